Background: an optimization exercise with open tools, aiming at small area, a short achievable clock period and few clock cycles per item. Do not read the settings as production practice.
RTL that was checked went through simulation tests only; none was proved equivalent to the original.
Runs are listed by start time; runs that overlapped did not see each other's results, and the first one shown may already differ from the original design.
The series may have gaps, and a smaller design here may also do less where the tests do not look.
Function not checked in runs 2, 5 to 10, 12, 13, 18, 19 and 22: the RTL went through the layout flow alone.

**config.mk**
```make
export PLATFORM = sky130hd
export DESIGN_NAME = rgb_to_hsl_convert
export DESIGN_NICKNAME = rgb_to_hsl_convert
export VERILOG_FILES = /design/flow/design.v
export SDC_FILE = /design/flow/constraint.sdc
export NUM_CORES = 4
export LEC_CHECK = 0
export CAP_MARGIN = 20
export CORE_MARGIN = 2
export CORE_UTILIZATION = 40
export SLEW_MARGIN = 20
```
**constraint.sdc**
```tcl
create_clock -name core_clock -period 8.0 [get_ports {i_clk}]
set_input_delay 1.6000 -clock core_clock [delete_from_list [all_inputs] [get_ports {i_clk}]]
set_output_delay 1.6000 -clock core_clock [all_outputs]
set_load 0.01 [all_outputs]
```
**design.v**
```verilog
package r2h_pkg;
    localparam int     CHANNEL_BITS  = 8;
    localparam int     HUE_FRAC_BITS = 4;
    localparam longint CHAN_FULL = (longint'(1) << CHANNEL_BITS) - 1;
    localparam longint HUE_STEP  = longint'(60) << HUE_FRAC_BITS;
    localparam longint HUE_TURN  = longint'(360) << HUE_FRAC_BITS;
    localparam int HUE_W  = $clog2(HUE_TURN);
    localparam int HQ_W   = $clog2(HUE_TURN + 1);
    localparam int SQ_W   = CHANNEL_BITS;
    localparam int DV_W   = CHANNEL_BITS + 1;
    localparam int SEC_W  = $clog2(6 * CHAN_FULL + 1);
    localparam int HR_W   = HQ_W + DV_W;
    localparam int SR_W   = SQ_W + DV_W;
    localparam int DIV_BITS   = (HQ_W > SQ_W) ? HQ_W : SQ_W;
    localparam int DIV_STEPS  = 2;
    localparam int DIV_STAGES = (DIV_BITS + DIV_STEPS - 1) / DIV_STEPS;
    typedef logic [CHANNEL_BITS-1:0] t_chan;
    typedef struct packed {
        logic [SEC_W-1:0] sector;
        t_chan            diff;
        t_chan            den;
        t_chan            lum;
        t_chan            alpha;
        logic             grey;
    } t_prep;
    typedef struct packed {
        logic [HR_W-1:0] hue_rem;
        logic [DV_W-1:0] hue_div;
        logic [HQ_W-1:0] hue_quo;
        logic [SR_W-1:0] sat_rem;
        logic [DV_W-1:0] sat_div;
        logic [SQ_W-1:0] sat_quo;
        t_chan           lum;
        t_chan           alpha;
        logic            grey;
    } t_div;
endpackage
module r2h_prep (
    input  logic  i_clk,
    input  logic  i_rst_n,
    input  logic  i_valid,
    output logic  o_stall,
    input  r2h_pkg::t_chan i_red,
    input  r2h_pkg::t_chan i_green,
    input  r2h_pkg::t_chan i_blue,
    input  r2h_pkg::t_chan i_alpha,
    output logic  o_valid,
    input  logic  i_stall,
    output r2h_pkg::t_div  o_data
);
    r2h_pkg::t_chan            mx;
    r2h_pkg::t_chan            mn;
    r2h_pkg::t_chan            diff;
    logic [r2h_pkg::DV_W-1:0]  sum;
    logic [r2h_pkg::SEC_W-1:0] sector;
    r2h_pkg::t_prep            n_a;
    r2h_pkg::t_prep            r_a;
    r2h_pkg::t_div             n_b;
    r2h_pkg::t_div             r_b;
    logic             r_a_vld;
    logic             r_b_vld;
    logic             en_a;
    logic             en_b;
    always_comb begin
        mx = i_red;
        if (i_green > mx) mx = i_green;
        if (i_blue > mx) mx = i_blue;
        mn = i_red;
        if (i_green < mn) mn = i_green;
        if (i_blue < mn) mn = i_blue;
        diff = mx - mn;
        sum  = {1'b0, mx} + {1'b0, mn};
        if (mx == i_red) begin
            if (i_green >= i_blue) begin
                sector = r2h_pkg::SEC_W'(i_green - i_blue);
            end else begin
                sector = r2h_pkg::SEC_W'(6 * diff) - r2h_pkg::SEC_W'(i_blue - i_green);
            end
        end else if (mx == i_green) begin
            sector = r2h_pkg::SEC_W'(2 * diff) + r2h_pkg::SEC_W'(i_blue) - r2h_pkg::SEC_W'(i_red);
        end else begin
            sector = r2h_pkg::SEC_W'(4 * diff) + r2h_pkg::SEC_W'(i_red) - r2h_pkg::SEC_W'(i_green);
        end
        n_a.sector = sector;
        n_a.diff   = diff;
        n_a.den    = (sum <= r2h_pkg::DV_W'(r2h_pkg::CHAN_FULL)) ? sum[r2h_pkg::CHANNEL_BITS-1:0]
                                               : r2h_pkg::t_chan'(r2h_pkg::DV_W'(2 * r2h_pkg::CHAN_FULL) - sum);
        n_a.lum    = sum[r2h_pkg::DV_W-1:1];
        n_a.alpha  = i_alpha;
        n_a.grey   = (diff == '0);
    end
    always_comb begin
        n_b.hue_rem = r2h_pkg::HR_W'(r_a.sector) * r2h_pkg::HR_W'(2 * r2h_pkg::HUE_STEP) + r2h_pkg::HR_W'(r_a.diff);
        n_b.hue_div = {r_a.diff, 1'b0};
        n_b.hue_quo = '0;
        n_b.sat_rem = r2h_pkg::SR_W'(r_a.diff) * r2h_pkg::SR_W'(2 * r2h_pkg::CHAN_FULL) + r2h_pkg::SR_W'(r_a.den);
        n_b.sat_div = {r_a.den, 1'b0};
        n_b.sat_quo = '0;
        n_b.lum     = r_a.lum;
        n_b.alpha   = r_a.alpha;
        n_b.grey    = r_a.grey;
    end
    assign en_b    = !r_b_vld || !i_stall;
    assign en_a    = !r_a_vld || en_b;
    assign o_stall = !en_a;
    assign o_valid = r_b_vld;
    assign o_data  = r_b;
    always_ff @(posedge i_clk) begin
        if (!i_rst_n) begin
            r_a_vld <= 1'b0;
            r_b_vld <= 1'b0;
        end else begin
            if (en_a) r_a_vld <= i_valid;
            if (en_b) r_b_vld <= r_a_vld;
        end
    end
    always_ff @(posedge i_clk) begin
        if (en_a) r_a <= n_a;
        if (en_b) r_b <= n_b;
    end
endmodule
module r2h_div (
    input  logic i_clk,
    input  logic i_rst_n,
    input  logic i_valid,
    output logic o_stall,
    input  r2h_pkg::t_div i_data,
    output logic o_valid,
    input  logic i_stall,
    output r2h_pkg::t_div o_data
);
    localparam int W = r2h_pkg::HR_W + r2h_pkg::DV_W + r2h_pkg::HQ_W + r2h_pkg::SR_W
                       + r2h_pkg::DV_W + r2h_pkg::SQ_W + 2 * r2h_pkg::CHANNEL_BITS + 1;
    logic [r2h_pkg::DIV_STAGES*W-1:0] r_stg;
    logic [r2h_pkg::DIV_STAGES*W-1:0] n_stg;
    logic [r2h_pkg::DIV_STAGES*W-1:0] d_in;
    logic [r2h_pkg::DIV_STAGES-1:0] v_in;
    logic [r2h_pkg::DIV_STAGES-1:0] r_vld;
    logic [r2h_pkg::DIV_STAGES-1:0] en;
    genvar g;
    generate
        for (g = 0; g < r2h_pkg::DIV_STAGES; g++) begin : g_stage
            if (g == 0) begin : g_first
                assign d_in[g*W +: W] = i_data;
                assign v_in[g] = i_valid;
            end else begin : g_next
                assign d_in[g*W +: W] = r_stg[(g-1)*W +: W];
                assign v_in[g] = r_vld[g-1];
            end
            if (g == r2h_pkg::DIV_STAGES - 1) begin : g_last
                assign en[g] = !r_vld[g] || !i_stall;
            end else begin : g_mid
                assign en[g] = !r_vld[g] || en[g+1];
            end
            r2h_pkg::t_div            x;
            logic [r2h_pkg::HR_W-1:0] hsh;
            logic [r2h_pkg::SR_W-1:0] ssh;
            always_comb begin
                x   = d_in[g*W +: W];
                hsh = '0;
                ssh = '0;
                for (int j = 0; j < r2h_pkg::DIV_STEPS; j++) begin
                    if (g * r2h_pkg::DIV_STEPS + j < r2h_pkg::HQ_W) begin
                        hsh = r2h_pkg::HR_W'(x.hue_div) << (r2h_pkg::HQ_W - 1 - (g * r2h_pkg::DIV_STEPS + j));
                        if (x.hue_rem >= hsh) begin
                            x.hue_rem = x.hue_rem - hsh;
                            x.hue_quo = {x.hue_quo[r2h_pkg::HQ_W-2:0], 1'b1};
                        end else begin
                            x.hue_quo = {x.hue_quo[r2h_pkg::HQ_W-2:0], 1'b0};
                        end
                    end
                    if (g * r2h_pkg::DIV_STEPS + j < r2h_pkg::SQ_W) begin
                        ssh = r2h_pkg::SR_W'(x.sat_div) << (r2h_pkg::SQ_W - 1 - (g * r2h_pkg::DIV_STEPS + j));
                        if (x.sat_rem >= ssh) begin
                            x.sat_rem = x.sat_rem - ssh;
                            x.sat_quo = {x.sat_quo[r2h_pkg::SQ_W-2:0], 1'b1};
                        end else begin
                            x.sat_quo = {x.sat_quo[r2h_pkg::SQ_W-2:0], 1'b0};
                        end
                    end
                end
                n_stg[g*W +: W] = x;
            end
            always_ff @(posedge i_clk) begin
                if (!i_rst_n) begin
                    r_vld[g] <= 1'b0;
                end else if (en[g]) begin
                    r_vld[g] <= v_in[g];
                end
            end
            always_ff @(posedge i_clk) begin
                if (en[g]) r_stg[g*W +: W] <= n_stg[g*W +: W];
            end
        end
    endgenerate
    assign o_stall = !en[0];
    assign o_valid = r_vld[r2h_pkg::DIV_STAGES-1];
    assign o_data  = r_stg[(r2h_pkg::DIV_STAGES-1)*W +: W];
endmodule
module r2h_post (
    input  logic             i_clk,
    input  logic             i_rst_n,
    input  logic             i_valid,
    output logic             o_stall,
    input  r2h_pkg::t_div             i_data,
    output logic             o_valid,
    input  logic             i_stall,
    output logic [r2h_pkg::HUE_W-1:0] o_hue,
    output r2h_pkg::t_chan            o_saturation,
    output r2h_pkg::t_chan            o_luminance,
    output r2h_pkg::t_chan            o_alpha_out
);
    logic [r2h_pkg::HQ_W-1:0]  hq;
    logic [r2h_pkg::HUE_W-1:0] n_hue;
    r2h_pkg::t_chan            n_sat;
    logic [r2h_pkg::HUE_W-1:0] r_hue;
    r2h_pkg::t_chan            r_sat;
    r2h_pkg::t_chan            r_lum;
    r2h_pkg::t_chan            r_alpha;
    logic             r_vld;
    logic             en;
    always_comb begin
        hq = i_data.hue_quo;
        if (hq >= r2h_pkg::HQ_W'(r2h_pkg::HUE_TURN)) hq = hq - r2h_pkg::HQ_W'(r2h_pkg::HUE_TURN);
        n_hue = i_data.grey ? '0 : hq[r2h_pkg::HUE_W-1:0];
        n_sat = i_data.grey ? '0 : i_data.sat_quo;
    end
    assign en      = !r_vld || !i_stall;
    assign o_stall = !en;
    always_ff @(posedge i_clk) begin
        if (!i_rst_n) begin
            r_vld <= 1'b0;
        end else if (en) begin
            r_vld <= i_valid;
        end
    end
    always_ff @(posedge i_clk) begin
        if (en) begin
            r_hue   <= n_hue;
            r_sat   <= n_sat;
            r_lum   <= i_data.lum;
            r_alpha <= i_data.alpha;
        end
    end
    assign o_valid      = r_vld;
    assign o_hue        = r_hue;
    assign o_saturation = r_sat;
    assign o_luminance  = r_lum;
    assign o_alpha_out  = r_alpha;
endmodule
module rgb_to_hsl_convert (
    input  logic             i_clk,
    input  logic             i_rst_n,
    input  logic             i_valid,
    output logic             o_stall,
    input  r2h_pkg::t_chan            i_red,
    input  r2h_pkg::t_chan            i_green,
    input  r2h_pkg::t_chan            i_blue,
    input  r2h_pkg::t_chan            i_alpha,
    output logic             o_valid,
    input  logic             i_stall,
    output logic [r2h_pkg::HUE_W-1:0] o_hue,
    output r2h_pkg::t_chan            o_saturation,
    output r2h_pkg::t_chan            o_luminance,
    output r2h_pkg::t_chan            o_alpha_out
);
    r2h_pkg::t_div prep_data;
    logic prep_valid;
    logic div_stall;
    r2h_pkg::t_div div_data;
    logic div_valid;
    logic post_stall;
    r2h_prep u_prep (
        .i_clk   (i_clk),
        .i_rst_n (i_rst_n),
        .i_valid (i_valid),
        .o_stall (o_stall),
        .i_red   (i_red),
        .i_green (i_green),
        .i_blue  (i_blue),
        .i_alpha (i_alpha),
        .o_valid (prep_valid),
        .i_stall (div_stall),
        .o_data  (prep_data)
    );
    r2h_div u_div (
        .i_clk   (i_clk),
        .i_rst_n (i_rst_n),
        .i_valid (prep_valid),
        .o_stall (div_stall),
        .i_data  (prep_data),
        .o_valid (div_valid),
        .i_stall (post_stall),
        .o_data  (div_data)
    );
    r2h_post u_post (
        .i_clk        (i_clk),
        .i_rst_n      (i_rst_n),
        .i_valid      (div_valid),
        .o_stall      (post_stall),
        .i_data       (div_data),
        .o_valid      (o_valid),
        .i_stall      (i_stall),
        .o_hue        (o_hue),
        .o_saturation (o_saturation),
        .o_luminance  (o_luminance),
        .o_alpha_out  (o_alpha_out)
    );
endmodule
```
**run.sh**
```bash
#!/bin/bash
# synth_recipe.tcl (not shown) runs the flow's synth.tcl, then flattens the netlist and writes it again
# the make line also repeats each setting of config.mk as NAME=value (left out here)
make -C /OpenROAD-flow-scripts/flow DESIGN_CONFIG=/design/flow/config.mk WORK_HOME=/design/flow/orfs CLKGATE_MAP_FILE= SYNTH_SCRIPT=/design/flow/synth_recipe.tcl finish
```
==> results of run 1 <==
[state kept, by name, indices dropped and copies added, names as in the netlist]
signal and cells:
u_prep.r_b_vld 1, u_post.r_lum 8, u_prep.r_a_vld 1, u_prep.r_b 63, u_post.r_hue 13, u_div.r_vld 7, u_div.r_stg 434, u_post.r_alpha 8
u_post.r_vld 1, u_post.r_sat 8, u_prep.r_a 43
[repair_timing]
| action | in CTS | in global routing |
|---|---|---|
| pin swaps | 1 | 27 |
| endpoints found under the setup margin | 3 | 5 |
| gates cloned | 0 | 0 |
| gates resized for setup | 7 | 62 |
| setup buffers | 2 | 5 |
[final cells by class]
| cell class | count | area share [%] |
|---|---|---|
| Inverter | 303 | 2.60 |
| Timing Repair Buffer | 262 | 5.04 |
| Sequential cell | 587 | 40.0 |
| Clock inverter | 42 | 1.06 |
| Tap cell | 1254 | 3.58 |
| Multi-Input combinational cell | 2419 | 43.7 |
| Clock buffer | 80 | 4.03 |
| Antenna cell | 1 | 0.00571 |
[stage by stage]
step	util, %	area, um^2	hold slack, ps
5_1_grt	46.9	43800	397
4_1_cts	46.7	43600	396
3_5_place_dp	44.2	41300	405
6_report	46.9	43800	395
3_3_place_gp	44.2	41300	400
2_1_floorplan	-	37900	400
[critical path, delay by kind of cell]
kind / cells / cell delay (ps)
XOR/XNOR: 3 / 540
multiplexers: 2 / 420
buffers and inverters: 6 / 980
adder cells (fa/ha/maj): 6 / 1540
AO/OA/AOI/OAI: 11 / 2260
AND/OR/NAND/NOR: 5 / 820
[how the worst min path moves through the flow]
stage	start	end	slack [ps]	depth (start not counted)
final	u_div.r_stg[202]$_DFFE_PP_	u_div.r_stg[297]$_DFFE_PP_	390	0
after CTS	u_div.r_stg[202]$_DFFE_PP_	u_div.r_stg[297]$_DFFE_PP_	400	0
after floorplan	u_prep.r_b[0]$_DFFE_PP_	u_div.r_stg[0]$_DFFE_PP_	400	0
after detailed placement	u_div.r_stg[12]$_DFFE_PP_	u_div.r_stg[107]$_DFFE_PP_	400	0
after global placement	u_div.r_stg[111]$_DFFE_PP_	u_div.r_stg[206]$_DFFE_PP_	400	0
after global routing	u_div.r_stg[210]$_DFFE_PP_	u_div.r_stg[307]$_DFFE_PP_	400	0
[layer usage]
layer	global-route usage, %	vias to the layer above
li1	-	12900
met1	21.4	12000
met3	2.26	126
met4	4.97	0
met5	0	-
met2	28.2	353
[cells in the mapped netlist, types with 8 or more instances]
library cell  count
a31oi_1          19
a21oi_1         207
nor4_1           34
o21a_1           50
and3_1           24
o211ai_1         15
a21boi_0         23
o31ai_1          18
fa_1             84
xnor2_1         157
mux2i_1          61
or4_1             8
inv_1           299
mux2_2           50
nand3b_1         11
nand4_1          48
or2_2            19
o21ai_1           9
nor3b_1          10
clkbuf_1         38
edfxtp_1        577
o21bai_1         17
xor2_1          104
o31a_1           12
nor3_1           64
nor2_1          230
o21ai_0         173
a21o_1           69
nand2b_1         37
o2111ai_1         9
a211o_1           9
and2_1           14
nand2_1         188
dfxtp_1          10
a211oi_1         18
or3_1            24
nand3_1          45
nor2b_1          85
ha_1            335
[cell families after synthesis]
| kind of cell | after synthesis | synth area share (%) |
|---|---|---|
| AO/OA/AOI/OAI | 723 | 12.3 |
| XOR/XNOR | 263 | 6.19 |
| adder cells (fa/ha/maj) | 419 | 15.6 |
| buffers and inverters | 353 | 3.58 |
| flip-flops | 587 | 46.5 |
| multiplexers | 122 | 3.50 |
| AND/OR/NAND/NOR | 892 | 12.3 |
==> flow_summary.json, run 1 <==
{
  "area_delta_synth_final_pct": 16.3,
  "synthesis.area_mm2": 0.0377,
  "drive_gt1_share_pct": 12.6,
  "totalWireLength_mm": 79.4,
  "rrSetupSlack_ps": 2140,
  "reg2regPathDepth": 17,
  "drcViolationCount": 0,
  "clk_latency_ps": 610,
  "via_count": 25300,
  "yosys_warnings": 3,
  "yosys-top-cells-area": "edfxtp_1, ha_1, fa_1, xnor2_1, inv_1",
  "cts.root.buffer_cell": "clkbuf_16",
  "holdBufCountCts": 0,
  "path_clk_slew_ps": 60,
  "report.final.slew_viol_count": 0,
  "fin_nets": 4095,
  "core-area_mm2": 0.0933,
  "grt_pass1_vias": 25300,
  "avgViaCountPerCell": 5.12,
  "cts_buffers": 67,
  "wl_met3_mm": 2.38,
  "worstSetupPathType": "in -> reg",
  "io_pins": 75,
  "worstPathArrival_ps": 8170,
  "min_period_ps": 7710,
  "clk_path_buf_depth": 3,
  "rr_endpoint": "u_div.r_stg[181]$_DFFE_PP_",
  "ys_ff_latch": 587,
  "slowest_delay_ps": 440,
  "grt_use_total_pct": 16.4,
  "clock_skew_ps": 27.5,
  "synth-edff-count": 577,
  "overflow": 0,
  "critPathLaunch": "i_green[4]",
  "critPathMaxFanout": 7,
  "drt_first_pass_iters": 7,
  "m1WireLength_mm": 36.8,
  "crit_end": "u_prep.r_a[43]$_DFFE_PN_",
  "grt_max_degree": 72,
  "path_common_cell": "ha_1",
  "rows": 112,
  "seqCellArea_mm2": 0.0175,
  "setup-tns-final_ps": 0,
  "synth-async-reset-ratio_pct": 0,
  "top_layer": "met4",
  "wl_met2_mm": 38.1,
  "drt_iter0_drc": 1350,
  "antenna_found_initial": 1,
  "cts_sinks": 587,
  "grt_pass1_wl_mm": 130,
  "cts_max_level": 3,
  "setup_violations": 0,
  "finalCritPeriodShare_pct": 96.4,
  "worst_hold_path_type": "reg -> reg",
  "crit_path_end_kind": "flop",
  "cp.required_ps": 8450,
  "max_slew_margin_pct": 36.7,
  "synthCells": 3359,
  "dp_cells": 4819,
  "fill_cells": 8622,
  "postSynthAreaPerCell_um2": 11.2,
  "setup_slack_ps": 286,
  "start_kind": "input pin",
  "die_width_um": 311,
  "slowest_stage": "clkdlybuf4s50_1",
  "cap_violations": 0,
  "stdcell_count": 4948,
  "synthesis.nets": 3814,
  "gp_congestion": 0.896,
  "synth.largest_area_cell": "edfxtp_1",
  "synth_flop_cell": "edfxtp_1",
  "cts_tree": "built",
  "antenna_left": 0,
  "start_util_pct": 40.4,
  "port_buffers": 74,
  "outcome": "timing/DRC/antenna clean",
  "max_freq_mhz": 130,
  "yosysSeqAreaShare_pct": 46.5,
  "final_cell_mix": "edfxtp_1, ha_1, inv_1",
  "critical_path.reg2reg.startpoint": "u_div.r_stg[79]$_DFFE_PP_",
  "wire_per_inst_um": 16.0,
  "final_common_cell": "edfxtp_1",
  "worstMarginPinSlew_ps": 950,
  "fp.dieH_um": 311,
  "final_hold_viol_count": 0,
  "yosysTopAreaCellShare_pct": 46.0,
  "dp_hpwl_mm": 62.5,
  "multi_input_comb_area_mm2": 0.0191,
  "place_ws_ps": -792,
  "die_area_mm2": 0.0966,
  "yosysUniqueCellTypes": 101
}
Testbench counts, summed over its fixed seeds: cycles 32,080, pixels 32,000.
Power of run 1 is not shown: default switching activity piles up to over one toggle a cycle in this logic, so the estimate is an artifact.
==> run 2, diff against run 1 <==
==> design.v (replaced) <==
module rgb_to_hsl_convert (
    input  logic        i_clk,
    input  logic        i_rst_n,
    input  logic        i_valid,
    output logic        o_stall,
    input  logic [7:0]  i_red,
    input  logic [7:0]  i_green,
    input  logic [7:0]  i_blue,
    input  logic [7:0]  i_alpha,
    output logic        o_valid,
    input  logic        i_stall,
    output logic [12:0] o_hue,
    output logic [7:0]  o_saturation,
    output logic [7:0]  o_luminance,
    output logic [7:0]  o_alpha_out
);
    logic        en;
    logic [6:0]  vld;
    logic [12:0] n_hue;
    logic [7:0]  n_sat, n_lum, n_alpha;
    logic [7:0]  red, green, blue, alpha;
    assign red   = i_red;
    assign green = i_green;
    assign blue  = i_blue;
    assign alpha = i_alpha;
    assign en      = !(o_valid && i_stall);
    assign o_stall = !en;
    logic [8:0] xrg__1;
    assign xrg__1 = {1'b0, red} - {1'b0, green};
    logic [8:0] xgr__2;
    assign xgr__2 = {1'b0, green} - {1'b0, red};
    logic [8:0] xrb__3;
    assign xrb__3 = {1'b0, red} - {1'b0, blue};
    logic [8:0] xbr__4;
    assign xbr__4 = {1'b0, blue} - {1'b0, red};
    logic [8:0] xgb__5;
    assign xgb__5 = {1'b0, green} - {1'b0, blue};
    logic [8:0] xbg__6;
    assign xbg__6 = {1'b0, blue} - {1'b0, green};
    logic [0:0] ge_rg__7;
    assign ge_rg__7 = !xrg__1[8];
    logic [0:0] ge_rb__8;
    assign ge_rb__8 = !xrb__3[8];
    logic [0:0] ge_gb__9;
    assign ge_gb__9 = !xgb__5[8];
    logic [0:0] selr__10;
    assign selr__10 = ge_rg__7 & ge_rb__8;
    logic [0:0] selg__11;
    assign selg__11 = !selr__10 & ge_gb__9;
    logic [8:0] srg__12;
    assign srg__12 = {1'b0, red} + {1'b0, green};
    logic [8:0] srb__13;
    assign srb__13 = {1'b0, red} + {1'b0, blue};
    logic [8:0] sgb__14;
    assign sgb__14 = {1'b0, green} + {1'b0, blue};
    logic [7:0] d__15;
    assign d__15 = 8'(selr__10 ? (ge_gb__9 ? xrb__3 : xrg__1) : (selg__11 ? (ge_rb__8 ? xgb__5 : xgr__2) : (ge_rg__7 ? xbg__6 : xbr__4)));
    logic [7:0] f__16;
    assign f__16 = 8'(selr__10 ? (ge_gb__9 ? xgb__5 : xbg__6) : (selg__11 ? (ge_rb__8 ? xrb__3 : xbr__4) : (ge_rg__7 ? xrg__1 : xgr__2)));
    logic [8:0] sum__17;
    assign sum__17 = selr__10 ? (ge_gb__9 ? srb__13 : srg__12) : (selg__11 ? (ge_rb__8 ? sgb__14 : srg__12) : (ge_rg__7 ? sgb__14 : srb__13));
    logic [0:0] neg__18;
    assign neg__18 = selr__10 ? !ge_gb__9 : (selg__11 ? ge_rb__8 : !ge_rg__7);
    logic [1:0] sec__19;
    assign sec__19 = selr__10 ? 2'd0 : (selg__11 ? 2'd1 : 2'd2);
    logic [8:0] sm__20;
    assign sm__20 = sum__17;
    logic [7:0] alpha__r1;
    logic [7:0] d__r1;
    logic [7:0] f__r1;
    logic [0:0] neg__r1;
    logic [1:0] sec__r1;
    logic [8:0] sm__r1;
    logic [7:0] den__21;
    assign den__21 = sm__r1[8] ? 8'(8'd254 - sm__r1[7:0]) : sm__r1[7:0];
    logic [0:0] shi__22;
    assign shi__22 = sm__r1[8];
    logic [11:0] mh__23;
    assign mh__23 = ({4'b0, f__r1} << 4) - {4'b0, f__r1} + {11'b0, d__r1[7]};
    logic [17:0] hq__24;
    assign hq__24 = {mh__23, d__r1[6:1]};
    logic [15:0] sq__25;
    assign sq__25 = ({8'b0, d__r1} << 8) - {8'b0, d__r1} + {9'b0, den__21[7:1]};
    logic [8:0] ht__26;
    assign ht__26 = hq__24[17:9];
    logic [9:0] hs__27;
    assign hs__27 = {1'b0, ht__26} - {2'b0, d__r1};
    logic [17:0] hq__28;
    assign hq__28 = hs__27[9] ? {hq__24[16:0], 1'b0} : {hs__27[7:0], hq__24[8:0], 1'b1};
    logic [7:0] alpha__r2;
    logic [7:0] d__r2;
    logic [0:0] neg__r2;
    logic [1:0] sec__r2;
    logic [7:0] den__r2;
    logic [0:0] shi__r2;
    logic [15:0] sq__r2;
    logic [17:0] hq__r2;
    logic [8:0] ht__29;
    assign ht__29 = hq__r2[17:9];
    logic [9:0] hs__30;
    assign hs__30 = {1'b0, ht__29} - {2'b0, d__r2};
    logic [17:0] hq__31;
    assign hq__31 = hs__30[9] ? {hq__r2[16:0], 1'b0} : {hs__30[7:0], hq__r2[8:0], 1'b1};
    logic [8:0] st__32;
    assign st__32 = sq__r2[15:7];
    logic [9:0] ss__33;
    assign ss__33 = {1'b0, st__32} - {2'b0, den__r2};
    logic [15:0] sq__34;
    assign sq__34 = ss__33[9] ? {sq__r2[14:0], 1'b0} : {ss__33[7:0], sq__r2[6:0], 1'b1};
    logic [8:0] ht__35;
    assign ht__35 = hq__31[17:9];
    logic [9:0] hs__36;
    assign hs__36 = {1'b0, ht__35} - {2'b0, d__r2};
    logic [17:0] hq__37;
    assign hq__37 = hs__36[9] ? {hq__31[16:0], 1'b0} : {hs__36[7:0], hq__31[8:0], 1'b1};
    logic [8:0] st__38;
    assign st__38 = sq__34[15:7];
    logic [9:0] ss__39;
    assign ss__39 = {1'b0, st__38} - {2'b0, den__r2};
    logic [15:0] sq__40;
    assign sq__40 = ss__39[9] ? {sq__34[14:0], 1'b0} : {ss__39[7:0], sq__34[6:0], 1'b1};
    logic [7:0] alpha__r3;
    logic [7:0] d__r3;
    logic [0:0] neg__r3;
    logic [1:0] sec__r3;
    logic [7:0] den__r3;
    logic [0:0] shi__r3;
    logic [17:0] hq__r3;
    logic [15:0] sq__r3;
    logic [8:0] ht__41;
    assign ht__41 = hq__r3[17:9];
    logic [9:0] hs__42;
    assign hs__42 = {1'b0, ht__41} - {2'b0, d__r3};
    logic [17:0] hq__43;
    assign hq__43 = hs__42[9] ? {hq__r3[16:0], 1'b0} : {hs__42[7:0], hq__r3[8:0], 1'b1};
    logic [8:0] st__44;
    assign st__44 = sq__r3[15:7];
    logic [9:0] ss__45;
    assign ss__45 = {1'b0, st__44} - {2'b0, den__r3};
    logic [15:0] sq__46;
    assign sq__46 = ss__45[9] ? {sq__r3[14:0], 1'b0} : {ss__45[7:0], sq__r3[6:0], 1'b1};
    logic [8:0] ht__47;
    assign ht__47 = hq__43[17:9];
    logic [9:0] hs__48;
    assign hs__48 = {1'b0, ht__47} - {2'b0, d__r3};
    logic [17:0] hq__49;
    assign hq__49 = hs__48[9] ? {hq__43[16:0], 1'b0} : {hs__48[7:0], hq__43[8:0], 1'b1};
    logic [8:0] st__50;
    assign st__50 = sq__46[15:7];
    logic [9:0] ss__51;
    assign ss__51 = {1'b0, st__50} - {2'b0, den__r3};
    logic [15:0] sq__52;
    assign sq__52 = ss__51[9] ? {sq__46[14:0], 1'b0} : {ss__51[7:0], sq__46[6:0], 1'b1};
    logic [7:0] alpha__r4;
    logic [7:0] d__r4;
    logic [0:0] neg__r4;
    logic [1:0] sec__r4;
    logic [7:0] den__r4;
    logic [0:0] shi__r4;
    logic [17:0] hq__r4;
    logic [15:0] sq__r4;
    logic [8:0] ht__53;
    assign ht__53 = hq__r4[17:9];
    logic [9:0] hs__54;
    assign hs__54 = {1'b0, ht__53} - {2'b0, d__r4};
    logic [17:0] hq__55;
    assign hq__55 = hs__54[9] ? {hq__r4[16:0], 1'b0} : {hs__54[7:0], hq__r4[8:0], 1'b1};
    logic [8:0] st__56;
    assign st__56 = sq__r4[15:7];
    logic [9:0] ss__57;
    assign ss__57 = {1'b0, st__56} - {2'b0, den__r4};
    logic [15:0] sq__58;
    assign sq__58 = ss__57[9] ? {sq__r4[14:0], 1'b0} : {ss__57[7:0], sq__r4[6:0], 1'b1};
    logic [8:0] ht__59;
    assign ht__59 = hq__55[17:9];
    logic [9:0] hs__60;
    assign hs__60 = {1'b0, ht__59} - {2'b0, d__r4};
    logic [17:0] hq__61;
    assign hq__61 = hs__60[9] ? {hq__55[16:0], 1'b0} : {hs__60[7:0], hq__55[8:0], 1'b1};
    logic [8:0] st__62;
    assign st__62 = sq__58[15:7];
    logic [9:0] ss__63;
    assign ss__63 = {1'b0, st__62} - {2'b0, den__r4};
    logic [15:0] sq__64;
    assign sq__64 = ss__63[9] ? {sq__58[14:0], 1'b0} : {ss__63[7:0], sq__58[6:0], 1'b1};
    logic [7:0] alpha__r5;
    logic [7:0] d__r5;
    logic [0:0] neg__r5;
    logic [1:0] sec__r5;
    logic [7:0] den__r5;
    logic [0:0] shi__r5;
    logic [17:0] hq__r5;
    logic [15:0] sq__r5;
    logic [8:0] ht__65;
    assign ht__65 = hq__r5[17:9];
    logic [9:0] hs__66;
    assign hs__66 = {1'b0, ht__65} - {2'b0, d__r5};
    logic [17:0] hq__67;
    assign hq__67 = hs__66[9] ? {hq__r5[16:0], 1'b0} : {hs__66[7:0], hq__r5[8:0], 1'b1};
    logic [8:0] st__68;
    assign st__68 = sq__r5[15:7];
    logic [9:0] ss__69;
    assign ss__69 = {1'b0, st__68} - {2'b0, den__r5};
    logic [15:0] sq__70;
    assign sq__70 = ss__69[9] ? {sq__r5[14:0], 1'b0} : {ss__69[7:0], sq__r5[6:0], 1'b1};
    logic [8:0] ht__71;
    assign ht__71 = hq__67[17:9];
    logic [9:0] hs__72;
    assign hs__72 = {1'b0, ht__71} - {2'b0, d__r5};
    logic [17:0] hq__73;
    assign hq__73 = hs__72[9] ? {hq__67[16:0], 1'b0} : {hs__72[7:0], hq__67[8:0], 1'b1};
    logic [8:0] st__74;
    assign st__74 = sq__70[15:7];
    logic [9:0] ss__75;
    assign ss__75 = {1'b0, st__74} - {2'b0, den__r5};
    logic [15:0] sq__76;
    assign sq__76 = ss__75[9] ? {sq__70[14:0], 1'b0} : {ss__75[7:0], sq__70[6:0], 1'b1};
    logic [7:0] sat__77;
    assign sat__77 = sq__76[7:0];
    logic [7:0] alpha__r6;
    logic [7:0] d__r6;
    logic [0:0] neg__r6;
    logic [1:0] sec__r6;
    logic [7:0] den__r6;
    logic [0:0] shi__r6;
    logic [17:0] hq__r6;
    logic [7:0] sat__r6;
    logic [8:0] ht__78;
    assign ht__78 = hq__r6[17:9];
    logic [9:0] hs__79;
    assign hs__79 = {1'b0, ht__78} - {2'b0, d__r6};
    logic [17:0] hq__80;
    assign hq__80 = hs__79[9] ? {hq__r6[16:0], 1'b0} : {hs__79[7:0], hq__r6[8:0], 1'b1};
    logic [9:0] q__81;
    assign q__81 = hq__80[9:0];
    logic [0:0] tie__82;
    assign tie__82 = (hq__80[17:10] == 8'd0) & !d__r6[0];
    logic [0:0] grey__83;
    assign grey__83 = d__r6 == 8'd0;
    logic [12:0] base__84;
    assign base__84 = (sec__r6 == 2'd0) ? (neg__r6 ? 13'd5760 : 13'd0) : ((sec__r6 == 2'd1) ? 13'd1920 : 13'd3840);
    logic [12:0] hue__85;
    assign hue__85 = (base__84 | {12'b0, neg__r6 & tie__82}) + ({3'b0, q__81} ^ {13{neg__r6}}) + {12'b0, neg__r6};
    assign n_hue = grey__83 ? 13'd0 : hue__85;
    assign n_sat = grey__83 ? 8'd0 : sat__r6;
    assign n_lum = shi__r6 ? ~(8'(den__r6[7:1]) + 8'(den__r6[0])) : 8'(den__r6[7:1]);
    assign n_alpha = alpha__r6;
    always_ff @(posedge i_clk) begin
        if (!i_rst_n) begin
            vld <= '0;
        end else if (en) begin
            vld <= {vld[5:0], i_valid};
        end
    end
    always_ff @(posedge i_clk) begin
        if (en) begin
            alpha__r1 <= alpha;
            d__r1 <= d__15;
            f__r1 <= f__16;
            neg__r1 <= neg__18;
            sec__r1 <= sec__19;
            sm__r1 <= sm__20;
            alpha__r2 <= alpha__r1;
            d__r2 <= d__r1;
            neg__r2 <= neg__r1;
            sec__r2 <= sec__r1;
            den__r2 <= den__21;
            shi__r2 <= shi__22;
            sq__r2 <= sq__25;
            hq__r2 <= hq__28;
            alpha__r3 <= alpha__r2;
            d__r3 <= d__r2;
            neg__r3 <= neg__r2;
            sec__r3 <= sec__r2;
            den__r3 <= den__r2;
            shi__r3 <= shi__r2;
            hq__r3 <= hq__37;
            sq__r3 <= sq__40;
            alpha__r4 <= alpha__r3;
            d__r4 <= d__r3;
            neg__r4 <= neg__r3;
            sec__r4 <= sec__r3;
            den__r4 <= den__r3;
            shi__r4 <= shi__r3;
            hq__r4 <= hq__49;
            sq__r4 <= sq__52;
            alpha__r5 <= alpha__r4;
            d__r5 <= d__r4;
            neg__r5 <= neg__r4;
            sec__r5 <= sec__r4;
            den__r5 <= den__r4;
            shi__r5 <= shi__r4;
            hq__r5 <= hq__61;
            sq__r5 <= sq__64;
            alpha__r6 <= alpha__r5;
            d__r6 <= d__r5;
            neg__r6 <= neg__r5;
            sec__r6 <= sec__r5;
            den__r6 <= den__r5;
            shi__r6 <= shi__r5;
            hq__r6 <= hq__73;
            sat__r6 <= sat__77;
            o_hue        <= n_hue;
            o_saturation <= n_sat;
            o_luminance  <= n_lum;
            o_alpha_out  <= n_alpha;
        end
    end
    assign o_valid = vld[6];
endmodule
--- a/config.mk
+++ b/config.mk
@@ -7,2 +7,3 @@
 export LEC_CHECK = 0
+export ABC_AREA = 1
 export CAP_MARGIN = 20
@@ -10,2 +11,3 @@
 export CORE_UTILIZATION = 40
+export SETUP_SLACK_MARGIN = 4.2
 export SLEW_MARGIN = 20
==> run 2 against run 1 <==
  * Routed wire length is 36% lower
  * Critical path type unchanged
  * Synthesized cell count is 31% lower
  * Die area is 39% lower
  * Register-to-register slack better by 2200 ps
  * Flip-flop and latch count is 232 lower
  * Design area is 38% lower
  * Critical endpoint is now d__r1[1]$_DFFE_PN_
==> flow_summary.json, run 2 <==
{
  "synth-edff-count": 348,
  "cp.required_ps": 8280,
  "area_delta_synth_final_pct": 18.8,
  "report.final.slew_viol_count": 0,
  "path_clk_slew_ps": 60,
  "totalWireLength_mm": 50.4,
  "drive_gt1_share_pct": 13.9,
  "critPathLaunch": "i_red[7]",
  "worstPathArrival_ps": 3990,
  "ys_ff_latch": 355,
  "synth.largest_area_cell": "edfxtp_1",
  "rows": 87,
  "die_area_mm2": 0.0589,
  "synthesis.nets": 2615,
  "largest_reg_flops": 18,
  "critPathMaxFanout": 13,
  "die_width_um": 243,
  "grt_setup_unrepaired": "yes",
  "postSynthAreaPerCell_um2": 9.83,
  "drt_iter0_drc": 675,
  "core-area_mm2": 0.0564,
  "worstSetupPathType": "in -> reg",
  "critical_path.reg2reg.startpoint": "d__r5[2]$_DFFE_PN_",
  "synth_flop_cell": "edfxtp_1",
  "fp.dieH_um": 243,
  "final_common_cell": "edfxtp_1",
  "worst_hold_path_type": "reg -> reg",
  "io_pins": 75,
  "max_freq_mhz": 269,
  "post-route-util_pct": 48.0,
  "antenna_left": 0,
  "yosysSeqAreaShare_pct": 46.5,
  "drt_first_pass_iters": 5,
  "grt_use_total_pct": 16.7,
  "final_cell_mix": "edfxtp_1, nand2_1, inv_1",
  "setup-tns-final_ps": 0,
  "min_period_ps": 3720,
  "final_hold_viol_count": 0,
  "port_buffers": 74,
  "outcome": "timing/DRC/antenna clean",
  "crit_path_end_kind": "flop",
  "seqCellArea_mm2": 0.0106,
  "clk_latency_ps": 550,
  "clk_path_buf_depth": 3,
  "holdBufCountCts": 0,
  "cap_violations": 0,
  "fill_cells": 5258,
  "via_count": 16400,
  "grt_max_degree": 197,
  "synthCells": 2316,
  "cts_buffers": 39,
  "grt_pass1_vias": 16500,
  "worstMarginPinSlew_ps": 1000,
  "yosys-top-cells-area": "edfxtp_1, ha_1, nand2_1, inv_1, a21oi_1",
  "fin_nets": 2790,
  "drcViolationCount": 0,
  "dp_hpwl_mm": 36.2,
  "start_util_pct": 40.4,
  "max_slew_margin_pct": 33.2,
  "avgViaCountPerCell": 4.99,
  "overflow": 0,
  "hp-start": "alpha__r2[2]$_DFFE_PN_",
  "num_antenna_cells": 0,
  "cts_max_level": 2,
  "setup_violations": 0,
  "multi_input_comb_area_mm2": 0.0115,
  "cts_sinks": 355,
  "start_kind": "input pin",
  "finalCritPeriodShare_pct": 46.5,
  "cts_tree": "built",
  "yosysTopAreaCellShare_pct": 45.9,
  "synthTopCellsByCount": "nand2_1, edfxtp_1, inv_1",
  "clock_skew_ps": 25.9,
  "yosys_warnings": 1,
  "synthesis.area_mm2": 0.0228,
  "antenna_found_initial": 0,
  "top_register": "hq__r6",
  "grt_pass1_wl_mm": 80.6,
  "yosysUniqueCellTypes": 57,
  "cts.root.buffer_cell": "clkbuf_16",
  "gp_congestion": 0.926,
  "wire_per_inst_um": 15.4,
  "synth-async-reset-ratio_pct": 0,
  "yosysMostFrequentCell": "nand2_1"
}
run 2: area by class of cell:
cell class	count	share of cell area, %
multi-input combinational	1607	42.4
sequential	355	39.2
timing repair buffer	158	5.14
inverter	327	4.67
clock buffer	40	3.62
tap	756	3.50
clock inverter	32	1.40
timing repair inverter	3	0.0833
run 2: timing repair:
item                       CTS  global route
pin swaps                   23            43
setup buffers               42            39
gates resized for setup     93           104
cloned                       9             3
setup endpoints to repair   94            94
run 2: final timing paths:
path	slack [ps]	end	cells after the start
setup / recovery	4280	d__r1[1]$_DFFE_PN_	11
setup reg to reg	4330	hq__r6[14]$_DFFE_PN_	20
hold / removal	410	alpha__r3[2]$_DFFE_PN_	0
hold reg to reg	410	alpha__r3[2]$_DFFE_PN_	0
run 2: cell families after synthesis:
kind of cell	count (synthesis)	share of synthesized area, %
AO/OA/AOI/OAI	457	11.3
AND/OR/NAND/NOR	697	13.4
adder cells (fa/ha/maj)	263	15.3
buffers and inverters	363	6.49
XOR/XNOR	173	6.65
multiplexers	8	0.385
flip-flops	355	46.5
run 2: metal layers:
metal	global-route usage (%)	up-vias	wire length, um
li1	-	8287	-
met1	19.2	7650	20600
met2	31.1	318	26100
met3	2.06	103	1640
met4	7.34	0	2140
met5	0	-	0
run 2: critical path, stage by stage:
cell and delay [ps]:
clkdlybuf4s50_1 590, ha_2 400, a21o_1 240, a31oi_4 290, nand2_8 100, nand2_8 160, inv_4 90, nand2_4 130
inv_2 120, a22oi_1 140, o21ai_1 110
run 2: stage by stage:
stage          instance area [um^2]  worst slack, ps  hold slack, ps  instances
6_report                      27000             4280             409       3278
5_1_grt                       27000             4090             410       3278
4_1_cts                       26300             4170             411       3236
2_1_floorplan                 22800             2800             400       2316
3_5_place_dp                  24300             2830             405       3113
3_3_place_gp                  24300             2890             401       3113
Power of run 2 is left out for the same reason.
==> run 3, diff against run 2 <==
==> design.v (replaced) <==
module rgb_to_hsl_convert (
    input  logic        i_clk,
    input  logic        i_rst_n,
    input  logic        i_valid,
    output logic        o_stall,
    input  logic [7:0]  i_red,
    input  logic [7:0]  i_green,
    input  logic [7:0]  i_blue,
    input  logic [7:0]  i_alpha,
    output logic        o_valid,
    input  logic        i_stall,
    output logic [12:0] o_hue,
    output logic [7:0]  o_saturation,
    output logic [7:0]  o_luminance,
    output logic [7:0]  o_alpha_out
);
    logic        en;
    logic [6:0]  vld;
    logic [12:0] n_hue;
    logic [7:0]  n_sat, n_lum, n_alpha;
    logic [7:0]  red, green, blue, alpha;
    assign red   = i_red;
    assign green = i_green;
    assign blue  = i_blue;
    assign alpha = i_alpha;
    assign en      = !(o_valid && i_stall);
    assign o_stall = !en;
    logic [8:0] xrg__1;
    assign xrg__1 = {1'b0, red} - {1'b0, green};
    logic [8:0] xgr__2;
    assign xgr__2 = {1'b0, green} - {1'b0, red};
    logic [8:0] xrb__3;
    assign xrb__3 = {1'b0, red} - {1'b0, blue};
    logic [8:0] xbr__4;
    assign xbr__4 = {1'b0, blue} - {1'b0, red};
    logic [8:0] xgb__5;
    assign xgb__5 = {1'b0, green} - {1'b0, blue};
    logic [8:0] xbg__6;
    assign xbg__6 = {1'b0, blue} - {1'b0, green};
    logic [0:0] ge_rg__7;
    assign ge_rg__7 = !xrg__1[8];
    logic [0:0] ge_rb__8;
    assign ge_rb__8 = !xrb__3[8];
    logic [0:0] ge_gb__9;
    assign ge_gb__9 = !xgb__5[8];
    logic [0:0] selr__10;
    assign selr__10 = ge_rg__7 & ge_rb__8;
    logic [0:0] selg__11;
    assign selg__11 = !selr__10 & ge_gb__9;
    logic [8:0] srg__12;
    assign srg__12 = {1'b0, red} + {1'b0, green};
    logic [8:0] srb__13;
    assign srb__13 = {1'b0, red} + {1'b0, blue};
    logic [8:0] sgb__14;
    assign sgb__14 = {1'b0, green} + {1'b0, blue};
    logic [7:0] d__15;
    assign d__15 = 8'(selr__10 ? (ge_gb__9 ? xrb__3 : xrg__1) : (selg__11 ? (ge_rb__8 ? xgb__5 : xgr__2) : (ge_rg__7 ? xbg__6 : xbr__4)));
    logic [7:0] f__16;
    assign f__16 = 8'(selr__10 ? (ge_gb__9 ? xgb__5 : xbg__6) : (selg__11 ? (ge_rb__8 ? xrb__3 : xbr__4) : (ge_rg__7 ? xrg__1 : xgr__2)));
    logic [8:0] sum__17;
    assign sum__17 = selr__10 ? (ge_gb__9 ? srb__13 : srg__12) : (selg__11 ? (ge_rb__8 ? sgb__14 : srg__12) : (ge_rg__7 ? sgb__14 : srb__13));
    logic [0:0] neg__18;
    assign neg__18 = selr__10 ? !ge_gb__9 : (selg__11 ? ge_rb__8 : !ge_rg__7);
    logic [1:0] sec__19;
    assign sec__19 = selr__10 ? 2'd0 : (selg__11 ? 2'd1 : 2'd2);
    logic [8:0] sm__20;
    assign sm__20 = sum__17;
    logic [7:0] alpha__r1;
    logic [7:0] d__r1;
    logic [7:0] f__r1;
    logic [0:0] neg__r1;
    logic [1:0] sec__r1;
    logic [8:0] sm__r1;
    logic [7:0] den__21;
    assign den__21 = sm__r1[8] ? 8'(8'd254 - sm__r1[7:0]) : sm__r1[7:0];
    logic [0:0] shi__22;
    assign shi__22 = sm__r1[8];
    logic [11:0] mh__23;
    assign mh__23 = ({4'b0, f__r1} << 4) - {4'b0, f__r1} + {11'b0, d__r1[7]};
    logic [7:0] hr__24;
    assign hr__24 = mh__23[11:4];
    logic [3:0] hm__25;
    assign hm__25 = mh__23[3:0];
    logic [8:0] ht__26;
    assign ht__26 = {hr__24, hm__25[3]};
    logic [9:0] hs__27;
    assign hs__27 = {1'b0, ht__26} - {2'b0, d__r1};
    logic [7:0] hr__28;
    assign hr__28 = hs__27[9] ? ht__26[7:0] : hs__27[7:0];
    logic [0:0] hq__29;
    assign hq__29 = !hs__27[9];
    logic [2:0] hm__30;
    assign hm__30 = hm__25[2:0];
    logic [7:0] alpha__r2;
    logic [7:0] d__r2;
    logic [0:0] neg__r2;
    logic [1:0] sec__r2;
    logic [7:0] den__r2;
    logic [0:0] shi__r2;
    logic [7:0] hr__r2;
    logic [0:0] hq__r2;
    logic [2:0] hm__r2;
    logic [8:0] ht__31;
    assign ht__31 = {hr__r2, hm__r2[2]};
    logic [9:0] hs__32;
    assign hs__32 = {1'b0, ht__31} - {2'b0, d__r2};
    logic [7:0] hr__33;
    assign hr__33 = hs__32[9] ? ht__31[7:0] : hs__32[7:0];
    logic [1:0] hq__34;
    assign hq__34 = {hq__r2, !hs__32[9]};
    logic [1:0] hm__35;
    assign hm__35 = hm__r2[1:0];
    logic [8:0] ht__36;
    assign ht__36 = {hr__33, hm__35[1]};
    logic [9:0] hs__37;
    assign hs__37 = {1'b0, ht__36} - {2'b0, d__r2};
    logic [7:0] hr__38;
    assign hr__38 = hs__37[9] ? ht__36[7:0] : hs__37[7:0];
    logic [2:0] hq__39;
    assign hq__39 = {hq__34, !hs__37[9]};
    logic [0:0] hm__40;
    assign hm__40 = hm__35[0:0];
    logic [15:0] ns__41;
    assign ns__41 = ({8'b0, d__r2} << 8) - {8'b0, d__r2} + {9'b0, den__r2[7:1]};
    logic [7:0] sr__42;
    assign sr__42 = ns__41[15:8];
    logic [7:0] sl__43;
    assign sl__43 = ns__41[7:0];
    logic [8:0] st__44;
    assign st__44 = {sr__42, sl__43[7]};
    logic [9:0] ss__45;
    assign ss__45 = {1'b0, st__44} - {2'b0, den__r2};
    logic [7:0] sr__46;
    assign sr__46 = ss__45[9] ? st__44[7:0] : ss__45[7:0];
    logic [0:0] sq__47;
    assign sq__47 = !ss__45[9];
    logic [6:0] sl__48;
    assign sl__48 = sl__43[6:0];
    logic [7:0] alpha__r3;
    logic [7:0] d__r3;
    logic [0:0] neg__r3;
    logic [1:0] sec__r3;
    logic [7:0] den__r3;
    logic [0:0] shi__r3;
    logic [7:0] hr__r3;
    logic [2:0] hq__r3;
    logic [0:0] hm__r3;
    logic [7:0] sr__r3;
    logic [0:0] sq__r3;
    logic [6:0] sl__r3;
    logic [8:0] ht__49;
    assign ht__49 = {hr__r3, hm__r3[0]};
    logic [9:0] hs__50;
    assign hs__50 = {1'b0, ht__49} - {2'b0, d__r3};
    logic [7:0] hr__51;
    assign hr__51 = hs__50[9] ? ht__49[7:0] : hs__50[7:0];
    logic [3:0] hq__52;
    assign hq__52 = {hq__r3, !hs__50[9]};
    logic [8:0] st__53;
    assign st__53 = {sr__r3, sl__r3[6]};
    logic [9:0] ss__54;
    assign ss__54 = {1'b0, st__53} - {2'b0, den__r3};
    logic [7:0] sr__55;
    assign sr__55 = ss__54[9] ? st__53[7:0] : ss__54[7:0];
    logic [1:0] sq__56;
    assign sq__56 = {sq__r3, !ss__54[9]};
    logic [5:0] sl__57;
    assign sl__57 = sl__r3[5:0];
    logic [8:0] ht__58;
    assign ht__58 = {hr__51, d__r3[6]};
    logic [9:0] hs__59;
    assign hs__59 = {1'b0, ht__58} - {2'b0, d__r3};
    logic [7:0] hr__60;
    assign hr__60 = hs__59[9] ? ht__58[7:0] : hs__59[7:0];
    logic [4:0] hq__61;
    assign hq__61 = {hq__52, !hs__59[9]};
    logic [8:0] st__62;
    assign st__62 = {sr__55, sl__57[5]};
    logic [9:0] ss__63;
    assign ss__63 = {1'b0, st__62} - {2'b0, den__r3};
    logic [7:0] sr__64;
    assign sr__64 = ss__63[9] ? st__62[7:0] : ss__63[7:0];
    logic [2:0] sq__65;
    assign sq__65 = {sq__56, !ss__63[9]};
    logic [4:0] sl__66;
    assign sl__66 = sl__57[4:0];
    logic [7:0] alpha__r4;
    logic [7:0] d__r4;
    logic [0:0] neg__r4;
    logic [1:0] sec__r4;
    logic [7:0] den__r4;
    logic [0:0] shi__r4;
    logic [7:0] hr__r4;
    logic [4:0] hq__r4;
    logic [7:0] sr__r4;
    logic [2:0] sq__r4;
    logic [4:0] sl__r4;
    logic [8:0] ht__67;
    assign ht__67 = {hr__r4, d__r4[5]};
    logic [9:0] hs__68;
    assign hs__68 = {1'b0, ht__67} - {2'b0, d__r4};
    logic [7:0] hr__69;
    assign hr__69 = hs__68[9] ? ht__67[7:0] : hs__68[7:0];
    logic [5:0] hq__70;
    assign hq__70 = {hq__r4, !hs__68[9]};
    logic [8:0] st__71;
    assign st__71 = {sr__r4, sl__r4[4]};
    logic [9:0] ss__72;
    assign ss__72 = {1'b0, st__71} - {2'b0, den__r4};
    logic [7:0] sr__73;
    assign sr__73 = ss__72[9] ? st__71[7:0] : ss__72[7:0];
    logic [3:0] sq__74;
    assign sq__74 = {sq__r4, !ss__72[9]};
    logic [3:0] sl__75;
    assign sl__75 = sl__r4[3:0];
    logic [8:0] ht__76;
    assign ht__76 = {hr__69, d__r4[4]};
    logic [9:0] hs__77;
    assign hs__77 = {1'b0, ht__76} - {2'b0, d__r4};
    logic [7:0] hr__78;
    assign hr__78 = hs__77[9] ? ht__76[7:0] : hs__77[7:0];
    logic [6:0] hq__79;
    assign hq__79 = {hq__70, !hs__77[9]};
    logic [8:0] st__80;
    assign st__80 = {sr__73, sl__75[3]};
    logic [9:0] ss__81;
    assign ss__81 = {1'b0, st__80} - {2'b0, den__r4};
    logic [7:0] sr__82;
    assign sr__82 = ss__81[9] ? st__80[7:0] : ss__81[7:0];
    logic [4:0] sq__83;
    assign sq__83 = {sq__74, !ss__81[9]};
    logic [2:0] sl__84;
    assign sl__84 = sl__75[2:0];
    logic [7:0] alpha__r5;
    logic [7:0] d__r5;
    logic [0:0] neg__r5;
    logic [1:0] sec__r5;
    logic [7:0] den__r5;
    logic [0:0] shi__r5;
    logic [7:0] hr__r5;
    logic [6:0] hq__r5;
    logic [7:0] sr__r5;
    logic [4:0] sq__r5;
    logic [2:0] sl__r5;
    logic [8:0] ht__85;
    assign ht__85 = {hr__r5, d__r5[3]};
    logic [9:0] hs__86;
    assign hs__86 = {1'b0, ht__85} - {2'b0, d__r5};
    logic [7:0] hr__87;
    assign hr__87 = hs__86[9] ? ht__85[7:0] : hs__86[7:0];
    logic [7:0] hq__88;
    assign hq__88 = {hq__r5, !hs__86[9]};
    logic [8:0] st__89;
    assign st__89 = {sr__r5, sl__r5[2]};
    logic [9:0] ss__90;
    assign ss__90 = {1'b0, st__89} - {2'b0, den__r5};
    logic [7:0] sr__91;
    assign sr__91 = ss__90[9] ? st__89[7:0] : ss__90[7:0];
    logic [5:0] sq__92;
    assign sq__92 = {sq__r5, !ss__90[9]};
    logic [1:0] sl__93;
    assign sl__93 = sl__r5[1:0];
    logic [8:0] ht__94;
    assign ht__94 = {hr__87, d__r5[2]};
    logic [9:0] hs__95;
    assign hs__95 = {1'b0, ht__94} - {2'b0, d__r5};
    logic [7:0] hr__96;
    assign hr__96 = hs__95[9] ? ht__94[7:0] : hs__95[7:0];
    logic [8:0] hq__97;
    assign hq__97 = {hq__88, !hs__95[9]};
    logic [8:0] st__98;
    assign st__98 = {sr__91, sl__93[1]};
    logic [9:0] ss__99;
    assign ss__99 = {1'b0, st__98} - {2'b0, den__r5};
    logic [7:0] sr__100;
    assign sr__100 = ss__99[9] ? st__98[7:0] : ss__99[7:0];
    logic [6:0] sq__101;
    assign sq__101 = {sq__92, !ss__99[9]};
    logic [0:0] sl__102;
    assign sl__102 = sl__93[0:0];
    logic [7:0] alpha__r6;
    logic [7:0] d__r6;
    logic [0:0] neg__r6;
    logic [1:0] sec__r6;
    logic [7:0] den__r6;
    logic [0:0] shi__r6;
    logic [7:0] hr__r6;
    logic [8:0] hq__r6;
    logic [7:0] sr__r6;
    logic [6:0] sq__r6;
    logic [0:0] sl__r6;
    logic [8:0] ht__103;
    assign ht__103 = {hr__r6, d__r6[1]};
    logic [9:0] hs__104;
    assign hs__104 = {1'b0, ht__103} - {2'b0, d__r6};
    logic [7:0] hr__105;
    assign hr__105 = hs__104[9] ? ht__103[7:0] : hs__104[7:0];
    logic [9:0] hq__106;
    assign hq__106 = {hq__r6, !hs__104[9]};
    logic [8:0] st__107;
    assign st__107 = {sr__r6, sl__r6[0]};
    logic [9:0] ss__108;
    assign ss__108 = {1'b0, st__107} - {2'b0, den__r6};
    logic [7:0] sr__109;
    assign sr__109 = ss__108[9] ? st__107[7:0] : ss__108[7:0];
    logic [7:0] sq__110;
    assign sq__110 = {sq__r6, !ss__108[9]};
    logic [0:0] tie__111;
    assign tie__111 = (hr__105 == 8'd0) & !d__r6[0];
    logic [0:0] grey__112;
    assign grey__112 = d__r6 == 8'd0;
    logic [12:0] base__113;
    assign base__113 = (sec__r6 == 2'd0) ? (neg__r6 ? 13'd5760 : 13'd0) : ((sec__r6 == 2'd1) ? 13'd1920 : 13'd3840);
    logic [12:0] hue__114;
    assign hue__114 = (base__113 | {12'b0, neg__r6 & tie__111}) + ({3'b0, hq__106} ^ {13{neg__r6}}) + {12'b0, neg__r6};
    assign n_hue = grey__112 ? 13'd0 : hue__114;
    assign n_sat = grey__112 ? 8'd0 : sq__110;
    assign n_lum = shi__r6 ? ~(8'(den__r6[7:1]) + 8'(den__r6[0])) : 8'(den__r6[7:1]);
    assign n_alpha = alpha__r6;
    always_ff @(posedge i_clk) begin
        if (!i_rst_n) begin
            vld <= '0;
        end else if (en) begin
            vld <= {vld[5:0], i_valid};
        end
    end
    always_ff @(posedge i_clk) begin
        if (en) begin
            alpha__r1 <= alpha;
            d__r1 <= d__15;
            f__r1 <= f__16;
            neg__r1 <= neg__18;
            sec__r1 <= sec__19;
            sm__r1 <= sm__20;
            alpha__r2 <= alpha__r1;
            d__r2 <= d__r1;
            neg__r2 <= neg__r1;
            sec__r2 <= sec__r1;
            den__r2 <= den__21;
            shi__r2 <= shi__22;
            hr__r2 <= hr__28;
            hq__r2 <= hq__29;
            hm__r2 <= hm__30;
            alpha__r3 <= alpha__r2;
            d__r3 <= d__r2;
            neg__r3 <= neg__r2;
            sec__r3 <= sec__r2;
            den__r3 <= den__r2;
            shi__r3 <= shi__r2;
            hr__r3 <= hr__38;
            hq__r3 <= hq__39;
            hm__r3 <= hm__40;
            sr__r3 <= sr__46;
            sq__r3 <= sq__47;
            sl__r3 <= sl__48;
            alpha__r4 <= alpha__r3;
            d__r4 <= d__r3;
            neg__r4 <= neg__r3;
            sec__r4 <= sec__r3;
            den__r4 <= den__r3;
            shi__r4 <= shi__r3;
            hr__r4 <= hr__60;
            hq__r4 <= hq__61;
            sr__r4 <= sr__64;
            sq__r4 <= sq__65;
            sl__r4 <= sl__66;
            alpha__r5 <= alpha__r4;
            d__r5 <= d__r4;
            neg__r5 <= neg__r4;
            sec__r5 <= sec__r4;
            den__r5 <= den__r4;
            shi__r5 <= shi__r4;
            hr__r5 <= hr__78;
            hq__r5 <= hq__79;
            sr__r5 <= sr__82;
            sq__r5 <= sq__83;
            sl__r5 <= sl__84;
            alpha__r6 <= alpha__r5;
            d__r6 <= d__r5;
            neg__r6 <= neg__r5;
            sec__r6 <= sec__r5;
            den__r6 <= den__r5;
            shi__r6 <= shi__r5;
            hr__r6 <= hr__96;
            hq__r6 <= hq__97;
            sr__r6 <= sr__100;
            sq__r6 <= sq__101;
            sl__r6 <= sl__102;
            o_hue        <= n_hue;
            o_saturation <= n_sat;
            o_luminance  <= n_lum;
            o_alpha_out  <= n_alpha;
        end
    end
    assign o_valid = vld[6];
endmodule
--- a/config.mk
+++ b/config.mk
@@ -11,3 +11,3 @@
 export CORE_UTILIZATION = 40
-export SETUP_SLACK_MARGIN = 4.2
+export SETUP_SLACK_MARGIN = 4.4
 export SLEW_MARGIN = 20
==> run 3 against run 2 <==
  * Still clean
  * Cell count up 2.3%
  * Worst hold slack better by 0.75 ps
  * Die area about the same
  * Register-to-register slack better by 80 ps
  * Count of clock-buffer cells in the layout up 4
  * Non-clock buffer count up 36
  * Design area up 2.0%
  * Via count up 5.1%
  * Core utilization up 0.98 points
  * Largest cell class unchanged
  * Highest routed layer unchanged
==> flow_summary.json, run 3 <==
{
  "yosys_warnings": 1,
  "final_hold_viol_count": 0,
  "postSynthAreaPerCell_um2": 9.62,
  "yosysSeqAreaShare_pct": 45.4,
  "synth-async-reset-ratio_pct": 0,
  "crit_path_cell_trace": "inv_4 -> ha_4 -> a21oi_1 -> nand2_2 -> buf_4 -> a21oi_1 -> o21ai_0 -> xnor2_1 -> nand2_1 -> o21ai_2 -> inv_1 -> ha_4 -> nand2_1 -> o211ai_1 -> a21oi_1 -> nand2_2 -> clkinvlp_4 -> nand2_1 -> o21ai_0",
  "yosysUniqueCellTypes": 57,
  "cp_num_buf_inv": 4,
  "largest_reg_flops": 13,
  "hold_end": "sec__r3[1]$_DFFE_PN_",
  "die_width_um": 243,
  "top_register": "o_hue",
  "totalWireLength_mm": 54.4,
  "dp_hpwl_mm": 38.9,
  "cap_violations": 0,
  "final_cell_mix": "nand2_1, edfxtp_1, inv_1",
  "min_period_ps": 3590,
  "worst_hold_path_type": "reg -> reg",
  "synth.largest_area_cell": "edfxtp_1",
  "io_pins": 75,
  "overflow": 0,
  "area_delta_synth_final_pct": 21.2,
  "reg2regPathDepth": 19,
  "ys_ff_latch": 347,
  "finalCritPeriodShare_pct": 44.8,
  "worstSetupPathType": "reg -> reg",
  "critical_path.reg2reg.startpoint": "d__r2[2]$_DFFE_PN_",
  "antenna_found_initial": 0,
  "cts_tree": "built",
  "start_util_pct": 40.4,
  "setup-tns-final_ps": 0,
  "slowest_delay_ps": 480,
  "synthTopCellsByCount": "nand2_1, edfxtp_1, inv_1",
  "slowest_stage": "edfxtp_1",
  "holdBufCountCts": 0,
  "grt_max_degree": 82,
  "start_kind": "flop",
  "gp_congestion": 0.879,
  "grt_use_total_pct": 17.5,
  "drive_gt1_share_pct": 16.1,
  "path_clk_slew_ps": 60,
  "crit_family": "compound AO/OA/AOI/OAI gates",
  "via_count": 17200,
  "worstMarginPinSlew_ps": 885,
  "num_antenna_cells": 0,
  "cts_buffers": 39,
  "grt_setup_unrepaired": "yes",
  "reg.largest.list": "o_hue: 13 flops, hq__r6: 9 flops",
  "clock_skew_ps": 9.96,
  "drcViolationCount": 0,
  "cp.required_ps": 8270,
  "clk_path_buf_depth": 3,
  "final_common_cell": "nand2_1",
  "antenna_left": 0,
  "setup_violations": 0,
  "grt_pass1_vias": 16800,
  "cts_max_level": 2,
  "drt_first_pass_iters": 5,
  "rr_endpoint": "hr__r3[4]$_DFFE_PN_",
  "synthesis.nets": 2666,
  "fp.dieH_um": 243,
  "critPathMaxFanout": 7,
  "worstPathArrival_ps": 3860,
  "cts_sinks": 347,
  "worstHoldPathCells": 0,
  "drt_iter0_drc": 863,
  "yosys-top-cells-area": "edfxtp_1, ha_1, nand2_1, inv_1, a21oi_1",
  "fin_nets": 2870,
  "crit_path_end_kind": "flop",
  "rrSetupSlack_ps": 4410,
  "port_buffers": 74,
  "hp-start": "sec__r2[1]$_DFFE_PN_",
  "rows": 87,
  "synth-edff-count": 340,
  "max_slew_margin_pct": 40.5,
  "max_freq_mhz": 279,
  "yosysMostFrequentCell": "nand2_1",
  "core-area_mm2": 0.0564,
  "report.final.slew_viol_count": 0,
  "synthesis.area_mm2": 0.0228,
  "synth_flop_cell": "edfxtp_1",
  "avgViaCountPerCell": 5.13,
  "die_area_mm2": 0.0589,
  "clk_latency_ps": 530,
  "yosysTopAreaCellShare_pct": 44.8,
  "outcome": "timing/DRC/antenna clean",
  "grt_pass1_wl_mm": 84.1,
  "synthCells": 2367,
  "wire_per_inst_um": 16.2,
  "cts.root.buffer_cell": "clkbuf_16"
}
run 3: changes by cell type after synthesis, sizes merged, moves of 7 or more:
| cell | before | now |
|---|---|---|
| or2 | 20 | 10 |
| edfxtp | 348 | 340 |
| xnor2 | 74 | 67 |
| o21ai | 150 | 161 |
| a21oi | 205 | 220 |
| nand3 | 73 | 90 |
| inv | 326 | 350 |
| buf | 33 | 42 |
| nor2 | 182 | 140 |
| nand2 | 374 | 415 |
run 3: cell type report:
type,count,area [um^2]
multi-input combinational,1636,11900
sequential,347,10400
inverter,351,1370
clock inverter,24,254
clock buffer,44,1040
timing repair inverter,2,15.0
fill,5121,28800
timing repair buffer,194,1740
tap,756,946
run 3: per-layer routing:
layer	up-vias	part of all wire [%]	wire, um	GRT usage, %
met1	8150	40	21800	20.2
met2	424	53	28800	33.2
met3	116	3.6	1950	1.85
li1	8510	-	-	-
met5	-	0	0	0
met4	0	3.4	1830	6.57
run 3: what timing repair did:
item / in CTS / in global routing
gates cloned: 7 / 7
endpoints found under the setup margin: 248 / 186
setup buffers: 50 / 64
gates resized for setup: 143 / 153
pin swaps: 15 / 44
run 3: logic make-up after synthesis:
logic type / Yosys count / share of synthesized area [%]
flops: 347 / 45.4
simple gates: 706 / 13.2
fa+ha+maj: 263 / 15.3
compound gates: 481 / 12.0
mux: 4 / 0.187
xor+xnor: 171 / 6.58
buf+inv: 395 / 7.22
run 3: how the worst max path moves through the flow:
stage,from,end,slack (ps),cells after the start
6_report,d__r2[2]$_DFFE_PN_,hr__r3[4]$_DFFE_PN_,4410,19
4_1_cts,i_stall,o_stall,4210,4
5_1_grt,d__r2[0]$_DFFE_PN_,sr__r3[3]$_DFFE_PN_,4280,20
2_1_floorplan,i_stall,o_stall,2830,2
3_5_place_dp,i_stall,o_stall,2600,4
3_3_place_gp,i_stall,o_stall,2610,4
run 3: per-stage QoR:
| step | cells | instance area, um^2 | util (%) | hold slack [ps] | setup slack [ps] |
|---|---|---|---|---|---|
| final | 3354 | 27600 | 49.0 | 410 | 4410 |
| after global routing | 3354 | 27600 | 49.0 | 422 | 4280 |
| after CTS | 3283 | 26400 | 46.9 | 410 | 4210 |
| after detailed placement | 3158 | 24200 | 42.9 | 405 | 2600 |
| after global placement | 3158 | 24200 | 42.9 | 400 | 2610 |
| after floorplan | 2367 | 22800 | - | 400 | 2830 |
run 3: worst reg2reg max path: stages, from the launching register on:
cell and delay (ps):
edfxtp_1 480, inv_4 140, ha_4 230, a21oi_1 170
nand2_2 100, buf_4 140, a21oi_1 130, o21ai_0 120
xnor2_1 150, nand2_1 80, o21ai_2 80, inv_1 100
ha_4 300, nand2_1 50, o211ai_1 350, a21oi_1 150
nand2_2 230, clkinvlp_4 180, nand2_1 70, o21ai_0 80
Testbench counts for the RTL of run 3, summed over its fixed seeds: cycles 32,056, pixels 32,000.
Power of run 3 is left out for the same reason.
==> run 4, diff against run 3 <==
--- a/config.mk
+++ b/config.mk
@@ -11,3 +11,3 @@
 export CORE_UTILIZATION = 40
-export SETUP_SLACK_MARGIN = 4.4
+export SETUP_SLACK_MARGIN = 4.2
 export SLEW_MARGIN = 20
==> run 4 against run 3 <==
  * Area after synthesis unchanged
  * Non-clock buffer count is 61 lower
  * Flip-flop and latch count unchanged
  * Fmax shrank 4.6%
  * Sequential share of layout area is 1.5 points higher
  * Worst hold slack better by 0.95 ps
  * Global-route usage down 0.28 points
  * Critical path type is now in -> out
==> flow_summary.json, run 4 <==
{
  "outcome": "timing/DRC/antenna clean",
  "yosysMostFrequentCell": "nand2_1",
  "clock_skew_ps": 13.4,
  "critPathLaunch": "i_stall",
  "cts_tree": "built",
  "die_width_um": 243,
  "synth-edff-count": 340,
  "critPathMaxFanout": 8,
  "crit_path_end_kind": "output port",
  "drt_first_pass_iters": 6,
  "synthesis.area_mm2": 0.0228,
  "cts_buffers": 39,
  "synth-async-reset-ratio_pct": 0,
  "final_cell_mix": "nand2_1, edfxtp_1, inv_1",
  "grt_max_degree": 82,
  "yosysTopAreaCellShare_pct": 44.8,
  "drcViolationCount": 0,
  "dp_cells": 3158,
  "synthesis.nets": 2666,
  "cts_sinks": 347,
  "gr-max-usage-layer": "met2",
  "dp_hpwl_mm": 38.9,
  "met1_usage_pct": 20.1,
  "path_clk_slew_ps": 60,
  "port_buffers": 74,
  "grt_pass1_vias": 16500,
  "grt_setup_unrepaired": "no",
  "synth.largest_area_cell": "edfxtp_1",
  "setup-tns-final_ps": 0,
  "yosysUniqueCellTypes": 57,
  "die_area_mm2": 0.0589,
  "grt_pass1_wl_mm": 82.7,
  "finalCritPeriodShare_pct": 47.0,
  "worstMarginPinSlew_ps": 998,
  "ys_ff_latch": 347,
  "synthTopCellsByCount": "nand2_1, edfxtp_1, inv_1",
  "met3_usage_pct": 1.84,
  "synthCells": 2367,
  "antenna_found_initial": 0,
  "fill_cells": 5239,
  "area_delta_synth_final_pct": 16.5,
  "io_pins": 75,
  "num_antenna_cells": 0,
  "critical_path.reg2reg.startpoint": "d__r2[2]$_DFFE_PN_",
  "setup_violations": 0,
  "cts.root.buffer_cell": "clkbuf_16",
  "worst_hold_path_type": "reg -> reg",
  "reg.largest.list": "o_hue: 13 flops, hq__r6: 9 flops",
  "drt_iter0_drc": 887,
  "yosys_warnings": 1,
  "yosys-top-cells-area": "edfxtp_1, ha_1, nand2_1, inv_1, a21oi_1",
  "cap_violations": 0,
  "cp.required_ps": 6400,
  "via_count": 16700,
  "totalWireLength_mm": 52.4,
  "final_common_cell": "nand2_1",
  "wire_per_inst_um": 15.9,
  "overflow": 0,
  "max_slew_margin_pct": 33.5,
  "seqCellArea_mm2": 0.0103,
  "top_register": "o_hue",
  "worstPathArrival_ps": 2160,
  "antenna_left": 0,
  "report.final.slew_viol_count": 0,
  "synth_flop_cell": "edfxtp_1",
  "postSynthAreaPerCell_um2": 9.62,
  "yosysSeqAreaShare_pct": 45.4,
  "avgViaCountPerCell": 5.09,
  "min_period_ps": 3760,
  "rows": 87,
  "fin_nets": 2804,
  "grtUsageMet2_pct": 32.5,
  "start_kind": "input pin",
  "fp.dieH_um": 243,
  "worstSetupPathType": "in -> out",
  "cts_max_level": 2,
  "clk_path_buf_depth": 3,
  "gp_congestion": 0.879,
  "core-area_mm2": 0.0564,
  "final_hold_viol_count": 0,
  "largest_reg_flops": 13,
  "stdcell_count": 3288,
  "multi_input_comb_area_mm2": 0.0113,
  "clk_latency_ps": 530,
  "grt_use_total_pct": 17.3,
  "drive_gt1_share_pct": 10.9,
  "start_util_pct": 40.4,
  "holdBufCountCts": 0,
  "max_freq_mhz": 266,
  "hp-start": "sec__r2[1]$_DFFE_PN_"
}
run 4: cell types whose count changed in the layout (fill, tap and decap cells not counted), moves of 7 or more:
cell / delta
a21oi_1: +14
a21oi_2: -13
buf_4: -58
clkdlybuf4s50_1: +7
ha_1: +18
ha_4: -17
inv_1: +10
inv_2: -8
nand2_1: +14
nand2_4: -9
o21ai_0: +7
run 4: worst max-delay path, cell delays in order:
cell             delay [ps]
buf_8                   150
nand2_8                  60
inv_4                   110
clkdlybuf4s15_1         240
run 4: cell type report:
cell class                 instances  share of cell area [%]
timing repair inverter             3                  0.0754
sequential                       347                    39.0
clock inverter                    24                   0.957
multi-input combinational       1630                    42.7
tap                              756                    3.56
clock buffer                      44                    3.91
inverter                         351                    5.10
timing repair buffer             133                    4.70
run 4: layer usage:
layer / share of wire (%) / up-vias
li1: - / 8353
met1: 41 / 7887
met2: 52 / 382
met3: 3.5 / 115
met4: 3.6 / 0
met5: 0 / -
run 4: cell families after synthesis:
logic type | synth area share (%)
simple gates | 13.2
xor+xnor | 6.58
fa+ha+maj | 15.3
buf+inv | 7.22
flops | 45.4
compound gates | 12.0
mux | 0.187
run 4: final timing paths:
kind                               end  slack, ps  cells past startpoint
hold / removal    sec__r3[1]$_DFFE_PN_        410                      0
setup reg to reg   hr__r3[4]$_DFFE_PN_       4290                     18
hold reg to reg   sec__r3[1]$_DFFE_PN_        410                      0
setup / recovery               o_stall       4240                      4
run 4: what timing repair did:
item | CTS | global route
endpoints found under the setup margin | 150 | 99
setup buffers | 16 | 37
gates cloned | 6 | 3
pin swaps | 6 | 11
gates resized for setup | 80 | 82
run 4: metrics by stage:
stage	hold WS, ps	area (um^2)	utilization, %	worst slack [ps]
finish	411	26500	47.1	4240
global route	422	26500	47.1	4160
CTS	410	25900	46.0	4170
detailed placement	405	24200	42.9	2600
global placement	400	24200	42.9	2610
floorplan	400	22800	-	2830
Power of run 4 is left out for the same reason.
==> run 5, diff against run 4 <==
==> design.v (replaced) <==
module rgb_to_hsl_convert (
    input  logic        i_clk,
    input  logic        i_rst_n,
    input  logic        i_valid,
    output logic        o_stall,
    input  logic [7:0]  i_red,
    input  logic [7:0]  i_green,
    input  logic [7:0]  i_blue,
    input  logic [7:0]  i_alpha,
    output logic        o_valid,
    input  logic        i_stall,
    output logic [12:0] o_hue,
    output logic [7:0]  o_saturation,
    output logic [7:0]  o_luminance,
    output logic [7:0]  o_alpha_out
);
    logic        en;
    logic [6:0]  vld;
    logic [12:0] n_hue;
    logic [7:0]  n_sat, n_lum, n_alpha;
    logic [7:0]  red, green, blue, alpha;
    assign red   = i_red;
    assign green = i_green;
    assign blue  = i_blue;
    assign alpha = i_alpha;
    assign en      = !(o_valid && i_stall);
    assign o_stall = !en;
    logic [7:0] dgrg__1;
    assign dgrg__1 = red & ~green;
    logic [7:0] dprg__2;
    assign dprg__2 = ~(red ^ green);
    logic [0:0] dc0rg__3;
    assign dc0rg__3 = dgrg__1[0];
    logic [0:0] dc1rg__4;
    assign dc1rg__4 = dgrg__1[0] | dprg__2[0];
    logic [0:0] dc0rg__5;
    assign dc0rg__5 = (dgrg__1[1] | (dprg__2[1] & dgrg__1[0]));
    logic [0:0] dc1rg__6;
    assign dc1rg__6 = (dgrg__1[1] | (dprg__2[1] & dgrg__1[0])) | (dprg__2[1] & dprg__2[0]);
    logic [0:0] dc0rg__7;
    assign dc0rg__7 = (dgrg__1[2] | (dprg__2[2] & (dgrg__1[1] | (dprg__2[1] & dgrg__1[0]))));
    logic [0:0] dc1rg__8;
    assign dc1rg__8 = (dgrg__1[2] | (dprg__2[2] & (dgrg__1[1] | (dprg__2[1] & dgrg__1[0])))) | (dprg__2[2] & (dprg__2[1] & dprg__2[0]));
    logic [0:0] dc0rg__9;
    assign dc0rg__9 = ((dgrg__1[3] | (dprg__2[3] & dgrg__1[2])) | ((dprg__2[3] & dprg__2[2]) & (dgrg__1[1] | (dprg__2[1] & dgrg__1[0]))));
    logic [0:0] dc1rg__10;
    assign dc1rg__10 = ((dgrg__1[3] | (dprg__2[3] & dgrg__1[2])) | ((dprg__2[3] & dprg__2[2]) & (dgrg__1[1] | (dprg__2[1] & dgrg__1[0])))) | ((dprg__2[3] & dprg__2[2]) & (dprg__2[1] & dprg__2[0]));
    logic [0:0] dc0rg__11;
    assign dc0rg__11 = (dgrg__1[4] | (dprg__2[4] & ((dgrg__1[3] | (dprg__2[3] & dgrg__1[2])) | ((dprg__2[3] & dprg__2[2]) & (dgrg__1[1] | (dprg__2[1] & dgrg__1[0]))))));
    logic [0:0] dc1rg__12;
    assign dc1rg__12 = (dgrg__1[4] | (dprg__2[4] & ((dgrg__1[3] | (dprg__2[3] & dgrg__1[2])) | ((dprg__2[3] & dprg__2[2]) & (dgrg__1[1] | (dprg__2[1] & dgrg__1[0])))))) | (dprg__2[4] & ((dprg__2[3] & dprg__2[2]) & (dprg__2[1] & dprg__2[0])));
    logic [0:0] dc0rg__13;
    assign dc0rg__13 = ((dgrg__1[5] | (dprg__2[5] & dgrg__1[4])) | ((dprg__2[5] & dprg__2[4]) & ((dgrg__1[3] | (dprg__2[3] & dgrg__1[2])) | ((dprg__2[3] & dprg__2[2]) & (dgrg__1[1] | (dprg__2[1] & dgrg__1[0]))))));
    logic [0:0] dc1rg__14;
    assign dc1rg__14 = ((dgrg__1[5] | (dprg__2[5] & dgrg__1[4])) | ((dprg__2[5] & dprg__2[4]) & ((dgrg__1[3] | (dprg__2[3] & dgrg__1[2])) | ((dprg__2[3] & dprg__2[2]) & (dgrg__1[1] | (dprg__2[1] & dgrg__1[0])))))) | ((dprg__2[5] & dprg__2[4]) & ((dprg__2[3] & dprg__2[2]) & (dprg__2[1] & dprg__2[0])));
    logic [0:0] dc0rg__15;
    assign dc0rg__15 = ((dgrg__1[6] | (dprg__2[6] & (dgrg__1[5] | (dprg__2[5] & dgrg__1[4])))) | ((dprg__2[6] & (dprg__2[5] & dprg__2[4])) & ((dgrg__1[3] | (dprg__2[3] & dgrg__1[2])) | ((dprg__2[3] & dprg__2[2]) & (dgrg__1[1] | (dprg__2[1] & dgrg__1[0]))))));
    logic [0:0] dc1rg__16;
    assign dc1rg__16 = ((dgrg__1[6] | (dprg__2[6] & (dgrg__1[5] | (dprg__2[5] & dgrg__1[4])))) | ((dprg__2[6] & (dprg__2[5] & dprg__2[4])) & ((dgrg__1[3] | (dprg__2[3] & dgrg__1[2])) | ((dprg__2[3] & dprg__2[2]) & (dgrg__1[1] | (dprg__2[1] & dgrg__1[0])))))) | ((dprg__2[6] & (dprg__2[5] & dprg__2[4])) & ((dprg__2[3] & dprg__2[2]) & (dprg__2[1] & dprg__2[0])));
    logic [0:0] dc0rg__17;
    assign dc0rg__17 = (((dgrg__1[7] | (dprg__2[7] & dgrg__1[6])) | ((dprg__2[7] & dprg__2[6]) & (dgrg__1[5] | (dprg__2[5] & dgrg__1[4])))) | (((dprg__2[7] & dprg__2[6]) & (dprg__2[5] & dprg__2[4])) & ((dgrg__1[3] | (dprg__2[3] & dgrg__1[2])) | ((dprg__2[3] & dprg__2[2]) & (dgrg__1[1] | (dprg__2[1] & dgrg__1[0]))))));
    logic [0:0] dc1rg__18;
    assign dc1rg__18 = (((dgrg__1[7] | (dprg__2[7] & dgrg__1[6])) | ((dprg__2[7] & dprg__2[6]) & (dgrg__1[5] | (dprg__2[5] & dgrg__1[4])))) | (((dprg__2[7] & dprg__2[6]) & (dprg__2[5] & dprg__2[4])) & ((dgrg__1[3] | (dprg__2[3] & dgrg__1[2])) | ((dprg__2[3] & dprg__2[2]) & (dgrg__1[1] | (dprg__2[1] & dgrg__1[0])))))) | (((dprg__2[7] & dprg__2[6]) & (dprg__2[5] & dprg__2[4])) & ((dprg__2[3] & dprg__2[2]) & (dprg__2[1] & dprg__2[0])));
    logic [8:0] xrg__19;
    assign xrg__19 = {!dc1rg__18, dprg__2 ^ {dc1rg__16, dc1rg__14, dc1rg__12, dc1rg__10, dc1rg__8, dc1rg__6, dc1rg__4, 1'b1}};
    logic [8:0] xgr__20;
    assign xgr__20 = {dc0rg__17, ~(dprg__2 ^ {dc0rg__15, dc0rg__13, dc0rg__11, dc0rg__9, dc0rg__7, dc0rg__5, dc0rg__3, 1'b0})};
    logic [7:0] dgrb__21;
    assign dgrb__21 = red & ~blue;
    logic [7:0] dprb__22;
    assign dprb__22 = ~(red ^ blue);
    logic [0:0] dc0rb__23;
    assign dc0rb__23 = dgrb__21[0];
    logic [0:0] dc1rb__24;
    assign dc1rb__24 = dgrb__21[0] | dprb__22[0];
    logic [0:0] dc0rb__25;
    assign dc0rb__25 = (dgrb__21[1] | (dprb__22[1] & dgrb__21[0]));
    logic [0:0] dc1rb__26;
    assign dc1rb__26 = (dgrb__21[1] | (dprb__22[1] & dgrb__21[0])) | (dprb__22[1] & dprb__22[0]);
    logic [0:0] dc0rb__27;
    assign dc0rb__27 = (dgrb__21[2] | (dprb__22[2] & (dgrb__21[1] | (dprb__22[1] & dgrb__21[0]))));
    logic [0:0] dc1rb__28;
    assign dc1rb__28 = (dgrb__21[2] | (dprb__22[2] & (dgrb__21[1] | (dprb__22[1] & dgrb__21[0])))) | (dprb__22[2] & (dprb__22[1] & dprb__22[0]));
    logic [0:0] dc0rb__29;
    assign dc0rb__29 = ((dgrb__21[3] | (dprb__22[3] & dgrb__21[2])) | ((dprb__22[3] & dprb__22[2]) & (dgrb__21[1] | (dprb__22[1] & dgrb__21[0]))));
    logic [0:0] dc1rb__30;
    assign dc1rb__30 = ((dgrb__21[3] | (dprb__22[3] & dgrb__21[2])) | ((dprb__22[3] & dprb__22[2]) & (dgrb__21[1] | (dprb__22[1] & dgrb__21[0])))) | ((dprb__22[3] & dprb__22[2]) & (dprb__22[1] & dprb__22[0]));
    logic [0:0] dc0rb__31;
    assign dc0rb__31 = (dgrb__21[4] | (dprb__22[4] & ((dgrb__21[3] | (dprb__22[3] & dgrb__21[2])) | ((dprb__22[3] & dprb__22[2]) & (dgrb__21[1] | (dprb__22[1] & dgrb__21[0]))))));
    logic [0:0] dc1rb__32;
    assign dc1rb__32 = (dgrb__21[4] | (dprb__22[4] & ((dgrb__21[3] | (dprb__22[3] & dgrb__21[2])) | ((dprb__22[3] & dprb__22[2]) & (dgrb__21[1] | (dprb__22[1] & dgrb__21[0])))))) | (dprb__22[4] & ((dprb__22[3] & dprb__22[2]) & (dprb__22[1] & dprb__22[0])));
    logic [0:0] dc0rb__33;
    assign dc0rb__33 = ((dgrb__21[5] | (dprb__22[5] & dgrb__21[4])) | ((dprb__22[5] & dprb__22[4]) & ((dgrb__21[3] | (dprb__22[3] & dgrb__21[2])) | ((dprb__22[3] & dprb__22[2]) & (dgrb__21[1] | (dprb__22[1] & dgrb__21[0]))))));
    logic [0:0] dc1rb__34;
    assign dc1rb__34 = ((dgrb__21[5] | (dprb__22[5] & dgrb__21[4])) | ((dprb__22[5] & dprb__22[4]) & ((dgrb__21[3] | (dprb__22[3] & dgrb__21[2])) | ((dprb__22[3] & dprb__22[2]) & (dgrb__21[1] | (dprb__22[1] & dgrb__21[0])))))) | ((dprb__22[5] & dprb__22[4]) & ((dprb__22[3] & dprb__22[2]) & (dprb__22[1] & dprb__22[0])));
    logic [0:0] dc0rb__35;
    assign dc0rb__35 = ((dgrb__21[6] | (dprb__22[6] & (dgrb__21[5] | (dprb__22[5] & dgrb__21[4])))) | ((dprb__22[6] & (dprb__22[5] & dprb__22[4])) & ((dgrb__21[3] | (dprb__22[3] & dgrb__21[2])) | ((dprb__22[3] & dprb__22[2]) & (dgrb__21[1] | (dprb__22[1] & dgrb__21[0]))))));
    logic [0:0] dc1rb__36;
    assign dc1rb__36 = ((dgrb__21[6] | (dprb__22[6] & (dgrb__21[5] | (dprb__22[5] & dgrb__21[4])))) | ((dprb__22[6] & (dprb__22[5] & dprb__22[4])) & ((dgrb__21[3] | (dprb__22[3] & dgrb__21[2])) | ((dprb__22[3] & dprb__22[2]) & (dgrb__21[1] | (dprb__22[1] & dgrb__21[0])))))) | ((dprb__22[6] & (dprb__22[5] & dprb__22[4])) & ((dprb__22[3] & dprb__22[2]) & (dprb__22[1] & dprb__22[0])));
    logic [0:0] dc0rb__37;
    assign dc0rb__37 = (((dgrb__21[7] | (dprb__22[7] & dgrb__21[6])) | ((dprb__22[7] & dprb__22[6]) & (dgrb__21[5] | (dprb__22[5] & dgrb__21[4])))) | (((dprb__22[7] & dprb__22[6]) & (dprb__22[5] & dprb__22[4])) & ((dgrb__21[3] | (dprb__22[3] & dgrb__21[2])) | ((dprb__22[3] & dprb__22[2]) & (dgrb__21[1] | (dprb__22[1] & dgrb__21[0]))))));
    logic [0:0] dc1rb__38;
    assign dc1rb__38 = (((dgrb__21[7] | (dprb__22[7] & dgrb__21[6])) | ((dprb__22[7] & dprb__22[6]) & (dgrb__21[5] | (dprb__22[5] & dgrb__21[4])))) | (((dprb__22[7] & dprb__22[6]) & (dprb__22[5] & dprb__22[4])) & ((dgrb__21[3] | (dprb__22[3] & dgrb__21[2])) | ((dprb__22[3] & dprb__22[2]) & (dgrb__21[1] | (dprb__22[1] & dgrb__21[0])))))) | (((dprb__22[7] & dprb__22[6]) & (dprb__22[5] & dprb__22[4])) & ((dprb__22[3] & dprb__22[2]) & (dprb__22[1] & dprb__22[0])));
    logic [8:0] xrb__39;
    assign xrb__39 = {!dc1rb__38, dprb__22 ^ {dc1rb__36, dc1rb__34, dc1rb__32, dc1rb__30, dc1rb__28, dc1rb__26, dc1rb__24, 1'b1}};
    logic [8:0] xbr__40;
    assign xbr__40 = {dc0rb__37, ~(dprb__22 ^ {dc0rb__35, dc0rb__33, dc0rb__31, dc0rb__29, dc0rb__27, dc0rb__25, dc0rb__23, 1'b0})};
    logic [7:0] dggb__41;
    assign dggb__41 = green & ~blue;
    logic [7:0] dpgb__42;
    assign dpgb__42 = ~(green ^ blue);
    logic [0:0] dc0gb__43;
    assign dc0gb__43 = dggb__41[0];
    logic [0:0] dc1gb__44;
    assign dc1gb__44 = dggb__41[0] | dpgb__42[0];
    logic [0:0] dc0gb__45;
    assign dc0gb__45 = (dggb__41[1] | (dpgb__42[1] & dggb__41[0]));
    logic [0:0] dc1gb__46;
    assign dc1gb__46 = (dggb__41[1] | (dpgb__42[1] & dggb__41[0])) | (dpgb__42[1] & dpgb__42[0]);
    logic [0:0] dc0gb__47;
    assign dc0gb__47 = (dggb__41[2] | (dpgb__42[2] & (dggb__41[1] | (dpgb__42[1] & dggb__41[0]))));
    logic [0:0] dc1gb__48;
    assign dc1gb__48 = (dggb__41[2] | (dpgb__42[2] & (dggb__41[1] | (dpgb__42[1] & dggb__41[0])))) | (dpgb__42[2] & (dpgb__42[1] & dpgb__42[0]));
    logic [0:0] dc0gb__49;
    assign dc0gb__49 = ((dggb__41[3] | (dpgb__42[3] & dggb__41[2])) | ((dpgb__42[3] & dpgb__42[2]) & (dggb__41[1] | (dpgb__42[1] & dggb__41[0]))));
    logic [0:0] dc1gb__50;
    assign dc1gb__50 = ((dggb__41[3] | (dpgb__42[3] & dggb__41[2])) | ((dpgb__42[3] & dpgb__42[2]) & (dggb__41[1] | (dpgb__42[1] & dggb__41[0])))) | ((dpgb__42[3] & dpgb__42[2]) & (dpgb__42[1] & dpgb__42[0]));
    logic [0:0] dc0gb__51;
    assign dc0gb__51 = (dggb__41[4] | (dpgb__42[4] & ((dggb__41[3] | (dpgb__42[3] & dggb__41[2])) | ((dpgb__42[3] & dpgb__42[2]) & (dggb__41[1] | (dpgb__42[1] & dggb__41[0]))))));
    logic [0:0] dc1gb__52;
    assign dc1gb__52 = (dggb__41[4] | (dpgb__42[4] & ((dggb__41[3] | (dpgb__42[3] & dggb__41[2])) | ((dpgb__42[3] & dpgb__42[2]) & (dggb__41[1] | (dpgb__42[1] & dggb__41[0])))))) | (dpgb__42[4] & ((dpgb__42[3] & dpgb__42[2]) & (dpgb__42[1] & dpgb__42[0])));
    logic [0:0] dc0gb__53;
    assign dc0gb__53 = ((dggb__41[5] | (dpgb__42[5] & dggb__41[4])) | ((dpgb__42[5] & dpgb__42[4]) & ((dggb__41[3] | (dpgb__42[3] & dggb__41[2])) | ((dpgb__42[3] & dpgb__42[2]) & (dggb__41[1] | (dpgb__42[1] & dggb__41[0]))))));
    logic [0:0] dc1gb__54;
    assign dc1gb__54 = ((dggb__41[5] | (dpgb__42[5] & dggb__41[4])) | ((dpgb__42[5] & dpgb__42[4]) & ((dggb__41[3] | (dpgb__42[3] & dggb__41[2])) | ((dpgb__42[3] & dpgb__42[2]) & (dggb__41[1] | (dpgb__42[1] & dggb__41[0])))))) | ((dpgb__42[5] & dpgb__42[4]) & ((dpgb__42[3] & dpgb__42[2]) & (dpgb__42[1] & dpgb__42[0])));
    logic [0:0] dc0gb__55;
    assign dc0gb__55 = ((dggb__41[6] | (dpgb__42[6] & (dggb__41[5] | (dpgb__42[5] & dggb__41[4])))) | ((dpgb__42[6] & (dpgb__42[5] & dpgb__42[4])) & ((dggb__41[3] | (dpgb__42[3] & dggb__41[2])) | ((dpgb__42[3] & dpgb__42[2]) & (dggb__41[1] | (dpgb__42[1] & dggb__41[0]))))));
    logic [0:0] dc1gb__56;
    assign dc1gb__56 = ((dggb__41[6] | (dpgb__42[6] & (dggb__41[5] | (dpgb__42[5] & dggb__41[4])))) | ((dpgb__42[6] & (dpgb__42[5] & dpgb__42[4])) & ((dggb__41[3] | (dpgb__42[3] & dggb__41[2])) | ((dpgb__42[3] & dpgb__42[2]) & (dggb__41[1] | (dpgb__42[1] & dggb__41[0])))))) | ((dpgb__42[6] & (dpgb__42[5] & dpgb__42[4])) & ((dpgb__42[3] & dpgb__42[2]) & (dpgb__42[1] & dpgb__42[0])));
    logic [0:0] dc0gb__57;
    assign dc0gb__57 = (((dggb__41[7] | (dpgb__42[7] & dggb__41[6])) | ((dpgb__42[7] & dpgb__42[6]) & (dggb__41[5] | (dpgb__42[5] & dggb__41[4])))) | (((dpgb__42[7] & dpgb__42[6]) & (dpgb__42[5] & dpgb__42[4])) & ((dggb__41[3] | (dpgb__42[3] & dggb__41[2])) | ((dpgb__42[3] & dpgb__42[2]) & (dggb__41[1] | (dpgb__42[1] & dggb__41[0]))))));
    logic [0:0] dc1gb__58;
    assign dc1gb__58 = (((dggb__41[7] | (dpgb__42[7] & dggb__41[6])) | ((dpgb__42[7] & dpgb__42[6]) & (dggb__41[5] | (dpgb__42[5] & dggb__41[4])))) | (((dpgb__42[7] & dpgb__42[6]) & (dpgb__42[5] & dpgb__42[4])) & ((dggb__41[3] | (dpgb__42[3] & dggb__41[2])) | ((dpgb__42[3] & dpgb__42[2]) & (dggb__41[1] | (dpgb__42[1] & dggb__41[0])))))) | (((dpgb__42[7] & dpgb__42[6]) & (dpgb__42[5] & dpgb__42[4])) & ((dpgb__42[3] & dpgb__42[2]) & (dpgb__42[1] & dpgb__42[0])));
    logic [8:0] xgb__59;
    assign xgb__59 = {!dc1gb__58, dpgb__42 ^ {dc1gb__56, dc1gb__54, dc1gb__52, dc1gb__50, dc1gb__48, dc1gb__46, dc1gb__44, 1'b1}};
    logic [8:0] xbg__60;
    assign xbg__60 = {dc0gb__57, ~(dpgb__42 ^ {dc0gb__55, dc0gb__53, dc0gb__51, dc0gb__49, dc0gb__47, dc0gb__45, dc0gb__43, 1'b0})};
    logic [0:0] ge_rg__61;
    assign ge_rg__61 = !xrg__19[8];
    logic [0:0] ge_rb__62;
    assign ge_rb__62 = !xrb__39[8];
    logic [0:0] ge_gb__63;
    assign ge_gb__63 = !xgb__59[8];
    logic [0:0] selr__64;
    assign selr__64 = ge_rg__61 & ge_rb__62;
    logic [0:0] selg__65;
    assign selg__65 = !selr__64 & ge_gb__63;
    logic [8:0] srg__66;
    assign srg__66 = {1'b0, red} + {1'b0, green};
    logic [8:0] srb__67;
    assign srb__67 = {1'b0, red} + {1'b0, blue};
    logic [8:0] sgb__68;
    assign sgb__68 = {1'b0, green} + {1'b0, blue};
    logic [7:0] d__69;
    assign d__69 = 8'(selr__64 ? (ge_gb__63 ? xrb__39 : xrg__19) : (selg__65 ? (ge_rb__62 ? xgb__59 : xgr__20) : (ge_rg__61 ? xbg__60 : xbr__40)));
    logic [7:0] f__70;
    assign f__70 = 8'(selr__64 ? (ge_gb__63 ? xgb__59 : xbg__60) : (selg__65 ? (ge_rb__62 ? xrb__39 : xbr__40) : (ge_rg__61 ? xrg__19 : xgr__20)));
    logic [8:0] sum__71;
    assign sum__71 = selr__64 ? (ge_gb__63 ? srb__67 : srg__66) : (selg__65 ? (ge_rb__62 ? sgb__68 : srg__66) : (ge_rg__61 ? sgb__68 : srb__67));
    logic [0:0] neg__72;
    assign neg__72 = selr__64 ? !ge_gb__63 : (selg__65 ? ge_rb__62 : !ge_rg__61);
    logic [1:0] sec__73;
    assign sec__73 = selr__64 ? 2'd0 : (selg__65 ? 2'd1 : 2'd2);
    logic [8:0] sm__74;
    assign sm__74 = sum__71;
    logic [7:0] alpha__r1;
    logic [7:0] d__r1;
    logic [7:0] f__r1;
    logic [0:0] neg__r1;
    logic [1:0] sec__r1;
    logic [8:0] sm__r1;
    logic [7:0] den__75;
    assign den__75 = sm__r1[8] ? 8'(8'd254 - sm__r1[7:0]) : sm__r1[7:0];
    logic [0:0] shi__76;
    assign shi__76 = sm__r1[8];
    logic [11:0] mh__77;
    assign mh__77 = ({4'b0, f__r1} << 4) - {4'b0, f__r1} + {11'b0, d__r1[7]};
    logic [7:0] hr__78;
    assign hr__78 = mh__77[11:4];
    logic [3:0] hm__79;
    assign hm__79 = mh__77[3:0];
    logic [8:0] ht__80;
    assign ht__80 = {hr__78, hm__79[3]};
    logic [9:0] hs__81;
    assign hs__81 = {1'b0, ht__80} - {2'b0, d__r1};
    logic [7:0] hr__82;
    assign hr__82 = hs__81[9] ? ht__80[7:0] : hs__81[7:0];
    logic [0:0] hq__83;
    assign hq__83 = !hs__81[9];
    logic [2:0] hm__84;
    assign hm__84 = hm__79[2:0];
    logic [7:0] alpha__r2;
    logic [7:0] d__r2;
    logic [0:0] neg__r2;
    logic [1:0] sec__r2;
    logic [7:0] den__r2;
    logic [0:0] shi__r2;
    logic [7:0] hr__r2;
    logic [0:0] hq__r2;
    logic [2:0] hm__r2;
    logic [8:0] ht__85;
    assign ht__85 = {hr__r2, hm__r2[2]};
    logic [9:0] hs__86;
    assign hs__86 = {1'b0, ht__85} - {2'b0, d__r2};
    logic [7:0] hr__87;
    assign hr__87 = hs__86[9] ? ht__85[7:0] : hs__86[7:0];
    logic [1:0] hq__88;
    assign hq__88 = {hq__r2, !hs__86[9]};
    logic [1:0] hm__89;
    assign hm__89 = hm__r2[1:0];
    logic [8:0] ht__90;
    assign ht__90 = {hr__87, hm__89[1]};
    logic [9:0] hs__91;
    assign hs__91 = {1'b0, ht__90} - {2'b0, d__r2};
    logic [7:0] hr__92;
    assign hr__92 = hs__91[9] ? ht__90[7:0] : hs__91[7:0];
    logic [2:0] hq__93;
    assign hq__93 = {hq__88, !hs__91[9]};
    logic [0:0] hm__94;
    assign hm__94 = hm__89[0:0];
    logic [15:0] ns__95;
    assign ns__95 = ({8'b0, d__r2} << 8) - {8'b0, d__r2} + {9'b0, den__r2[7:1]};
    logic [7:0] sr__96;
    assign sr__96 = ns__95[15:8];
    logic [7:0] sl__97;
    assign sl__97 = ns__95[7:0];
    logic [8:0] st__98;
    assign st__98 = {sr__96, sl__97[7]};
    logic [9:0] ss__99;
    assign ss__99 = {1'b0, st__98} - {2'b0, den__r2};
    logic [7:0] sr__100;
    assign sr__100 = ss__99[9] ? st__98[7:0] : ss__99[7:0];
    logic [0:0] sq__101;
    assign sq__101 = !ss__99[9];
    logic [6:0] sl__102;
    assign sl__102 = sl__97[6:0];
    logic [7:0] alpha__r3;
    logic [7:0] d__r3;
    logic [0:0] neg__r3;
    logic [1:0] sec__r3;
    logic [7:0] den__r3;
    logic [0:0] shi__r3;
    logic [7:0] hr__r3;
    logic [2:0] hq__r3;
    logic [0:0] hm__r3;
    logic [7:0] sr__r3;
    logic [0:0] sq__r3;
    logic [6:0] sl__r3;
    logic [8:0] ht__103;
    assign ht__103 = {hr__r3, hm__r3[0]};
    logic [9:0] hs__104;
    assign hs__104 = {1'b0, ht__103} - {2'b0, d__r3};
    logic [7:0] hr__105;
    assign hr__105 = hs__104[9] ? ht__103[7:0] : hs__104[7:0];
    logic [3:0] hq__106;
    assign hq__106 = {hq__r3, !hs__104[9]};
    logic [8:0] st__107;
    assign st__107 = {sr__r3, sl__r3[6]};
    logic [9:0] ss__108;
    assign ss__108 = {1'b0, st__107} - {2'b0, den__r3};
    logic [7:0] sr__109;
    assign sr__109 = ss__108[9] ? st__107[7:0] : ss__108[7:0];
    logic [1:0] sq__110;
    assign sq__110 = {sq__r3, !ss__108[9]};
    logic [5:0] sl__111;
    assign sl__111 = sl__r3[5:0];
    logic [8:0] ht__112;
    assign ht__112 = {hr__105, d__r3[6]};
    logic [9:0] hs__113;
    assign hs__113 = {1'b0, ht__112} - {2'b0, d__r3};
    logic [7:0] hr__114;
    assign hr__114 = hs__113[9] ? ht__112[7:0] : hs__113[7:0];
    logic [4:0] hq__115;
    assign hq__115 = {hq__106, !hs__113[9]};
    logic [8:0] st__116;
    assign st__116 = {sr__109, sl__111[5]};
    logic [9:0] ss__117;
    assign ss__117 = {1'b0, st__116} - {2'b0, den__r3};
    logic [7:0] sr__118;
    assign sr__118 = ss__117[9] ? st__116[7:0] : ss__117[7:0];
    logic [2:0] sq__119;
    assign sq__119 = {sq__110, !ss__117[9]};
    logic [4:0] sl__120;
    assign sl__120 = sl__111[4:0];
    logic [7:0] alpha__r4;
    logic [7:0] d__r4;
    logic [0:0] neg__r4;
    logic [1:0] sec__r4;
    logic [7:0] den__r4;
    logic [0:0] shi__r4;
    logic [7:0] hr__r4;
    logic [4:0] hq__r4;
    logic [7:0] sr__r4;
    logic [2:0] sq__r4;
    logic [4:0] sl__r4;
    logic [8:0] ht__121;
    assign ht__121 = {hr__r4, d__r4[5]};
    logic [9:0] hs__122;
    assign hs__122 = {1'b0, ht__121} - {2'b0, d__r4};
    logic [7:0] hr__123;
    assign hr__123 = hs__122[9] ? ht__121[7:0] : hs__122[7:0];
    logic [5:0] hq__124;
    assign hq__124 = {hq__r4, !hs__122[9]};
    logic [8:0] st__125;
    assign st__125 = {sr__r4, sl__r4[4]};
    logic [9:0] ss__126;
    assign ss__126 = {1'b0, st__125} - {2'b0, den__r4};
    logic [7:0] sr__127;
    assign sr__127 = ss__126[9] ? st__125[7:0] : ss__126[7:0];
    logic [3:0] sq__128;
    assign sq__128 = {sq__r4, !ss__126[9]};
    logic [3:0] sl__129;
    assign sl__129 = sl__r4[3:0];
    logic [8:0] ht__130;
    assign ht__130 = {hr__123, d__r4[4]};
    logic [9:0] hs__131;
    assign hs__131 = {1'b0, ht__130} - {2'b0, d__r4};
    logic [7:0] hr__132;
    assign hr__132 = hs__131[9] ? ht__130[7:0] : hs__131[7:0];
    logic [6:0] hq__133;
    assign hq__133 = {hq__124, !hs__131[9]};
    logic [8:0] st__134;
    assign st__134 = {sr__127, sl__129[3]};
    logic [9:0] ss__135;
    assign ss__135 = {1'b0, st__134} - {2'b0, den__r4};
    logic [7:0] sr__136;
    assign sr__136 = ss__135[9] ? st__134[7:0] : ss__135[7:0];
    logic [4:0] sq__137;
    assign sq__137 = {sq__128, !ss__135[9]};
    logic [2:0] sl__138;
    assign sl__138 = sl__129[2:0];
    logic [7:0] alpha__r5;
    logic [7:0] d__r5;
    logic [0:0] neg__r5;
    logic [1:0] sec__r5;
    logic [7:0] den__r5;
    logic [0:0] shi__r5;
    logic [7:0] hr__r5;
    logic [6:0] hq__r5;
    logic [7:0] sr__r5;
    logic [4:0] sq__r5;
    logic [2:0] sl__r5;
    logic [8:0] ht__139;
    assign ht__139 = {hr__r5, d__r5[3]};
    logic [9:0] hs__140;
    assign hs__140 = {1'b0, ht__139} - {2'b0, d__r5};
    logic [7:0] hr__141;
    assign hr__141 = hs__140[9] ? ht__139[7:0] : hs__140[7:0];
    logic [7:0] hq__142;
    assign hq__142 = {hq__r5, !hs__140[9]};
    logic [8:0] st__143;
    assign st__143 = {sr__r5, sl__r5[2]};
    logic [9:0] ss__144;
    assign ss__144 = {1'b0, st__143} - {2'b0, den__r5};
    logic [7:0] sr__145;
    assign sr__145 = ss__144[9] ? st__143[7:0] : ss__144[7:0];
    logic [5:0] sq__146;
    assign sq__146 = {sq__r5, !ss__144[9]};
    logic [1:0] sl__147;
    assign sl__147 = sl__r5[1:0];
    logic [8:0] ht__148;
    assign ht__148 = {hr__141, d__r5[2]};
    logic [9:0] hs__149;
    assign hs__149 = {1'b0, ht__148} - {2'b0, d__r5};
    logic [7:0] hr__150;
    assign hr__150 = hs__149[9] ? ht__148[7:0] : hs__149[7:0];
    logic [8:0] hq__151;
    assign hq__151 = {hq__142, !hs__149[9]};
    logic [8:0] st__152;
    assign st__152 = {sr__145, sl__147[1]};
    logic [9:0] ss__153;
    assign ss__153 = {1'b0, st__152} - {2'b0, den__r5};
    logic [7:0] sr__154;
    assign sr__154 = ss__153[9] ? st__152[7:0] : ss__153[7:0];
    logic [6:0] sq__155;
    assign sq__155 = {sq__146, !ss__153[9]};
    logic [0:0] sl__156;
    assign sl__156 = sl__147[0:0];
    logic [7:0] alpha__r6;
    logic [7:0] d__r6;
    logic [0:0] neg__r6;
    logic [1:0] sec__r6;
    logic [7:0] den__r6;
    logic [0:0] shi__r6;
    logic [7:0] hr__r6;
    logic [8:0] hq__r6;
    logic [7:0] sr__r6;
    logic [6:0] sq__r6;
    logic [0:0] sl__r6;
    logic [8:0] ht__157;
    assign ht__157 = {hr__r6, d__r6[1]};
    logic [9:0] hs__158;
    assign hs__158 = {1'b0, ht__157} - {2'b0, d__r6};
    logic [7:0] hr__159;
    assign hr__159 = hs__158[9] ? ht__157[7:0] : hs__158[7:0];
    logic [9:0] hq__160;
    assign hq__160 = {hq__r6, !hs__158[9]};
    logic [8:0] st__161;
    assign st__161 = {sr__r6, sl__r6[0]};
    logic [9:0] ss__162;
    assign ss__162 = {1'b0, st__161} - {2'b0, den__r6};
    logic [7:0] sr__163;
    assign sr__163 = ss__162[9] ? st__161[7:0] : ss__162[7:0];
    logic [7:0] sq__164;
    assign sq__164 = {sq__r6, !ss__162[9]};
    logic [0:0] tie__165;
    assign tie__165 = (hr__159 == 8'd0) & !d__r6[0];
    logic [0:0] grey__166;
    assign grey__166 = d__r6 == 8'd0;
    logic [12:0] base__167;
    assign base__167 = (sec__r6 == 2'd0) ? (neg__r6 ? 13'd5760 : 13'd0) : ((sec__r6 == 2'd1) ? 13'd1920 : 13'd3840);
    logic [12:0] hue__168;
    assign hue__168 = (base__167 | {12'b0, neg__r6 & tie__165}) + ({3'b0, hq__160} ^ {13{neg__r6}}) + {12'b0, neg__r6};
    assign n_hue = grey__166 ? 13'd0 : hue__168;
    assign n_sat = grey__166 ? 8'd0 : sq__164;
    assign n_lum = shi__r6 ? ~(8'(den__r6[7:1]) + 8'(den__r6[0])) : 8'(den__r6[7:1]);
    assign n_alpha = alpha__r6;
    always_ff @(posedge i_clk) begin
        if (!i_rst_n) begin
            vld <= '0;
        end else if (en) begin
            vld <= {vld[5:0], i_valid};
        end
    end
    always_ff @(posedge i_clk) begin
        if (en) begin
            alpha__r1 <= alpha;
            d__r1 <= d__69;
            f__r1 <= f__70;
            neg__r1 <= neg__72;
            sec__r1 <= sec__73;
            sm__r1 <= sm__74;
            alpha__r2 <= alpha__r1;
            d__r2 <= d__r1;
            neg__r2 <= neg__r1;
            sec__r2 <= sec__r1;
            den__r2 <= den__75;
            shi__r2 <= shi__76;
            hr__r2 <= hr__82;
            hq__r2 <= hq__83;
            hm__r2 <= hm__84;
            alpha__r3 <= alpha__r2;
            d__r3 <= d__r2;
            neg__r3 <= neg__r2;
            sec__r3 <= sec__r2;
            den__r3 <= den__r2;
            shi__r3 <= shi__r2;
            hr__r3 <= hr__92;
            hq__r3 <= hq__93;
            hm__r3 <= hm__94;
            sr__r3 <= sr__100;
            sq__r3 <= sq__101;
            sl__r3 <= sl__102;
            alpha__r4 <= alpha__r3;
            d__r4 <= d__r3;
            neg__r4 <= neg__r3;
            sec__r4 <= sec__r3;
            den__r4 <= den__r3;
            shi__r4 <= shi__r3;
            hr__r4 <= hr__114;
            hq__r4 <= hq__115;
            sr__r4 <= sr__118;
            sq__r4 <= sq__119;
            sl__r4 <= sl__120;
            alpha__r5 <= alpha__r4;
            d__r5 <= d__r4;
            neg__r5 <= neg__r4;
            sec__r5 <= sec__r4;
            den__r5 <= den__r4;
            shi__r5 <= shi__r4;
            hr__r5 <= hr__132;
            hq__r5 <= hq__133;
            sr__r5 <= sr__136;
            sq__r5 <= sq__137;
            sl__r5 <= sl__138;
            alpha__r6 <= alpha__r5;
            d__r6 <= d__r5;
            neg__r6 <= neg__r5;
            sec__r6 <= sec__r5;
            den__r6 <= den__r5;
            shi__r6 <= shi__r5;
            hr__r6 <= hr__150;
            hq__r6 <= hq__151;
            sr__r6 <= sr__154;
            sq__r6 <= sq__155;
            sl__r6 <= sl__156;
            o_hue        <= n_hue;
            o_saturation <= n_sat;
            o_luminance  <= n_lum;
            o_alpha_out  <= n_alpha;
        end
    end
    assign o_valid = vld[6];
endmodule
==> run 5 against run 4 <==
  * Global-route usage decreased by 0.60 points
  * First-iteration DRC count shrank 18%
  * Critical path type is now reg -> reg
  * Design area up 0.97%
  * Still clean on timing, DRC and antenna
==> flow_summary.json, run 5 <==
{
  "finalCritPeriodShare_pct": 46.7,
  "grt_pass1_wl_mm": 76.4,
  "synthTopCellsByCount": "nand2_1, edfxtp_1, inv_1",
  "critical_path.reg2reg.startpoint": "d__r2[1]$_DFFE_PN_",
  "antenna_left": 0,
  "cts_tree": "built",
  "outcome": "timing/DRC/antenna clean",
  "synth-async-reset-ratio_pct": 0,
  "gp_congestion": 0.896,
  "clk_latency_ps": 560,
  "grt_use_total_pct": 16.6,
  "reg.largest.list": "o_hue: 13 flops, hq__r6: 9 flops, sm__r1: 9 flops",
  "yosysTopAreaCellShare_pct": 46.4,
  "crit_end": "hr__r3[1]$_DFFE_PN_",
  "wire_per_inst_um": 15.3,
  "grt_max_degree": 85,
  "worstSetupPathType": "reg -> reg",
  "die_area_mm2": 0.0570,
  "cap_violations": 0,
  "synthesis.area_mm2": 0.0220,
  "cp.required_ps": 8310,
  "avgViaCountPerCell": 5.01,
  "yosysMostFrequentCell": "nand2_1",
  "holdWs_ps": 406,
  "via_count": 16100,
  "overflow": 0,
  "rows": 86,
  "area_delta_synth_final_pct": 21.6,
  "clock_skew_ps": 17.8,
  "yosys-top-cells-area": "edfxtp_1, ha_1, nand2_1, inv_1, a21oi_1",
  "setup-tns-final_ps": 0,
  "worst_hold_path_type": "reg -> reg",
  "yosysUniqueCellTypes": 55,
  "top_register": "o_hue",
  "cts_sinks": 347,
  "die_width_um": 239,
  "synth_flop_cell": "edfxtp_1",
  "totalWireLength_mm": 49.1,
  "fin_nets": 2762,
  "fp.dieH_um": 239,
  "path_clk_slew_ps": 60,
  "drt_first_pass_iters": 5,
  "largest_reg_flops": 13,
  "start_util_pct": 40.2,
  "final_cell_mix": "nand2_1, edfxtp_1, inv_1",
  "max_freq_mhz": 268,
  "cts.root.buffer_cell": "clkbuf_16",
  "start_kind": "flop",
  "cts_max_level": 2,
  "antenna_found_initial": 0,
  "crit_path_end_kind": "flop",
  "min_period_ps": 3740,
  "clk_path_buf_depth": 3,
  "setup_violations": 0,
  "worstPathArrival_ps": 4040,
  "synthCells": 2272,
  "final_hold_viol_count": 0,
  "synth-edff-count": 340,
  "hp-start": "sl__r3[4]$_DFFE_PN_",
  "grt_pass1_vias": 15300,
  "num_antenna_cells": 0,
  "synth.largest_area_cell": "edfxtp_1",
  "cts_buffers": 39,
  "rr_endpoint": "hr__r3[1]$_DFFE_PN_",
  "synthesis.nets": 2556,
  "critPathLaunch": "d__r2[1]$_DFFE_PN_",
  "port_buffers": 74,
  "drt_iter0_drc": 729,
  "fill_cells": 4851,
  "reg2regPathDepth": 25,
  "io_pins": 75,
  "final_common_cell": "nand2_1",
  "yosys_warnings": 1,
  "max_slew_margin_pct": 32.1,
  "drcViolationCount": 0,
  "grt_setup_unrepaired": "yes",
  "core-area_mm2": 0.0548,
  "critPathMaxFanout": 8,
  "drive_gt1_share_pct": 17.0,
  "report.final.slew_viol_count": 0,
  "yosysSeqAreaShare_pct": 47.0,
  "postSynthAreaPerCell_um2": 9.70,
  "dp_hpwl_mm": 34.1,
  "worstMarginPinSlew_ps": 1020,
  "ys_ff_latch": 347,
  "rrSetupSlack_ps": 4260
}
[run 5: changes by cell type after synthesis, moves of 15 or more]
| cell | before | now |
|---|---|---|
| a21oi_1 | 217 | 191 |
| buf_4 | 20 | 1 |
| ha_1 | 236 | 218 |
| inv_1 | 337 | 322 |
| nor2_1 | 137 | 172 |
| o21ai_1 | 20 | 2 |
[run 5: worst min path at each step]
stage | depth (start not counted) | end
3_3_place_gp | 0 | sq__r6[6]$_DFFE_PN_
3_5_place_dp | 0 | alpha__r5[4]$_DFFE_PN_
6_report | 0 | sl__r4[4]$_DFFE_PN_
5_1_grt | 0 | hq__r5[5]$_DFFE_PN_
4_1_cts | 0 | sl__r4[4]$_DFFE_PN_
2_1_floorplan | 0 | alpha__r2[0]$_DFFE_PN_
[run 5: kinds of logic after synthesis]
group / after synthesis / share of synthesized area, %
AND/OR/NAND/NOR: 748 / 14.6
AO/OA/AOI/OAI: 393 / 9.83
buffers and inverters: 364 / 6.50
flip-flops: 347 / 47.0
adder cells (fa/ha/maj): 248 / 15.1
XOR/XNOR: 162 / 6.44
multiplexers: 10 / 0.494
[run 5: metrics by stage]
step / instances / utilization, % / cell area [um^2] / setup slack, ps
floorplan: 2272 / - / 22000 / 2830
global placement: 3020 / 42.9 / 23500 / 2560
detailed placement: 3020 / 42.9 / 23500 / 2480
CTS: 3139 / 46.7 / 25600 / 4160
global route: 3208 / 48.9 / 26800 / 4040
finish: 3208 / 48.9 / 26800 / 4260
[run 5: critical path: stages (launching register included)]
cell,delay (ps)
edfxtp_1,430
clkinvlp_4,190
ha_4,300
nand3_2,70
nand2_2,90
nand4_1,90
o211ai_1,140
nand2_1,150
nand2_4,120
mux2_4,330
ha_4,260
a21oi_2,140
nand2_2,90
a21oi_2,160
o21bai_1,120
nand2_1,80
nand2_1,50
nand2_1,60
nand2_2,60
nand2_2,50
nand2_2,60
nor2_4,150
buf_12,150
inv_4,30
nand2_2,50
nand2_1,40
[run 5: metal layers]
layer / vias to the layer above / routed length, um / track usage, %
met5: - / 0 / 0
met4: 0 / 1620 / 5.83
met3: 97 / 1780 / 2.33
met2: 301 / 25600 / 30.9
met1: 7542 / 20200 / 19.6
li1: 8120 / - / -
[run 5: repair_timing]
action | in CTS | in global routing
setup buffers | 43 | 63
resized for setup | 113 | 178
hold buffers | 0 | 0
pin swaps | 26 | 76
endpoints found under the setup margin | 100 | 107
gates cloned | 9 | 6
[run 5: cell type report]
cell class / count / area (um^2) / share of cell area, %
clock buffers: 48 / 1030 / 3.85
clock inverters: 19 / 213 / 0.794
inverters: 330 / 1310 / 4.87
multi-input cells: 1574 / 11300 / 42.3
flip-flops and latches: 347 / 10300 / 38.6
well taps: 704 / 881 / 3.29
repair buffers: 186 / 1670 / 6.22
Power of run 5 is left out for the same reason.
==> run 6, diff against run 5 <==
--- a/design.v
+++ b/design.v
@@ -166,11 +166,9 @@
     logic [7:0] f__70;
-    assign f__70 = 8'(selr__64 ? (ge_gb__63 ? xgb__59 : xbg__60) : (selg__65 ? (ge_rb__62 ? xrb__39 : xbr__40) : (ge_rg__61 ? xrg__19 : xgr__20)));
+    assign f__70 = 8'(selr__64 ? (ge_gb__63 ? xgb__59 : xrb__39) : (selg__65 ? (ge_rb__62 ? xgr__20 : xbr__40) : (ge_rg__61 ? xrg__19 : xbg__60)));
     logic [8:0] sum__71;
     assign sum__71 = selr__64 ? (ge_gb__63 ? srb__67 : srg__66) : (selg__65 ? (ge_rb__62 ? sgb__68 : srg__66) : (ge_rg__61 ? sgb__68 : srb__67));
-    logic [0:0] neg__72;
-    assign neg__72 = selr__64 ? !ge_gb__63 : (selg__65 ? ge_rb__62 : !ge_rg__61);
-    logic [1:0] sec__73;
-    assign sec__73 = selr__64 ? 2'd0 : (selg__65 ? 2'd1 : 2'd2);
-    logic [8:0] sm__74;
-    assign sm__74 = sum__71;
+    logic [2:0] k__72;
+    assign k__72 = selr__64 ? (!ge_gb__63 ? 3'd5 : 3'd0) : (selg__65 ? (ge_rb__62 ? 3'd1 : 3'd2) : (!ge_rg__61 ? 3'd3 : 3'd4));
+    logic [8:0] sm__73;
+    assign sm__73 = sum__71;
     logic [7:0] alpha__r1;
@@ -178,29 +176,27 @@
     logic [7:0] f__r1;
-    logic [0:0] neg__r1;
-    logic [1:0] sec__r1;
+    logic [2:0] k__r1;
     logic [8:0] sm__r1;
-    logic [7:0] den__75;
-    assign den__75 = sm__r1[8] ? 8'(8'd254 - sm__r1[7:0]) : sm__r1[7:0];
-    logic [0:0] shi__76;
-    assign shi__76 = sm__r1[8];
-    logic [11:0] mh__77;
-    assign mh__77 = ({4'b0, f__r1} << 4) - {4'b0, f__r1} + {11'b0, d__r1[7]};
-    logic [7:0] hr__78;
-    assign hr__78 = mh__77[11:4];
-    logic [3:0] hm__79;
-    assign hm__79 = mh__77[3:0];
-    logic [8:0] ht__80;
-    assign ht__80 = {hr__78, hm__79[3]};
-    logic [9:0] hs__81;
-    assign hs__81 = {1'b0, ht__80} - {2'b0, d__r1};
-    logic [7:0] hr__82;
-    assign hr__82 = hs__81[9] ? ht__80[7:0] : hs__81[7:0];
-    logic [0:0] hq__83;
-    assign hq__83 = !hs__81[9];
-    logic [2:0] hm__84;
-    assign hm__84 = hm__79[2:0];
+    logic [7:0] den__74;
+    assign den__74 = sm__r1[8] ? 8'(8'd254 - sm__r1[7:0]) : sm__r1[7:0];
+    logic [0:0] shi__75;
+    assign shi__75 = sm__r1[8];
+    logic [11:0] mh__76;
+    assign mh__76 = ({4'b0, f__r1} << 4) - {4'b0, f__r1} + {11'b0, d__r1[7]};
+    logic [7:0] hr__77;
+    assign hr__77 = mh__76[11:4];
+    logic [3:0] hm__78;
+    assign hm__78 = mh__76[3:0];
+    logic [8:0] ht__79;
+    assign ht__79 = {hr__77, hm__78[3]};
+    logic [9:0] hs__80;
+    assign hs__80 = {1'b0, ht__79} - {2'b0, d__r1};
+    logic [7:0] hr__81;
+    assign hr__81 = hs__80[9] ? ht__79[7:0] : hs__80[7:0];
+    logic [0:0] hq__82;
+    assign hq__82 = !hs__80[9];
+    logic [2:0] hm__83;
+    assign hm__83 = hm__78[2:0];
     logic [7:0] alpha__r2;
     logic [7:0] d__r2;
-    logic [0:0] neg__r2;
-    logic [1:0] sec__r2;
+    logic [2:0] k__r2;
     logic [7:0] den__r2;
@@ -210,42 +206,41 @@
     logic [2:0] hm__r2;
-    logic [8:0] ht__85;
-    assign ht__85 = {hr__r2, hm__r2[2]};
-    logic [9:0] hs__86;
-    assign hs__86 = {1'b0, ht__85} - {2'b0, d__r2};
-    logic [7:0] hr__87;
-    assign hr__87 = hs__86[9] ? ht__85[7:0] : hs__86[7:0];
-    logic [1:0] hq__88;
-    assign hq__88 = {hq__r2, !hs__86[9]};
-    logic [1:0] hm__89;
-    assign hm__89 = hm__r2[1:0];
-    logic [8:0] ht__90;
-    assign ht__90 = {hr__87, hm__89[1]};
-    logic [9:0] hs__91;
-    assign hs__91 = {1'b0, ht__90} - {2'b0, d__r2};
-    logic [7:0] hr__92;
-    assign hr__92 = hs__91[9] ? ht__90[7:0] : hs__91[7:0];
-    logic [2:0] hq__93;
-    assign hq__93 = {hq__88, !hs__91[9]};
-    logic [0:0] hm__94;
-    assign hm__94 = hm__89[0:0];
-    logic [15:0] ns__95;
-    assign ns__95 = ({8'b0, d__r2} << 8) - {8'b0, d__r2} + {9'b0, den__r2[7:1]};
-    logic [7:0] sr__96;
-    assign sr__96 = ns__95[15:8];
-    logic [7:0] sl__97;
-    assign sl__97 = ns__95[7:0];
-    logic [8:0] st__98;
-    assign st__98 = {sr__96, sl__97[7]};
-    logic [9:0] ss__99;
-    assign ss__99 = {1'b0, st__98} - {2'b0, den__r2};
-    logic [7:0] sr__100;
-    assign sr__100 = ss__99[9] ? st__98[7:0] : ss__99[7:0];
-    logic [0:0] sq__101;
-    assign sq__101 = !ss__99[9];
-    logic [6:0] sl__102;
-    assign sl__102 = sl__97[6:0];
+    logic [8:0] ht__84;
+    assign ht__84 = {hr__r2, hm__r2[2]};
+    logic [9:0] hs__85;
+    assign hs__85 = {1'b0, ht__84} - {2'b0, d__r2};
+    logic [7:0] hr__86;
+    assign hr__86 = hs__85[9] ? ht__84[7:0] : hs__85[7:0];
+    logic [1:0] hq__87;
+    assign hq__87 = {hq__r2, !hs__85[9]};
+    logic [1:0] hm__88;
+    assign hm__88 = hm__r2[1:0];
+    logic [8:0] ht__89;
+    assign ht__89 = {hr__86, hm__88[1]};
+    logic [9:0] hs__90;
+    assign hs__90 = {1'b0, ht__89} - {2'b0, d__r2};
+    logic [7:0] hr__91;
+    assign hr__91 = hs__90[9] ? ht__89[7:0] : hs__90[7:0];
+    logic [2:0] hq__92;
+    assign hq__92 = {hq__87, !hs__90[9]};
+    logic [0:0] hm__93;
+    assign hm__93 = hm__88[0:0];
+    logic [15:0] ns__94;
+    assign ns__94 = ({8'b0, d__r2} << 8) - {8'b0, d__r2} + {9'b0, den__r2[7:1]};
+    logic [7:0] sr__95;
+    assign sr__95 = ns__94[15:8];
+    logic [7:0] sl__96;
+    assign sl__96 = ns__94[7:0];
+    logic [8:0] st__97;
+    assign st__97 = {sr__95, sl__96[7]};
+    logic [9:0] ss__98;
+    assign ss__98 = {1'b0, st__97} - {2'b0, den__r2};
+    logic [7:0] sr__99;
+    assign sr__99 = ss__98[9] ? st__97[7:0] : ss__98[7:0];
+    logic [0:0] sq__100;
+    assign sq__100 = !ss__98[9];
+    logic [6:0] sl__101;
+    assign sl__101 = sl__96[6:0];
     logic [7:0] alpha__r3;
     logic [7:0] d__r3;
-    logic [0:0] neg__r3;
-    logic [1:0] sec__r3;
+    logic [2:0] k__r3;
     logic [7:0] den__r3;
@@ -258,42 +253,41 @@
     logic [6:0] sl__r3;
-    logic [8:0] ht__103;
-    assign ht__103 = {hr__r3, hm__r3[0]};
-    logic [9:0] hs__104;
-    assign hs__104 = {1'b0, ht__103} - {2'b0, d__r3};
-    logic [7:0] hr__105;
-    assign hr__105 = hs__104[9] ? ht__103[7:0] : hs__104[7:0];
-    logic [3:0] hq__106;
-    assign hq__106 = {hq__r3, !hs__104[9]};
-    logic [8:0] st__107;
-    assign st__107 = {sr__r3, sl__r3[6]};
-    logic [9:0] ss__108;
-    assign ss__108 = {1'b0, st__107} - {2'b0, den__r3};
-    logic [7:0] sr__109;
-    assign sr__109 = ss__108[9] ? st__107[7:0] : ss__108[7:0];
-    logic [1:0] sq__110;
-    assign sq__110 = {sq__r3, !ss__108[9]};
-    logic [5:0] sl__111;
-    assign sl__111 = sl__r3[5:0];
-    logic [8:0] ht__112;
-    assign ht__112 = {hr__105, d__r3[6]};
-    logic [9:0] hs__113;
-    assign hs__113 = {1'b0, ht__112} - {2'b0, d__r3};
-    logic [7:0] hr__114;
-    assign hr__114 = hs__113[9] ? ht__112[7:0] : hs__113[7:0];
-    logic [4:0] hq__115;
-    assign hq__115 = {hq__106, !hs__113[9]};
-    logic [8:0] st__116;
-    assign st__116 = {sr__109, sl__111[5]};
-    logic [9:0] ss__117;
-    assign ss__117 = {1'b0, st__116} - {2'b0, den__r3};
-    logic [7:0] sr__118;
-    assign sr__118 = ss__117[9] ? st__116[7:0] : ss__117[7:0];
-    logic [2:0] sq__119;
-    assign sq__119 = {sq__110, !ss__117[9]};
-    logic [4:0] sl__120;
-    assign sl__120 = sl__111[4:0];
+    logic [8:0] ht__102;
+    assign ht__102 = {hr__r3, hm__r3[0]};
+    logic [9:0] hs__103;
+    assign hs__103 = {1'b0, ht__102} - {2'b0, d__r3};
+    logic [7:0] hr__104;
+    assign hr__104 = hs__103[9] ? ht__102[7:0] : hs__103[7:0];
+    logic [3:0] hq__105;
+    assign hq__105 = {hq__r3, !hs__103[9]};
+    logic [8:0] st__106;
+    assign st__106 = {sr__r3, sl__r3[6]};
+    logic [9:0] ss__107;
+    assign ss__107 = {1'b0, st__106} - {2'b0, den__r3};
+    logic [7:0] sr__108;
+    assign sr__108 = ss__107[9] ? st__106[7:0] : ss__107[7:0];
+    logic [1:0] sq__109;
+    assign sq__109 = {sq__r3, !ss__107[9]};
+    logic [5:0] sl__110;
+    assign sl__110 = sl__r3[5:0];
+    logic [8:0] ht__111;
+    assign ht__111 = {hr__104, d__r3[6]};
+    logic [9:0] hs__112;
+    assign hs__112 = {1'b0, ht__111} - {2'b0, d__r3};
+    logic [7:0] hr__113;
+    assign hr__113 = hs__112[9] ? ht__111[7:0] : hs__112[7:0];
+    logic [4:0] hq__114;
+    assign hq__114 = {hq__105, !hs__112[9]};
+    logic [8:0] st__115;
+    assign st__115 = {sr__108, sl__110[5]};
+    logic [9:0] ss__116;
+    assign ss__116 = {1'b0, st__115} - {2'b0, den__r3};
+    logic [7:0] sr__117;
+    assign sr__117 = ss__116[9] ? st__115[7:0] : ss__116[7:0];
+    logic [2:0] sq__118;
+    assign sq__118 = {sq__109, !ss__116[9]};
+    logic [4:0] sl__119;
+    assign sl__119 = sl__110[4:0];
     logic [7:0] alpha__r4;
     logic [7:0] d__r4;
-    logic [0:0] neg__r4;
-    logic [1:0] sec__r4;
+    logic [2:0] k__r4;
     logic [7:0] den__r4;
@@ -305,42 +299,41 @@
     logic [4:0] sl__r4;
-    logic [8:0] ht__121;
-    assign ht__121 = {hr__r4, d__r4[5]};
-    logic [9:0] hs__122;
-    assign hs__122 = {1'b0, ht__121} - {2'b0, d__r4};
-    logic [7:0] hr__123;
-    assign hr__123 = hs__122[9] ? ht__121[7:0] : hs__122[7:0];
-    logic [5:0] hq__124;
-    assign hq__124 = {hq__r4, !hs__122[9]};
-    logic [8:0] st__125;
-    assign st__125 = {sr__r4, sl__r4[4]};
-    logic [9:0] ss__126;
-    assign ss__126 = {1'b0, st__125} - {2'b0, den__r4};
-    logic [7:0] sr__127;
-    assign sr__127 = ss__126[9] ? st__125[7:0] : ss__126[7:0];
-    logic [3:0] sq__128;
-    assign sq__128 = {sq__r4, !ss__126[9]};
-    logic [3:0] sl__129;
-    assign sl__129 = sl__r4[3:0];
-    logic [8:0] ht__130;
-    assign ht__130 = {hr__123, d__r4[4]};
-    logic [9:0] hs__131;
-    assign hs__131 = {1'b0, ht__130} - {2'b0, d__r4};
-    logic [7:0] hr__132;
-    assign hr__132 = hs__131[9] ? ht__130[7:0] : hs__131[7:0];
-    logic [6:0] hq__133;
-    assign hq__133 = {hq__124, !hs__131[9]};
-    logic [8:0] st__134;
-    assign st__134 = {sr__127, sl__129[3]};
-    logic [9:0] ss__135;
-    assign ss__135 = {1'b0, st__134} - {2'b0, den__r4};
-    logic [7:0] sr__136;
-    assign sr__136 = ss__135[9] ? st__134[7:0] : ss__135[7:0];
-    logic [4:0] sq__137;
-    assign sq__137 = {sq__128, !ss__135[9]};
-    logic [2:0] sl__138;
-    assign sl__138 = sl__129[2:0];
+    logic [8:0] ht__120;
+    assign ht__120 = {hr__r4, d__r4[5]};
+    logic [9:0] hs__121;
+    assign hs__121 = {1'b0, ht__120} - {2'b0, d__r4};
+    logic [7:0] hr__122;
+    assign hr__122 = hs__121[9] ? ht__120[7:0] : hs__121[7:0];
+    logic [5:0] hq__123;
+    assign hq__123 = {hq__r4, !hs__121[9]};
+    logic [8:0] st__124;
+    assign st__124 = {sr__r4, sl__r4[4]};
+    logic [9:0] ss__125;
+    assign ss__125 = {1'b0, st__124} - {2'b0, den__r4};
+    logic [7:0] sr__126;
+    assign sr__126 = ss__125[9] ? st__124[7:0] : ss__125[7:0];
+    logic [3:0] sq__127;
+    assign sq__127 = {sq__r4, !ss__125[9]};
+    logic [3:0] sl__128;
+    assign sl__128 = sl__r4[3:0];
+    logic [8:0] ht__129;
+    assign ht__129 = {hr__122, d__r4[4]};
+    logic [9:0] hs__130;
+    assign hs__130 = {1'b0, ht__129} - {2'b0, d__r4};
+    logic [7:0] hr__131;
+    assign hr__131 = hs__130[9] ? ht__129[7:0] : hs__130[7:0];
+    logic [6:0] hq__132;
+    assign hq__132 = {hq__123, !hs__130[9]};
+    logic [8:0] st__133;
+    assign st__133 = {sr__126, sl__128[3]};
+    logic [9:0] ss__134;
+    assign ss__134 = {1'b0, st__133} - {2'b0, den__r4};
+    logic [7:0] sr__135;
+    assign sr__135 = ss__134[9] ? st__133[7:0] : ss__134[7:0];
+    logic [4:0] sq__136;
+    assign sq__136 = {sq__127, !ss__134[9]};
+    logic [2:0] sl__137;
+    assign sl__137 = sl__128[2:0];
     logic [7:0] alpha__r5;
     logic [7:0] d__r5;
-    logic [0:0] neg__r5;
-    logic [1:0] sec__r5;
+    logic [2:0] k__r5;
     logic [7:0] den__r5;
@@ -352,42 +345,41 @@
     logic [2:0] sl__r5;
-    logic [8:0] ht__139;
-    assign ht__139 = {hr__r5, d__r5[3]};
-    logic [9:0] hs__140;
-    assign hs__140 = {1'b0, ht__139} - {2'b0, d__r5};
-    logic [7:0] hr__141;
-    assign hr__141 = hs__140[9] ? ht__139[7:0] : hs__140[7:0];
-    logic [7:0] hq__142;
-    assign hq__142 = {hq__r5, !hs__140[9]};
-    logic [8:0] st__143;
-    assign st__143 = {sr__r5, sl__r5[2]};
-    logic [9:0] ss__144;
-    assign ss__144 = {1'b0, st__143} - {2'b0, den__r5};
-    logic [7:0] sr__145;
-    assign sr__145 = ss__144[9] ? st__143[7:0] : ss__144[7:0];
-    logic [5:0] sq__146;
-    assign sq__146 = {sq__r5, !ss__144[9]};
-    logic [1:0] sl__147;
-    assign sl__147 = sl__r5[1:0];
-    logic [8:0] ht__148;
-    assign ht__148 = {hr__141, d__r5[2]};
-    logic [9:0] hs__149;
-    assign hs__149 = {1'b0, ht__148} - {2'b0, d__r5};
-    logic [7:0] hr__150;
-    assign hr__150 = hs__149[9] ? ht__148[7:0] : hs__149[7:0];
-    logic [8:0] hq__151;
-    assign hq__151 = {hq__142, !hs__149[9]};
-    logic [8:0] st__152;
-    assign st__152 = {sr__145, sl__147[1]};
-    logic [9:0] ss__153;
-    assign ss__153 = {1'b0, st__152} - {2'b0, den__r5};
-    logic [7:0] sr__154;
-    assign sr__154 = ss__153[9] ? st__152[7:0] : ss__153[7:0];
-    logic [6:0] sq__155;
-    assign sq__155 = {sq__146, !ss__153[9]};
-    logic [0:0] sl__156;
-    assign sl__156 = sl__147[0:0];
+    logic [8:0] ht__138;
+    assign ht__138 = {hr__r5, d__r5[3]};
+    logic [9:0] hs__139;
+    assign hs__139 = {1'b0, ht__138} - {2'b0, d__r5};
+    logic [7:0] hr__140;
+    assign hr__140 = hs__139[9] ? ht__138[7:0] : hs__139[7:0];
+    logic [7:0] hq__141;
+    assign hq__141 = {hq__r5, !hs__139[9]};
+    logic [8:0] st__142;
+    assign st__142 = {sr__r5, sl__r5[2]};
+    logic [9:0] ss__143;
+    assign ss__143 = {1'b0, st__142} - {2'b0, den__r5};
+    logic [7:0] sr__144;
+    assign sr__144 = ss__143[9] ? st__142[7:0] : ss__143[7:0];
+    logic [5:0] sq__145;
+    assign sq__145 = {sq__r5, !ss__143[9]};
+    logic [1:0] sl__146;
+    assign sl__146 = sl__r5[1:0];
+    logic [8:0] ht__147;
+    assign ht__147 = {hr__140, d__r5[2]};
+    logic [9:0] hs__148;
+    assign hs__148 = {1'b0, ht__147} - {2'b0, d__r5};
+    logic [7:0] hr__149;
+    assign hr__149 = hs__148[9] ? ht__147[7:0] : hs__148[7:0];
+    logic [8:0] hq__150;
+    assign hq__150 = {hq__141, !hs__148[9]};
+    logic [8:0] st__151;
+    assign st__151 = {sr__144, sl__146[1]};
+    logic [9:0] ss__152;
+    assign ss__152 = {1'b0, st__151} - {2'b0, den__r5};
+    logic [7:0] sr__153;
+    assign sr__153 = ss__152[9] ? st__151[7:0] : ss__152[7:0];
+    logic [6:0] sq__154;
+    assign sq__154 = {sq__145, !ss__152[9]};
+    logic [0:0] sl__155;
+    assign sl__155 = sl__146[0:0];
     logic [7:0] alpha__r6;
     logic [7:0] d__r6;
-    logic [0:0] neg__r6;
-    logic [1:0] sec__r6;
+    logic [2:0] k__r6;
     logic [7:0] den__r6;
@@ -399,28 +391,26 @@
     logic [0:0] sl__r6;
-    logic [8:0] ht__157;
-    assign ht__157 = {hr__r6, d__r6[1]};
-    logic [9:0] hs__158;
-    assign hs__158 = {1'b0, ht__157} - {2'b0, d__r6};
-    logic [7:0] hr__159;
-    assign hr__159 = hs__158[9] ? ht__157[7:0] : hs__158[7:0];
-    logic [9:0] hq__160;
-    assign hq__160 = {hq__r6, !hs__158[9]};
-    logic [8:0] st__161;
-    assign st__161 = {sr__r6, sl__r6[0]};
-    logic [9:0] ss__162;
-    assign ss__162 = {1'b0, st__161} - {2'b0, den__r6};
-    logic [7:0] sr__163;
-    assign sr__163 = ss__162[9] ? st__161[7:0] : ss__162[7:0];
-    logic [7:0] sq__164;
-    assign sq__164 = {sq__r6, !ss__162[9]};
-    logic [0:0] tie__165;
-    assign tie__165 = (hr__159 == 8'd0) & !d__r6[0];
-    logic [0:0] grey__166;
-    assign grey__166 = d__r6 == 8'd0;
-    logic [12:0] base__167;
-    assign base__167 = (sec__r6 == 2'd0) ? (neg__r6 ? 13'd5760 : 13'd0) : ((sec__r6 == 2'd1) ? 13'd1920 : 13'd3840);
-    logic [12:0] hue__168;
-    assign hue__168 = (base__167 | {12'b0, neg__r6 & tie__165}) + ({3'b0, hq__160} ^ {13{neg__r6}}) + {12'b0, neg__r6};
-    assign n_hue = grey__166 ? 13'd0 : hue__168;
-    assign n_sat = grey__166 ? 8'd0 : sq__164;
+    logic [8:0] ht__156;
+    assign ht__156 = {hr__r6, d__r6[1]};
+    logic [9:0] hs__157;
+    assign hs__157 = {1'b0, ht__156} - {2'b0, d__r6};
+    logic [7:0] hr__158;
+    assign hr__158 = hs__157[9] ? ht__156[7:0] : hs__157[7:0];
+    logic [9:0] hq__159;
+    assign hq__159 = {hq__r6, !hs__157[9]};
+    logic [8:0] st__160;
+    assign st__160 = {sr__r6, sl__r6[0]};
+    logic [9:0] ss__161;
+    assign ss__161 = {1'b0, st__160} - {2'b0, den__r6};
+    logic [7:0] sr__162;
+    assign sr__162 = ss__161[9] ? st__160[7:0] : ss__161[7:0];
+    logic [7:0] sq__163;
+    assign sq__163 = {sq__r6, !ss__161[9]};
+    logic [0:0] grey__164;
+    assign grey__164 = d__r6 == 8'd0;
+    logic [6:0] hhi__165;
+    assign hhi__165 = {k__r6, 4'b0} - 7'(k__r6) + 7'(hq__159[9:6]);
+    logic [12:0] hue__166;
+    assign hue__166 = {hhi__165, hq__159[5:0]};
+    assign n_hue = grey__164 ? 13'd0 : hue__166;
+    assign n_sat = grey__164 ? 8'd0 : sq__163;
     assign n_lum = shi__r6 ? ~(8'(den__r6[7:1]) + 8'(den__r6[0])) : 8'(den__r6[7:1]);
@@ -439,59 +429,53 @@
             f__r1 <= f__70;
-            neg__r1 <= neg__72;
-            sec__r1 <= sec__73;
-            sm__r1 <= sm__74;
+            k__r1 <= k__72;
+            sm__r1 <= sm__73;
             alpha__r2 <= alpha__r1;
             d__r2 <= d__r1;
-            neg__r2 <= neg__r1;
-            sec__r2 <= sec__r1;
-            den__r2 <= den__75;
-            shi__r2 <= shi__76;
-            hr__r2 <= hr__82;
-            hq__r2 <= hq__83;
-            hm__r2 <= hm__84;
+            k__r2 <= k__r1;
+            den__r2 <= den__74;
+            shi__r2 <= shi__75;
+            hr__r2 <= hr__81;
+            hq__r2 <= hq__82;
+            hm__r2 <= hm__83;
             alpha__r3 <= alpha__r2;
             d__r3 <= d__r2;
-            neg__r3 <= neg__r2;
-            sec__r3 <= sec__r2;
+            k__r3 <= k__r2;
             den__r3 <= den__r2;
             shi__r3 <= shi__r2;
-            hr__r3 <= hr__92;
-            hq__r3 <= hq__93;
-            hm__r3 <= hm__94;
-            sr__r3 <= sr__100;
-            sq__r3 <= sq__101;
-            sl__r3 <= sl__102;
+            hr__r3 <= hr__91;
+            hq__r3 <= hq__92;
+            hm__r3 <= hm__93;
+            sr__r3 <= sr__99;
+            sq__r3 <= sq__100;
+            sl__r3 <= sl__101;
             alpha__r4 <= alpha__r3;
             d__r4 <= d__r3;
-            neg__r4 <= neg__r3;
-            sec__r4 <= sec__r3;
+            k__r4 <= k__r3;
             den__r4 <= den__r3;
             shi__r4 <= shi__r3;
-            hr__r4 <= hr__114;
-            hq__r4 <= hq__115;
-            sr__r4 <= sr__118;
-            sq__r4 <= sq__119;
-            sl__r4 <= sl__120;
+            hr__r4 <= hr__113;
+            hq__r4 <= hq__114;
+            sr__r4 <= sr__117;
+            sq__r4 <= sq__118;
+            sl__r4 <= sl__119;
             alpha__r5 <= alpha__r4;
             d__r5 <= d__r4;
-            neg__r5 <= neg__r4;
-            sec__r5 <= sec__r4;
+            k__r5 <= k__r4;
             den__r5 <= den__r4;
             shi__r5 <= shi__r4;
-            hr__r5 <= hr__132;
-            hq__r5 <= hq__133;
-            sr__r5 <= sr__136;
-            sq__r5 <= sq__137;
-            sl__r5 <= sl__138;
+            hr__r5 <= hr__131;
+            hq__r5 <= hq__132;
+            sr__r5 <= sr__135;
+            sq__r5 <= sq__136;
+            sl__r5 <= sl__137;
             alpha__r6 <= alpha__r5;
             d__r6 <= d__r5;
-            neg__r6 <= neg__r5;
-            sec__r6 <= sec__r5;
+            k__r6 <= k__r5;
             den__r6 <= den__r5;
             shi__r6 <= shi__r5;
-            hr__r6 <= hr__150;
-            hq__r6 <= hq__151;
-            sr__r6 <= sr__154;
-            sq__r6 <= sq__155;
-            sl__r6 <= sl__156;
+            hr__r6 <= hr__149;
+            hq__r6 <= hq__150;
+            sr__r6 <= sr__153;
+            sq__r6 <= sq__154;
+            sl__r6 <= sl__155;
             o_hue        <= n_hue;
==> run 6 against run 5 <==
  * Global-route usage rose by 2.3 points
  * Worst hold slack lost 1.9 ps
  * Flip-flop and latch count unchanged
  * Sequential share of layout area is 0.22 points lower
  * Clock skew is 3.5 ps higher
==> flow_summary.json, run 6 <==
{
  "fp.dieH_um": 246,
  "setup_violations": 0,
  "synthesis.area_mm2": 0.0235,
  "die_area_mm2": 0.0607,
  "max_slew_margin_pct": 32.0,
  "final_common_cell": "nand2_1",
  "overflow": 0,
  "gp_congestion": 0.962,
  "largest_reg_flops": 13,
  "finalCritPeriodShare_pct": 46.9,
  "wire_per_inst_um": 15.6,
  "setup-tns-final_ps": 0,
  "synth_adder_area_share_pct": 13.8,
  "num_antenna_cells": 0,
  "io_pins": 75,
  "start_kind": "input pin",
  "report.final.slew_viol_count": 0,
  "synth_xor_area_share_pct": 4.54,
  "holdBufCountCts": 0,
  "totalWireLength_mm": 56.7,
  "top_register": "o_hue",
  "cp.required_ps": 6400,
  "outcome": "timing/DRC/antenna clean",
  "synthesis.nets": 3001,
  "final_cell_mix": "nand2_1, inv_1, edfxtp_1",
  "ys_ff_latch": 347,
  "worstSetupPathType": "in -> out",
  "drt_iter0_drc": 1031,
  "clk_path_buf_depth": 3,
  "grt_setup_unrepaired": "no",
  "yosysMostFrequentCell": "nand2_1",
  "rows": 88,
  "fill_cells": 5570,
  "grt_use_total_pct": 18.9,
  "drt_first_pass_iters": 7,
  "postSynthAreaPerCell_um2": 8.64,
  "final_hold_viol_count": 0,
  "drcViolationCount": 0,
  "worstMarginPinSlew_ps": 1020,
  "yosys-top-cells-area": "edfxtp_1, nand2_1, ha_1, inv_1, nand3_1",
  "clock_skew_ps": 21.3,
  "yosysUniqueCellTypes": 45,
  "via_count": 18300,
  "synth-simple-area-share_pct": 23.7,
  "cap_violations": 0,
  "min_period_ps": 3750,
  "area_delta_synth_final_pct": 14.6,
  "yosysTopAreaCellShare_pct": 43.4,
  "grt_max_degree": 79,
  "cts_buffers": 39,
  "dp_hpwl_mm": 42.9,
  "synthTopCellsByCount": "nand2_1, inv_1, edfxtp_1",
  "yosysSeqAreaShare_pct": 44.0,
  "cts_tree": "built",
  "start_util_pct": 40.6,
  "reg.largest.list": "o_hue: 13 flops, hq__r6: 9 flops",
  "core-area_mm2": 0.0579,
  "avgViaCountPerCell": 5.03,
  "drive_gt1_share_pct": 6.81,
  "grt_pass1_vias": 17800,
  "antenna_left": 0,
  "cts.root.buffer_cell": "clkbuf_16",
  "crit_path_end_kind": "output port",
  "synth_comb_area_leader": "simple AND/OR/NAND/NOR gates",
  "grt_pass1_wl_mm": 92.2,
  "cts_max_level": 2,
  "antenna_found_initial": 0,
  "max_freq_mhz": 266,
  "synth_mux_area_share_pct": 0,
  "yosys_warnings": 1,
  "synth.largest_area_cell": "edfxtp_1",
  "synth-edff-count": 340,
  "synthCells": 2723,
  "synth-async-reset-ratio_pct": 0,
  "port_buffers": 74,
  "synth-compound-area-share_pct": 6.21,
  "clk_latency_ps": 550,
  "worst_hold_path_type": "reg -> reg",
  "synth_flop_cell": "edfxtp_1",
  "critPathMaxFanout": 8,
  "die_width_um": 246,
  "cts_sinks": 347,
  "worstPathArrival_ps": 2150,
  "path_clk_slew_ps": 60,
  "fin_nets": 3112
}
==> run 6: through the flow <==
step | worst slack [ps] | hold WS, ps | util [%] | area (um^2) | instances
2_1_floorplan | 2830 | 400 | - | 23500 | 2723
3_3_place_gp | 3020 | 401 | 43.3 | 25100 | 3528
3_5_place_dp | 3000 | 405 | 43.3 | 25100 | 3528
4_1_cts | 4170 | 398 | 46.0 | 26700 | 3621
5_1_grt | 4190 | 408 | 46.5 | 26900 | 3629
6_report | 4250 | 404 | 46.5 | 26900 | 3629
==> run 6: layout make-up <==
cell class	count	area (um^2)	share of cell area [%]
multi-input combinational	1920	11700	43.5
inverter	422	1610	5.99
clock buffer	48	1030	3.83
clock inverter	23	268	0.994
timing repair buffer	104	996	3.70
tap	765	957	3.55
sequential	347	10300	38.4
==> run 6: critical path, stage by stage <==
cell             delay (ps)
buf_6                   140
nand2_8                  60
inv_4                   100
clkdlybuf4s15_1         240
==> run 6: worst paths after layout <==
| kind | start | end | slack [ps] | cells past startpoint |
|---|---|---|---|---|
| max | i_stall | o_stall | 4250 | 4 |
| min | shi__r3$_DFFE_PN_ | shi__r4$_DFFE_PN_ | 400 | 0 |
| max reg2reg | den__r5[4]$_DFFE_PN_ | sr__r6[0]$_DFFE_PN_ | 4450 | 19 |
| min reg2reg | shi__r3$_DFFE_PN_ | shi__r4$_DFFE_PN_ | 400 | 0 |
==> run 6: cells by family (layout without fill, tap and decap cells) <==
| family | count (synthesis) | in the layout |
|---|---|---|
| adders and majority gates | 242 | 242 |
| AOI/OAI and AO/OA | 262 | 262 |
| DFF | 347 | 347 |
| buffers and inverters | 461 | 597 |
| and+or+nand+nor | 1289 | 1294 |
| xor gates and xnor gates | 122 | 122 |
==> run 6: timing repair <==
| item | CTS | global route |
|---|---|---|
| endpoints found under the setup margin | 136 | 96 |
| pin swaps | 9 | 8 |
| gates resized for setup | 46 | 68 |
| cloned | 5 | 0 |
| setup buffers | 17 | 8 |
==> run 6: layer usage <==
layer	part of all wire [%]	global-route usage (%)
met5	0	0
met4	3.3	6.59
met3	4.3	2.82
met2	49	33.4
met1	43	23.4
Power of run 6 is left out for the same reason.
==> run 7, diff against run 6 <==
==> design.v: back to that of run 5 <==
--- a/config.mk
+++ b/config.mk
@@ -11,3 +11,3 @@
 export CORE_UTILIZATION = 40
-export SETUP_SLACK_MARGIN = 4.2
+export SETUP_SLACK_MARGIN = 4.3
 export SLEW_MARGIN = 20
==> run 7 against run 6 <==
  * Critical path depth grew 23
  * Worst hold slack gained 7.6 ps
  * Count of clock-buffer cells in the layout shrank 6
  * Routed wire length shrank 9.8%
  * Register-to-register slack lost 110 ps
  * Design area grew 3.5%
  * Non-clock buffer count grew 144
  * Largest cell class unchanged
  * Via count shrank 9.7%
  * Flip-flop and latch count is the same
  * Die area shrank 6.2%
==> flow_summary.json, run 7 <==
{
  "grtUsageMet2_pct": 31.8,
  "grt_use_total_pct": 17.2,
  "area_delta_synth_final_pct": 26.6,
  "die_width_um": 239,
  "cp.required_ps": 8290,
  "drt_first_pass_iters": 5,
  "synth-async-reset-ratio_pct": 0,
  "final_cell_mix": "nand2_1, edfxtp_1, inv_1",
  "critPathMaxFanout": 8,
  "report.final.slew_viol_count": 0,
  "worst_hold_path_type": "reg -> reg",
  "grt_pass1_wl_mm": 79.8,
  "clk_path_buf_depth": 3,
  "antenna_found_initial": 0,
  "yosysMostFrequentCell": "nand2_1",
  "path_clk_slew_ps": 60,
  "min_period_ps": 3660,
  "clk_latency_ps": 540,
  "io_pins": 75,
  "clock_skew_ps": 15.6,
  "largest_reg_flops": 13,
  "reg.largest.list": "o_hue: 13 flops, hq__r6: 9 flops, sm__r1: 9 flops",
  "synth-compound-area-share_pct": 9.83,
  "grt_setup_unrepaired": "yes",
  "placedInstanceArea_mm2": 0.0235,
  "dp_hpwl_mm": 34.6,
  "met3_usage_pct": 2.09,
  "cap_violations": 0,
  "ys_ff_latch": 347,
  "max_freq_mhz": 273,
  "synth_xor_area_share_pct": 6.44,
  "start_util_pct": 40.2,
  "fill_cells": 4720,
  "cts_sinks": 347,
  "cts.root.buffer_cell": "clkbuf_16",
  "synth-simple-area-share_pct": 14.6,
  "setup-tns-final_ps": 0,
  "postSynthAreaPerCell_um2": 9.70,
  "multi_input_comb_area_mm2": 0.0119,
  "yosysSeqAreaShare_pct": 47.0,
  "drive_gt1_share_pct": 23.0,
  "synthTopCellsByCount": "nand2_1, edfxtp_1, inv_1",
  "path_common_cell": "nand2_2",
  "synth-edff-count": 340,
  "overflow": 0,
  "drcViolationCount": 0,
  "max_slew_margin_pct": 34.3,
  "cts_tree": "built",
  "via_count": 16500,
  "port_buffers": 74,
  "crit_path_end_kind": "flop",
  "core-area_mm2": 0.0548,
  "cts_buffers": 38,
  "worstPathArrival_ps": 3960,
  "worstSetupPathType": "reg -> reg",
  "outcome": "timing/DRC/antenna clean",
  "seqCellArea_mm2": 0.0103,
  "slowest_stage": "edfxtp_1",
  "gr-max-usage-layer": "met2",
  "drt_iter0_drc": 726,
  "synthesis.nets": 2556,
  "top_register": "o_hue",
  "wire_per_inst_um": 15.7,
  "met1_usage_pct": 20.1,
  "grt_max_degree": 89,
  "yosys_warnings": 1,
  "synth_adder_area_share_pct": 15.1,
  "worstMarginPinSlew_ps": 986,
  "die_area_mm2": 0.0570,
  "yosysUniqueCellTypes": 55,
  "antenna_left": 0,
  "start_kind": "flop",
  "final_hold_viol_count": 0,
  "yosys-top-cells-area": "edfxtp_1, ha_1, nand2_1, inv_1, a21oi_1",
  "fin_nets": 2822,
  "synth_mux_area_share_pct": 0.494,
  "fp.dieH_um": 239,
  "synth_flop_cell": "edfxtp_1",
  "avgViaCountPerCell": 5.04,
  "yosysTopAreaCellShare_pct": 46.4,
  "stdcell_area_mm2": 0.0279,
  "gp_congestion": 0.907,
  "final_common_cell": "nand2_1",
  "setup_violations": 0,
  "cts_max_level": 2,
  "finalCritPeriodShare_pct": 45.8,
  "synth.largest_area_cell": "edfxtp_1",
  "slowest_delay_ps": 430,
  "rows": 86,
  "synth_comb_area_leader": "adder cells",
  "grt_pass1_vias": 16200,
  "synthCells": 2272,
  "synthesis.area_mm2": 0.0220,
  "totalWireLength_mm": 51.2,
  "num_antenna_cells": 0
}
## run 7: changes by cell type in the layout (fill, tap and decap cells not counted), moves of 20 or more
cell and delta:
inv_1 -122, nor2_1 +44, inv_2 +22, xnor2_1 +36, ha_1 -35, a21oi_2 +39
nand2_1 -462, ha_4 +44, nand4_1 -20, buf_4 +123, nand2_2 +48, a21oi_1 +45
o21ai_0 +30, nand3_1 -172
## run 7: cell type report
cell class / instances / share of cell area [%]
well taps: 704 / 3.16
repair buffers: 248 / 7.74
clock inverters: 25 / 1.18
multi-input cells: 1572 / 42.5
inverters: 330 / 4.70
flip-flops and latches: 347 / 37.1
clock buffers: 42 / 3.54
repair inverters: 1 / 0.0269
## run 7: logic make-up after synthesis
family | after synthesis
buffers and inverters | 364
AND/OR/NAND/NOR | 748
AO/OA/AOI/OAI | 393
XOR/XNOR | 162
adder cells (fa/ha/maj) | 248
flip-flops | 347
multiplexers | 10
## run 7: worst max-delay path: cells and delay by family, from the launching register on
kind,cells,cell delay [ps]
and+or+nand+nor,16,1430
AOI/OAI and AO/OA,5,580
adders and majority gates,2,520
buffers and inverters,4,470
DFF,1,430
## run 7: per-stage QoR
| step | util [%] | hold slack (ps) | setup slack (ps) | cells |
|---|---|---|---|---|
| after floorplan | - | 400 | 2830 | 2272 |
| after global placement | 43.0 | 401 | 2670 | 3020 |
| after detailed placement | 43.0 | 405 | 2610 | 3020 |
| after CTS | 47.6 | 405 | 4220 | 3165 |
| after global routing | 50.9 | 418 | 4160 | 3269 |
| final | 50.9 | 412 | 4340 | 3269 |
## run 7: path summary, 6_finish.rpt
kind | startpoint | endpoint | slack (ps) | cells past startpoint
worst max-delay path | d__r2[2]$_DFFE_PN_ | hr__r3[1]$_DFFE_PN_ | 4340 | 27
worst max register to register | d__r2[2]$_DFFE_PN_ | hr__r3[1]$_DFFE_PN_ | 4340 | 27
worst min-delay path | shi__r2$_DFFE_PN_ | shi__r3$_DFFE_PN_ | 410 | 0
worst min register to register | shi__r2$_DFFE_PN_ | shi__r3$_DFFE_PN_ | 410 | 0
## run 7: repair_timing
action                                  CTS  global route
endpoints found under the setup margin  196           105
pin swaps                                40           126
gates resized for setup                 154           288
cloned                                    8             8
hold buffers                              0             0
setup buffers                            70            96
## run 7: layer usage
layer | routed length [um] | vias up
met1 | 20800 | 7789
met2 | 26700 | 325
met5 | 0 | -
met3 | 1660 | 125
met4 | 2080 | 0
li1 | - | 8244
Power of run 7 is left out for the same reason.
==> run 8, diff against run 7 <==
--- a/config.mk
+++ b/config.mk
@@ -10,4 +10,5 @@
 export CORE_MARGIN = 2
-export CORE_UTILIZATION = 40
-export SETUP_SLACK_MARGIN = 4.3
+export CORE_UTILIZATION = 55
+export PLACE_DENSITY = 0.7
+export SETUP_SLACK_MARGIN = 4.2
 export SLEW_MARGIN = 20
==> run 8 against run 7 <==
  * Still clean on timing, DRC and antenna
  * First-iteration DRC count up 41%
  * Setup slack got worse by 140 ps
  * Clock skew is 6.6 ps higher
  * Non-clock buffer count is 41 lower
  * Sequential share of layout area up 1.9 points
  * Flip-flop and latch count is the same
  * Synthesized cell count unchanged
  * Die area shrank 27%
==> flow_summary.json, run 8 <==
{
  "outcome": "timing/DRC/antenna clean",
  "grt_pass1_wl_mm": 75.8,
  "crit_family": "simple AND/OR/NAND/NOR gates",
  "clock_skew_ps": 22.1,
  "final_common_cell": "nand2_1",
  "holdWs_ps": 410,
  "report.final.slew_viol_count": 0,
  "die_width_um": 204,
  "synth-simple-area-share_pct": 14.6,
  "critPathLaunch": "den__r2[1]$_DFFE_PN_",
  "drt_iter0_drc": 1026,
  "critPathMaxFanout": 6,
  "antenna_left": 0,
  "start_kind": "flop",
  "slowest_stage": "edfxtp_1",
  "worstSetupPathType": "reg -> reg",
  "ys_ff_latch": 347,
  "setup-tns-final_ps": 0,
  "wire_per_inst_um": 16.3,
  "synth_flop_cell": "edfxtp_1",
  "num_antenna_cells": 0,
  "synth_comb_area_leader": "adder cells",
  "max_freq_mhz": 263,
  "cts_sinks": 347,
  "fp.dieH_um": 204,
  "holdBufCountCts": 0,
  "synthCells": 2272,
  "rrSetupSlack_ps": 4200,
  "top_register": "o_hue",
  "area_delta_synth_final_pct": 20.3,
  "core-area_mm2": 0.0396,
  "die_area_mm2": 0.0417,
  "clk_latency_ps": 530,
  "synth_xor_area_share_pct": 6.44,
  "antenna_found_initial": 0,
  "totalWireLength_mm": 49.6,
  "postSynthAreaPerCell_um2": 9.70,
  "place_ws_ps": 2630,
  "cap_violations": 0,
  "largest_reg_flops": 13,
  "crit_path_cell_trace": "inv_2 -> ha_2 -> fa_2 -> nand3b_1 -> nand2_2 -> nand2_2 -> a21boi_2 -> o21ai_2 -> xor2_1 -> ha_2 -> nand3_2 -> nand2_2 -> a21oi_2 -> o21bai_2 -> nand2_1 -> nand2_2 -> a21oi_2 -> nor2_1 -> nor2_2 -> nand2_4 -> nand2_2 -> o21ai_1",
  "path_clk_slew_ps": 60,
  "yosysMostFrequentCell": "nand2_1",
  "io_pins": 75,
  "stdcell_area_mm2": 0.0265,
  "dp_hpwl_mm": 33.9,
  "worstPathArrival_ps": 4070,
  "synth_mux_area_share_pct": 0.494,
  "final_cell_mix": "nand2_1, edfxtp_1, inv_1",
  "path_common_cell": "nand2_2",
  "synthTopCellsByCount": "nand2_1, edfxtp_1, inv_1",
  "crit_path_end_kind": "flop",
  "slowest_delay_ps": 410,
  "cp.required_ps": 8270,
  "clk_path_buf_depth": 3,
  "grt_pass1_vias": 16000,
  "yosysTopAreaCellShare_pct": 46.4,
  "drcViolationCount": 0,
  "avgViaCountPerCell": 5.41,
  "overflow": 0,
  "port_buffers": 74,
  "via_count": 16500,
  "crit_end": "sr__r3[0]$_DFFE_PN_",
  "synth.largest_area_cell": "edfxtp_1",
  "min_period_ps": 3800,
  "cp.depth": 22,
  "yosys-top-cells-area": "edfxtp_1, ha_1, nand2_1, inv_1, a21oi_1",
  "critical_path.reg2reg.startpoint": "den__r2[1]$_DFFE_PN_",
  "rr_endpoint": "sr__r3[0]$_DFFE_PN_",
  "grt_use_total_pct": 22.6,
  "gp_congestion": 0.925,
  "synth_adder_area_share_pct": 15.1,
  "yosysUniqueCellTypes": 55,
  "reg2regPathDepth": 22,
  "setup_slack_ps": 4200,
  "cts_buffers": 37,
  "max_slew_margin_pct": 38.6,
  "finalCritPeriodShare_pct": 47.5,
  "cts_tree": "built",
  "grt_max_degree": 90,
  "worstMarginPinSlew_ps": 921,
  "synthesis.nets": 2556,
  "grt_setup_unrepaired": "yes",
  "cts.root.buffer_cell": "clkbuf_16",
  "worstHoldPathCells": 0,
  "drt_first_pass_iters": 6,
  "synthesis.area_mm2": 0.0220,
  "cts_max_level": 2,
  "yosys_warnings": 1,
  "cp_num_buf_inv": 1,
  "drive_gt1_share_pct": 17.4,
  "rows": 73,
  "final_hold_viol_count": 0,
  "yosysSeqAreaShare_pct": 47.0,
  "worst_hold_path_type": "reg -> reg",
  "synth-edff-count": 340,
  "reg.largest.list": "o_hue: 13 flops, hq__r6: 9 flops, sm__r1: 9 flops",
  "synth-async-reset-ratio_pct": 0,
  "start_util_pct": 55.6,
  "synth-compound-area-share_pct": 9.83,
  "placedInstanceArea_mm2": 0.0233,
  "fin_nets": 2782,
  "setup_violations": 0
}
run 8: cell counts after synthesis:
Identical to the previous run, type by type.
run 8: worst reg2reg max path, delay by kind of cell, from the launching register on:
family | cells | cell delay (ps)
compound gates | 6 | 810
flops | 1 | 410
xor+xnor | 1 | 220
simple gates | 11 | 1150
fa+ha+maj | 3 | 860
buf+inv | 1 | 90
run 8: kinds of logic after synthesis:
group | count (synthesis)
AOI/OAI and AO/OA | 393
buffers and inverters | 364
adders and majority gates | 248
and+or+nand+nor | 748
DFF | 347
xor gates and xnor gates | 162
muxes | 10
run 8: final cells by class:
type	instances	area, um^2
clock buffer	44	952
clock inverter	19	128
fill	3000	13100
inverter	330	1290
multi-input combinational	1574	11300
sequential	347	10300
tap	525	657
timing repair buffer	207	1820
timing repair inverter	1	8.76
run 8: metal layers:
| layer | up-vias | GRT usage [%] | part of all wire (%) |
|---|---|---|---|
| li1 | 8159 | - | - |
| met1 | 7795 | 25.0 | 39 |
| met2 | 386 | 43.2 | 53 |
| met3 | 136 | 2.92 | 3.7 |
| met4 | 0 | 9.81 | 4.4 |
| met5 | - | 0 | 0 |
run 8: how the worst min path moves through the flow:
stage | end | start
3_5_place_dp | alpha__r3[0]$_DFFE_PN_ | alpha__r2[0]$_DFFE_PN_
6_report | sl__r4[1]$_DFFE_PN_ | sl__r3[1]$_DFFE_PN_
5_1_grt | neg__r4$_DFFE_PN_ | neg__r3$_DFFE_PN_
3_3_place_gp | alpha__r5[4]$_DFFE_PN_ | alpha__r4[4]$_DFFE_PN_
4_1_cts | sl__r4[1]$_DFFE_PN_ | sl__r3[1]$_DFFE_PN_
2_1_floorplan | alpha__r2[0]$_DFFE_PN_ | alpha__r1[0]$_DFFE_PN_
run 8: timing repair:
action,in CTS,in global routing
setup endpoints to repair,176,106
pin swaps,29,83
gates cloned,9,6
gates resized for setup,121,164
setup buffers,56,71
run 8: metrics by stage:
stage               cells  util [%]
floorplan            2272         -
global placement     2841      58.8
detailed placement   2841      58.8
CTS                  2969      63.9
global route         3047      66.9
finish               3047      66.9
Power of run 8 is left out for the same reason.
==> run 9, diff against run 8 <==
--- a/design.v
+++ b/design.v
@@ -157,20 +157,14 @@
     assign selg__65 = !selr__64 & ge_gb__63;
-    logic [8:0] srg__66;
-    assign srg__66 = {1'b0, red} + {1'b0, green};
-    logic [8:0] srb__67;
-    assign srb__67 = {1'b0, red} + {1'b0, blue};
-    logic [8:0] sgb__68;
-    assign sgb__68 = {1'b0, green} + {1'b0, blue};
-    logic [7:0] d__69;
-    assign d__69 = 8'(selr__64 ? (ge_gb__63 ? xrb__39 : xrg__19) : (selg__65 ? (ge_rb__62 ? xgb__59 : xgr__20) : (ge_rg__61 ? xbg__60 : xbr__40)));
-    logic [7:0] f__70;
-    assign f__70 = 8'(selr__64 ? (ge_gb__63 ? xgb__59 : xbg__60) : (selg__65 ? (ge_rb__62 ? xrb__39 : xbr__40) : (ge_rg__61 ? xrg__19 : xgr__20)));
-    logic [8:0] sum__71;
-    assign sum__71 = selr__64 ? (ge_gb__63 ? srb__67 : srg__66) : (selg__65 ? (ge_rb__62 ? sgb__68 : srg__66) : (ge_rg__61 ? sgb__68 : srb__67));
-    logic [0:0] neg__72;
-    assign neg__72 = selr__64 ? !ge_gb__63 : (selg__65 ? ge_rb__62 : !ge_rg__61);
-    logic [1:0] sec__73;
-    assign sec__73 = selr__64 ? 2'd0 : (selg__65 ? 2'd1 : 2'd2);
-    logic [8:0] sm__74;
-    assign sm__74 = sum__71;
+    logic [7:0] d__66;
+    assign d__66 = 8'(selr__64 ? (ge_gb__63 ? xrb__39 : xrg__19) : (selg__65 ? (ge_rb__62 ? xgb__59 : xgr__20) : (ge_rg__61 ? xbg__60 : xbr__40)));
+    logic [7:0] f__67;
+    assign f__67 = 8'(selr__64 ? (ge_gb__63 ? xgb__59 : xbg__60) : (selg__65 ? (ge_rb__62 ? xrb__39 : xbr__40) : (ge_rg__61 ? xrg__19 : xgr__20)));
+    logic [7:0] mn__68;
+    assign mn__68 = ge_rg__61 ? (ge_gb__63 ? blue : green) : (ge_rb__62 ? blue : red);
+    logic [0:0] neg__69;
+    assign neg__69 = selr__64 ? !ge_gb__63 : (selg__65 ? ge_rb__62 : !ge_rg__61);
+    logic [1:0] sec__70;
+    assign sec__70 = selr__64 ? 2'd0 : (selg__65 ? 2'd1 : 2'd2);
+    logic [7:0] mn__71;
+    assign mn__71 = mn__68;
     logic [7:0] alpha__r1;
@@ -180,23 +174,25 @@
     logic [1:0] sec__r1;
-    logic [8:0] sm__r1;
-    logic [7:0] den__75;
-    assign den__75 = sm__r1[8] ? 8'(8'd254 - sm__r1[7:0]) : sm__r1[7:0];
-    logic [0:0] shi__76;
-    assign shi__76 = sm__r1[8];
-    logic [11:0] mh__77;
-    assign mh__77 = ({4'b0, f__r1} << 4) - {4'b0, f__r1} + {11'b0, d__r1[7]};
-    logic [7:0] hr__78;
-    assign hr__78 = mh__77[11:4];
-    logic [3:0] hm__79;
-    assign hm__79 = mh__77[3:0];
-    logic [8:0] ht__80;
-    assign ht__80 = {hr__78, hm__79[3]};
-    logic [9:0] hs__81;
-    assign hs__81 = {1'b0, ht__80} - {2'b0, d__r1};
-    logic [7:0] hr__82;
-    assign hr__82 = hs__81[9] ? ht__80[7:0] : hs__81[7:0];
-    logic [0:0] hq__83;
-    assign hq__83 = !hs__81[9];
-    logic [2:0] hm__84;
-    assign hm__84 = hm__79[2:0];
+    logic [7:0] mn__r1;
+    logic [8:0] sum__72;
+    assign sum__72 = {1'b0, d__r1} + {mn__r1, 1'b0};
+    logic [7:0] den__73;
+    assign den__73 = sum__72[8] ? 8'(8'd254 - sum__72[7:0]) : sum__72[7:0];
+    logic [0:0] shi__74;
+    assign shi__74 = sum__72[8];
+    logic [11:0] mh__75;
+    assign mh__75 = ({4'b0, f__r1} << 4) - {4'b0, f__r1} + {11'b0, d__r1[7]};
+    logic [7:0] hr__76;
+    assign hr__76 = mh__75[11:4];
+    logic [3:0] hm__77;
+    assign hm__77 = mh__75[3:0];
+    logic [8:0] ht__78;
+    assign ht__78 = {hr__76, hm__77[3]};
+    logic [9:0] hs__79;
+    assign hs__79 = {1'b0, ht__78} - {2'b0, d__r1};
+    logic [7:0] hr__80;
+    assign hr__80 = hs__79[9] ? ht__78[7:0] : hs__79[7:0];
+    logic [0:0] hq__81;
+    assign hq__81 = !hs__79[9];
+    logic [2:0] hm__82;
+    assign hm__82 = hm__77[2:0];
     logic [7:0] alpha__r2;
@@ -210,38 +206,40 @@
     logic [2:0] hm__r2;
-    logic [8:0] ht__85;
-    assign ht__85 = {hr__r2, hm__r2[2]};
-    logic [9:0] hs__86;
-    assign hs__86 = {1'b0, ht__85} - {2'b0, d__r2};
-    logic [7:0] hr__87;
-    assign hr__87 = hs__86[9] ? ht__85[7:0] : hs__86[7:0];
-    logic [1:0] hq__88;
-    assign hq__88 = {hq__r2, !hs__86[9]};
-    logic [1:0] hm__89;
-    assign hm__89 = hm__r2[1:0];
-    logic [8:0] ht__90;
-    assign ht__90 = {hr__87, hm__89[1]};
-    logic [9:0] hs__91;
-    assign hs__91 = {1'b0, ht__90} - {2'b0, d__r2};
-    logic [7:0] hr__92;
-    assign hr__92 = hs__91[9] ? ht__90[7:0] : hs__91[7:0];
-    logic [2:0] hq__93;
-    assign hq__93 = {hq__88, !hs__91[9]};
-    logic [0:0] hm__94;
-    assign hm__94 = hm__89[0:0];
-    logic [15:0] ns__95;
-    assign ns__95 = ({8'b0, d__r2} << 8) - {8'b0, d__r2} + {9'b0, den__r2[7:1]};
-    logic [7:0] sr__96;
-    assign sr__96 = ns__95[15:8];
-    logic [7:0] sl__97;
-    assign sl__97 = ns__95[7:0];
-    logic [8:0] st__98;
-    assign st__98 = {sr__96, sl__97[7]};
-    logic [9:0] ss__99;
-    assign ss__99 = {1'b0, st__98} - {2'b0, den__r2};
-    logic [7:0] sr__100;
-    assign sr__100 = ss__99[9] ? st__98[7:0] : ss__99[7:0];
-    logic [0:0] sq__101;
-    assign sq__101 = !ss__99[9];
-    logic [6:0] sl__102;
-    assign sl__102 = sl__97[6:0];
+    logic [8:0] ht__83;
+    assign ht__83 = {hr__r2, hm__r2[2]};
+    logic [9:0] hs__84;
+    assign hs__84 = {1'b0, ht__83} - {2'b0, d__r2};
+    logic [7:0] hr__85;
+    assign hr__85 = hs__84[9] ? ht__83[7:0] : hs__84[7:0];
+    logic [1:0] hq__86;
+    assign hq__86 = {hq__r2, !hs__84[9]};
+    logic [1:0] hm__87;
+    assign hm__87 = hm__r2[1:0];
+    logic [8:0] ht__88;
+    assign ht__88 = {hr__85, hm__87[1]};
+    logic [9:0] hs__89;
+    assign hs__89 = {1'b0, ht__88} - {2'b0, d__r2};
+    logic [7:0] hr__90;
+    assign hr__90 = hs__89[9] ? ht__88[7:0] : hs__89[7:0];
+    logic [2:0] hq__91;
+    assign hq__91 = {hq__86, !hs__89[9]};
+    logic [0:0] hm__92;
+    assign hm__92 = hm__87[0:0];
+    logic [8:0] nsl__93;
+    assign nsl__93 = {2'b0, den__r2[7:1]} - {1'b0, d__r2};
+    logic [7:0] dm1__94;
+    assign dm1__94 = d__r2 - 8'd1;
+    logic [7:0] sr__95;
+    assign sr__95 = nsl__93[8] ? dm1__94 : d__r2;
+    logic [7:0] sl__96;
+    assign sl__96 = nsl__93[7:0];
+    logic [8:0] st__97;
+    assign st__97 = {sr__95, sl__96[7]};
+    logic [9:0] ss__98;
+    assign ss__98 = {1'b0, st__97} - {2'b0, den__r2};
+    logic [7:0] sr__99;
+    assign sr__99 = ss__98[9] ? st__97[7:0] : ss__98[7:0];
+    logic [0:0] sq__100;
+    assign sq__100 = !ss__98[9];
+    logic [6:0] sl__101;
+    assign sl__101 = sl__96[6:0];
     logic [7:0] alpha__r3;
@@ -258,38 +256,38 @@
     logic [6:0] sl__r3;
-    logic [8:0] ht__103;
-    assign ht__103 = {hr__r3, hm__r3[0]};
-    logic [9:0] hs__104;
-    assign hs__104 = {1'b0, ht__103} - {2'b0, d__r3};
-    logic [7:0] hr__105;
-    assign hr__105 = hs__104[9] ? ht__103[7:0] : hs__104[7:0];
-    logic [3:0] hq__106;
-    assign hq__106 = {hq__r3, !hs__104[9]};
-    logic [8:0] st__107;
-    assign st__107 = {sr__r3, sl__r3[6]};
-    logic [9:0] ss__108;
-    assign ss__108 = {1'b0, st__107} - {2'b0, den__r3};
-    logic [7:0] sr__109;
-    assign sr__109 = ss__108[9] ? st__107[7:0] : ss__108[7:0];
-    logic [1:0] sq__110;
-    assign sq__110 = {sq__r3, !ss__108[9]};
-    logic [5:0] sl__111;
-    assign sl__111 = sl__r3[5:0];
-    logic [8:0] ht__112;
-    assign ht__112 = {hr__105, d__r3[6]};
-    logic [9:0] hs__113;
-    assign hs__113 = {1'b0, ht__112} - {2'b0, d__r3};
-    logic [7:0] hr__114;
-    assign hr__114 = hs__113[9] ? ht__112[7:0] : hs__113[7:0];
-    logic [4:0] hq__115;
-    assign hq__115 = {hq__106, !hs__113[9]};
-    logic [8:0] st__116;
-    assign st__116 = {sr__109, sl__111[5]};
-    logic [9:0] ss__117;
-    assign ss__117 = {1'b0, st__116} - {2'b0, den__r3};
-    logic [7:0] sr__118;
-    assign sr__118 = ss__117[9] ? st__116[7:0] : ss__117[7:0];
-    logic [2:0] sq__119;
-    assign sq__119 = {sq__110, !ss__117[9]};
-    logic [4:0] sl__120;
-    assign sl__120 = sl__111[4:0];
+    logic [8:0] ht__102;
+    assign ht__102 = {hr__r3, hm__r3[0]};
+    logic [9:0] hs__103;
+    assign hs__103 = {1'b0, ht__102} - {2'b0, d__r3};
+    logic [7:0] hr__104;
+    assign hr__104 = hs__103[9] ? ht__102[7:0] : hs__103[7:0];
+    logic [3:0] hq__105;
+    assign hq__105 = {hq__r3, !hs__103[9]};
+    logic [8:0] st__106;
+    assign st__106 = {sr__r3, sl__r3[6]};
+    logic [9:0] ss__107;
+    assign ss__107 = {1'b0, st__106} - {2'b0, den__r3};
+    logic [7:0] sr__108;
+    assign sr__108 = ss__107[9] ? st__106[7:0] : ss__107[7:0];
+    logic [1:0] sq__109;
+    assign sq__109 = {sq__r3, !ss__107[9]};
+    logic [5:0] sl__110;
+    assign sl__110 = sl__r3[5:0];
+    logic [8:0] ht__111;
+    assign ht__111 = {hr__104, d__r3[6]};
+    logic [9:0] hs__112;
+    assign hs__112 = {1'b0, ht__111} - {2'b0, d__r3};
+    logic [7:0] hr__113;
+    assign hr__113 = hs__112[9] ? ht__111[7:0] : hs__112[7:0];
+    logic [4:0] hq__114;
+    assign hq__114 = {hq__105, !hs__112[9]};
+    logic [8:0] st__115;
+    assign st__115 = {sr__108, sl__110[5]};
+    logic [9:0] ss__116;
+    assign ss__116 = {1'b0, st__115} - {2'b0, den__r3};
+    logic [7:0] sr__117;
+    assign sr__117 = ss__116[9] ? st__115[7:0] : ss__116[7:0];
+    logic [2:0] sq__118;
+    assign sq__118 = {sq__109, !ss__116[9]};
+    logic [4:0] sl__119;
+    assign sl__119 = sl__110[4:0];
     logic [7:0] alpha__r4;
@@ -305,38 +303,38 @@
     logic [4:0] sl__r4;
-    logic [8:0] ht__121;
-    assign ht__121 = {hr__r4, d__r4[5]};
-    logic [9:0] hs__122;
-    assign hs__122 = {1'b0, ht__121} - {2'b0, d__r4};
-    logic [7:0] hr__123;
-    assign hr__123 = hs__122[9] ? ht__121[7:0] : hs__122[7:0];
-    logic [5:0] hq__124;
-    assign hq__124 = {hq__r4, !hs__122[9]};
-    logic [8:0] st__125;
-    assign st__125 = {sr__r4, sl__r4[4]};
-    logic [9:0] ss__126;
-    assign ss__126 = {1'b0, st__125} - {2'b0, den__r4};
-    logic [7:0] sr__127;
-    assign sr__127 = ss__126[9] ? st__125[7:0] : ss__126[7:0];
-    logic [3:0] sq__128;
-    assign sq__128 = {sq__r4, !ss__126[9]};
-    logic [3:0] sl__129;
-    assign sl__129 = sl__r4[3:0];
-    logic [8:0] ht__130;
-    assign ht__130 = {hr__123, d__r4[4]};
-    logic [9:0] hs__131;
-    assign hs__131 = {1'b0, ht__130} - {2'b0, d__r4};
-    logic [7:0] hr__132;
-    assign hr__132 = hs__131[9] ? ht__130[7:0] : hs__131[7:0];
-    logic [6:0] hq__133;
-    assign hq__133 = {hq__124, !hs__131[9]};
-    logic [8:0] st__134;
-    assign st__134 = {sr__127, sl__129[3]};
-    logic [9:0] ss__135;
-    assign ss__135 = {1'b0, st__134} - {2'b0, den__r4};
-    logic [7:0] sr__136;
-    assign sr__136 = ss__135[9] ? st__134[7:0] : ss__135[7:0];
-    logic [4:0] sq__137;
-    assign sq__137 = {sq__128, !ss__135[9]};
-    logic [2:0] sl__138;
-    assign sl__138 = sl__129[2:0];
+    logic [8:0] ht__120;
+    assign ht__120 = {hr__r4, d__r4[5]};
+    logic [9:0] hs__121;
+    assign hs__121 = {1'b0, ht__120} - {2'b0, d__r4};
+    logic [7:0] hr__122;
+    assign hr__122 = hs__121[9] ? ht__120[7:0] : hs__121[7:0];
+    logic [5:0] hq__123;
+    assign hq__123 = {hq__r4, !hs__121[9]};
+    logic [8:0] st__124;
+    assign st__124 = {sr__r4, sl__r4[4]};
+    logic [9:0] ss__125;
+    assign ss__125 = {1'b0, st__124} - {2'b0, den__r4};
+    logic [7:0] sr__126;
+    assign sr__126 = ss__125[9] ? st__124[7:0] : ss__125[7:0];
+    logic [3:0] sq__127;
+    assign sq__127 = {sq__r4, !ss__125[9]};
+    logic [3:0] sl__128;
+    assign sl__128 = sl__r4[3:0];
+    logic [8:0] ht__129;
+    assign ht__129 = {hr__122, d__r4[4]};
+    logic [9:0] hs__130;
+    assign hs__130 = {1'b0, ht__129} - {2'b0, d__r4};
+    logic [7:0] hr__131;
+    assign hr__131 = hs__130[9] ? ht__129[7:0] : hs__130[7:0];
+    logic [6:0] hq__132;
+    assign hq__132 = {hq__123, !hs__130[9]};
+    logic [8:0] st__133;
+    assign st__133 = {sr__126, sl__128[3]};
+    logic [9:0] ss__134;
+    assign ss__134 = {1'b0, st__133} - {2'b0, den__r4};
+    logic [7:0] sr__135;
+    assign sr__135 = ss__134[9] ? st__133[7:0] : ss__134[7:0];
+    logic [4:0] sq__136;
+    assign sq__136 = {sq__127, !ss__134[9]};
+    logic [2:0] sl__137;
+    assign sl__137 = sl__128[2:0];
     logic [7:0] alpha__r5;
@@ -352,38 +350,38 @@
     logic [2:0] sl__r5;
-    logic [8:0] ht__139;
-    assign ht__139 = {hr__r5, d__r5[3]};
-    logic [9:0] hs__140;
-    assign hs__140 = {1'b0, ht__139} - {2'b0, d__r5};
-    logic [7:0] hr__141;
-    assign hr__141 = hs__140[9] ? ht__139[7:0] : hs__140[7:0];
-    logic [7:0] hq__142;
-    assign hq__142 = {hq__r5, !hs__140[9]};
-    logic [8:0] st__143;
-    assign st__143 = {sr__r5, sl__r5[2]};
-    logic [9:0] ss__144;
-    assign ss__144 = {1'b0, st__143} - {2'b0, den__r5};
-    logic [7:0] sr__145;
-    assign sr__145 = ss__144[9] ? st__143[7:0] : ss__144[7:0];
-    logic [5:0] sq__146;
-    assign sq__146 = {sq__r5, !ss__144[9]};
-    logic [1:0] sl__147;
-    assign sl__147 = sl__r5[1:0];
-    logic [8:0] ht__148;
-    assign ht__148 = {hr__141, d__r5[2]};
-    logic [9:0] hs__149;
-    assign hs__149 = {1'b0, ht__148} - {2'b0, d__r5};
-    logic [7:0] hr__150;
-    assign hr__150 = hs__149[9] ? ht__148[7:0] : hs__149[7:0];
-    logic [8:0] hq__151;
-    assign hq__151 = {hq__142, !hs__149[9]};
-    logic [8:0] st__152;
-    assign st__152 = {sr__145, sl__147[1]};
-    logic [9:0] ss__153;
-    assign ss__153 = {1'b0, st__152} - {2'b0, den__r5};
-    logic [7:0] sr__154;
-    assign sr__154 = ss__153[9] ? st__152[7:0] : ss__153[7:0];
-    logic [6:0] sq__155;
-    assign sq__155 = {sq__146, !ss__153[9]};
-    logic [0:0] sl__156;
-    assign sl__156 = sl__147[0:0];
+    logic [8:0] ht__138;
+    assign ht__138 = {hr__r5, d__r5[3]};
+    logic [9:0] hs__139;
+    assign hs__139 = {1'b0, ht__138} - {2'b0, d__r5};
+    logic [7:0] hr__140;
+    assign hr__140 = hs__139[9] ? ht__138[7:0] : hs__139[7:0];
+    logic [7:0] hq__141;
+    assign hq__141 = {hq__r5, !hs__139[9]};
+    logic [8:0] st__142;
+    assign st__142 = {sr__r5, sl__r5[2]};
+    logic [9:0] ss__143;
+    assign ss__143 = {1'b0, st__142} - {2'b0, den__r5};
+    logic [7:0] sr__144;
+    assign sr__144 = ss__143[9] ? st__142[7:0] : ss__143[7:0];
+    logic [5:0] sq__145;
+    assign sq__145 = {sq__r5, !ss__143[9]};
+    logic [1:0] sl__146;
+    assign sl__146 = sl__r5[1:0];
+    logic [8:0] ht__147;
+    assign ht__147 = {hr__140, d__r5[2]};
+    logic [9:0] hs__148;
+    assign hs__148 = {1'b0, ht__147} - {2'b0, d__r5};
+    logic [7:0] hr__149;
+    assign hr__149 = hs__148[9] ? ht__147[7:0] : hs__148[7:0];
+    logic [8:0] hq__150;
+    assign hq__150 = {hq__141, !hs__148[9]};
+    logic [8:0] st__151;
+    assign st__151 = {sr__144, sl__146[1]};
+    logic [9:0] ss__152;
+    assign ss__152 = {1'b0, st__151} - {2'b0, den__r5};
+    logic [7:0] sr__153;
+    assign sr__153 = ss__152[9] ? st__151[7:0] : ss__152[7:0];
+    logic [6:0] sq__154;
+    assign sq__154 = {sq__145, !ss__152[9]};
+    logic [0:0] sl__155;
+    assign sl__155 = sl__146[0:0];
     logic [7:0] alpha__r6;
@@ -399,28 +397,28 @@
     logic [0:0] sl__r6;
-    logic [8:0] ht__157;
-    assign ht__157 = {hr__r6, d__r6[1]};
-    logic [9:0] hs__158;
-    assign hs__158 = {1'b0, ht__157} - {2'b0, d__r6};
-    logic [7:0] hr__159;
-    assign hr__159 = hs__158[9] ? ht__157[7:0] : hs__158[7:0];
-    logic [9:0] hq__160;
-    assign hq__160 = {hq__r6, !hs__158[9]};
-    logic [8:0] st__161;
-    assign st__161 = {sr__r6, sl__r6[0]};
-    logic [9:0] ss__162;
-    assign ss__162 = {1'b0, st__161} - {2'b0, den__r6};
-    logic [7:0] sr__163;
-    assign sr__163 = ss__162[9] ? st__161[7:0] : ss__162[7:0];
-    logic [7:0] sq__164;
-    assign sq__164 = {sq__r6, !ss__162[9]};
-    logic [0:0] tie__165;
-    assign tie__165 = (hr__159 == 8'd0) & !d__r6[0];
-    logic [0:0] grey__166;
-    assign grey__166 = d__r6 == 8'd0;
-    logic [12:0] base__167;
-    assign base__167 = (sec__r6 == 2'd0) ? (neg__r6 ? 13'd5760 : 13'd0) : ((sec__r6 == 2'd1) ? 13'd1920 : 13'd3840);
-    logic [12:0] hue__168;
-    assign hue__168 = (base__167 | {12'b0, neg__r6 & tie__165}) + ({3'b0, hq__160} ^ {13{neg__r6}}) + {12'b0, neg__r6};
-    assign n_hue = grey__166 ? 13'd0 : hue__168;
-    assign n_sat = grey__166 ? 8'd0 : sq__164;
+    logic [8:0] ht__156;
+    assign ht__156 = {hr__r6, d__r6[1]};
+    logic [9:0] hs__157;
+    assign hs__157 = {1'b0, ht__156} - {2'b0, d__r6};
+    logic [7:0] hr__158;
+    assign hr__158 = hs__157[9] ? ht__156[7:0] : hs__157[7:0];
+    logic [9:0] hq__159;
+    assign hq__159 = {hq__r6, !hs__157[9]};
+    logic [8:0] st__160;
+    assign st__160 = {sr__r6, sl__r6[0]};
+    logic [9:0] ss__161;
+    assign ss__161 = {1'b0, st__160} - {2'b0, den__r6};
+    logic [7:0] sr__162;
+    assign sr__162 = ss__161[9] ? st__160[7:0] : ss__161[7:0];
+    logic [7:0] sq__163;
+    assign sq__163 = {sq__r6, !ss__161[9]};
+    logic [0:0] tie__164;
+    assign tie__164 = (hr__158 == 8'd0) & !d__r6[0];
+    logic [0:0] grey__165;
+    assign grey__165 = d__r6 == 8'd0;
+    logic [12:0] base__166;
+    assign base__166 = (sec__r6 == 2'd0) ? (neg__r6 ? 13'd5760 : 13'd0) : ((sec__r6 == 2'd1) ? 13'd1920 : 13'd3840);
+    logic [12:0] hue__167;
+    assign hue__167 = (base__166 | {12'b0, neg__r6 & tie__164}) + ({3'b0, hq__159} ^ {13{neg__r6}}) + {12'b0, neg__r6};
+    assign n_hue = grey__165 ? 13'd0 : hue__167;
+    assign n_sat = grey__165 ? 8'd0 : sq__163;
     assign n_lum = shi__r6 ? ~(8'(den__r6[7:1]) + 8'(den__r6[0])) : 8'(den__r6[7:1]);
@@ -437,7 +435,7 @@
             alpha__r1 <= alpha;
-            d__r1 <= d__69;
-            f__r1 <= f__70;
-            neg__r1 <= neg__72;
-            sec__r1 <= sec__73;
-            sm__r1 <= sm__74;
+            d__r1 <= d__66;
+            f__r1 <= f__67;
+            neg__r1 <= neg__69;
+            sec__r1 <= sec__70;
+            mn__r1 <= mn__71;
             alpha__r2 <= alpha__r1;
@@ -446,7 +444,7 @@
             sec__r2 <= sec__r1;
-            den__r2 <= den__75;
-            shi__r2 <= shi__76;
-            hr__r2 <= hr__82;
-            hq__r2 <= hq__83;
-            hm__r2 <= hm__84;
+            den__r2 <= den__73;
+            shi__r2 <= shi__74;
+            hr__r2 <= hr__80;
+            hq__r2 <= hq__81;
+            hm__r2 <= hm__82;
             alpha__r3 <= alpha__r2;
@@ -457,8 +455,8 @@
             shi__r3 <= shi__r2;
-            hr__r3 <= hr__92;
-            hq__r3 <= hq__93;
-            hm__r3 <= hm__94;
-            sr__r3 <= sr__100;
-            sq__r3 <= sq__101;
-            sl__r3 <= sl__102;
+            hr__r3 <= hr__90;
+            hq__r3 <= hq__91;
+            hm__r3 <= hm__92;
+            sr__r3 <= sr__99;
+            sq__r3 <= sq__100;
+            sl__r3 <= sl__101;
             alpha__r4 <= alpha__r3;
@@ -469,7 +467,7 @@
             shi__r4 <= shi__r3;
-            hr__r4 <= hr__114;
-            hq__r4 <= hq__115;
-            sr__r4 <= sr__118;
-            sq__r4 <= sq__119;
-            sl__r4 <= sl__120;
+            hr__r4 <= hr__113;
+            hq__r4 <= hq__114;
+            sr__r4 <= sr__117;
+            sq__r4 <= sq__118;
+            sl__r4 <= sl__119;
             alpha__r5 <= alpha__r4;
@@ -480,7 +478,7 @@
             shi__r5 <= shi__r4;
-            hr__r5 <= hr__132;
-            hq__r5 <= hq__133;
-            sr__r5 <= sr__136;
-            sq__r5 <= sq__137;
-            sl__r5 <= sl__138;
+            hr__r5 <= hr__131;
+            hq__r5 <= hq__132;
+            sr__r5 <= sr__135;
+            sq__r5 <= sq__136;
+            sl__r5 <= sl__137;
             alpha__r6 <= alpha__r5;
@@ -491,7 +489,7 @@
             shi__r6 <= shi__r5;
-            hr__r6 <= hr__150;
-            hq__r6 <= hq__151;
-            sr__r6 <= sr__154;
-            sq__r6 <= sq__155;
-            sl__r6 <= sl__156;
+            hr__r6 <= hr__149;
+            hq__r6 <= hq__150;
+            sr__r6 <= sr__153;
+            sq__r6 <= sq__154;
+            sl__r6 <= sl__155;
             o_hue        <= n_hue;
--- a/config.mk
+++ b/config.mk
@@ -10,4 +10,3 @@
 export CORE_MARGIN = 2
-export CORE_UTILIZATION = 55
-export PLACE_DENSITY = 0.7
+export CORE_UTILIZATION = 40
 export SETUP_SLACK_MARGIN = 4.2
==> run 9 against run 8 <==
  * Count of clock-buffer cells in the layout rose by 1
  * Clock skew fell by 8.3 ps
  * Routed wire length fell by 7.5%
  * Still clean on timing, DRC and antenna
  * Setup slack improved by 33 ps
  * Via count fell by 6.1%
  * Worst hold slack improved by 2.9 ps
  * Global-route usage fell by 6.8 points
  * Fmax rose by 0.88%
  * First-iteration DRC count fell by 4.5%
  * Core utilization fell by 18 points
  * Cell count rose by 1.5%
==> flow_summary.json, run 9 <==
{
  "outcome": "timing/DRC/antenna clean",
  "yosysMostFrequentCell": "nand2_1",
  "grt_use_total_pct": 15.9,
  "cts_buffers": 40,
  "wire_per_inst_um": 14.8,
  "synth_comb_area_leader": "adder cells",
  "worstSetupPathType": "reg -> reg",
  "path_common_cell": "nand2_2",
  "io_pins": 75,
  "top_register": "o_hue",
  "slowest_delay_ps": 490,
  "clk_latency_ps": 550,
  "yosysTopAreaCellShare_pct": 47.6,
  "yosys-top-cells-area": "edfxtp_1, ha_1, nand2_1, inv_1, a21oi_1",
  "synth-simple-area-share_pct": 13.6,
  "die_width_um": 235,
  "dp_cells": 2896,
  "cts.root.buffer_cell": "clkbuf_16",
  "synth.largest_area_cell": "edfxtp_1",
  "critPathMaxFanout": 8,
  "core-area_mm2": 0.0528,
  "grt_pass1_vias": 15200,
  "area_delta_synth_final_pct": 21.5,
  "worstPathArrival_ps": 4070,
  "synth_xor_area_share_pct": 6.29,
  "rows": 84,
  "max_freq_mhz": 266,
  "holdBufCountCts": 0,
  "setup_violations": 0,
  "clock_skew_ps": 13.8,
  "ys_ff_latch": 347,
  "stdcell_count": 3094,
  "setup_slack_ps": 4230,
  "final_hold_viol_count": 0,
  "drive_gt1_share_pct": 16.8,
  "start_kind": "flop",
  "worst_hold_path_type": "reg -> reg",
  "stdcell_area_mm2": 0.0260,
  "fp.dieH_um": 235,
  "port_buffers": 74,
  "synth_mux_area_share_pct": 0.455,
  "synthesis.area_mm2": 0.0214,
  "worstMarginPinSlew_ps": 881,
  "cts_tree": "built",
  "placedInstanceArea_mm2": 0.0229,
  "place_ws_ps": 2610,
  "postSynthAreaPerCell_um2": 9.90,
  "synthesis.nets": 2430,
  "min_period_ps": 3770,
  "slowest_stage": "edfxtp_1",
  "cap_violations": 0,
  "overflow": 0,
  "start_util_pct": 40.6,
  "drt_iter0_drc": 980,
  "final_common_cell": "edfxtp_1",
  "setup-tns-final_ps": 0,
  "via_count": 15500,
  "synth-compound-area-share_pct": 10.3,
  "synthCells": 2164,
  "clk_path_buf_depth": 3,
  "yosysSeqAreaShare_pct": 48.3,
  "finalCritPeriodShare_pct": 47.1,
  "grt_setup_unrepaired": "yes",
  "drcViolationCount": 0,
  "crit_path_cell_trace": "ha_4 -> fa_2 -> o21ai_2 -> nand2_1 -> nand2_1 -> nand2_1 -> nand2_2 -> nand2_2 -> nand2_4 -> nand2_8 -> xor2_4 -> ha_4 -> nand3_2 -> nand2_2 -> nand2_2 -> nand2_2 -> a21oi_2 -> o21ai_1 -> a21o_1 -> nand2_2 -> nand3_4 -> clkinvlp_4 -> nand2_1 -> o21ai_1",
  "report.final.slew_viol_count": 0,
  "crit_path_end_kind": "flop",
  "antenna_left": 0,
  "path_clk_slew_ps": 60,
  "gp_congestion": 0.877,
  "final_cell_mix": "edfxtp_1, nand2_1, inv_1",
  "grt_pass1_wl_mm": 72.6,
  "yosysUniqueCellTypes": 55,
  "fin_nets": 2642,
  "totalWireLength_mm": 45.8,
  "max_slew_margin_pct": 41.3,
  "synthTopCellsByCount": "nand2_1, edfxtp_1, inv_1",
  "num_antenna_cells": 0,
  "cp.required_ps": 8300,
  "avgViaCountPerCell": 5.00,
  "cts_sinks": 347,
  "fill_cells": 4696,
  "reg.largest.list": "o_hue: 13 flops, hq__r6: 9 flops",
  "grt_max_degree": 159,
  "yosys_warnings": 1,
  "synth-async-reset-ratio_pct": 0,
  "synth_adder_area_share_pct": 14.4,
  "synth-edff-count": 340,
  "cts_max_level": 2,
  "die_area_mm2": 0.0554,
  "synth_flop_cell": "edfxtp_1",
  "antenna_found_initial": 0,
  "largest_reg_flops": 13,
  "drt_first_pass_iters": 8,
  "dp_hpwl_mm": 30.3
}
-- run 9: changes by cell type in the layout (fill, tap and decap cells not counted), moves of 19 or more --
cell	delta
buf_4	-24
nand2_1	-24
a21oi_1	-19
nor2_1	-35
-- run 9: cell type report --
class | instances | area [um^2] | area share (%)
Inverter | 321 | 1250 | 4.80
Multi-Input combinational cell | 1477 | 10700 | 40.9
Tap cell | 688 | 861 | 3.31
Sequential cell | 347 | 10300 | 39.7
Clock inverter | 27 | 201 | 0.774
Clock buffer | 45 | 1050 | 4.04
Timing Repair inverter | 8 | 56.3 | 0.216
Timing Repair Buffer | 181 | 1620 | 6.20
-- run 9: kinds of logic (layout without fill, tap and decap cells) --
| family | after synthesis | in the layout |
|---|---|---|
| simple gates | 671 | 684 |
| compound gates | 399 | 400 |
| buf+inv | 354 | 582 |
| flops | 347 | 347 |
| fa+ha+maj | 230 | 230 |
| xor+xnor | 154 | 154 |
| mux | 9 | 9 |
-- run 9: worst paths after layout --
path	startpoint	endpoint	slack [ps]	depth (start not counted)
setup / recovery	den__r2[0]$_DFFE_PN_	sr__r3[2]$_DFFE_PN_	4230	24
setup reg to reg	den__r2[0]$_DFFE_PN_	sr__r3[2]$_DFFE_PN_	4230	24
hold / removal	hq__r5[0]$_DFFE_PN_	hq__r6[2]$_DFFE_PN_	410	0
hold reg to reg	hq__r5[0]$_DFFE_PN_	hq__r6[2]$_DFFE_PN_	410	0
-- run 9: timing repair --
item / 4_1_cts / 5_1_grt
setup buffers: 46 / 57
pin swaps: 20 / 64
endpoints found under the setup margin: 166 / 98
resized for setup: 84 / 161
cloned: 16 / 7
-- run 9: critical path: cells and delay by family (launching register included) --
family          cells  cell delay (ps)
simple gates       14             1170
fa+ha+maj           3              890
compound gates      5              580
flops               1              490
xor+xnor            1              210
buf+inv             1              160
-- run 9: stage by stage --
step	hold WS [ps]	utilization, %
2_1_floorplan	400	-
3_3_place_gp	400	43.4
3_5_place_dp	405	43.4
4_1_cts	409	47.2
5_1_grt	414	49.4
6_report	413	49.4
-- run 9: routing by layer --
layer,up-vias,share of wire [%],GRT usage [%]
met5,-,0,0
met4,0,3.3,5.94
met3,117,3.7,2.58
met2,313,53,29.7
met1,7199,40,18.0
li1,7840,-,-
Power of run 9 is left out for the same reason.
==> run 10, diff against run 9 <==
--- a/config.mk
+++ b/config.mk
@@ -11,2 +11,4 @@
 export CORE_UTILIZATION = 40
+export CTS_CLUSTER_DIAMETER = 70
+export CTS_CLUSTER_SIZE = 28
 export SETUP_SLACK_MARGIN = 4.2
==> run 10 against run 9 <==
  * Area after synthesis did not move
  * Critical path type is now in -> out
  * Critical path depth is 20 lower
  * Via count is essentially flat
  * Still clean on timing, DRC and antenna
  * Register-to-register slack is essentially flat
  * Routed wire length decreased by 0.45%
  * First-iteration DRC count shrank 0.10%
  * Synthesized cell count did not move
  * Sequential share of layout area is 0.19 points higher
  * Die area did not move
  * Global-route usage is 0.26 points lower
  * Design area shrank 0.49%
==> flow_summary.json, run 10 <==
{
  "io_pins": 75,
  "path_clk_slew_ps": 80,
  "slowest_stage": "clkdlybuf4s15_1",
  "cts.root.buffer_cell": "clkbuf_16",
  "synthesis.nets": 2430,
  "final_hold_viol_count": 0,
  "core-area_mm2": 0.0528,
  "die_area_mm2": 0.0554,
  "met1_usage_pct": 18.3,
  "largest_reg_flops": 13,
  "finalCritPeriodShare_pct": 46.9,
  "worstMarginPinSlew_ps": 907,
  "overflow": 0,
  "gp_congestion": 0.877,
  "cp.required_ps": 6400,
  "worst_hold_path_type": "reg -> reg",
  "drt_first_pass_iters": 6,
  "post-route-util_pct": 49.1,
  "via_count": 15500,
  "placedInstanceArea_mm2": 0.0229,
  "rows": 84,
  "final_common_cell": "edfxtp_1",
  "grt_max_degree": 159,
  "worstSetupPathType": "in -> out",
  "yosys-top-cells-area": "edfxtp_1, ha_1, nand2_1, inv_1, a21oi_1",
  "synthesis.area_mm2": 0.0214,
  "dp_hpwl_mm": 30.3,
  "cts_max_level": 1,
  "cap_violations": 0,
  "antenna_found_initial": 0,
  "report.final.slew_viol_count": 0,
  "stdcell_area_mm2": 0.0259,
  "drt_iter0_drc": 979,
  "synth-edff-count": 340,
  "grt_pass1_vias": 15000,
  "wire_per_inst_um": 14.8,
  "synth_flop_cell": "edfxtp_1",
  "met3_usage_pct": 1.85,
  "holdBufCountCts": 0,
  "yosysSeqAreaShare_pct": 48.3,
  "top_register": "o_hue",
  "die_width_um": 235,
  "worstPathArrival_ps": 2150,
  "start_kind": "input pin",
  "critPathMaxFanout": 8,
  "cts_buffers": 28,
  "gr-max-usage-layer": "met2",
  "area_delta_synth_final_pct": 20.9,
  "setup_violations": 0,
  "yosys_warnings": 1,
  "cts_sinks": 347,
  "grt_pass1_wl_mm": 72.2,
  "grt_setup_unrepaired": "yes",
  "clk_latency_ps": 600,
  "num_antenna_cells": 0,
  "setup-tns-final_ps": 0,
  "clock_skew_ps": 37.8,
  "yosysUniqueCellTypes": 55,
  "yosysMostFrequentCell": "nand2_1",
  "avgViaCountPerCell": 5.02,
  "slowest_delay_ps": 240,
  "cts_tree": "built",
  "max_freq_mhz": 266,
  "start_util_pct": 40.6,
  "ys_ff_latch": 347,
  "reg.largest.list": "o_hue: 13 flops, hq__r6: 9 flops",
  "antenna_left": 0,
  "synth.largest_area_cell": "edfxtp_1",
  "min_period_ps": 3750,
  "synthCells": 2164,
  "synthTopCellsByCount": "nand2_1, edfxtp_1, inv_1",
  "crit_path_cell_trace": "buf_8 -> nand2_8 -> inv_4 -> clkdlybuf4s15_1",
  "grt_use_total_pct": 15.6,
  "grtUsageMet2_pct": 29.7,
  "yosysTopAreaCellShare_pct": 47.6,
  "fin_nets": 2637,
  "crit_path_end_kind": "output port",
  "port_buffers": 74,
  "totalWireLength_mm": 45.6,
  "final_cell_mix": "edfxtp_1, nand2_1, inv_1",
  "fp.dieH_um": 235,
  "clk_path_buf_depth": 3,
  "outcome": "timing/DRC/antenna clean",
  "drcViolationCount": 0,
  "max_slew_margin_pct": 39.6,
  "postSynthAreaPerCell_um2": 9.90,
  "synth-async-reset-ratio_pct": 0,
  "drive_gt1_share_pct": 16.3
}
## run 10: worst paths after layout
kind | from | endpoint | slack (ps) | cells after the start
setup / recovery | i_stall | o_stall | 4250 | 4
hold / removal | shi__r2$_DFFE_PN_ | shi__r3$_DFFE_PN_ | 410 | 0
setup reg to reg | den__r2[0]$_DFFE_PN_ | sr__r3[2]$_DFFE_PN_ | 4250 | 24
hold reg to reg | shi__r2$_DFFE_PN_ | shi__r3$_DFFE_PN_ | 410 | 0
## run 10: kinds of logic (layout without fill, tap and decap cells)
logic type                 count (synthesis)  count (layout)  synth area share (%)
adders and majority gates                230             230                  14.4
DFF                                      347             347                  48.3
xor gates and xnor gates                 154             154                  6.29
AOI/OAI and AO/OA                        399             400                  10.3
buffers and inverters                    354             567                  6.62
muxes                                      9               9                 0.455
and+or+nand+nor                          671             685                  13.6
## run 10: layout make-up
type	count	area, um^2
clock inverter	22	400
timing repair inverter	6	43.8
sequential	347	10300
multi-input combinational	1478	10600
fill	4708	26800
clock buffer	29	726
timing repair buffer	189	1700
tap	688	861
inverter	321	1250
## run 10: metrics by stage
step / setup WS (ps) / instances / hold WS [ps]
after global routing: 4030 / 3080 / 421
final: 4250 / 3080 / 412
after detailed placement: 2610 / 2896 / 405
after floorplan: 2840 / 2164 / 400
after global placement: 2630 / 2896 / 400
after CTS: 4180 / 3006 / 418
## run 10: what timing repair did
item / 4_1_cts / 5_1_grt
pin swaps: 21 / 62
endpoints found under the hold margin: 0 / 0
cloned: 15 / 7
setup endpoints to repair: 166 / 96
setup buffers: 44 / 67
resized for setup: 85 / 141
## run 10: critical path, delay by kind of cell
family / cells / cell delay, ps
buf+inv: 3 / 490
simple gates: 1 / 60
## run 10: per-layer routing
layer / vias to the layer above / wire [um]
met2: 338 / 24000
met4: 0 / 1390
met5: - / 0
met1: 7206 / 18500
li1: 7816 / -
met3: 105 / 1780
Power of run 10 is left out for the same reason.
==> run 11, diff against run 10 <==
--- a/design.v
+++ b/design.v
@@ -226,20 +226,18 @@
     assign hm__92 = hm__87[0:0];
-    logic [8:0] nsl__93;
-    assign nsl__93 = {2'b0, den__r2[7:1]} - {1'b0, d__r2};
-    logic [7:0] dm1__94;
-    assign dm1__94 = d__r2 - 8'd1;
-    logic [7:0] sr__95;
-    assign sr__95 = nsl__93[8] ? dm1__94 : d__r2;
-    logic [7:0] sl__96;
-    assign sl__96 = nsl__93[7:0];
-    logic [8:0] st__97;
-    assign st__97 = {sr__95, sl__96[7]};
-    logic [9:0] ss__98;
-    assign ss__98 = {1'b0, st__97} - {2'b0, den__r2};
-    logic [7:0] sr__99;
-    assign sr__99 = ss__98[9] ? st__97[7:0] : ss__98[7:0];
-    logic [0:0] sq__100;
-    assign sq__100 = !ss__98[9];
-    logic [6:0] sl__101;
-    assign sl__101 = sl__96[6:0];
+    logic [15:0] ns__93;
+    assign ns__93 = ({8'b0, d__r2} << 8) - {8'b0, d__r2} + {9'b0, den__r2[7:1]};
+    logic [7:0] sr__94;
+    assign sr__94 = ns__93[15:8];
+    logic [7:0] sl__95;
+    assign sl__95 = ns__93[7:0];
+    logic [8:0] st__96;
+    assign st__96 = {sr__94, sl__95[7]};
+    logic [9:0] ss__97;
+    assign ss__97 = {1'b0, st__96} - {2'b0, den__r2};
+    logic [7:0] sr__98;
+    assign sr__98 = ss__97[9] ? st__96[7:0] : ss__97[7:0];
+    logic [0:0] sq__99;
+    assign sq__99 = !ss__97[9];
+    logic [6:0] sl__100;
+    assign sl__100 = sl__95[6:0];
     logic [7:0] alpha__r3;
@@ -256,38 +254,38 @@
     logic [6:0] sl__r3;
-    logic [8:0] ht__102;
-    assign ht__102 = {hr__r3, hm__r3[0]};
-    logic [9:0] hs__103;
-    assign hs__103 = {1'b0, ht__102} - {2'b0, d__r3};
-    logic [7:0] hr__104;
-    assign hr__104 = hs__103[9] ? ht__102[7:0] : hs__103[7:0];
-    logic [3:0] hq__105;
-    assign hq__105 = {hq__r3, !hs__103[9]};
-    logic [8:0] st__106;
-    assign st__106 = {sr__r3, sl__r3[6]};
-    logic [9:0] ss__107;
-    assign ss__107 = {1'b0, st__106} - {2'b0, den__r3};
-    logic [7:0] sr__108;
-    assign sr__108 = ss__107[9] ? st__106[7:0] : ss__107[7:0];
-    logic [1:0] sq__109;
-    assign sq__109 = {sq__r3, !ss__107[9]};
-    logic [5:0] sl__110;
-    assign sl__110 = sl__r3[5:0];
-    logic [8:0] ht__111;
-    assign ht__111 = {hr__104, d__r3[6]};
-    logic [9:0] hs__112;
-    assign hs__112 = {1'b0, ht__111} - {2'b0, d__r3};
-    logic [7:0] hr__113;
-    assign hr__113 = hs__112[9] ? ht__111[7:0] : hs__112[7:0];
-    logic [4:0] hq__114;
-    assign hq__114 = {hq__105, !hs__112[9]};
-    logic [8:0] st__115;
-    assign st__115 = {sr__108, sl__110[5]};
-    logic [9:0] ss__116;
-    assign ss__116 = {1'b0, st__115} - {2'b0, den__r3};
-    logic [7:0] sr__117;
-    assign sr__117 = ss__116[9] ? st__115[7:0] : ss__116[7:0];
-    logic [2:0] sq__118;
-    assign sq__118 = {sq__109, !ss__116[9]};
-    logic [4:0] sl__119;
-    assign sl__119 = sl__110[4:0];
+    logic [8:0] ht__101;
+    assign ht__101 = {hr__r3, hm__r3[0]};
+    logic [9:0] hs__102;
+    assign hs__102 = {1'b0, ht__101} - {2'b0, d__r3};
+    logic [7:0] hr__103;
+    assign hr__103 = hs__102[9] ? ht__101[7:0] : hs__102[7:0];
+    logic [3:0] hq__104;
+    assign hq__104 = {hq__r3, !hs__102[9]};
+    logic [8:0] st__105;
+    assign st__105 = {sr__r3, sl__r3[6]};
+    logic [9:0] ss__106;
+    assign ss__106 = {1'b0, st__105} - {2'b0, den__r3};
+    logic [7:0] sr__107;
+    assign sr__107 = ss__106[9] ? st__105[7:0] : ss__106[7:0];
+    logic [1:0] sq__108;
+    assign sq__108 = {sq__r3, !ss__106[9]};
+    logic [5:0] sl__109;
+    assign sl__109 = sl__r3[5:0];
+    logic [8:0] ht__110;
+    assign ht__110 = {hr__103, d__r3[6]};
+    logic [9:0] hs__111;
+    assign hs__111 = {1'b0, ht__110} - {2'b0, d__r3};
+    logic [7:0] hr__112;
+    assign hr__112 = hs__111[9] ? ht__110[7:0] : hs__111[7:0];
+    logic [4:0] hq__113;
+    assign hq__113 = {hq__104, !hs__111[9]};
+    logic [8:0] st__114;
+    assign st__114 = {sr__107, sl__109[5]};
+    logic [9:0] ss__115;
+    assign ss__115 = {1'b0, st__114} - {2'b0, den__r3};
+    logic [7:0] sr__116;
+    assign sr__116 = ss__115[9] ? st__114[7:0] : ss__115[7:0];
+    logic [2:0] sq__117;
+    assign sq__117 = {sq__108, !ss__115[9]};
+    logic [4:0] sl__118;
+    assign sl__118 = sl__109[4:0];
     logic [7:0] alpha__r4;
@@ -303,38 +301,38 @@
     logic [4:0] sl__r4;
-    logic [8:0] ht__120;
-    assign ht__120 = {hr__r4, d__r4[5]};
-    logic [9:0] hs__121;
-    assign hs__121 = {1'b0, ht__120} - {2'b0, d__r4};
-    logic [7:0] hr__122;
-    assign hr__122 = hs__121[9] ? ht__120[7:0] : hs__121[7:0];
-    logic [5:0] hq__123;
-    assign hq__123 = {hq__r4, !hs__121[9]};
-    logic [8:0] st__124;
-    assign st__124 = {sr__r4, sl__r4[4]};
-    logic [9:0] ss__125;
-    assign ss__125 = {1'b0, st__124} - {2'b0, den__r4};
-    logic [7:0] sr__126;
-    assign sr__126 = ss__125[9] ? st__124[7:0] : ss__125[7:0];
-    logic [3:0] sq__127;
-    assign sq__127 = {sq__r4, !ss__125[9]};
-    logic [3:0] sl__128;
-    assign sl__128 = sl__r4[3:0];
-    logic [8:0] ht__129;
-    assign ht__129 = {hr__122, d__r4[4]};
-    logic [9:0] hs__130;
-    assign hs__130 = {1'b0, ht__129} - {2'b0, d__r4};
-    logic [7:0] hr__131;
-    assign hr__131 = hs__130[9] ? ht__129[7:0] : hs__130[7:0];
-    logic [6:0] hq__132;
-    assign hq__132 = {hq__123, !hs__130[9]};
-    logic [8:0] st__133;
-    assign st__133 = {sr__126, sl__128[3]};
-    logic [9:0] ss__134;
-    assign ss__134 = {1'b0, st__133} - {2'b0, den__r4};
-    logic [7:0] sr__135;
-    assign sr__135 = ss__134[9] ? st__133[7:0] : ss__134[7:0];
-    logic [4:0] sq__136;
-    assign sq__136 = {sq__127, !ss__134[9]};
-    logic [2:0] sl__137;
-    assign sl__137 = sl__128[2:0];
+    logic [8:0] ht__119;
+    assign ht__119 = {hr__r4, d__r4[5]};
+    logic [9:0] hs__120;
+    assign hs__120 = {1'b0, ht__119} - {2'b0, d__r4};
+    logic [7:0] hr__121;
+    assign hr__121 = hs__120[9] ? ht__119[7:0] : hs__120[7:0];
+    logic [5:0] hq__122;
+    assign hq__122 = {hq__r4, !hs__120[9]};
+    logic [8:0] st__123;
+    assign st__123 = {sr__r4, sl__r4[4]};
+    logic [9:0] ss__124;
+    assign ss__124 = {1'b0, st__123} - {2'b0, den__r4};
+    logic [7:0] sr__125;
+    assign sr__125 = ss__124[9] ? st__123[7:0] : ss__124[7:0];
+    logic [3:0] sq__126;
+    assign sq__126 = {sq__r4, !ss__124[9]};
+    logic [3:0] sl__127;
+    assign sl__127 = sl__r4[3:0];
+    logic [8:0] ht__128;
+    assign ht__128 = {hr__121, d__r4[4]};
+    logic [9:0] hs__129;
+    assign hs__129 = {1'b0, ht__128} - {2'b0, d__r4};
+    logic [7:0] hr__130;
+    assign hr__130 = hs__129[9] ? ht__128[7:0] : hs__129[7:0];
+    logic [6:0] hq__131;
+    assign hq__131 = {hq__122, !hs__129[9]};
+    logic [8:0] st__132;
+    assign st__132 = {sr__125, sl__127[3]};
+    logic [9:0] ss__133;
+    assign ss__133 = {1'b0, st__132} - {2'b0, den__r4};
+    logic [7:0] sr__134;
+    assign sr__134 = ss__133[9] ? st__132[7:0] : ss__133[7:0];
+    logic [4:0] sq__135;
+    assign sq__135 = {sq__126, !ss__133[9]};
+    logic [2:0] sl__136;
+    assign sl__136 = sl__127[2:0];
     logic [7:0] alpha__r5;
@@ -350,38 +348,38 @@
     logic [2:0] sl__r5;
-    logic [8:0] ht__138;
-    assign ht__138 = {hr__r5, d__r5[3]};
-    logic [9:0] hs__139;
-    assign hs__139 = {1'b0, ht__138} - {2'b0, d__r5};
-    logic [7:0] hr__140;
-    assign hr__140 = hs__139[9] ? ht__138[7:0] : hs__139[7:0];
-    logic [7:0] hq__141;
-    assign hq__141 = {hq__r5, !hs__139[9]};
-    logic [8:0] st__142;
-    assign st__142 = {sr__r5, sl__r5[2]};
-    logic [9:0] ss__143;
-    assign ss__143 = {1'b0, st__142} - {2'b0, den__r5};
-    logic [7:0] sr__144;
-    assign sr__144 = ss__143[9] ? st__142[7:0] : ss__143[7:0];
-    logic [5:0] sq__145;
-    assign sq__145 = {sq__r5, !ss__143[9]};
-    logic [1:0] sl__146;
-    assign sl__146 = sl__r5[1:0];
-    logic [8:0] ht__147;
-    assign ht__147 = {hr__140, d__r5[2]};
-    logic [9:0] hs__148;
-    assign hs__148 = {1'b0, ht__147} - {2'b0, d__r5};
-    logic [7:0] hr__149;
-    assign hr__149 = hs__148[9] ? ht__147[7:0] : hs__148[7:0];
-    logic [8:0] hq__150;
-    assign hq__150 = {hq__141, !hs__148[9]};
-    logic [8:0] st__151;
-    assign st__151 = {sr__144, sl__146[1]};
-    logic [9:0] ss__152;
-    assign ss__152 = {1'b0, st__151} - {2'b0, den__r5};
-    logic [7:0] sr__153;
-    assign sr__153 = ss__152[9] ? st__151[7:0] : ss__152[7:0];
-    logic [6:0] sq__154;
-    assign sq__154 = {sq__145, !ss__152[9]};
-    logic [0:0] sl__155;
-    assign sl__155 = sl__146[0:0];
+    logic [8:0] ht__137;
+    assign ht__137 = {hr__r5, d__r5[3]};
+    logic [9:0] hs__138;
+    assign hs__138 = {1'b0, ht__137} - {2'b0, d__r5};
+    logic [7:0] hr__139;
+    assign hr__139 = hs__138[9] ? ht__137[7:0] : hs__138[7:0];
+    logic [7:0] hq__140;
+    assign hq__140 = {hq__r5, !hs__138[9]};
+    logic [8:0] st__141;
+    assign st__141 = {sr__r5, sl__r5[2]};
+    logic [9:0] ss__142;
+    assign ss__142 = {1'b0, st__141} - {2'b0, den__r5};
+    logic [7:0] sr__143;
+    assign sr__143 = ss__142[9] ? st__141[7:0] : ss__142[7:0];
+    logic [5:0] sq__144;
+    assign sq__144 = {sq__r5, !ss__142[9]};
+    logic [1:0] sl__145;
+    assign sl__145 = sl__r5[1:0];
+    logic [8:0] ht__146;
+    assign ht__146 = {hr__139, d__r5[2]};
+    logic [9:0] hs__147;
+    assign hs__147 = {1'b0, ht__146} - {2'b0, d__r5};
+    logic [7:0] hr__148;
+    assign hr__148 = hs__147[9] ? ht__146[7:0] : hs__147[7:0];
+    logic [8:0] hq__149;
+    assign hq__149 = {hq__140, !hs__147[9]};
+    logic [8:0] st__150;
+    assign st__150 = {sr__143, sl__145[1]};
+    logic [9:0] ss__151;
+    assign ss__151 = {1'b0, st__150} - {2'b0, den__r5};
+    logic [7:0] sr__152;
+    assign sr__152 = ss__151[9] ? st__150[7:0] : ss__151[7:0];
+    logic [6:0] sq__153;
+    assign sq__153 = {sq__144, !ss__151[9]};
+    logic [0:0] sl__154;
+    assign sl__154 = sl__145[0:0];
     logic [7:0] alpha__r6;
@@ -397,28 +395,28 @@
     logic [0:0] sl__r6;
-    logic [8:0] ht__156;
-    assign ht__156 = {hr__r6, d__r6[1]};
-    logic [9:0] hs__157;
-    assign hs__157 = {1'b0, ht__156} - {2'b0, d__r6};
-    logic [7:0] hr__158;
-    assign hr__158 = hs__157[9] ? ht__156[7:0] : hs__157[7:0];
-    logic [9:0] hq__159;
-    assign hq__159 = {hq__r6, !hs__157[9]};
-    logic [8:0] st__160;
-    assign st__160 = {sr__r6, sl__r6[0]};
-    logic [9:0] ss__161;
-    assign ss__161 = {1'b0, st__160} - {2'b0, den__r6};
-    logic [7:0] sr__162;
-    assign sr__162 = ss__161[9] ? st__160[7:0] : ss__161[7:0];
-    logic [7:0] sq__163;
-    assign sq__163 = {sq__r6, !ss__161[9]};
-    logic [0:0] tie__164;
-    assign tie__164 = (hr__158 == 8'd0) & !d__r6[0];
-    logic [0:0] grey__165;
-    assign grey__165 = d__r6 == 8'd0;
-    logic [12:0] base__166;
-    assign base__166 = (sec__r6 == 2'd0) ? (neg__r6 ? 13'd5760 : 13'd0) : ((sec__r6 == 2'd1) ? 13'd1920 : 13'd3840);
-    logic [12:0] hue__167;
-    assign hue__167 = (base__166 | {12'b0, neg__r6 & tie__164}) + ({3'b0, hq__159} ^ {13{neg__r6}}) + {12'b0, neg__r6};
-    assign n_hue = grey__165 ? 13'd0 : hue__167;
-    assign n_sat = grey__165 ? 8'd0 : sq__163;
+    logic [8:0] ht__155;
+    assign ht__155 = {hr__r6, d__r6[1]};
+    logic [9:0] hs__156;
+    assign hs__156 = {1'b0, ht__155} - {2'b0, d__r6};
+    logic [7:0] hr__157;
+    assign hr__157 = hs__156[9] ? ht__155[7:0] : hs__156[7:0];
+    logic [9:0] hq__158;
+    assign hq__158 = {hq__r6, !hs__156[9]};
+    logic [8:0] st__159;
+    assign st__159 = {sr__r6, sl__r6[0]};
+    logic [9:0] ss__160;
+    assign ss__160 = {1'b0, st__159} - {2'b0, den__r6};
+    logic [7:0] sr__161;
+    assign sr__161 = ss__160[9] ? st__159[7:0] : ss__160[7:0];
+    logic [7:0] sq__162;
+    assign sq__162 = {sq__r6, !ss__160[9]};
+    logic [0:0] tie__163;
+    assign tie__163 = (hr__157 == 8'd0) & !d__r6[0];
+    logic [0:0] grey__164;
+    assign grey__164 = d__r6 == 8'd0;
+    logic [12:0] base__165;
+    assign base__165 = (sec__r6 == 2'd0) ? (neg__r6 ? 13'd5760 : 13'd0) : ((sec__r6 == 2'd1) ? 13'd1920 : 13'd3840);
+    logic [12:0] hue__166;
+    assign hue__166 = (base__165 | {12'b0, neg__r6 & tie__163}) + ({3'b0, hq__158} ^ {13{neg__r6}}) + {12'b0, neg__r6};
+    assign n_hue = grey__164 ? 13'd0 : hue__166;
+    assign n_sat = grey__164 ? 8'd0 : sq__162;
     assign n_lum = shi__r6 ? ~(8'(den__r6[7:1]) + 8'(den__r6[0])) : 8'(den__r6[7:1]);
@@ -458,5 +456,5 @@
             hm__r3 <= hm__92;
-            sr__r3 <= sr__99;
-            sq__r3 <= sq__100;
-            sl__r3 <= sl__101;
+            sr__r3 <= sr__98;
+            sq__r3 <= sq__99;
+            sl__r3 <= sl__100;
             alpha__r4 <= alpha__r3;
@@ -467,7 +465,7 @@
             shi__r4 <= shi__r3;
-            hr__r4 <= hr__113;
-            hq__r4 <= hq__114;
-            sr__r4 <= sr__117;
-            sq__r4 <= sq__118;
-            sl__r4 <= sl__119;
+            hr__r4 <= hr__112;
+            hq__r4 <= hq__113;
+            sr__r4 <= sr__116;
+            sq__r4 <= sq__117;
+            sl__r4 <= sl__118;
             alpha__r5 <= alpha__r4;
@@ -478,7 +476,7 @@
             shi__r5 <= shi__r4;
-            hr__r5 <= hr__131;
-            hq__r5 <= hq__132;
-            sr__r5 <= sr__135;
-            sq__r5 <= sq__136;
-            sl__r5 <= sl__137;
+            hr__r5 <= hr__130;
+            hq__r5 <= hq__131;
+            sr__r5 <= sr__134;
+            sq__r5 <= sq__135;
+            sl__r5 <= sl__136;
             alpha__r6 <= alpha__r5;
@@ -489,7 +487,7 @@
             shi__r6 <= shi__r5;
-            hr__r6 <= hr__149;
-            hq__r6 <= hq__150;
-            sr__r6 <= sr__153;
-            sq__r6 <= sq__154;
-            sl__r6 <= sl__155;
+            hr__r6 <= hr__148;
+            hq__r6 <= hq__149;
+            sr__r6 <= sr__152;
+            sq__r6 <= sq__153;
+            sl__r6 <= sl__154;
             o_hue        <= n_hue;
--- a/config.mk
+++ b/config.mk
@@ -11,4 +11,2 @@
 export CORE_UTILIZATION = 40
-export CTS_CLUSTER_DIAMETER = 70
-export CTS_CLUSTER_SIZE = 28
 export SETUP_SLACK_MARGIN = 4.2
==> run 11 against run 10 <==
  * Design area down 2.0%
  * Sequential share of layout area up 0.80 points
  * Register-to-register slack worse by 30 ps
  * Critical endpoint is now sr__r3[7]$_DFFE_PN_
  * Largest cell class unchanged
  * Highest routed layer unchanged
==> flow_summary.json, run 11 <==
{
  "cts_sinks": 347,
  "cap_violations": 0,
  "critPathMaxFanout": 5,
  "crit_path_end_kind": "flop",
  "die_width_um": 237,
  "overflow": 0,
  "m1WireLength_mm": 18.6,
  "holdBufCountCts": 0,
  "port_buffers": 74,
  "synthesis.nets": 2484,
  "via_count": 15700,
  "gp_congestion": 0.893,
  "ys_ff_latch": 347,
  "yosys_warnings": 1,
  "synthTopCellsByCount": "nand2_1, edfxtp_1, inv_1",
  "finalCritPeriodShare_pct": 47.3,
  "cp.required_ps": 8260,
  "grt_setup_unrepaired": "yes",
  "clock_skew_ps": 21.6,
  "drive_gt1_share_pct": 11.1,
  "grt_max_degree": 84,
  "min_period_ps": 3780,
  "antenna_found_initial": 0,
  "largest_reg_flops": 13,
  "wire_per_inst_um": 14.6,
  "setup-tns-final_ps": 0,
  "rows": 85,
  "path_clk_slew_ps": 60,
  "drt_iter0_drc": 882,
  "avgViaCountPerCell": 5.04,
  "clk_path_buf_depth": 3,
  "cts.root.buffer_cell": "clkbuf_16",
  "wl_met3_mm": 1.38,
  "die_area_mm2": 0.0560,
  "fill_cells": 4898,
  "grt_pass1_wl_mm": 73.3,
  "max_slew_margin_pct": 31.9,
  "reg.largest.list": "o_hue: 13 flops, hq__r6: 9 flops",
  "grt_pass1_vias": 15500,
  "cts_max_level": 2,
  "postSynthAreaPerCell_um2": 9.76,
  "wl_met2_mm": 24.0,
  "multi_input_comb_area_mm2": 0.0104,
  "yosysUniqueCellTypes": 58,
  "totalWireLength_mm": 45.5,
  "io_pins": 75,
  "synth.largest_area_cell": "edfxtp_1",
  "worstSetupPathType": "reg -> reg",
  "area_delta_synth_final_pct": 17.3,
  "worstPathArrival_ps": 4050,
  "top_register": "o_hue",
  "yosys-top-cells-area": "edfxtp_1, ha_1, nand2_1, inv_1, a21oi_1",
  "dp_hpwl_mm": 32.0,
  "synthCells": 2219,
  "cts_buffers": 38,
  "fp.dieH_um": 237,
  "top_layer": "met4",
  "drt_first_pass_iters": 6,
  "grt_use_total_pct": 15.8,
  "start_util_pct": 40.3,
  "synth-edff-count": 340,
  "cts_tree": "built",
  "fin_nets": 2651,
  "antenna_left": 0,
  "yosysSeqAreaShare_pct": 47.8,
  "outcome": "timing/DRC/antenna clean",
  "worstMarginPinSlew_ps": 1020,
  "synth_flop_cell": "edfxtp_1",
  "setup_violations": 0,
  "synthesis.area_mm2": 0.0217,
  "core-area_mm2": 0.0537,
  "num_antenna_cells": 0,
  "seqCellArea_mm2": 0.0103,
  "final_cell_mix": "nand2_1, edfxtp_1, inv_1",
  "synth-async-reset-ratio_pct": 0,
  "report.final.slew_viol_count": 0,
  "yosysMostFrequentCell": "nand2_1",
  "worst_hold_path_type": "reg -> reg",
  "final_common_cell": "nand2_1",
  "max_freq_mhz": 264,
  "final_hold_viol_count": 0,
  "start_kind": "flop",
  "yosysTopAreaCellShare_pct": 47.2,
  "drcViolationCount": 0,
  "clk_latency_ps": 540
}
==> run 11: changes by cell type after synthesis, moves of 6 or more <==
cell,before,now
nand3_2,3,10
a21oi_1,176,212
o21ai_1,6,31
nor2_1,142,135
xnor2_1,76,70
a22oi_1,8,1
inv_1,315,321
o211ai_1,26,18
nand3_1,77,90
nand4_1,17,27
==> run 11: per-stage QoR <==
| step | util, % | cells | setup slack, ps | hold slack (ps) | instance area (um^2) |
|---|---|---|---|---|---|
| 3_5_place_dp | 43.1 | 2962 | 2900 | 405 | 23100 |
| 4_1_cts | 45.8 | 3052 | 4200 | 407 | 24600 |
| 3_3_place_gp | 43.1 | 2962 | 3010 | 401 | 23100 |
| 5_1_grt | 47.3 | 3110 | 4060 | 418 | 25400 |
| 2_1_floorplan | - | 2219 | 2830 | 400 | 21700 |
| 6_report | 47.3 | 3110 | 4220 | 410 | 25400 |
==> run 11: worst max-delay path, stage by stage (launching register included) <==
cell      delay (ps)
edfxtp_1         440
ha_1             400
nand2_1           90
o21ai_2          180
nand2_1          110
nand2_1           80
nand2_1          130
nand2_1          120
xor2_1           220
inv_1             70
ha_1             350
a21oi_1          170
nand2_1          150
nand4_1          110
o211ai_1         150
a21oi_2          240
buf_4            170
nand3_4          110
nor2_1           150
a21oi_1           80
==> run 11: worst paths after layout <==
path                                           start                  end  slack, ps  depth (start not counted)
worst max-delay path            den__r2[3]$_DFFE_PN_  sr__r3[7]$_DFFE_PN_       4220                         19
worst min register to register   sl__r3[4]$_DFFE_PN_  sl__r4[4]$_DFFE_PN_        410                          0
worst max register to register  den__r2[3]$_DFFE_PN_  sr__r3[7]$_DFFE_PN_       4220                         19
worst min-delay path             sl__r3[4]$_DFFE_PN_  sl__r4[4]$_DFFE_PN_        410                          0
==> run 11: what timing repair did <==
action / in CTS / in global routing
gates cloned: 6 / 5
setup buffers: 16 / 53
setup endpoints to repair: 196 / 99
resized for setup: 47 / 81
pin swaps: 10 / 23
==> run 11: area by class of cell <==
type	count	area share [%]
multi-input cells	1519	40.8
flip-flops and latches	347	40.7
repair buffers	148	5.18
inverters	331	5.10
clock buffers	47	3.96
well taps	696	3.43
clock inverters	21	0.763
repair inverters	1	0.0296
==> run 11: kinds of logic (layout without fill, tap and decap cells) <==
family	count (synthesis)	after routing	synth area share [%]
AND/OR/NAND/NOR	680	690	13.8
AO/OA/AOI/OAI	447	447	11.3
buffers and inverters	363	548	6.67
flip-flops	347	347	47.8
adder cells (fa/ha/maj)	229	229	14.2
XOR/XNOR	148	148	6.02
multiplexers	5	5	0.243
==> run 11: layer usage <==
layer	vias up	GRT usage, %
met1	7356	18.0
li1	7961	-
met5	-	0
met3	93	1.84
met4	0	6.02
met2	262	30.0
Testbench counts for the RTL of run 11, summed over its fixed seeds: cycles 32,056, pixels 32,000.
Power of run 11 is left out for the same reason.
==> run 12, diff against run 11 <==
==> design.v: back to that of run 9 <==
--- a/config.mk
+++ b/config.mk
@@ -8,6 +8,8 @@
 export ABC_AREA = 1
-export CAP_MARGIN = 20
+export CAP_MARGIN = 5
 export CORE_MARGIN = 2
 export CORE_UTILIZATION = 40
+export CTS_CLUSTER_DIAMETER = 70
+export CTS_CLUSTER_SIZE = 28
 export SETUP_SLACK_MARGIN = 4.2
-export SLEW_MARGIN = 20
+export SLEW_MARGIN = 5
==> run 12 against run 11 <==
  * Fmax grew 0.81%
  * Core utilization grew 1.8 points
  * Highest routed layer unchanged
  * Area after synthesis is 1.0% lower
  * Clock skew grew 16 ps
  * Die area decreased by 1.0%
  * Flip-flop and latch count stayed put
  * Via count down 1.3%
  * Global-route usage fell by 0.15 points
  * Still clean
  * Sequential share of layout area down 0.80 points
  * Worst hold slack improved by 1.8 ps
==> flow_summary.json, run 12 <==
{
  "start_util_pct": 40.6,
  "dp_cells": 2896,
  "slowest_stage": "clkdlybuf4s15_1",
  "yosysMostFrequentCell": "nand2_1",
  "holdBufCountCts": 0,
  "final_cell_mix": "edfxtp_1, nand2_1, inv_1",
  "port_buffers": 74,
  "die_width_um": 235,
  "critPathLaunch": "i_stall",
  "grt_pass1_vias": 15000,
  "setup-tns-final_ps": 0,
  "hold_end": "shi__r3$_DFFE_PN_",
  "crit_path_cell_trace": "buf_8 -> nand2_8 -> inv_4 -> clkdlybuf4s15_1",
  "synthCells": 2164,
  "cts_buffers": 28,
  "drt_iter0_drc": 979,
  "cts_tree": "built",
  "max_slew_margin_pct": 39.6,
  "fin_nets": 2637,
  "worst_hold_path_type": "reg -> reg",
  "antenna_left": 0,
  "synthTopCellsByCount": "nand2_1, edfxtp_1, inv_1",
  "worstSetupPathType": "in -> out",
  "stdcell_count": 3080,
  "max_freq_mhz": 266,
  "stdcell_area_mm2": 0.0259,
  "met3_usage_pct": 1.85,
  "die_area_mm2": 0.0554,
  "yosysTopAreaCellShare_pct": 47.6,
  "yosys-top-cells-area": "edfxtp_1, ha_1, nand2_1, inv_1, a21oi_1",
  "postSynthAreaPerCell_um2": 9.90,
  "rows": 84,
  "fp.dieH_um": 235,
  "grt_use_total_pct": 15.6,
  "drt_first_pass_iters": 6,
  "cts_max_level": 1,
  "cts.root.buffer_cell": "clkbuf_16",
  "rr_endpoint": "sr__r3[2]$_DFFE_PN_",
  "yosysUniqueCellTypes": 55,
  "path_clk_slew_ps": 80,
  "placedInstanceArea_mm2": 0.0229,
  "cts_sinks": 347,
  "setup_slack_ps": 4250,
  "top_register": "o_hue",
  "cap_violations": 0,
  "ys_ff_latch": 347,
  "totalWireLength_mm": 45.6,
  "crit_family": "buffers and inverters",
  "synth-async-reset-ratio_pct": 0,
  "worstHoldPathCells": 0,
  "drcViolationCount": 0,
  "largest_reg_flops": 13,
  "multi_input_comb_area_mm2": 0.0106,
  "reg2regPathDepth": 24,
  "worstMarginPinSlew_ps": 907,
  "yosys_warnings": 1,
  "grt_setup_unrepaired": "yes",
  "num_antenna_cells": 0,
  "yosysSeqAreaShare_pct": 48.3,
  "seqCellArea_mm2": 0.0103,
  "min_period_ps": 3750,
  "avgViaCountPerCell": 5.02,
  "core-area_mm2": 0.0528,
  "grt_max_degree": 159,
  "gp_congestion": 0.877,
  "drive_gt1_share_pct": 16.3,
  "rrSetupSlack_ps": 4250,
  "report.final.slew_viol_count": 0,
  "synthesis.nets": 2430,
  "wire_per_inst_um": 14.8,
  "cp_num_buf_inv": 3,
  "gr-max-usage-layer": "met2",
  "met1_usage_pct": 18.3,
  "synth.largest_area_cell": "edfxtp_1",
  "final_hold_viol_count": 0,
  "finalCritPeriodShare_pct": 46.9,
  "overflow": 0,
  "reg.largest.list": "o_hue: 13 flops, hq__r6: 9 flops",
  "slowest_delay_ps": 240,
  "setup_violations": 0,
  "start_kind": "input pin",
  "synth_flop_cell": "edfxtp_1",
  "area_delta_synth_final_pct": 20.9,
  "clk_path_buf_depth": 3,
  "crit_path_end_kind": "output port",
  "fill_cells": 4708,
  "outcome": "timing/DRC/antenna clean",
  "synthesis.area_mm2": 0.0214,
  "critPathMaxFanout": 8,
  "grt_pass1_wl_mm": 72.2,
  "io_pins": 75,
  "worstPathArrival_ps": 2150,
  "clock_skew_ps": 37.8,
  "critical_path.reg2reg.startpoint": "den__r2[0]$_DFFE_PN_",
  "grtUsageMet2_pct": 29.7,
  "clk_latency_ps": 600,
  "final_common_cell": "edfxtp_1",
  "synth-edff-count": 340,
  "hp-start": "shi__r2$_DFFE_PN_",
  "antenna_found_initial": 0,
  "cp.required_ps": 6400,
  "place_ws_ps": 2610,
  "via_count": 15500,
  "dp_hpwl_mm": 30.3
}
run 12: changes by cell type after synthesis, moves of 5 or more:
| cell | previous run | this run |
|---|---|---|
| nor2_1 | 135 | 142 |
| a21oi_1 | 212 | 176 |
| inv_1 | 321 | 315 |
| nand3_1 | 90 | 77 |
| nand3_2 | 10 | 3 |
| o21ai_1 | 31 | 6 |
| nand4_1 | 27 | 17 |
| xnor2_1 | 70 | 76 |
| o211ai_1 | 18 | 26 |
| a22oi_1 | 1 | 8 |
| buf_2 | 14 | 19 |
run 12: worst max-delay path by stage:
stage                                      to  depth (start not counted)
after floorplan                       o_stall                          2
after global placement                o_stall                          4
after detailed placement              o_stall                          4
after CTS                             o_stall                          4
after global routing      sr__r3[2]$_DFFE_PN_                         24
final                                 o_stall                          4
run 12: what timing repair did:
item	4_1_cts	5_1_grt
pin swaps	21	62
setup buffers	44	67
setup endpoints to repair	166	96
cloned	15	7
gates resized for setup	85	141
hold endpoints to repair	0	0
run 12: final cells by class:
cell class	instances	share of cell area [%]
Timing Repair inverter	6	0.169
Timing Repair Buffer	189	6.55
Clock inverter	22	1.55
Clock buffer	29	2.80
Tap cell	688	3.32
Inverter	321	4.82
Multi-Input combinational cell	1478	40.9
Sequential cell	347	39.9
run 12: routing by layer:
layer,vias to the layer above,share of wire (%)
met5,-,0
met3,105,3.9
met4,0,3.0
met2,338,53
li1,7816,-
met1,7206,41
run 12: through the flow:
stage                     utilization, %  hold WS, ps
after global placement              43.4          400
final                               49.1          412
after floorplan                        -          400
after CTS                           47.0          418
after global routing                49.1          421
after detailed placement            43.4          405
run 12: kinds of logic (layout without fill, tap and decap cells):
kind of cell             after synthesis  in the layout  share of synthesized area, %
AO/OA/AOI/OAI                        399            400                          10.3
AND/OR/NAND/NOR                      671            685                          13.6
adder cells (fa/ha/maj)              230            230                          14.4
buffers and inverters                354            567                          6.62
flip-flops                           347            347                          48.3
multiplexers                           9              9                         0.455
XOR/XNOR                             154            154                          6.29
run 12: worst register-to-register path, stage by stage (launching register included):
cell and delay, ps:
edfxtp_1 470, ha_2 230, fa_2 410, o21ai_2 180, nand2_1 60, nand2_1 50, nand2_1 70, nand2_2 90
nand2_2 70, nand2_4 100, nand2_8 90, xor2_4 220, ha_4 270, nand3_2 80, nand2_2 70, nand2_1 50
nand2_1 80, a21oi_2 70, o21ai_1 140, a21o_1 160, nand2_2 90, nand3_4 130, clkinvlp_4 150, nand2_1 90
o21ai_1 70
Power of run 12 is left out for the same reason.
==> run 13, diff against run 12 <==
--- a/design.v
+++ b/design.v
@@ -157,14 +157,20 @@
     assign selg__65 = !selr__64 & ge_gb__63;
-    logic [7:0] d__66;
-    assign d__66 = 8'(selr__64 ? (ge_gb__63 ? xrb__39 : xrg__19) : (selg__65 ? (ge_rb__62 ? xgb__59 : xgr__20) : (ge_rg__61 ? xbg__60 : xbr__40)));
-    logic [7:0] f__67;
-    assign f__67 = 8'(selr__64 ? (ge_gb__63 ? xgb__59 : xbg__60) : (selg__65 ? (ge_rb__62 ? xrb__39 : xbr__40) : (ge_rg__61 ? xrg__19 : xgr__20)));
-    logic [7:0] mn__68;
-    assign mn__68 = ge_rg__61 ? (ge_gb__63 ? blue : green) : (ge_rb__62 ? blue : red);
-    logic [0:0] neg__69;
-    assign neg__69 = selr__64 ? !ge_gb__63 : (selg__65 ? ge_rb__62 : !ge_rg__61);
-    logic [1:0] sec__70;
-    assign sec__70 = selr__64 ? 2'd0 : (selg__65 ? 2'd1 : 2'd2);
+    logic [7:0] arg__66;
+    assign arg__66 = 8'(ge_rg__61 ? xrg__19 : xgr__20);
+    logic [7:0] agb__67;
+    assign agb__67 = 8'(ge_gb__63 ? xgb__59 : xbg__60);
+    logic [7:0] arb__68;
+    assign arb__68 = 8'(ge_rb__62 ? xrb__39 : xbr__40);
+    logic [7:0] d__69;
+    assign d__69 = selr__64 ? (ge_gb__63 ? arb__68 : arg__66) : (selg__65 ? (ge_rb__62 ? agb__67 : arg__66) : (ge_rg__61 ? agb__67 : arb__68));
+    logic [7:0] f__70;
+    assign f__70 = selr__64 ? agb__67 : (selg__65 ? arb__68 : arg__66);
     logic [7:0] mn__71;
-    assign mn__71 = mn__68;
+    assign mn__71 = ge_rg__61 ? (ge_gb__63 ? blue : green) : (ge_rb__62 ? blue : red);
+    logic [0:0] neg__72;
+    assign neg__72 = selr__64 ? !ge_gb__63 : (selg__65 ? ge_rb__62 : !ge_rg__61);
+    logic [1:0] sec__73;
+    assign sec__73 = selr__64 ? 2'd0 : (selg__65 ? 2'd1 : 2'd2);
+    logic [7:0] mn__74;
+    assign mn__74 = mn__71;
     logic [7:0] alpha__r1;
@@ -175,24 +181,24 @@
     logic [7:0] mn__r1;
-    logic [8:0] sum__72;
-    assign sum__72 = {1'b0, d__r1} + {mn__r1, 1'b0};
-    logic [7:0] den__73;
-    assign den__73 = sum__72[8] ? 8'(8'd254 - sum__72[7:0]) : sum__72[7:0];
-    logic [0:0] shi__74;
-    assign shi__74 = sum__72[8];
-    logic [11:0] mh__75;
-    assign mh__75 = ({4'b0, f__r1} << 4) - {4'b0, f__r1} + {11'b0, d__r1[7]};
-    logic [7:0] hr__76;
-    assign hr__76 = mh__75[11:4];
-    logic [3:0] hm__77;
-    assign hm__77 = mh__75[3:0];
-    logic [8:0] ht__78;
-    assign ht__78 = {hr__76, hm__77[3]};
-    logic [9:0] hs__79;
-    assign hs__79 = {1'b0, ht__78} - {2'b0, d__r1};
-    logic [7:0] hr__80;
-    assign hr__80 = hs__79[9] ? ht__78[7:0] : hs__79[7:0];
-    logic [0:0] hq__81;
-    assign hq__81 = !hs__79[9];
-    logic [2:0] hm__82;
-    assign hm__82 = hm__77[2:0];
+    logic [8:0] sum__75;
+    assign sum__75 = {1'b0, d__r1} + {mn__r1, 1'b0};
+    logic [7:0] den__76;
+    assign den__76 = sum__75[8] ? 8'(8'd254 - sum__75[7:0]) : sum__75[7:0];
+    logic [0:0] shi__77;
+    assign shi__77 = sum__75[8];
+    logic [11:0] mh__78;
+    assign mh__78 = ({4'b0, f__r1} << 4) - {4'b0, f__r1} + {11'b0, d__r1[7]};
+    logic [7:0] hr__79;
+    assign hr__79 = mh__78[11:4];
+    logic [3:0] hm__80;
+    assign hm__80 = mh__78[3:0];
+    logic [8:0] ht__81;
+    assign ht__81 = {hr__79, hm__80[3]};
+    logic [9:0] hs__82;
+    assign hs__82 = {1'b0, ht__81} - {2'b0, d__r1};
+    logic [7:0] hr__83;
+    assign hr__83 = hs__82[9] ? ht__81[7:0] : hs__82[7:0];
+    logic [0:0] hq__84;
+    assign hq__84 = !hs__82[9];
+    logic [2:0] hm__85;
+    assign hm__85 = hm__80[2:0];
     logic [7:0] alpha__r2;
@@ -206,40 +212,40 @@
     logic [2:0] hm__r2;
-    logic [8:0] ht__83;
-    assign ht__83 = {hr__r2, hm__r2[2]};
-    logic [9:0] hs__84;
-    assign hs__84 = {1'b0, ht__83} - {2'b0, d__r2};
-    logic [7:0] hr__85;
-    assign hr__85 = hs__84[9] ? ht__83[7:0] : hs__84[7:0];
-    logic [1:0] hq__86;
-    assign hq__86 = {hq__r2, !hs__84[9]};
-    logic [1:0] hm__87;
-    assign hm__87 = hm__r2[1:0];
-    logic [8:0] ht__88;
-    assign ht__88 = {hr__85, hm__87[1]};
-    logic [9:0] hs__89;
-    assign hs__89 = {1'b0, ht__88} - {2'b0, d__r2};
-    logic [7:0] hr__90;
-    assign hr__90 = hs__89[9] ? ht__88[7:0] : hs__89[7:0];
-    logic [2:0] hq__91;
-    assign hq__91 = {hq__86, !hs__89[9]};
-    logic [0:0] hm__92;
-    assign hm__92 = hm__87[0:0];
-    logic [8:0] nsl__93;
-    assign nsl__93 = {2'b0, den__r2[7:1]} - {1'b0, d__r2};
-    logic [7:0] dm1__94;
-    assign dm1__94 = d__r2 - 8'd1;
-    logic [7:0] sr__95;
-    assign sr__95 = nsl__93[8] ? dm1__94 : d__r2;
-    logic [7:0] sl__96;
-    assign sl__96 = nsl__93[7:0];
-    logic [8:0] st__97;
-    assign st__97 = {sr__95, sl__96[7]};
-    logic [9:0] ss__98;
-    assign ss__98 = {1'b0, st__97} - {2'b0, den__r2};
-    logic [7:0] sr__99;
-    assign sr__99 = ss__98[9] ? st__97[7:0] : ss__98[7:0];
-    logic [0:0] sq__100;
-    assign sq__100 = !ss__98[9];
-    logic [6:0] sl__101;
-    assign sl__101 = sl__96[6:0];
+    logic [8:0] ht__86;
+    assign ht__86 = {hr__r2, hm__r2[2]};
+    logic [9:0] hs__87;
+    assign hs__87 = {1'b0, ht__86} - {2'b0, d__r2};
+    logic [7:0] hr__88;
+    assign hr__88 = hs__87[9] ? ht__86[7:0] : hs__87[7:0];
+    logic [1:0] hq__89;
+    assign hq__89 = {hq__r2, !hs__87[9]};
+    logic [1:0] hm__90;
+    assign hm__90 = hm__r2[1:0];
+    logic [8:0] ht__91;
+    assign ht__91 = {hr__88, hm__90[1]};
+    logic [9:0] hs__92;
+    assign hs__92 = {1'b0, ht__91} - {2'b0, d__r2};
+    logic [7:0] hr__93;
+    assign hr__93 = hs__92[9] ? ht__91[7:0] : hs__92[7:0];
+    logic [2:0] hq__94;
+    assign hq__94 = {hq__89, !hs__92[9]};
+    logic [0:0] hm__95;
+    assign hm__95 = hm__90[0:0];
+    logic [8:0] nsl__96;
+    assign nsl__96 = {2'b0, den__r2[7:1]} - {1'b0, d__r2};
+    logic [7:0] dm1__97;
+    assign dm1__97 = d__r2 - 8'd1;
+    logic [7:0] sr__98;
+    assign sr__98 = nsl__96[8] ? dm1__97 : d__r2;
+    logic [7:0] sl__99;
+    assign sl__99 = nsl__96[7:0];
+    logic [8:0] st__100;
+    assign st__100 = {sr__98, sl__99[7]};
+    logic [9:0] ss__101;
+    assign ss__101 = {1'b0, st__100} - {2'b0, den__r2};
+    logic [7:0] sr__102;
+    assign sr__102 = ss__101[9] ? st__100[7:0] : ss__101[7:0];
+    logic [0:0] sq__103;
+    assign sq__103 = !ss__101[9];
+    logic [6:0] sl__104;
+    assign sl__104 = sl__99[6:0];
     logic [7:0] alpha__r3;
@@ -256,38 +262,38 @@
     logic [6:0] sl__r3;
-    logic [8:0] ht__102;
-    assign ht__102 = {hr__r3, hm__r3[0]};
-    logic [9:0] hs__103;
-    assign hs__103 = {1'b0, ht__102} - {2'b0, d__r3};
-    logic [7:0] hr__104;
-    assign hr__104 = hs__103[9] ? ht__102[7:0] : hs__103[7:0];
-    logic [3:0] hq__105;
-    assign hq__105 = {hq__r3, !hs__103[9]};
-    logic [8:0] st__106;
-    assign st__106 = {sr__r3, sl__r3[6]};
-    logic [9:0] ss__107;
-    assign ss__107 = {1'b0, st__106} - {2'b0, den__r3};
-    logic [7:0] sr__108;
-    assign sr__108 = ss__107[9] ? st__106[7:0] : ss__107[7:0];
-    logic [1:0] sq__109;
-    assign sq__109 = {sq__r3, !ss__107[9]};
-    logic [5:0] sl__110;
-    assign sl__110 = sl__r3[5:0];
-    logic [8:0] ht__111;
-    assign ht__111 = {hr__104, d__r3[6]};
-    logic [9:0] hs__112;
-    assign hs__112 = {1'b0, ht__111} - {2'b0, d__r3};
-    logic [7:0] hr__113;
-    assign hr__113 = hs__112[9] ? ht__111[7:0] : hs__112[7:0];
-    logic [4:0] hq__114;
-    assign hq__114 = {hq__105, !hs__112[9]};
-    logic [8:0] st__115;
-    assign st__115 = {sr__108, sl__110[5]};
-    logic [9:0] ss__116;
-    assign ss__116 = {1'b0, st__115} - {2'b0, den__r3};
-    logic [7:0] sr__117;
-    assign sr__117 = ss__116[9] ? st__115[7:0] : ss__116[7:0];
-    logic [2:0] sq__118;
-    assign sq__118 = {sq__109, !ss__116[9]};
-    logic [4:0] sl__119;
-    assign sl__119 = sl__110[4:0];
+    logic [8:0] ht__105;
+    assign ht__105 = {hr__r3, hm__r3[0]};
+    logic [9:0] hs__106;
+    assign hs__106 = {1'b0, ht__105} - {2'b0, d__r3};
+    logic [7:0] hr__107;
+    assign hr__107 = hs__106[9] ? ht__105[7:0] : hs__106[7:0];
+    logic [3:0] hq__108;
+    assign hq__108 = {hq__r3, !hs__106[9]};
+    logic [8:0] st__109;
+    assign st__109 = {sr__r3, sl__r3[6]};
+    logic [9:0] ss__110;
+    assign ss__110 = {1'b0, st__109} - {2'b0, den__r3};
+    logic [7:0] sr__111;
+    assign sr__111 = ss__110[9] ? st__109[7:0] : ss__110[7:0];
+    logic [1:0] sq__112;
+    assign sq__112 = {sq__r3, !ss__110[9]};
+    logic [5:0] sl__113;
+    assign sl__113 = sl__r3[5:0];
+    logic [8:0] ht__114;
+    assign ht__114 = {hr__107, d__r3[6]};
+    logic [9:0] hs__115;
+    assign hs__115 = {1'b0, ht__114} - {2'b0, d__r3};
+    logic [7:0] hr__116;
+    assign hr__116 = hs__115[9] ? ht__114[7:0] : hs__115[7:0];
+    logic [4:0] hq__117;
+    assign hq__117 = {hq__108, !hs__115[9]};
+    logic [8:0] st__118;
+    assign st__118 = {sr__111, sl__113[5]};
+    logic [9:0] ss__119;
+    assign ss__119 = {1'b0, st__118} - {2'b0, den__r3};
+    logic [7:0] sr__120;
+    assign sr__120 = ss__119[9] ? st__118[7:0] : ss__119[7:0];
+    logic [2:0] sq__121;
+    assign sq__121 = {sq__112, !ss__119[9]};
+    logic [4:0] sl__122;
+    assign sl__122 = sl__113[4:0];
     logic [7:0] alpha__r4;
@@ -303,38 +309,38 @@
     logic [4:0] sl__r4;
-    logic [8:0] ht__120;
-    assign ht__120 = {hr__r4, d__r4[5]};
-    logic [9:0] hs__121;
-    assign hs__121 = {1'b0, ht__120} - {2'b0, d__r4};
-    logic [7:0] hr__122;
-    assign hr__122 = hs__121[9] ? ht__120[7:0] : hs__121[7:0];
-    logic [5:0] hq__123;
-    assign hq__123 = {hq__r4, !hs__121[9]};
-    logic [8:0] st__124;
-    assign st__124 = {sr__r4, sl__r4[4]};
-    logic [9:0] ss__125;
-    assign ss__125 = {1'b0, st__124} - {2'b0, den__r4};
-    logic [7:0] sr__126;
-    assign sr__126 = ss__125[9] ? st__124[7:0] : ss__125[7:0];
-    logic [3:0] sq__127;
-    assign sq__127 = {sq__r4, !ss__125[9]};
-    logic [3:0] sl__128;
-    assign sl__128 = sl__r4[3:0];
-    logic [8:0] ht__129;
-    assign ht__129 = {hr__122, d__r4[4]};
-    logic [9:0] hs__130;
-    assign hs__130 = {1'b0, ht__129} - {2'b0, d__r4};
-    logic [7:0] hr__131;
-    assign hr__131 = hs__130[9] ? ht__129[7:0] : hs__130[7:0];
-    logic [6:0] hq__132;
-    assign hq__132 = {hq__123, !hs__130[9]};
-    logic [8:0] st__133;
-    assign st__133 = {sr__126, sl__128[3]};
-    logic [9:0] ss__134;
-    assign ss__134 = {1'b0, st__133} - {2'b0, den__r4};
-    logic [7:0] sr__135;
-    assign sr__135 = ss__134[9] ? st__133[7:0] : ss__134[7:0];
-    logic [4:0] sq__136;
-    assign sq__136 = {sq__127, !ss__134[9]};
-    logic [2:0] sl__137;
-    assign sl__137 = sl__128[2:0];
+    logic [8:0] ht__123;
+    assign ht__123 = {hr__r4, d__r4[5]};
+    logic [9:0] hs__124;
+    assign hs__124 = {1'b0, ht__123} - {2'b0, d__r4};
+    logic [7:0] hr__125;
+    assign hr__125 = hs__124[9] ? ht__123[7:0] : hs__124[7:0];
+    logic [5:0] hq__126;
+    assign hq__126 = {hq__r4, !hs__124[9]};
+    logic [8:0] st__127;
+    assign st__127 = {sr__r4, sl__r4[4]};
+    logic [9:0] ss__128;
+    assign ss__128 = {1'b0, st__127} - {2'b0, den__r4};
+    logic [7:0] sr__129;
+    assign sr__129 = ss__128[9] ? st__127[7:0] : ss__128[7:0];
+    logic [3:0] sq__130;
+    assign sq__130 = {sq__r4, !ss__128[9]};
+    logic [3:0] sl__131;
+    assign sl__131 = sl__r4[3:0];
+    logic [8:0] ht__132;
+    assign ht__132 = {hr__125, d__r4[4]};
+    logic [9:0] hs__133;
+    assign hs__133 = {1'b0, ht__132} - {2'b0, d__r4};
+    logic [7:0] hr__134;
+    assign hr__134 = hs__133[9] ? ht__132[7:0] : hs__133[7:0];
+    logic [6:0] hq__135;
+    assign hq__135 = {hq__126, !hs__133[9]};
+    logic [8:0] st__136;
+    assign st__136 = {sr__129, sl__131[3]};
+    logic [9:0] ss__137;
+    assign ss__137 = {1'b0, st__136} - {2'b0, den__r4};
+    logic [7:0] sr__138;
+    assign sr__138 = ss__137[9] ? st__136[7:0] : ss__137[7:0];
+    logic [4:0] sq__139;
+    assign sq__139 = {sq__130, !ss__137[9]};
+    logic [2:0] sl__140;
+    assign sl__140 = sl__131[2:0];
     logic [7:0] alpha__r5;
@@ -350,38 +356,38 @@
     logic [2:0] sl__r5;
-    logic [8:0] ht__138;
-    assign ht__138 = {hr__r5, d__r5[3]};
-    logic [9:0] hs__139;
-    assign hs__139 = {1'b0, ht__138} - {2'b0, d__r5};
-    logic [7:0] hr__140;
-    assign hr__140 = hs__139[9] ? ht__138[7:0] : hs__139[7:0];
-    logic [7:0] hq__141;
-    assign hq__141 = {hq__r5, !hs__139[9]};
-    logic [8:0] st__142;
-    assign st__142 = {sr__r5, sl__r5[2]};
-    logic [9:0] ss__143;
-    assign ss__143 = {1'b0, st__142} - {2'b0, den__r5};
-    logic [7:0] sr__144;
-    assign sr__144 = ss__143[9] ? st__142[7:0] : ss__143[7:0];
-    logic [5:0] sq__145;
-    assign sq__145 = {sq__r5, !ss__143[9]};
-    logic [1:0] sl__146;
-    assign sl__146 = sl__r5[1:0];
-    logic [8:0] ht__147;
-    assign ht__147 = {hr__140, d__r5[2]};
-    logic [9:0] hs__148;
-    assign hs__148 = {1'b0, ht__147} - {2'b0, d__r5};
-    logic [7:0] hr__149;
-    assign hr__149 = hs__148[9] ? ht__147[7:0] : hs__148[7:0];
-    logic [8:0] hq__150;
-    assign hq__150 = {hq__141, !hs__148[9]};
-    logic [8:0] st__151;
-    assign st__151 = {sr__144, sl__146[1]};
-    logic [9:0] ss__152;
-    assign ss__152 = {1'b0, st__151} - {2'b0, den__r5};
-    logic [7:0] sr__153;
-    assign sr__153 = ss__152[9] ? st__151[7:0] : ss__152[7:0];
-    logic [6:0] sq__154;
-    assign sq__154 = {sq__145, !ss__152[9]};
-    logic [0:0] sl__155;
-    assign sl__155 = sl__146[0:0];
+    logic [8:0] ht__141;
+    assign ht__141 = {hr__r5, d__r5[3]};
+    logic [9:0] hs__142;
+    assign hs__142 = {1'b0, ht__141} - {2'b0, d__r5};
+    logic [7:0] hr__143;
+    assign hr__143 = hs__142[9] ? ht__141[7:0] : hs__142[7:0];
+    logic [7:0] hq__144;
+    assign hq__144 = {hq__r5, !hs__142[9]};
+    logic [8:0] st__145;
+    assign st__145 = {sr__r5, sl__r5[2]};
+    logic [9:0] ss__146;
+    assign ss__146 = {1'b0, st__145} - {2'b0, den__r5};
+    logic [7:0] sr__147;
+    assign sr__147 = ss__146[9] ? st__145[7:0] : ss__146[7:0];
+    logic [5:0] sq__148;
+    assign sq__148 = {sq__r5, !ss__146[9]};
+    logic [1:0] sl__149;
+    assign sl__149 = sl__r5[1:0];
+    logic [8:0] ht__150;
+    assign ht__150 = {hr__143, d__r5[2]};
+    logic [9:0] hs__151;
+    assign hs__151 = {1'b0, ht__150} - {2'b0, d__r5};
+    logic [7:0] hr__152;
+    assign hr__152 = hs__151[9] ? ht__150[7:0] : hs__151[7:0];
+    logic [8:0] hq__153;
+    assign hq__153 = {hq__144, !hs__151[9]};
+    logic [8:0] st__154;
+    assign st__154 = {sr__147, sl__149[1]};
+    logic [9:0] ss__155;
+    assign ss__155 = {1'b0, st__154} - {2'b0, den__r5};
+    logic [7:0] sr__156;
+    assign sr__156 = ss__155[9] ? st__154[7:0] : ss__155[7:0];
+    logic [6:0] sq__157;
+    assign sq__157 = {sq__148, !ss__155[9]};
+    logic [0:0] sl__158;
+    assign sl__158 = sl__149[0:0];
     logic [7:0] alpha__r6;
@@ -397,28 +403,28 @@
     logic [0:0] sl__r6;
-    logic [8:0] ht__156;
-    assign ht__156 = {hr__r6, d__r6[1]};
-    logic [9:0] hs__157;
-    assign hs__157 = {1'b0, ht__156} - {2'b0, d__r6};
-    logic [7:0] hr__158;
-    assign hr__158 = hs__157[9] ? ht__156[7:0] : hs__157[7:0];
-    logic [9:0] hq__159;
-    assign hq__159 = {hq__r6, !hs__157[9]};
-    logic [8:0] st__160;
-    assign st__160 = {sr__r6, sl__r6[0]};
-    logic [9:0] ss__161;
-    assign ss__161 = {1'b0, st__160} - {2'b0, den__r6};
-    logic [7:0] sr__162;
-    assign sr__162 = ss__161[9] ? st__160[7:0] : ss__161[7:0];
-    logic [7:0] sq__163;
-    assign sq__163 = {sq__r6, !ss__161[9]};
-    logic [0:0] tie__164;
-    assign tie__164 = (hr__158 == 8'd0) & !d__r6[0];
-    logic [0:0] grey__165;
-    assign grey__165 = d__r6 == 8'd0;
-    logic [12:0] base__166;
-    assign base__166 = (sec__r6 == 2'd0) ? (neg__r6 ? 13'd5760 : 13'd0) : ((sec__r6 == 2'd1) ? 13'd1920 : 13'd3840);
-    logic [12:0] hue__167;
-    assign hue__167 = (base__166 | {12'b0, neg__r6 & tie__164}) + ({3'b0, hq__159} ^ {13{neg__r6}}) + {12'b0, neg__r6};
-    assign n_hue = grey__165 ? 13'd0 : hue__167;
-    assign n_sat = grey__165 ? 8'd0 : sq__163;
+    logic [8:0] ht__159;
+    assign ht__159 = {hr__r6, d__r6[1]};
+    logic [9:0] hs__160;
+    assign hs__160 = {1'b0, ht__159} - {2'b0, d__r6};
+    logic [7:0] hr__161;
+    assign hr__161 = hs__160[9] ? ht__159[7:0] : hs__160[7:0];
+    logic [9:0] hq__162;
+    assign hq__162 = {hq__r6, !hs__160[9]};
+    logic [8:0] st__163;
+    assign st__163 = {sr__r6, sl__r6[0]};
+    logic [9:0] ss__164;
+    assign ss__164 = {1'b0, st__163} - {2'b0, den__r6};
+    logic [7:0] sr__165;
+    assign sr__165 = ss__164[9] ? st__163[7:0] : ss__164[7:0];
+    logic [7:0] sq__166;
+    assign sq__166 = {sq__r6, !ss__164[9]};
+    logic [0:0] tie__167;
+    assign tie__167 = (hr__161 == 8'd0) & !d__r6[0];
+    logic [0:0] grey__168;
+    assign grey__168 = d__r6 == 8'd0;
+    logic [12:0] base__169;
+    assign base__169 = (sec__r6 == 2'd0) ? (neg__r6 ? 13'd5760 : 13'd0) : ((sec__r6 == 2'd1) ? 13'd1920 : 13'd3840);
+    logic [12:0] hue__170;
+    assign hue__170 = (base__169 | {12'b0, neg__r6 & tie__167}) + ({3'b0, hq__162} ^ {13{neg__r6}}) + {12'b0, neg__r6};
+    assign n_hue = grey__168 ? 13'd0 : hue__170;
+    assign n_sat = grey__168 ? 8'd0 : sq__166;
     assign n_lum = shi__r6 ? ~(8'(den__r6[7:1]) + 8'(den__r6[0])) : 8'(den__r6[7:1]);
@@ -435,7 +441,7 @@
             alpha__r1 <= alpha;
-            d__r1 <= d__66;
-            f__r1 <= f__67;
-            neg__r1 <= neg__69;
-            sec__r1 <= sec__70;
-            mn__r1 <= mn__71;
+            d__r1 <= d__69;
+            f__r1 <= f__70;
+            neg__r1 <= neg__72;
+            sec__r1 <= sec__73;
+            mn__r1 <= mn__74;
             alpha__r2 <= alpha__r1;
@@ -444,7 +450,7 @@
             sec__r2 <= sec__r1;
-            den__r2 <= den__73;
-            shi__r2 <= shi__74;
-            hr__r2 <= hr__80;
-            hq__r2 <= hq__81;
-            hm__r2 <= hm__82;
+            den__r2 <= den__76;
+            shi__r2 <= shi__77;
+            hr__r2 <= hr__83;
+            hq__r2 <= hq__84;
+            hm__r2 <= hm__85;
             alpha__r3 <= alpha__r2;
@@ -455,8 +461,8 @@
             shi__r3 <= shi__r2;
-            hr__r3 <= hr__90;
-            hq__r3 <= hq__91;
-            hm__r3 <= hm__92;
-            sr__r3 <= sr__99;
-            sq__r3 <= sq__100;
-            sl__r3 <= sl__101;
+            hr__r3 <= hr__93;
+            hq__r3 <= hq__94;
+            hm__r3 <= hm__95;
+            sr__r3 <= sr__102;
+            sq__r3 <= sq__103;
+            sl__r3 <= sl__104;
             alpha__r4 <= alpha__r3;
@@ -467,7 +473,7 @@
             shi__r4 <= shi__r3;
-            hr__r4 <= hr__113;
-            hq__r4 <= hq__114;
-            sr__r4 <= sr__117;
-            sq__r4 <= sq__118;
-            sl__r4 <= sl__119;
+            hr__r4 <= hr__116;
+            hq__r4 <= hq__117;
+            sr__r4 <= sr__120;
+            sq__r4 <= sq__121;
+            sl__r4 <= sl__122;
             alpha__r5 <= alpha__r4;
@@ -478,7 +484,7 @@
             shi__r5 <= shi__r4;
-            hr__r5 <= hr__131;
-            hq__r5 <= hq__132;
-            sr__r5 <= sr__135;
-            sq__r5 <= sq__136;
-            sl__r5 <= sl__137;
+            hr__r5 <= hr__134;
+            hq__r5 <= hq__135;
+            sr__r5 <= sr__138;
+            sq__r5 <= sq__139;
+            sl__r5 <= sl__140;
             alpha__r6 <= alpha__r5;
@@ -489,7 +495,7 @@
             shi__r6 <= shi__r5;
-            hr__r6 <= hr__149;
-            hq__r6 <= hq__150;
-            sr__r6 <= sr__153;
-            sq__r6 <= sq__154;
-            sl__r6 <= sl__155;
+            hr__r6 <= hr__152;
+            hq__r6 <= hq__153;
+            sr__r6 <= sr__156;
+            sq__r6 <= sq__157;
+            sl__r6 <= sl__158;
             o_hue        <= n_hue;
--- a/config.mk
+++ b/config.mk
@@ -8,8 +8,6 @@
 export ABC_AREA = 1
-export CAP_MARGIN = 5
+export CAP_MARGIN = 20
 export CORE_MARGIN = 2
 export CORE_UTILIZATION = 40
-export CTS_CLUSTER_DIAMETER = 70
-export CTS_CLUSTER_SIZE = 28
 export SETUP_SLACK_MARGIN = 4.2
-export SLEW_MARGIN = 5
+export SLEW_MARGIN = 20
==> run 13 against run 12 <==
  * Critical path depth stayed put
  * Routed wire length is 0.44% higher
  * Still clean
  * Area after synthesis hardly changed
==> flow_summary.json, run 13 <==
{
  "crit_path_end_kind": "output port",
  "largest_reg_flops": 13,
  "cts_tree": "built",
  "slowest_delay_ps": 240,
  "cts_buffers": 39,
  "m1WireLength_mm": 18.8,
  "finalCritPeriodShare_pct": 47.0,
  "antenna_left": 0,
  "max_slew_margin_pct": 36.6,
  "wl_met3_mm": 1.38,
  "outcome": "timing/DRC/antenna clean",
  "setup_violations": 0,
  "synthesis.area_mm2": 0.0214,
  "overflow": 0,
  "setup-tns-final_ps": 0,
  "clock_skew_ps": 14.4,
  "cp.required_ps": 6400,
  "yosysMostFrequentCell": "nand2_1",
  "core-area_mm2": 0.0528,
  "synth-edff-count": 340,
  "critPathMaxFanout": 8,
  "synthTopCellsByCount": "nand2_1, edfxtp_1, inv_1",
  "drive_gt1_share_pct": 16.5,
  "rows": 84,
  "final_common_cell": "nand2_1",
  "min_period_ps": 3760,
  "via_count": 15600,
  "path_clk_slew_ps": 60,
  "synthesis.nets": 2434,
  "drt_first_pass_iters": 5,
  "synth-async-reset-ratio_pct": 0,
  "die_area_mm2": 0.0554,
  "antenna_found_initial": 0,
  "crit_family": "buffers and inverters",
  "die_width_um": 235,
  "yosys-top-cells-area": "edfxtp_1, ha_1, nand2_1, inv_1, a21oi_1",
  "final_cell_mix": "nand2_1, edfxtp_1, inv_1",
  "worstMarginPinSlew_ps": 941,
  "start_kind": "input pin",
  "crit_path_cell_trace": "buf_8 -> nand2_8 -> inv_4 -> clkdlybuf4s15_1",
  "worstPathArrival_ps": 2160,
  "area_delta_synth_final_pct": 22.2,
  "drcViolationCount": 0,
  "clk_path_buf_depth": 3,
  "io_pins": 75,
  "top_register": "o_hue",
  "yosys_warnings": 1,
  "dp_hpwl_mm": 30.2,
  "stdcell_area_mm2": 0.0262,
  "grt_pass1_wl_mm": 72.7,
  "totalWireLength_mm": 45.8,
  "cts_sinks": 347,
  "ys_ff_latch": 347,
  "cts_max_level": 2,
  "gp_congestion": 0.888,
  "cp_num_buf_inv": 3,
  "avgViaCountPerCell": 5.02,
  "report.final.slew_viol_count": 0,
  "fin_nets": 2659,
  "port_buffers": 74,
  "slowest_stage": "clkdlybuf4s15_1",
  "num_antenna_cells": 0,
  "placedInstanceArea_mm2": 0.0229,
  "grt_setup_unrepaired": "yes",
  "grt_use_total_pct": 15.7,
  "worstHoldPathCells": 0,
  "fp.dieH_um": 235,
  "cp.depth": 4,
  "place_ws_ps": 2580,
  "drt_iter0_drc": 878,
  "reg2regPathDepth": 25,
  "yosysSeqAreaShare_pct": 48.3,
  "final_hold_viol_count": 0,
  "cap_violations": 0,
  "grt_pass1_vias": 15500,
  "top_layer": "met4",
  "cts.root.buffer_cell": "clkbuf_16",
  "postSynthAreaPerCell_um2": 9.88,
  "synth.largest_area_cell": "edfxtp_1",
  "clk_latency_ps": 530,
  "grt_max_degree": 138,
  "synth_flop_cell": "edfxtp_1",
  "yosysUniqueCellTypes": 55,
  "start_util_pct": 40.6,
  "wl_met2_mm": 24.0,
  "holdWs_ps": 415,
  "yosysTopAreaCellShare_pct": 47.7,
  "worstSetupPathType": "in -> out",
  "setup_slack_ps": 4240,
  "wire_per_inst_um": 14.7,
  "synthCells": 2168,
  "max_freq_mhz": 266,
  "worst_hold_path_type": "reg -> reg",
  "reg.largest.list": "o_hue: 13 flops, hq__r6: 9 flops"
}
run 13: final cells by class:
type                            instances  area [um^2]
Clock inverter                         20          189
Inverter                              313         1210
Multi-Input combinational cell       1489        10700
Clock buffer                           51         1070
Sequential cell                       347        10300
Timing Repair Buffer                  199         1800
Tap cell                              688          861
Timing Repair inverter                  4         25.0
Fill cell                            4688        26600
run 13: path summary, 6_finish.rpt:
path	startpoint	endpoint	slack, ps
worst min register to register	alpha__r1[4]$_DFFE_PN_	alpha__r2[4]$_DFFE_PN_	410
worst max-delay path	i_stall	o_stall	4240
worst min-delay path	alpha__r1[4]$_DFFE_PN_	alpha__r2[4]$_DFFE_PN_	410
worst max register to register	den__r2[0]$_DFFE_PN_	sr__r3[7]$_DFFE_PN_	4320
run 13: routing by layer:
| metal | vias to the layer above | global-route usage [%] |
|---|---|---|
| met5 | - | 0 |
| met4 | 0 | 6.35 |
| met3 | 105 | 1.93 |
| met2 | 298 | 29.4 |
| met1 | 7319 | 18.1 |
| li1 | 7887 | - |
run 13: kinds of logic (layout without fill, tap and decap cells):
logic type	count (synthesis)	after routing	share of synthesized area (%)
AO/OA/AOI/OAI	394	394	10.1
XOR/XNOR	161	161	6.59
adder cells (fa/ha/maj)	230	230	14.4
buffers and inverters	344	587	6.33
flip-flops	347	347	48.3
multiplexers	8	8	0.409
AND/OR/NAND/NOR	684	696	13.8
run 13: per-stage QoR:
| step | util, % | cells |
|---|---|---|
| after floorplan | - | 2168 |
| after detailed placement | 43.4 | 2902 |
| after CTS | 47.2 | 3030 |
| after global routing | 49.6 | 3111 |
| after global placement | 43.4 | 2902 |
| final | 49.6 | 3111 |
run 13: timing repair:
action | 4_1_cts | 5_1_grt
pin swaps | 15 | 55
gates resized for setup | 86 | 151
gates cloned | 8 | 11
setup buffers | 49 | 69
hold buffers | 0 | 0
setup endpoints to repair | 184 | 98
Power of run 13 is left out for the same reason.
==> run 14, diff against run 13 <==
--- a/design.v
+++ b/design.v
@@ -17,3 +17,3 @@
     logic        en;
-    logic [6:0]  vld;
+    logic [5:0]  vld;
     logic [12:0] n_hue;
@@ -166,11 +166,9 @@
     logic [7:0] f__70;
-    assign f__70 = selr__64 ? agb__67 : (selg__65 ? arb__68 : arg__66);
+    assign f__70 = selr__64 ? (ge_gb__63 ? agb__67 : arb__68) : (selg__65 ? (ge_rb__62 ? arg__66 : arb__68) : (ge_rg__61 ? arg__66 : agb__67));
     logic [7:0] mn__71;
     assign mn__71 = ge_rg__61 ? (ge_gb__63 ? blue : green) : (ge_rb__62 ? blue : red);
-    logic [0:0] neg__72;
-    assign neg__72 = selr__64 ? !ge_gb__63 : (selg__65 ? ge_rb__62 : !ge_rg__61);
-    logic [1:0] sec__73;
-    assign sec__73 = selr__64 ? 2'd0 : (selg__65 ? 2'd1 : 2'd2);
-    logic [7:0] mn__74;
-    assign mn__74 = mn__71;
+    logic [2:0] k__72;
+    assign k__72 = selr__64 ? (!ge_gb__63 ? 3'd5 : 3'd0) : (selg__65 ? (ge_rb__62 ? 3'd1 : 3'd2) : (!ge_rg__61 ? 3'd3 : 3'd4));
+    logic [7:0] mn__73;
+    assign mn__73 = mn__71;
     logic [7:0] alpha__r1;
@@ -178,31 +176,43 @@
     logic [7:0] f__r1;
-    logic [0:0] neg__r1;
-    logic [1:0] sec__r1;
+    logic [2:0] k__r1;
     logic [7:0] mn__r1;
-    logic [8:0] sum__75;
-    assign sum__75 = {1'b0, d__r1} + {mn__r1, 1'b0};
-    logic [7:0] den__76;
-    assign den__76 = sum__75[8] ? 8'(8'd254 - sum__75[7:0]) : sum__75[7:0];
-    logic [0:0] shi__77;
-    assign shi__77 = sum__75[8];
-    logic [11:0] mh__78;
-    assign mh__78 = ({4'b0, f__r1} << 4) - {4'b0, f__r1} + {11'b0, d__r1[7]};
-    logic [7:0] hr__79;
-    assign hr__79 = mh__78[11:4];
-    logic [3:0] hm__80;
-    assign hm__80 = mh__78[3:0];
-    logic [8:0] ht__81;
-    assign ht__81 = {hr__79, hm__80[3]};
-    logic [9:0] hs__82;
-    assign hs__82 = {1'b0, ht__81} - {2'b0, d__r1};
-    logic [7:0] hr__83;
-    assign hr__83 = hs__82[9] ? ht__81[7:0] : hs__82[7:0];
-    logic [0:0] hq__84;
-    assign hq__84 = !hs__82[9];
-    logic [2:0] hm__85;
-    assign hm__85 = hm__80[2:0];
+    logic [8:0] sum__74;
+    assign sum__74 = {1'b0, d__r1} + {mn__r1, 1'b0};
+    logic [7:0] den__75;
+    assign den__75 = sum__74[8] ? 8'(8'd254 - sum__74[7:0]) : sum__74[7:0];
+    logic [0:0] shi__76;
+    assign shi__76 = sum__74[8];
+    logic [11:0] mh__77;
+    assign mh__77 = ({4'b0, f__r1} << 4) - {4'b0, f__r1} + {11'b0, d__r1[7]};
+    logic [7:0] hr__78;
+    assign hr__78 = mh__77[11:4];
+    logic [3:0] hm__79;
+    assign hm__79 = mh__77[3:0];
+    logic [9:0] d3__80;
+    assign d3__80 = {2'b0, d__r1} + {1'b0, d__r1, 1'b0};
+    logic [9:0] h4t__81;
+    assign h4t__81 = {hr__78, hm__79[3], hm__79[2]};
+    logic [10:0] h4s1__82;
+    assign h4s1__82 = {1'b0, h4t__81} - {3'b0, d__r1};
+    logic [10:0] h4s2__83;
+    assign h4s2__83 = {1'b0, h4t__81} - {2'b0, d__r1, 1'b0};
+    logic [10:0] h4s3__84;
+    assign h4s3__84 = {1'b0, h4t__81} - {1'b0, d3__80};
+    logic [7:0] hr__85;
+    assign hr__85 = !h4s3__84[10] ? h4s3__84[7:0] : (!h4s2__83[10] ? h4s2__83[7:0] : (!h4s1__82[10] ? h4s1__82[7:0] : h4t__81[7:0]));
+    logic [1:0] hq__86;
+    assign hq__86 = !h4s3__84[10] ? 2'd3 : (!h4s2__83[10] ? 2'd2 : (!h4s1__82[10] ? 2'd1 : 2'd0));
+    logic [1:0] hm__87;
+    assign hm__87 = hm__79[1:0];
+    logic [8:0] nsl__88;
+    assign nsl__88 = {2'b0, den__75[7:1]} - {1'b0, d__r1};
+    logic [7:0] dm1__89;
+    assign dm1__89 = d__r1 - 8'd1;
+    logic [7:0] sr__90;
+    assign sr__90 = nsl__88[8] ? dm1__89 : d__r1;
+    logic [7:0] sl__91;
+    assign sl__91 = nsl__88[7:0];
     logic [7:0] alpha__r2;
     logic [7:0] d__r2;
-    logic [0:0] neg__r2;
-    logic [1:0] sec__r2;
+    logic [2:0] k__r2;
     logic [7:0] den__r2;
@@ -210,46 +220,47 @@
     logic [7:0] hr__r2;
-    logic [0:0] hq__r2;
-    logic [2:0] hm__r2;
-    logic [8:0] ht__86;
-    assign ht__86 = {hr__r2, hm__r2[2]};
-    logic [9:0] hs__87;
-    assign hs__87 = {1'b0, ht__86} - {2'b0, d__r2};
-    logic [7:0] hr__88;
-    assign hr__88 = hs__87[9] ? ht__86[7:0] : hs__87[7:0];
-    logic [1:0] hq__89;
-    assign hq__89 = {hq__r2, !hs__87[9]};
-    logic [1:0] hm__90;
-    assign hm__90 = hm__r2[1:0];
-    logic [8:0] ht__91;
-    assign ht__91 = {hr__88, hm__90[1]};
-    logic [9:0] hs__92;
-    assign hs__92 = {1'b0, ht__91} - {2'b0, d__r2};
-    logic [7:0] hr__93;
-    assign hr__93 = hs__92[9] ? ht__91[7:0] : hs__92[7:0];
-    logic [2:0] hq__94;
-    assign hq__94 = {hq__89, !hs__92[9]};
-    logic [0:0] hm__95;
-    assign hm__95 = hm__90[0:0];
-    logic [8:0] nsl__96;
-    assign nsl__96 = {2'b0, den__r2[7:1]} - {1'b0, d__r2};
-    logic [7:0] dm1__97;
-    assign dm1__97 = d__r2 - 8'd1;
-    logic [7:0] sr__98;
-    assign sr__98 = nsl__96[8] ? dm1__97 : d__r2;
-    logic [7:0] sl__99;
-    assign sl__99 = nsl__96[7:0];
-    logic [8:0] st__100;
-    assign st__100 = {sr__98, sl__99[7]};
-    logic [9:0] ss__101;
-    assign ss__101 = {1'b0, st__100} - {2'b0, den__r2};
-    logic [7:0] sr__102;
-    assign sr__102 = ss__101[9] ? st__100[7:0] : ss__101[7:0];
-    logic [0:0] sq__103;
-    assign sq__103 = !ss__101[9];
-    logic [6:0] sl__104;
-    assign sl__104 = sl__99[6:0];
+    logic [1:0] hq__r2;
+    logic [1:0] hm__r2;
+    logic [7:0] sr__r2;
+    logic [7:0] sl__r2;
+    logic [8:0] ht__92;
+    assign ht__92 = {hr__r2, hm__r2[1]};
+    logic [9:0] hs__93;
+    assign hs__93 = {1'b0, ht__92} - {2'b0, d__r2};
+    logic [7:0] hr__94;
+    assign hr__94 = hs__93[9] ? ht__92[7:0] : hs__93[7:0];
+    logic [2:0] hq__95;
+    assign hq__95 = {hq__r2, !hs__93[9]};
+    logic [0:0] hm__96;
+    assign hm__96 = hm__r2[0:0];
+    logic [8:0] st__97;
+    assign st__97 = {sr__r2, sl__r2[7]};
+    logic [9:0] ss__98;
+    assign ss__98 = {1'b0, st__97} - {2'b0, den__r2};
+    logic [7:0] sr__99;
+    assign sr__99 = ss__98[9] ? st__97[7:0] : ss__98[7:0];
+    logic [0:0] sq__100;
+    assign sq__100 = !ss__98[9];
+    logic [6:0] sl__101;
+    assign sl__101 = sl__r2[6:0];
+    logic [8:0] ht__102;
+    assign ht__102 = {hr__94, hm__96[0]};
+    logic [9:0] hs__103;
+    assign hs__103 = {1'b0, ht__102} - {2'b0, d__r2};
+    logic [7:0] hr__104;
+    assign hr__104 = hs__103[9] ? ht__102[7:0] : hs__103[7:0];
+    logic [3:0] hq__105;
+    assign hq__105 = {hq__95, !hs__103[9]};
+    logic [8:0] st__106;
+    assign st__106 = {sr__99, sl__101[6]};
+    logic [9:0] ss__107;
+    assign ss__107 = {1'b0, st__106} - {2'b0, den__r2};
+    logic [7:0] sr__108;
+    assign sr__108 = ss__107[9] ? st__106[7:0] : ss__107[7:0];
+    logic [1:0] sq__109;
+    assign sq__109 = {sq__100, !ss__107[9]};
+    logic [5:0] sl__110;
+    assign sl__110 = sl__101[5:0];
     logic [7:0] alpha__r3;
     logic [7:0] d__r3;
-    logic [0:0] neg__r3;
-    logic [1:0] sec__r3;
+    logic [2:0] k__r3;
     logic [7:0] den__r3;
@@ -257,47 +268,45 @@
     logic [7:0] hr__r3;
-    logic [2:0] hq__r3;
-    logic [0:0] hm__r3;
+    logic [3:0] hq__r3;
     logic [7:0] sr__r3;
-    logic [0:0] sq__r3;
-    logic [6:0] sl__r3;
-    logic [8:0] ht__105;
-    assign ht__105 = {hr__r3, hm__r3[0]};
-    logic [9:0] hs__106;
-    assign hs__106 = {1'b0, ht__105} - {2'b0, d__r3};
-    logic [7:0] hr__107;
-    assign hr__107 = hs__106[9] ? ht__105[7:0] : hs__106[7:0];
-    logic [3:0] hq__108;
-    assign hq__108 = {hq__r3, !hs__106[9]};
-    logic [8:0] st__109;
-    assign st__109 = {sr__r3, sl__r3[6]};
-    logic [9:0] ss__110;
-    assign ss__110 = {1'b0, st__109} - {2'b0, den__r3};
-    logic [7:0] sr__111;
-    assign sr__111 = ss__110[9] ? st__109[7:0] : ss__110[7:0];
-    logic [1:0] sq__112;
-    assign sq__112 = {sq__r3, !ss__110[9]};
-    logic [5:0] sl__113;
-    assign sl__113 = sl__r3[5:0];
-    logic [8:0] ht__114;
-    assign ht__114 = {hr__107, d__r3[6]};
-    logic [9:0] hs__115;
-    assign hs__115 = {1'b0, ht__114} - {2'b0, d__r3};
-    logic [7:0] hr__116;
-    assign hr__116 = hs__115[9] ? ht__114[7:0] : hs__115[7:0];
-    logic [4:0] hq__117;
-    assign hq__117 = {hq__108, !hs__115[9]};
-    logic [8:0] st__118;
-    assign st__118 = {sr__111, sl__113[5]};
-    logic [9:0] ss__119;
-    assign ss__119 = {1'b0, st__118} - {2'b0, den__r3};
-    logic [7:0] sr__120;
-    assign sr__120 = ss__119[9] ? st__118[7:0] : ss__119[7:0];
-    logic [2:0] sq__121;
-    assign sq__121 = {sq__112, !ss__119[9]};
-    logic [4:0] sl__122;
-    assign sl__122 = sl__113[4:0];
+    logic [1:0] sq__r3;
+    logic [5:0] sl__r3;
+    logic [8:0] ht__111;
+    assign ht__111 = {hr__r3, d__r3[6]};
+    logic [9:0] hs__112;
+    assign hs__112 = {1'b0, ht__111} - {2'b0, d__r3};
+    logic [7:0] hr__113;
+    assign hr__113 = hs__112[9] ? ht__111[7:0] : hs__112[7:0];
+    logic [4:0] hq__114;
+    assign hq__114 = {hq__r3, !hs__112[9]};
+    logic [8:0] st__115;
+    assign st__115 = {sr__r3, sl__r3[5]};
+    logic [9:0] ss__116;
+    assign ss__116 = {1'b0, st__115} - {2'b0, den__r3};
+    logic [7:0] sr__117;
+    assign sr__117 = ss__116[9] ? st__115[7:0] : ss__116[7:0];
+    logic [2:0] sq__118;
+    assign sq__118 = {sq__r3, !ss__116[9]};
+    logic [4:0] sl__119;
+    assign sl__119 = sl__r3[4:0];
+    logic [8:0] ht__120;
+    assign ht__120 = {hr__113, d__r3[5]};
+    logic [9:0] hs__121;
+    assign hs__121 = {1'b0, ht__120} - {2'b0, d__r3};
+    logic [7:0] hr__122;
+    assign hr__122 = hs__121[9] ? ht__120[7:0] : hs__121[7:0];
+    logic [5:0] hq__123;
+    assign hq__123 = {hq__114, !hs__121[9]};
+    logic [8:0] st__124;
+    assign st__124 = {sr__117, sl__119[4]};
+    logic [9:0] ss__125;
+    assign ss__125 = {1'b0, st__124} - {2'b0, den__r3};
+    logic [7:0] sr__126;
+    assign sr__126 = ss__125[9] ? st__124[7:0] : ss__125[7:0];
+    logic [3:0] sq__127;
+    assign sq__127 = {sq__118, !ss__125[9]};
+    logic [3:0] sl__128;
+    assign sl__128 = sl__119[3:0];
     logic [7:0] alpha__r4;
     logic [7:0] d__r4;
-    logic [0:0] neg__r4;
-    logic [1:0] sec__r4;
+    logic [2:0] k__r4;
     logic [7:0] den__r4;
@@ -305,46 +314,45 @@
     logic [7:0] hr__r4;
-    logic [4:0] hq__r4;
+    logic [5:0] hq__r4;
     logic [7:0] sr__r4;
-    logic [2:0] sq__r4;
-    logic [4:0] sl__r4;
-    logic [8:0] ht__123;
-    assign ht__123 = {hr__r4, d__r4[5]};
-    logic [9:0] hs__124;
-    assign hs__124 = {1'b0, ht__123} - {2'b0, d__r4};
-    logic [7:0] hr__125;
-    assign hr__125 = hs__124[9] ? ht__123[7:0] : hs__124[7:0];
-    logic [5:0] hq__126;
-    assign hq__126 = {hq__r4, !hs__124[9]};
-    logic [8:0] st__127;
-    assign st__127 = {sr__r4, sl__r4[4]};
-    logic [9:0] ss__128;
-    assign ss__128 = {1'b0, st__127} - {2'b0, den__r4};
-    logic [7:0] sr__129;
-    assign sr__129 = ss__128[9] ? st__127[7:0] : ss__128[7:0];
-    logic [3:0] sq__130;
-    assign sq__130 = {sq__r4, !ss__128[9]};
-    logic [3:0] sl__131;
-    assign sl__131 = sl__r4[3:0];
-    logic [8:0] ht__132;
-    assign ht__132 = {hr__125, d__r4[4]};
-    logic [9:0] hs__133;
-    assign hs__133 = {1'b0, ht__132} - {2'b0, d__r4};
-    logic [7:0] hr__134;
-    assign hr__134 = hs__133[9] ? ht__132[7:0] : hs__133[7:0];
-    logic [6:0] hq__135;
-    assign hq__135 = {hq__126, !hs__133[9]};
-    logic [8:0] st__136;
-    assign st__136 = {sr__129, sl__131[3]};
-    logic [9:0] ss__137;
-    assign ss__137 = {1'b0, st__136} - {2'b0, den__r4};
-    logic [7:0] sr__138;
-    assign sr__138 = ss__137[9] ? st__136[7:0] : ss__137[7:0];
-    logic [4:0] sq__139;
-    assign sq__139 = {sq__130, !ss__137[9]};
-    logic [2:0] sl__140;
-    assign sl__140 = sl__131[2:0];
+    logic [3:0] sq__r4;
+    logic [3:0] sl__r4;
+    logic [8:0] ht__129;
+    assign ht__129 = {hr__r4, d__r4[4]};
+    logic [9:0] hs__130;
+    assign hs__130 = {1'b0, ht__129} - {2'b0, d__r4};
+    logic [7:0] hr__131;
+    assign hr__131 = hs__130[9] ? ht__129[7:0] : hs__130[7:0];
+    logic [6:0] hq__132;
+    assign hq__132 = {hq__r4, !hs__130[9]};
+    logic [8:0] st__133;
+    assign st__133 = {sr__r4, sl__r4[3]};
+    logic [9:0] ss__134;
+    assign ss__134 = {1'b0, st__133} - {2'b0, den__r4};
+    logic [7:0] sr__135;
+    assign sr__135 = ss__134[9] ? st__133[7:0] : ss__134[7:0];
+    logic [4:0] sq__136;
+    assign sq__136 = {sq__r4, !ss__134[9]};
+    logic [2:0] sl__137;
+    assign sl__137 = sl__r4[2:0];
+    logic [8:0] ht__138;
+    assign ht__138 = {hr__131, d__r4[3]};
+    logic [9:0] hs__139;
+    assign hs__139 = {1'b0, ht__138} - {2'b0, d__r4};
+    logic [7:0] hr__140;
+    assign hr__140 = hs__139[9] ? ht__138[7:0] : hs__139[7:0];
+    logic [7:0] hq__141;
+    assign hq__141 = {hq__132, !hs__139[9]};
+    logic [8:0] st__142;
+    assign st__142 = {sr__135, sl__137[2]};
+    logic [9:0] ss__143;
+    assign ss__143 = {1'b0, st__142} - {2'b0, den__r4};
+    logic [7:0] sr__144;
+    assign sr__144 = ss__143[9] ? st__142[7:0] : ss__143[7:0];
+    logic [5:0] sq__145;
+    assign sq__145 = {sq__136, !ss__143[9]};
+    logic [1:0] sl__146;
+    assign sl__146 = sl__137[1:0];
     logic [7:0] alpha__r5;
     logic [7:0] d__r5;
-    logic [0:0] neg__r5;
-    logic [1:0] sec__r5;
+    logic [2:0] k__r5;
     logic [7:0] den__r5;
@@ -352,81 +360,52 @@
     logic [7:0] hr__r5;
-    logic [6:0] hq__r5;
+    logic [7:0] hq__r5;
     logic [7:0] sr__r5;
-    logic [4:0] sq__r5;
-    logic [2:0] sl__r5;
-    logic [8:0] ht__141;
-    assign ht__141 = {hr__r5, d__r5[3]};
-    logic [9:0] hs__142;
-    assign hs__142 = {1'b0, ht__141} - {2'b0, d__r5};
-    logic [7:0] hr__143;
-    assign hr__143 = hs__142[9] ? ht__141[7:0] : hs__142[7:0];
-    logic [7:0] hq__144;
-    assign hq__144 = {hq__r5, !hs__142[9]};
-    logic [8:0] st__145;
-    assign st__145 = {sr__r5, sl__r5[2]};
-    logic [9:0] ss__146;
-    assign ss__146 = {1'b0, st__145} - {2'b0, den__r5};
-    logic [7:0] sr__147;
-    assign sr__147 = ss__146[9] ? st__145[7:0] : ss__146[7:0];
-    logic [5:0] sq__148;
-    assign sq__148 = {sq__r5, !ss__146[9]};
-    logic [1:0] sl__149;
-    assign sl__149 = sl__r5[1:0];
-    logic [8:0] ht__150;
-    assign ht__150 = {hr__143, d__r5[2]};
-    logic [9:0] hs__151;
-    assign hs__151 = {1'b0, ht__150} - {2'b0, d__r5};
-    logic [7:0] hr__152;
-    assign hr__152 = hs__151[9] ? ht__150[7:0] : hs__151[7:0];
-    logic [8:0] hq__153;
-    assign hq__153 = {hq__144, !hs__151[9]};
-    logic [8:0] st__154;
-    assign st__154 = {sr__147, sl__149[1]};
-    logic [9:0] ss__155;
-    assign ss__155 = {1'b0, st__154} - {2'b0, den__r5};
-    logic [7:0] sr__156;
-    assign sr__156 = ss__155[9] ? st__154[7:0] : ss__155[7:0];
-    logic [6:0] sq__157;
-    assign sq__157 = {sq__148, !ss__155[9]};
-    logic [0:0] sl__158;
-    assign sl__158 = sl__149[0:0];
-    logic [7:0] alpha__r6;
-    logic [7:0] d__r6;
-    logic [0:0] neg__r6;
-    logic [1:0] sec__r6;
-    logic [7:0] den__r6;
-    logic [0:0] shi__r6;
-    logic [7:0] hr__r6;
-    logic [8:0] hq__r6;
-    logic [7:0] sr__r6;
-    logic [6:0] sq__r6;
-    logic [0:0] sl__r6;
-    logic [8:0] ht__159;
-    assign ht__159 = {hr__r6, d__r6[1]};
-    logic [9:0] hs__160;
-    assign hs__160 = {1'b0, ht__159} - {2'b0, d__r6};
-    logic [7:0] hr__161;
-    assign hr__161 = hs__160[9] ? ht__159[7:0] : hs__160[7:0];
-    logic [9:0] hq__162;
-    assign hq__162 = {hq__r6, !hs__160[9]};
-    logic [8:0] st__163;
-    assign st__163 = {sr__r6, sl__r6[0]};
-    logic [9:0] ss__164;
-    assign ss__164 = {1'b0, st__163} - {2'b0, den__r6};
-    logic [7:0] sr__165;
-    assign sr__165 = ss__164[9] ? st__163[7:0] : ss__164[7:0];
-    logic [7:0] sq__166;
-    assign sq__166 = {sq__r6, !ss__164[9]};
-    logic [0:0] tie__167;
-    assign tie__167 = (hr__161 == 8'd0) & !d__r6[0];
-    logic [0:0] grey__168;
-    assign grey__168 = d__r6 == 8'd0;
-    logic [12:0] base__169;
-    assign base__169 = (sec__r6 == 2'd0) ? (neg__r6 ? 13'd5760 : 13'd0) : ((sec__r6 == 2'd1) ? 13'd1920 : 13'd3840);
-    logic [12:0] hue__170;
-    assign hue__170 = (base__169 | {12'b0, neg__r6 & tie__167}) + ({3'b0, hq__162} ^ {13{neg__r6}}) + {12'b0, neg__r6};
-    assign n_hue = grey__168 ? 13'd0 : hue__170;
-    assign n_sat = grey__168 ? 8'd0 : sq__166;
-    assign n_lum = shi__r6 ? ~(8'(den__r6[7:1]) + 8'(den__r6[0])) : 8'(den__r6[7:1]);
-    assign n_alpha = alpha__r6;
+    logic [5:0] sq__r5;
+    logic [1:0] sl__r5;
+    logic [8:0] ht__147;
+    assign ht__147 = {hr__r5, d__r5[2]};
+    logic [9:0] hs__148;
+    assign hs__148 = {1'b0, ht__147} - {2'b0, d__r5};
+    logic [7:0] hr__149;
+    assign hr__149 = hs__148[9] ? ht__147[7:0] : hs__148[7:0];
+    logic [8:0] hq__150;
+    assign hq__150 = {hq__r5, !hs__148[9]};
+    logic [8:0] st__151;
+    assign st__151 = {sr__r5, sl__r5[1]};
+    logic [9:0] ss__152;
+    assign ss__152 = {1'b0, st__151} - {2'b0, den__r5};
+    logic [7:0] sr__153;
+    assign sr__153 = ss__152[9] ? st__151[7:0] : ss__152[7:0];
+    logic [6:0] sq__154;
+    assign sq__154 = {sq__r5, !ss__152[9]};
+    logic [0:0] sl__155;
+    assign sl__155 = sl__r5[0:0];
+    logic [8:0] ht__156;
+    assign ht__156 = {hr__149, d__r5[1]};
+    logic [9:0] hs__157;
+    assign hs__157 = {1'b0, ht__156} - {2'b0, d__r5};
+    logic [7:0] hr__158;
+    assign hr__158 = ht__156[7:0];
+    logic [9:0] hq__159;
+    assign hq__159 = {hq__150, !hs__157[9]};
+    logic [8:0] st__160;
+    assign st__160 = {sr__153, sl__155[0]};
+    logic [9:0] ss__161;
+    assign ss__161 = {1'b0, st__160} - {2'b0, den__r5};
+    logic [7:0] sr__162;
+    assign sr__162 = ss__161[9] ? st__160[7:0] : ss__161[7:0];
+    logic [7:0] sq__163;
+    assign sq__163 = {sq__154, !ss__161[9]};
+    logic [0:0] grey__164;
+    assign grey__164 = d__r5 == 8'd0;
+    logic [6:0] k15__165;
+    assign k15__165 = (k__r5 == 3'd0) ? 7'd0 : (k__r5 == 3'd1) ? 7'd15 : (k__r5 == 3'd2) ? 7'd30 : (k__r5 == 3'd3) ? 7'd45 : (k__r5 == 3'd4) ? 7'd60 : 7'd75;
+    logic [6:0] hhi__166;
+    assign hhi__166 = k15__165 + 7'(hq__159[9:6]);
+    logic [12:0] hue__167;
+    assign hue__167 = {hhi__166, hq__159[5:0]};
+    assign n_hue = grey__164 ? 13'd0 : hue__167;
+    assign n_sat = grey__164 ? 8'd0 : sq__163;
+    assign n_lum = shi__r5 ? ~(8'(den__r5[7:1]) + 8'(den__r5[0])) : 8'(den__r5[7:1]);
+    assign n_alpha = alpha__r5;
     always_ff @(posedge i_clk) begin
@@ -435,3 +414,3 @@
         end else if (en) begin
-            vld <= {vld[5:0], i_valid};
+            vld <= {vld[4:0], i_valid};
         end
@@ -443,59 +422,44 @@
             f__r1 <= f__70;
-            neg__r1 <= neg__72;
-            sec__r1 <= sec__73;
-            mn__r1 <= mn__74;
+            k__r1 <= k__72;
+            mn__r1 <= mn__73;
             alpha__r2 <= alpha__r1;
             d__r2 <= d__r1;
-            neg__r2 <= neg__r1;
-            sec__r2 <= sec__r1;
-            den__r2 <= den__76;
-            shi__r2 <= shi__77;
-            hr__r2 <= hr__83;
-            hq__r2 <= hq__84;
-            hm__r2 <= hm__85;
+            k__r2 <= k__r1;
+            den__r2 <= den__75;
+            shi__r2 <= shi__76;
+            hr__r2 <= hr__85;
+            hq__r2 <= hq__86;
+            hm__r2 <= hm__87;
+            sr__r2 <= sr__90;
+            sl__r2 <= sl__91;
             alpha__r3 <= alpha__r2;
             d__r3 <= d__r2;
-            neg__r3 <= neg__r2;
-            sec__r3 <= sec__r2;
+            k__r3 <= k__r2;
             den__r3 <= den__r2;
             shi__r3 <= shi__r2;
-            hr__r3 <= hr__93;
-            hq__r3 <= hq__94;
-            hm__r3 <= hm__95;
-            sr__r3 <= sr__102;
-            sq__r3 <= sq__103;
-            sl__r3 <= sl__104;
+            hr__r3 <= hr__104;
+            hq__r3 <= hq__105;
+            sr__r3 <= sr__108;
+            sq__r3 <= sq__109;
+            sl__r3 <= sl__110;
             alpha__r4 <= alpha__r3;
             d__r4 <= d__r3;
-            neg__r4 <= neg__r3;
-            sec__r4 <= sec__r3;
+            k__r4 <= k__r3;
             den__r4 <= den__r3;
             shi__r4 <= shi__r3;
-            hr__r4 <= hr__116;
-            hq__r4 <= hq__117;
-            sr__r4 <= sr__120;
-            sq__r4 <= sq__121;
-            sl__r4 <= sl__122;
+            hr__r4 <= hr__122;
+            hq__r4 <= hq__123;
+            sr__r4 <= sr__126;
+            sq__r4 <= sq__127;
+            sl__r4 <= sl__128;
             alpha__r5 <= alpha__r4;
             d__r5 <= d__r4;
-            neg__r5 <= neg__r4;
-            sec__r5 <= sec__r4;
+            k__r5 <= k__r4;
             den__r5 <= den__r4;
             shi__r5 <= shi__r4;
-            hr__r5 <= hr__134;
-            hq__r5 <= hq__135;
-            sr__r5 <= sr__138;
-            sq__r5 <= sq__139;
-            sl__r5 <= sl__140;
-            alpha__r6 <= alpha__r5;
-            d__r6 <= d__r5;
-            neg__r6 <= neg__r5;
-            sec__r6 <= sec__r5;
-            den__r6 <= den__r5;
-            shi__r6 <= shi__r5;
-            hr__r6 <= hr__152;
-            hq__r6 <= hq__153;
-            sr__r6 <= sr__156;
-            sq__r6 <= sq__157;
-            sl__r6 <= sl__158;
+            hr__r5 <= hr__140;
+            hq__r5 <= hq__141;
+            sr__r5 <= sr__144;
+            sq__r5 <= sq__145;
+            sl__r5 <= sl__146;
             o_hue        <= n_hue;
@@ -506,3 +470,3 @@
     end
-    assign o_valid = vld[6];
+    assign o_valid = vld[5];
 endmodule
==> run 14 against run 13 <==
  * Setup slack improved by 20 ps
  * Still clean on timing, DRC and antenna
  * First-iteration DRC count rose by 1.5%
  * Worst hold slack got worse by 13 ps
==> flow_summary.json, run 14 <==
{
  "outcome": "timing/DRC/antenna clean",
  "drcViolationCount": 0,
  "yosysUniqueCellTypes": 52,
  "multi_input_comb_area_mm2": 0.0113,
  "cts_tree": "built",
  "grt_max_degree": 87,
  "dp_cells": 3107,
  "final_cell_mix": "nand2_1, inv_1, edfxtp_1",
  "avgViaCountPerCell": 5.04,
  "io_pins": 75,
  "stdcell_count": 3249,
  "port_buffers": 74,
  "finalCritPeriodShare_pct": 46.8,
  "gp_congestion": 0.895,
  "worst_hold_path_type": "reg -> reg",
  "wire_per_inst_um": 14.8,
  "largest_reg_flops": 13,
  "clock_skew_ps": 20.3,
  "slowest_delay_ps": 240,
  "start_kind": "input pin",
  "overflow": 0,
  "rows": 84,
  "grt_use_total_pct": 17.1,
  "final_common_cell": "nand2_1",
  "fill_cells": 4937,
  "top_register": "o_hue",
  "grt_setup_unrepaired": "yes",
  "die_width_um": 235,
  "cts_buffers": 34,
  "max_freq_mhz": 267,
  "worstPathArrival_ps": 2140,
  "synth-edff-count": 298,
  "min_period_ps": 3740,
  "yosys-top-cells-area": "edfxtp_1, ha_1, nand2_1, inv_1, a21oi_1",
  "slowest_stage": "clkdlybuf4s15_1",
  "worstSetupPathType": "in -> out",
  "crit_path_cell_trace": "buf_6 -> nand2_8 -> inv_4 -> clkdlybuf4s15_1",
  "dp_hpwl_mm": 34.6,
  "yosysMostFrequentCell": "nand2_1",
  "grt_pass1_vias": 16000,
  "core-area_mm2": 0.0526,
  "path_clk_slew_ps": 60,
  "holdBufCountCts": 0,
  "setup_violations": 0,
  "antenna_found_initial": 0,
  "start_util_pct": 40.4,
  "totalWireLength_mm": 48.0,
  "area_delta_synth_final_pct": 17.8,
  "fp.dieH_um": 235,
  "num_antenna_cells": 0,
  "yosysSeqAreaShare_pct": 42.7,
  "clk_path_buf_depth": 3,
  "critPathMaxFanout": 7,
  "synthesis.nets": 2655,
  "yosysTopAreaCellShare_pct": 42.1,
  "synthCells": 2370,
  "yosys_warnings": 1,
  "synthesis.area_mm2": 0.0213,
  "drive_gt1_share_pct": 12.4,
  "max_slew_margin_pct": 31.6,
  "final_hold_viol_count": 0,
  "cts_sinks": 304,
  "ys_ff_latch": 304,
  "seqCellArea_mm2": 0.00907,
  "worstMarginPinSlew_ps": 1030,
  "synth.largest_area_cell": "edfxtp_1",
  "report.final.slew_viol_count": 0,
  "via_count": 16400,
  "crit_path_end_kind": "output port",
  "setup-tns-final_ps": 0,
  "post-route-util_pct": 47.7,
  "drt_first_pass_iters": 6,
  "cap_violations": 0,
  "cts_max_level": 2,
  "grt_pass1_wl_mm": 76.1,
  "synthTopCellsByCount": "nand2_1, inv_1, edfxtp_1",
  "postSynthAreaPerCell_um2": 8.97,
  "synth-async-reset-ratio_pct": 0,
  "cts.root.buffer_cell": "clkbuf_16",
  "drt_iter0_drc": 891,
  "die_area_mm2": 0.0550,
  "cp.required_ps": 6400,
  "clk_latency_ps": 530,
  "fin_nets": 2822,
  "antenna_left": 0,
  "synth_flop_cell": "edfxtp_1"
}
[run 14: cell types whose count changed after synthesis, sizes merged, moves of 10 or more]
cell,previous run,this run
inv,312,353
xnor2,81,55
nand2,377,573
o21ai,136,110
a21oi,183,195
edfxtp,340,298
o211ai,12,26
nand4,22,32
ha,202,214
xor2,80,63
nor3,18,6
nor2,142,131
nand3,90,166
a31oi,20,7
[run 14: worst paths after layout]
kind                         end  cells after the start  slack, ps                start
max reg2reg  hr__r2[6]$_DFFE_PN_                     19       4390   d__r1[7]$_DFFE_PN_
min reg2reg  sl__r3[5]$_DFFE_PN_                      0        400  sl__r2[5]$_DFFE_PN_
max                      o_stall                      4       4260              i_stall
min          sl__r3[5]$_DFFE_PN_                      0        400  sl__r2[5]$_DFFE_PN_
[run 14: critical path, delay by kind of cell]
| family | cells | cell delay (ps) |
|---|---|---|
| buffers and inverters | 3 | 480 |
| and+or+nand+nor | 1 | 60 |
[run 14: logic make-up (layout without fill, tap and decap cells)]
kind of cell / Yosys count / in the layout / synth area share (%)
buffers and inverters: 387 / 569 / 7.32
XOR/XNOR: 118 / 118 / 4.90
AND/OR/NAND/NOR: 930 / 939 / 18.8
flip-flops: 304 / 304 / 42.7
adder cells (fa/ha/maj): 249 / 249 / 15.9
multiplexers: 2 / 2 / 0.106
AO/OA/AOI/OAI: 380 / 380 / 10.3
[run 14: final cells by class]
| type | instances | share of cell area, % |
|---|---|---|
| tap | 688 | 3.44 |
| clock buffer | 36 | 3.43 |
| timing repair buffer | 144 | 5.22 |
| sequential | 304 | 36.2 |
| inverter | 359 | 5.55 |
| clock inverter | 24 | 0.754 |
| timing repair inverter | 6 | 0.170 |
| multi-input combinational | 1688 | 45.2 |
[run 14: metrics by stage]
step / hold WS, ps / area (um^2) / setup slack (ps)
2_1_floorplan: 400 / 21300 / 3250
6_report: 402 / 25000 / 4260
4_1_cts: 400 / 24200 / 4200
3_3_place_gp: 400 / 22700 / 2870
3_5_place_dp: 405 / 22700 / 2870
5_1_grt: 410 / 25000 / 4160
[run 14: layer usage]
layer | vias up | wire length [um] | GRT usage [%]
met1 | 7589 | 20400 | 19.9
met2 | 328 | 24300 | 31.7
met5 | - | 0 | 0
met4 | 0 | 1400 | 6.21
li1 | 8363 | - | -
met3 | 96 | 1940 | 2.51
[run 14: what timing repair did]
action | CTS | global route
resized for setup | 56 | 118
setup endpoints to repair | 129 | 87
cloned | 7 | 8
setup buffers | 27 | 40
pin swaps | 6 | 24
Testbench counts for the RTL of run 14, summed over its fixed seeds: cycles 32,048, pixels 32,000.
Power of run 14 is left out for the same reason.
==> run 15, diff against run 14 <==
--- a/config.mk
+++ b/config.mk
@@ -11,3 +11,3 @@
 export CORE_UTILIZATION = 40
-export SETUP_SLACK_MARGIN = 4.2
+export SETUP_SLACK_MARGIN = 4.4
 export SLEW_MARGIN = 20
==> run 15 against run 14 <==
  * Still clean
  * Flip-flop and latch count unchanged
  * Design area grew 5.5%
  * Area after synthesis did not move
  * Clock skew shrank 4.6 ps
  * Fmax increased by 4.7%
  * Highest routed layer unchanged
==> flow_summary.json, run 15 <==
{
  "outcome": "timing/DRC/antenna clean",
  "synth_adder_area_share_pct": 15.9,
  "synth-edff-count": 298,
  "cts_tree": "built",
  "cp.required_ps": 6400,
  "cts.root.buffer_cell": "clkbuf_16",
  "critPathMaxFanout": 2,
  "path_clk_slew_ps": 60,
  "totalWireLength_mm": 49.9,
  "fin_nets": 2903,
  "synth-async-reset-ratio_pct": 0,
  "io_pins": 75,
  "yosysSeqAreaShare_pct": 42.7,
  "crit_path_cell_trace": "buf_12 -> nand2_8 -> clkinvlp_4 -> buf_6",
  "ys_ff_latch": 304,
  "synth_flop_cell": "edfxtp_1",
  "slowest_stage": "buf_6",
  "yosysUniqueCellTypes": 52,
  "holdWs_ps": 411,
  "crit_path_end_kind": "output port",
  "finalCritPeriodShare_pct": 44.7,
  "report.final.slew_viol_count": 0,
  "max_slew_margin_pct": 36.0,
  "die_area_mm2": 0.0550,
  "wire_per_inst_um": 15.0,
  "grt_pass1_vias": 16500,
  "yosysTopAreaCellShare_pct": 42.1,
  "placedInstanceArea_mm2": 0.0227,
  "cp_num_buf_inv": 3,
  "grt_setup_unrepaired": "yes",
  "gr-max-usage-layer": "met2",
  "num_antenna_cells": 0,
  "final_common_cell": "nand2_1",
  "antenna_found_initial": 0,
  "clock_skew_ps": 15.7,
  "yosys-top-cells-area": "edfxtp_1, ha_1, nand2_1, inv_1, a21oi_1",
  "cap_violations": 0,
  "via_count": 16900,
  "clk_latency_ps": 530,
  "synth_mux_area_share_pct": 0.106,
  "min_period_ps": 3580,
  "port_buffers": 74,
  "dp_hpwl_mm": 34.9,
  "antenna_left": 0,
  "synthTopCellsByCount": "nand2_1, inv_1, edfxtp_1",
  "start_kind": "input pin",
  "drcViolationCount": 0,
  "worstMarginPinSlew_ps": 959,
  "met1_usage_pct": 20.7,
  "fp.dieH_um": 235,
  "start_util_pct": 40.4,
  "slowest_delay_ps": 120,
  "setup-tns-final_ps": 0,
  "drt_iter0_drc": 836,
  "drt_first_pass_iters": 7,
  "synth.largest_area_cell": "edfxtp_1",
  "die_width_um": 235,
  "grtUsageMet2_pct": 32.8,
  "drive_gt1_share_pct": 19.2,
  "max_freq_mhz": 280,
  "overflow": 0,
  "largest_reg_flops": 13,
  "yosysMostFrequentCell": "nand2_1",
  "postSynthAreaPerCell_um2": 8.97,
  "synth_comb_area_leader": "simple AND/OR/NAND/NOR gates",
  "final_cell_mix": "nand2_1, inv_1, edfxtp_1",
  "synth-compound-area-share_pct": 10.3,
  "synthesis.area_mm2": 0.0213,
  "grt_pass1_wl_mm": 79.0,
  "rows": 84,
  "top_register": "o_hue",
  "met3_usage_pct": 2.48,
  "worstSetupPathType": "in -> out",
  "setup_violations": 0,
  "yosys_warnings": 1,
  "gp_congestion": 0.916,
  "grt_max_degree": 82,
  "cts_sinks": 304,
  "final_hold_viol_count": 0,
  "clk_path_buf_depth": 3,
  "grt_use_total_pct": 17.7,
  "avgViaCountPerCell": 5.06,
  "cts_buffers": 35,
  "cts_max_level": 2,
  "core-area_mm2": 0.0526,
  "area_delta_synth_final_pct": 24.3,
  "stdcell_area_mm2": 0.0264,
  "synthCells": 2370,
  "holdBufCountCts": 0,
  "synthesis.nets": 2655,
  "worstPathArrival_ps": 1980,
  "worst_hold_path_type": "reg -> reg",
  "synth_xor_area_share_pct": 4.90,
  "crit_family": "buffers and inverters",
  "synth-simple-area-share_pct": 18.8
}
[run 15: cell counts after synthesis]
Identical to the previous run, type by type.
[run 15: stage by stage]
stage          utilization [%]  worst slack (ps)  cells
4_1_cts                   47.3              4270   3234
3_3_place_gp              43.2              3020   3107
5_1_grt                   50.3              4350   3331
2_1_floorplan                -              3250   2370
3_5_place_dp              43.2              3020   3107
6_report                  50.3              4420   3331
[run 15: kinds of logic after synthesis]
family | Yosys count
flops | 304
mux | 2
buf+inv | 387
xor+xnor | 118
fa+ha+maj | 249
simple gates | 930
compound gates | 380
[run 15: what timing repair did]
item / CTS / global route
gates cloned: 7 / 6
pin swaps: 29 / 77
gates resized for setup: 116 / 209
setup buffers: 58 / 91
endpoints found under the setup margin: 173 / 177
[run 15: final timing paths]
path	depth (start not counted)	slack [ps]	from	end
max	4	4420	i_stall	o_stall
min	0	410	k__r1[2]$_DFFE_PN_	k__r2[2]$_DFFE_PN_
max reg2reg	17	4530	d__r1[1]$_DFFE_PN_	sr__r2[3]$_DFFE_PN_
min reg2reg	0	410	k__r1[2]$_DFFE_PN_	k__r2[2]$_DFFE_PN_
[run 15: layout make-up]
class	count	area [um^2]
flip-flops and latches	304	9070
clock buffers	42	945
multi-input cells	1689	11900
repair inverters	3	22.5
repair buffers	226	1970
inverters	359	1390
well taps	688	861
clock inverters	20	226
fillers	4766	26100
[run 15: per-layer routing]
| layer | wire length (um) | part of all wire [%] | up-vias |
|---|---|---|---|
| met5 | 0 | 0 | - |
| met4 | 1660 | 3.3 | 0 |
| met3 | 1890 | 3.8 | 98 |
| met2 | 25700 | 52 | 313 |
| met1 | 20600 | 41 | 7931 |
| li1 | - | - | 8513 |
[run 15: worst reg2reg max path: cells and delay by family (launching register included)]
family                     cells  cell delay [ps]
AOI/OAI and AO/OA              1              260
xor gates and xnor gates       3              610
adders and majority gates      3              970
buffers and inverters          2              230
DFF                            1              420
and+or+nand+nor                8              730
Power of run 15 is left out for the same reason.
==> run 16, diff against run 15 <==
--- a/config.mk
+++ b/config.mk
@@ -11,3 +11,3 @@
 export CORE_UTILIZATION = 40
-export SETUP_SLACK_MARGIN = 4.4
+export SETUP_SLACK_MARGIN = 4.3
 export SLEW_MARGIN = 20
==> run 16 against run 15 <==
  * Synthesized cell count is the same
  * Design area shrank 3.5%
  * Worst hold slack lost 12 ps
  * Critical endpoint is now d__r1[5]$_DFFE_PN_
  * Cell count shrank 1.7%
==> flow_summary.json, run 16 <==
{
  "synthesis.nets": 2655,
  "fin_nets": 2847,
  "worst_hold_path_type": "reg -> reg",
  "cts_buffers": 34,
  "max_freq_mhz": 274,
  "clock_skew_ps": 21.4,
  "path_clk_slew_ps": 60,
  "worstPathArrival_ps": 3920,
  "setup_violations": 0,
  "io_pins": 75,
  "drcViolationCount": 0,
  "holdBufCountCts": 0,
  "cts_max_level": 2,
  "yosysTopAreaCellShare_pct": 42.1,
  "area_delta_synth_final_pct": 20.0,
  "critical_path.reg2reg.startpoint": "d__r1[3]$_DFFE_PN_",
  "top_register": "o_hue",
  "largest_reg_flops": 13,
  "cts_sinks": 304,
  "start_util_pct": 40.4,
  "cap_violations": 0,
  "critPathLaunch": "i_green[7]",
  "synth.largest_area_cell": "edfxtp_1",
  "yosysMostFrequentCell": "nand2_1",
  "overflow": 0,
  "synthesis.area_mm2": 0.0213,
  "rows": 84,
  "via_count": 16500,
  "cts.root.buffer_cell": "clkbuf_16",
  "report.final.slew_viol_count": 0,
  "port_buffers": 74,
  "final_hold_viol_count": 0,
  "ys_ff_latch": 304,
  "core-area_mm2": 0.0526,
  "cts_tree": "built",
  "critPathMaxFanout": 12,
  "antenna_found_initial": 0,
  "clk_path_buf_depth": 3,
  "avgViaCountPerCell": 5.05,
  "worstMarginPinSlew_ps": 849,
  "num_antenna_cells": 0,
  "min_period_ps": 3640,
  "final_cell_mix": "nand2_1, inv_1, edfxtp_1",
  "grt_use_total_pct": 17.2,
  "fp.dieH_um": 235,
  "yosys_warnings": 1,
  "synth-edff-count": 298,
  "clk_latency_ps": 530,
  "yosysSeqAreaShare_pct": 42.7,
  "synth_flop_cell": "edfxtp_1",
  "grt_setup_unrepaired": "yes",
  "synth-async-reset-ratio_pct": 0,
  "grt_pass1_wl_mm": 76.4,
  "hp-start": "sl__r2[5]$_DFFE_PN_",
  "dp_hpwl_mm": 34.6,
  "drive_gt1_share_pct": 14.8,
  "grt_pass1_vias": 16100,
  "synthTopCellsByCount": "nand2_1, inv_1, edfxtp_1",
  "die_width_um": 235,
  "drt_first_pass_iters": 5,
  "yosys-top-cells-area": "edfxtp_1, ha_1, nand2_1, inv_1, a21oi_1",
  "cp.required_ps": 8280,
  "start_kind": "input pin",
  "drt_iter0_drc": 876,
  "finalCritPeriodShare_pct": 45.5,
  "die_area_mm2": 0.0550,
  "max_slew_margin_pct": 43.4,
  "grt_max_degree": 87,
  "wire_per_inst_um": 14.9,
  "yosysUniqueCellTypes": 52,
  "postSynthAreaPerCell_um2": 8.97,
  "antenna_left": 0,
  "outcome": "timing/DRC/antenna clean",
  "synthCells": 2370,
  "gp_congestion": 0.895,
  "totalWireLength_mm": 48.8,
  "rrSetupSlack_ps": 4460,
  "final_common_cell": "nand2_1",
  "worstSetupPathType": "in -> reg",
  "crit_path_end_kind": "flop",
  "setup-tns-final_ps": 0
}
[run 16: worst paths after layout]
path / cells after the start / to
min reg2reg: 0 / sl__r3[5]$_DFFE_PN_
max: 17 / d__r1[5]$_DFFE_PN_
max reg2reg: 21 / sr__r2[3]$_DFFE_PN_
min: 0 / sl__r3[5]$_DFFE_PN_
[run 16: critical path: stages]
cell and delay (ps):
clkdlybuf4s50_1 530, inv_1 100, ha_2 390, nand2_2 100, nor2_4 150, nand2_2 130
nand3_4 160, buf_4 160, nand2_8 70, nand2_8 110, inv_2 100, nand2_1 80
inv_1 30, nand2_1 50, nand2_1 50, nand2_1 50, nand2_1 40
[run 16: kinds of logic after synthesis]
kind of cell               synth area share [%]
buffers and inverters                      7.32
DFF                                        42.7
xor gates and xnor gates                   4.90
and+or+nand+nor                            18.8
adders and majority gates                  15.9
AOI/OAI and AO/OA                          10.3
muxes                                     0.106
[run 16: what timing repair did]
item,4_1_cts,5_1_grt
setup buffers,36,55
cloned,7,9
gates resized for setup,79,160
pin swaps,13,42
endpoints found under the setup margin,152,159
[run 16: final cells by class]
type                       instances  area (um^2)
clock buffer                      36          858
clock inverter                    24          189
fill                            4895        27000
inverter                         359         1390
multi-input combinational       1689        11600
sequential                       304         9070
tap                              688          861
timing repair buffer             168         1470
timing repair inverter             6         45.0
[run 16: metal layers]
layer | part of all wire, % | vias up | track usage, %
met5 | 0 | - | 0
met4 | 3.1 | 0 | 6.29
met3 | 4.0 | 106 | 2.57
met2 | 51 | 324 | 31.8
met1 | 42 | 7685 | 19.9
li1 | - | 8410 | -
[run 16: per-stage QoR]
| step | hold WS [ps] | std cells | worst slack (ps) | area (um^2) | utilization [%] |
|---|---|---|---|---|---|
| after floorplan | 400 | 2370 | 3250 | 21300 | - |
| after global placement | 400 | 3107 | 2870 | 22700 | 43.2 |
| after detailed placement | 405 | 3107 | 2870 | 22700 | 43.2 |
| after CTS | 400 | 3210 | 4220 | 24300 | 46.3 |
| after global routing | 409 | 3274 | 4230 | 25500 | 48.5 |
| final | 399 | 3274 | 4360 | 25500 | 48.5 |
Power of run 16 is left out for the same reason.
==> run 17, diff against run 16 <==
--- a/config.mk
+++ b/config.mk
@@ -11,3 +11,5 @@
 export CORE_UTILIZATION = 40
-export SETUP_SLACK_MARGIN = 4.3
+export CTS_CLUSTER_DIAMETER = 70
+export CTS_CLUSTER_SIZE = 28
+export SETUP_SLACK_MARGIN = 4.2
 export SLEW_MARGIN = 20
==> run 17 against run 16 <==
  * First-iteration DRC count is 24% higher
  * Worst hold slack better by 21 ps
  * Fmax is 2.8% lower
  * Die area stayed put
  * Critical path type is now in -> out
  * Largest cell class unchanged
==> flow_summary.json, run 17 <==
{
  "synthesis.area_mm2": 0.0213,
  "finalCritPeriodShare_pct": 46.9,
  "cts_buffers": 24,
  "start_util_pct": 40.4,
  "grt_pass1_vias": 15900,
  "worstPathArrival_ps": 2150,
  "ys_ff_latch": 304,
  "final_cell_mix": "nand2_1, inv_1, edfxtp_1",
  "avgViaCountPerCell": 5.04,
  "setup_violations": 0,
  "m1WireLength_mm": 20.2,
  "gp_congestion": 0.895,
  "yosysUniqueCellTypes": 52,
  "die_area_mm2": 0.0550,
  "yosysTopAreaCellShare_pct": 42.1,
  "overflow": 0,
  "top_layer": "met4",
  "grt_pass1_wl_mm": 75.9,
  "crit_path_end_kind": "output port",
  "rows": 84,
  "setup-tns-final_ps": 0,
  "place_ws_ps": 2870,
  "post-route-util_pct": 47.3,
  "synth_flop_cell": "edfxtp_1",
  "grt_use_total_pct": 17.0,
  "worstSetupPathType": "in -> out",
  "largest_reg_flops": 13,
  "totalWireLength_mm": 47.4,
  "clock_skew_ps": 22.1,
  "rrSetupSlack_ps": 4400,
  "num_antenna_cells": 0,
  "worstHoldPathCells": 0,
  "holdWs_ps": 420,
  "final_hold_viol_count": 0,
  "max_slew_margin_pct": 32.3,
  "fp.dieH_um": 235,
  "grt_max_degree": 87,
  "drcViolationCount": 0,
  "drt_first_pass_iters": 7,
  "yosys_warnings": 1,
  "wire_per_inst_um": 14.7,
  "via_count": 16300,
  "area_delta_synth_final_pct": 16.9,
  "critPathMaxFanout": 7,
  "clk_path_buf_depth": 3,
  "synth.largest_area_cell": "edfxtp_1",
  "setup_slack_ps": 4250,
  "worst_hold_path_type": "reg -> reg",
  "drive_gt1_share_pct": 11.6,
  "antenna_found_initial": 0,
  "top_register": "o_hue",
  "cp.required_ps": 6400,
  "synthTopCellsByCount": "nand2_1, inv_1, edfxtp_1",
  "postSynthAreaPerCell_um2": 8.97,
  "cts_sinks": 304,
  "report.final.slew_viol_count": 0,
  "holdBufCountCts": 0,
  "path_clk_slew_ps": 100,
  "cts_max_level": 1,
  "cts.root.buffer_cell": "clkbuf_16",
  "core-area_mm2": 0.0526,
  "min_period_ps": 3750,
  "cts_tree": "built",
  "worstMarginPinSlew_ps": 1020,
  "synth-edff-count": 298,
  "yosysSeqAreaShare_pct": 42.7,
  "port_buffers": 74,
  "synth-async-reset-ratio_pct": 0,
  "max_freq_mhz": 267,
  "synthesis.nets": 2655,
  "die_width_um": 235,
  "final_common_cell": "nand2_1",
  "yosys-top-cells-area": "edfxtp_1, ha_1, nand2_1, inv_1, a21oi_1",
  "cap_violations": 0,
  "outcome": "timing/DRC/antenna clean",
  "yosysMostFrequentCell": "nand2_1",
  "wl_met2_mm": 23.9,
  "drt_iter0_drc": 1085,
  "clk_latency_ps": 580,
  "io_pins": 75,
  "wl_met3_mm": 1.82,
  "synthCells": 2370,
  "dp_hpwl_mm": 34.6,
  "grt_setup_unrepaired": "yes",
  "reg2regPathDepth": 19,
  "start_kind": "input pin",
  "fin_nets": 2808,
  "antenna_left": 0
}
## run 17: final cells by class
type | instances | area [um^2]
clock buffers | 24 | 601
repair inverters | 5 | 35.0
flip-flops and latches | 304 | 9070
inverters | 359 | 1390
repair buffers | 141 | 1290
well taps | 688 | 861
clock inverters | 19 | 384
multi-input cells | 1688 | 11200
fillers | 4946 | 27700
## run 17: timing repair
item	4_1_cts	5_1_grt
setup buffers	24	40
resized for setup	45	104
hold endpoints to repair	0	0
pin swaps	8	22
cloned	7	7
setup endpoints to repair	131	88
## run 17: worst max-delay path: stages
cell	delay [ps]
buf_8	140
nand2_8	60
inv_4	100
clkdlybuf4s15_1	240
## run 17: worst paths after layout
check | from | endpoint
worst min-delay path | k__r1[2]$_DFFE_PN_ | k__r2[2]$_DFFE_PN_
worst max register to register | d__r1[7]$_DFFE_PN_ | hr__r2[7]$_DFFE_PN_
worst min register to register | k__r1[2]$_DFFE_PN_ | k__r2[2]$_DFFE_PN_
worst max-delay path | i_stall | o_stall
## run 17: per-stage QoR
| step | std cells | area [um^2] |
|---|---|---|
| floorplan | 2370 | 21300 |
| global placement | 3107 | 22700 |
| detailed placement | 3107 | 22700 |
| CTS | 3181 | 24100 |
| global route | 3228 | 24900 |
| finish | 3228 | 24900 |
## run 17: cell families (layout without fill, tap and decap cells)
logic type / count (synthesis) / in the layout / synth area share [%]
simple gates: 930 / 939 / 18.8
buf+inv: 387 / 548 / 7.32
compound gates: 380 / 380 / 10.3
flops: 304 / 304 / 42.7
fa+ha+maj: 249 / 249 / 15.9
xor+xnor: 118 / 118 / 4.90
mux: 2 / 2 / 0.106
## run 17: metal layers
layer  vias to the layer above  GRT usage [%]
met5                         -              0
met4                         0           5.70
met1                      7554           20.2
met2                       315           31.6
li1                       8305              -
met3                        92           1.95
Power of run 17 is left out for the same reason.
==> run 18, diff against run 17 <==
--- a/design.v
+++ b/design.v
@@ -226,38 +226,134 @@
     assign ht__92 = {hr__r2, hm__r2[1]};
-    logic [9:0] hs__93;
-    assign hs__93 = {1'b0, ht__92} - {2'b0, d__r2};
-    logic [7:0] hr__94;
-    assign hr__94 = hs__93[9] ? ht__92[7:0] : hs__93[7:0];
-    logic [2:0] hq__95;
-    assign hq__95 = {hq__r2, !hs__93[9]};
-    logic [0:0] hm__96;
-    assign hm__96 = hm__r2[0:0];
-    logic [8:0] st__97;
-    assign st__97 = {sr__r2, sl__r2[7]};
-    logic [9:0] ss__98;
-    assign ss__98 = {1'b0, st__97} - {2'b0, den__r2};
-    logic [7:0] sr__99;
-    assign sr__99 = ss__98[9] ? st__97[7:0] : ss__98[7:0];
-    logic [0:0] sq__100;
-    assign sq__100 = !ss__98[9];
-    logic [6:0] sl__101;
-    assign sl__101 = sl__r2[6:0];
-    logic [8:0] ht__102;
-    assign ht__102 = {hr__94, hm__96[0]};
-    logic [9:0] hs__103;
-    assign hs__103 = {1'b0, ht__102} - {2'b0, d__r2};
-    logic [7:0] hr__104;
-    assign hr__104 = hs__103[9] ? ht__102[7:0] : hs__103[7:0];
-    logic [3:0] hq__105;
-    assign hq__105 = {hq__95, !hs__103[9]};
-    logic [8:0] st__106;
-    assign st__106 = {sr__99, sl__101[6]};
-    logic [9:0] ss__107;
-    assign ss__107 = {1'b0, st__106} - {2'b0, den__r2};
-    logic [7:0] sr__108;
-    assign sr__108 = ss__107[9] ? st__106[7:0] : ss__107[7:0];
-    logic [1:0] sq__109;
-    assign sq__109 = {sq__100, !ss__107[9]};
-    logic [5:0] sl__110;
-    assign sl__110 = sl__101[5:0];
+    logic [8:0] hg__93;
+    assign hg__93 = ~ht__92 & {1'b0, d__r2};
+    logic [8:0] hp__94;
+    assign hp__94 = ~ht__92 | {1'b0, d__r2};
+    logic [0:0] hb__95;
+    assign hb__95 = hg__93[0];
+    logic [0:0] hb__96;
+    assign hb__96 = (hg__93[1] | (hp__94[1] & hg__93[0]));
+    logic [0:0] hb__97;
+    assign hb__97 = (hg__93[2] | (hp__94[2] & (hg__93[1] | (hp__94[1] & hg__93[0]))));
+    logic [0:0] hb__98;
+    assign hb__98 = ((hg__93[3] | (hp__94[3] & hg__93[2])) | ((hp__94[3] & hp__94[2]) & (hg__93[1] | (hp__94[1] & hg__93[0]))));
+    logic [0:0] hb__99;
+    assign hb__99 = (hg__93[4] | (hp__94[4] & ((hg__93[3] | (hp__94[3] & hg__93[2])) | ((hp__94[3] & hp__94[2]) & (hg__93[1] | (hp__94[1] & hg__93[0]))))));
+    logic [0:0] hb__100;
+    assign hb__100 = ((hg__93[5] | (hp__94[5] & hg__93[4])) | ((hp__94[5] & hp__94[4]) & ((hg__93[3] | (hp__94[3] & hg__93[2])) | ((hp__94[3] & hp__94[2]) & (hg__93[1] | (hp__94[1] & hg__93[0]))))));
+    logic [0:0] hb__101;
+    assign hb__101 = (hg__93[6] | (hp__94[6] & ((hg__93[5] | (hp__94[5] & hg__93[4])) | ((hp__94[5] & hp__94[4]) & ((hg__93[3] | (hp__94[3] & hg__93[2])) | ((hp__94[3] & hp__94[2]) & (hg__93[1] | (hp__94[1] & hg__93[0]))))))));
+    logic [0:0] hb__102;
+    assign hb__102 = (((hg__93[7] | (hp__94[7] & hg__93[6])) | ((hp__94[7] & hp__94[6]) & (hg__93[5] | (hp__94[5] & hg__93[4])))) | (((hp__94[7] & hp__94[6]) & (hp__94[5] & hp__94[4])) & ((hg__93[3] | (hp__94[3] & hg__93[2])) | ((hp__94[3] & hp__94[2]) & (hg__93[1] | (hp__94[1] & hg__93[0]))))));
+    logic [0:0] hb__103;
+    assign hb__103 = (hg__93[8] | (hp__94[8] & (((hg__93[7] | (hp__94[7] & hg__93[6])) | ((hp__94[7] & hp__94[6]) & (hg__93[5] | (hp__94[5] & hg__93[4])))) | (((hp__94[7] & hp__94[6]) & (hp__94[5] & hp__94[4])) & ((hg__93[3] | (hp__94[3] & hg__93[2])) | ((hp__94[3] & hp__94[2]) & (hg__93[1] | (hp__94[1] & hg__93[0]))))))));
+    logic [7:0] hx__104;
+    assign hx__104 = ht__92[7:0] ^ (d__r2 ^ {hb__101, hb__100, hb__99, hb__98, hb__97, hb__96, hb__95, 1'b0});
+    logic [9:0] hs__105;
+    assign hs__105 = {hb__103, 1'b0, hx__104};
+    logic [7:0] hr__106;
+    assign hr__106 = hs__105[9] ? ht__92[7:0] : hs__105[7:0];
+    logic [2:0] hq__107;
+    assign hq__107 = {hq__r2, !hs__105[9]};
+    logic [0:0] hm__108;
+    assign hm__108 = hm__r2[0:0];
+    logic [8:0] st__109;
+    assign st__109 = {sr__r2, sl__r2[7]};
+    logic [8:0] sg__110;
+    assign sg__110 = ~st__109 & {1'b0, den__r2};
+    logic [8:0] sp__111;
+    assign sp__111 = ~st__109 | {1'b0, den__r2};
+    logic [0:0] sb__112;
+    assign sb__112 = sg__110[0];
+    logic [0:0] sb__113;
+    assign sb__113 = (sg__110[1] | (sp__111[1] & sg__110[0]));
+    logic [0:0] sb__114;
+    assign sb__114 = (sg__110[2] | (sp__111[2] & (sg__110[1] | (sp__111[1] & sg__110[0]))));
+    logic [0:0] sb__115;
+    assign sb__115 = ((sg__110[3] | (sp__111[3] & sg__110[2])) | ((sp__111[3] & sp__111[2]) & (sg__110[1] | (sp__111[1] & sg__110[0]))));
+    logic [0:0] sb__116;
+    assign sb__116 = (sg__110[4] | (sp__111[4] & ((sg__110[3] | (sp__111[3] & sg__110[2])) | ((sp__111[3] & sp__111[2]) & (sg__110[1] | (sp__111[1] & sg__110[0]))))));
+    logic [0:0] sb__117;
+    assign sb__117 = ((sg__110[5] | (sp__111[5] & sg__110[4])) | ((sp__111[5] & sp__111[4]) & ((sg__110[3] | (sp__111[3] & sg__110[2])) | ((sp__111[3] & sp__111[2]) & (sg__110[1] | (sp__111[1] & sg__110[0]))))));
+    logic [0:0] sb__118;
+    assign sb__118 = (sg__110[6] | (sp__111[6] & ((sg__110[5] | (sp__111[5] & sg__110[4])) | ((sp__111[5] & sp__111[4]) & ((sg__110[3] | (sp__111[3] & sg__110[2])) | ((sp__111[3] & sp__111[2]) & (sg__110[1] | (sp__111[1] & sg__110[0]))))))));
+    logic [0:0] sb__119;
+    assign sb__119 = (((sg__110[7] | (sp__111[7] & sg__110[6])) | ((sp__111[7] & sp__111[6]) & (sg__110[5] | (sp__111[5] & sg__110[4])))) | (((sp__111[7] & sp__111[6]) & (sp__111[5] & sp__111[4])) & ((sg__110[3] | (sp__111[3] & sg__110[2])) | ((sp__111[3] & sp__111[2]) & (sg__110[1] | (sp__111[1] & sg__110[0]))))));
+    logic [0:0] sb__120;
+    assign sb__120 = (sg__110[8] | (sp__111[8] & (((sg__110[7] | (sp__111[7] & sg__110[6])) | ((sp__111[7] & sp__111[6]) & (sg__110[5] | (sp__111[5] & sg__110[4])))) | (((sp__111[7] & sp__111[6]) & (sp__111[5] & sp__111[4])) & ((sg__110[3] | (sp__111[3] & sg__110[2])) | ((sp__111[3] & sp__111[2]) & (sg__110[1] | (sp__111[1] & sg__110[0]))))))));
+    logic [7:0] sx__121;
+    assign sx__121 = st__109[7:0] ^ (den__r2 ^ {sb__118, sb__117, sb__116, sb__115, sb__114, sb__113, sb__112, 1'b0});
+    logic [9:0] ss__122;
+    assign ss__122 = {sb__120, 1'b0, sx__121};
+    logic [7:0] sr__123;
+    assign sr__123 = ss__122[9] ? st__109[7:0] : ss__122[7:0];
+    logic [0:0] sq__124;
+    assign sq__124 = !ss__122[9];
+    logic [6:0] sl__125;
+    assign sl__125 = sl__r2[6:0];
+    logic [8:0] ht__126;
+    assign ht__126 = {hr__106, hm__108[0]};
+    logic [8:0] hg__127;
+    assign hg__127 = ~ht__126 & {1'b0, d__r2};
+    logic [8:0] hp__128;
+    assign hp__128 = ~ht__126 | {1'b0, d__r2};
+    logic [0:0] hb__129;
+    assign hb__129 = hg__127[0];
+    logic [0:0] hb__130;
+    assign hb__130 = (hg__127[1] | (hp__128[1] & hg__127[0]));
+    logic [0:0] hb__131;
+    assign hb__131 = (hg__127[2] | (hp__128[2] & (hg__127[1] | (hp__128[1] & hg__127[0]))));
+    logic [0:0] hb__132;
+    assign hb__132 = ((hg__127[3] | (hp__128[3] & hg__127[2])) | ((hp__128[3] & hp__128[2]) & (hg__127[1] | (hp__128[1] & hg__127[0]))));
+    logic [0:0] hb__133;
+    assign hb__133 = (hg__127[4] | (hp__128[4] & ((hg__127[3] | (hp__128[3] & hg__127[2])) | ((hp__128[3] & hp__128[2]) & (hg__127[1] | (hp__128[1] & hg__127[0]))))));
+    logic [0:0] hb__134;
+    assign hb__134 = ((hg__127[5] | (hp__128[5] & hg__127[4])) | ((hp__128[5] & hp__128[4]) & ((hg__127[3] | (hp__128[3] & hg__127[2])) | ((hp__128[3] & hp__128[2]) & (hg__127[1] | (hp__128[1] & hg__127[0]))))));
+    logic [0:0] hb__135;
+    assign hb__135 = (hg__127[6] | (hp__128[6] & ((hg__127[5] | (hp__128[5] & hg__127[4])) | ((hp__128[5] & hp__128[4]) & ((hg__127[3] | (hp__128[3] & hg__127[2])) | ((hp__128[3] & hp__128[2]) & (hg__127[1] | (hp__128[1] & hg__127[0]))))))));
+    logic [0:0] hb__136;
+    assign hb__136 = (((hg__127[7] | (hp__128[7] & hg__127[6])) | ((hp__128[7] & hp__128[6]) & (hg__127[5] | (hp__128[5] & hg__127[4])))) | (((hp__128[7] & hp__128[6]) & (hp__128[5] & hp__128[4])) & ((hg__127[3] | (hp__128[3] & hg__127[2])) | ((hp__128[3] & hp__128[2]) & (hg__127[1] | (hp__128[1] & hg__127[0]))))));
+    logic [0:0] hb__137;
+    assign hb__137 = (hg__127[8] | (hp__128[8] & (((hg__127[7] | (hp__128[7] & hg__127[6])) | ((hp__128[7] & hp__128[6]) & (hg__127[5] | (hp__128[5] & hg__127[4])))) | (((hp__128[7] & hp__128[6]) & (hp__128[5] & hp__128[4])) & ((hg__127[3] | (hp__128[3] & hg__127[2])) | ((hp__128[3] & hp__128[2]) & (hg__127[1] | (hp__128[1] & hg__127[0]))))))));
+    logic [7:0] hx__138;
+    assign hx__138 = ht__126[7:0] ^ (d__r2 ^ {hb__135, hb__134, hb__133, hb__132, hb__131, hb__130, hb__129, 1'b0});
+    logic [9:0] hs__139;
+    assign hs__139 = {hb__137, 1'b0, hx__138};
+    logic [7:0] hr__140;
+    assign hr__140 = hs__139[9] ? ht__126[7:0] : hs__139[7:0];
+    logic [3:0] hq__141;
+    assign hq__141 = {hq__107, !hs__139[9]};
+    logic [8:0] st__142;
+    assign st__142 = {sr__123, sl__125[6]};
+    logic [8:0] sg__143;
+    assign sg__143 = ~st__142 & {1'b0, den__r2};
+    logic [8:0] sp__144;
+    assign sp__144 = ~st__142 | {1'b0, den__r2};
+    logic [0:0] sb__145;
+    assign sb__145 = sg__143[0];
+    logic [0:0] sb__146;
+    assign sb__146 = (sg__143[1] | (sp__144[1] & sg__143[0]));
+    logic [0:0] sb__147;
+    assign sb__147 = (sg__143[2] | (sp__144[2] & (sg__143[1] | (sp__144[1] & sg__143[0]))));
+    logic [0:0] sb__148;
+    assign sb__148 = ((sg__143[3] | (sp__144[3] & sg__143[2])) | ((sp__144[3] & sp__144[2]) & (sg__143[1] | (sp__144[1] & sg__143[0]))));
+    logic [0:0] sb__149;
+    assign sb__149 = (sg__143[4] | (sp__144[4] & ((sg__143[3] | (sp__144[3] & sg__143[2])) | ((sp__144[3] & sp__144[2]) & (sg__143[1] | (sp__144[1] & sg__143[0]))))));
+    logic [0:0] sb__150;
+    assign sb__150 = ((sg__143[5] | (sp__144[5] & sg__143[4])) | ((sp__144[5] & sp__144[4]) & ((sg__143[3] | (sp__144[3] & sg__143[2])) | ((sp__144[3] & sp__144[2]) & (sg__143[1] | (sp__144[1] & sg__143[0]))))));
+    logic [0:0] sb__151;
+    assign sb__151 = (sg__143[6] | (sp__144[6] & ((sg__143[5] | (sp__144[5] & sg__143[4])) | ((sp__144[5] & sp__144[4]) & ((sg__143[3] | (sp__144[3] & sg__143[2])) | ((sp__144[3] & sp__144[2]) & (sg__143[1] | (sp__144[1] & sg__143[0]))))))));
+    logic [0:0] sb__152;
+    assign sb__152 = (((sg__143[7] | (sp__144[7] & sg__143[6])) | ((sp__144[7] & sp__144[6]) & (sg__143[5] | (sp__144[5] & sg__143[4])))) | (((sp__144[7] & sp__144[6]) & (sp__144[5] & sp__144[4])) & ((sg__143[3] | (sp__144[3] & sg__143[2])) | ((sp__144[3] & sp__144[2]) & (sg__143[1] | (sp__144[1] & sg__143[0]))))));
+    logic [0:0] sb__153;
+    assign sb__153 = (sg__143[8] | (sp__144[8] & (((sg__143[7] | (sp__144[7] & sg__143[6])) | ((sp__144[7] & sp__144[6]) & (sg__143[5] | (sp__144[5] & sg__143[4])))) | (((sp__144[7] & sp__144[6]) & (sp__144[5] & sp__144[4])) & ((sg__143[3] | (sp__144[3] & sg__143[2])) | ((sp__144[3] & sp__144[2]) & (sg__143[1] | (sp__144[1] & sg__143[0]))))))));
+    logic [7:0] sx__154;
+    assign sx__154 = st__142[7:0] ^ (den__r2 ^ {sb__151, sb__150, sb__149, sb__148, sb__147, sb__146, sb__145, 1'b0});
+    logic [9:0] ss__155;
+    assign ss__155 = {sb__153, 1'b0, sx__154};
+    logic [7:0] sr__156;
+    assign sr__156 = ss__155[9] ? st__142[7:0] : ss__155[7:0];
+    logic [1:0] sq__157;
+    assign sq__157 = {sq__124, !ss__155[9]};
+    logic [5:0] sl__158;
+    assign sl__158 = sl__125[5:0];
     logic [7:0] alpha__r3;
@@ -272,38 +368,134 @@
     logic [5:0] sl__r3;
-    logic [8:0] ht__111;
-    assign ht__111 = {hr__r3, d__r3[6]};
-    logic [9:0] hs__112;
-    assign hs__112 = {1'b0, ht__111} - {2'b0, d__r3};
-    logic [7:0] hr__113;
-    assign hr__113 = hs__112[9] ? ht__111[7:0] : hs__112[7:0];
-    logic [4:0] hq__114;
-    assign hq__114 = {hq__r3, !hs__112[9]};
-    logic [8:0] st__115;
-    assign st__115 = {sr__r3, sl__r3[5]};
-    logic [9:0] ss__116;
-    assign ss__116 = {1'b0, st__115} - {2'b0, den__r3};
-    logic [7:0] sr__117;
-    assign sr__117 = ss__116[9] ? st__115[7:0] : ss__116[7:0];
-    logic [2:0] sq__118;
-    assign sq__118 = {sq__r3, !ss__116[9]};
-    logic [4:0] sl__119;
-    assign sl__119 = sl__r3[4:0];
-    logic [8:0] ht__120;
-    assign ht__120 = {hr__113, d__r3[5]};
-    logic [9:0] hs__121;
-    assign hs__121 = {1'b0, ht__120} - {2'b0, d__r3};
-    logic [7:0] hr__122;
-    assign hr__122 = hs__121[9] ? ht__120[7:0] : hs__121[7:0];
-    logic [5:0] hq__123;
-    assign hq__123 = {hq__114, !hs__121[9]};
-    logic [8:0] st__124;
-    assign st__124 = {sr__117, sl__119[4]};
-    logic [9:0] ss__125;
-    assign ss__125 = {1'b0, st__124} - {2'b0, den__r3};
-    logic [7:0] sr__126;
-    assign sr__126 = ss__125[9] ? st__124[7:0] : ss__125[7:0];
-    logic [3:0] sq__127;
-    assign sq__127 = {sq__118, !ss__125[9]};
-    logic [3:0] sl__128;
-    assign sl__128 = sl__119[3:0];
+    logic [8:0] ht__159;
+    assign ht__159 = {hr__r3, d__r3[6]};
+    logic [8:0] hg__160;
+    assign hg__160 = ~ht__159 & {1'b0, d__r3};
+    logic [8:0] hp__161;
+    assign hp__161 = ~ht__159 | {1'b0, d__r3};
+    logic [0:0] hb__162;
+    assign hb__162 = hg__160[0];
+    logic [0:0] hb__163;
+    assign hb__163 = (hg__160[1] | (hp__161[1] & hg__160[0]));
+    logic [0:0] hb__164;
+    assign hb__164 = (hg__160[2] | (hp__161[2] & (hg__160[1] | (hp__161[1] & hg__160[0]))));
+    logic [0:0] hb__165;
+    assign hb__165 = ((hg__160[3] | (hp__161[3] & hg__160[2])) | ((hp__161[3] & hp__161[2]) & (hg__160[1] | (hp__161[1] & hg__160[0]))));
+    logic [0:0] hb__166;
+    assign hb__166 = (hg__160[4] | (hp__161[4] & ((hg__160[3] | (hp__161[3] & hg__160[2])) | ((hp__161[3] & hp__161[2]) & (hg__160[1] | (hp__161[1] & hg__160[0]))))));
+    logic [0:0] hb__167;
+    assign hb__167 = ((hg__160[5] | (hp__161[5] & hg__160[4])) | ((hp__161[5] & hp__161[4]) & ((hg__160[3] | (hp__161[3] & hg__160[2])) | ((hp__161[3] & hp__161[2]) & (hg__160[1] | (hp__161[1] & hg__160[0]))))));
+    logic [0:0] hb__168;
+    assign hb__168 = (hg__160[6] | (hp__161[6] & ((hg__160[5] | (hp__161[5] & hg__160[4])) | ((hp__161[5] & hp__161[4]) & ((hg__160[3] | (hp__161[3] & hg__160[2])) | ((hp__161[3] & hp__161[2]) & (hg__160[1] | (hp__161[1] & hg__160[0]))))))));
+    logic [0:0] hb__169;
+    assign hb__169 = (((hg__160[7] | (hp__161[7] & hg__160[6])) | ((hp__161[7] & hp__161[6]) & (hg__160[5] | (hp__161[5] & hg__160[4])))) | (((hp__161[7] & hp__161[6]) & (hp__161[5] & hp__161[4])) & ((hg__160[3] | (hp__161[3] & hg__160[2])) | ((hp__161[3] & hp__161[2]) & (hg__160[1] | (hp__161[1] & hg__160[0]))))));
+    logic [0:0] hb__170;
+    assign hb__170 = (hg__160[8] | (hp__161[8] & (((hg__160[7] | (hp__161[7] & hg__160[6])) | ((hp__161[7] & hp__161[6]) & (hg__160[5] | (hp__161[5] & hg__160[4])))) | (((hp__161[7] & hp__161[6]) & (hp__161[5] & hp__161[4])) & ((hg__160[3] | (hp__161[3] & hg__160[2])) | ((hp__161[3] & hp__161[2]) & (hg__160[1] | (hp__161[1] & hg__160[0]))))))));
+    logic [7:0] hx__171;
+    assign hx__171 = ht__159[7:0] ^ (d__r3 ^ {hb__168, hb__167, hb__166, hb__165, hb__164, hb__163, hb__162, 1'b0});
+    logic [9:0] hs__172;
+    assign hs__172 = {hb__170, 1'b0, hx__171};
+    logic [7:0] hr__173;
+    assign hr__173 = hs__172[9] ? ht__159[7:0] : hs__172[7:0];
+    logic [4:0] hq__174;
+    assign hq__174 = {hq__r3, !hs__172[9]};
+    logic [8:0] st__175;
+    assign st__175 = {sr__r3, sl__r3[5]};
+    logic [8:0] sg__176;
+    assign sg__176 = ~st__175 & {1'b0, den__r3};
+    logic [8:0] sp__177;
+    assign sp__177 = ~st__175 | {1'b0, den__r3};
+    logic [0:0] sb__178;
+    assign sb__178 = sg__176[0];
+    logic [0:0] sb__179;
+    assign sb__179 = (sg__176[1] | (sp__177[1] & sg__176[0]));
+    logic [0:0] sb__180;
+    assign sb__180 = (sg__176[2] | (sp__177[2] & (sg__176[1] | (sp__177[1] & sg__176[0]))));
+    logic [0:0] sb__181;
+    assign sb__181 = ((sg__176[3] | (sp__177[3] & sg__176[2])) | ((sp__177[3] & sp__177[2]) & (sg__176[1] | (sp__177[1] & sg__176[0]))));
+    logic [0:0] sb__182;
+    assign sb__182 = (sg__176[4] | (sp__177[4] & ((sg__176[3] | (sp__177[3] & sg__176[2])) | ((sp__177[3] & sp__177[2]) & (sg__176[1] | (sp__177[1] & sg__176[0]))))));
+    logic [0:0] sb__183;
+    assign sb__183 = ((sg__176[5] | (sp__177[5] & sg__176[4])) | ((sp__177[5] & sp__177[4]) & ((sg__176[3] | (sp__177[3] & sg__176[2])) | ((sp__177[3] & sp__177[2]) & (sg__176[1] | (sp__177[1] & sg__176[0]))))));
+    logic [0:0] sb__184;
+    assign sb__184 = (sg__176[6] | (sp__177[6] & ((sg__176[5] | (sp__177[5] & sg__176[4])) | ((sp__177[5] & sp__177[4]) & ((sg__176[3] | (sp__177[3] & sg__176[2])) | ((sp__177[3] & sp__177[2]) & (sg__176[1] | (sp__177[1] & sg__176[0]))))))));
+    logic [0:0] sb__185;
+    assign sb__185 = (((sg__176[7] | (sp__177[7] & sg__176[6])) | ((sp__177[7] & sp__177[6]) & (sg__176[5] | (sp__177[5] & sg__176[4])))) | (((sp__177[7] & sp__177[6]) & (sp__177[5] & sp__177[4])) & ((sg__176[3] | (sp__177[3] & sg__176[2])) | ((sp__177[3] & sp__177[2]) & (sg__176[1] | (sp__177[1] & sg__176[0]))))));
+    logic [0:0] sb__186;
+    assign sb__186 = (sg__176[8] | (sp__177[8] & (((sg__176[7] | (sp__177[7] & sg__176[6])) | ((sp__177[7] & sp__177[6]) & (sg__176[5] | (sp__177[5] & sg__176[4])))) | (((sp__177[7] & sp__177[6]) & (sp__177[5] & sp__177[4])) & ((sg__176[3] | (sp__177[3] & sg__176[2])) | ((sp__177[3] & sp__177[2]) & (sg__176[1] | (sp__177[1] & sg__176[0]))))))));
+    logic [7:0] sx__187;
+    assign sx__187 = st__175[7:0] ^ (den__r3 ^ {sb__184, sb__183, sb__182, sb__181, sb__180, sb__179, sb__178, 1'b0});
+    logic [9:0] ss__188;
+    assign ss__188 = {sb__186, 1'b0, sx__187};
+    logic [7:0] sr__189;
+    assign sr__189 = ss__188[9] ? st__175[7:0] : ss__188[7:0];
+    logic [2:0] sq__190;
+    assign sq__190 = {sq__r3, !ss__188[9]};
+    logic [4:0] sl__191;
+    assign sl__191 = sl__r3[4:0];
+    logic [8:0] ht__192;
+    assign ht__192 = {hr__173, d__r3[5]};
+    logic [8:0] hg__193;
+    assign hg__193 = ~ht__192 & {1'b0, d__r3};
+    logic [8:0] hp__194;
+    assign hp__194 = ~ht__192 | {1'b0, d__r3};
+    logic [0:0] hb__195;
+    assign hb__195 = hg__193[0];
+    logic [0:0] hb__196;
+    assign hb__196 = (hg__193[1] | (hp__194[1] & hg__193[0]));
+    logic [0:0] hb__197;
+    assign hb__197 = (hg__193[2] | (hp__194[2] & (hg__193[1] | (hp__194[1] & hg__193[0]))));
+    logic [0:0] hb__198;
+    assign hb__198 = ((hg__193[3] | (hp__194[3] & hg__193[2])) | ((hp__194[3] & hp__194[2]) & (hg__193[1] | (hp__194[1] & hg__193[0]))));
+    logic [0:0] hb__199;
+    assign hb__199 = (hg__193[4] | (hp__194[4] & ((hg__193[3] | (hp__194[3] & hg__193[2])) | ((hp__194[3] & hp__194[2]) & (hg__193[1] | (hp__194[1] & hg__193[0]))))));
+    logic [0:0] hb__200;
+    assign hb__200 = ((hg__193[5] | (hp__194[5] & hg__193[4])) | ((hp__194[5] & hp__194[4]) & ((hg__193[3] | (hp__194[3] & hg__193[2])) | ((hp__194[3] & hp__194[2]) & (hg__193[1] | (hp__194[1] & hg__193[0]))))));
+    logic [0:0] hb__201;
+    assign hb__201 = (hg__193[6] | (hp__194[6] & ((hg__193[5] | (hp__194[5] & hg__193[4])) | ((hp__194[5] & hp__194[4]) & ((hg__193[3] | (hp__194[3] & hg__193[2])) | ((hp__194[3] & hp__194[2]) & (hg__193[1] | (hp__194[1] & hg__193[0]))))))));
+    logic [0:0] hb__202;
+    assign hb__202 = (((hg__193[7] | (hp__194[7] & hg__193[6])) | ((hp__194[7] & hp__194[6]) & (hg__193[5] | (hp__194[5] & hg__193[4])))) | (((hp__194[7] & hp__194[6]) & (hp__194[5] & hp__194[4])) & ((hg__193[3] | (hp__194[3] & hg__193[2])) | ((hp__194[3] & hp__194[2]) & (hg__193[1] | (hp__194[1] & hg__193[0]))))));
+    logic [0:0] hb__203;
+    assign hb__203 = (hg__193[8] | (hp__194[8] & (((hg__193[7] | (hp__194[7] & hg__193[6])) | ((hp__194[7] & hp__194[6]) & (hg__193[5] | (hp__194[5] & hg__193[4])))) | (((hp__194[7] & hp__194[6]) & (hp__194[5] & hp__194[4])) & ((hg__193[3] | (hp__194[3] & hg__193[2])) | ((hp__194[3] & hp__194[2]) & (hg__193[1] | (hp__194[1] & hg__193[0]))))))));
+    logic [7:0] hx__204;
+    assign hx__204 = ht__192[7:0] ^ (d__r3 ^ {hb__201, hb__200, hb__199, hb__198, hb__197, hb__196, hb__195, 1'b0});
+    logic [9:0] hs__205;
+    assign hs__205 = {hb__203, 1'b0, hx__204};
+    logic [7:0] hr__206;
+    assign hr__206 = hs__205[9] ? ht__192[7:0] : hs__205[7:0];
+    logic [5:0] hq__207;
+    assign hq__207 = {hq__174, !hs__205[9]};
+    logic [8:0] st__208;
+    assign st__208 = {sr__189, sl__191[4]};
+    logic [8:0] sg__209;
+    assign sg__209 = ~st__208 & {1'b0, den__r3};
+    logic [8:0] sp__210;
+    assign sp__210 = ~st__208 | {1'b0, den__r3};
+    logic [0:0] sb__211;
+    assign sb__211 = sg__209[0];
+    logic [0:0] sb__212;
+    assign sb__212 = (sg__209[1] | (sp__210[1] & sg__209[0]));
+    logic [0:0] sb__213;
+    assign sb__213 = (sg__209[2] | (sp__210[2] & (sg__209[1] | (sp__210[1] & sg__209[0]))));
+    logic [0:0] sb__214;
+    assign sb__214 = ((sg__209[3] | (sp__210[3] & sg__209[2])) | ((sp__210[3] & sp__210[2]) & (sg__209[1] | (sp__210[1] & sg__209[0]))));
+    logic [0:0] sb__215;
+    assign sb__215 = (sg__209[4] | (sp__210[4] & ((sg__209[3] | (sp__210[3] & sg__209[2])) | ((sp__210[3] & sp__210[2]) & (sg__209[1] | (sp__210[1] & sg__209[0]))))));
+    logic [0:0] sb__216;
+    assign sb__216 = ((sg__209[5] | (sp__210[5] & sg__209[4])) | ((sp__210[5] & sp__210[4]) & ((sg__209[3] | (sp__210[3] & sg__209[2])) | ((sp__210[3] & sp__210[2]) & (sg__209[1] | (sp__210[1] & sg__209[0]))))));
+    logic [0:0] sb__217;
+    assign sb__217 = (sg__209[6] | (sp__210[6] & ((sg__209[5] | (sp__210[5] & sg__209[4])) | ((sp__210[5] & sp__210[4]) & ((sg__209[3] | (sp__210[3] & sg__209[2])) | ((sp__210[3] & sp__210[2]) & (sg__209[1] | (sp__210[1] & sg__209[0]))))))));
+    logic [0:0] sb__218;
+    assign sb__218 = (((sg__209[7] | (sp__210[7] & sg__209[6])) | ((sp__210[7] & sp__210[6]) & (sg__209[5] | (sp__210[5] & sg__209[4])))) | (((sp__210[7] & sp__210[6]) & (sp__210[5] & sp__210[4])) & ((sg__209[3] | (sp__210[3] & sg__209[2])) | ((sp__210[3] & sp__210[2]) & (sg__209[1] | (sp__210[1] & sg__209[0]))))));
+    logic [0:0] sb__219;
+    assign sb__219 = (sg__209[8] | (sp__210[8] & (((sg__209[7] | (sp__210[7] & sg__209[6])) | ((sp__210[7] & sp__210[6]) & (sg__209[5] | (sp__210[5] & sg__209[4])))) | (((sp__210[7] & sp__210[6]) & (sp__210[5] & sp__210[4])) & ((sg__209[3] | (sp__210[3] & sg__209[2])) | ((sp__210[3] & sp__210[2]) & (sg__209[1] | (sp__210[1] & sg__209[0]))))))));
+    logic [7:0] sx__220;
+    assign sx__220 = st__208[7:0] ^ (den__r3 ^ {sb__217, sb__216, sb__215, sb__214, sb__213, sb__212, sb__211, 1'b0});
+    logic [9:0] ss__221;
+    assign ss__221 = {sb__219, 1'b0, sx__220};
+    logic [7:0] sr__222;
+    assign sr__222 = ss__221[9] ? st__208[7:0] : ss__221[7:0];
+    logic [3:0] sq__223;
+    assign sq__223 = {sq__190, !ss__221[9]};
+    logic [3:0] sl__224;
+    assign sl__224 = sl__191[3:0];
     logic [7:0] alpha__r4;
@@ -318,38 +510,134 @@
     logic [3:0] sl__r4;
-    logic [8:0] ht__129;
-    assign ht__129 = {hr__r4, d__r4[4]};
-    logic [9:0] hs__130;
-    assign hs__130 = {1'b0, ht__129} - {2'b0, d__r4};
-    logic [7:0] hr__131;
-    assign hr__131 = hs__130[9] ? ht__129[7:0] : hs__130[7:0];
-    logic [6:0] hq__132;
-    assign hq__132 = {hq__r4, !hs__130[9]};
-    logic [8:0] st__133;
-    assign st__133 = {sr__r4, sl__r4[3]};
-    logic [9:0] ss__134;
-    assign ss__134 = {1'b0, st__133} - {2'b0, den__r4};
-    logic [7:0] sr__135;
-    assign sr__135 = ss__134[9] ? st__133[7:0] : ss__134[7:0];
-    logic [4:0] sq__136;
-    assign sq__136 = {sq__r4, !ss__134[9]};
-    logic [2:0] sl__137;
-    assign sl__137 = sl__r4[2:0];
-    logic [8:0] ht__138;
-    assign ht__138 = {hr__131, d__r4[3]};
-    logic [9:0] hs__139;
-    assign hs__139 = {1'b0, ht__138} - {2'b0, d__r4};
-    logic [7:0] hr__140;
-    assign hr__140 = hs__139[9] ? ht__138[7:0] : hs__139[7:0];
-    logic [7:0] hq__141;
-    assign hq__141 = {hq__132, !hs__139[9]};
-    logic [8:0] st__142;
-    assign st__142 = {sr__135, sl__137[2]};
-    logic [9:0] ss__143;
-    assign ss__143 = {1'b0, st__142} - {2'b0, den__r4};
-    logic [7:0] sr__144;
-    assign sr__144 = ss__143[9] ? st__142[7:0] : ss__143[7:0];
-    logic [5:0] sq__145;
-    assign sq__145 = {sq__136, !ss__143[9]};
-    logic [1:0] sl__146;
-    assign sl__146 = sl__137[1:0];
+    logic [8:0] ht__225;
+    assign ht__225 = {hr__r4, d__r4[4]};
+    logic [8:0] hg__226;
+    assign hg__226 = ~ht__225 & {1'b0, d__r4};
+    logic [8:0] hp__227;
+    assign hp__227 = ~ht__225 | {1'b0, d__r4};
+    logic [0:0] hb__228;
+    assign hb__228 = hg__226[0];
+    logic [0:0] hb__229;
+    assign hb__229 = (hg__226[1] | (hp__227[1] & hg__226[0]));
+    logic [0:0] hb__230;
+    assign hb__230 = (hg__226[2] | (hp__227[2] & (hg__226[1] | (hp__227[1] & hg__226[0]))));
+    logic [0:0] hb__231;
+    assign hb__231 = ((hg__226[3] | (hp__227[3] & hg__226[2])) | ((hp__227[3] & hp__227[2]) & (hg__226[1] | (hp__227[1] & hg__226[0]))));
+    logic [0:0] hb__232;
+    assign hb__232 = (hg__226[4] | (hp__227[4] & ((hg__226[3] | (hp__227[3] & hg__226[2])) | ((hp__227[3] & hp__227[2]) & (hg__226[1] | (hp__227[1] & hg__226[0]))))));
+    logic [0:0] hb__233;
+    assign hb__233 = ((hg__226[5] | (hp__227[5] & hg__226[4])) | ((hp__227[5] & hp__227[4]) & ((hg__226[3] | (hp__227[3] & hg__226[2])) | ((hp__227[3] & hp__227[2]) & (hg__226[1] | (hp__227[1] & hg__226[0]))))));
+    logic [0:0] hb__234;
+    assign hb__234 = (hg__226[6] | (hp__227[6] & ((hg__226[5] | (hp__227[5] & hg__226[4])) | ((hp__227[5] & hp__227[4]) & ((hg__226[3] | (hp__227[3] & hg__226[2])) | ((hp__227[3] & hp__227[2]) & (hg__226[1] | (hp__227[1] & hg__226[0]))))))));
+    logic [0:0] hb__235;
+    assign hb__235 = (((hg__226[7] | (hp__227[7] & hg__226[6])) | ((hp__227[7] & hp__227[6]) & (hg__226[5] | (hp__227[5] & hg__226[4])))) | (((hp__227[7] & hp__227[6]) & (hp__227[5] & hp__227[4])) & ((hg__226[3] | (hp__227[3] & hg__226[2])) | ((hp__227[3] & hp__227[2]) & (hg__226[1] | (hp__227[1] & hg__226[0]))))));
+    logic [0:0] hb__236;
+    assign hb__236 = (hg__226[8] | (hp__227[8] & (((hg__226[7] | (hp__227[7] & hg__226[6])) | ((hp__227[7] & hp__227[6]) & (hg__226[5] | (hp__227[5] & hg__226[4])))) | (((hp__227[7] & hp__227[6]) & (hp__227[5] & hp__227[4])) & ((hg__226[3] | (hp__227[3] & hg__226[2])) | ((hp__227[3] & hp__227[2]) & (hg__226[1] | (hp__227[1] & hg__226[0]))))))));
+    logic [7:0] hx__237;
+    assign hx__237 = ht__225[7:0] ^ (d__r4 ^ {hb__234, hb__233, hb__232, hb__231, hb__230, hb__229, hb__228, 1'b0});
+    logic [9:0] hs__238;
+    assign hs__238 = {hb__236, 1'b0, hx__237};
+    logic [7:0] hr__239;
+    assign hr__239 = hs__238[9] ? ht__225[7:0] : hs__238[7:0];
+    logic [6:0] hq__240;
+    assign hq__240 = {hq__r4, !hs__238[9]};
+    logic [8:0] st__241;
+    assign st__241 = {sr__r4, sl__r4[3]};
+    logic [8:0] sg__242;
+    assign sg__242 = ~st__241 & {1'b0, den__r4};
+    logic [8:0] sp__243;
+    assign sp__243 = ~st__241 | {1'b0, den__r4};
+    logic [0:0] sb__244;
+    assign sb__244 = sg__242[0];
+    logic [0:0] sb__245;
+    assign sb__245 = (sg__242[1] | (sp__243[1] & sg__242[0]));
+    logic [0:0] sb__246;
+    assign sb__246 = (sg__242[2] | (sp__243[2] & (sg__242[1] | (sp__243[1] & sg__242[0]))));
+    logic [0:0] sb__247;
+    assign sb__247 = ((sg__242[3] | (sp__243[3] & sg__242[2])) | ((sp__243[3] & sp__243[2]) & (sg__242[1] | (sp__243[1] & sg__242[0]))));
+    logic [0:0] sb__248;
+    assign sb__248 = (sg__242[4] | (sp__243[4] & ((sg__242[3] | (sp__243[3] & sg__242[2])) | ((sp__243[3] & sp__243[2]) & (sg__242[1] | (sp__243[1] & sg__242[0]))))));
+    logic [0:0] sb__249;
+    assign sb__249 = ((sg__242[5] | (sp__243[5] & sg__242[4])) | ((sp__243[5] & sp__243[4]) & ((sg__242[3] | (sp__243[3] & sg__242[2])) | ((sp__243[3] & sp__243[2]) & (sg__242[1] | (sp__243[1] & sg__242[0]))))));
+    logic [0:0] sb__250;
+    assign sb__250 = (sg__242[6] | (sp__243[6] & ((sg__242[5] | (sp__243[5] & sg__242[4])) | ((sp__243[5] & sp__243[4]) & ((sg__242[3] | (sp__243[3] & sg__242[2])) | ((sp__243[3] & sp__243[2]) & (sg__242[1] | (sp__243[1] & sg__242[0]))))))));
+    logic [0:0] sb__251;
+    assign sb__251 = (((sg__242[7] | (sp__243[7] & sg__242[6])) | ((sp__243[7] & sp__243[6]) & (sg__242[5] | (sp__243[5] & sg__242[4])))) | (((sp__243[7] & sp__243[6]) & (sp__243[5] & sp__243[4])) & ((sg__242[3] | (sp__243[3] & sg__242[2])) | ((sp__243[3] & sp__243[2]) & (sg__242[1] | (sp__243[1] & sg__242[0]))))));
+    logic [0:0] sb__252;
+    assign sb__252 = (sg__242[8] | (sp__243[8] & (((sg__242[7] | (sp__243[7] & sg__242[6])) | ((sp__243[7] & sp__243[6]) & (sg__242[5] | (sp__243[5] & sg__242[4])))) | (((sp__243[7] & sp__243[6]) & (sp__243[5] & sp__243[4])) & ((sg__242[3] | (sp__243[3] & sg__242[2])) | ((sp__243[3] & sp__243[2]) & (sg__242[1] | (sp__243[1] & sg__242[0]))))))));
+    logic [7:0] sx__253;
+    assign sx__253 = st__241[7:0] ^ (den__r4 ^ {sb__250, sb__249, sb__248, sb__247, sb__246, sb__245, sb__244, 1'b0});
+    logic [9:0] ss__254;
+    assign ss__254 = {sb__252, 1'b0, sx__253};
+    logic [7:0] sr__255;
+    assign sr__255 = ss__254[9] ? st__241[7:0] : ss__254[7:0];
+    logic [4:0] sq__256;
+    assign sq__256 = {sq__r4, !ss__254[9]};
+    logic [2:0] sl__257;
+    assign sl__257 = sl__r4[2:0];
+    logic [8:0] ht__258;
+    assign ht__258 = {hr__239, d__r4[3]};
+    logic [8:0] hg__259;
+    assign hg__259 = ~ht__258 & {1'b0, d__r4};
+    logic [8:0] hp__260;
+    assign hp__260 = ~ht__258 | {1'b0, d__r4};
+    logic [0:0] hb__261;
+    assign hb__261 = hg__259[0];
+    logic [0:0] hb__262;
+    assign hb__262 = (hg__259[1] | (hp__260[1] & hg__259[0]));
+    logic [0:0] hb__263;
+    assign hb__263 = (hg__259[2] | (hp__260[2] & (hg__259[1] | (hp__260[1] & hg__259[0]))));
+    logic [0:0] hb__264;
+    assign hb__264 = ((hg__259[3] | (hp__260[3] & hg__259[2])) | ((hp__260[3] & hp__260[2]) & (hg__259[1] | (hp__260[1] & hg__259[0]))));
+    logic [0:0] hb__265;
+    assign hb__265 = (hg__259[4] | (hp__260[4] & ((hg__259[3] | (hp__260[3] & hg__259[2])) | ((hp__260[3] & hp__260[2]) & (hg__259[1] | (hp__260[1] & hg__259[0]))))));
+    logic [0:0] hb__266;
+    assign hb__266 = ((hg__259[5] | (hp__260[5] & hg__259[4])) | ((hp__260[5] & hp__260[4]) & ((hg__259[3] | (hp__260[3] & hg__259[2])) | ((hp__260[3] & hp__260[2]) & (hg__259[1] | (hp__260[1] & hg__259[0]))))));
+    logic [0:0] hb__267;
+    assign hb__267 = (hg__259[6] | (hp__260[6] & ((hg__259[5] | (hp__260[5] & hg__259[4])) | ((hp__260[5] & hp__260[4]) & ((hg__259[3] | (hp__260[3] & hg__259[2])) | ((hp__260[3] & hp__260[2]) & (hg__259[1] | (hp__260[1] & hg__259[0]))))))));
+    logic [0:0] hb__268;
+    assign hb__268 = (((hg__259[7] | (hp__260[7] & hg__259[6])) | ((hp__260[7] & hp__260[6]) & (hg__259[5] | (hp__260[5] & hg__259[4])))) | (((hp__260[7] & hp__260[6]) & (hp__260[5] & hp__260[4])) & ((hg__259[3] | (hp__260[3] & hg__259[2])) | ((hp__260[3] & hp__260[2]) & (hg__259[1] | (hp__260[1] & hg__259[0]))))));
+    logic [0:0] hb__269;
+    assign hb__269 = (hg__259[8] | (hp__260[8] & (((hg__259[7] | (hp__260[7] & hg__259[6])) | ((hp__260[7] & hp__260[6]) & (hg__259[5] | (hp__260[5] & hg__259[4])))) | (((hp__260[7] & hp__260[6]) & (hp__260[5] & hp__260[4])) & ((hg__259[3] | (hp__260[3] & hg__259[2])) | ((hp__260[3] & hp__260[2]) & (hg__259[1] | (hp__260[1] & hg__259[0]))))))));
+    logic [7:0] hx__270;
+    assign hx__270 = ht__258[7:0] ^ (d__r4 ^ {hb__267, hb__266, hb__265, hb__264, hb__263, hb__262, hb__261, 1'b0});
+    logic [9:0] hs__271;
+    assign hs__271 = {hb__269, 1'b0, hx__270};
+    logic [7:0] hr__272;
+    assign hr__272 = hs__271[9] ? ht__258[7:0] : hs__271[7:0];
+    logic [7:0] hq__273;
+    assign hq__273 = {hq__240, !hs__271[9]};
+    logic [8:0] st__274;
+    assign st__274 = {sr__255, sl__257[2]};
+    logic [8:0] sg__275;
+    assign sg__275 = ~st__274 & {1'b0, den__r4};
+    logic [8:0] sp__276;
+    assign sp__276 = ~st__274 | {1'b0, den__r4};
+    logic [0:0] sb__277;
+    assign sb__277 = sg__275[0];
+    logic [0:0] sb__278;
+    assign sb__278 = (sg__275[1] | (sp__276[1] & sg__275[0]));
+    logic [0:0] sb__279;
+    assign sb__279 = (sg__275[2] | (sp__276[2] & (sg__275[1] | (sp__276[1] & sg__275[0]))));
+    logic [0:0] sb__280;
+    assign sb__280 = ((sg__275[3] | (sp__276[3] & sg__275[2])) | ((sp__276[3] & sp__276[2]) & (sg__275[1] | (sp__276[1] & sg__275[0]))));
+    logic [0:0] sb__281;
+    assign sb__281 = (sg__275[4] | (sp__276[4] & ((sg__275[3] | (sp__276[3] & sg__275[2])) | ((sp__276[3] & sp__276[2]) & (sg__275[1] | (sp__276[1] & sg__275[0]))))));
+    logic [0:0] sb__282;
+    assign sb__282 = ((sg__275[5] | (sp__276[5] & sg__275[4])) | ((sp__276[5] & sp__276[4]) & ((sg__275[3] | (sp__276[3] & sg__275[2])) | ((sp__276[3] & sp__276[2]) & (sg__275[1] | (sp__276[1] & sg__275[0]))))));
+    logic [0:0] sb__283;
+    assign sb__283 = (sg__275[6] | (sp__276[6] & ((sg__275[5] | (sp__276[5] & sg__275[4])) | ((sp__276[5] & sp__276[4]) & ((sg__275[3] | (sp__276[3] & sg__275[2])) | ((sp__276[3] & sp__276[2]) & (sg__275[1] | (sp__276[1] & sg__275[0]))))))));
+    logic [0:0] sb__284;
+    assign sb__284 = (((sg__275[7] | (sp__276[7] & sg__275[6])) | ((sp__276[7] & sp__276[6]) & (sg__275[5] | (sp__276[5] & sg__275[4])))) | (((sp__276[7] & sp__276[6]) & (sp__276[5] & sp__276[4])) & ((sg__275[3] | (sp__276[3] & sg__275[2])) | ((sp__276[3] & sp__276[2]) & (sg__275[1] | (sp__276[1] & sg__275[0]))))));
+    logic [0:0] sb__285;
+    assign sb__285 = (sg__275[8] | (sp__276[8] & (((sg__275[7] | (sp__276[7] & sg__275[6])) | ((sp__276[7] & sp__276[6]) & (sg__275[5] | (sp__276[5] & sg__275[4])))) | (((sp__276[7] & sp__276[6]) & (sp__276[5] & sp__276[4])) & ((sg__275[3] | (sp__276[3] & sg__275[2])) | ((sp__276[3] & sp__276[2]) & (sg__275[1] | (sp__276[1] & sg__275[0]))))))));
+    logic [7:0] sx__286;
+    assign sx__286 = st__274[7:0] ^ (den__r4 ^ {sb__283, sb__282, sb__281, sb__280, sb__279, sb__278, sb__277, 1'b0});
+    logic [9:0] ss__287;
+    assign ss__287 = {sb__285, 1'b0, sx__286};
+    logic [7:0] sr__288;
+    assign sr__288 = ss__287[9] ? st__274[7:0] : ss__287[7:0];
+    logic [5:0] sq__289;
+    assign sq__289 = {sq__256, !ss__287[9]};
+    logic [1:0] sl__290;
+    assign sl__290 = sl__257[1:0];
     logic [7:0] alpha__r5;
@@ -364,46 +652,142 @@
     logic [1:0] sl__r5;
-    logic [8:0] ht__147;
-    assign ht__147 = {hr__r5, d__r5[2]};
-    logic [9:0] hs__148;
-    assign hs__148 = {1'b0, ht__147} - {2'b0, d__r5};
-    logic [7:0] hr__149;
-    assign hr__149 = hs__148[9] ? ht__147[7:0] : hs__148[7:0];
-    logic [8:0] hq__150;
-    assign hq__150 = {hq__r5, !hs__148[9]};
-    logic [8:0] st__151;
-    assign st__151 = {sr__r5, sl__r5[1]};
-    logic [9:0] ss__152;
-    assign ss__152 = {1'b0, st__151} - {2'b0, den__r5};
-    logic [7:0] sr__153;
-    assign sr__153 = ss__152[9] ? st__151[7:0] : ss__152[7:0];
-    logic [6:0] sq__154;
-    assign sq__154 = {sq__r5, !ss__152[9]};
-    logic [0:0] sl__155;
-    assign sl__155 = sl__r5[0:0];
-    logic [8:0] ht__156;
-    assign ht__156 = {hr__149, d__r5[1]};
-    logic [9:0] hs__157;
-    assign hs__157 = {1'b0, ht__156} - {2'b0, d__r5};
-    logic [7:0] hr__158;
-    assign hr__158 = ht__156[7:0];
-    logic [9:0] hq__159;
-    assign hq__159 = {hq__150, !hs__157[9]};
-    logic [8:0] st__160;
-    assign st__160 = {sr__153, sl__155[0]};
-    logic [9:0] ss__161;
-    assign ss__161 = {1'b0, st__160} - {2'b0, den__r5};
-    logic [7:0] sr__162;
-    assign sr__162 = ss__161[9] ? st__160[7:0] : ss__161[7:0];
-    logic [7:0] sq__163;
-    assign sq__163 = {sq__154, !ss__161[9]};
-    logic [0:0] grey__164;
-    assign grey__164 = d__r5 == 8'd0;
-    logic [6:0] k15__165;
-    assign k15__165 = (k__r5 == 3'd0) ? 7'd0 : (k__r5 == 3'd1) ? 7'd15 : (k__r5 == 3'd2) ? 7'd30 : (k__r5 == 3'd3) ? 7'd45 : (k__r5 == 3'd4) ? 7'd60 : 7'd75;
-    logic [6:0] hhi__166;
-    assign hhi__166 = k15__165 + 7'(hq__159[9:6]);
-    logic [12:0] hue__167;
-    assign hue__167 = {hhi__166, hq__159[5:0]};
-    assign n_hue = grey__164 ? 13'd0 : hue__167;
-    assign n_sat = grey__164 ? 8'd0 : sq__163;
+    logic [8:0] ht__291;
+    assign ht__291 = {hr__r5, d__r5[2]};
+    logic [8:0] hg__292;
+    assign hg__292 = ~ht__291 & {1'b0, d__r5};
+    logic [8:0] hp__293;
+    assign hp__293 = ~ht__291 | {1'b0, d__r5};
+    logic [0:0] hb__294;
+    assign hb__294 = hg__292[0];
+    logic [0:0] hb__295;
+    assign hb__295 = (hg__292[1] | (hp__293[1] & hg__292[0]));
+    logic [0:0] hb__296;
+    assign hb__296 = (hg__292[2] | (hp__293[2] & (hg__292[1] | (hp__293[1] & hg__292[0]))));
+    logic [0:0] hb__297;
+    assign hb__297 = ((hg__292[3] | (hp__293[3] & hg__292[2])) | ((hp__293[3] & hp__293[2]) & (hg__292[1] | (hp__293[1] & hg__292[0]))));
+    logic [0:0] hb__298;
+    assign hb__298 = (hg__292[4] | (hp__293[4] & ((hg__292[3] | (hp__293[3] & hg__292[2])) | ((hp__293[3] & hp__293[2]) & (hg__292[1] | (hp__293[1] & hg__292[0]))))));
+    logic [0:0] hb__299;
+    assign hb__299 = ((hg__292[5] | (hp__293[5] & hg__292[4])) | ((hp__293[5] & hp__293[4]) & ((hg__292[3] | (hp__293[3] & hg__292[2])) | ((hp__293[3] & hp__293[2]) & (hg__292[1] | (hp__293[1] & hg__292[0]))))));
+    logic [0:0] hb__300;
+    assign hb__300 = (hg__292[6] | (hp__293[6] & ((hg__292[5] | (hp__293[5] & hg__292[4])) | ((hp__293[5] & hp__293[4]) & ((hg__292[3] | (hp__293[3] & hg__292[2])) | ((hp__293[3] & hp__293[2]) & (hg__292[1] | (hp__293[1] & hg__292[0]))))))));
+    logic [0:0] hb__301;
+    assign hb__301 = (((hg__292[7] | (hp__293[7] & hg__292[6])) | ((hp__293[7] & hp__293[6]) & (hg__292[5] | (hp__293[5] & hg__292[4])))) | (((hp__293[7] & hp__293[6]) & (hp__293[5] & hp__293[4])) & ((hg__292[3] | (hp__293[3] & hg__292[2])) | ((hp__293[3] & hp__293[2]) & (hg__292[1] | (hp__293[1] & hg__292[0]))))));
+    logic [0:0] hb__302;
+    assign hb__302 = (hg__292[8] | (hp__293[8] & (((hg__292[7] | (hp__293[7] & hg__292[6])) | ((hp__293[7] & hp__293[6]) & (hg__292[5] | (hp__293[5] & hg__292[4])))) | (((hp__293[7] & hp__293[6]) & (hp__293[5] & hp__293[4])) & ((hg__292[3] | (hp__293[3] & hg__292[2])) | ((hp__293[3] & hp__293[2]) & (hg__292[1] | (hp__293[1] & hg__292[0]))))))));
+    logic [7:0] hx__303;
+    assign hx__303 = ht__291[7:0] ^ (d__r5 ^ {hb__300, hb__299, hb__298, hb__297, hb__296, hb__295, hb__294, 1'b0});
+    logic [9:0] hs__304;
+    assign hs__304 = {hb__302, 1'b0, hx__303};
+    logic [7:0] hr__305;
+    assign hr__305 = hs__304[9] ? ht__291[7:0] : hs__304[7:0];
+    logic [8:0] hq__306;
+    assign hq__306 = {hq__r5, !hs__304[9]};
+    logic [8:0] st__307;
+    assign st__307 = {sr__r5, sl__r5[1]};
+    logic [8:0] sg__308;
+    assign sg__308 = ~st__307 & {1'b0, den__r5};
+    logic [8:0] sp__309;
+    assign sp__309 = ~st__307 | {1'b0, den__r5};
+    logic [0:0] sb__310;
+    assign sb__310 = sg__308[0];
+    logic [0:0] sb__311;
+    assign sb__311 = (sg__308[1] | (sp__309[1] & sg__308[0]));
+    logic [0:0] sb__312;
+    assign sb__312 = (sg__308[2] | (sp__309[2] & (sg__308[1] | (sp__309[1] & sg__308[0]))));
+    logic [0:0] sb__313;
+    assign sb__313 = ((sg__308[3] | (sp__309[3] & sg__308[2])) | ((sp__309[3] & sp__309[2]) & (sg__308[1] | (sp__309[1] & sg__308[0]))));
+    logic [0:0] sb__314;
+    assign sb__314 = (sg__308[4] | (sp__309[4] & ((sg__308[3] | (sp__309[3] & sg__308[2])) | ((sp__309[3] & sp__309[2]) & (sg__308[1] | (sp__309[1] & sg__308[0]))))));
+    logic [0:0] sb__315;
+    assign sb__315 = ((sg__308[5] | (sp__309[5] & sg__308[4])) | ((sp__309[5] & sp__309[4]) & ((sg__308[3] | (sp__309[3] & sg__308[2])) | ((sp__309[3] & sp__309[2]) & (sg__308[1] | (sp__309[1] & sg__308[0]))))));
+    logic [0:0] sb__316;
+    assign sb__316 = (sg__308[6] | (sp__309[6] & ((sg__308[5] | (sp__309[5] & sg__308[4])) | ((sp__309[5] & sp__309[4]) & ((sg__308[3] | (sp__309[3] & sg__308[2])) | ((sp__309[3] & sp__309[2]) & (sg__308[1] | (sp__309[1] & sg__308[0]))))))));
+    logic [0:0] sb__317;
+    assign sb__317 = (((sg__308[7] | (sp__309[7] & sg__308[6])) | ((sp__309[7] & sp__309[6]) & (sg__308[5] | (sp__309[5] & sg__308[4])))) | (((sp__309[7] & sp__309[6]) & (sp__309[5] & sp__309[4])) & ((sg__308[3] | (sp__309[3] & sg__308[2])) | ((sp__309[3] & sp__309[2]) & (sg__308[1] | (sp__309[1] & sg__308[0]))))));
+    logic [0:0] sb__318;
+    assign sb__318 = (sg__308[8] | (sp__309[8] & (((sg__308[7] | (sp__309[7] & sg__308[6])) | ((sp__309[7] & sp__309[6]) & (sg__308[5] | (sp__309[5] & sg__308[4])))) | (((sp__309[7] & sp__309[6]) & (sp__309[5] & sp__309[4])) & ((sg__308[3] | (sp__309[3] & sg__308[2])) | ((sp__309[3] & sp__309[2]) & (sg__308[1] | (sp__309[1] & sg__308[0]))))))));
+    logic [7:0] sx__319;
+    assign sx__319 = st__307[7:0] ^ (den__r5 ^ {sb__316, sb__315, sb__314, sb__313, sb__312, sb__311, sb__310, 1'b0});
+    logic [9:0] ss__320;
+    assign ss__320 = {sb__318, 1'b0, sx__319};
+    logic [7:0] sr__321;
+    assign sr__321 = ss__320[9] ? st__307[7:0] : ss__320[7:0];
+    logic [6:0] sq__322;
+    assign sq__322 = {sq__r5, !ss__320[9]};
+    logic [0:0] sl__323;
+    assign sl__323 = sl__r5[0:0];
+    logic [8:0] ht__324;
+    assign ht__324 = {hr__305, d__r5[1]};
+    logic [8:0] hg__325;
+    assign hg__325 = ~ht__324 & {1'b0, d__r5};
+    logic [8:0] hp__326;
+    assign hp__326 = ~ht__324 | {1'b0, d__r5};
+    logic [0:0] hb__327;
+    assign hb__327 = hg__325[0];
+    logic [0:0] hb__328;
+    assign hb__328 = (hg__325[1] | (hp__326[1] & hg__325[0]));
+    logic [0:0] hb__329;
+    assign hb__329 = (hg__325[2] | (hp__326[2] & (hg__325[1] | (hp__326[1] & hg__325[0]))));
+    logic [0:0] hb__330;
+    assign hb__330 = ((hg__325[3] | (hp__326[3] & hg__325[2])) | ((hp__326[3] & hp__326[2]) & (hg__325[1] | (hp__326[1] & hg__325[0]))));
+    logic [0:0] hb__331;
+    assign hb__331 = (hg__325[4] | (hp__326[4] & ((hg__325[3] | (hp__326[3] & hg__325[2])) | ((hp__326[3] & hp__326[2]) & (hg__325[1] | (hp__326[1] & hg__325[0]))))));
+    logic [0:0] hb__332;
+    assign hb__332 = ((hg__325[5] | (hp__326[5] & hg__325[4])) | ((hp__326[5] & hp__326[4]) & ((hg__325[3] | (hp__326[3] & hg__325[2])) | ((hp__326[3] & hp__326[2]) & (hg__325[1] | (hp__326[1] & hg__325[0]))))));
+    logic [0:0] hb__333;
+    assign hb__333 = (hg__325[6] | (hp__326[6] & ((hg__325[5] | (hp__326[5] & hg__325[4])) | ((hp__326[5] & hp__326[4]) & ((hg__325[3] | (hp__326[3] & hg__325[2])) | ((hp__326[3] & hp__326[2]) & (hg__325[1] | (hp__326[1] & hg__325[0]))))))));
+    logic [0:0] hb__334;
+    assign hb__334 = (((hg__325[7] | (hp__326[7] & hg__325[6])) | ((hp__326[7] & hp__326[6]) & (hg__325[5] | (hp__326[5] & hg__325[4])))) | (((hp__326[7] & hp__326[6]) & (hp__326[5] & hp__326[4])) & ((hg__325[3] | (hp__326[3] & hg__325[2])) | ((hp__326[3] & hp__326[2]) & (hg__325[1] | (hp__326[1] & hg__325[0]))))));
+    logic [0:0] hb__335;
+    assign hb__335 = (hg__325[8] | (hp__326[8] & (((hg__325[7] | (hp__326[7] & hg__325[6])) | ((hp__326[7] & hp__326[6]) & (hg__325[5] | (hp__326[5] & hg__325[4])))) | (((hp__326[7] & hp__326[6]) & (hp__326[5] & hp__326[4])) & ((hg__325[3] | (hp__326[3] & hg__325[2])) | ((hp__326[3] & hp__326[2]) & (hg__325[1] | (hp__326[1] & hg__325[0]))))))));
+    logic [7:0] hx__336;
+    assign hx__336 = ht__324[7:0] ^ (d__r5 ^ {hb__333, hb__332, hb__331, hb__330, hb__329, hb__328, hb__327, 1'b0});
+    logic [9:0] hs__337;
+    assign hs__337 = {hb__335, 1'b0, hx__336};
+    logic [7:0] hr__338;
+    assign hr__338 = ht__324[7:0];
+    logic [9:0] hq__339;
+    assign hq__339 = {hq__306, !hs__337[9]};
+    logic [8:0] st__340;
+    assign st__340 = {sr__321, sl__323[0]};
+    logic [8:0] sg__341;
+    assign sg__341 = ~st__340 & {1'b0, den__r5};
+    logic [8:0] sp__342;
+    assign sp__342 = ~st__340 | {1'b0, den__r5};
+    logic [0:0] sb__343;
+    assign sb__343 = sg__341[0];
+    logic [0:0] sb__344;
+    assign sb__344 = (sg__341[1] | (sp__342[1] & sg__341[0]));
+    logic [0:0] sb__345;
+    assign sb__345 = (sg__341[2] | (sp__342[2] & (sg__341[1] | (sp__342[1] & sg__341[0]))));
+    logic [0:0] sb__346;
+    assign sb__346 = ((sg__341[3] | (sp__342[3] & sg__341[2])) | ((sp__342[3] & sp__342[2]) & (sg__341[1] | (sp__342[1] & sg__341[0]))));
+    logic [0:0] sb__347;
+    assign sb__347 = (sg__341[4] | (sp__342[4] & ((sg__341[3] | (sp__342[3] & sg__341[2])) | ((sp__342[3] & sp__342[2]) & (sg__341[1] | (sp__342[1] & sg__341[0]))))));
+    logic [0:0] sb__348;
+    assign sb__348 = ((sg__341[5] | (sp__342[5] & sg__341[4])) | ((sp__342[5] & sp__342[4]) & ((sg__341[3] | (sp__342[3] & sg__341[2])) | ((sp__342[3] & sp__342[2]) & (sg__341[1] | (sp__342[1] & sg__341[0]))))));
+    logic [0:0] sb__349;
+    assign sb__349 = (sg__341[6] | (sp__342[6] & ((sg__341[5] | (sp__342[5] & sg__341[4])) | ((sp__342[5] & sp__342[4]) & ((sg__341[3] | (sp__342[3] & sg__341[2])) | ((sp__342[3] & sp__342[2]) & (sg__341[1] | (sp__342[1] & sg__341[0]))))))));
+    logic [0:0] sb__350;
+    assign sb__350 = (((sg__341[7] | (sp__342[7] & sg__341[6])) | ((sp__342[7] & sp__342[6]) & (sg__341[5] | (sp__342[5] & sg__341[4])))) | (((sp__342[7] & sp__342[6]) & (sp__342[5] & sp__342[4])) & ((sg__341[3] | (sp__342[3] & sg__341[2])) | ((sp__342[3] & sp__342[2]) & (sg__341[1] | (sp__342[1] & sg__341[0]))))));
+    logic [0:0] sb__351;
+    assign sb__351 = (sg__341[8] | (sp__342[8] & (((sg__341[7] | (sp__342[7] & sg__341[6])) | ((sp__342[7] & sp__342[6]) & (sg__341[5] | (sp__342[5] & sg__341[4])))) | (((sp__342[7] & sp__342[6]) & (sp__342[5] & sp__342[4])) & ((sg__341[3] | (sp__342[3] & sg__341[2])) | ((sp__342[3] & sp__342[2]) & (sg__341[1] | (sp__342[1] & sg__341[0]))))))));
+    logic [7:0] sx__352;
+    assign sx__352 = st__340[7:0] ^ (den__r5 ^ {sb__349, sb__348, sb__347, sb__346, sb__345, sb__344, sb__343, 1'b0});
+    logic [9:0] ss__353;
+    assign ss__353 = {sb__351, 1'b0, sx__352};
+    logic [7:0] sr__354;
+    assign sr__354 = ss__353[9] ? st__340[7:0] : ss__353[7:0];
+    logic [7:0] sq__355;
+    assign sq__355 = {sq__322, !ss__353[9]};
+    logic [0:0] grey__356;
+    assign grey__356 = d__r5 == 8'd0;
+    logic [6:0] k15__357;
+    assign k15__357 = (k__r5 == 3'd0) ? 7'd0 : (k__r5 == 3'd1) ? 7'd15 : (k__r5 == 3'd2) ? 7'd30 : (k__r5 == 3'd3) ? 7'd45 : (k__r5 == 3'd4) ? 7'd60 : 7'd75;
+    logic [6:0] hhi__358;
+    assign hhi__358 = k15__357 + 7'(hq__339[9:6]);
+    logic [12:0] hue__359;
+    assign hue__359 = {hhi__358, hq__339[5:0]};
+    assign n_hue = grey__356 ? 13'd0 : hue__359;
+    assign n_sat = grey__356 ? 8'd0 : sq__355;
     assign n_lum = shi__r5 ? ~(8'(den__r5[7:1]) + 8'(den__r5[0])) : 8'(den__r5[7:1]);
@@ -439,7 +823,7 @@
             shi__r3 <= shi__r2;
-            hr__r3 <= hr__104;
-            hq__r3 <= hq__105;
-            sr__r3 <= sr__108;
-            sq__r3 <= sq__109;
-            sl__r3 <= sl__110;
+            hr__r3 <= hr__140;
+            hq__r3 <= hq__141;
+            sr__r3 <= sr__156;
+            sq__r3 <= sq__157;
+            sl__r3 <= sl__158;
             alpha__r4 <= alpha__r3;
@@ -449,7 +833,7 @@
             shi__r4 <= shi__r3;
-            hr__r4 <= hr__122;
-            hq__r4 <= hq__123;
-            sr__r4 <= sr__126;
-            sq__r4 <= sq__127;
-            sl__r4 <= sl__128;
+            hr__r4 <= hr__206;
+            hq__r4 <= hq__207;
+            sr__r4 <= sr__222;
+            sq__r4 <= sq__223;
+            sl__r4 <= sl__224;
             alpha__r5 <= alpha__r4;
@@ -459,7 +843,7 @@
             shi__r5 <= shi__r4;
-            hr__r5 <= hr__140;
-            hq__r5 <= hq__141;
-            sr__r5 <= sr__144;
-            sq__r5 <= sq__145;
-            sl__r5 <= sl__146;
+            hr__r5 <= hr__272;
+            hq__r5 <= hq__273;
+            sr__r5 <= sr__288;
+            sq__r5 <= sq__289;
+            sl__r5 <= sl__290;
             o_hue        <= n_hue;
--- a/config.mk
+++ b/config.mk
@@ -11,4 +11,2 @@
 export CORE_UTILIZATION = 40
-export CTS_CLUSTER_DIAMETER = 70
-export CTS_CLUSTER_SIZE = 28
 export SETUP_SLACK_MARGIN = 4.2
==> run 18 against run 17 <==
  * Still clean
  * Register-to-register slack got worse by 240 ps
  * Area after synthesis down 0.35%
  * Clock skew fell by 5.2 ps
  * Routed wire length up 3.8%
  * Die area is 0.34% lower
  * First-iteration DRC count shrank 28%
  * Sequential share of layout area shrank 1.8 points
  * Fmax down 2.4%
  * Setup slack got worse by 94 ps
  * Via count increased by 3.5%
  * Global-route usage rose by 0.84 points
  * Cell count is 4.2% higher
  * Critical endpoint is now sr__r2[5]$_DFFE_PN_
  * Highest routed layer unchanged
==> flow_summary.json, run 18 <==
{
  "outcome": "timing/DRC/antenna clean",
  "fp.dieH_um": 234,
  "gr-max-usage-layer": "met2",
  "met3_usage_pct": 2.80,
  "overflow": 0,
  "drt_iter0_drc": 786,
  "cts_buffers": 38,
  "post-route-util_pct": 49.9,
  "synthesis.area_mm2": 0.0212,
  "die_area_mm2": 0.0548,
  "final_common_cell": "nand2_1",
  "place_ws_ps": 2530,
  "grtUsageMet2_pct": 32.5,
  "worstMarginPinSlew_ps": 1000,
  "worstSetupPathType": "reg -> reg",
  "antenna_found_initial": 0,
  "top_register": "o_hue",
  "totalWireLength_mm": 49.2,
  "largest_reg_flops": 13,
  "num_antenna_cells": 0,
  "yosysSeqAreaShare_pct": 42.8,
  "setup-tns-final_ps": 0,
  "clock_skew_ps": 16.8,
  "start_util_pct": 40.4,
  "grt_pass1_wl_mm": 78.7,
  "clk_latency_ps": 540,
  "synth-edff-count": 298,
  "postSynthAreaPerCell_um2": 8.69,
  "gp_congestion": 0.866,
  "port_buffers": 74,
  "cts_sinks": 304,
  "drive_gt1_share_pct": 19.5,
  "drcViolationCount": 0,
  "synth.largest_area_cell": "edfxtp_1",
  "crit_path_cell_trace": "ha_4 -> nand3_2 -> nand2_1 -> nand2_1 -> buf_4 -> buf_4 -> buf_4 -> buf_4 -> buf_4 -> nand2_4 -> inv_1 -> nand4_1 -> nand2_2 -> xnor2_4 -> ha_4 -> a21oi_2 -> inv_1 -> a31oi_4 -> nor2_2 -> o21ai_2 -> nand2_2 -> a21oi_4 -> nand2_2 -> xor2_4",
  "grt_use_total_pct": 17.8,
  "met1_usage_pct": 21.2,
  "cp.required_ps": 8260,
  "path_common_cell": "buf_4",
  "drt_first_pass_iters": 7,
  "worst_hold_path_type": "reg -> reg",
  "clk_path_buf_depth": 3,
  "via_count": 16800,
  "yosys_warnings": 1,
  "min_period_ps": 3840,
  "slowest_stage": "edfxtp_1",
  "start_kind": "flop",
  "path_clk_slew_ps": 60,
  "worstPathArrival_ps": 4100,
  "final_hold_viol_count": 0,
  "grt_max_degree": 81,
  "io_pins": 75,
  "max_freq_mhz": 260,
  "cts_tree": "built",
  "synthTopCellsByCount": "nand2_1, inv_1, edfxtp_1",
  "die_width_um": 234,
  "crit_path_end_kind": "flop",
  "holdBufCountCts": 0,
  "grt_pass1_vias": 16200,
  "grt_setup_unrepaired": "yes",
  "setup_violations": 0,
  "report.final.slew_viol_count": 0,
  "synth_flop_cell": "edfxtp_1",
  "critPathMaxFanout": 3,
  "area_delta_synth_final_pct": 23.5,
  "rows": 84,
  "yosysUniqueCellTypes": 50,
  "fin_nets": 2851,
  "yosysMostFrequentCell": "nand2_1",
  "dp_hpwl_mm": 34.6,
  "ys_ff_latch": 304,
  "max_slew_margin_pct": 33.2,
  "final_cell_mix": "nand2_1, inv_1, edfxtp_1",
  "cts_max_level": 2,
  "cts.root.buffer_cell": "clkbuf_16",
  "wire_per_inst_um": 14.6,
  "cap_violations": 0,
  "synthesis.nets": 2639,
  "synth-async-reset-ratio_pct": 0,
  "yosys-top-cells-area": "edfxtp_1, nand2_1, inv_1, fa_1, ha_1",
  "finalCritPeriodShare_pct": 48.0,
  "slowest_delay_ps": 490,
  "antenna_left": 0,
  "yosysTopAreaCellShare_pct": 42.3,
  "core-area_mm2": 0.0524,
  "setup_slack_ps": 4160,
  "avgViaCountPerCell": 5.00,
  "synthCells": 2436
}
run 18: cell types whose count changed in the layout (fill, tap and decap cells not counted), moves of 23 or more:
cell | before | now
ha_1 | 201 | 67
a21oi_1 | 181 | 73
nand2_1 | 529 | 606
nand3_1 | 158 | 218
nand2_2 | 28 | 75
buf_4 | 64 | 100
xnor2_1 | 53 | 24
fa_1 | 31 | 58
xor2_1 | 57 | 80
run 18: cell families (layout without fill, tap and decap cells):
family	Yosys count	in the layout	share of synthesized area [%]
buffers and inverters	414	652	7.60
flip-flops	304	304	42.8
AND/OR/NAND/NOR	1159	1161	25.0
XOR/XNOR	115	115	4.76
AO/OA/AOI/OAI	277	277	7.64
adder cells (fa/ha/maj)	167	167	12.2
run 18: routing by layer:
layer	routed length, um	vias up
met5	0	-
met4	1720	0
met3	2030	117
met2	25000	356
met1	20400	7915
li1	-	8441
run 18: what timing repair did:
action / in CTS / in global routing
gates cloned: 7 / 2
endpoints found under the setup margin: 126 / 119
pin swaps: 36 / 71
resized for setup: 137 / 152
setup buffers: 59 / 46
run 18: final timing paths:
path                       start                  end  slack, ps  cells past startpoint
max           d__r1[2]$_DFFE_PN_  sr__r2[5]$_DFFE_PN_       4160                     24
max reg2reg   d__r1[2]$_DFFE_PN_  sr__r2[5]$_DFFE_PN_       4160                     24
min          hq__r3[2]$_DFFE_PN_  hq__r4[4]$_DFFE_PN_        420                      0
min reg2reg  hq__r3[2]$_DFFE_PN_  hq__r4[4]$_DFFE_PN_        420                      0
run 18: stage by stage:
step           hold WS [ps]  area (um^2)  std cells
3_3_place_gp            401        22700       3182
6_report                415        26200       3364
5_1_grt                 420        26200       3364
2_1_floorplan           400        21200       2436
4_1_cts                 412        25100       3316
3_5_place_dp            405        22700       3182
run 18: worst max-delay path: cells and delay by family (launching register included):
family	cells	cell delay, ps
AOI/OAI and AO/OA	4	630
buffers and inverters	7	770
DFF	1	490
and+or+nand+nor	9	750
adders and majority gates	2	550
xor gates and xnor gates	2	380
run 18: cell type report:
| cell class | count | area [um^2] |
|---|---|---|
| clock inverter | 28 | 290 |
| inverter | 390 | 1500 |
| timing repair buffer | 192 | 1850 |
| timing repair inverter | 2 | 15.0 |
| clock buffer | 40 | 980 |
| multi-input combinational | 1720 | 11600 |
| tap | 688 | 861 |
| fill | 4788 | 26300 |
| sequential | 304 | 9070 |
Power of run 18 is left out for the same reason.
==> run 19, diff against run 18 <==
--- a/design.v
+++ b/design.v
@@ -243,3 +243,3 @@
     logic [0:0] hb__101;
-    assign hb__101 = (hg__93[6] | (hp__94[6] & ((hg__93[5] | (hp__94[5] & hg__93[4])) | ((hp__94[5] & hp__94[4]) & ((hg__93[3] | (hp__94[3] & hg__93[2])) | ((hp__94[3] & hp__94[2]) & (hg__93[1] | (hp__94[1] & hg__93[0]))))))));
+    assign hb__101 = ((hg__93[6] | (hp__94[6] & (hg__93[5] | (hp__94[5] & hg__93[4])))) | ((hp__94[6] & (hp__94[5] & hp__94[4])) & ((hg__93[3] | (hp__94[3] & hg__93[2])) | ((hp__94[3] & hp__94[2]) & (hg__93[1] | (hp__94[1] & hg__93[0]))))));
     logic [0:0] hb__102;
@@ -277,3 +277,3 @@
     logic [0:0] sb__118;
-    assign sb__118 = (sg__110[6] | (sp__111[6] & ((sg__110[5] | (sp__111[5] & sg__110[4])) | ((sp__111[5] & sp__111[4]) & ((sg__110[3] | (sp__111[3] & sg__110[2])) | ((sp__111[3] & sp__111[2]) & (sg__110[1] | (sp__111[1] & sg__110[0]))))))));
+    assign sb__118 = ((sg__110[6] | (sp__111[6] & (sg__110[5] | (sp__111[5] & sg__110[4])))) | ((sp__111[6] & (sp__111[5] & sp__111[4])) & ((sg__110[3] | (sp__111[3] & sg__110[2])) | ((sp__111[3] & sp__111[2]) & (sg__110[1] | (sp__111[1] & sg__110[0]))))));
     logic [0:0] sb__119;
@@ -311,3 +311,3 @@
     logic [0:0] hb__135;
-    assign hb__135 = (hg__127[6] | (hp__128[6] & ((hg__127[5] | (hp__128[5] & hg__127[4])) | ((hp__128[5] & hp__128[4]) & ((hg__127[3] | (hp__128[3] & hg__127[2])) | ((hp__128[3] & hp__128[2]) & (hg__127[1] | (hp__128[1] & hg__127[0]))))))));
+    assign hb__135 = ((hg__127[6] | (hp__128[6] & (hg__127[5] | (hp__128[5] & hg__127[4])))) | ((hp__128[6] & (hp__128[5] & hp__128[4])) & ((hg__127[3] | (hp__128[3] & hg__127[2])) | ((hp__128[3] & hp__128[2]) & (hg__127[1] | (hp__128[1] & hg__127[0]))))));
     logic [0:0] hb__136;
@@ -343,3 +343,3 @@
     logic [0:0] sb__151;
-    assign sb__151 = (sg__143[6] | (sp__144[6] & ((sg__143[5] | (sp__144[5] & sg__143[4])) | ((sp__144[5] & sp__144[4]) & ((sg__143[3] | (sp__144[3] & sg__143[2])) | ((sp__144[3] & sp__144[2]) & (sg__143[1] | (sp__144[1] & sg__143[0]))))))));
+    assign sb__151 = ((sg__143[6] | (sp__144[6] & (sg__143[5] | (sp__144[5] & sg__143[4])))) | ((sp__144[6] & (sp__144[5] & sp__144[4])) & ((sg__143[3] | (sp__144[3] & sg__143[2])) | ((sp__144[3] & sp__144[2]) & (sg__143[1] | (sp__144[1] & sg__143[0]))))));
     logic [0:0] sb__152;
@@ -387,3 +387,3 @@
     logic [0:0] hb__168;
-    assign hb__168 = (hg__160[6] | (hp__161[6] & ((hg__160[5] | (hp__161[5] & hg__160[4])) | ((hp__161[5] & hp__161[4]) & ((hg__160[3] | (hp__161[3] & hg__160[2])) | ((hp__161[3] & hp__161[2]) & (hg__160[1] | (hp__161[1] & hg__160[0]))))))));
+    assign hb__168 = ((hg__160[6] | (hp__161[6] & (hg__160[5] | (hp__161[5] & hg__160[4])))) | ((hp__161[6] & (hp__161[5] & hp__161[4])) & ((hg__160[3] | (hp__161[3] & hg__160[2])) | ((hp__161[3] & hp__161[2]) & (hg__160[1] | (hp__161[1] & hg__160[0]))))));
     logic [0:0] hb__169;
@@ -419,3 +419,3 @@
     logic [0:0] sb__184;
-    assign sb__184 = (sg__176[6] | (sp__177[6] & ((sg__176[5] | (sp__177[5] & sg__176[4])) | ((sp__177[5] & sp__177[4]) & ((sg__176[3] | (sp__177[3] & sg__176[2])) | ((sp__177[3] & sp__177[2]) & (sg__176[1] | (sp__177[1] & sg__176[0]))))))));
+    assign sb__184 = ((sg__176[6] | (sp__177[6] & (sg__176[5] | (sp__177[5] & sg__176[4])))) | ((sp__177[6] & (sp__177[5] & sp__177[4])) & ((sg__176[3] | (sp__177[3] & sg__176[2])) | ((sp__177[3] & sp__177[2]) & (sg__176[1] | (sp__177[1] & sg__176[0]))))));
     logic [0:0] sb__185;
@@ -453,3 +453,3 @@
     logic [0:0] hb__201;
-    assign hb__201 = (hg__193[6] | (hp__194[6] & ((hg__193[5] | (hp__194[5] & hg__193[4])) | ((hp__194[5] & hp__194[4]) & ((hg__193[3] | (hp__194[3] & hg__193[2])) | ((hp__194[3] & hp__194[2]) & (hg__193[1] | (hp__194[1] & hg__193[0]))))))));
+    assign hb__201 = ((hg__193[6] | (hp__194[6] & (hg__193[5] | (hp__194[5] & hg__193[4])))) | ((hp__194[6] & (hp__194[5] & hp__194[4])) & ((hg__193[3] | (hp__194[3] & hg__193[2])) | ((hp__194[3] & hp__194[2]) & (hg__193[1] | (hp__194[1] & hg__193[0]))))));
     logic [0:0] hb__202;
@@ -485,3 +485,3 @@
     logic [0:0] sb__217;
-    assign sb__217 = (sg__209[6] | (sp__210[6] & ((sg__209[5] | (sp__210[5] & sg__209[4])) | ((sp__210[5] & sp__210[4]) & ((sg__209[3] | (sp__210[3] & sg__209[2])) | ((sp__210[3] & sp__210[2]) & (sg__209[1] | (sp__210[1] & sg__209[0]))))))));
+    assign sb__217 = ((sg__209[6] | (sp__210[6] & (sg__209[5] | (sp__210[5] & sg__209[4])))) | ((sp__210[6] & (sp__210[5] & sp__210[4])) & ((sg__209[3] | (sp__210[3] & sg__209[2])) | ((sp__210[3] & sp__210[2]) & (sg__209[1] | (sp__210[1] & sg__209[0]))))));
     logic [0:0] sb__218;
@@ -529,3 +529,3 @@
     logic [0:0] hb__234;
-    assign hb__234 = (hg__226[6] | (hp__227[6] & ((hg__226[5] | (hp__227[5] & hg__226[4])) | ((hp__227[5] & hp__227[4]) & ((hg__226[3] | (hp__227[3] & hg__226[2])) | ((hp__227[3] & hp__227[2]) & (hg__226[1] | (hp__227[1] & hg__226[0]))))))));
+    assign hb__234 = ((hg__226[6] | (hp__227[6] & (hg__226[5] | (hp__227[5] & hg__226[4])))) | ((hp__227[6] & (hp__227[5] & hp__227[4])) & ((hg__226[3] | (hp__227[3] & hg__226[2])) | ((hp__227[3] & hp__227[2]) & (hg__226[1] | (hp__227[1] & hg__226[0]))))));
     logic [0:0] hb__235;
@@ -561,3 +561,3 @@
     logic [0:0] sb__250;
-    assign sb__250 = (sg__242[6] | (sp__243[6] & ((sg__242[5] | (sp__243[5] & sg__242[4])) | ((sp__243[5] & sp__243[4]) & ((sg__242[3] | (sp__243[3] & sg__242[2])) | ((sp__243[3] & sp__243[2]) & (sg__242[1] | (sp__243[1] & sg__242[0]))))))));
+    assign sb__250 = ((sg__242[6] | (sp__243[6] & (sg__242[5] | (sp__243[5] & sg__242[4])))) | ((sp__243[6] & (sp__243[5] & sp__243[4])) & ((sg__242[3] | (sp__243[3] & sg__242[2])) | ((sp__243[3] & sp__243[2]) & (sg__242[1] | (sp__243[1] & sg__242[0]))))));
     logic [0:0] sb__251;
@@ -595,3 +595,3 @@
     logic [0:0] hb__267;
-    assign hb__267 = (hg__259[6] | (hp__260[6] & ((hg__259[5] | (hp__260[5] & hg__259[4])) | ((hp__260[5] & hp__260[4]) & ((hg__259[3] | (hp__260[3] & hg__259[2])) | ((hp__260[3] & hp__260[2]) & (hg__259[1] | (hp__260[1] & hg__259[0]))))))));
+    assign hb__267 = ((hg__259[6] | (hp__260[6] & (hg__259[5] | (hp__260[5] & hg__259[4])))) | ((hp__260[6] & (hp__260[5] & hp__260[4])) & ((hg__259[3] | (hp__260[3] & hg__259[2])) | ((hp__260[3] & hp__260[2]) & (hg__259[1] | (hp__260[1] & hg__259[0]))))));
     logic [0:0] hb__268;
@@ -627,3 +627,3 @@
     logic [0:0] sb__283;
-    assign sb__283 = (sg__275[6] | (sp__276[6] & ((sg__275[5] | (sp__276[5] & sg__275[4])) | ((sp__276[5] & sp__276[4]) & ((sg__275[3] | (sp__276[3] & sg__275[2])) | ((sp__276[3] & sp__276[2]) & (sg__275[1] | (sp__276[1] & sg__275[0]))))))));
+    assign sb__283 = ((sg__275[6] | (sp__276[6] & (sg__275[5] | (sp__276[5] & sg__275[4])))) | ((sp__276[6] & (sp__276[5] & sp__276[4])) & ((sg__275[3] | (sp__276[3] & sg__275[2])) | ((sp__276[3] & sp__276[2]) & (sg__275[1] | (sp__276[1] & sg__275[0]))))));
     logic [0:0] sb__284;
@@ -671,3 +671,3 @@
     logic [0:0] hb__300;
-    assign hb__300 = (hg__292[6] | (hp__293[6] & ((hg__292[5] | (hp__293[5] & hg__292[4])) | ((hp__293[5] & hp__293[4]) & ((hg__292[3] | (hp__293[3] & hg__292[2])) | ((hp__293[3] & hp__293[2]) & (hg__292[1] | (hp__293[1] & hg__292[0]))))))));
+    assign hb__300 = ((hg__292[6] | (hp__293[6] & (hg__292[5] | (hp__293[5] & hg__292[4])))) | ((hp__293[6] & (hp__293[5] & hp__293[4])) & ((hg__292[3] | (hp__293[3] & hg__292[2])) | ((hp__293[3] & hp__293[2]) & (hg__292[1] | (hp__293[1] & hg__292[0]))))));
     logic [0:0] hb__301;
@@ -703,3 +703,3 @@
     logic [0:0] sb__316;
-    assign sb__316 = (sg__308[6] | (sp__309[6] & ((sg__308[5] | (sp__309[5] & sg__308[4])) | ((sp__309[5] & sp__309[4]) & ((sg__308[3] | (sp__309[3] & sg__308[2])) | ((sp__309[3] & sp__309[2]) & (sg__308[1] | (sp__309[1] & sg__308[0]))))))));
+    assign sb__316 = ((sg__308[6] | (sp__309[6] & (sg__308[5] | (sp__309[5] & sg__308[4])))) | ((sp__309[6] & (sp__309[5] & sp__309[4])) & ((sg__308[3] | (sp__309[3] & sg__308[2])) | ((sp__309[3] & sp__309[2]) & (sg__308[1] | (sp__309[1] & sg__308[0]))))));
     logic [0:0] sb__317;
@@ -737,3 +737,3 @@
     logic [0:0] hb__333;
-    assign hb__333 = (hg__325[6] | (hp__326[6] & ((hg__325[5] | (hp__326[5] & hg__325[4])) | ((hp__326[5] & hp__326[4]) & ((hg__325[3] | (hp__326[3] & hg__325[2])) | ((hp__326[3] & hp__326[2]) & (hg__325[1] | (hp__326[1] & hg__325[0]))))))));
+    assign hb__333 = ((hg__325[6] | (hp__326[6] & (hg__325[5] | (hp__326[5] & hg__325[4])))) | ((hp__326[6] & (hp__326[5] & hp__326[4])) & ((hg__325[3] | (hp__326[3] & hg__325[2])) | ((hp__326[3] & hp__326[2]) & (hg__325[1] | (hp__326[1] & hg__325[0]))))));
     logic [0:0] hb__334;
@@ -769,3 +769,3 @@
     logic [0:0] sb__349;
-    assign sb__349 = (sg__341[6] | (sp__342[6] & ((sg__341[5] | (sp__342[5] & sg__341[4])) | ((sp__342[5] & sp__342[4]) & ((sg__341[3] | (sp__342[3] & sg__341[2])) | ((sp__342[3] & sp__342[2]) & (sg__341[1] | (sp__342[1] & sg__341[0]))))))));
+    assign sb__349 = ((sg__341[6] | (sp__342[6] & (sg__341[5] | (sp__342[5] & sg__341[4])))) | ((sp__342[6] & (sp__342[5] & sp__342[4])) & ((sg__341[3] | (sp__342[3] & sg__341[2])) | ((sp__342[3] & sp__342[2]) & (sg__341[1] | (sp__342[1] & sg__341[0]))))));
     logic [0:0] sb__350;
==> run 19 against run 18 <==
  * Still clean
  * First-iteration DRC count is 3.2% higher
  * Count of clock-buffer cells in the layout is 1 higher
  * Register-to-register slack better by 140 ps
  * Area after synthesis is 0.90% higher
  * Sequential share of layout area is 0.54 points higher
==> flow_summary.json, run 19 <==
{
  "worst_hold_path_type": "reg -> reg",
  "max_freq_mhz": 266,
  "start_util_pct": 40.6,
  "worstSetupPathType": "in -> out",
  "final_common_cell": "nand2_1",
  "crit_family": "buffers and inverters",
  "die_area_mm2": 0.0553,
  "critPathMaxFanout": 7,
  "yosys-top-cells-area": "edfxtp_1, nand2_1, inv_1, ha_1, fa_1",
  "final_hold_viol_count": 0,
  "die_width_um": 235,
  "clk_path_buf_depth": 3,
  "synth.largest_area_cell": "edfxtp_1",
  "synth-edff-count": 298,
  "overflow": 0,
  "num_antenna_cells": 0,
  "cts_buffers": 37,
  "totalWireLength_mm": 47.5,
  "path_clk_slew_ps": 60,
  "cts_max_level": 2,
  "postSynthAreaPerCell_um2": 8.35,
  "clock_skew_ps": 24.6,
  "seqCellArea_mm2": 0.00907,
  "worstMarginPinSlew_ps": 883,
  "yosysMostFrequentCell": "nand2_1",
  "setup-tns-final_ps": 0,
  "largest_reg_flops": 13,
  "synthesis.nets": 2753,
  "antenna_left": 0,
  "yosysSeqAreaShare_pct": 42.4,
  "yosysTopAreaCellShare_pct": 41.9,
  "yosysUniqueCellTypes": 49,
  "via_count": 17000,
  "wire_per_inst_um": 13.8,
  "cap_violations": 0,
  "grt_use_total_pct": 16.5,
  "slowest_delay_ps": 240,
  "crit_path_end_kind": "output port",
  "antenna_found_initial": 0,
  "cp_num_buf_inv": 3,
  "synth-async-reset-ratio_pct": 0,
  "gp_congestion": 0.911,
  "cp.required_ps": 6400,
  "max_slew_margin_pct": 41.1,
  "start_kind": "input pin",
  "ys_ff_latch": 304,
  "drive_gt1_share_pct": 16.7,
  "fp.dieH_um": 235,
  "top_register": "o_hue",
  "synth_flop_cell": "edfxtp_1",
  "yosys_warnings": 1,
  "multi_input_comb_area_mm2": 0.0113,
  "report.final.slew_viol_count": 0,
  "grt_setup_unrepaired": "yes",
  "fill_cells": 4850,
  "slowest_stage": "clkdlybuf4s15_1",
  "finalCritPeriodShare_pct": 46.9,
  "io_pins": 75,
  "avgViaCountPerCell": 4.92,
  "post-route-util_pct": 48.9,
  "cts_sinks": 304,
  "crit_path_cell_trace": "buf_8 -> nand2_8 -> inv_4 -> clkdlybuf4s15_1",
  "drt_iter0_drc": 811,
  "cts.root.buffer_cell": "clkbuf_16",
  "grt_pass1_wl_mm": 76.4,
  "outcome": "timing/DRC/antenna clean",
  "min_period_ps": 3760,
  "drcViolationCount": 0,
  "setup_violations": 0,
  "synthTopCellsByCount": "nand2_1, inv_1, edfxtp_1",
  "dp_hpwl_mm": 33.4,
  "synthesis.area_mm2": 0.0214,
  "rows": 84,
  "grt_max_degree": 73,
  "clk_latency_ps": 550,
  "drt_first_pass_iters": 5,
  "port_buffers": 74,
  "worstPathArrival_ps": 2160,
  "fin_nets": 2932,
  "final_cell_mix": "nand2_1, inv_1, edfxtp_1",
  "area_delta_synth_final_pct": 20.5,
  "core-area_mm2": 0.0527,
  "synthCells": 2558,
  "cts_tree": "built",
  "grt_pass1_vias": 16200
}
-- run 19: cell count changes in the layout (fill, tap and decap cells not counted), sizes merged, moves of 15 or more --
cell   change
buf       -22
xnor2     +16
a21oi     +18
nand2     +90
nand3     -38
o21ai     +15
xor2      -17
inv       +47
-- run 19: area by class of cell --
class,count,share of cell area (%)
well taps,688,3.34
clock inverters,27,1.05
repair buffers,171,6.27
flip-flops and latches,304,35.2
multi-input cells,1788,43.9
inverters,435,6.44
clock buffers,41,3.82
-- run 19: cells by family (layout without fill, tap and decap cells) --
| group | after synthesis | count (layout) | share of synthesized area [%] |
|---|---|---|---|
| AO/OA/AOI/OAI | 294 | 294 | 7.93 |
| XOR/XNOR | 114 | 114 | 4.67 |
| adder cells (fa/ha/maj) | 159 | 159 | 11.3 |
| buffers and inverters | 470 | 674 | 8.73 |
| flip-flops | 304 | 304 | 42.4 |
| multiplexers | 1 | 1 | 0.0468 |
| AND/OR/NAND/NOR | 1216 | 1220 | 24.9 |
-- run 19: repair_timing --
item / CTS / global route
setup buffers: 39 / 44
pin swaps: 20 / 44
endpoints found under the hold margin: 0 / 0
gates resized for setup: 98 / 139
hold buffers: 0 / 0
cloned: 8 / 2
setup endpoints to repair: 47 / 37
-- run 19: layer usage --
metal,wire length (um),track usage [%]
met5,0,0
met4,1470,5.89
met3,1740,2.49
met2,24300,30.4
met1,20000,19.3
-- run 19: worst paths after layout --
check / from / to / slack (ps) / cells past startpoint
setup / recovery: i_stall / o_stall / 4240 / 4
hold / removal: k__r1[1]$_SDFFCE_PP0N_ / k__r2[1]$_DFFE_PN_ / 400 / 0
setup reg to reg: mn__r1[1]$_DFFE_PN_ / sr__r2[5]$_DFFE_PN_ / 4300 / 21
hold reg to reg: k__r1[1]$_SDFFCE_PP0N_ / k__r2[1]$_DFFE_PN_ / 400 / 0
-- run 19: metrics by stage --
step	cell area [um^2]	hold WS, ps	worst slack, ps	std cells
final	25800	404	4240	3454
after global routing	25800	405	4110	3454
after CTS	24900	403	4190	3408
after detailed placement	22800	405	2430	3293
after global placement	22800	401	2470	3293
after floorplan	21400	400	3250	2558
Power of run 19 is left out for the same reason.
==> run 20, diff against run 19 <==
==> design.v: back to that of run 14 <==
--- a/config.mk
+++ b/config.mk
@@ -11,3 +11,3 @@
 export CORE_UTILIZATION = 40
-export SETUP_SLACK_MARGIN = 4.2
+export SETUP_SLACK_MARGIN = 4.0
 export SLEW_MARGIN = 20
==> run 20 against run 19 <==
  * Via count decreased by 5.4%
  * Flip-flop and latch count did not move
  * Register-to-register slack got worse by 100 ps
  * Area after synthesis is 0.54% lower
  * Non-clock buffer count is 68 lower
  * Worst hold slack worse by 2.6 ps
  * Core utilization shrank 2.8 points
  * Synthesized cell count fell by 7.3%
  * Global-route usage is 0.49 points higher
  * Largest cell class unchanged
==> flow_summary.json, run 20 <==
{
  "max_slew_margin_pct": 32.4,
  "critPathMaxFanout": 5,
  "crit_end": "f__r1[5]$_DFFE_PN_",
  "grt_setup_unrepaired": "yes",
  "gr-max-usage-layer": "met2",
  "synthCells": 2370,
  "synth-async-reset-ratio_pct": 0,
  "yosys-top-cells-area": "edfxtp_1, ha_1, nand2_1, inv_1, a21oi_1",
  "yosys_warnings": 1,
  "die_area_mm2": 0.0550,
  "via_count": 16100,
  "reg2regPathDepth": 18,
  "post-route-util_pct": 46.2,
  "synthesis.area_mm2": 0.0213,
  "postSynthAreaPerCell_um2": 8.97,
  "drcViolationCount": 0,
  "largest_reg_flops": 13,
  "crit_path_cell_trace": "clkdlybuf4s50_1 -> inv_1 -> ha_1 -> a21oi_2 -> nand2_4 -> fa_2 -> nand2_1 -> inv_1 -> o211ai_1 -> buf_4 -> nand2_1 -> nand2_1 -> nand2_1 -> nand2_1 -> nand3_1 -> nand2_1 -> inv_1",
  "clock_skew_ps": 20.3,
  "synthTopCellsByCount": "nand2_1, inv_1, edfxtp_1",
  "rr_endpoint": "hr__r2[6]$_DFFE_PN_",
  "gp_congestion": 0.895,
  "grtUsageMet2_pct": 31.5,
  "drive_gt1_share_pct": 8.52,
  "fill_cells": 5027,
  "overflow": 0,
  "yosysMostFrequentCell": "nand2_1",
  "avgViaCountPerCell": 5.02,
  "met1_usage_pct": 19.9,
  "grt_pass1_wl_mm": 75.6,
  "worst_hold_path_type": "reg -> reg",
  "cts_max_level": 2,
  "drt_iter0_drc": 857,
  "cts.root.buffer_cell": "clkbuf_16",
  "yosysUniqueCellTypes": 52,
  "synth_flop_cell": "edfxtp_1",
  "top_register": "o_hue",
  "final_hold_viol_count": 0,
  "grt_use_total_pct": 17.0,
  "antenna_left": 0,
  "report.final.slew_viol_count": 0,
  "synth.largest_area_cell": "edfxtp_1",
  "synth-edff-count": 298,
  "start_kind": "input pin",
  "cts_sinks": 304,
  "num_antenna_cells": 0,
  "rrSetupSlack_ps": 4200,
  "setup_violations": 0,
  "worstPathArrival_ps": 4140,
  "cp.required_ps": 8280,
  "critPathLaunch": "i_green[3]",
  "cts_tree": "built",
  "antenna_found_initial": 0,
  "clk_path_buf_depth": 3,
  "io_pins": 75,
  "slowest_stage": "clkdlybuf4s50_1",
  "met3_usage_pct": 2.37,
  "dp_hpwl_mm": 34.6,
  "setup-tns-final_ps": 0,
  "slowest_delay_ps": 490,
  "cap_violations": 0,
  "core-area_mm2": 0.0526,
  "yosysTopAreaCellShare_pct": 42.1,
  "totalWireLength_mm": 46.6,
  "fin_nets": 2773,
  "min_period_ps": 3860,
  "grt_max_degree": 87,
  "die_width_um": 235,
  "area_delta_synth_final_pct": 14.1,
  "max_freq_mhz": 259,
  "path_common_cell": "nand2_1",
  "final_cell_mix": "nand2_1, inv_1, edfxtp_1",
  "ys_ff_latch": 304,
  "path_clk_slew_ps": 60,
  "start_util_pct": 40.4,
  "crit_path_end_kind": "flop",
  "critical_path.reg2reg.startpoint": "f__r1[6]$_DFFE_PN_",
  "wire_per_inst_um": 14.6,
  "finalCritPeriodShare_pct": 48.3,
  "worstMarginPinSlew_ps": 1010,
  "drt_first_pass_iters": 5,
  "cts_buffers": 34,
  "port_buffers": 74,
  "rows": 84,
  "clk_latency_ps": 530,
  "fp.dieH_um": 235,
  "worstSetupPathType": "in -> reg",
  "holdWs_ps": 402,
  "final_common_cell": "nand2_1",
  "grt_pass1_vias": 15900,
  "yosysSeqAreaShare_pct": 42.7,
  "synthesis.nets": 2655,
  "outcome": "timing/DRC/antenna clean"
}
run 20: changes by cell type after synthesis, sizes merged, moves of 22 or more:
cell,change
nand2,-238
fa,-22
inv,-76
nand3,-35
a21oi,+81
ha,+112
run 20: area by class of cell:
| class | instances | area (um^2) | share of cell area [%] |
|---|---|---|---|
| multi-input combinational | 1686 | 10900 | 45.1 |
| clock buffer | 36 | 858 | 3.54 |
| tap | 688 | 861 | 3.55 |
| inverter | 359 | 1360 | 5.62 |
| clock inverter | 24 | 189 | 0.779 |
| sequential | 304 | 9070 | 37.4 |
| timing repair buffer | 103 | 975 | 4.02 |
run 20: logic make-up after synthesis:
group / synth area share, %
xor gates and xnor gates: 4.90
and+or+nand+nor: 18.8
buffers and inverters: 7.32
DFF: 42.7
muxes: 0.106
AOI/OAI and AO/OA: 10.3
adders and majority gates: 15.9
run 20: worst min path at each step:
stage / startpoint / end / cells past startpoint
floorplan: alpha__r1[0]$_DFFE_PN_ / alpha__r2[0]$_DFFE_PN_ / 0
global placement: alpha__r3[3]$_DFFE_PN_ / alpha__r4[3]$_DFFE_PN_ / 0
detailed placement: alpha__r1[3]$_DFFE_PN_ / alpha__r2[3]$_DFFE_PN_ / 0
CTS: sl__r2[5]$_DFFE_PN_ / sl__r3[5]$_DFFE_PN_ / 0
global route: sl__r2[5]$_DFFE_PN_ / sl__r3[5]$_DFFE_PN_ / 0
finish: sl__r2[5]$_DFFE_PN_ / sl__r3[5]$_DFFE_PN_ / 0
run 20: timing repair:
| action | CTS | global route |
|---|---|---|
| endpoints found under the setup margin | 111 | 77 |
| resized for setup | 24 | 49 |
| hold endpoints to repair | 0 | 0 |
| pin swaps | 5 | 7 |
| hold buffers | 0 | 0 |
| cloned | 7 | 0 |
| setup buffers | 19 | 7 |
run 20: stage by stage:
stage	setup slack, ps	instance area (um^2)	instances
floorplan	3250	21300	2370
global placement	2870	22700	3107
detailed placement	2870	22700	3107
CTS	3950	24000	3193
global route	3910	24300	3200
finish	4140	24300	3200
run 20: worst max-delay path, delay by kind of cell:
| family | cells | cell delay [ps] |
|---|---|---|
| fa+ha+maj | 2 | 780 |
| compound gates | 2 | 410 |
| buf+inv | 5 | 780 |
| simple gates | 8 | 550 |
run 20: metal layers:
layer  vias to the layer above  wire [um]
met2                       316      23400
met1                      7418      20100
li1                       8239          -
met4                         0       1380
met3                        95       1820
met5                         -          0
Testbench counts for the RTL of run 20, summed over its fixed seeds: cycles 32,048, pixels 32,000.
Power of run 20 is left out for the same reason.
==> run 21, diff against run 20 <==
--- a/config.mk
+++ b/config.mk
@@ -11,3 +11,4 @@
 export CORE_UTILIZATION = 40
-export SETUP_SLACK_MARGIN = 4.0
+export GPL_ROUTABILITY_DRIVEN = 0
+export SETUP_SLACK_MARGIN = 4.2
 export SLEW_MARGIN = 20
==> run 21 against run 20 <==
  * First-iteration DRC count up 24%
  * Area after synthesis unchanged
  * Register-to-register slack better by 160 ps
  * Critical endpoint is now o_stall
  * Clock skew up 6.3 ps
  * Flip-flop and latch count unchanged
  * Highest routed layer unchanged
  * Still clean on timing, DRC and antenna
==> flow_summary.json, run 21 <==
{
  "final_hold_viol_count": 0,
  "yosysSeqAreaShare_pct": 42.7,
  "grt_setup_unrepaired": "yes",
  "overflow": 0,
  "synthesis.nets": 2655,
  "seqCellArea_mm2": 0.00907,
  "setup_violations": 0,
  "via_count": 16500,
  "synth-async-reset-ratio_pct": 0,
  "post-route-util_pct": 48.1,
  "final_common_cell": "nand2_1",
  "antenna_left": 0,
  "ys_ff_latch": 304,
  "slowest_delay_ps": 280,
  "start_util_pct": 40.4,
  "core-area_mm2": 0.0526,
  "outcome": "timing/DRC/antenna clean",
  "top_layer": "met4",
  "setup-tns-final_ps": 0,
  "yosys-top-cells-area": "edfxtp_1, ha_1, nand2_1, inv_1, a21oi_1",
  "cts.root.buffer_cell": "clkbuf_16",
  "num_antenna_cells": 0,
  "grt_max_degree": 81,
  "wl_met2_mm": 23.6,
  "wire_per_inst_um": 14.5,
  "rr_endpoint": "hr__r2[6]$_DFFE_PN_",
  "io_pins": 75,
  "max_slew_margin_pct": 35.6,
  "clock_skew_ps": 26.6,
  "critPathLaunch": "i_stall",
  "grt_pass1_vias": 16100,
  "drt_first_pass_iters": 7,
  "synth-edff-count": 298,
  "final_cell_mix": "nand2_1, inv_1, edfxtp_1",
  "synthCells": 2370,
  "fin_nets": 2826,
  "grt_use_total_pct": 16.8,
  "synthesis.area_mm2": 0.0213,
  "dp_hpwl_mm": 33.7,
  "synth.largest_area_cell": "edfxtp_1",
  "fill_cells": 4873,
  "holdBufCountCts": 0,
  "clk_latency_ps": 530,
  "area_delta_synth_final_pct": 18.8,
  "grt_pass1_wl_mm": 75.5,
  "cts_tree": "built",
  "die_width_um": 235,
  "clk_path_buf_depth": 3,
  "crit_family": "buffers and inverters",
  "port_buffers": 74,
  "synthTopCellsByCount": "nand2_1, inv_1, edfxtp_1",
  "cts_sinks": 304,
  "avgViaCountPerCell": 5.07,
  "finalCritPeriodShare_pct": 47.0,
  "cts_max_level": 2,
  "worst_hold_path_type": "reg -> reg",
  "worstPathArrival_ps": 2160,
  "slowest_stage": "dlygate4sd2_1",
  "critical_path.reg2reg.startpoint": "f__r1[5]$_DFFE_PN_",
  "cp.depth": 4,
  "rrSetupSlack_ps": 4360,
  "cp_num_buf_inv": 3,
  "cap_violations": 0,
  "crit_path_end_kind": "output port",
  "report.final.slew_viol_count": 0,
  "multi_input_comb_area_mm2": 0.0114,
  "postSynthAreaPerCell_um2": 8.97,
  "antenna_found_initial": 0,
  "die_area_mm2": 0.0550,
  "largest_reg_flops": 13,
  "crit_end": "o_stall",
  "wl_met3_mm": 2.08,
  "rows": 84,
  "worstHoldPathCells": 0,
  "drcViolationCount": 0,
  "m1WireLength_mm": 20.0,
  "totalWireLength_mm": 47.3,
  "yosys_warnings": 1,
  "worstSetupPathType": "in -> out",
  "min_period_ps": 3760,
  "crit_path_cell_trace": "buf_8 -> nand2_8 -> clkinvlp_4 -> dlygate4sd2_1",
  "max_freq_mhz": 266,
  "reg2regPathDepth": 18,
  "cts_buffers": 35,
  "drive_gt1_share_pct": 13.2,
  "yosysTopAreaCellShare_pct": 42.1,
  "critPathMaxFanout": 4,
  "yosysMostFrequentCell": "nand2_1",
  "start_kind": "input pin",
  "worstMarginPinSlew_ps": 967,
  "drt_iter0_drc": 1060,
  "fp.dieH_um": 235,
  "path_clk_slew_ps": 60,
  "yosysUniqueCellTypes": 52,
  "cp.required_ps": 6400,
  "synth_flop_cell": "edfxtp_1",
  "top_register": "o_hue"
}
[run 21: changes by cell type in the layout (fill, tap and decap cells not counted), moves of 8 or more]
cell        before  now
clkinv_1        14    5
nand2_4          9   17
buf_4           29   69
ha_4             1   20
inv_1          334  315
inv_2           14   31
clkinvlp_4       1   14
ha_1           211  191
[run 21: how the worst min path moves through the flow]
stage                                        from                  endpoint  slack [ps]
final                      alpha__r5[2]$_DFFE_PN_  o_alpha_out[2]$_DFFE_PN_         400
after global routing      hq__r2[1]$_SDFFCE_PN1N_       hq__r3[3]$_DFFE_PN_         410
after CTS                  alpha__r5[2]$_DFFE_PN_  o_alpha_out[2]$_DFFE_PN_         400
after detailed placement   alpha__r2[6]$_DFFE_PN_    alpha__r3[6]$_DFFE_PN_         400
after global placement     alpha__r4[0]$_DFFE_PN_    alpha__r5[0]$_DFFE_PN_         400
after floorplan            alpha__r1[0]$_DFFE_PN_    alpha__r2[0]$_DFFE_PN_         400
[run 21: layer usage]
metal	vias to the layer above	GRT usage, %
met5	-	0
met1	7642	20.3
met3	107	1.87
met4	0	6.11
li1	8371	-
met2	394	30.8
[run 21: per-stage QoR]
step | setup slack (ps) | instance area (um^2) | cells | hold slack [ps]
3_3_place_gp | 2910 | 22700 | 3107 | 400
6_report | 4240 | 25300 | 3254 | 401
2_1_floorplan | 3250 | 21300 | 2370 | 400
3_5_place_dp | 2880 | 22700 | 3107 | 405
4_1_cts | 4160 | 24400 | 3208 | 401
5_1_grt | 4120 | 25300 | 3254 | 407
[run 21: worst register-to-register path, cell delays in order (launching register included)]
cell	delay, ps
edfxtp_1	410
inv_1	130
ha_4	320
nand2_1	70
nor3_1	160
nand2_1	80
nand3_1	120
xor2_2	170
inv_1	80
fa_1	480
inv_1	40
ha_1	320
inv_1	100
nor3_2	300
nand3_2	170
nand3_4	160
a21oi_1	60
nand2_1	110
nand2_1	70
[run 21: repair_timing]
item,4_1_cts,5_1_grt
cloned,7,9
gates resized for setup,50,126
setup buffers,32,37
pin swaps,10,30
setup endpoints to repair,135,92
[run 21: cells by family (layout without fill, tap and decap cells)]
| group | Yosys count | after routing | share of synthesized area [%] |
|---|---|---|---|
| compound gates | 380 | 380 | 10.3 |
| xor+xnor | 118 | 118 | 4.90 |
| fa+ha+maj | 249 | 249 | 15.9 |
| buf+inv | 387 | 573 | 7.32 |
| flops | 304 | 304 | 42.7 |
| mux | 2 | 2 | 0.106 |
| simple gates | 930 | 940 | 18.8 |
[run 21: area by class of cell]
cell class              count  share of cell area, %
multi-input cells        1689                   45.0
flip-flops and latches    304                   35.9
inverters                 359                   5.50
repair buffers            146                   5.28
clock buffers              39                   3.61
well taps                 688                   3.41
clock inverters            23                   1.13
repair inverters            6                  0.159
Power of run 21 is left out for the same reason.
==> run 22, diff against run 21 <==
--- a/design.v
+++ b/design.v
@@ -157,18 +157,24 @@
     assign selg__65 = !selr__64 & ge_gb__63;
-    logic [7:0] arg__66;
-    assign arg__66 = 8'(ge_rg__61 ? xrg__19 : xgr__20);
-    logic [7:0] agb__67;
-    assign agb__67 = 8'(ge_gb__63 ? xgb__59 : xbg__60);
-    logic [7:0] arb__68;
-    assign arb__68 = 8'(ge_rb__62 ? xrb__39 : xbr__40);
-    logic [7:0] d__69;
-    assign d__69 = selr__64 ? (ge_gb__63 ? arb__68 : arg__66) : (selg__65 ? (ge_rb__62 ? agb__67 : arg__66) : (ge_rg__61 ? agb__67 : arb__68));
-    logic [7:0] f__70;
-    assign f__70 = selr__64 ? (ge_gb__63 ? agb__67 : arb__68) : (selg__65 ? (ge_rb__62 ? arg__66 : arb__68) : (ge_rg__61 ? arg__66 : agb__67));
-    logic [7:0] mn__71;
-    assign mn__71 = ge_rg__61 ? (ge_gb__63 ? blue : green) : (ge_rb__62 ? blue : red);
-    logic [2:0] k__72;
-    assign k__72 = selr__64 ? (!ge_gb__63 ? 3'd5 : 3'd0) : (selg__65 ? (ge_rb__62 ? 3'd1 : 3'd2) : (!ge_rg__61 ? 3'd3 : 3'd4));
-    logic [7:0] mn__73;
-    assign mn__73 = mn__71;
+    logic [8:0] srg__66;
+    assign srg__66 = {1'b0, red} + {1'b0, green};
+    logic [8:0] srb__67;
+    assign srb__67 = {1'b0, red} + {1'b0, blue};
+    logic [8:0] sgb__68;
+    assign sgb__68 = {1'b0, green} + {1'b0, blue};
+    logic [7:0] arg__69;
+    assign arg__69 = 8'(ge_rg__61 ? xrg__19 : xgr__20);
+    logic [7:0] agb__70;
+    assign agb__70 = 8'(ge_gb__63 ? xgb__59 : xbg__60);
+    logic [7:0] arb__71;
+    assign arb__71 = 8'(ge_rb__62 ? xrb__39 : xbr__40);
+    logic [7:0] d__72;
+    assign d__72 = selr__64 ? (ge_gb__63 ? arb__71 : arg__69) : (selg__65 ? (ge_rb__62 ? agb__70 : arg__69) : (ge_rg__61 ? agb__70 : arb__71));
+    logic [7:0] f__73;
+    assign f__73 = selr__64 ? (ge_gb__63 ? agb__70 : arb__71) : (selg__65 ? (ge_rb__62 ? arg__69 : arb__71) : (ge_rg__61 ? arg__69 : agb__70));
+    logic [8:0] sum__74;
+    assign sum__74 = selr__64 ? (ge_gb__63 ? srb__67 : srg__66) : (selg__65 ? (ge_rb__62 ? sgb__68 : srg__66) : (ge_rg__61 ? sgb__68 : srb__67));
+    logic [2:0] k__75;
+    assign k__75 = selr__64 ? (!ge_gb__63 ? 3'd5 : 3'd0) : (selg__65 ? (ge_rb__62 ? 3'd1 : 3'd2) : (!ge_rg__61 ? 3'd3 : 3'd4));
+    logic [8:0] sm__76;
+    assign sm__76 = sum__74;
     logic [7:0] alpha__r1;
@@ -177,39 +183,37 @@
     logic [2:0] k__r1;
-    logic [7:0] mn__r1;
-    logic [8:0] sum__74;
-    assign sum__74 = {1'b0, d__r1} + {mn__r1, 1'b0};
-    logic [7:0] den__75;
-    assign den__75 = sum__74[8] ? 8'(8'd254 - sum__74[7:0]) : sum__74[7:0];
-    logic [0:0] shi__76;
-    assign shi__76 = sum__74[8];
-    logic [11:0] mh__77;
-    assign mh__77 = ({4'b0, f__r1} << 4) - {4'b0, f__r1} + {11'b0, d__r1[7]};
-    logic [7:0] hr__78;
-    assign hr__78 = mh__77[11:4];
-    logic [3:0] hm__79;
-    assign hm__79 = mh__77[3:0];
-    logic [9:0] d3__80;
-    assign d3__80 = {2'b0, d__r1} + {1'b0, d__r1, 1'b0};
-    logic [9:0] h4t__81;
-    assign h4t__81 = {hr__78, hm__79[3], hm__79[2]};
-    logic [10:0] h4s1__82;
-    assign h4s1__82 = {1'b0, h4t__81} - {3'b0, d__r1};
-    logic [10:0] h4s2__83;
-    assign h4s2__83 = {1'b0, h4t__81} - {2'b0, d__r1, 1'b0};
-    logic [10:0] h4s3__84;
-    assign h4s3__84 = {1'b0, h4t__81} - {1'b0, d3__80};
-    logic [7:0] hr__85;
-    assign hr__85 = !h4s3__84[10] ? h4s3__84[7:0] : (!h4s2__83[10] ? h4s2__83[7:0] : (!h4s1__82[10] ? h4s1__82[7:0] : h4t__81[7:0]));
-    logic [1:0] hq__86;
-    assign hq__86 = !h4s3__84[10] ? 2'd3 : (!h4s2__83[10] ? 2'd2 : (!h4s1__82[10] ? 2'd1 : 2'd0));
-    logic [1:0] hm__87;
-    assign hm__87 = hm__79[1:0];
-    logic [8:0] nsl__88;
-    assign nsl__88 = {2'b0, den__75[7:1]} - {1'b0, d__r1};
-    logic [7:0] dm1__89;
-    assign dm1__89 = d__r1 - 8'd1;
-    logic [7:0] sr__90;
-    assign sr__90 = nsl__88[8] ? dm1__89 : d__r1;
-    logic [7:0] sl__91;
-    assign sl__91 = nsl__88[7:0];
+    logic [8:0] sm__r1;
+    logic [7:0] den__77;
+    assign den__77 = sm__r1[8] ? 8'(8'd254 - sm__r1[7:0]) : sm__r1[7:0];
+    logic [0:0] shi__78;
+    assign shi__78 = sm__r1[8];
+    logic [11:0] mh__79;
+    assign mh__79 = ({4'b0, f__r1} << 4) - {4'b0, f__r1} + {11'b0, d__r1[7]};
+    logic [7:0] hr__80;
+    assign hr__80 = mh__79[11:4];
+    logic [3:0] hm__81;
+    assign hm__81 = mh__79[3:0];
+    logic [9:0] d3__82;
+    assign d3__82 = {2'b0, d__r1} + {1'b0, d__r1, 1'b0};
+    logic [9:0] h4t__83;
+    assign h4t__83 = {hr__80, hm__81[3], hm__81[2]};
+    logic [10:0] h4s1__84;
+    assign h4s1__84 = {1'b0, h4t__83} - {3'b0, d__r1};
+    logic [10:0] h4s2__85;
+    assign h4s2__85 = {1'b0, h4t__83} - {2'b0, d__r1, 1'b0};
+    logic [10:0] h4s3__86;
+    assign h4s3__86 = {1'b0, h4t__83} - {1'b0, d3__82};
+    logic [7:0] hr__87;
+    assign hr__87 = !h4s3__86[10] ? h4s3__86[7:0] : (!h4s2__85[10] ? h4s2__85[7:0] : (!h4s1__84[10] ? h4s1__84[7:0] : h4t__83[7:0]));
+    logic [1:0] hq__88;
+    assign hq__88 = !h4s3__86[10] ? 2'd3 : (!h4s2__85[10] ? 2'd2 : (!h4s1__84[10] ? 2'd1 : 2'd0));
+    logic [1:0] hm__89;
+    assign hm__89 = hm__81[1:0];
+    logic [8:0] nsl__90;
+    assign nsl__90 = {2'b0, den__77[7:1]} - {1'b0, d__r1};
+    logic [7:0] dm1__91;
+    assign dm1__91 = d__r1 - 8'd1;
+    logic [7:0] sr__92;
+    assign sr__92 = nsl__90[8] ? dm1__91 : d__r1;
+    logic [7:0] sl__93;
+    assign sl__93 = nsl__90[7:0];
     logic [7:0] alpha__r2;
@@ -224,40 +228,40 @@
     logic [7:0] sl__r2;
-    logic [8:0] ht__92;
-    assign ht__92 = {hr__r2, hm__r2[1]};
-    logic [9:0] hs__93;
-    assign hs__93 = {1'b0, ht__92} - {2'b0, d__r2};
-    logic [7:0] hr__94;
-    assign hr__94 = hs__93[9] ? ht__92[7:0] : hs__93[7:0];
-    logic [2:0] hq__95;
-    assign hq__95 = {hq__r2, !hs__93[9]};
-    logic [0:0] hm__96;
-    assign hm__96 = hm__r2[0:0];
-    logic [8:0] st__97;
-    assign st__97 = {sr__r2, sl__r2[7]};
-    logic [9:0] ss__98;
-    assign ss__98 = {1'b0, st__97} - {2'b0, den__r2};
-    logic [7:0] sr__99;
-    assign sr__99 = ss__98[9] ? st__97[7:0] : ss__98[7:0];
-    logic [0:0] sq__100;
-    assign sq__100 = !ss__98[9];
-    logic [6:0] sl__101;
-    assign sl__101 = sl__r2[6:0];
-    logic [8:0] ht__102;
-    assign ht__102 = {hr__94, hm__96[0]};
-    logic [9:0] hs__103;
-    assign hs__103 = {1'b0, ht__102} - {2'b0, d__r2};
-    logic [7:0] hr__104;
-    assign hr__104 = hs__103[9] ? ht__102[7:0] : hs__103[7:0];
-    logic [3:0] hq__105;
-    assign hq__105 = {hq__95, !hs__103[9]};
-    logic [8:0] st__106;
-    assign st__106 = {sr__99, sl__101[6]};
-    logic [9:0] ss__107;
-    assign ss__107 = {1'b0, st__106} - {2'b0, den__r2};
-    logic [7:0] sr__108;
-    assign sr__108 = ss__107[9] ? st__106[7:0] : ss__107[7:0];
-    logic [1:0] sq__109;
-    assign sq__109 = {sq__100, !ss__107[9]};
-    logic [5:0] sl__110;
-    assign sl__110 = sl__101[5:0];
+    logic [8:0] ht__94;
+    assign ht__94 = {hr__r2, hm__r2[1]};
+    logic [9:0] hs__95;
+    assign hs__95 = {1'b0, ht__94} - {2'b0, d__r2};
+    logic [7:0] hr__96;
+    assign hr__96 = hs__95[9] ? ht__94[7:0] : hs__95[7:0];
+    logic [2:0] hq__97;
+    assign hq__97 = {hq__r2, !hs__95[9]};
+    logic [0:0] hm__98;
+    assign hm__98 = hm__r2[0:0];
+    logic [8:0] st__99;
+    assign st__99 = {sr__r2, sl__r2[7]};
+    logic [9:0] ss__100;
+    assign ss__100 = {1'b0, st__99} - {2'b0, den__r2};
+    logic [7:0] sr__101;
+    assign sr__101 = ss__100[9] ? st__99[7:0] : ss__100[7:0];
+    logic [0:0] sq__102;
+    assign sq__102 = !ss__100[9];
+    logic [6:0] sl__103;
+    assign sl__103 = sl__r2[6:0];
+    logic [8:0] ht__104;
+    assign ht__104 = {hr__96, hm__98[0]};
+    logic [9:0] hs__105;
+    assign hs__105 = {1'b0, ht__104} - {2'b0, d__r2};
+    logic [7:0] hr__106;
+    assign hr__106 = hs__105[9] ? ht__104[7:0] : hs__105[7:0];
+    logic [3:0] hq__107;
+    assign hq__107 = {hq__97, !hs__105[9]};
+    logic [8:0] st__108;
+    assign st__108 = {sr__101, sl__103[6]};
+    logic [9:0] ss__109;
+    assign ss__109 = {1'b0, st__108} - {2'b0, den__r2};
+    logic [7:0] sr__110;
+    assign sr__110 = ss__109[9] ? st__108[7:0] : ss__109[7:0];
+    logic [1:0] sq__111;
+    assign sq__111 = {sq__102, !ss__109[9]};
+    logic [5:0] sl__112;
+    assign sl__112 = sl__103[5:0];
     logic [7:0] alpha__r3;
@@ -272,38 +276,38 @@
     logic [5:0] sl__r3;
-    logic [8:0] ht__111;
-    assign ht__111 = {hr__r3, d__r3[6]};
-    logic [9:0] hs__112;
-    assign hs__112 = {1'b0, ht__111} - {2'b0, d__r3};
-    logic [7:0] hr__113;
-    assign hr__113 = hs__112[9] ? ht__111[7:0] : hs__112[7:0];
-    logic [4:0] hq__114;
-    assign hq__114 = {hq__r3, !hs__112[9]};
-    logic [8:0] st__115;
-    assign st__115 = {sr__r3, sl__r3[5]};
-    logic [9:0] ss__116;
-    assign ss__116 = {1'b0, st__115} - {2'b0, den__r3};
-    logic [7:0] sr__117;
-    assign sr__117 = ss__116[9] ? st__115[7:0] : ss__116[7:0];
-    logic [2:0] sq__118;
-    assign sq__118 = {sq__r3, !ss__116[9]};
-    logic [4:0] sl__119;
-    assign sl__119 = sl__r3[4:0];
-    logic [8:0] ht__120;
-    assign ht__120 = {hr__113, d__r3[5]};
-    logic [9:0] hs__121;
-    assign hs__121 = {1'b0, ht__120} - {2'b0, d__r3};
-    logic [7:0] hr__122;
-    assign hr__122 = hs__121[9] ? ht__120[7:0] : hs__121[7:0];
-    logic [5:0] hq__123;
-    assign hq__123 = {hq__114, !hs__121[9]};
-    logic [8:0] st__124;
-    assign st__124 = {sr__117, sl__119[4]};
-    logic [9:0] ss__125;
-    assign ss__125 = {1'b0, st__124} - {2'b0, den__r3};
-    logic [7:0] sr__126;
-    assign sr__126 = ss__125[9] ? st__124[7:0] : ss__125[7:0];
-    logic [3:0] sq__127;
-    assign sq__127 = {sq__118, !ss__125[9]};
-    logic [3:0] sl__128;
-    assign sl__128 = sl__119[3:0];
+    logic [8:0] ht__113;
+    assign ht__113 = {hr__r3, d__r3[6]};
+    logic [9:0] hs__114;
+    assign hs__114 = {1'b0, ht__113} - {2'b0, d__r3};
+    logic [7:0] hr__115;
+    assign hr__115 = hs__114[9] ? ht__113[7:0] : hs__114[7:0];
+    logic [4:0] hq__116;
+    assign hq__116 = {hq__r3, !hs__114[9]};
+    logic [8:0] st__117;
+    assign st__117 = {sr__r3, sl__r3[5]};
+    logic [9:0] ss__118;
+    assign ss__118 = {1'b0, st__117} - {2'b0, den__r3};
+    logic [7:0] sr__119;
+    assign sr__119 = ss__118[9] ? st__117[7:0] : ss__118[7:0];
+    logic [2:0] sq__120;
+    assign sq__120 = {sq__r3, !ss__118[9]};
+    logic [4:0] sl__121;
+    assign sl__121 = sl__r3[4:0];
+    logic [8:0] ht__122;
+    assign ht__122 = {hr__115, d__r3[5]};
+    logic [9:0] hs__123;
+    assign hs__123 = {1'b0, ht__122} - {2'b0, d__r3};
+    logic [7:0] hr__124;
+    assign hr__124 = hs__123[9] ? ht__122[7:0] : hs__123[7:0];
+    logic [5:0] hq__125;
+    assign hq__125 = {hq__116, !hs__123[9]};
+    logic [8:0] st__126;
+    assign st__126 = {sr__119, sl__121[4]};
+    logic [9:0] ss__127;
+    assign ss__127 = {1'b0, st__126} - {2'b0, den__r3};
+    logic [7:0] sr__128;
+    assign sr__128 = ss__127[9] ? st__126[7:0] : ss__127[7:0];
+    logic [3:0] sq__129;
+    assign sq__129 = {sq__120, !ss__127[9]};
+    logic [3:0] sl__130;
+    assign sl__130 = sl__121[3:0];
     logic [7:0] alpha__r4;
@@ -318,38 +322,38 @@
     logic [3:0] sl__r4;
-    logic [8:0] ht__129;
-    assign ht__129 = {hr__r4, d__r4[4]};
-    logic [9:0] hs__130;
-    assign hs__130 = {1'b0, ht__129} - {2'b0, d__r4};
-    logic [7:0] hr__131;
-    assign hr__131 = hs__130[9] ? ht__129[7:0] : hs__130[7:0];
-    logic [6:0] hq__132;
-    assign hq__132 = {hq__r4, !hs__130[9]};
-    logic [8:0] st__133;
-    assign st__133 = {sr__r4, sl__r4[3]};
-    logic [9:0] ss__134;
-    assign ss__134 = {1'b0, st__133} - {2'b0, den__r4};
-    logic [7:0] sr__135;
-    assign sr__135 = ss__134[9] ? st__133[7:0] : ss__134[7:0];
-    logic [4:0] sq__136;
-    assign sq__136 = {sq__r4, !ss__134[9]};
-    logic [2:0] sl__137;
-    assign sl__137 = sl__r4[2:0];
-    logic [8:0] ht__138;
-    assign ht__138 = {hr__131, d__r4[3]};
-    logic [9:0] hs__139;
-    assign hs__139 = {1'b0, ht__138} - {2'b0, d__r4};
-    logic [7:0] hr__140;
-    assign hr__140 = hs__139[9] ? ht__138[7:0] : hs__139[7:0];
-    logic [7:0] hq__141;
-    assign hq__141 = {hq__132, !hs__139[9]};
-    logic [8:0] st__142;
-    assign st__142 = {sr__135, sl__137[2]};
-    logic [9:0] ss__143;
-    assign ss__143 = {1'b0, st__142} - {2'b0, den__r4};
-    logic [7:0] sr__144;
-    assign sr__144 = ss__143[9] ? st__142[7:0] : ss__143[7:0];
-    logic [5:0] sq__145;
-    assign sq__145 = {sq__136, !ss__143[9]};
-    logic [1:0] sl__146;
-    assign sl__146 = sl__137[1:0];
+    logic [8:0] ht__131;
+    assign ht__131 = {hr__r4, d__r4[4]};
+    logic [9:0] hs__132;
+    assign hs__132 = {1'b0, ht__131} - {2'b0, d__r4};
+    logic [7:0] hr__133;
+    assign hr__133 = hs__132[9] ? ht__131[7:0] : hs__132[7:0];
+    logic [6:0] hq__134;
+    assign hq__134 = {hq__r4, !hs__132[9]};
+    logic [8:0] st__135;
+    assign st__135 = {sr__r4, sl__r4[3]};
+    logic [9:0] ss__136;
+    assign ss__136 = {1'b0, st__135} - {2'b0, den__r4};
+    logic [7:0] sr__137;
+    assign sr__137 = ss__136[9] ? st__135[7:0] : ss__136[7:0];
+    logic [4:0] sq__138;
+    assign sq__138 = {sq__r4, !ss__136[9]};
+    logic [2:0] sl__139;
+    assign sl__139 = sl__r4[2:0];
+    logic [8:0] ht__140;
+    assign ht__140 = {hr__133, d__r4[3]};
+    logic [9:0] hs__141;
+    assign hs__141 = {1'b0, ht__140} - {2'b0, d__r4};
+    logic [7:0] hr__142;
+    assign hr__142 = hs__141[9] ? ht__140[7:0] : hs__141[7:0];
+    logic [7:0] hq__143;
+    assign hq__143 = {hq__134, !hs__141[9]};
+    logic [8:0] st__144;
+    assign st__144 = {sr__137, sl__139[2]};
+    logic [9:0] ss__145;
+    assign ss__145 = {1'b0, st__144} - {2'b0, den__r4};
+    logic [7:0] sr__146;
+    assign sr__146 = ss__145[9] ? st__144[7:0] : ss__145[7:0];
+    logic [5:0] sq__147;
+    assign sq__147 = {sq__138, !ss__145[9]};
+    logic [1:0] sl__148;
+    assign sl__148 = sl__139[1:0];
     logic [7:0] alpha__r5;
@@ -364,46 +368,46 @@
     logic [1:0] sl__r5;
-    logic [8:0] ht__147;
-    assign ht__147 = {hr__r5, d__r5[2]};
-    logic [9:0] hs__148;
-    assign hs__148 = {1'b0, ht__147} - {2'b0, d__r5};
-    logic [7:0] hr__149;
-    assign hr__149 = hs__148[9] ? ht__147[7:0] : hs__148[7:0];
-    logic [8:0] hq__150;
-    assign hq__150 = {hq__r5, !hs__148[9]};
-    logic [8:0] st__151;
-    assign st__151 = {sr__r5, sl__r5[1]};
-    logic [9:0] ss__152;
-    assign ss__152 = {1'b0, st__151} - {2'b0, den__r5};
-    logic [7:0] sr__153;
-    assign sr__153 = ss__152[9] ? st__151[7:0] : ss__152[7:0];
-    logic [6:0] sq__154;
-    assign sq__154 = {sq__r5, !ss__152[9]};
-    logic [0:0] sl__155;
-    assign sl__155 = sl__r5[0:0];
-    logic [8:0] ht__156;
-    assign ht__156 = {hr__149, d__r5[1]};
-    logic [9:0] hs__157;
-    assign hs__157 = {1'b0, ht__156} - {2'b0, d__r5};
-    logic [7:0] hr__158;
-    assign hr__158 = ht__156[7:0];
-    logic [9:0] hq__159;
-    assign hq__159 = {hq__150, !hs__157[9]};
-    logic [8:0] st__160;
-    assign st__160 = {sr__153, sl__155[0]};
-    logic [9:0] ss__161;
-    assign ss__161 = {1'b0, st__160} - {2'b0, den__r5};
-    logic [7:0] sr__162;
-    assign sr__162 = ss__161[9] ? st__160[7:0] : ss__161[7:0];
-    logic [7:0] sq__163;
-    assign sq__163 = {sq__154, !ss__161[9]};
-    logic [0:0] grey__164;
-    assign grey__164 = d__r5 == 8'd0;
-    logic [6:0] k15__165;
-    assign k15__165 = (k__r5 == 3'd0) ? 7'd0 : (k__r5 == 3'd1) ? 7'd15 : (k__r5 == 3'd2) ? 7'd30 : (k__r5 == 3'd3) ? 7'd45 : (k__r5 == 3'd4) ? 7'd60 : 7'd75;
-    logic [6:0] hhi__166;
-    assign hhi__166 = k15__165 + 7'(hq__159[9:6]);
-    logic [12:0] hue__167;
-    assign hue__167 = {hhi__166, hq__159[5:0]};
-    assign n_hue = grey__164 ? 13'd0 : hue__167;
-    assign n_sat = grey__164 ? 8'd0 : sq__163;
+    logic [8:0] ht__149;
+    assign ht__149 = {hr__r5, d__r5[2]};
+    logic [9:0] hs__150;
+    assign hs__150 = {1'b0, ht__149} - {2'b0, d__r5};
+    logic [7:0] hr__151;
+    assign hr__151 = hs__150[9] ? ht__149[7:0] : hs__150[7:0];
+    logic [8:0] hq__152;
+    assign hq__152 = {hq__r5, !hs__150[9]};
+    logic [8:0] st__153;
+    assign st__153 = {sr__r5, sl__r5[1]};
+    logic [9:0] ss__154;
+    assign ss__154 = {1'b0, st__153} - {2'b0, den__r5};
+    logic [7:0] sr__155;
+    assign sr__155 = ss__154[9] ? st__153[7:0] : ss__154[7:0];
+    logic [6:0] sq__156;
+    assign sq__156 = {sq__r5, !ss__154[9]};
+    logic [0:0] sl__157;
+    assign sl__157 = sl__r5[0:0];
+    logic [8:0] ht__158;
+    assign ht__158 = {hr__151, d__r5[1]};
+    logic [9:0] hs__159;
+    assign hs__159 = {1'b0, ht__158} - {2'b0, d__r5};
+    logic [7:0] hr__160;
+    assign hr__160 = ht__158[7:0];
+    logic [9:0] hq__161;
+    assign hq__161 = {hq__152, !hs__159[9]};
+    logic [8:0] st__162;
+    assign st__162 = {sr__155, sl__157[0]};
+    logic [9:0] ss__163;
+    assign ss__163 = {1'b0, st__162} - {2'b0, den__r5};
+    logic [7:0] sr__164;
+    assign sr__164 = ss__163[9] ? st__162[7:0] : ss__163[7:0];
+    logic [7:0] sq__165;
+    assign sq__165 = {sq__156, !ss__163[9]};
+    logic [0:0] grey__166;
+    assign grey__166 = d__r5 == 8'd0;
+    logic [6:0] k15__167;
+    assign k15__167 = (k__r5 == 3'd0) ? 7'd0 : (k__r5 == 3'd1) ? 7'd15 : (k__r5 == 3'd2) ? 7'd30 : (k__r5 == 3'd3) ? 7'd45 : (k__r5 == 3'd4) ? 7'd60 : 7'd75;
+    logic [6:0] hhi__168;
+    assign hhi__168 = k15__167 + 7'(hq__161[9:6]);
+    logic [12:0] hue__169;
+    assign hue__169 = {hhi__168, hq__161[5:0]};
+    assign n_hue = grey__166 ? 13'd0 : hue__169;
+    assign n_sat = grey__166 ? 8'd0 : sq__165;
     assign n_lum = shi__r5 ? ~(8'(den__r5[7:1]) + 8'(den__r5[0])) : 8'(den__r5[7:1]);
@@ -420,6 +424,6 @@
             alpha__r1 <= alpha;
-            d__r1 <= d__69;
-            f__r1 <= f__70;
-            k__r1 <= k__72;
-            mn__r1 <= mn__73;
+            d__r1 <= d__72;
+            f__r1 <= f__73;
+            k__r1 <= k__75;
+            sm__r1 <= sm__76;
             alpha__r2 <= alpha__r1;
@@ -427,9 +431,9 @@
             k__r2 <= k__r1;
-            den__r2 <= den__75;
-            shi__r2 <= shi__76;
-            hr__r2 <= hr__85;
-            hq__r2 <= hq__86;
-            hm__r2 <= hm__87;
-            sr__r2 <= sr__90;
-            sl__r2 <= sl__91;
+            den__r2 <= den__77;
+            shi__r2 <= shi__78;
+            hr__r2 <= hr__87;
+            hq__r2 <= hq__88;
+            hm__r2 <= hm__89;
+            sr__r2 <= sr__92;
+            sl__r2 <= sl__93;
             alpha__r3 <= alpha__r2;
@@ -439,7 +443,7 @@
             shi__r3 <= shi__r2;
-            hr__r3 <= hr__104;
-            hq__r3 <= hq__105;
-            sr__r3 <= sr__108;
-            sq__r3 <= sq__109;
-            sl__r3 <= sl__110;
+            hr__r3 <= hr__106;
+            hq__r3 <= hq__107;
+            sr__r3 <= sr__110;
+            sq__r3 <= sq__111;
+            sl__r3 <= sl__112;
             alpha__r4 <= alpha__r3;
@@ -449,7 +453,7 @@
             shi__r4 <= shi__r3;
-            hr__r4 <= hr__122;
-            hq__r4 <= hq__123;
-            sr__r4 <= sr__126;
-            sq__r4 <= sq__127;
-            sl__r4 <= sl__128;
+            hr__r4 <= hr__124;
+            hq__r4 <= hq__125;
+            sr__r4 <= sr__128;
+            sq__r4 <= sq__129;
+            sl__r4 <= sl__130;
             alpha__r5 <= alpha__r4;
@@ -459,7 +463,7 @@
             shi__r5 <= shi__r4;
-            hr__r5 <= hr__140;
-            hq__r5 <= hq__141;
-            sr__r5 <= sr__144;
-            sq__r5 <= sq__145;
-            sl__r5 <= sl__146;
+            hr__r5 <= hr__142;
+            hq__r5 <= hq__143;
+            sr__r5 <= sr__146;
+            sq__r5 <= sq__147;
+            sl__r5 <= sl__148;
             o_hue        <= n_hue;
--- a/config.mk
+++ b/config.mk
@@ -11,3 +11,2 @@
 export CORE_UTILIZATION = 40
-export GPL_ROUTABILITY_DRIVEN = 0
 export SETUP_SLACK_MARGIN = 4.2
==> run 22 against run 21 <==
  * Global-route usage increased by 2.1 points
  * Clock skew about the same
  * Still clean
  * Synthesized cell count increased by 4.9%
  * Area after synthesis increased by 2.4%
  * Highest routed layer unchanged
  * Core utilization decreased by 0.36 points
  * Die area increased by 2.4%
  * First-iteration DRC count increased by 0.75%
==> flow_summary.json, run 22 <==
{
  "outcome": "timing/DRC/antenna clean",
  "yosys_warnings": 1,
  "port_buffers": 74,
  "synth-async-reset-ratio_pct": 0,
  "top_register": "o_hue",
  "cts_max_level": 2,
  "cp.required_ps": 6400,
  "worst_hold_path_type": "reg -> reg",
  "stdcell_count": 3342,
  "min_period_ps": 3740,
  "grt_pass1_wl_mm": 86.1,
  "multi_input_comb_area_mm2": 0.0120,
  "postSynthAreaPerCell_um2": 8.76,
  "synthesis.nets": 2788,
  "yosysTopAreaCellShare_pct": 41.1,
  "dp_hpwl_mm": 39.6,
  "largest_reg_flops": 13,
  "met1_usage_pct": 23.3,
  "dp_cells": 3218,
  "totalWireLength_mm": 53.7,
  "critPathLaunch": "i_stall",
  "worstMarginPinSlew_ps": 956,
  "antenna_found_initial": 0,
  "fin_nets": 2928,
  "start_kind": "input pin",
  "report.final.slew_viol_count": 0,
  "yosys-top-cells-area": "edfxtp_1, ha_1, nand2_1, inv_1, a21oi_1",
  "fp.dieH_um": 237,
  "grtUsageMet2_pct": 33.9,
  "core-area_mm2": 0.0538,
  "clk_latency_ps": 550,
  "synthesis.area_mm2": 0.0218,
  "drcViolationCount": 0,
  "synthTopCellsByCount": "nand2_1, inv_1, edfxtp_1",
  "cts.root.buffer_cell": "clkbuf_16",
  "synthCells": 2485,
  "drt_first_pass_iters": 6,
  "grt_setup_unrepaired": "yes",
  "overflow": 0,
  "path_clk_slew_ps": 60,
  "start_util_pct": 40.4,
  "clock_skew_ps": 26.7,
  "avgViaCountPerCell": 5.14,
  "synth.largest_area_cell": "edfxtp_1",
  "setup_violations": 0,
  "met3_usage_pct": 2.50,
  "yosysMostFrequentCell": "nand2_1",
  "die_area_mm2": 0.0563,
  "antenna_left": 0,
  "worstPathArrival_ps": 2140,
  "cap_violations": 0,
  "clk_path_buf_depth": 3,
  "max_freq_mhz": 267,
  "cts_sinks": 304,
  "synth-edff-count": 298,
  "final_cell_mix": "nand2_1, inv_1, edfxtp_1",
  "wire_per_inst_um": 16.1,
  "die_width_um": 237,
  "drive_gt1_share_pct": 10.5,
  "critPathMaxFanout": 4,
  "via_count": 17200,
  "drt_iter0_drc": 1068,
  "yosysUniqueCellTypes": 47,
  "final_common_cell": "nand2_1",
  "gr-max-usage-layer": "met2",
  "fill_cells": 5014,
  "yosysSeqAreaShare_pct": 41.7,
  "io_pins": 75,
  "max_slew_margin_pct": 36.3,
  "finalCritPeriodShare_pct": 46.7,
  "grt_pass1_vias": 16900,
  "num_antenna_cells": 0,
  "cts_tree": "built",
  "worstSetupPathType": "in -> out",
  "area_delta_synth_final_pct": 17.9,
  "ys_ff_latch": 304,
  "final_hold_viol_count": 0,
  "critical_path.reg2reg.startpoint": "f__r1[0]$_DFFE_PN_",
  "gp_congestion": 0.945,
  "grt_use_total_pct": 19.0,
  "crit_path_end_kind": "output port",
  "synth_flop_cell": "edfxtp_1",
  "setup-tns-final_ps": 0,
  "seqCellArea_mm2": 0.00907,
  "hp-start": "hq__r3[3]$_DFFE_PN_",
  "cts_buffers": 34,
  "grt_max_degree": 184,
  "rows": 85
}
run 22: per-layer routing:
layer	routed length, um	vias up
met5	0	-
met4	1930	0
met3	2110	99
met2	27000	355
met1	22700	8120
li1	-	8617
run 22: critical path, cell delays in order:
cell and delay, ps:
buf_8 140, nand2_8 60, clkinvlp_4 90, clkdlybuf4s15_1 230
run 22: per-stage QoR:
step                      setup slack (ps)  hold slack [ps]  util, %  instance area (um^2)
after global routing                  4150              423     47.7                 25700
after global placement                2460              401     43.2                 23200
after floorplan                       3250              400        -                 21800
final                                 4260              416     47.7                 25700
after CTS                             4200              414     46.2                 24800
after detailed placement              2340              405     43.2                 23200
run 22: cell type report:
class,instances,area share [%]
Clock buffer,39,3.47
Clock inverter,18,0.702
Inverter,349,5.32
Multi-Input combinational cell,1798,46.9
Sequential cell,304,35.3
Tap cell,696,3.39
Timing Repair Buffer,136,4.88
Timing Repair inverter,2,0.0536
run 22: final timing paths:
kind	endpoint	slack [ps]	cells past startpoint
worst max-delay path	o_stall	4260	4
worst min-delay path	hq__r4[5]$_DFFE_PN_	420	0
worst max register to register	hr__r2[3]$_DFFE_PN_	4400	18
worst min register to register	hq__r4[5]$_DFFE_PN_	420	0
run 22: cell families after synthesis:
| group | after synthesis | share of synthesized area [%] |
|---|---|---|
| buffers and inverters | 388 | 6.89 |
| multiplexers | 2 | 0.103 |
| AO/OA/AOI/OAI | 380 | 9.80 |
| flip-flops | 304 | 41.7 |
| adder cells (fa/ha/maj) | 267 | 16.6 |
| XOR/XNOR | 153 | 6.16 |
| AND/OR/NAND/NOR | 991 | 18.8 |
run 22: what timing repair did:
action / CTS / global route
cloned: 5 / 2
setup endpoints to repair: 84 / 87
pin swaps: 8 / 26
setup buffers: 18 / 42
hold buffers: 0 / 0
resized for setup: 115 / 130
Power of run 22 is left out for the same reason.
==> run 23, diff against run 22 <==
==> design.v: back to that of run 14 <==
--- a/config.mk
+++ b/config.mk
@@ -11,2 +11,3 @@
 export CORE_UTILIZATION = 40
+export PLACE_DENSITY = 0.5
 export SETUP_SLACK_MARGIN = 4.2
==> run 23 against run 22 <==
  * Highest routed layer unchanged
  * Worst hold slack worse by 0.68 ps
  * Clock skew down 14 ps
  * Routed wire length down 5.2%
==> flow_summary.json, run 23 <==
{
  "synthesis.nets": 2655,
  "max_slew_margin_pct": 35.6,
  "clock_skew_ps": 12.4,
  "grt_setup_unrepaired": "yes",
  "port_buffers": 74,
  "cts_max_level": 2,
  "hp-start": "hq__r4[3]$_DFFE_PN_",
  "yosysUniqueCellTypes": 52,
  "final_common_cell": "nand2_1",
  "start_util_pct": 40.4,
  "synth.largest_area_cell": "edfxtp_1",
  "drcViolationCount": 0,
  "worst_hold_path_type": "reg -> reg",
  "yosysMostFrequentCell": "nand2_1",
  "final_hold_viol_count": 0,
  "worstMarginPinSlew_ps": 966,
  "fin_nets": 2832,
  "synthCells": 2370,
  "grt_pass1_vias": 16200,
  "setup_violations": 0,
  "path_clk_slew_ps": 60,
  "core-area_mm2": 0.0526,
  "avgViaCountPerCell": 5.04,
  "outcome": "timing/DRC/antenna clean",
  "num_antenna_cells": 0,
  "yosys-top-cells-area": "edfxtp_1, ha_1, nand2_1, inv_1, a21oi_1",
  "die_area_mm2": 0.0550,
  "synth-simple-area-share_pct": 18.8,
  "start_kind": "input pin",
  "dp_cells": 3108,
  "synth-edff-count": 298,
  "dp_hpwl_mm": 36.2,
  "final_cell_mix": "nand2_1, inv_1, edfxtp_1",
  "synthesis.area_mm2": 0.0213,
  "synthTopCellsByCount": "nand2_1, inv_1, edfxtp_1",
  "report.final.slew_viol_count": 0,
  "top_register": "o_hue",
  "synth_mux_area_share_pct": 0.106,
  "worstPathArrival_ps": 2180,
  "drive_gt1_share_pct": 13.0,
  "cts_buffers": 36,
  "clk_latency_ps": 540,
  "critical_path.reg2reg.startpoint": "d__r1[5]$_DFFE_PN_",
  "critPathMaxFanout": 4,
  "die_width_um": 235,
  "holdWs_ps": 415,
  "placedInstanceArea_mm2": 0.0227,
  "synth-async-reset-ratio_pct": 0,
  "synth_adder_area_share_pct": 15.9,
  "antenna_found_initial": 0,
  "critPathLaunch": "i_stall",
  "yosysSeqAreaShare_pct": 42.7,
  "max_freq_mhz": 265,
  "synth_flop_cell": "edfxtp_1",
  "cp.required_ps": 6400,
  "wire_per_inst_um": 15.6,
  "clk_path_buf_depth": 3,
  "area_delta_synth_final_pct": 19.3,
  "synth_comb_area_leader": "simple AND/OR/NAND/NOR gates",
  "largest_reg_flops": 13,
  "min_period_ps": 3780,
  "via_count": 16400,
  "synth-compound-area-share_pct": 10.3,
  "antenna_left": 0,
  "cap_violations": 0,
  "fp.dieH_um": 235,
  "drt_first_pass_iters": 5,
  "cts.root.buffer_cell": "clkbuf_16",
  "synth_xor_area_share_pct": 4.90,
  "holdBufCountCts": 0,
  "stdcell_count": 3260,
  "drt_iter0_drc": 758,
  "gp_congestion": 0.872,
  "cts_tree": "built",
  "finalCritPeriodShare_pct": 47.2,
  "grt_max_degree": 80,
  "io_pins": 75,
  "stdcell_area_mm2": 0.0254,
  "yosys_warnings": 1,
  "crit_path_end_kind": "output port",
  "totalWireLength_mm": 51.0,
  "overflow": 0,
  "cts_sinks": 304,
  "grt_pass1_wl_mm": 81.9,
  "yosysTopAreaCellShare_pct": 42.1,
  "postSynthAreaPerCell_um2": 8.97,
  "setup-tns-final_ps": 0,
  "ys_ff_latch": 304,
  "rows": 84,
  "worstSetupPathType": "in -> out",
  "grt_use_total_pct": 18.8
}
[run 23: final cells by class]
type / count / area [um^2]
Timing Repair Buffer: 151 / 1400
Inverter: 359 / 1400
Tap cell: 688 / 861
Sequential cell: 304 / 9070
Clock buffer: 41 / 941
Clock inverter: 22 / 268
Timing Repair inverter: 5 / 35.0
Multi-Input combinational cell: 1690 / 11400
Fill cell: 4970 / 27200
[run 23: worst paths after layout]
check                        endpoint  slack (ps)  depth (start not counted)
setup reg to reg  sr__r2[5]$_DFFE_PN_        4400                         20
hold reg to reg   hq__r5[5]$_DFFE_PN_         420                          0
hold / removal    hq__r5[5]$_DFFE_PN_         420                          0
setup / recovery              o_stall        4220                          4
[run 23: cell families after synthesis]
| kind of cell | Yosys count |
|---|---|
| compound gates | 380 |
| xor+xnor | 118 |
| fa+ha+maj | 249 |
| buf+inv | 387 |
| flops | 304 |
| mux | 2 |
| simple gates | 930 |
[run 23: timing repair]
| action | CTS | global route |
|---|---|---|
| cloned | 9 | 7 |
| endpoints found under the setup margin | 205 | 93 |
| resized for setup | 63 | 112 |
| pin swaps | 8 | 38 |
| setup buffers | 23 | 50 |
[run 23: per-stage QoR]
| step | setup WS [ps] | util [%] |
|---|---|---|
| after detailed placement | 2690 | 43.2 |
| after global placement | 2760 | 43.2 |
| final | 4220 | 48.3 |
| after global routing | 4110 | 48.3 |
| after floorplan | 3250 | - |
| after CTS | 4190 | 46.5 |
[run 23: worst max-delay path, cell delays in order]
cell,delay (ps)
buf_8,140
nand2_8,70
clkinvlp_4,90
dlygate4sd2_1,280
[run 23: metal layers]
layer	global-route usage, %	vias to the layer above	wire length [um]	share of wire (%)
li1	-	8382	-	-
met1	22.3	7637	21500	42
met2	34.0	289	25500	50
met3	2.64	118	1740	3.4
met4	7.74	0	2250	4.4
met5	0	-	0	0
Testbench counts for the RTL of run 23, summed over its fixed seeds: cycles 32,048, pixels 32,000.
Power of run 23 is left out for the same reason.
==> run 24, diff against run 23 <==
--- a/config.mk
+++ b/config.mk
@@ -7,3 +7,3 @@
 export LEC_CHECK = 0
-export ABC_AREA = 1
+export ABC_AREA = 0
 export CAP_MARGIN = 20
@@ -11,3 +11,2 @@
 export CORE_UTILIZATION = 40
-export PLACE_DENSITY = 0.5
 export SETUP_SLACK_MARGIN = 4.2
==> run 24 against run 23 <==
  * Area after synthesis is 3.5% lower
  * Synthesized cell count is 20% lower
  * Setup slack got worse by 510 ps
  * Die area decreased by 3.5%
  * First-iteration DRC count is 6.1% lower
  * Critical path type is now reg -> reg
  * Critical endpoint is now hr__r3[3]$_DFFE_PN_
  * Highest routed layer unchanged
==> flow_summary.json, run 24 <==
{
  "stdcell_area_mm2": 0.0272,
  "yosys-top-cells-area": "edfxtp_1, ha_1, mux2_2, xnor2_1, inv_1",
  "start_util_pct": 40.7,
  "top_register": "o_hue",
  "crit_path_cell_trace": "inv_2 -> ha_4 -> nor2b_4 -> o21ai_4 -> a21boi_2 -> o31a_2 -> o211ai_1 -> nand3_4 -> mux2i_4 -> ha_4 -> nor2b_4 -> o21a_1 -> o21ai_2 -> a21oi_2 -> o21ai_2 -> a21boi_2 -> a311oi_4 -> buf_4 -> buf_12 -> mux2_4",
  "crit_path_end_kind": "flop",
  "yosysSeqAreaShare_pct": 44.2,
  "avgViaCountPerCell": 5.24,
  "cts.root.buffer_cell": "clkbuf_16",
  "setup_slack_ps": 3710,
  "fin_nets": 2488,
  "drt_iter0_drc": 712,
  "final_hold_viol_count": 0,
  "grt_max_degree": 81,
  "setup_violations": 0,
  "max_freq_mhz": 233,
  "num_antenna_cells": 0,
  "rrSetupSlack_ps": 3710,
  "die_width_um": 230,
  "yosysMostFrequentCell": "edfxtp_1",
  "rr_endpoint": "hr__r3[3]$_DFFE_PN_",
  "grt_pass1_wl_mm": 78.1,
  "drive_gt1_share_pct": 30.0,
  "worstPathArrival_ps": 4570,
  "io_pins": 75,
  "area_delta_synth_final_pct": 32.4,
  "gp_congestion": 0.827,
  "setup-tns-final_ps": 0,
  "synthesis.nets": 2176,
  "hp-start": "alpha__r5[4]$_DFFE_PN_",
  "start_kind": "flop",
  "port_buffers": 74,
  "final_common_cell": "edfxtp_1",
  "report.final.slew_viol_count": 0,
  "synth-async-reset-ratio_pct": 0,
  "wire_per_inst_um": 17.3,
  "clk_latency_ps": 540,
  "yosysTopAreaCellShare_pct": 43.6,
  "cts_tree": "built",
  "slowest_delay_ps": 420,
  "overflow": 0,
  "via_count": 15200,
  "critical_path.reg2reg.startpoint": "d__r2[1]$_DFFE_PN_",
  "synthCells": 1891,
  "core-area_mm2": 0.0504,
  "min_period_ps": 4290,
  "drcViolationCount": 0,
  "synth_flop_cell": "edfxtp_1",
  "yosys_warnings": 1,
  "cts_sinks": 304,
  "finalCritPeriodShare_pct": 53.6,
  "slowest_stage": "edfxtp_1",
  "holdBufCountCts": 0,
  "fill_cells": 4251,
  "cp.required_ps": 8280,
  "grt_pass1_vias": 15400,
  "final_cell_mix": "edfxtp_1, inv_1, buf_4",
  "hold_end": "o_alpha_out[4]$_DFFE_PN_",
  "grt_use_total_pct": 18.2,
  "synthesis.area_mm2": 0.0205,
  "post-route-util_pct": 53.9,
  "placedInstanceArea_mm2": 0.0224,
  "place_ws_ps": 2460,
  "synth-edff-count": 298,
  "reg2regPathDepth": 20,
  "drt_first_pass_iters": 5,
  "critPathMaxFanout": 5,
  "worstMarginPinSlew_ps": 1000,
  "cap_violations": 0,
  "worstHoldPathCells": 0,
  "worst_hold_path_type": "reg -> reg",
  "max_slew_margin_pct": 33.3,
  "worstSetupPathType": "reg -> reg",
  "totalWireLength_mm": 50.3,
  "postSynthAreaPerCell_um2": 10.8,
  "ys_ff_latch": 304,
  "fp.dieH_um": 230,
  "yosysUniqueCellTypes": 79,
  "die_area_mm2": 0.0531,
  "outcome": "timing/DRC/antenna clean",
  "antenna_left": 0,
  "cts_max_level": 2,
  "dp_hpwl_mm": 33.5,
  "synthTopCellsByCount": "edfxtp_1, ha_1, inv_1",
  "cts_buffers": 36,
  "clock_skew_ps": 12.9,
  "synth.largest_area_cell": "edfxtp_1",
  "largest_reg_flops": 13,
  "antenna_found_initial": 0,
  "clk_path_buf_depth": 3,
  "path_clk_slew_ps": 60,
  "rows": 82,
  "grt_setup_unrepaired": "yes"
}
run 24: cell count changes in the layout (fill, tap and decap cells not counted), moves of 26 or more:
cell	previous run	this run
ha_1	192	161
buf_4	71	177
mux2i_1	0	26
nand3_1	156	20
a21oi_1	179	81
ha_4	16	50
nand2_1	527	111
xnor2_1	53	91
xor2_1	56	29
inv_1	325	177
nand4_1	32	4
mux2_2	2	62
buf_6	0	31
run 24: worst max path at each step:
| stage | from | endpoint | slack [ps] | cells after the start |
|---|---|---|---|---|
| floorplan | i_stall | o_stall | 3240 | 2 |
| global placement | i_blue[0] | d__r1[0]$_DFFE_PN_ | 2600 | 15 |
| detailed placement | i_blue[0] | d__r1[0]$_DFFE_PN_ | 2460 | 15 |
| CTS | i_stall | o_stall | 3640 | 4 |
| global route | d__r2[1]$_DFFE_PN_ | hr__r3[7]$_DFFE_PN_ | 3490 | 24 |
| finish | d__r2[1]$_DFFE_PN_ | hr__r3[3]$_DFFE_PN_ | 3710 | 20 |
run 24: cell families (layout without fill, tap and decap cells):
logic type,after synthesis,count (layout),share of synthesized area (%)
AO/OA/AOI/OAI,447,450,14.3
XOR/XNOR,130,130,5.55
adder cells (fa/ha/maj),249,249,16.5
buffers and inverters,242,573,4.45
flip-flops,304,304,44.2
multiplexers,108,108,5.75
AND/OR/NAND/NOR,411,416,9.25
run 24: area by class of cell:
type                            instances  area [um^2]  share of cell area, %
Multi-Input combinational cell       1353        12500                   46.2
Inverter                              211          832                   3.06
Timing Repair Buffer                  297         2700                   9.92
Clock inverter                         23          205                  0.756
Clock buffer                           42          965                   3.55
Tap cell                              672          841                   3.10
Sequential cell                       304         9070                   33.4
run 24: stage by stage:
stage / instances / hold slack [ps]
after CTS: 2806 / 418
after floorplan: 1891 / 400
after detailed placement: 2621 / 405
after global routing: 2902 / 423
after global placement: 2621 / 400
final: 2902 / 417
run 24: worst max-delay path: cells and delay by family (launching register included):
| family | cells | cell delay [ps] |
|---|---|---|
| compound gates | 10 | 1810 |
| flops | 1 | 420 |
| buf+inv | 3 | 390 |
| fa+ha+maj | 2 | 430 |
| mux | 2 | 530 |
| simple gates | 3 | 430 |
run 24: timing repair:
item                                    CTS  global route
gates resized for setup                 202           234
endpoints found under the setup margin  185            99
cloned                                    8             6
endpoints found under the hold margin     0             0
setup buffers                           112            90
pin swaps                                72           113
run 24: layer usage:
metal  GRT usage, %  wire length, um  vias to the layer above
met5              0                0                        -
met4           7.60             1990                        0
met3           2.74             1590                      113
met2           33.6            26300                      266
met1           20.9            20400                     7328
li1               -                -                     7491
Power of run 24 is left out for the same reason.

==> separate check: timing with driven ports <==
No port has a modelled driver above. Below, the same layouts with a new extraction and two added sets of constraints.
Step 1: set_driving_cell puts a clkbuf_16 on i_clk and a buf_2 on each other input, an assumption about the parent block.
Step 2 times the ports against the registers' clock, not the clock port: input delays grow and output delays shrink by t, the midpoint of the rising clock arrivals with the driver on.
a / b / c = no drivers / after step 1 / after step 2; a / b = the first two.
| run | shift t [ns] | setup slack, ns | worst slew at a driven data input, ns |
|---|---|---|---|
| run 1 | 0.669 | 0.286 / 0.326 / -0.343 | 0.04 |
| run 2 | 0.593 | 4.283 / 4.302 / 3.713 | 0.04 |
| run 3 | 0.581 | 4.413 / 4.359 / 3.940 | 0.06 |
| run 4 | 0.582 | 4.239 / 4.189 / 3.715 | 0.05 |
| run 5 | 0.608 | 4.265 / 4.265 / 3.730 | 0.04 |
| run 6 | 0.597 | 4.246 / 4.207 / 3.685 | 0.04 |
| run 7 | 0.593 | 4.338 / 4.316 / 3.853 | 0.05 |
| run 8 | 0.572 | 4.201 / 4.201 / 3.814 | 0.05 |
| run 9 | 0.607 | 4.234 / 4.190 / 3.755 | 0.05 |
| run 10 | 0.631 | 4.246 / 4.194 / 3.732 | 0.05 |
| run 11 | 0.592 | 4.215 / 4.206 / 3.732 | 0.05 |
| run 12 | 0.631 | 4.246 / 4.194 / 3.732 | 0.05 |
| run 13 | 0.584 | 4.238 / 4.189 / 3.785 | 0.05 |
| run 14 | 0.574 | 4.258 / 4.221 / 3.735 | 0.04 |
| run 15 | 0.582 | 4.424 / 4.375 / 3.906 | 0.06 |
| run 16 | 0.579 | 4.357 / 4.330 / 3.791 | 0.04 |
| run 17 | 0.619 | 4.251 / 4.201 / 3.678 | 0.05 |
| run 18 | 0.591 | 4.157 / 4.157 / 3.696 | 0.04 |
| run 19 | 0.591 | 4.245 / 4.193 / 3.697 | 0.05 |
| run 20 | 0.577 | 4.140 / 4.167 / 3.590 | 0.04 |
| run 21 | 0.573 | 4.238 / 4.200 / 3.752 | 0.05 |
| run 22 | 0.595 | 4.261 / 4.211 / 3.709 | 0.05 |
| run 23 | 0.592 | 4.224 / 4.179 / 3.701 | 0.05 |
| run 24 | 0.594 | 3.714 / 3.714 / 3.687 | 0.06 |
Met with ideal ports but missed after step 2: setup timing in run 1. The setup slack of run 1, which loses most, moves by +0.040 ns with the drivers and by -0.629 ns with both steps.
